Context: an optimization exercise on an open-source flow, tuned for small area, a short achievable clock period and few clock cycles per item. The choices shown serve that exercise and are no tape-out recipe.
Function was checked by simulation only, so behaviour that the tests miss may differ from the original.
The runs stand in the order in which they began. Some may have run side by side, so a run need not build on the results above it, and the first need not be the original design.
The series may have gaps, and a smaller design here may also do less where the tests do not look.
No activity file was given, so power comes from the tool's default toggle rates.

--- flow/design.v ---
package sra_pkg;
    localparam logic [31:0] QNAN32    = 32'h7FC0_0000;
    localparam logic [30:0] INF_MAG32 = 31'h7F80_0000;
    localparam logic [15:0] QNAN16    = 16'h7FC0;
    localparam logic [1:0] MODE_F32  = 2'd0;
    localparam logic [1:0] MODE_BF16 = 2'd1;
    localparam logic [1:0] MODE_MIX  = 2'd2;
    localparam logic REG_SCALE  = 1'b0;
    localparam logic REG_FORMAT = 1'b1;
    localparam int NUM_STAGES = 10;
endpackage
module scaled_residual_add (
    input  logic        i_clk,
    input  logic        i_rst_n,
    input  logic        i_valid,
    output logic        o_stall,
    input  logic [31:0] i_addend_bits,
    input  logic [31:0] i_scaled_bits,
    input  logic        i_last_in,
    output logic        o_valid,
    input  logic        i_stall,
    output logic [31:0] o_sum_bits,
    output logic        o_last_out,
    input  logic        psel,
    input  logic        penable,
    input  logic        pwrite,
    input  logic [2:0]  paddr,
    input  logic [31:0] pwdata,
    output logic [31:0] prdata,
    output logic        pready
);
    function automatic logic [4:0] lzc24(input logic [23:0] v);
        logic [4:0] n;
        n = 5'd0;
        for (int i = 0; i < 24; i++) begin
            if (v[i]) n = 5'(23 - i);
        end
        lzc24 = n;
    endfunction
    function automatic logic [4:0] lzc29(input logic [28:0] v);
        logic [4:0] n;
        n = 5'd29;
        for (int i = 0; i < 29; i++) begin
            if (v[i]) n = 5'(28 - i);
        end
        lzc29 = n;
    endfunction
    logic [31:0] r_scale;
    logic [1:0]  r_format;
    assign pready = 1'b1;
    assign prdata = (paddr[2] == sra_pkg::REG_FORMAT) ? {30'b0, r_format} : r_scale;
    always_ff @(posedge i_clk) begin
        if (!i_rst_n) begin
            r_scale  <= 32'h3F80_0000;
            r_format <= sra_pkg::MODE_F32;
        end else if (psel && penable && pwrite) begin
            case (paddr[2])
                sra_pkg::REG_SCALE:  r_scale  <= pwdata;
                sra_pkg::REG_FORMAT: r_format <= pwdata[1:0];
                default: ;
            endcase
        end
    end
    logic       r_ov;
    logic [4:0] r_v;
    logic       en;
    assign en      = !r_ov || !i_stall;
    assign o_stall = !en;
    always_ff @(posedge i_clk) begin
        if (!i_rst_n) begin
            r_v  <= '0;
            r_ov <= 1'b0;
        end else if (en) begin
            r_v  <= {r_v[3:0], i_valid};
            r_ov <= r_v[4];
        end
    end
    logic [11:0] n_sneg, n_sone, n_stwo;
    logic signed [9:0] n_se;
    logic        n_snan, n_sinf, n_szero;
    always_comb begin
        logic [7:0]  ef;
        logic [23:0] sig, nrm;
        logic [4:0]  lz;
        logic [25:0] ext;
        ef      = r_scale[30:23];
        sig     = {ef != 8'd0, r_scale[22:0]};
        lz      = lzc24(sig);
        nrm     = sig << lz;
        n_se    = $signed({2'b0, ((ef == 8'd0) ? 8'd1 : ef)}) - $signed({5'b0, lz});
        n_snan  = (ef == 8'hFF) && (r_scale[22:0] != 23'd0);
        n_sinf  = (ef == 8'hFF) && (r_scale[22:0] == 23'd0);
        n_szero = r_scale[30:0] == 31'd0;
        ext     = {2'b0, 1'b1, nrm[22:0]};
        for (int j = 0; j < 12; j++) begin
            logic g2, g1, g0;
            g2 = ext[2*j+1];
            g1 = ext[2*j];
            g0 = (j == 0) ? 1'b0 : ext[2*j-1];
            n_sneg[j] = g2 & ~(g1 & g0);
            n_sone[j] = g1 ^ g0;
            n_stwo[j] = (g2 & ~g1 & ~g0) | (~g2 & g1 & g0);
        end
    end
    logic [31:0] n0_a;
    logic [22:0] n0_bf;
    logic signed [9:0] n0_eb;
    logic        n0_bs, n0_bnan, n0_binf, n0_bzero, n0_bf16;
    always_comb begin
        logic [31:0] b;
        logic [7:0]  ef;
        logic [23:0] sig, nrm;
        logic [4:0]  lz;
        n0_bf16 = (r_format == sra_pkg::MODE_BF16);
        n0_a = n0_bf16 ? {i_addend_bits[15:0], 16'b0} : i_addend_bits;
        b    = (r_format == sra_pkg::MODE_BF16 || r_format == sra_pkg::MODE_MIX)
             ? {i_scaled_bits[15:0], 16'b0} : i_scaled_bits;
        ef       = b[30:23];
        sig      = {ef != 8'd0, b[22:0]};
        lz       = lzc24(sig);
        nrm      = sig << lz;
        n0_bf    = nrm[22:0];
        n0_eb    = $signed({2'b0, ((ef == 8'd0) ? 8'd1 : ef)}) - $signed({5'b0, lz});
        n0_bs    = b[31];
        n0_bnan  = (ef == 8'hFF) && (b[22:0] != 23'd0);
        n0_binf  = (ef == 8'hFF) && (b[22:0] == 23'd0);
        n0_bzero = b[30:0] == 31'd0;
    end
    logic [31:0] r0_a;
    logic [22:0] r0_bf;
    logic signed [9:0] r0_eb;
    logic        r0_bs, r0_bnan, r0_binf, r0_bzero, r0_bf16, r0_last;
    logic [11:0] r0_sneg, r0_sone, r0_stwo;
    logic signed [9:0] r0_se;
    logic        r0_ss, r0_snan, r0_sinf, r0_szero;
    always_ff @(posedge i_clk) begin
        if (en) begin
            r0_a     <= n0_a;
            r0_bf    <= n0_bf;
            r0_eb    <= n0_eb;
            r0_bs    <= n0_bs;
            r0_bnan  <= n0_bnan;
            r0_binf  <= n0_binf;
            r0_bzero <= n0_bzero;
            r0_bf16  <= n0_bf16;
            r0_last  <= i_last_in;
            r0_sneg  <= n_sneg;
            r0_sone  <= n_sone;
            r0_stwo  <= n_stwo;
            r0_se    <= n_se;
            r0_ss    <= r_scale[31];
            r0_snan  <= n_snan;
            r0_sinf  <= n_sinf;
            r0_szero <= n_szero;
        end
    end
    logic [47:0] n1_s, n1_c;
    logic signed [9:0] n1_e;
    logic        n1_pnan, n1_pinf, n1_pzero;
    sra_mul_csa u_mul (
        .b  ({1'b1, r0_bf}),
        .neg(r0_sneg),
        .one(r0_sone),
        .two(r0_stwo),
        .s  (n1_s),
        .c  (n1_c)
    );
    always_comb begin
        n1_e     = r0_eb + r0_se - 10'sd127;
        n1_pnan  = r0_bnan || r0_snan || (r0_binf && r0_szero) || (r0_bzero && r0_sinf);
        n1_pinf  = (r0_binf || r0_sinf) && !n1_pnan;
        n1_pzero = (r0_bzero || r0_szero) && !(r0_bnan || r0_snan || r0_binf || r0_sinf);
    end
    logic [47:0] r1_s, r1_c;
    logic signed [9:0] r1_e;
    logic        r1_pnan, r1_pinf, r1_pzero, r1_ps;
    logic [31:0] r1_a;
    logic        r1_bf16, r1_last;
    always_ff @(posedge i_clk) begin
        if (en) begin
            r1_s     <= n1_s;
            r1_c     <= n1_c;
            r1_e     <= n1_e;
            r1_pnan  <= n1_pnan;
            r1_pinf  <= n1_pinf;
            r1_pzero <= n1_pzero;
            r1_ps    <= r0_bs ^ r0_ss;
            r1_a     <= r0_a;
            r1_bf16  <= r0_bf16;
            r1_last  <= r0_last;
        end
    end
    logic [23:0] n2_siga;
    logic [24:0] n2_mr;
    logic        n2_dpos;
    logic [4:0]  n2_dsat;
    logic [7:0]  n2_ebig;
    logic        n2_spec, n2_snan, n2_ssign;
    always_comb begin
        logic [47:0] prod, pn;
        logic        top;
        logic signed [9:0]  e;
        logic [4:0]  k;
        logic [24:0] u;
        logic [23:0] m, msk;
        logic [25:0] kmask;
        logic        stlo, rb, lsb, st, up, ovf, pinf;
        logic [24:0] mr;
        logic [7:0]  aef;
        logic [7:0]  ea;
        logic        anan, ainf, as;
        logic signed [10:0] d;
        logic [10:0] ad;
        prod = r1_s + r1_c;
        top  = prod[47];
        pn   = top ? prod : {prod[46:0], 1'b0};
        e    = r1_e + $signed({9'b0, top});
        if (e < 10'sd1) begin
            k = (e < -10'sd24) ? 5'd25 : 5'(10'sd1 - e);
        end else begin
            k = 5'd0;
        end
        u     = pn[47:23];
        m     = pn[47:24];
        stlo  = |pn[22:0];
        kmask = ~(26'h3FF_FFFF << k);
        msk   = kmask[23:0];
        rb    = |(u & ~kmask[24:0] & (kmask[24:0] + 25'd1));
        lsb   = (k < 5'd24) ? m[k] : 1'b0;
        st    = stlo | (|(u & kmask[24:0]));
        up    = rb & (st | lsb);
        mr    = ({1'b0, m | msk} + {24'b0, up}) & ~{1'b0, msk};
        ovf   = (e > 10'sd254) || ((e == 10'sd254) && mr[24]);
        pinf  = r1_pinf || (!r1_pnan && !r1_pzero && ovf);
        if (r1_pzero) begin
            mr = '0;
            e  = '0;
        end
        aef  = r1_a[30:23];
        ea   = (aef == 8'd0) ? 8'd1 : aef;
        as   = r1_a[31];
        anan = (aef == 8'hFF) && (r1_a[22:0] != 23'd0);
        ainf = (aef == 8'hFF) && (r1_a[22:0] == 23'd0);
        n2_siga = {aef != 8'd0, r1_a[22:0]};
        d       = $signed({3'b0, ea}) - 11'(e);
        n2_dpos = !d[10];
        ad      = d[10] ? 11'(-d) : 11'(d);
        n2_dsat = (ad > 11'd31) ? 5'd31 : ad[4:0];
        n2_ebig = n2_dpos ? ea : e[7:0];
        n2_mr   = mr;
        n2_snan  = anan || r1_pnan || (ainf && pinf && (as != r1_ps));
        n2_spec  = n2_snan || ainf || pinf;
        n2_ssign = ainf ? as : r1_ps;
    end
    logic [23:0] r2_siga;
    logic [24:0] r2_mr;
    logic        r2_dpos;
    logic [4:0]  r2_dsat;
    logic [7:0]  r2_ebig;
    logic        r2_as, r2_ps, r2_spec, r2_snan, r2_ssign, r2_bf16, r2_last;
    always_ff @(posedge i_clk) begin
        if (en) begin
            r2_siga  <= n2_siga;
            r2_mr    <= n2_mr;
            r2_dpos  <= n2_dpos;
            r2_dsat  <= n2_dsat;
            r2_ebig  <= n2_ebig;
            r2_as    <= r1_a[31];
            r2_ps    <= r1_ps;
            r2_spec  <= n2_spec;
            r2_snan  <= n2_snan;
            r2_ssign <= n2_ssign;
            r2_bf16  <= r1_bf16;
            r2_last  <= r1_last;
        end
    end
    logic [28:0] n3_s;
    logic        n3_sres, n3_sub;
    always_comb begin
        logic [24:0] bsig, ssig;
        logic [27:0] shin, shv, bext;
        logic [28:0] r1, r2;
        logic        sbig, ssml;
        bsig  = r2_dpos ? {1'b0, r2_siga} : r2_mr;
        ssig  = r2_dpos ? r2_mr : {1'b0, r2_siga};
        sbig  = r2_dpos ? r2_as : r2_ps;
        ssml  = r2_dpos ? r2_ps : r2_as;
        shin  = {ssig, 3'b0};
        if (r2_dsat >= 5'd28) begin
            shv = {27'b0, |ssig};
        end else begin
            shv = (shin >> r2_dsat) | {27'b0, |(shin & ~(28'hFFF_FFFF << r2_dsat))};
        end
        bext   = {bsig, 3'b0};
        n3_sub = r2_as ^ r2_ps;
        r1     = {1'b0, bext} - {1'b0, shv};
        r2     = {1'b0, shv} - {1'b0, bext};
        if (!n3_sub) begin
            n3_s    = {1'b0, bext} + {1'b0, shv};
            n3_sres = sbig;
        end else if (r1[28]) begin
            n3_s    = r2;
            n3_sres = ssml;
        end else begin
            n3_s    = r1;
            n3_sres = sbig;
        end
    end
    logic [28:0] r3_s;
    logic [7:0]  r3_ebig;
    logic        r3_sres, r3_sub, r3_spec, r3_snan, r3_ssign, r3_bf16, r3_last;
    always_ff @(posedge i_clk) begin
        if (en) begin
            r3_s     <= n3_s;
            r3_ebig  <= r2_ebig;
            r3_sres  <= n3_sres;
            r3_sub   <= n3_sub;
            r3_spec  <= r2_spec;
            r3_snan  <= r2_snan;
            r3_ssign <= r2_ssign;
            r3_bf16  <= r2_bf16;
            r3_last  <= r2_last;
        end
    end
    logic [23:0] n4_mant;
    logic        n4_up, n4_zero, n4_zs;
    logic [8:0]  n4_er;
    always_comb begin
        logic [4:0]  lz, l;
        logic [8:0]  lim;
        logic [28:0] sn;
        lz      = lzc29(r3_s);
        lim     = {1'b0, r3_ebig} + 9'd1;
        l       = ({4'b0, lz} < lim) ? lz : lim[4:0];
        sn      = r3_s << l;
        n4_mant = sn[28:5];
        n4_up   = sn[4] & ((|sn[3:0]) | sn[5]);
        n4_er   = {1'b0, r3_ebig} + 9'd2 - {4'b0, l};
        n4_zero = r3_s == 29'd0;
        n4_zs   = r3_sres && !r3_sub;
    end
    logic [23:0] r4_mant;
    logic        r4_up, r4_zero, r4_zs;
    logic [8:0]  r4_er;
    logic        r4_sres, r4_spec, r4_snan, r4_ssign, r4_bf16, r4_last;
    always_ff @(posedge i_clk) begin
        if (en) begin
            r4_mant  <= n4_mant;
            r4_up    <= n4_up;
            r4_zero  <= n4_zero;
            r4_zs    <= n4_zs;
            r4_er    <= n4_er;
            r4_sres  <= r3_sres;
            r4_spec  <= r3_spec;
            r4_snan  <= r3_snan;
            r4_ssign <= r3_ssign;
            r4_bf16  <= r3_bf16;
            r4_last  <= r3_last;
        end
    end
    logic [31:0] n5_sum;
    always_comb begin
        logic [30:0] mag;
        logic [31:0] res;
        logic [32:0] wide;
        mag = {r4_er[7:0] - 8'd1, 23'b0} + {7'b0, r4_mant} + {30'b0, r4_up};
        if (r4_spec) begin
            res = r4_snan ? sra_pkg::QNAN32 : {r4_ssign, sra_pkg::INF_MAG32};
        end else if (r4_zero) begin
            res = {r4_zs, 31'b0};
        end else if (r4_er >= 9'd255) begin
            res = {r4_sres, sra_pkg::INF_MAG32};
        end else begin
            res = {r4_sres, mag};
        end
        wide = {1'b0, res} + 33'h7FFF + {32'b0, res[16]};
        if (!r4_bf16) begin
            n5_sum = res;
        end else if (r4_spec && r4_snan) begin
            n5_sum = {16'b0, sra_pkg::QNAN16};
        end else begin
            n5_sum = {16'b0, wide[31:16]};
        end
    end
    logic [31:0] r_sum;
    logic        r_last;
    always_ff @(posedge i_clk) begin
        if (en) begin
            r_sum  <= n5_sum;
            r_last <= r4_last;
        end
    end
    assign o_valid    = r_ov;
    assign o_sum_bits = r_sum;
    assign o_last_out = r_last;
endmodule
module sra_mul_csa (
    input  logic [23:0] b,
    input  logic [11:0] neg,
    input  logic [11:0] one,
    input  logic [11:0] two,
    output logic [47:0] s,
    output logic [47:0] c
);
    logic pp0_0;
    logic pp0_1;
    logic pp0_2;
    logic pp0_3;
    logic pp0_4;
    logic pp0_5;
    logic pp0_6;
    logic pp0_7;
    logic pp0_8;
    logic pp0_9;
    logic pp0_10;
    logic pp0_11;
    logic pp0_12;
    logic pp0_13;
    logic pp0_14;
    logic pp0_15;
    logic pp0_16;
    logic pp0_17;
    logic pp0_18;
    logic pp0_19;
    logic pp0_20;
    logic pp0_21;
    logic pp0_22;
    logic pp0_23;
    logic pp0_24;
    logic nn0;
    logic pp1_0;
    logic pp1_1;
    logic pp1_2;
    logic pp1_3;
    logic pp1_4;
    logic pp1_5;
    logic pp1_6;
    logic pp1_7;
    logic pp1_8;
    logic pp1_9;
    logic pp1_10;
    logic pp1_11;
    logic pp1_12;
    logic pp1_13;
    logic pp1_14;
    logic pp1_15;
    logic pp1_16;
    logic pp1_17;
    logic pp1_18;
    logic pp1_19;
    logic pp1_20;
    logic pp1_21;
    logic pp1_22;
    logic pp1_23;
    logic pp1_24;
    logic nn1;
    logic pp2_0;
    logic pp2_1;
    logic pp2_2;
    logic pp2_3;
    logic pp2_4;
    logic pp2_5;
    logic pp2_6;
    logic pp2_7;
    logic pp2_8;
    logic pp2_9;
    logic pp2_10;
    logic pp2_11;
    logic pp2_12;
    logic pp2_13;
    logic pp2_14;
    logic pp2_15;
    logic pp2_16;
    logic pp2_17;
    logic pp2_18;
    logic pp2_19;
    logic pp2_20;
    logic pp2_21;
    logic pp2_22;
    logic pp2_23;
    logic pp2_24;
    logic nn2;
    logic pp3_0;
    logic pp3_1;
    logic pp3_2;
    logic pp3_3;
    logic pp3_4;
    logic pp3_5;
    logic pp3_6;
    logic pp3_7;
    logic pp3_8;
    logic pp3_9;
    logic pp3_10;
    logic pp3_11;
    logic pp3_12;
    logic pp3_13;
    logic pp3_14;
    logic pp3_15;
    logic pp3_16;
    logic pp3_17;
    logic pp3_18;
    logic pp3_19;
    logic pp3_20;
    logic pp3_21;
    logic pp3_22;
    logic pp3_23;
    logic pp3_24;
    logic nn3;
    logic pp4_0;
    logic pp4_1;
    logic pp4_2;
    logic pp4_3;
    logic pp4_4;
    logic pp4_5;
    logic pp4_6;
    logic pp4_7;
    logic pp4_8;
    logic pp4_9;
    logic pp4_10;
    logic pp4_11;
    logic pp4_12;
    logic pp4_13;
    logic pp4_14;
    logic pp4_15;
    logic pp4_16;
    logic pp4_17;
    logic pp4_18;
    logic pp4_19;
    logic pp4_20;
    logic pp4_21;
    logic pp4_22;
    logic pp4_23;
    logic pp4_24;
    logic nn4;
    logic pp5_0;
    logic pp5_1;
    logic pp5_2;
    logic pp5_3;
    logic pp5_4;
    logic pp5_5;
    logic pp5_6;
    logic pp5_7;
    logic pp5_8;
    logic pp5_9;
    logic pp5_10;
    logic pp5_11;
    logic pp5_12;
    logic pp5_13;
    logic pp5_14;
    logic pp5_15;
    logic pp5_16;
    logic pp5_17;
    logic pp5_18;
    logic pp5_19;
    logic pp5_20;
    logic pp5_21;
    logic pp5_22;
    logic pp5_23;
    logic pp5_24;
    logic nn5;
    logic pp6_0;
    logic pp6_1;
    logic pp6_2;
    logic pp6_3;
    logic pp6_4;
    logic pp6_5;
    logic pp6_6;
    logic pp6_7;
    logic pp6_8;
    logic pp6_9;
    logic pp6_10;
    logic pp6_11;
    logic pp6_12;
    logic pp6_13;
    logic pp6_14;
    logic pp6_15;
    logic pp6_16;
    logic pp6_17;
    logic pp6_18;
    logic pp6_19;
    logic pp6_20;
    logic pp6_21;
    logic pp6_22;
    logic pp6_23;
    logic pp6_24;
    logic nn6;
    logic pp7_0;
    logic pp7_1;
    logic pp7_2;
    logic pp7_3;
    logic pp7_4;
    logic pp7_5;
    logic pp7_6;
    logic pp7_7;
    logic pp7_8;
    logic pp7_9;
    logic pp7_10;
    logic pp7_11;
    logic pp7_12;
    logic pp7_13;
    logic pp7_14;
    logic pp7_15;
    logic pp7_16;
    logic pp7_17;
    logic pp7_18;
    logic pp7_19;
    logic pp7_20;
    logic pp7_21;
    logic pp7_22;
    logic pp7_23;
    logic pp7_24;
    logic nn7;
    logic pp8_0;
    logic pp8_1;
    logic pp8_2;
    logic pp8_3;
    logic pp8_4;
    logic pp8_5;
    logic pp8_6;
    logic pp8_7;
    logic pp8_8;
    logic pp8_9;
    logic pp8_10;
    logic pp8_11;
    logic pp8_12;
    logic pp8_13;
    logic pp8_14;
    logic pp8_15;
    logic pp8_16;
    logic pp8_17;
    logic pp8_18;
    logic pp8_19;
    logic pp8_20;
    logic pp8_21;
    logic pp8_22;
    logic pp8_23;
    logic pp8_24;
    logic nn8;
    logic pp9_0;
    logic pp9_1;
    logic pp9_2;
    logic pp9_3;
    logic pp9_4;
    logic pp9_5;
    logic pp9_6;
    logic pp9_7;
    logic pp9_8;
    logic pp9_9;
    logic pp9_10;
    logic pp9_11;
    logic pp9_12;
    logic pp9_13;
    logic pp9_14;
    logic pp9_15;
    logic pp9_16;
    logic pp9_17;
    logic pp9_18;
    logic pp9_19;
    logic pp9_20;
    logic pp9_21;
    logic pp9_22;
    logic pp9_23;
    logic pp9_24;
    logic nn9;
    logic pp10_0;
    logic pp10_1;
    logic pp10_2;
    logic pp10_3;
    logic pp10_4;
    logic pp10_5;
    logic pp10_6;
    logic pp10_7;
    logic pp10_8;
    logic pp10_9;
    logic pp10_10;
    logic pp10_11;
    logic pp10_12;
    logic pp10_13;
    logic pp10_14;
    logic pp10_15;
    logic pp10_16;
    logic pp10_17;
    logic pp10_18;
    logic pp10_19;
    logic pp10_20;
    logic pp10_21;
    logic pp10_22;
    logic pp10_23;
    logic pp10_24;
    logic nn10;
    logic pp11_0;
    logic pp11_1;
    logic pp11_2;
    logic pp11_3;
    logic pp11_4;
    logic pp11_5;
    logic pp11_6;
    logic pp11_7;
    logic pp11_8;
    logic pp11_9;
    logic pp11_10;
    logic pp11_11;
    logic pp11_12;
    logic pp11_13;
    logic pp11_14;
    logic pp11_15;
    logic pp11_16;
    logic pp11_17;
    logic pp11_18;
    logic pp11_19;
    logic pp11_20;
    logic pp11_21;
    logic pp11_22;
    logic pp11_23;
    logic pp11_24;
    logic nn11;
    logic hs1;
    logic hc2;
    logic hs3;
    logic hc4;
    logic fs5;
    logic fc6;
    logic hs7;
    logic hc8;
    logic fs9;
    logic fc10;
    logic hs11;
    logic hc12;
    logic fs13;
    logic fc14;
    logic fs15;
    logic fc16;
    logic hs17;
    logic hc18;
    logic fs19;
    logic fc20;
    logic fs21;
    logic fc22;
    logic hs23;
    logic hc24;
    logic fs25;
    logic fc26;
    logic fs27;
    logic fc28;
    logic fs29;
    logic fc30;
    logic hs31;
    logic hc32;
    logic fs33;
    logic fc34;
    logic fs35;
    logic fc36;
    logic fs37;
    logic fc38;
    logic hs39;
    logic hc40;
    logic fs41;
    logic fc42;
    logic fs43;
    logic fc44;
    logic fs45;
    logic fc46;
    logic fs47;
    logic fc48;
    logic fs49;
    logic fc50;
    logic fs51;
    logic fc52;
    logic fs53;
    logic fc54;
    logic fs55;
    logic fc56;
    logic fs57;
    logic fc58;
    logic fs59;
    logic fc60;
    logic fs61;
    logic fc62;
    logic fs63;
    logic fc64;
    logic fs65;
    logic fc66;
    logic fs67;
    logic fc68;
    logic fs69;
    logic fc70;
    logic fs71;
    logic fc72;
    logic fs73;
    logic fc74;
    logic fs75;
    logic fc76;
    logic fs77;
    logic fc78;
    logic hs79;
    logic hc80;
    logic fs81;
    logic fc82;
    logic fs83;
    logic fc84;
    logic fs85;
    logic fc86;
    logic fs87;
    logic fc88;
    logic fs89;
    logic fc90;
    logic hs91;
    logic hc92;
    logic fs93;
    logic fc94;
    logic fs95;
    logic fc96;
    logic fs97;
    logic fc98;
    logic hs99;
    logic hc100;
    logic fs101;
    logic fc102;
    logic hs103;
    logic hc104;
    logic hs105;
    logic hc106;
    logic hs107;
    logic hc108;
    logic fs109;
    logic fc110;
    logic hs111;
    logic hc112;
    logic fs113;
    logic fc114;
    logic hs115;
    logic hc116;
    logic fs117;
    logic fc118;
    logic fs119;
    logic fc120;
    logic hs121;
    logic hc122;
    logic fs123;
    logic fc124;
    logic fs125;
    logic fc126;
    logic hs127;
    logic hc128;
    logic fs129;
    logic fc130;
    logic fs131;
    logic fc132;
    logic fs133;
    logic fc134;
    logic fs135;
    logic fc136;
    logic fs137;
    logic fc138;
    logic fs139;
    logic fc140;
    logic fs141;
    logic fc142;
    logic fs143;
    logic fc144;
    logic fs145;
    logic fc146;
    logic fs147;
    logic fc148;
    logic fs149;
    logic fc150;
    logic fs151;
    logic fc152;
    logic fs153;
    logic fc154;
    logic fs155;
    logic fc156;
    logic fs157;
    logic fc158;
    logic fs159;
    logic fc160;
    logic fs161;
    logic fc162;
    logic fs163;
    logic fc164;
    logic fs165;
    logic fc166;
    logic fs167;
    logic fc168;
    logic fs169;
    logic fc170;
    logic fs171;
    logic fc172;
    logic fs173;
    logic fc174;
    logic fs175;
    logic fc176;
    logic fs177;
    logic fc178;
    logic fs179;
    logic fc180;
    logic fs181;
    logic fc182;
    logic fs183;
    logic fc184;
    logic fs185;
    logic fc186;
    logic fs187;
    logic fc188;
    logic fs189;
    logic fc190;
    logic fs191;
    logic fc192;
    logic fs193;
    logic fc194;
    logic fs195;
    logic fc196;
    logic fs197;
    logic fc198;
    logic fs199;
    logic fc200;
    logic fs201;
    logic fc202;
    logic fs203;
    logic fc204;
    logic fs205;
    logic fc206;
    logic fs207;
    logic fc208;
    logic fs209;
    logic fc210;
    logic fs211;
    logic fc212;
    logic fs213;
    logic fc214;
    logic fs215;
    logic fc216;
    logic fs217;
    logic fc218;
    logic fs219;
    logic fc220;
    logic fs221;
    logic fc222;
    logic fs223;
    logic fc224;
    logic fs225;
    logic fc226;
    logic fs227;
    logic fc228;
    logic fs229;
    logic fc230;
    logic fs231;
    logic fc232;
    logic fs233;
    logic fc234;
    logic fs235;
    logic fc236;
    logic fs237;
    logic fc238;
    logic fs239;
    logic fc240;
    logic fs241;
    logic fc242;
    logic fs243;
    logic fc244;
    logic fs245;
    logic fc246;
    logic fs247;
    logic fc248;
    logic fs249;
    logic fc250;
    logic fs251;
    logic fc252;
    logic hs253;
    logic hc254;
    logic fs255;
    logic fc256;
    logic fs257;
    logic fc258;
    logic fs259;
    logic fc260;
    logic hs261;
    logic hc262;
    logic fs263;
    logic fc264;
    logic hs265;
    logic hc266;
    logic hs267;
    logic hc268;
    logic hs269;
    logic hc270;
    logic fs271;
    logic fc272;
    logic hs273;
    logic hc274;
    logic fs275;
    logic fc276;
    logic hs277;
    logic hc278;
    logic fs279;
    logic fc280;
    logic fs281;
    logic fc282;
    logic fs283;
    logic fc284;
    logic fs285;
    logic fc286;
    logic fs287;
    logic fc288;
    logic fs289;
    logic fc290;
    logic fs291;
    logic fc292;
    logic fs293;
    logic fc294;
    logic fs295;
    logic fc296;
    logic fs297;
    logic fc298;
    logic fs299;
    logic fc300;
    logic fs301;
    logic fc302;
    logic fs303;
    logic fc304;
    logic fs305;
    logic fc306;
    logic fs307;
    logic fc308;
    logic fs309;
    logic fc310;
    logic fs311;
    logic fc312;
    logic fs313;
    logic fc314;
    logic fs315;
    logic fc316;
    logic fs317;
    logic fc318;
    logic fs319;
    logic fc320;
    logic fs321;
    logic fc322;
    logic fs323;
    logic fc324;
    logic fs325;
    logic fc326;
    logic fs327;
    logic fc328;
    logic fs329;
    logic fc330;
    logic fs331;
    logic fc332;
    logic fs333;
    logic fc334;
    logic fs335;
    logic fc336;
    logic fs337;
    logic fc338;
    logic fs339;
    logic fc340;
    logic fs341;
    logic fc342;
    logic fs343;
    logic fc344;
    logic fs345;
    logic fc346;
    logic fs347;
    logic fc348;
    logic fs349;
    logic fc350;
    logic fs351;
    logic fc352;
    logic fs353;
    logic fc354;
    logic fs355;
    logic fc356;
    logic fs357;
    logic fc358;
    logic fs359;
    logic fc360;
    logic fs361;
    logic fc362;
    logic fs363;
    logic fc364;
    logic fs365;
    logic fc366;
    logic fs367;
    logic fc368;
    logic fs369;
    logic fc370;
    logic fs371;
    logic fc372;
    logic fs373;
    logic fc374;
    logic fs375;
    logic fc376;
    logic fs377;
    logic fc378;
    logic fs379;
    logic fc380;
    logic fs381;
    logic fc382;
    logic fs383;
    logic fc384;
    logic fs385;
    logic fc386;
    logic fs387;
    logic fc388;
    logic fs389;
    logic fc390;
    logic fs391;
    logic fc392;
    logic fs393;
    logic fc394;
    logic fs395;
    logic fc396;
    logic fs397;
    logic fc398;
    logic fs399;
    logic fc400;
    logic fs401;
    logic fc402;
    logic fs403;
    logic fc404;
    logic fs405;
    logic fc406;
    logic fs407;
    logic fc408;
    logic hs409;
    logic hc410;
    logic fs411;
    logic fc412;
    logic hs413;
    logic hc414;
    logic hs415;
    logic hc416;
    logic hs417;
    logic hc418;
    logic fs419;
    logic fc420;
    logic fs421;
    logic fc422;
    logic fs423;
    logic fc424;
    logic fs425;
    logic fc426;
    logic fs427;
    logic fc428;
    logic fs429;
    logic fc430;
    logic fs431;
    logic fc432;
    logic fs433;
    logic fc434;
    logic fs435;
    logic fc436;
    logic fs437;
    logic fc438;
    logic fs439;
    logic fc440;
    logic fs441;
    logic fc442;
    logic fs443;
    logic fc444;
    logic fs445;
    logic fc446;
    logic fs447;
    logic fc448;
    logic fs449;
    logic fc450;
    logic fs451;
    logic fc452;
    logic fs453;
    logic fc454;
    logic fs455;
    logic fc456;
    logic fs457;
    logic fc458;
    logic fs459;
    logic fc460;
    logic fs461;
    logic fc462;
    logic fs463;
    logic fc464;
    logic fs465;
    logic fc466;
    logic fs467;
    logic fc468;
    logic fs469;
    logic fc470;
    logic fs471;
    logic fc472;
    logic fs473;
    logic fc474;
    logic fs475;
    logic fc476;
    logic fs477;
    logic fc478;
    logic fs479;
    logic fc480;
    logic fs481;
    logic fc482;
    logic fs483;
    logic fc484;
    logic fs485;
    logic fc486;
    logic fs487;
    logic fc488;
    logic fs489;
    logic fc490;
    logic fs491;
    logic fc492;
    logic fs493;
    logic fc494;
    logic fs495;
    logic fc496;
    logic fs497;
    logic fc498;
    logic hs499;
    logic hc500;
    logic hs501;
    logic hc502;
    logic hs503;
    logic hc504;
    logic fs505;
    logic fc506;
    logic fs507;
    logic fc508;
    logic fs509;
    logic fc510;
    logic fs511;
    logic fc512;
    logic fs513;
    logic fc514;
    logic fs515;
    logic fc516;
    logic fs517;
    logic fc518;
    logic fs519;
    logic fc520;
    logic fs521;
    logic fc522;
    logic fs523;
    logic fc524;
    logic fs525;
    logic fc526;
    logic fs527;
    logic fc528;
    logic fs529;
    logic fc530;
    logic fs531;
    logic fc532;
    logic fs533;
    logic fc534;
    logic fs535;
    logic fc536;
    logic fs537;
    logic fc538;
    logic fs539;
    logic fc540;
    logic fs541;
    logic fc542;
    logic fs543;
    logic fc544;
    logic fs545;
    logic fc546;
    logic fs547;
    logic fc548;
    logic fs549;
    logic fc550;
    logic fs551;
    logic fc552;
    logic fs553;
    logic fc554;
    logic fs555;
    logic fc556;
    logic fs557;
    logic fc558;
    logic fs559;
    logic fc560;
    logic fs561;
    logic fc562;
    logic fs563;
    logic fc564;
    logic fs565;
    logic fc566;
    logic fs567;
    logic fc568;
    logic fs569;
    logic fc570;
    logic fs571;
    logic fc572;
    logic fs573;
    logic fc574;
    logic fs575;
    logic fc576;
    logic fs577;
    logic fc578;
    logic fs579;
    logic fc580;
    logic fs581;
    logic fc582;
    logic fs583;
    logic fc584;
    logic fs585;
    logic fc586;
    logic fs587;
    logic fc588;
    logic fs589;
    logic fc590;
    logic hs591;
    logic hc592;
    assign pp0_0 = (one[0] & b[0]) ^ neg[0];
    assign pp0_1 = ((one[0] & b[1]) | (two[0] & b[0])) ^ neg[0];
    assign pp0_2 = ((one[0] & b[2]) | (two[0] & b[1])) ^ neg[0];
    assign pp0_3 = ((one[0] & b[3]) | (two[0] & b[2])) ^ neg[0];
    assign pp0_4 = ((one[0] & b[4]) | (two[0] & b[3])) ^ neg[0];
    assign pp0_5 = ((one[0] & b[5]) | (two[0] & b[4])) ^ neg[0];
    assign pp0_6 = ((one[0] & b[6]) | (two[0] & b[5])) ^ neg[0];
    assign pp0_7 = ((one[0] & b[7]) | (two[0] & b[6])) ^ neg[0];
    assign pp0_8 = ((one[0] & b[8]) | (two[0] & b[7])) ^ neg[0];
    assign pp0_9 = ((one[0] & b[9]) | (two[0] & b[8])) ^ neg[0];
    assign pp0_10 = ((one[0] & b[10]) | (two[0] & b[9])) ^ neg[0];
    assign pp0_11 = ((one[0] & b[11]) | (two[0] & b[10])) ^ neg[0];
    assign pp0_12 = ((one[0] & b[12]) | (two[0] & b[11])) ^ neg[0];
    assign pp0_13 = ((one[0] & b[13]) | (two[0] & b[12])) ^ neg[0];
    assign pp0_14 = ((one[0] & b[14]) | (two[0] & b[13])) ^ neg[0];
    assign pp0_15 = ((one[0] & b[15]) | (two[0] & b[14])) ^ neg[0];
    assign pp0_16 = ((one[0] & b[16]) | (two[0] & b[15])) ^ neg[0];
    assign pp0_17 = ((one[0] & b[17]) | (two[0] & b[16])) ^ neg[0];
    assign pp0_18 = ((one[0] & b[18]) | (two[0] & b[17])) ^ neg[0];
    assign pp0_19 = ((one[0] & b[19]) | (two[0] & b[18])) ^ neg[0];
    assign pp0_20 = ((one[0] & b[20]) | (two[0] & b[19])) ^ neg[0];
    assign pp0_21 = ((one[0] & b[21]) | (two[0] & b[20])) ^ neg[0];
    assign pp0_22 = ((one[0] & b[22]) | (two[0] & b[21])) ^ neg[0];
    assign pp0_23 = (one[0] | (two[0] & b[22])) ^ neg[0];
    assign pp0_24 = two[0] ^ neg[0];
    assign nn0 = ~neg[0];
    assign pp1_0 = (one[1] & b[0]) ^ neg[1];
    assign pp1_1 = ((one[1] & b[1]) | (two[1] & b[0])) ^ neg[1];
    assign pp1_2 = ((one[1] & b[2]) | (two[1] & b[1])) ^ neg[1];
    assign pp1_3 = ((one[1] & b[3]) | (two[1] & b[2])) ^ neg[1];
    assign pp1_4 = ((one[1] & b[4]) | (two[1] & b[3])) ^ neg[1];
    assign pp1_5 = ((one[1] & b[5]) | (two[1] & b[4])) ^ neg[1];
    assign pp1_6 = ((one[1] & b[6]) | (two[1] & b[5])) ^ neg[1];
    assign pp1_7 = ((one[1] & b[7]) | (two[1] & b[6])) ^ neg[1];
    assign pp1_8 = ((one[1] & b[8]) | (two[1] & b[7])) ^ neg[1];
    assign pp1_9 = ((one[1] & b[9]) | (two[1] & b[8])) ^ neg[1];
    assign pp1_10 = ((one[1] & b[10]) | (two[1] & b[9])) ^ neg[1];
    assign pp1_11 = ((one[1] & b[11]) | (two[1] & b[10])) ^ neg[1];
    assign pp1_12 = ((one[1] & b[12]) | (two[1] & b[11])) ^ neg[1];
    assign pp1_13 = ((one[1] & b[13]) | (two[1] & b[12])) ^ neg[1];
    assign pp1_14 = ((one[1] & b[14]) | (two[1] & b[13])) ^ neg[1];
    assign pp1_15 = ((one[1] & b[15]) | (two[1] & b[14])) ^ neg[1];
    assign pp1_16 = ((one[1] & b[16]) | (two[1] & b[15])) ^ neg[1];
    assign pp1_17 = ((one[1] & b[17]) | (two[1] & b[16])) ^ neg[1];
    assign pp1_18 = ((one[1] & b[18]) | (two[1] & b[17])) ^ neg[1];
    assign pp1_19 = ((one[1] & b[19]) | (two[1] & b[18])) ^ neg[1];
    assign pp1_20 = ((one[1] & b[20]) | (two[1] & b[19])) ^ neg[1];
    assign pp1_21 = ((one[1] & b[21]) | (two[1] & b[20])) ^ neg[1];
    assign pp1_22 = ((one[1] & b[22]) | (two[1] & b[21])) ^ neg[1];
    assign pp1_23 = (one[1] | (two[1] & b[22])) ^ neg[1];
    assign pp1_24 = two[1] ^ neg[1];
    assign nn1 = ~neg[1];
    assign pp2_0 = (one[2] & b[0]) ^ neg[2];
    assign pp2_1 = ((one[2] & b[1]) | (two[2] & b[0])) ^ neg[2];
    assign pp2_2 = ((one[2] & b[2]) | (two[2] & b[1])) ^ neg[2];
    assign pp2_3 = ((one[2] & b[3]) | (two[2] & b[2])) ^ neg[2];
    assign pp2_4 = ((one[2] & b[4]) | (two[2] & b[3])) ^ neg[2];
    assign pp2_5 = ((one[2] & b[5]) | (two[2] & b[4])) ^ neg[2];
    assign pp2_6 = ((one[2] & b[6]) | (two[2] & b[5])) ^ neg[2];
    assign pp2_7 = ((one[2] & b[7]) | (two[2] & b[6])) ^ neg[2];
    assign pp2_8 = ((one[2] & b[8]) | (two[2] & b[7])) ^ neg[2];
    assign pp2_9 = ((one[2] & b[9]) | (two[2] & b[8])) ^ neg[2];
    assign pp2_10 = ((one[2] & b[10]) | (two[2] & b[9])) ^ neg[2];
    assign pp2_11 = ((one[2] & b[11]) | (two[2] & b[10])) ^ neg[2];
    assign pp2_12 = ((one[2] & b[12]) | (two[2] & b[11])) ^ neg[2];
    assign pp2_13 = ((one[2] & b[13]) | (two[2] & b[12])) ^ neg[2];
    assign pp2_14 = ((one[2] & b[14]) | (two[2] & b[13])) ^ neg[2];
    assign pp2_15 = ((one[2] & b[15]) | (two[2] & b[14])) ^ neg[2];
    assign pp2_16 = ((one[2] & b[16]) | (two[2] & b[15])) ^ neg[2];
    assign pp2_17 = ((one[2] & b[17]) | (two[2] & b[16])) ^ neg[2];
    assign pp2_18 = ((one[2] & b[18]) | (two[2] & b[17])) ^ neg[2];
    assign pp2_19 = ((one[2] & b[19]) | (two[2] & b[18])) ^ neg[2];
    assign pp2_20 = ((one[2] & b[20]) | (two[2] & b[19])) ^ neg[2];
    assign pp2_21 = ((one[2] & b[21]) | (two[2] & b[20])) ^ neg[2];
    assign pp2_22 = ((one[2] & b[22]) | (two[2] & b[21])) ^ neg[2];
    assign pp2_23 = (one[2] | (two[2] & b[22])) ^ neg[2];
    assign pp2_24 = two[2] ^ neg[2];
    assign nn2 = ~neg[2];
    assign pp3_0 = (one[3] & b[0]) ^ neg[3];
    assign pp3_1 = ((one[3] & b[1]) | (two[3] & b[0])) ^ neg[3];
    assign pp3_2 = ((one[3] & b[2]) | (two[3] & b[1])) ^ neg[3];
    assign pp3_3 = ((one[3] & b[3]) | (two[3] & b[2])) ^ neg[3];
    assign pp3_4 = ((one[3] & b[4]) | (two[3] & b[3])) ^ neg[3];
    assign pp3_5 = ((one[3] & b[5]) | (two[3] & b[4])) ^ neg[3];
    assign pp3_6 = ((one[3] & b[6]) | (two[3] & b[5])) ^ neg[3];
    assign pp3_7 = ((one[3] & b[7]) | (two[3] & b[6])) ^ neg[3];
    assign pp3_8 = ((one[3] & b[8]) | (two[3] & b[7])) ^ neg[3];
    assign pp3_9 = ((one[3] & b[9]) | (two[3] & b[8])) ^ neg[3];
    assign pp3_10 = ((one[3] & b[10]) | (two[3] & b[9])) ^ neg[3];
    assign pp3_11 = ((one[3] & b[11]) | (two[3] & b[10])) ^ neg[3];
    assign pp3_12 = ((one[3] & b[12]) | (two[3] & b[11])) ^ neg[3];
    assign pp3_13 = ((one[3] & b[13]) | (two[3] & b[12])) ^ neg[3];
    assign pp3_14 = ((one[3] & b[14]) | (two[3] & b[13])) ^ neg[3];
    assign pp3_15 = ((one[3] & b[15]) | (two[3] & b[14])) ^ neg[3];
    assign pp3_16 = ((one[3] & b[16]) | (two[3] & b[15])) ^ neg[3];
    assign pp3_17 = ((one[3] & b[17]) | (two[3] & b[16])) ^ neg[3];
    assign pp3_18 = ((one[3] & b[18]) | (two[3] & b[17])) ^ neg[3];
    assign pp3_19 = ((one[3] & b[19]) | (two[3] & b[18])) ^ neg[3];
    assign pp3_20 = ((one[3] & b[20]) | (two[3] & b[19])) ^ neg[3];
    assign pp3_21 = ((one[3] & b[21]) | (two[3] & b[20])) ^ neg[3];
    assign pp3_22 = ((one[3] & b[22]) | (two[3] & b[21])) ^ neg[3];
    assign pp3_23 = (one[3] | (two[3] & b[22])) ^ neg[3];
    assign pp3_24 = two[3] ^ neg[3];
    assign nn3 = ~neg[3];
    assign pp4_0 = (one[4] & b[0]) ^ neg[4];
    assign pp4_1 = ((one[4] & b[1]) | (two[4] & b[0])) ^ neg[4];
    assign pp4_2 = ((one[4] & b[2]) | (two[4] & b[1])) ^ neg[4];
    assign pp4_3 = ((one[4] & b[3]) | (two[4] & b[2])) ^ neg[4];
    assign pp4_4 = ((one[4] & b[4]) | (two[4] & b[3])) ^ neg[4];
    assign pp4_5 = ((one[4] & b[5]) | (two[4] & b[4])) ^ neg[4];
    assign pp4_6 = ((one[4] & b[6]) | (two[4] & b[5])) ^ neg[4];
    assign pp4_7 = ((one[4] & b[7]) | (two[4] & b[6])) ^ neg[4];
    assign pp4_8 = ((one[4] & b[8]) | (two[4] & b[7])) ^ neg[4];
    assign pp4_9 = ((one[4] & b[9]) | (two[4] & b[8])) ^ neg[4];
    assign pp4_10 = ((one[4] & b[10]) | (two[4] & b[9])) ^ neg[4];
    assign pp4_11 = ((one[4] & b[11]) | (two[4] & b[10])) ^ neg[4];
    assign pp4_12 = ((one[4] & b[12]) | (two[4] & b[11])) ^ neg[4];
    assign pp4_13 = ((one[4] & b[13]) | (two[4] & b[12])) ^ neg[4];
    assign pp4_14 = ((one[4] & b[14]) | (two[4] & b[13])) ^ neg[4];
    assign pp4_15 = ((one[4] & b[15]) | (two[4] & b[14])) ^ neg[4];
    assign pp4_16 = ((one[4] & b[16]) | (two[4] & b[15])) ^ neg[4];
    assign pp4_17 = ((one[4] & b[17]) | (two[4] & b[16])) ^ neg[4];
    assign pp4_18 = ((one[4] & b[18]) | (two[4] & b[17])) ^ neg[4];
    assign pp4_19 = ((one[4] & b[19]) | (two[4] & b[18])) ^ neg[4];
    assign pp4_20 = ((one[4] & b[20]) | (two[4] & b[19])) ^ neg[4];
    assign pp4_21 = ((one[4] & b[21]) | (two[4] & b[20])) ^ neg[4];
    assign pp4_22 = ((one[4] & b[22]) | (two[4] & b[21])) ^ neg[4];
    assign pp4_23 = (one[4] | (two[4] & b[22])) ^ neg[4];
    assign pp4_24 = two[4] ^ neg[4];
    assign nn4 = ~neg[4];
    assign pp5_0 = (one[5] & b[0]) ^ neg[5];
    assign pp5_1 = ((one[5] & b[1]) | (two[5] & b[0])) ^ neg[5];
    assign pp5_2 = ((one[5] & b[2]) | (two[5] & b[1])) ^ neg[5];
    assign pp5_3 = ((one[5] & b[3]) | (two[5] & b[2])) ^ neg[5];
    assign pp5_4 = ((one[5] & b[4]) | (two[5] & b[3])) ^ neg[5];
    assign pp5_5 = ((one[5] & b[5]) | (two[5] & b[4])) ^ neg[5];
    assign pp5_6 = ((one[5] & b[6]) | (two[5] & b[5])) ^ neg[5];
    assign pp5_7 = ((one[5] & b[7]) | (two[5] & b[6])) ^ neg[5];
    assign pp5_8 = ((one[5] & b[8]) | (two[5] & b[7])) ^ neg[5];
    assign pp5_9 = ((one[5] & b[9]) | (two[5] & b[8])) ^ neg[5];
    assign pp5_10 = ((one[5] & b[10]) | (two[5] & b[9])) ^ neg[5];
    assign pp5_11 = ((one[5] & b[11]) | (two[5] & b[10])) ^ neg[5];
    assign pp5_12 = ((one[5] & b[12]) | (two[5] & b[11])) ^ neg[5];
    assign pp5_13 = ((one[5] & b[13]) | (two[5] & b[12])) ^ neg[5];
    assign pp5_14 = ((one[5] & b[14]) | (two[5] & b[13])) ^ neg[5];
    assign pp5_15 = ((one[5] & b[15]) | (two[5] & b[14])) ^ neg[5];
    assign pp5_16 = ((one[5] & b[16]) | (two[5] & b[15])) ^ neg[5];
    assign pp5_17 = ((one[5] & b[17]) | (two[5] & b[16])) ^ neg[5];
    assign pp5_18 = ((one[5] & b[18]) | (two[5] & b[17])) ^ neg[5];
    assign pp5_19 = ((one[5] & b[19]) | (two[5] & b[18])) ^ neg[5];
    assign pp5_20 = ((one[5] & b[20]) | (two[5] & b[19])) ^ neg[5];
    assign pp5_21 = ((one[5] & b[21]) | (two[5] & b[20])) ^ neg[5];
    assign pp5_22 = ((one[5] & b[22]) | (two[5] & b[21])) ^ neg[5];
    assign pp5_23 = (one[5] | (two[5] & b[22])) ^ neg[5];
    assign pp5_24 = two[5] ^ neg[5];
    assign nn5 = ~neg[5];
    assign pp6_0 = (one[6] & b[0]) ^ neg[6];
    assign pp6_1 = ((one[6] & b[1]) | (two[6] & b[0])) ^ neg[6];
    assign pp6_2 = ((one[6] & b[2]) | (two[6] & b[1])) ^ neg[6];
    assign pp6_3 = ((one[6] & b[3]) | (two[6] & b[2])) ^ neg[6];
    assign pp6_4 = ((one[6] & b[4]) | (two[6] & b[3])) ^ neg[6];
    assign pp6_5 = ((one[6] & b[5]) | (two[6] & b[4])) ^ neg[6];
    assign pp6_6 = ((one[6] & b[6]) | (two[6] & b[5])) ^ neg[6];
    assign pp6_7 = ((one[6] & b[7]) | (two[6] & b[6])) ^ neg[6];
    assign pp6_8 = ((one[6] & b[8]) | (two[6] & b[7])) ^ neg[6];
    assign pp6_9 = ((one[6] & b[9]) | (two[6] & b[8])) ^ neg[6];
    assign pp6_10 = ((one[6] & b[10]) | (two[6] & b[9])) ^ neg[6];
    assign pp6_11 = ((one[6] & b[11]) | (two[6] & b[10])) ^ neg[6];
    assign pp6_12 = ((one[6] & b[12]) | (two[6] & b[11])) ^ neg[6];
    assign pp6_13 = ((one[6] & b[13]) | (two[6] & b[12])) ^ neg[6];
    assign pp6_14 = ((one[6] & b[14]) | (two[6] & b[13])) ^ neg[6];
    assign pp6_15 = ((one[6] & b[15]) | (two[6] & b[14])) ^ neg[6];
    assign pp6_16 = ((one[6] & b[16]) | (two[6] & b[15])) ^ neg[6];
    assign pp6_17 = ((one[6] & b[17]) | (two[6] & b[16])) ^ neg[6];
    assign pp6_18 = ((one[6] & b[18]) | (two[6] & b[17])) ^ neg[6];
    assign pp6_19 = ((one[6] & b[19]) | (two[6] & b[18])) ^ neg[6];
    assign pp6_20 = ((one[6] & b[20]) | (two[6] & b[19])) ^ neg[6];
    assign pp6_21 = ((one[6] & b[21]) | (two[6] & b[20])) ^ neg[6];
    assign pp6_22 = ((one[6] & b[22]) | (two[6] & b[21])) ^ neg[6];
    assign pp6_23 = (one[6] | (two[6] & b[22])) ^ neg[6];
    assign pp6_24 = two[6] ^ neg[6];
    assign nn6 = ~neg[6];
    assign pp7_0 = (one[7] & b[0]) ^ neg[7];
    assign pp7_1 = ((one[7] & b[1]) | (two[7] & b[0])) ^ neg[7];
    assign pp7_2 = ((one[7] & b[2]) | (two[7] & b[1])) ^ neg[7];
    assign pp7_3 = ((one[7] & b[3]) | (two[7] & b[2])) ^ neg[7];
    assign pp7_4 = ((one[7] & b[4]) | (two[7] & b[3])) ^ neg[7];
    assign pp7_5 = ((one[7] & b[5]) | (two[7] & b[4])) ^ neg[7];
    assign pp7_6 = ((one[7] & b[6]) | (two[7] & b[5])) ^ neg[7];
    assign pp7_7 = ((one[7] & b[7]) | (two[7] & b[6])) ^ neg[7];
    assign pp7_8 = ((one[7] & b[8]) | (two[7] & b[7])) ^ neg[7];
    assign pp7_9 = ((one[7] & b[9]) | (two[7] & b[8])) ^ neg[7];
    assign pp7_10 = ((one[7] & b[10]) | (two[7] & b[9])) ^ neg[7];
    assign pp7_11 = ((one[7] & b[11]) | (two[7] & b[10])) ^ neg[7];
    assign pp7_12 = ((one[7] & b[12]) | (two[7] & b[11])) ^ neg[7];
    assign pp7_13 = ((one[7] & b[13]) | (two[7] & b[12])) ^ neg[7];
    assign pp7_14 = ((one[7] & b[14]) | (two[7] & b[13])) ^ neg[7];
    assign pp7_15 = ((one[7] & b[15]) | (two[7] & b[14])) ^ neg[7];
    assign pp7_16 = ((one[7] & b[16]) | (two[7] & b[15])) ^ neg[7];
    assign pp7_17 = ((one[7] & b[17]) | (two[7] & b[16])) ^ neg[7];
    assign pp7_18 = ((one[7] & b[18]) | (two[7] & b[17])) ^ neg[7];
    assign pp7_19 = ((one[7] & b[19]) | (two[7] & b[18])) ^ neg[7];
    assign pp7_20 = ((one[7] & b[20]) | (two[7] & b[19])) ^ neg[7];
    assign pp7_21 = ((one[7] & b[21]) | (two[7] & b[20])) ^ neg[7];
    assign pp7_22 = ((one[7] & b[22]) | (two[7] & b[21])) ^ neg[7];
    assign pp7_23 = (one[7] | (two[7] & b[22])) ^ neg[7];
    assign pp7_24 = two[7] ^ neg[7];
    assign nn7 = ~neg[7];
    assign pp8_0 = (one[8] & b[0]) ^ neg[8];
    assign pp8_1 = ((one[8] & b[1]) | (two[8] & b[0])) ^ neg[8];
    assign pp8_2 = ((one[8] & b[2]) | (two[8] & b[1])) ^ neg[8];
    assign pp8_3 = ((one[8] & b[3]) | (two[8] & b[2])) ^ neg[8];
    assign pp8_4 = ((one[8] & b[4]) | (two[8] & b[3])) ^ neg[8];
    assign pp8_5 = ((one[8] & b[5]) | (two[8] & b[4])) ^ neg[8];
    assign pp8_6 = ((one[8] & b[6]) | (two[8] & b[5])) ^ neg[8];
    assign pp8_7 = ((one[8] & b[7]) | (two[8] & b[6])) ^ neg[8];
    assign pp8_8 = ((one[8] & b[8]) | (two[8] & b[7])) ^ neg[8];
    assign pp8_9 = ((one[8] & b[9]) | (two[8] & b[8])) ^ neg[8];
    assign pp8_10 = ((one[8] & b[10]) | (two[8] & b[9])) ^ neg[8];
    assign pp8_11 = ((one[8] & b[11]) | (two[8] & b[10])) ^ neg[8];
    assign pp8_12 = ((one[8] & b[12]) | (two[8] & b[11])) ^ neg[8];
    assign pp8_13 = ((one[8] & b[13]) | (two[8] & b[12])) ^ neg[8];
    assign pp8_14 = ((one[8] & b[14]) | (two[8] & b[13])) ^ neg[8];
    assign pp8_15 = ((one[8] & b[15]) | (two[8] & b[14])) ^ neg[8];
    assign pp8_16 = ((one[8] & b[16]) | (two[8] & b[15])) ^ neg[8];
    assign pp8_17 = ((one[8] & b[17]) | (two[8] & b[16])) ^ neg[8];
    assign pp8_18 = ((one[8] & b[18]) | (two[8] & b[17])) ^ neg[8];
    assign pp8_19 = ((one[8] & b[19]) | (two[8] & b[18])) ^ neg[8];
    assign pp8_20 = ((one[8] & b[20]) | (two[8] & b[19])) ^ neg[8];
    assign pp8_21 = ((one[8] & b[21]) | (two[8] & b[20])) ^ neg[8];
    assign pp8_22 = ((one[8] & b[22]) | (two[8] & b[21])) ^ neg[8];
    assign pp8_23 = (one[8] | (two[8] & b[22])) ^ neg[8];
    assign pp8_24 = two[8] ^ neg[8];
    assign nn8 = ~neg[8];
    assign pp9_0 = (one[9] & b[0]) ^ neg[9];
    assign pp9_1 = ((one[9] & b[1]) | (two[9] & b[0])) ^ neg[9];
    assign pp9_2 = ((one[9] & b[2]) | (two[9] & b[1])) ^ neg[9];
    assign pp9_3 = ((one[9] & b[3]) | (two[9] & b[2])) ^ neg[9];
    assign pp9_4 = ((one[9] & b[4]) | (two[9] & b[3])) ^ neg[9];
    assign pp9_5 = ((one[9] & b[5]) | (two[9] & b[4])) ^ neg[9];
    assign pp9_6 = ((one[9] & b[6]) | (two[9] & b[5])) ^ neg[9];
    assign pp9_7 = ((one[9] & b[7]) | (two[9] & b[6])) ^ neg[9];
    assign pp9_8 = ((one[9] & b[8]) | (two[9] & b[7])) ^ neg[9];
    assign pp9_9 = ((one[9] & b[9]) | (two[9] & b[8])) ^ neg[9];
    assign pp9_10 = ((one[9] & b[10]) | (two[9] & b[9])) ^ neg[9];
    assign pp9_11 = ((one[9] & b[11]) | (two[9] & b[10])) ^ neg[9];
    assign pp9_12 = ((one[9] & b[12]) | (two[9] & b[11])) ^ neg[9];
    assign pp9_13 = ((one[9] & b[13]) | (two[9] & b[12])) ^ neg[9];
    assign pp9_14 = ((one[9] & b[14]) | (two[9] & b[13])) ^ neg[9];
    assign pp9_15 = ((one[9] & b[15]) | (two[9] & b[14])) ^ neg[9];
    assign pp9_16 = ((one[9] & b[16]) | (two[9] & b[15])) ^ neg[9];
    assign pp9_17 = ((one[9] & b[17]) | (two[9] & b[16])) ^ neg[9];
    assign pp9_18 = ((one[9] & b[18]) | (two[9] & b[17])) ^ neg[9];
    assign pp9_19 = ((one[9] & b[19]) | (two[9] & b[18])) ^ neg[9];
    assign pp9_20 = ((one[9] & b[20]) | (two[9] & b[19])) ^ neg[9];
    assign pp9_21 = ((one[9] & b[21]) | (two[9] & b[20])) ^ neg[9];
    assign pp9_22 = ((one[9] & b[22]) | (two[9] & b[21])) ^ neg[9];
    assign pp9_23 = (one[9] | (two[9] & b[22])) ^ neg[9];
    assign pp9_24 = two[9] ^ neg[9];
    assign nn9 = ~neg[9];
    assign pp10_0 = (one[10] & b[0]) ^ neg[10];
    assign pp10_1 = ((one[10] & b[1]) | (two[10] & b[0])) ^ neg[10];
    assign pp10_2 = ((one[10] & b[2]) | (two[10] & b[1])) ^ neg[10];
    assign pp10_3 = ((one[10] & b[3]) | (two[10] & b[2])) ^ neg[10];
    assign pp10_4 = ((one[10] & b[4]) | (two[10] & b[3])) ^ neg[10];
    assign pp10_5 = ((one[10] & b[5]) | (two[10] & b[4])) ^ neg[10];
    assign pp10_6 = ((one[10] & b[6]) | (two[10] & b[5])) ^ neg[10];
    assign pp10_7 = ((one[10] & b[7]) | (two[10] & b[6])) ^ neg[10];
    assign pp10_8 = ((one[10] & b[8]) | (two[10] & b[7])) ^ neg[10];
    assign pp10_9 = ((one[10] & b[9]) | (two[10] & b[8])) ^ neg[10];
    assign pp10_10 = ((one[10] & b[10]) | (two[10] & b[9])) ^ neg[10];
    assign pp10_11 = ((one[10] & b[11]) | (two[10] & b[10])) ^ neg[10];
    assign pp10_12 = ((one[10] & b[12]) | (two[10] & b[11])) ^ neg[10];
    assign pp10_13 = ((one[10] & b[13]) | (two[10] & b[12])) ^ neg[10];
    assign pp10_14 = ((one[10] & b[14]) | (two[10] & b[13])) ^ neg[10];
    assign pp10_15 = ((one[10] & b[15]) | (two[10] & b[14])) ^ neg[10];
    assign pp10_16 = ((one[10] & b[16]) | (two[10] & b[15])) ^ neg[10];
    assign pp10_17 = ((one[10] & b[17]) | (two[10] & b[16])) ^ neg[10];
    assign pp10_18 = ((one[10] & b[18]) | (two[10] & b[17])) ^ neg[10];
    assign pp10_19 = ((one[10] & b[19]) | (two[10] & b[18])) ^ neg[10];
    assign pp10_20 = ((one[10] & b[20]) | (two[10] & b[19])) ^ neg[10];
    assign pp10_21 = ((one[10] & b[21]) | (two[10] & b[20])) ^ neg[10];
    assign pp10_22 = ((one[10] & b[22]) | (two[10] & b[21])) ^ neg[10];
    assign pp10_23 = (one[10] | (two[10] & b[22])) ^ neg[10];
    assign pp10_24 = two[10] ^ neg[10];
    assign nn10 = ~neg[10];
    assign pp11_0 = (one[11] & b[0]) ^ neg[11];
    assign pp11_1 = ((one[11] & b[1]) | (two[11] & b[0])) ^ neg[11];
    assign pp11_2 = ((one[11] & b[2]) | (two[11] & b[1])) ^ neg[11];
    assign pp11_3 = ((one[11] & b[3]) | (two[11] & b[2])) ^ neg[11];
    assign pp11_4 = ((one[11] & b[4]) | (two[11] & b[3])) ^ neg[11];
    assign pp11_5 = ((one[11] & b[5]) | (two[11] & b[4])) ^ neg[11];
    assign pp11_6 = ((one[11] & b[6]) | (two[11] & b[5])) ^ neg[11];
    assign pp11_7 = ((one[11] & b[7]) | (two[11] & b[6])) ^ neg[11];
    assign pp11_8 = ((one[11] & b[8]) | (two[11] & b[7])) ^ neg[11];
    assign pp11_9 = ((one[11] & b[9]) | (two[11] & b[8])) ^ neg[11];
    assign pp11_10 = ((one[11] & b[10]) | (two[11] & b[9])) ^ neg[11];
    assign pp11_11 = ((one[11] & b[11]) | (two[11] & b[10])) ^ neg[11];
    assign pp11_12 = ((one[11] & b[12]) | (two[11] & b[11])) ^ neg[11];
    assign pp11_13 = ((one[11] & b[13]) | (two[11] & b[12])) ^ neg[11];
    assign pp11_14 = ((one[11] & b[14]) | (two[11] & b[13])) ^ neg[11];
    assign pp11_15 = ((one[11] & b[15]) | (two[11] & b[14])) ^ neg[11];
    assign pp11_16 = ((one[11] & b[16]) | (two[11] & b[15])) ^ neg[11];
    assign pp11_17 = ((one[11] & b[17]) | (two[11] & b[16])) ^ neg[11];
    assign pp11_18 = ((one[11] & b[18]) | (two[11] & b[17])) ^ neg[11];
    assign pp11_19 = ((one[11] & b[19]) | (two[11] & b[18])) ^ neg[11];
    assign pp11_20 = ((one[11] & b[20]) | (two[11] & b[19])) ^ neg[11];
    assign pp11_21 = ((one[11] & b[21]) | (two[11] & b[20])) ^ neg[11];
    assign pp11_22 = ((one[11] & b[22]) | (two[11] & b[21])) ^ neg[11];
    assign pp11_23 = (one[11] | (two[11] & b[22])) ^ neg[11];
    assign pp11_24 = two[11] ^ neg[11];
    assign nn11 = ~neg[11];
    assign hs1 = pp0_16 ^ pp1_14;
    assign hc2 = pp0_16 & pp1_14;
    assign hs3 = pp0_17 ^ pp1_15;
    assign hc4 = pp0_17 & pp1_15;
    assign fs5 = pp0_18 ^ pp1_16 ^ pp2_14;
    assign fc6 = (pp0_18 & pp1_16) | (pp0_18 & pp2_14) | (pp1_16 & pp2_14);
    assign hs7 = pp3_12 ^ pp4_10;
    assign hc8 = pp3_12 & pp4_10;
    assign fs9 = pp0_19 ^ pp1_17 ^ pp2_15;
    assign fc10 = (pp0_19 & pp1_17) | (pp0_19 & pp2_15) | (pp1_17 & pp2_15);
    assign hs11 = pp3_13 ^ pp4_11;
    assign hc12 = pp3_13 & pp4_11;
    assign fs13 = pp0_20 ^ pp1_18 ^ pp2_16;
    assign fc14 = (pp0_20 & pp1_18) | (pp0_20 & pp2_16) | (pp1_18 & pp2_16);
    assign fs15 = pp3_14 ^ pp4_12 ^ pp5_10;
    assign fc16 = (pp3_14 & pp4_12) | (pp3_14 & pp5_10) | (pp4_12 & pp5_10);
    assign hs17 = pp6_8 ^ pp7_6;
    assign hc18 = pp6_8 & pp7_6;
    assign fs19 = pp0_21 ^ pp1_19 ^ pp2_17;
    assign fc20 = (pp0_21 & pp1_19) | (pp0_21 & pp2_17) | (pp1_19 & pp2_17);
    assign fs21 = pp3_15 ^ pp4_13 ^ pp5_11;
    assign fc22 = (pp3_15 & pp4_13) | (pp3_15 & pp5_11) | (pp4_13 & pp5_11);
    assign hs23 = pp6_9 ^ pp7_7;
    assign hc24 = pp6_9 & pp7_7;
    assign fs25 = pp0_22 ^ pp1_20 ^ pp2_18;
    assign fc26 = (pp0_22 & pp1_20) | (pp0_22 & pp2_18) | (pp1_20 & pp2_18);
    assign fs27 = pp3_16 ^ pp4_14 ^ pp5_12;
    assign fc28 = (pp3_16 & pp4_14) | (pp3_16 & pp5_12) | (pp4_14 & pp5_12);
    assign fs29 = pp6_10 ^ pp7_8 ^ pp8_6;
    assign fc30 = (pp6_10 & pp7_8) | (pp6_10 & pp8_6) | (pp7_8 & pp8_6);
    assign hs31 = pp9_4 ^ pp10_2;
    assign hc32 = pp9_4 & pp10_2;
    assign fs33 = pp0_23 ^ pp1_21 ^ pp2_19;
    assign fc34 = (pp0_23 & pp1_21) | (pp0_23 & pp2_19) | (pp1_21 & pp2_19);
    assign fs35 = pp3_17 ^ pp4_15 ^ pp5_13;
    assign fc36 = (pp3_17 & pp4_15) | (pp3_17 & pp5_13) | (pp4_15 & pp5_13);
    assign fs37 = pp6_11 ^ pp7_9 ^ pp8_7;
    assign fc38 = (pp6_11 & pp7_9) | (pp6_11 & pp8_7) | (pp7_9 & pp8_7);
    assign hs39 = pp9_5 ^ pp10_3;
    assign hc40 = pp9_5 & pp10_3;
    assign fs41 = pp0_24 ^ pp1_22 ^ pp2_20;
    assign fc42 = (pp0_24 & pp1_22) | (pp0_24 & pp2_20) | (pp1_22 & pp2_20);
    assign fs43 = pp3_18 ^ pp4_16 ^ pp5_14;
    assign fc44 = (pp3_18 & pp4_16) | (pp3_18 & pp5_14) | (pp4_16 & pp5_14);
    assign fs45 = pp6_12 ^ pp7_10 ^ pp8_8;
    assign fc46 = (pp6_12 & pp7_10) | (pp6_12 & pp8_8) | (pp7_10 & pp8_8);
    assign fs47 = pp9_6 ^ pp10_4 ^ pp11_2;
    assign fc48 = (pp9_6 & pp10_4) | (pp9_6 & pp11_2) | (pp10_4 & pp11_2);
    assign fs49 = pp1_23 ^ pp2_21 ^ pp3_19;
    assign fc50 = (pp1_23 & pp2_21) | (pp1_23 & pp3_19) | (pp2_21 & pp3_19);
    assign fs51 = pp4_17 ^ pp5_15 ^ pp6_13;
    assign fc52 = (pp4_17 & pp5_15) | (pp4_17 & pp6_13) | (pp5_15 & pp6_13);
    assign fs53 = pp7_11 ^ pp8_9 ^ pp9_7;
    assign fc54 = (pp7_11 & pp8_9) | (pp7_11 & pp9_7) | (pp8_9 & pp9_7);
    assign fs55 = pp10_5 ^ pp11_3 ^ b[1];
    assign fc56 = (pp10_5 & pp11_3) | (pp10_5 & b[1]) | (pp11_3 & b[1]);
    assign fs57 = pp1_24 ^ pp2_22 ^ pp3_20;
    assign fc58 = (pp1_24 & pp2_22) | (pp1_24 & pp3_20) | (pp2_22 & pp3_20);
    assign fs59 = pp4_18 ^ pp5_16 ^ pp6_14;
    assign fc60 = (pp4_18 & pp5_16) | (pp4_18 & pp6_14) | (pp5_16 & pp6_14);
    assign fs61 = pp7_12 ^ pp8_10 ^ pp9_8;
    assign fc62 = (pp7_12 & pp8_10) | (pp7_12 & pp9_8) | (pp8_10 & pp9_8);
    assign fs63 = pp10_6 ^ pp11_4 ^ b[2];
    assign fc64 = (pp10_6 & pp11_4) | (pp10_6 & b[2]) | (pp11_4 & b[2]);
    assign fs65 = nn1 ^ pp2_23 ^ pp3_21;
    assign fc66 = (nn1 & pp2_23) | (nn1 & pp3_21) | (pp2_23 & pp3_21);
    assign fs67 = pp4_19 ^ pp5_17 ^ pp6_15;
    assign fc68 = (pp4_19 & pp5_17) | (pp4_19 & pp6_15) | (pp5_17 & pp6_15);
    assign fs69 = pp7_13 ^ pp8_11 ^ pp9_9;
    assign fc70 = (pp7_13 & pp8_11) | (pp7_13 & pp9_9) | (pp8_11 & pp9_9);
    assign fs71 = pp10_7 ^ pp11_5 ^ b[3];
    assign fc72 = (pp10_7 & pp11_5) | (pp10_7 & b[3]) | (pp11_5 & b[3]);
    assign fs73 = pp2_24 ^ pp3_22 ^ pp4_20;
    assign fc74 = (pp2_24 & pp3_22) | (pp2_24 & pp4_20) | (pp3_22 & pp4_20);
    assign fs75 = pp5_18 ^ pp6_16 ^ pp7_14;
    assign fc76 = (pp5_18 & pp6_16) | (pp5_18 & pp7_14) | (pp6_16 & pp7_14);
    assign fs77 = pp8_12 ^ pp9_10 ^ pp10_8;
    assign fc78 = (pp8_12 & pp9_10) | (pp8_12 & pp10_8) | (pp9_10 & pp10_8);
    assign hs79 = pp11_6 ^ b[4];
    assign hc80 = pp11_6 & b[4];
    assign fs81 = nn2 ^ pp3_23 ^ pp4_21;
    assign fc82 = (nn2 & pp3_23) | (nn2 & pp4_21) | (pp3_23 & pp4_21);
    assign fs83 = pp5_19 ^ pp6_17 ^ pp7_15;
    assign fc84 = (pp5_19 & pp6_17) | (pp5_19 & pp7_15) | (pp6_17 & pp7_15);
    assign fs85 = pp8_13 ^ pp9_11 ^ pp10_9;
    assign fc86 = (pp8_13 & pp9_11) | (pp8_13 & pp10_9) | (pp9_11 & pp10_9);
    assign fs87 = pp3_24 ^ pp4_22 ^ pp5_20;
    assign fc88 = (pp3_24 & pp4_22) | (pp3_24 & pp5_20) | (pp4_22 & pp5_20);
    assign fs89 = pp6_18 ^ pp7_16 ^ pp8_14;
    assign fc90 = (pp6_18 & pp7_16) | (pp6_18 & pp8_14) | (pp7_16 & pp8_14);
    assign hs91 = pp9_12 ^ pp10_10;
    assign hc92 = pp9_12 & pp10_10;
    assign fs93 = nn3 ^ pp4_23 ^ pp5_21;
    assign fc94 = (nn3 & pp4_23) | (nn3 & pp5_21) | (pp4_23 & pp5_21);
    assign fs95 = pp6_19 ^ pp7_17 ^ pp8_15;
    assign fc96 = (pp6_19 & pp7_17) | (pp6_19 & pp8_15) | (pp7_17 & pp8_15);
    assign fs97 = pp4_24 ^ pp5_22 ^ pp6_20;
    assign fc98 = (pp4_24 & pp5_22) | (pp4_24 & pp6_20) | (pp5_22 & pp6_20);
    assign hs99 = pp7_18 ^ pp8_16;
    assign hc100 = pp7_18 & pp8_16;
    assign fs101 = nn4 ^ pp5_23 ^ pp6_21;
    assign fc102 = (nn4 & pp5_23) | (nn4 & pp6_21) | (pp5_23 & pp6_21);
    assign hs103 = pp5_24 ^ pp6_22;
    assign hc104 = pp5_24 & pp6_22;
    assign hs105 = pp0_10 ^ pp1_8;
    assign hc106 = pp0_10 & pp1_8;
    assign hs107 = pp0_11 ^ pp1_9;
    assign hc108 = pp0_11 & pp1_9;
    assign fs109 = pp0_12 ^ pp1_10 ^ pp2_8;
    assign fc110 = (pp0_12 & pp1_10) | (pp0_12 & pp2_8) | (pp1_10 & pp2_8);
    assign hs111 = pp3_6 ^ pp4_4;
    assign hc112 = pp3_6 & pp4_4;
    assign fs113 = pp0_13 ^ pp1_11 ^ pp2_9;
    assign fc114 = (pp0_13 & pp1_11) | (pp0_13 & pp2_9) | (pp1_11 & pp2_9);
    assign hs115 = pp3_7 ^ pp4_5;
    assign hc116 = pp3_7 & pp4_5;
    assign fs117 = pp0_14 ^ pp1_12 ^ pp2_10;
    assign fc118 = (pp0_14 & pp1_12) | (pp0_14 & pp2_10) | (pp1_12 & pp2_10);
    assign fs119 = pp3_8 ^ pp4_6 ^ pp5_4;
    assign fc120 = (pp3_8 & pp4_6) | (pp3_8 & pp5_4) | (pp4_6 & pp5_4);
    assign hs121 = pp6_2 ^ pp7_0;
    assign hc122 = pp6_2 & pp7_0;
    assign fs123 = pp0_15 ^ pp1_13 ^ pp2_11;
    assign fc124 = (pp0_15 & pp1_13) | (pp0_15 & pp2_11) | (pp1_13 & pp2_11);
    assign fs125 = pp3_9 ^ pp4_7 ^ pp5_5;
    assign fc126 = (pp3_9 & pp4_7) | (pp3_9 & pp5_5) | (pp4_7 & pp5_5);
    assign hs127 = pp6_3 ^ pp7_1;
    assign hc128 = pp6_3 & pp7_1;
    assign fs129 = hs1 ^ pp2_12 ^ pp3_10;
    assign fc130 = (hs1 & pp2_12) | (hs1 & pp3_10) | (pp2_12 & pp3_10);
    assign fs131 = pp4_8 ^ pp5_6 ^ pp6_4;
    assign fc132 = (pp4_8 & pp5_6) | (pp4_8 & pp6_4) | (pp5_6 & pp6_4);
    assign fs133 = pp7_2 ^ pp8_0 ^ neg[8];
    assign fc134 = (pp7_2 & pp8_0) | (pp7_2 & neg[8]) | (pp8_0 & neg[8]);
    assign fs135 = hc2 ^ hs3 ^ pp2_13;
    assign fc136 = (hc2 & hs3) | (hc2 & pp2_13) | (hs3 & pp2_13);
    assign fs137 = pp3_11 ^ pp4_9 ^ pp5_7;
    assign fc138 = (pp3_11 & pp4_9) | (pp3_11 & pp5_7) | (pp4_9 & pp5_7);
    assign fs139 = pp6_5 ^ pp7_3 ^ pp8_1;
    assign fc140 = (pp6_5 & pp7_3) | (pp6_5 & pp8_1) | (pp7_3 & pp8_1);
    assign fs141 = hc4 ^ fs5 ^ hs7;
    assign fc142 = (hc4 & fs5) | (hc4 & hs7) | (fs5 & hs7);
    assign fs143 = pp5_8 ^ pp6_6 ^ pp7_4;
    assign fc144 = (pp5_8 & pp6_6) | (pp5_8 & pp7_4) | (pp6_6 & pp7_4);
    assign fs145 = pp8_2 ^ pp9_0 ^ neg[9];
    assign fc146 = (pp8_2 & pp9_0) | (pp8_2 & neg[9]) | (pp9_0 & neg[9]);
    assign fs147 = fc6 ^ hc8 ^ fs9;
    assign fc148 = (fc6 & hc8) | (fc6 & fs9) | (hc8 & fs9);
    assign fs149 = hs11 ^ pp5_9 ^ pp6_7;
    assign fc150 = (hs11 & pp5_9) | (hs11 & pp6_7) | (pp5_9 & pp6_7);
    assign fs151 = pp7_5 ^ pp8_3 ^ pp9_1;
    assign fc152 = (pp7_5 & pp8_3) | (pp7_5 & pp9_1) | (pp8_3 & pp9_1);
    assign fs153 = fc10 ^ hc12 ^ fs13;
    assign fc154 = (fc10 & hc12) | (fc10 & fs13) | (hc12 & fs13);
    assign fs155 = fs15 ^ hs17 ^ pp8_4;
    assign fc156 = (fs15 & hs17) | (fs15 & pp8_4) | (hs17 & pp8_4);
    assign fs157 = pp9_2 ^ pp10_0 ^ neg[10];
    assign fc158 = (pp9_2 & pp10_0) | (pp9_2 & neg[10]) | (pp10_0 & neg[10]);
    assign fs159 = fc14 ^ fc16 ^ hc18;
    assign fc160 = (fc14 & fc16) | (fc14 & hc18) | (fc16 & hc18);
    assign fs161 = fs19 ^ fs21 ^ hs23;
    assign fc162 = (fs19 & fs21) | (fs19 & hs23) | (fs21 & hs23);
    assign fs163 = pp8_5 ^ pp9_3 ^ pp10_1;
    assign fc164 = (pp8_5 & pp9_3) | (pp8_5 & pp10_1) | (pp9_3 & pp10_1);
    assign fs165 = fc20 ^ fc22 ^ hc24;
    assign fc166 = (fc20 & fc22) | (fc20 & hc24) | (fc22 & hc24);
    assign fs167 = fs25 ^ fs27 ^ fs29;
    assign fc168 = (fs25 & fs27) | (fs25 & fs29) | (fs27 & fs29);
    assign fs169 = hs31 ^ pp11_0 ^ neg[11];
    assign fc170 = (hs31 & pp11_0) | (hs31 & neg[11]) | (pp11_0 & neg[11]);
    assign fs171 = fc26 ^ fc28 ^ fc30;
    assign fc172 = (fc26 & fc28) | (fc26 & fc30) | (fc28 & fc30);
    assign fs173 = hc32 ^ fs33 ^ fs35;
    assign fc174 = (hc32 & fs33) | (hc32 & fs35) | (fs33 & fs35);
    assign fs175 = fs37 ^ hs39 ^ pp11_1;
    assign fc176 = (fs37 & hs39) | (fs37 & pp11_1) | (hs39 & pp11_1);
    assign fs177 = fc34 ^ fc36 ^ fc38;
    assign fc178 = (fc34 & fc36) | (fc34 & fc38) | (fc36 & fc38);
    assign fs179 = hc40 ^ fs41 ^ fs43;
    assign fc180 = (hc40 & fs41) | (hc40 & fs43) | (fs41 & fs43);
    assign fs181 = fs45 ^ fs47 ^ b[0];
    assign fc182 = (fs45 & fs47) | (fs45 & b[0]) | (fs47 & b[0]);
    assign fs183 = fc42 ^ fc44 ^ fc46;
    assign fc184 = (fc42 & fc44) | (fc42 & fc46) | (fc44 & fc46);
    assign fs185 = fc48 ^ fs49 ^ fs51;
    assign fc186 = (fc48 & fs49) | (fc48 & fs51) | (fs49 & fs51);
    assign fs187 = fs53 ^ fs55 ^ neg[0];
    assign fc188 = (fs53 & fs55) | (fs53 & neg[0]) | (fs55 & neg[0]);
    assign fs189 = fc50 ^ fc52 ^ fc54;
    assign fc190 = (fc50 & fc52) | (fc50 & fc54) | (fc52 & fc54);
    assign fs191 = fc56 ^ fs57 ^ fs59;
    assign fc192 = (fc56 & fs57) | (fc56 & fs59) | (fs57 & fs59);
    assign fs193 = fs61 ^ fs63 ^ neg[0];
    assign fc194 = (fs61 & fs63) | (fs61 & neg[0]) | (fs63 & neg[0]);
    assign fs195 = fc58 ^ fc60 ^ fc62;
    assign fc196 = (fc58 & fc60) | (fc58 & fc62) | (fc60 & fc62);
    assign fs197 = fc64 ^ fs65 ^ fs67;
    assign fc198 = (fc64 & fs65) | (fc64 & fs67) | (fs65 & fs67);
    assign fs199 = fs69 ^ fs71 ^ nn0;
    assign fc200 = (fs69 & fs71) | (fs69 & nn0) | (fs71 & nn0);
    assign fs201 = fc66 ^ fc68 ^ fc70;
    assign fc202 = (fc66 & fc68) | (fc66 & fc70) | (fc68 & fc70);
    assign fs203 = fc72 ^ fs73 ^ fs75;
    assign fc204 = (fc72 & fs73) | (fc72 & fs75) | (fs73 & fs75);
    assign fs205 = fs77 ^ hs79 ^ 1'b1;
    assign fc206 = (fs77 & hs79) | (fs77 & 1'b1) | (hs79 & 1'b1);
    assign fs207 = fc74 ^ fc76 ^ fc78;
    assign fc208 = (fc74 & fc76) | (fc74 & fc78) | (fc76 & fc78);
    assign fs209 = hc80 ^ fs81 ^ fs83;
    assign fc210 = (hc80 & fs81) | (hc80 & fs83) | (fs81 & fs83);
    assign fs211 = fs85 ^ pp11_7 ^ b[5];
    assign fc212 = (fs85 & pp11_7) | (fs85 & b[5]) | (pp11_7 & b[5]);
    assign fs213 = fc82 ^ fc84 ^ fc86;
    assign fc214 = (fc82 & fc84) | (fc82 & fc86) | (fc84 & fc86);
    assign fs215 = fs87 ^ fs89 ^ hs91;
    assign fc216 = (fs87 & fs89) | (fs87 & hs91) | (fs89 & hs91);
    assign fs217 = pp11_8 ^ b[6] ^ 1'b1;
    assign fc218 = (pp11_8 & b[6]) | (pp11_8 & 1'b1) | (b[6] & 1'b1);
    assign fs219 = fc88 ^ fc90 ^ hc92;
    assign fc220 = (fc88 & fc90) | (fc88 & hc92) | (fc90 & hc92);
    assign fs221 = fs93 ^ fs95 ^ pp9_13;
    assign fc222 = (fs93 & fs95) | (fs93 & pp9_13) | (fs95 & pp9_13);
    assign fs223 = pp10_11 ^ pp11_9 ^ b[7];
    assign fc224 = (pp10_11 & pp11_9) | (pp10_11 & b[7]) | (pp11_9 & b[7]);
    assign fs225 = fc94 ^ fc96 ^ fs97;
    assign fc226 = (fc94 & fc96) | (fc94 & fs97) | (fc96 & fs97);
    assign fs227 = hs99 ^ pp9_14 ^ pp10_12;
    assign fc228 = (hs99 & pp9_14) | (hs99 & pp10_12) | (pp9_14 & pp10_12);
    assign fs229 = pp11_10 ^ b[8] ^ 1'b1;
    assign fc230 = (pp11_10 & b[8]) | (pp11_10 & 1'b1) | (b[8] & 1'b1);
    assign fs231 = fc98 ^ hc100 ^ fs101;
    assign fc232 = (fc98 & hc100) | (fc98 & fs101) | (hc100 & fs101);
    assign fs233 = pp7_19 ^ pp8_17 ^ pp9_15;
    assign fc234 = (pp7_19 & pp8_17) | (pp7_19 & pp9_15) | (pp8_17 & pp9_15);
    assign fs235 = pp10_13 ^ pp11_11 ^ b[9];
    assign fc236 = (pp10_13 & pp11_11) | (pp10_13 & b[9]) | (pp11_11 & b[9]);
    assign fs237 = fc102 ^ hs103 ^ pp7_20;
    assign fc238 = (fc102 & hs103) | (fc102 & pp7_20) | (hs103 & pp7_20);
    assign fs239 = pp8_18 ^ pp9_16 ^ pp10_14;
    assign fc240 = (pp8_18 & pp9_16) | (pp8_18 & pp10_14) | (pp9_16 & pp10_14);
    assign fs241 = pp11_12 ^ b[10] ^ 1'b1;
    assign fc242 = (pp11_12 & b[10]) | (pp11_12 & 1'b1) | (b[10] & 1'b1);
    assign fs243 = hc104 ^ nn5 ^ pp6_23;
    assign fc244 = (hc104 & nn5) | (hc104 & pp6_23) | (nn5 & pp6_23);
    assign fs245 = pp7_21 ^ pp8_19 ^ pp9_17;
    assign fc246 = (pp7_21 & pp8_19) | (pp7_21 & pp9_17) | (pp8_19 & pp9_17);
    assign fs247 = pp10_15 ^ pp11_13 ^ b[11];
    assign fc248 = (pp10_15 & pp11_13) | (pp10_15 & b[11]) | (pp11_13 & b[11]);
    assign fs249 = pp6_24 ^ pp7_22 ^ pp8_20;
    assign fc250 = (pp6_24 & pp7_22) | (pp6_24 & pp8_20) | (pp7_22 & pp8_20);
    assign fs251 = pp9_18 ^ pp10_16 ^ pp11_14;
    assign fc252 = (pp9_18 & pp10_16) | (pp9_18 & pp11_14) | (pp10_16 & pp11_14);
    assign hs253 = b[12] ^ 1'b1;
    assign hc254 = b[12] & 1'b1;
    assign fs255 = nn6 ^ pp7_23 ^ pp8_21;
    assign fc256 = (nn6 & pp7_23) | (nn6 & pp8_21) | (pp7_23 & pp8_21);
    assign fs257 = pp9_19 ^ pp10_17 ^ pp11_15;
    assign fc258 = (pp9_19 & pp10_17) | (pp9_19 & pp11_15) | (pp10_17 & pp11_15);
    assign fs259 = pp7_24 ^ pp8_22 ^ pp9_20;
    assign fc260 = (pp7_24 & pp8_22) | (pp7_24 & pp9_20) | (pp8_22 & pp9_20);
    assign hs261 = pp10_18 ^ pp11_16;
    assign hc262 = pp10_18 & pp11_16;
    assign fs263 = nn7 ^ pp8_23 ^ pp9_21;
    assign fc264 = (nn7 & pp8_23) | (nn7 & pp9_21) | (pp8_23 & pp9_21);
    assign hs265 = pp8_24 ^ pp9_22;
    assign hc266 = pp8_24 & pp9_22;
    assign hs267 = pp0_6 ^ pp1_4;
    assign hc268 = pp0_6 & pp1_4;
    assign hs269 = pp0_7 ^ pp1_5;
    assign hc270 = pp0_7 & pp1_5;
    assign fs271 = pp0_8 ^ pp1_6 ^ pp2_4;
    assign fc272 = (pp0_8 & pp1_6) | (pp0_8 & pp2_4) | (pp1_6 & pp2_4);
    assign hs273 = pp3_2 ^ pp4_0;
    assign hc274 = pp3_2 & pp4_0;
    assign fs275 = pp0_9 ^ pp1_7 ^ pp2_5;
    assign fc276 = (pp0_9 & pp1_7) | (pp0_9 & pp2_5) | (pp1_7 & pp2_5);
    assign hs277 = pp3_3 ^ pp4_1;
    assign hc278 = pp3_3 & pp4_1;
    assign fs279 = hs105 ^ pp2_6 ^ pp3_4;
    assign fc280 = (hs105 & pp2_6) | (hs105 & pp3_4) | (pp2_6 & pp3_4);
    assign fs281 = pp4_2 ^ pp5_0 ^ neg[5];
    assign fc282 = (pp4_2 & pp5_0) | (pp4_2 & neg[5]) | (pp5_0 & neg[5]);
    assign fs283 = hc106 ^ hs107 ^ pp2_7;
    assign fc284 = (hc106 & hs107) | (hc106 & pp2_7) | (hs107 & pp2_7);
    assign fs285 = pp3_5 ^ pp4_3 ^ pp5_1;
    assign fc286 = (pp3_5 & pp4_3) | (pp3_5 & pp5_1) | (pp4_3 & pp5_1);
    assign fs287 = hc108 ^ fs109 ^ hs111;
    assign fc288 = (hc108 & fs109) | (hc108 & hs111) | (fs109 & hs111);
    assign fs289 = pp5_2 ^ pp6_0 ^ neg[6];
    assign fc290 = (pp5_2 & pp6_0) | (pp5_2 & neg[6]) | (pp6_0 & neg[6]);
    assign fs291 = fc110 ^ hc112 ^ fs113;
    assign fc292 = (fc110 & hc112) | (fc110 & fs113) | (hc112 & fs113);
    assign fs293 = hs115 ^ pp5_3 ^ pp6_1;
    assign fc294 = (hs115 & pp5_3) | (hs115 & pp6_1) | (pp5_3 & pp6_1);
    assign fs295 = fc114 ^ hc116 ^ fs117;
    assign fc296 = (fc114 & hc116) | (fc114 & fs117) | (hc116 & fs117);
    assign fs297 = fs119 ^ hs121 ^ neg[7];
    assign fc298 = (fs119 & hs121) | (fs119 & neg[7]) | (hs121 & neg[7]);
    assign fs299 = fc118 ^ fc120 ^ hc122;
    assign fc300 = (fc118 & fc120) | (fc118 & hc122) | (fc120 & hc122);
    assign fs301 = fs123 ^ fs125 ^ hs127;
    assign fc302 = (fs123 & fs125) | (fs123 & hs127) | (fs125 & hs127);
    assign fs303 = fc124 ^ fc126 ^ hc128;
    assign fc304 = (fc124 & fc126) | (fc124 & hc128) | (fc126 & hc128);
    assign fs305 = fs129 ^ fs131 ^ fs133;
    assign fc306 = (fs129 & fs131) | (fs129 & fs133) | (fs131 & fs133);
    assign fs307 = fc130 ^ fc132 ^ fc134;
    assign fc308 = (fc130 & fc132) | (fc130 & fc134) | (fc132 & fc134);
    assign fs309 = fs135 ^ fs137 ^ fs139;
    assign fc310 = (fs135 & fs137) | (fs135 & fs139) | (fs137 & fs139);
    assign fs311 = fc136 ^ fc138 ^ fc140;
    assign fc312 = (fc136 & fc138) | (fc136 & fc140) | (fc138 & fc140);
    assign fs313 = fs141 ^ fs143 ^ fs145;
    assign fc314 = (fs141 & fs143) | (fs141 & fs145) | (fs143 & fs145);
    assign fs315 = fc142 ^ fc144 ^ fc146;
    assign fc316 = (fc142 & fc144) | (fc142 & fc146) | (fc144 & fc146);
    assign fs317 = fs147 ^ fs149 ^ fs151;
    assign fc318 = (fs147 & fs149) | (fs147 & fs151) | (fs149 & fs151);
    assign fs319 = fc148 ^ fc150 ^ fc152;
    assign fc320 = (fc148 & fc150) | (fc148 & fc152) | (fc150 & fc152);
    assign fs321 = fs153 ^ fs155 ^ fs157;
    assign fc322 = (fs153 & fs155) | (fs153 & fs157) | (fs155 & fs157);
    assign fs323 = fc154 ^ fc156 ^ fc158;
    assign fc324 = (fc154 & fc156) | (fc154 & fc158) | (fc156 & fc158);
    assign fs325 = fs159 ^ fs161 ^ fs163;
    assign fc326 = (fs159 & fs161) | (fs159 & fs163) | (fs161 & fs163);
    assign fs327 = fc160 ^ fc162 ^ fc164;
    assign fc328 = (fc160 & fc162) | (fc160 & fc164) | (fc162 & fc164);
    assign fs329 = fs165 ^ fs167 ^ fs169;
    assign fc330 = (fs165 & fs167) | (fs165 & fs169) | (fs167 & fs169);
    assign fs331 = fc166 ^ fc168 ^ fc170;
    assign fc332 = (fc166 & fc168) | (fc166 & fc170) | (fc168 & fc170);
    assign fs333 = fs171 ^ fs173 ^ fs175;
    assign fc334 = (fs171 & fs173) | (fs171 & fs175) | (fs173 & fs175);
    assign fs335 = fc172 ^ fc174 ^ fc176;
    assign fc336 = (fc172 & fc174) | (fc172 & fc176) | (fc174 & fc176);
    assign fs337 = fs177 ^ fs179 ^ fs181;
    assign fc338 = (fs177 & fs179) | (fs177 & fs181) | (fs179 & fs181);
    assign fs339 = fc178 ^ fc180 ^ fc182;
    assign fc340 = (fc178 & fc180) | (fc178 & fc182) | (fc180 & fc182);
    assign fs341 = fs183 ^ fs185 ^ fs187;
    assign fc342 = (fs183 & fs185) | (fs183 & fs187) | (fs185 & fs187);
    assign fs343 = fc184 ^ fc186 ^ fc188;
    assign fc344 = (fc184 & fc186) | (fc184 & fc188) | (fc186 & fc188);
    assign fs345 = fs189 ^ fs191 ^ fs193;
    assign fc346 = (fs189 & fs191) | (fs189 & fs193) | (fs191 & fs193);
    assign fs347 = fc190 ^ fc192 ^ fc194;
    assign fc348 = (fc190 & fc192) | (fc190 & fc194) | (fc192 & fc194);
    assign fs349 = fs195 ^ fs197 ^ fs199;
    assign fc350 = (fs195 & fs197) | (fs195 & fs199) | (fs197 & fs199);
    assign fs351 = fc196 ^ fc198 ^ fc200;
    assign fc352 = (fc196 & fc198) | (fc196 & fc200) | (fc198 & fc200);
    assign fs353 = fs201 ^ fs203 ^ fs205;
    assign fc354 = (fs201 & fs203) | (fs201 & fs205) | (fs203 & fs205);
    assign fs355 = fc202 ^ fc204 ^ fc206;
    assign fc356 = (fc202 & fc204) | (fc202 & fc206) | (fc204 & fc206);
    assign fs357 = fs207 ^ fs209 ^ fs211;
    assign fc358 = (fs207 & fs209) | (fs207 & fs211) | (fs209 & fs211);
    assign fs359 = fc208 ^ fc210 ^ fc212;
    assign fc360 = (fc208 & fc210) | (fc208 & fc212) | (fc210 & fc212);
    assign fs361 = fs213 ^ fs215 ^ fs217;
    assign fc362 = (fs213 & fs215) | (fs213 & fs217) | (fs215 & fs217);
    assign fs363 = fc214 ^ fc216 ^ fc218;
    assign fc364 = (fc214 & fc216) | (fc214 & fc218) | (fc216 & fc218);
    assign fs365 = fs219 ^ fs221 ^ fs223;
    assign fc366 = (fs219 & fs221) | (fs219 & fs223) | (fs221 & fs223);
    assign fs367 = fc220 ^ fc222 ^ fc224;
    assign fc368 = (fc220 & fc222) | (fc220 & fc224) | (fc222 & fc224);
    assign fs369 = fs225 ^ fs227 ^ fs229;
    assign fc370 = (fs225 & fs227) | (fs225 & fs229) | (fs227 & fs229);
    assign fs371 = fc226 ^ fc228 ^ fc230;
    assign fc372 = (fc226 & fc228) | (fc226 & fc230) | (fc228 & fc230);
    assign fs373 = fs231 ^ fs233 ^ fs235;
    assign fc374 = (fs231 & fs233) | (fs231 & fs235) | (fs233 & fs235);
    assign fs375 = fc232 ^ fc234 ^ fc236;
    assign fc376 = (fc232 & fc234) | (fc232 & fc236) | (fc234 & fc236);
    assign fs377 = fs237 ^ fs239 ^ fs241;
    assign fc378 = (fs237 & fs239) | (fs237 & fs241) | (fs239 & fs241);
    assign fs379 = fc238 ^ fc240 ^ fc242;
    assign fc380 = (fc238 & fc240) | (fc238 & fc242) | (fc240 & fc242);
    assign fs381 = fs243 ^ fs245 ^ fs247;
    assign fc382 = (fs243 & fs245) | (fs243 & fs247) | (fs245 & fs247);
    assign fs383 = fc244 ^ fc246 ^ fc248;
    assign fc384 = (fc244 & fc246) | (fc244 & fc248) | (fc246 & fc248);
    assign fs385 = fs249 ^ fs251 ^ hs253;
    assign fc386 = (fs249 & fs251) | (fs249 & hs253) | (fs251 & hs253);
    assign fs387 = fc250 ^ fc252 ^ hc254;
    assign fc388 = (fc250 & fc252) | (fc250 & hc254) | (fc252 & hc254);
    assign fs389 = fs255 ^ fs257 ^ b[13];
    assign fc390 = (fs255 & fs257) | (fs255 & b[13]) | (fs257 & b[13]);
    assign fs391 = fc256 ^ fc258 ^ fs259;
    assign fc392 = (fc256 & fc258) | (fc256 & fs259) | (fc258 & fs259);
    assign fs393 = hs261 ^ b[14] ^ 1'b1;
    assign fc394 = (hs261 & b[14]) | (hs261 & 1'b1) | (b[14] & 1'b1);
    assign fs395 = fc260 ^ hc262 ^ fs263;
    assign fc396 = (fc260 & hc262) | (fc260 & fs263) | (hc262 & fs263);
    assign fs397 = pp10_19 ^ pp11_17 ^ b[15];
    assign fc398 = (pp10_19 & pp11_17) | (pp10_19 & b[15]) | (pp11_17 & b[15]);
    assign fs399 = fc264 ^ hs265 ^ pp10_20;
    assign fc400 = (fc264 & hs265) | (fc264 & pp10_20) | (hs265 & pp10_20);
    assign fs401 = pp11_18 ^ b[16] ^ 1'b1;
    assign fc402 = (pp11_18 & b[16]) | (pp11_18 & 1'b1) | (b[16] & 1'b1);
    assign fs403 = hc266 ^ nn8 ^ pp9_23;
    assign fc404 = (hc266 & nn8) | (hc266 & pp9_23) | (nn8 & pp9_23);
    assign fs405 = pp10_21 ^ pp11_19 ^ b[17];
    assign fc406 = (pp10_21 & pp11_19) | (pp10_21 & b[17]) | (pp11_19 & b[17]);
    assign fs407 = pp9_24 ^ pp10_22 ^ pp11_20;
    assign fc408 = (pp9_24 & pp10_22) | (pp9_24 & pp11_20) | (pp10_22 & pp11_20);
    assign hs409 = b[18] ^ 1'b1;
    assign hc410 = b[18] & 1'b1;
    assign fs411 = nn9 ^ pp10_23 ^ pp11_21;
    assign fc412 = (nn9 & pp10_23) | (nn9 & pp11_21) | (pp10_23 & pp11_21);
    assign hs413 = pp10_24 ^ pp11_22;
    assign hc414 = pp10_24 & pp11_22;
    assign hs415 = pp0_4 ^ pp1_2;
    assign hc416 = pp0_4 & pp1_2;
    assign hs417 = pp0_5 ^ pp1_3;
    assign hc418 = pp0_5 & pp1_3;
    assign fs419 = hs267 ^ pp2_2 ^ pp3_0;
    assign fc420 = (hs267 & pp2_2) | (hs267 & pp3_0) | (pp2_2 & pp3_0);
    assign fs421 = hc268 ^ hs269 ^ pp2_3;
    assign fc422 = (hc268 & hs269) | (hc268 & pp2_3) | (hs269 & pp2_3);
    assign fs423 = hc270 ^ fs271 ^ hs273;
    assign fc424 = (hc270 & fs271) | (hc270 & hs273) | (fs271 & hs273);
    assign fs425 = fc272 ^ hc274 ^ fs275;
    assign fc426 = (fc272 & hc274) | (fc272 & fs275) | (hc274 & fs275);
    assign fs427 = fc276 ^ hc278 ^ fs279;
    assign fc428 = (fc276 & hc278) | (fc276 & fs279) | (hc278 & fs279);
    assign fs429 = fc280 ^ fc282 ^ fs283;
    assign fc430 = (fc280 & fc282) | (fc280 & fs283) | (fc282 & fs283);
    assign fs431 = fc284 ^ fc286 ^ fs287;
    assign fc432 = (fc284 & fc286) | (fc284 & fs287) | (fc286 & fs287);
    assign fs433 = fc288 ^ fc290 ^ fs291;
    assign fc434 = (fc288 & fc290) | (fc288 & fs291) | (fc290 & fs291);
    assign fs435 = fc292 ^ fc294 ^ fs295;
    assign fc436 = (fc292 & fc294) | (fc292 & fs295) | (fc294 & fs295);
    assign fs437 = fc296 ^ fc298 ^ fs299;
    assign fc438 = (fc296 & fc298) | (fc296 & fs299) | (fc298 & fs299);
    assign fs439 = fc300 ^ fc302 ^ fs303;
    assign fc440 = (fc300 & fc302) | (fc300 & fs303) | (fc302 & fs303);
    assign fs441 = fc304 ^ fc306 ^ fs307;
    assign fc442 = (fc304 & fc306) | (fc304 & fs307) | (fc306 & fs307);
    assign fs443 = fc308 ^ fc310 ^ fs311;
    assign fc444 = (fc308 & fc310) | (fc308 & fs311) | (fc310 & fs311);
    assign fs445 = fc312 ^ fc314 ^ fs315;
    assign fc446 = (fc312 & fc314) | (fc312 & fs315) | (fc314 & fs315);
    assign fs447 = fc316 ^ fc318 ^ fs319;
    assign fc448 = (fc316 & fc318) | (fc316 & fs319) | (fc318 & fs319);
    assign fs449 = fc320 ^ fc322 ^ fs323;
    assign fc450 = (fc320 & fc322) | (fc320 & fs323) | (fc322 & fs323);
    assign fs451 = fc324 ^ fc326 ^ fs327;
    assign fc452 = (fc324 & fc326) | (fc324 & fs327) | (fc326 & fs327);
    assign fs453 = fc328 ^ fc330 ^ fs331;
    assign fc454 = (fc328 & fc330) | (fc328 & fs331) | (fc330 & fs331);
    assign fs455 = fc332 ^ fc334 ^ fs335;
    assign fc456 = (fc332 & fc334) | (fc332 & fs335) | (fc334 & fs335);
    assign fs457 = fc336 ^ fc338 ^ fs339;
    assign fc458 = (fc336 & fc338) | (fc336 & fs339) | (fc338 & fs339);
    assign fs459 = fc340 ^ fc342 ^ fs343;
    assign fc460 = (fc340 & fc342) | (fc340 & fs343) | (fc342 & fs343);
    assign fs461 = fc344 ^ fc346 ^ fs347;
    assign fc462 = (fc344 & fc346) | (fc344 & fs347) | (fc346 & fs347);
    assign fs463 = fc348 ^ fc350 ^ fs351;
    assign fc464 = (fc348 & fc350) | (fc348 & fs351) | (fc350 & fs351);
    assign fs465 = fc352 ^ fc354 ^ fs355;
    assign fc466 = (fc352 & fc354) | (fc352 & fs355) | (fc354 & fs355);
    assign fs467 = fc356 ^ fc358 ^ fs359;
    assign fc468 = (fc356 & fc358) | (fc356 & fs359) | (fc358 & fs359);
    assign fs469 = fc360 ^ fc362 ^ fs363;
    assign fc470 = (fc360 & fc362) | (fc360 & fs363) | (fc362 & fs363);
    assign fs471 = fc364 ^ fc366 ^ fs367;
    assign fc472 = (fc364 & fc366) | (fc364 & fs367) | (fc366 & fs367);
    assign fs473 = fc368 ^ fc370 ^ fs371;
    assign fc474 = (fc368 & fc370) | (fc368 & fs371) | (fc370 & fs371);
    assign fs475 = fc372 ^ fc374 ^ fs375;
    assign fc476 = (fc372 & fc374) | (fc372 & fs375) | (fc374 & fs375);
    assign fs477 = fc376 ^ fc378 ^ fs379;
    assign fc478 = (fc376 & fc378) | (fc376 & fs379) | (fc378 & fs379);
    assign fs479 = fc380 ^ fc382 ^ fs383;
    assign fc480 = (fc380 & fc382) | (fc380 & fs383) | (fc382 & fs383);
    assign fs481 = fc384 ^ fc386 ^ fs387;
    assign fc482 = (fc384 & fc386) | (fc384 & fs387) | (fc386 & fs387);
    assign fs483 = fc388 ^ fc390 ^ fs391;
    assign fc484 = (fc388 & fc390) | (fc388 & fs391) | (fc390 & fs391);
    assign fs485 = fc392 ^ fc394 ^ fs395;
    assign fc486 = (fc392 & fc394) | (fc392 & fs395) | (fc394 & fs395);
    assign fs487 = fc396 ^ fc398 ^ fs399;
    assign fc488 = (fc396 & fc398) | (fc396 & fs399) | (fc398 & fs399);
    assign fs489 = fc400 ^ fc402 ^ fs403;
    assign fc490 = (fc400 & fc402) | (fc400 & fs403) | (fc402 & fs403);
    assign fs491 = fc404 ^ fc406 ^ fs407;
    assign fc492 = (fc404 & fc406) | (fc404 & fs407) | (fc406 & fs407);
    assign fs493 = fc408 ^ hc410 ^ fs411;
    assign fc494 = (fc408 & hc410) | (fc408 & fs411) | (hc410 & fs411);
    assign fs495 = fc412 ^ hs413 ^ b[20];
    assign fc496 = (fc412 & hs413) | (fc412 & b[20]) | (hs413 & b[20]);
    assign fs497 = hc414 ^ nn10 ^ pp11_23;
    assign fc498 = (hc414 & nn10) | (hc414 & pp11_23) | (nn10 & pp11_23);
    assign hs499 = pp11_24 ^ b[22];
    assign hc500 = pp11_24 & b[22];
    assign hs501 = pp0_2 ^ pp1_0;
    assign hc502 = pp0_2 & pp1_0;
    assign hs503 = pp0_3 ^ pp1_1;
    assign hc504 = pp0_3 & pp1_1;
    assign fs505 = hs415 ^ pp2_0 ^ neg[2];
    assign fc506 = (hs415 & pp2_0) | (hs415 & neg[2]) | (pp2_0 & neg[2]);
    assign fs507 = hc416 ^ hs417 ^ pp2_1;
    assign fc508 = (hc416 & hs417) | (hc416 & pp2_1) | (hs417 & pp2_1);
    assign fs509 = hc418 ^ fs419 ^ neg[3];
    assign fc510 = (hc418 & fs419) | (hc418 & neg[3]) | (fs419 & neg[3]);
    assign fs511 = fc420 ^ fs421 ^ pp3_1;
    assign fc512 = (fc420 & fs421) | (fc420 & pp3_1) | (fs421 & pp3_1);
    assign fs513 = fc422 ^ fs423 ^ neg[4];
    assign fc514 = (fc422 & fs423) | (fc422 & neg[4]) | (fs423 & neg[4]);
    assign fs515 = fc424 ^ fs425 ^ hs277;
    assign fc516 = (fc424 & fs425) | (fc424 & hs277) | (fs425 & hs277);
    assign fs517 = fc426 ^ fs427 ^ fs281;
    assign fc518 = (fc426 & fs427) | (fc426 & fs281) | (fs427 & fs281);
    assign fs519 = fc428 ^ fs429 ^ fs285;
    assign fc520 = (fc428 & fs429) | (fc428 & fs285) | (fs429 & fs285);
    assign fs521 = fc430 ^ fs431 ^ fs289;
    assign fc522 = (fc430 & fs431) | (fc430 & fs289) | (fs431 & fs289);
    assign fs523 = fc432 ^ fs433 ^ fs293;
    assign fc524 = (fc432 & fs433) | (fc432 & fs293) | (fs433 & fs293);
    assign fs525 = fc434 ^ fs435 ^ fs297;
    assign fc526 = (fc434 & fs435) | (fc434 & fs297) | (fs435 & fs297);
    assign fs527 = fc436 ^ fs437 ^ fs301;
    assign fc528 = (fc436 & fs437) | (fc436 & fs301) | (fs437 & fs301);
    assign fs529 = fc438 ^ fs439 ^ fs305;
    assign fc530 = (fc438 & fs439) | (fc438 & fs305) | (fs439 & fs305);
    assign fs531 = fc440 ^ fs441 ^ fs309;
    assign fc532 = (fc440 & fs441) | (fc440 & fs309) | (fs441 & fs309);
    assign fs533 = fc442 ^ fs443 ^ fs313;
    assign fc534 = (fc442 & fs443) | (fc442 & fs313) | (fs443 & fs313);
    assign fs535 = fc444 ^ fs445 ^ fs317;
    assign fc536 = (fc444 & fs445) | (fc444 & fs317) | (fs445 & fs317);
    assign fs537 = fc446 ^ fs447 ^ fs321;
    assign fc538 = (fc446 & fs447) | (fc446 & fs321) | (fs447 & fs321);
    assign fs539 = fc448 ^ fs449 ^ fs325;
    assign fc540 = (fc448 & fs449) | (fc448 & fs325) | (fs449 & fs325);
    assign fs541 = fc450 ^ fs451 ^ fs329;
    assign fc542 = (fc450 & fs451) | (fc450 & fs329) | (fs451 & fs329);
    assign fs543 = fc452 ^ fs453 ^ fs333;
    assign fc544 = (fc452 & fs453) | (fc452 & fs333) | (fs453 & fs333);
    assign fs545 = fc454 ^ fs455 ^ fs337;
    assign fc546 = (fc454 & fs455) | (fc454 & fs337) | (fs455 & fs337);
    assign fs547 = fc456 ^ fs457 ^ fs341;
    assign fc548 = (fc456 & fs457) | (fc456 & fs341) | (fs457 & fs341);
    assign fs549 = fc458 ^ fs459 ^ fs345;
    assign fc550 = (fc458 & fs459) | (fc458 & fs345) | (fs459 & fs345);
    assign fs551 = fc460 ^ fs461 ^ fs349;
    assign fc552 = (fc460 & fs461) | (fc460 & fs349) | (fs461 & fs349);
    assign fs553 = fc462 ^ fs463 ^ fs353;
    assign fc554 = (fc462 & fs463) | (fc462 & fs353) | (fs463 & fs353);
    assign fs555 = fc464 ^ fs465 ^ fs357;
    assign fc556 = (fc464 & fs465) | (fc464 & fs357) | (fs465 & fs357);
    assign fs557 = fc466 ^ fs467 ^ fs361;
    assign fc558 = (fc466 & fs467) | (fc466 & fs361) | (fs467 & fs361);
    assign fs559 = fc468 ^ fs469 ^ fs365;
    assign fc560 = (fc468 & fs469) | (fc468 & fs365) | (fs469 & fs365);
    assign fs561 = fc470 ^ fs471 ^ fs369;
    assign fc562 = (fc470 & fs471) | (fc470 & fs369) | (fs471 & fs369);
    assign fs563 = fc472 ^ fs473 ^ fs373;
    assign fc564 = (fc472 & fs473) | (fc472 & fs373) | (fs473 & fs373);
    assign fs565 = fc474 ^ fs475 ^ fs377;
    assign fc566 = (fc474 & fs475) | (fc474 & fs377) | (fs475 & fs377);
    assign fs567 = fc476 ^ fs477 ^ fs381;
    assign fc568 = (fc476 & fs477) | (fc476 & fs381) | (fs477 & fs381);
    assign fs569 = fc478 ^ fs479 ^ fs385;
    assign fc570 = (fc478 & fs479) | (fc478 & fs385) | (fs479 & fs385);
    assign fs571 = fc480 ^ fs481 ^ fs389;
    assign fc572 = (fc480 & fs481) | (fc480 & fs389) | (fs481 & fs389);
    assign fs573 = fc482 ^ fs483 ^ fs393;
    assign fc574 = (fc482 & fs483) | (fc482 & fs393) | (fs483 & fs393);
    assign fs575 = fc484 ^ fs485 ^ fs397;
    assign fc576 = (fc484 & fs485) | (fc484 & fs397) | (fs485 & fs397);
    assign fs577 = fc486 ^ fs487 ^ fs401;
    assign fc578 = (fc486 & fs487) | (fc486 & fs401) | (fs487 & fs401);
    assign fs579 = fc488 ^ fs489 ^ fs405;
    assign fc580 = (fc488 & fs489) | (fc488 & fs405) | (fs489 & fs405);
    assign fs581 = fc490 ^ fs491 ^ hs409;
    assign fc582 = (fc490 & fs491) | (fc490 & hs409) | (fs491 & hs409);
    assign fs583 = fc492 ^ fs493 ^ b[19];
    assign fc584 = (fc492 & fs493) | (fc492 & b[19]) | (fs493 & b[19]);
    assign fs585 = fc494 ^ fs495 ^ 1'b1;
    assign fc586 = (fc494 & fs495) | (fc494 & 1'b1) | (fs495 & 1'b1);
    assign fs587 = fc496 ^ fs497 ^ b[21];
    assign fc588 = (fc496 & fs497) | (fc496 & b[21]) | (fs497 & b[21]);
    assign fs589 = fc498 ^ hs499 ^ 1'b1;
    assign fc590 = (fc498 & hs499) | (fc498 & 1'b1) | (hs499 & 1'b1);
    assign hs591 = hc500 ^ neg[11];
    assign hc592 = hc500 & neg[11];
    assign s[0] = pp0_0;
    assign c[0] = neg[0];
    assign s[1] = pp0_1;
    assign c[1] = 1'b0;
    assign s[2] = hs501;
    assign c[2] = neg[1];
    assign s[3] = hc502;
    assign c[3] = hs503;
    assign s[4] = hc504;
    assign c[4] = fs505;
    assign s[5] = fc506;
    assign c[5] = fs507;
    assign s[6] = fc508;
    assign c[6] = fs509;
    assign s[7] = fc510;
    assign c[7] = fs511;
    assign s[8] = fc512;
    assign c[8] = fs513;
    assign s[9] = fc514;
    assign c[9] = fs515;
    assign s[10] = fc516;
    assign c[10] = fs517;
    assign s[11] = fc518;
    assign c[11] = fs519;
    assign s[12] = fc520;
    assign c[12] = fs521;
    assign s[13] = fc522;
    assign c[13] = fs523;
    assign s[14] = fc524;
    assign c[14] = fs525;
    assign s[15] = fc526;
    assign c[15] = fs527;
    assign s[16] = fc528;
    assign c[16] = fs529;
    assign s[17] = fc530;
    assign c[17] = fs531;
    assign s[18] = fc532;
    assign c[18] = fs533;
    assign s[19] = fc534;
    assign c[19] = fs535;
    assign s[20] = fc536;
    assign c[20] = fs537;
    assign s[21] = fc538;
    assign c[21] = fs539;
    assign s[22] = fc540;
    assign c[22] = fs541;
    assign s[23] = fc542;
    assign c[23] = fs543;
    assign s[24] = fc544;
    assign c[24] = fs545;
    assign s[25] = fc546;
    assign c[25] = fs547;
    assign s[26] = fc548;
    assign c[26] = fs549;
    assign s[27] = fc550;
    assign c[27] = fs551;
    assign s[28] = fc552;
    assign c[28] = fs553;
    assign s[29] = fc554;
    assign c[29] = fs555;
    assign s[30] = fc556;
    assign c[30] = fs557;
    assign s[31] = fc558;
    assign c[31] = fs559;
    assign s[32] = fc560;
    assign c[32] = fs561;
    assign s[33] = fc562;
    assign c[33] = fs563;
    assign s[34] = fc564;
    assign c[34] = fs565;
    assign s[35] = fc566;
    assign c[35] = fs567;
    assign s[36] = fc568;
    assign c[36] = fs569;
    assign s[37] = fc570;
    assign c[37] = fs571;
    assign s[38] = fc572;
    assign c[38] = fs573;
    assign s[39] = fc574;
    assign c[39] = fs575;
    assign s[40] = fc576;
    assign c[40] = fs577;
    assign s[41] = fc578;
    assign c[41] = fs579;
    assign s[42] = fc580;
    assign c[42] = fs581;
    assign s[43] = fc582;
    assign c[43] = fs583;
    assign s[44] = fc584;
    assign c[44] = fs585;
    assign s[45] = fc586;
    assign c[45] = fs587;
    assign s[46] = fc588;
    assign c[46] = fs589;
    assign s[47] = fc590;
    assign c[47] = hs591;
endmodule
--- flow/run.sh ---
#!/bin/bash
# synth_recipe.tcl (not shown) runs the flow's synth.tcl, then flattens the netlist and writes it again
# the make line also repeats each setting of config.mk as NAME=value (left out here)
make -C /OpenROAD-flow-scripts/flow DESIGN_CONFIG=/design/flow/config.mk WORK_HOME=/design/flow/orfs CLKGATE_MAP_FILE= SYNTH_SCRIPT=/design/flow/synth_recipe.tcl finish
--- flow/config.mk ---
export PLATFORM = sky130hd
export DESIGN_NAME = scaled_residual_add
export DESIGN_NICKNAME = scaled_residual_add
export VERILOG_FILES = /design/flow/design.v
export SDC_FILE = /design/flow/constraint.sdc
export NUM_CORES = 4
export LEC_CHECK = 0
export CAP_MARGIN = 20
export CORE_MARGIN = 2
export CORE_UTILIZATION = 40
export SLEW_MARGIN = 20
--- flow/constraint.sdc ---
create_clock -name core_clock -period 9.5 [get_ports {i_clk}]
set_input_delay 1.9000 -clock core_clock [delete_from_list [all_inputs] [get_ports {i_clk}]]
set_output_delay 1.9000 -clock core_clock [all_outputs]
set_load 0.01 [all_outputs]
==> results of run 1 <==
==> routing by layer <==
metal	part of all wire	vias up	track usage
li1	-	18945	-
met5	0	-	0
met4	0.038	0	0.0913
met3	0.064	343	0.0312
met1	0.42	19945	0.315
met2	0.48	1564	0.402
==> flip-flops by register name, indices dropped and copies added (netlist names), 8 cells and up <==
name	count
r0_a	32
r2_mr	25
r4_mant	24
r1_e	10
r0_stwo	12
r0_bf	23
r3_ebig	8
r1_c	47
r0_sneg	12
r_sum	32
r0_se	9
r2_ebig	8
r0_sone	12
r_scale	32
r0_eb	9
r4_er	9
r3_s	29
r1_s	48
r2_siga	24
r1_a	32
==> final cells by class <==
class	instances	area, µm²	area share
Tap cell	1625	2030	0.0374
Clock inverter	40	408	0.00751
Sequential cell	491	14300	0.264
Timing Repair Buffer	287	2610	0.0480
Multi-Input combinational cell	3929	31500	0.579
Inverter	512	1920	0.0354
Clock buffer	66	1520	0.0281
==> final timing paths <==
kind         slack [ns]                 to          startpoint  cells past startpoint
max                0.63  r2_spec$_DFFE_PN_  r1_s[15]$_DFFE_PN_                     34
min                0.41  r4_snan$_DFFE_PN_   r3_snan$_DFFE_PN_                      0
max reg2reg        0.63  r2_spec$_DFFE_PN_  r1_s[15]$_DFFE_PN_                     34
min reg2reg        0.41  r4_snan$_DFFE_PN_   r3_snan$_DFFE_PN_                      0
==> kinds of logic after synthesis <==
logic type      share of synthesized area
simple gates                        0.133
other cells                     0.0000764
compound gates                      0.188
xor+xnor                           0.0842
flops                               0.292
fa+ha+maj                           0.162
buf+inv                            0.0683
mux                                0.0719
==> through the flow <==
stage / util / instances / total power, mW
after floorplan: - / 5276 / 10.3
after global placement: 0.430 / 6844 / 13.0
after detailed placement: 0.430 / 6844 / 13.1
after CTS: 0.446 / 6950 / 15.4
after global routing: 0.446 / 6950 / 16.5
final: 0.446 / 6950 / 15.4
==> power by group <==
part | switching [mW] | total [mW] | leakage [nW] | internal (mW)
Combinational | 5.92 | 9.54 | 15.9 | 3.62
Clock | 0.966 | 2.26 | 0.933 | 1.30
Sequential | 0.460 | 3.65 | 5.28 | 3.19
Total | 7.34 | 15.4 | 22.2 | 8.10
==> critical path, delay by kind of cell, from the launching register on <==
family,cells,cell delay (ns)
buf+inv,2,0.14
compound gates,11,2.59
flops,1,0.37
fa+ha+maj,7,2.16
xor+xnor,3,0.69
simple gates,11,2.61
==> cell usage in the layout (no fill, tap or decap), types with 60 or more instances in the layout <==
master	instances
inv_1	501
nor2_1	297
a211oi_1	72
edfxtp_1	451
a21o_1	69
o21ai_0	165
mux2i_1	191
a21oi_1	274
mux2_2	77
clkdlybuf4s50_1	171
nand3_1	117
xnor2_1	303
xor2_1	168
nor2b_1	77
nand2_1	383
ha_1	233
fa_1	250
clkbuf_16	60
nor3_1	121
buf_4	114
a22oi_1	298
==> impl_metrics.toml, run 1 <==
[floorplanning]
coreArea_mm2 = 0.122
die_area_mm2 = 0.126
fp.dieW_um = 354
row_count = 128
start_util = 0.403
die_y_um = 354
pin_count = 175

[global_routing]
grt.total_usage = 0.240
grt_pass1_wl_um = 238000
antenna_found_initial = 0
grt_start_max_net_pins = 147
grt_overflow = 0
grt_pass1_vias = 40438

[synthesis]
netlist_instances = 5274
synthFlopType = "edfxtp_1"
synth_cell_types = 118
async_reset_ff_frac = 0
syn_avg_cell_area_um2 = 9.31
yosysTopAreaCellShare = 0.276
synth.cell_area_mm2 = 0.0491
synth_area_leaders = "edfxtp_1 28%, fa_1 10%, ha_1 6.0%"
seq_area_frac_synth = 0.292
synth.most_common_cell = "inv_1"
synth_top_cell_by_area = "edfxtp_1"
yosys_warnings = 1
synth_top_cells_by_count = "501 x inv_1, 451 x edfxtp_1, 384 x nand2_1"
ys_ff_latch = 491
synth_edf_count = 451

[clock_network]
hold_buffers = 0
clock_sinks = 491
clockRootBuffer = "clkbuf_16"
cts_tree = "built"
h-tree-depth = 2
clkTransAtPathRegs_ns = 0.06
clkLatencyLatePin_ns = 0.68
post-cts-setup-buffer-count = 0
cts_buffer_depth = 3
cts_made_buffers = 59
ctsResizeCount = 0

[critical_path]
crit_path_start_kind = "register"
slowest_delay_ns = 0.52
end_kind = "register"
crit_top_cell = "ha_1"
crit_fanout = 10
critical_path_class = "register to register"
critPathRequiredTime_ns = 9.91
slowest_stage = "o31ai_2"
worst-endpoint-arrival_ns = 9.28

[drt]
wl_per_cell_um = 22.2
drc = 0
wl_um = 154000
via_count = 40797
drtIter0Drc = 3627
viasPerCell = 5.87
drt_pre_antenna_iters = 5
antenna_left = 0

[final_layout]
fin_nets = 5871
drive_gt1_frac = 0.0738
fin_area_mm2 = 0.0543
antennaDiodeCount = 0
filler_cell_count = 11736
area_growth_pct = 10.6

[place]
routabilityCongestion = 0.948
dp_hpwl_um = 113000
io_buffers = 171
placed_area_mm2 = 0.0524
pre_cts_ws_ns = 0.719

[timing]
slew_violations = 0
tns_ns = 0
min_period_over_period = 0.933
finalSetupViolCount = 0
tightest_slew_ns = 0.999
rsz0062_at_grt = "false"
skew_ns = 0.0235
finalHoldViolCount = 0
fin_crit_ns = 8.87
final.setup.worst_slack_ns = 0.634
timing.hold.ws_ns = 0.411
timing.fmax_ghz = 0.113
slew_headroom = 0.334

[hold_path]
hp-class = "register to register"

[power]
powerDensity_mw_per_mm2 = 284
peakVddDrop_mv = 0.201
p_leak_nw = 22.2

[run]
maxCapViolations = 0

[status]
status = "timing/DRC/antenna clean"
Testbench counts, summed over its fixed seeds: cycles 16,048, items 16,000.
==> run 2, diff against run 1 <==
--- a/flow/design.v
+++ b/flow/design.v
@@ -155,7 +155,6 @@
         end
     end
     logic [47:0] n1_s, n1_c;
-    logic signed [9:0] n1_e;
     logic        n1_pnan, n1_pinf, n1_pzero;
     sra_mul_csa u_mul (
         .b  ({1'b1, r0_bf}),
@@ -165,22 +164,52 @@
         .s  (n1_s),
         .c  (n1_c)
     );
+    logic        n1_sub;
+    logic [4:0]  n1_kk;
+    logic        n1_e253, n1_e254, n1_e255;
+    logic        n1_dpos;
+    logic [4:0]  n1_dsat;
+    logic [7:0]  n1_ebig;
+    logic        n1_anan, n1_ainf;
     always_comb begin
-        n1_e     = r0_eb + r0_se - 10'sd127;
+        logic signed [9:0]  e;
+        logic [7:0]  aef, ea;
+        logic signed [10:0] d;
+        logic [10:0] ad;
         n1_pnan  = r0_bnan || r0_snan || (r0_binf && r0_szero) || (r0_bzero && r0_sinf);
         n1_pinf  = (r0_binf || r0_sinf) && !n1_pnan;
         n1_pzero = (r0_bzero || r0_szero) && !(r0_bnan || r0_snan || r0_binf || r0_sinf);
+        e        = n1_pzero ? 10'sd0 : (r0_eb + r0_se - 10'sd127);
+        n1_sub   = e < 10'sd1;
+        n1_kk    = (e < -10'sd24) ? 5'd26 : 5'(10'sd1 - e);
+        n1_e253  = e == 10'sd253;
+        n1_e254  = e == 10'sd254;
+        n1_e255  = e > 10'sd254;
+        aef      = r0_a[30:23];
+        ea       = (aef == 8'd0) ? 8'd1 : aef;
+        n1_anan  = (aef == 8'hFF) && (r0_a[22:0] != 23'd0);
+        n1_ainf  = (aef == 8'hFF) && (r0_a[22:0] == 23'd0);
+        d        = $signed({3'b0, ea}) - 11'(e);
+        n1_dpos  = !d[10];
+        ad       = d[10] ? 11'(-d) : 11'(d);
+        n1_dsat  = (ad > 11'd31) ? 5'd31 : ad[4:0];
+        n1_ebig  = n1_dpos ? ea : e[7:0];
     end
     logic [47:0] r1_s, r1_c;
-    logic signed [9:0] r1_e;
     logic        r1_pnan, r1_pinf, r1_pzero, r1_ps;
     logic [31:0] r1_a;
     logic        r1_bf16, r1_last;
+    logic        r1_sub;
+    logic [4:0]  r1_kk;
+    logic        r1_e253, r1_e254, r1_e255;
+    logic        r1_dpos;
+    logic [4:0]  r1_dsat;
+    logic [7:0]  r1_ebig;
+    logic        r1_anan, r1_ainf;
     always_ff @(posedge i_clk) begin
         if (en) begin
             r1_s     <= n1_s;
             r1_c     <= n1_c;
-            r1_e     <= n1_e;
             r1_pnan  <= n1_pnan;
             r1_pinf  <= n1_pinf;
             r1_pzero <= n1_pzero;
@@ -188,108 +217,114 @@
             r1_a     <= r0_a;
             r1_bf16  <= r0_bf16;
             r1_last  <= r0_last;
+            r1_sub   <= n1_sub;
+            r1_kk    <= n1_kk;
+            r1_e253  <= n1_e253;
+            r1_e254  <= n1_e254;
+            r1_e255  <= n1_e255;
+            r1_dpos  <= n1_dpos;
+            r1_dsat  <= n1_dsat;
+            r1_ebig  <= n1_ebig;
+            r1_anan  <= n1_anan;
+            r1_ainf  <= n1_ainf;
         end
     end
-    logic [23:0] n2_siga;
-    logic [24:0] n2_mr;
-    logic        n2_dpos;
-    logic [4:0]  n2_dsat;
-    logic [7:0]  n2_ebig;
-    logic        n2_spec, n2_snan, n2_ssign;
+    logic [25:0] n2_bsig, n2_ssig;
+    logic        n2_q253, n2_q254;
+    function automatic logic [25:0] inc25(input logic [24:0] v);
+        logic [24:0] c;
+        for (int i = 0; i < 25; i++) begin
+            c[i] = &(v | (25'h1FF_FFFF << i));
+        end
+        inc25 = {c[24] & v[24], v ^ c};
+    endfunction
     always_comb begin
-        logic [47:0] prod, pn;
+        logic [47:0] prod;
         logic        top;
-        logic signed [9:0]  e;
-        logic [4:0]  k;
-        logic [24:0] u;
-        logic [23:0] m, msk;
-        logic [25:0] kmask;
-        logic        stlo, rb, lsb, st, up, ovf, pinf;
-        logic [24:0] mr;
-        logic [7:0]  aef;
-        logic [7:0]  ea;
-        logic        anan, ainf, as;
-        logic signed [10:0] d;
-        logic [10:0] ad;
+        logic [24:0] x, km;
+        logic [25:0] xi0, xi1, xis, w;
+        logic        rb_s, lsb_s, st_s, rb_n, lsb_n, st_n, rb, lsb, st, up;
         prod = r1_s + r1_c;
         top  = prod[47];
-        pn   = top ? prod : {prod[46:0], 1'b0};
-        e    = r1_e + $signed({9'b0, top});
-        if (e < 10'sd1) begin
-            k = (e < -10'sd24) ? 5'd25 : 5'(10'sd1 - e);
-        end else begin
-            k = 5'd0;
-        end
-        u     = pn[47:23];
-        m     = pn[47:24];
-        stlo  = |pn[22:0];
-        kmask = ~(26'h3FF_FFFF << k);
-        msk   = kmask[23:0];
-        rb    = |(u & ~kmask[24:0] & (kmask[24:0] + 25'd1));
-        lsb   = (k < 5'd24) ? m[k] : 1'b0;
-        st    = stlo | (|(u & kmask[24:0]));
+        x    = prod[47:23];
+        km    = ~(25'h1FF_FFFF << r1_kk);           
+        rb_s  = (r1_kk > 5'd25) ? 1'b0 : |(x & (km ^ (km >> 1)));
+        lsb_s = (r1_kk > 5'd24) ? 1'b0 : |(x & (km + 25'd1));
+        st_s  = (|prod[22:0]) | (|(x & (km >> 1)));
+        rb_n  = top ? prod[23] : prod[22];
+        lsb_n = top ? prod[24] : prod[23];
+        st_n  = top ? (|prod[22:0]) : (|prod[21:0]);
+        rb    = r1_sub ? rb_s  : rb_n;
+        lsb   = r1_sub ? lsb_s : lsb_n;
+        st    = r1_sub ? st_s  : st_n;
         up    = rb & (st | lsb);
-        mr    = ({1'b0, m | msk} + {24'b0, up}) & ~{1'b0, msk};
-        ovf   = (e > 10'sd254) || ((e == 10'sd254) && mr[24]);
-        pinf  = r1_pinf || (!r1_pnan && !r1_pzero && ovf);
+        xi0   = inc25(x);
+        xi1   = inc25(x | 25'd1) & ~26'd1;
+        xis   = inc25(x | km) & ~{1'b0, km};
         if (r1_pzero) begin
-            mr = '0;
-            e  = '0;
+            w = '0;
+        end else if (r1_sub) begin
+            w = up ? xis : {1'b0, x & ~km};
+        end else if (top) begin
+            w = up ? xi1 : {1'b0, x & ~25'd1};
+        end else begin
+            w = up ? xi0 : {1'b0, x};
         end
-        aef  = r1_a[30:23];
-        ea   = (aef == 8'd0) ? 8'd1 : aef;
-        as   = r1_a[31];
-        anan = (aef == 8'hFF) && (r1_a[22:0] != 23'd0);
-        ainf = (aef == 8'hFF) && (r1_a[22:0] == 23'd0);
-        n2_siga = {aef != 8'd0, r1_a[22:0]};
-        d       = $signed({3'b0, ea}) - 11'(e);
-        n2_dpos = !d[10];
-        ad      = d[10] ? 11'(-d) : 11'(d);
-        n2_dsat = (ad > 11'd31) ? 5'd31 : ad[4:0];
-        n2_ebig = n2_dpos ? ea : e[7:0];
-        n2_mr   = mr;
-        n2_snan  = anan || r1_pnan || (ainf && pinf && (as != r1_ps));
-        n2_spec  = n2_snan || ainf || pinf;
-        n2_ssign = ainf ? as : r1_ps;
-    end
-    logic [23:0] r2_siga;
-    logic [24:0] r2_mr;
-    logic        r2_dpos;
+        n2_bsig = r1_dpos ? {2'b0, r1_a[30:23] != 8'd0, r1_a[22:0]} : w;
+        n2_ssig = r1_dpos ? w : {2'b0, r1_a[30:23] != 8'd0, r1_a[22:0]};
+        n2_q253 = r1_e253 && !r1_pnan && !r1_pzero;
+        n2_q254 = r1_e254 && !r1_pnan && !r1_pzero;
+    end
+    logic [25:0] r2_bsig, r2_ssig;
     logic [4:0]  r2_dsat;
     logic [7:0]  r2_ebig;
-    logic        r2_as, r2_ps, r2_spec, r2_snan, r2_ssign, r2_bf16, r2_last;
+    logic        r2_dpos, r2_as, r2_ps, r2_bf16, r2_last;
+    logic        r2_anan, r2_ainf, r2_pnan, r2_pinf, r2_q253, r2_q254;
     always_ff @(posedge i_clk) begin
         if (en) begin
-            r2_siga  <= n2_siga;
-            r2_mr    <= n2_mr;
-            r2_dpos  <= n2_dpos;
-            r2_dsat  <= n2_dsat;
-            r2_ebig  <= n2_ebig;
+            r2_bsig  <= n2_bsig;
+            r2_ssig  <= n2_ssig;
+            r2_dpos  <= r1_dpos;
+            r2_dsat  <= r1_dsat;
+            r2_ebig  <= r1_ebig;
             r2_as    <= r1_a[31];
             r2_ps    <= r1_ps;
-            r2_spec  <= n2_spec;
-            r2_snan  <= n2_snan;
-            r2_ssign <= n2_ssign;
+            r2_anan  <= r1_anan;
+            r2_ainf  <= r1_ainf;
+            r2_pnan  <= r1_pnan;
+            r2_pinf  <= r1_pinf || (r1_e255 && !r1_pnan && !r1_pzero);
+            r2_q253  <= n2_q253;
+            r2_q254  <= n2_q254;
             r2_bf16  <= r1_bf16;
             r2_last  <= r1_last;
         end
     end
-    logic [28:0] n3_s;
+    logic r2_spec, r2_snan, r2_ssign;
+    always_comb begin
+        logic [1:0] wt;
+        logic       pinf;
+        wt       = r2_dpos ? r2_ssig[25:24] : r2_bsig[25:24];
+        pinf     = r2_pinf || (r2_q254 && (wt != 2'b00)) || (r2_q253 && wt[1]);
+        r2_snan  = r2_anan || r2_pnan || (r2_ainf && pinf && (r2_as != r2_ps));
+        r2_spec  = r2_snan || r2_ainf || pinf;
+        r2_ssign = r2_ainf ? r2_as : r2_ps;
+    end
+    logic [29:0] n3_s;
     logic        n3_sres, n3_sub;
     always_comb begin
-        logic [24:0] bsig, ssig;
-        logic [27:0] shin, shv, bext;
-        logic [28:0] r1, r2;
+        logic [25:0] bsig, ssig;
+        logic [28:0] shin, shv, bext;
+        logic [29:0] r1, r2;
         logic        sbig, ssml;
-        bsig  = r2_dpos ? {1'b0, r2_siga} : r2_mr;
-        ssig  = r2_dpos ? r2_mr : {1'b0, r2_siga};
+        bsig  = r2_bsig;
+        ssig  = r2_ssig;
         sbig  = r2_dpos ? r2_as : r2_ps;
         ssml  = r2_dpos ? r2_ps : r2_as;
         shin  = {ssig, 3'b0};
-        if (r2_dsat >= 5'd28) begin
-            shv = {27'b0, |ssig};
+        if (r2_dsat >= 5'd29) begin
+            shv = {28'b0, |ssig};
         end else begin
-            shv = (shin >> r2_dsat) | {27'b0, |(shin & ~(28'hFFF_FFFF << r2_dsat))};
+            shv = (shin >> r2_dsat) | {28'b0, |(shin & ~(29'h1FFF_FFFF << r2_dsat))};
         end
         bext   = {bsig, 3'b0};
         n3_sub = r2_as ^ r2_ps;
@@ -298,7 +333,7 @@
         if (!n3_sub) begin
             n3_s    = {1'b0, bext} + {1'b0, shv};
             n3_sres = sbig;
-        end else if (r1[28]) begin
+        end else if (r1[29]) begin
             n3_s    = r2;
             n3_sres = ssml;
         end else begin
@@ -306,7 +341,7 @@
             n3_sres = sbig;
         end
     end
-    logic [28:0] r3_s;
+    logic [29:0] r3_s;
     logic [7:0]  r3_ebig;
     logic        r3_sres, r3_sub, r3_spec, r3_snan, r3_ssign, r3_bf16, r3_last;
     always_ff @(posedge i_clk) begin
@@ -324,24 +359,34 @@
     end
     logic [23:0] n4_mant;
     logic        n4_up, n4_zero, n4_zs;
-    logic [8:0]  n4_er;
+    logic [4:0]  n4_l;
     always_comb begin
-        logic [4:0]  lz, l;
-        logic [8:0]  lim;
-        logic [28:0] sn;
-        lz      = lzc29(r3_s);
-        lim     = {1'b0, r3_ebig} + 9'd1;
-        l       = ({4'b0, lz} < lim) ? lz : lim[4:0];
-        sn      = r3_s << l;
-        n4_mant = sn[28:5];
-        n4_up   = sn[4] & ((|sn[3:0]) | sn[5]);
-        n4_er   = {1'b0, r3_ebig} + 9'd2 - {4'b0, l};
-        n4_zero = r3_s == 29'd0;
+        logic [31:0] v, sv;
+        logic [31:0] mk;
+        logic [4:0]  l;
+        mk = (r3_ebig < 8'd28) ? (32'h2000_0000 >> (r3_ebig + 8'd2)) << 2 : 32'd0;
+        v  = {r3_s, 2'b0} | mk;
+        sv = {r3_s, 2'b0};
+        l[4] = v[31:16] == 16'd0;
+        if (l[4]) begin v = v << 16; sv = sv << 16; end
+        l[3] = v[31:24] == 8'd0;
+        if (l[3]) begin v = v << 8; sv = sv << 8; end
+        l[2] = v[31:28] == 4'd0;
+        if (l[2]) begin v = v << 4; sv = sv << 4; end
+        l[1] = v[31:30] == 2'd0;
+        if (l[1]) begin v = v << 2; sv = sv << 2; end
+        l[0] = !v[31];
+        if (l[0]) begin sv = sv << 1; end
+        n4_l    = l;
+        n4_mant = sv[31:8];
+        n4_up   = sv[7] & ((|sv[6:2]) | sv[8]);
+        n4_zero = r3_s == 30'd0;
         n4_zs   = r3_sres && !r3_sub;
     end
     logic [23:0] r4_mant;
     logic        r4_up, r4_zero, r4_zs;
-    logic [8:0]  r4_er;
+    logic [4:0]  r4_l;
+    logic [7:0]  r4_ebig;
     logic        r4_sres, r4_spec, r4_snan, r4_ssign, r4_bf16, r4_last;
     always_ff @(posedge i_clk) begin
         if (en) begin
@@ -349,7 +394,8 @@
             r4_up    <= n4_up;
             r4_zero  <= n4_zero;
             r4_zs    <= n4_zs;
-            r4_er    <= n4_er;
+            r4_l     <= n4_l;
+            r4_ebig  <= r3_ebig;
             r4_sres  <= r3_sres;
             r4_spec  <= r3_spec;
             r4_snan  <= r3_snan;
@@ -360,15 +406,17 @@
     end
     logic [31:0] n5_sum;
     always_comb begin
+        logic [8:0]  er;
         logic [30:0] mag;
         logic [31:0] res;
         logic [32:0] wide;
-        mag = {r4_er[7:0] - 8'd1, 23'b0} + {7'b0, r4_mant} + {30'b0, r4_up};
+        er  = {1'b0, r4_ebig} + 9'd3 - {4'b0, r4_l};
+        mag = {er[7:0] - 8'd1, 23'b0} + {7'b0, r4_mant} + {30'b0, r4_up};
         if (r4_spec) begin
             res = r4_snan ? sra_pkg::QNAN32 : {r4_ssign, sra_pkg::INF_MAG32};
         end else if (r4_zero) begin
             res = {r4_zs, 31'b0};
-        end else if (r4_er >= 9'd255) begin
+        end else if (er >= 9'd255) begin
             res = {r4_sres, sra_pkg::INF_MAG32};
         end else begin
             res = {r4_sres, mag};
--- a/flow/config.mk
+++ b/flow/config.mk
@@ -8,4 +8,5 @@
 export CAP_MARGIN = 20
 export CORE_MARGIN = 2
 export CORE_UTILIZATION = 40
+export SETUP_SLACK_MARGIN = 5
 export SLEW_MARGIN = 20
==> impl_metrics.toml, run 2 <==
[final_layout]
area_growth_pct = 26.5
largest_reg_flops = 48
filler_cell_count = 11805
drive_gt1_frac = 0.234
fin_nets = 6732
top_regs = "r1_s: 48 flops, r1_c: 47 flops"
final_cell_mix = "506 x inv_1, 477 x edfxtp_1, 426 x nand2_1"
regMostFlops = "r1_s"
fin_util = 0.508
layout_commonest_cell = "inv_1"

[floorplanning]
fp.dieW_um = 364
coreArea_mm2 = 0.129
start_util = 0.402
die_area_mm2 = 0.133
die_y_um = 364
pin_count = 175
row_count = 132

[synthesis]
synth_area_leaders = "edfxtp_1 28%, fa_1 9.6%, ha_1 6.3%"
ys_ff_latch = 517
netlist_instances = 5704
synth_top_cell_by_area = "edfxtp_1"
synth_top_cells_by_count = "531 x inv_1, 477 x edfxtp_1, 451 x nand2_1"
async_reset_ff_frac = 0
synth.most_common_cell = "inv_1"
yosys_warnings = 1
synth_cell_types = 126
seq_area_frac_synth = 0.291
yosysTopAreaCellShare = 0.276
synth_edf_count = 477
synth.cell_area_mm2 = 0.0519
syn_avg_cell_area_um2 = 9.10
synthFlopType = "edfxtp_1"

[timing]
rsz0062_at_grt = "true"
skew_ns = 0.0427
timing.hold.ws_ns = 0.412
slew_violations = 0
timing.fmax_ghz = 0.188
slew_headroom = 0.220
finalHoldViolCount = 0
tightest_slew_ns = 1.17
finalSetupViolCount = 0
min_period_over_period = 0.561
tns_ns = 0
fin_crit_ns = 5.33

[status]
status = "timing/DRC/antenna clean"

[power]
p_leak_nw = 26.5
powerDensity_mw_per_mm2 = 341
peakVddDrop_mv = 0.197

[global_routing]
grt_pass1_vias = 45709
grt_overflow = 0
grt_start_max_net_pins = 179
grt_pass1_wl_um = 274000
antenna_found_initial = 3
grt.total_usage = 0.265

[clock_network]
cts_buffer_depth = 3
h-tree-depth = 2
cts_made_buffers = 59
clockRootBuffer = "clkbuf_16"
clkLatencyLatePin_ns = 0.68
hold_buffers = 0
clock_sinks = 517
cts_tree = "built"
clkTransAtPathRegs_ns = 0.06

[critical_path]
critical_path_class = "register to register"
crit_fanout = 4
critPathRequiredTime_ns = 9.89
worst-endpoint-arrival_ns = 5.73
end_kind = "register"
crit_path_start_kind = "register"

[drt]
drtIter0Drc = 4973
antenna_left = 0
drt_pre_antenna_iters = 6
via_count = 47426
wl_per_cell_um = 23.3
viasPerCell = 6.00
drc = 0
wl_um = 184000

[place]
dp_hpwl_um = 123000
io_buffers = 171
routabilityCongestion = 0.962

[run]
maxCapViolations = 0

[hold_path]
hp-class = "register to register"
-- run 2: layout make-up --
cell class                      instances  area (µm²)  area share
Inverter                              545        2160      0.0328
Tap cell                             1742        2180      0.0332
Timing Repair inverter                  5        30.0    0.000457
Antenna cell                            3        7.51    0.000114
Clock inverter                         42         447     0.00680
Timing Repair Buffer                  701        6600       0.101
Multi-Input combinational cell       4283       37600       0.573
Sequential cell                       517       15100       0.230
Clock buffer                           68        1510      0.0230
-- run 2: what timing repair did --
item,4_1_cts,5_1_grt
pin swaps,193,204
gates resized for setup,772,356
setup endpoints to repair,276,147
setup buffers,266,142
cloned,24,4
-- run 2: final timing paths --
path                                      startpoint                 end  slack (ns)  depth (start not counted)
worst min-delay path               r4_last$_DFFE_PN_    r_last$_DFFE_PN_        0.41                          0
worst max register to register  r2_dsat[0]$_DFFE_PN_  r3_s[29]$_DFFE_PN_        4.17                         24
worst min register to register     r4_last$_DFFE_PN_    r_last$_DFFE_PN_        0.41                          0
worst max-delay path            r2_dsat[0]$_DFFE_PN_  r3_s[29]$_DFFE_PN_        4.17                         24
-- run 2: cell families (layout without fill, tap and decap cells) --
logic type	Yosys count	count (layout)	share of synthesized area
xor gates and xnor gates	459	459	0.0780
muxes	280	280	0.0601
AOI/OAI and AO/OA	1485	1487	0.199
other	1	6	0.0000723
buffers and inverters	913	1361	0.0684
DFF	517	517	0.291
adders and majority gates	515	515	0.160
and+or+nand+nor	1534	1539	0.143
-- run 2: routing by layer --
layer  share of wire  track usage
met1            0.41        0.353
met2            0.45        0.421
met3           0.083       0.0453
met4           0.052        0.116
met5         0.00017            0
-- run 2: per-stage QoR --
step,std cells,power [mW],instance area [µm²],setup WS (ns)
final,7906,22.4,65700,4.17
after floorplan,5706,12.1,52400,3.36
after detailed placement,7354,15.3,55400,2.68
after global placement,7353,15.2,55400,2.75
after global routing,7903,23.7,65600,3.94
after CTS,7754,20.5,62700,4.31
-- run 2: worst max-delay path, cell delays in order (launching register included) --
cell and delay (ns):
edfxtp_1 0.34, buf_6 0.16, buf_12 0.13, mux4_2 0.52, mux2i_2 0.23, nor2_1 0.09
a21oi_2 0.20, mux2_4 0.19, inv_2 0.04, ha_4 0.15, fa_2 0.36, nand2b_1 0.10
a21oi_2 0.07, o21bai_1 0.20, a21oi_2 0.11, o41a_1 0.44, a311o_1 0.34, and4b_1 0.23
a221oi_4 0.23, a311oi_2 0.16, o31ai_1 0.25, a21oi_1 0.12, buf_4 0.16, o2111ai_2 0.14
o211ai_1 0.12
-- run 2: power breakdown --
group	total, mW	internal [mW]	switching (mW)
logic	16.0	6.89	9.13
registers	4.07	3.43	0.635
clock network	2.31	1.32	0.996
total	22.4	11.6	10.8
Testbench counts for the RTL of run 2, summed over its fixed seeds: cycles 16,048, items 16,000.
==> run 3, diff against run 2 <==
--- a/flow/design.v
+++ b/flow/design.v
@@ -45,6 +45,49 @@
         end
         lzc29 = n;
     endfunction
+    function automatic logic [59:0] padd29(input logic [28:0] a, input logic [28:0] b);
+        logic [28:0] g, p, gg, pp, gn, pn;
+        logic [29:0] s0, s1;
+        g  = a & b;
+        p  = a ^ b;
+        gg = g;
+        pp = p;
+        for (int l = 0; l < 5; l++) begin
+            gn = gg;
+            pn = pp;
+            for (int i = 0; i < 29; i++) begin
+                if ((i >> l) & 1) begin
+                    gn[i] = gg[i] | (pp[i] & gg[((i >> l) << l) - 1]);
+                    pn[i] = pp[i] & pp[((i >> l) << l) - 1];
+                end
+            end
+            gg = gn;
+            pp = pn;
+        end
+        s0 = {gg[28], p ^ {gg[27:0], 1'b0}};
+        s1 = {gg[28] | pp[28], p ^ ({gg[27:0], 1'b0} | {pp[27:0], 1'b1})};
+        padd29 = {s1, s0};
+    endfunction
+    function automatic logic [47:0] padd48(input logic [47:0] a, input logic [47:0] b);
+        logic [47:0] g, p, gg, pp, gn, pn;
+        g  = a & b;
+        p  = a ^ b;
+        gg = g;
+        pp = p;
+        for (int l = 0; l < 6; l++) begin
+            gn = gg;
+            pn = pp;
+            for (int i = 0; i < 48; i++) begin
+                if ((i >> l) & 1) begin
+                    gn[i] = gg[i] | (pp[i] & gg[((i >> l) << l) - 1]);
+                    pn[i] = pp[i] & pp[((i >> l) << l) - 1];
+                end
+            end
+            gg = gn;
+            pp = pn;
+        end
+        padd48 = p ^ {gg[46:0], 1'b0};
+    endfunction
     logic [31:0] r_scale;
     logic [1:0]  r_format;
     assign pready = 1'b1;
@@ -62,7 +105,7 @@
         end
     end
     logic       r_ov;
-    logic [4:0] r_v;
+    logic [5:0] r_v;
     logic       en;
     assign en      = !r_ov || !i_stall;
     assign o_stall = !en;
@@ -71,8 +114,8 @@
             r_v  <= '0;
             r_ov <= 1'b0;
         end else if (en) begin
-            r_v  <= {r_v[3:0], i_valid};
-            r_ov <= r_v[4];
+            r_v  <= {r_v[4:0], i_valid};
+            r_ov <= r_v[5];
         end
     end
     logic [11:0] n_sneg, n_sone, n_stwo;
@@ -197,7 +240,8 @@
     end
     logic [47:0] r1_s, r1_c;
     logic        r1_pnan, r1_pinf, r1_pzero, r1_ps;
-    logic [31:0] r1_a;
+    logic [23:0] r1_siga;
+    logic        r1_as;
     logic        r1_bf16, r1_last;
     logic        r1_sub;
     logic [4:0]  r1_kk;
@@ -214,7 +258,8 @@
             r1_pinf  <= n1_pinf;
             r1_pzero <= n1_pzero;
             r1_ps    <= r0_bs ^ r0_ss;
-            r1_a     <= r0_a;
+            r1_siga  <= {r0_a[30:23] != 8'd0, r0_a[22:0]};
+            r1_as    <= r0_a[31];
             r1_bf16  <= r0_bf16;
             r1_last  <= r0_last;
             r1_sub   <= n1_sub;
@@ -229,116 +274,131 @@
             r1_ainf  <= n1_ainf;
         end
     end
-    logic [25:0] n2_bsig, n2_ssig;
-    logic        n2_q253, n2_q254;
-    function automatic logic [25:0] inc25(input logic [24:0] v);
-        logic [24:0] c;
-        for (int i = 0; i < 25; i++) begin
-            c[i] = &(v | (25'h1FF_FFFF << i));
-        end
-        inc25 = {c[24] & v[24], v ^ c};
-    endfunction
+    logic [24:0] n2_x;
+    logic        n2_top, n2_up0, n2_up1, n2_sts;
     always_comb begin
-        logic [47:0] prod;
-        logic        top;
-        logic [24:0] x, km;
-        logic [25:0] xi0, xi1, xis, w;
-        logic        rb_s, lsb_s, st_s, rb_n, lsb_n, st_n, rb, lsb, st, up;
-        prod = r1_s + r1_c;
-        top  = prod[47];
-        x    = prod[47:23];
-        km    = ~(25'h1FF_FFFF << r1_kk);           
-        rb_s  = (r1_kk > 5'd25) ? 1'b0 : |(x & (km ^ (km >> 1)));
-        lsb_s = (r1_kk > 5'd24) ? 1'b0 : |(x & (km + 25'd1));
-        st_s  = (|prod[22:0]) | (|(x & (km >> 1)));
-        rb_n  = top ? prod[23] : prod[22];
-        lsb_n = top ? prod[24] : prod[23];
-        st_n  = top ? (|prod[22:0]) : (|prod[21:0]);
-        rb    = r1_sub ? rb_s  : rb_n;
-        lsb   = r1_sub ? lsb_s : lsb_n;
-        st    = r1_sub ? st_s  : st_n;
-        up    = rb & (st | lsb);
-        xi0   = inc25(x);
-        xi1   = inc25(x | 25'd1) & ~26'd1;
-        xis   = inc25(x | km) & ~{1'b0, km};
-        if (r1_pzero) begin
-            w = '0;
-        end else if (r1_sub) begin
-            w = up ? xis : {1'b0, x & ~km};
-        end else if (top) begin
-            w = up ? xi1 : {1'b0, x & ~25'd1};
-        end else begin
-            w = up ? xi0 : {1'b0, x};
-        end
-        n2_bsig = r1_dpos ? {2'b0, r1_a[30:23] != 8'd0, r1_a[22:0]} : w;
-        n2_ssig = r1_dpos ? w : {2'b0, r1_a[30:23] != 8'd0, r1_a[22:0]};
-        n2_q253 = r1_e253 && !r1_pnan && !r1_pzero;
-        n2_q254 = r1_e254 && !r1_pnan && !r1_pzero;
-    end
-    logic [25:0] r2_bsig, r2_ssig;
+        logic [47:0] prod, zq;
+        logic [47:0] tm;
+        prod = padd48(r1_s, r1_c);
+        zq   = (r1_s ^ r1_c) ^ {(r1_s[46:0] | r1_c[46:0]), 1'b0};
+        tm     = ~(48'hFFFF_FFFF_FFFF << (6'd22 + {1'b0, r1_kk}));
+        n2_sts = |(zq & tm);
+        n2_up0 = prod[22] & ((|zq[21:0]) | prod[23]);
+        n2_up1 = prod[23] & ((|zq[22:0]) | prod[24]);
+        n2_x   = prod[47:23];
+        n2_top = prod[47];
+    end
+    logic [24:0] r2_x;
+    logic        r2_up0, r2_up1, r2_sts, r2_top, r2_sub;
+    logic [4:0]  r2_kk, r2_kk1;
+    logic [23:0] r2_siga;
     logic [4:0]  r2_dsat;
     logic [7:0]  r2_ebig;
-    logic        r2_dpos, r2_as, r2_ps, r2_bf16, r2_last;
+    logic        r2_dpos, r2_as, r2_ps, r2_bf16, r2_last, r2_pzero;
     logic        r2_anan, r2_ainf, r2_pnan, r2_pinf, r2_q253, r2_q254;
     always_ff @(posedge i_clk) begin
         if (en) begin
-            r2_bsig  <= n2_bsig;
-            r2_ssig  <= n2_ssig;
+            r2_x     <= n2_x;
+            r2_up0   <= n2_up0;
+            r2_up1   <= n2_up1;
+            r2_sts   <= n2_sts;
+            r2_top   <= n2_top;
+            r2_sub   <= r1_sub;
+            r2_kk    <= r1_kk;
+            r2_kk1   <= r1_kk - 5'd1;
+            r2_siga  <= r1_siga;
             r2_dpos  <= r1_dpos;
             r2_dsat  <= r1_dsat;
             r2_ebig  <= r1_ebig;
-            r2_as    <= r1_a[31];
+            r2_as    <= r1_as;
             r2_ps    <= r1_ps;
+            r2_pzero <= r1_pzero;
             r2_anan  <= r1_anan;
             r2_ainf  <= r1_ainf;
             r2_pnan  <= r1_pnan;
             r2_pinf  <= r1_pinf || (r1_e255 && !r1_pnan && !r1_pzero);
-            r2_q253  <= n2_q253;
-            r2_q254  <= n2_q254;
+            r2_q253  <= r1_e253 && !r1_pnan && !r1_pzero;
+            r2_q254  <= r1_e254 && !r1_pnan && !r1_pzero;
             r2_bf16  <= r1_bf16;
             r2_last  <= r1_last;
         end
     end
-    logic r2_spec, r2_snan, r2_ssign;
+    logic [28:0] n2b_bext, n2b_shv;
+    logic        n2b_sub, n2b_sbig, n2b_ssml;
+    logic        n2b_spec, n2b_snan, n2b_ssign;
+    function automatic logic [25:0] inc25(input logic [24:0] v);
+        logic [24:0] c;
+        for (int i = 0; i < 25; i++) begin
+            c[i] = &(v | (25'h1FF_FFFF << i));
+        end
+        inc25 = {c[24] & v[24], v ^ c};
+    endfunction
     always_comb begin
-        logic [1:0] wt;
-        logic       pinf;
-        wt       = r2_dpos ? r2_ssig[25:24] : r2_bsig[25:24];
-        pinf     = r2_pinf || (r2_q254 && (wt != 2'b00)) || (r2_q253 && wt[1]);
-        r2_snan  = r2_anan || r2_pnan || (r2_ainf && pinf && (r2_as != r2_ps));
-        r2_spec  = r2_snan || r2_ainf || pinf;
-        r2_ssign = r2_ainf ? r2_as : r2_ps;
+        logic [24:0] km, msk;
+        logic [25:0] w, bsig, ssig;
+        logic [28:0] shin;
+        logic        pinf, rb_s, lsb_s, up;
+        km  = ~(25'h1FF_FFFF << r2_kk);           
+        msk = r2_sub ? km : {24'b0, r2_top};
+        rb_s  = (r2_kk1 > 5'd24) ? 1'b0 : r2_x[r2_kk1];
+        lsb_s = (r2_kk > 5'd24) ? 1'b0 : r2_x[r2_kk];
+        up    = r2_sub ? (rb_s & (r2_sts | lsb_s)) : (r2_top ? r2_up1 : r2_up0);
+        if (r2_pzero) begin
+            w = '0;
+        end else if (up) begin
+            w = inc25(r2_x | msk) & ~{1'b0, msk};
+        end else begin
+            w = {1'b0, r2_x & ~msk};
+        end
+        pinf      = r2_pinf || (r2_q254 && (w[25] || w[24])) || (r2_q253 && w[25]);
+        n2b_snan  = r2_anan || r2_pnan || (r2_ainf && pinf && (r2_as != r2_ps));
+        n2b_spec  = n2b_snan || r2_ainf || pinf;
+        n2b_ssign = r2_ainf ? r2_as : r2_ps;
+        bsig     = r2_dpos ? {2'b0, r2_siga} : w;
+        ssig     = r2_dpos ? w : {2'b0, r2_siga};
+        n2b_sbig = r2_dpos ? r2_as : r2_ps;
+        n2b_ssml = r2_dpos ? r2_ps : r2_as;
+        n2b_sub  = r2_as ^ r2_ps;
+        shin     = {ssig, 3'b0};
+        if (r2_dsat >= 5'd29) begin
+            n2b_shv = {28'b0, |ssig};
+        end else begin
+            n2b_shv = (shin >> r2_dsat) | {28'b0, |(shin & ~(29'h1FFF_FFFF << r2_dsat))};
+        end
+        n2b_bext = {bsig, 3'b0};
+    end
+    logic [28:0] r2b_bext, r2b_shv;
+    logic [7:0]  r2b_ebig;
+    logic        r2b_sub, r2b_sbig, r2b_ssml, r2b_spec, r2b_snan, r2b_ssign, r2b_bf16, r2b_last;
+    always_ff @(posedge i_clk) begin
+        if (en) begin
+            r2b_bext  <= n2b_bext;
+            r2b_shv   <= n2b_shv;
+            r2b_ebig  <= r2_ebig;
+            r2b_sub   <= n2b_sub;
+            r2b_sbig  <= n2b_sbig;
+            r2b_ssml  <= n2b_ssml;
+            r2b_spec  <= n2b_spec;
+            r2b_snan  <= n2b_snan;
+            r2b_ssign <= n2b_ssign;
+            r2b_bf16  <= r2_bf16;
+            r2b_last  <= r2_last;
+        end
     end
     logic [29:0] n3_s;
-    logic        n3_sres, n3_sub;
+    logic        n3_sres;
     always_comb begin
-        logic [25:0] bsig, ssig;
-        logic [28:0] shin, shv, bext;
         logic [29:0] r1, r2;
-        logic        sbig, ssml;
-        bsig  = r2_bsig;
-        ssig  = r2_ssig;
-        sbig  = r2_dpos ? r2_as : r2_ps;
-        ssml  = r2_dpos ? r2_ps : r2_as;
-        shin  = {ssig, 3'b0};
-        if (r2_dsat >= 5'd29) begin
-            shv = {28'b0, |ssig};
-        end else begin
-            shv = (shin >> r2_dsat) | {28'b0, |(shin & ~(29'h1FFF_FFFF << r2_dsat))};
-        end
-        bext   = {bsig, 3'b0};
-        n3_sub = r2_as ^ r2_ps;
-        r1     = {1'b0, bext} - {1'b0, shv};
-        r2     = {1'b0, shv} - {1'b0, bext};
-        if (!n3_sub) begin
-            n3_s    = {1'b0, bext} + {1'b0, shv};
-            n3_sres = sbig;
-        end else if (r1[29]) begin
+        {r1, r2} = padd29(r2b_bext, r2b_sub ? ~r2b_shv : r2b_shv);
+        if (!r2b_sub) begin
             n3_s    = r2;
-            n3_sres = ssml;
+            n3_sres = r2b_sbig;
+        end else if (r1[29]) begin
+            n3_s    = {1'b0, r1[28:0]};
+            n3_sres = r2b_sbig;
         end else begin
-            n3_s    = r1;
-            n3_sres = sbig;
+            n3_s    = {1'b0, ~r2[28:0]};
+            n3_sres = r2b_ssml;
         end
     end
     logic [29:0] r3_s;
@@ -347,14 +407,14 @@
     always_ff @(posedge i_clk) begin
         if (en) begin
             r3_s     <= n3_s;
-            r3_ebig  <= r2_ebig;
+            r3_ebig  <= r2b_ebig;
             r3_sres  <= n3_sres;
-            r3_sub   <= n3_sub;
-            r3_spec  <= r2_spec;
-            r3_snan  <= r2_snan;
-            r3_ssign <= r2_ssign;
-            r3_bf16  <= r2_bf16;
-            r3_last  <= r2_last;
+            r3_sub   <= r2b_sub;
+            r3_spec  <= r2b_spec;
+            r3_snan  <= r2b_snan;
+            r3_ssign <= r2b_ssign;
+            r3_bf16  <= r2b_bf16;
+            r3_last  <= r2b_last;
         end
     end
     logic [23:0] n4_mant;
==> impl_metrics.toml, run 3 <==
[drt]
wl_per_cell_um = 22.0
wl_um = 155000
drc = 0
antenna_left = 0
drtIter0Drc = 3946
drt_pre_antenna_iters = 7
viasPerCell = 5.77
via_count = 40663

[final_layout]
antennaDiodeCount = 0
regMostFlops = "r1_s"
fin_nets = 5936
filler_cell_count = 11759
top_regs = "r1_s: 48 flops, r1_c: 47 flops"
largest_reg_flops = 48
multi_input_area_mm2 = 0.0307
area_growth_pct = 15.9
fin_util = 0.466
layout_commonest_cell = "edfxtp_1"
register_area_mm2 = 0.0174
final_cell_mix = "553 x edfxtp_1, 528 x inv_1, 365 x nand2_1"
drive_gt1_frac = 0.131
fin_cells = 7049
fin_area_mm2 = 0.0583

[synthesis]
ys_ff_latch = 594
synth_edf_count = 553
seq_area_frac_synth = 0.346
yosysTopAreaCellShare = 0.330
synth_cell_types = 105
syn_avg_cell_area_um2 = 9.69
synth.cell_area_mm2 = 0.0504
synth_area_leaders = "edfxtp_1 33%, fa_1 10%, ha_1 5.8%"
async_reset_ff_frac = 0
synth_top_cell_by_area = "edfxtp_1"
synth.most_common_cell = "edfxtp_1"
yosys_warnings = 1
netlist_instances = 5196
synth_top_cells_by_count = "553 x edfxtp_1, 532 x inv_1, 371 x nand2_1"
synthFlopType = "edfxtp_1"

[place]
io_buffers = 171
pre_cts_ws_ns = 3.09
dpl.cell_count = 6771
placed_area_mm2 = 0.0536
dp_hpwl_um = 107000
routabilityCongestion = 0.946

[power]
p_leak_nw = 23.6
powerDensity_mw_per_mm2 = 277
peakVddDrop_mv = 0.183
power_mw = 16.2

[hold_path]
min_from = "r2b_bf16$_DFFE_PN_"
hp-class = "register to register"
min_path_cells = 0
whs_endpoint = "r3_bf16$_DFFE_PN_"

[clock_network]
h-tree-depth = 3
cts_made_buffers = 72
clock_sinks = 594
clkTransAtPathRegs_ns = 0.06
hold_buffers = 0
clkLatencyLatePin_ns = 0.68
cts_tree = "built"
clockRootBuffer = "clkbuf_16"
cts_buffer_depth = 3

[critical_path]
r2r-end = "r4_mant[5]$_DFFE_PN_"
critPathRequiredTime_ns = 7.60
critical_path.cell_chain = "buf_4, buf_12, clkbuf_16, nor2b_4, buf_2"
crit_fanout = 8
r2r_setup_slack_ns = 5.08
path_buf_inv = 4
slowest_stage = "clkbuf_16"
slowest_delay_ns = 0.16
rr_startpoint = "r3_ebig[1]$_DFFE_PN_"
crit_path_start_kind = "input pin"
end_kind = "primary output"
critical_path_class = "input pin to primary output"
critPathTopFamily = "buffers and inverters"
worst-endpoint-arrival_ns = 2.61
r2r_cells = 16

[timing]
finalHoldViolCount = 0
slew_violations = 0
fin_crit_ns = 4.51
timing.fmax_ghz = 0.222
timing.hold.ws_ns = 0.398
rsz0062_at_grt = "true"
skew_ns = 0.0524
final.setup.worst_slack_ns = 4.99
slew_headroom = 0.357
min_period_over_period = 0.475
tightest_slew_ns = 0.964
finalSetupViolCount = 0
tns_ns = 0

[floorplanning]
fp.dieW_um = 359
coreArea_mm2 = 0.125
die_y_um = 359
row_count = 130
die_area_mm2 = 0.129
pin_count = 175
start_util = 0.402

[global_routing]
grt_pass1_wl_um = 235000
grt_start_max_net_pins = 85
grt.total_usage = 0.232
antenna_found_initial = 2
grt_overflow = 0
grt_pass1_vias = 39789

[status]
status = "timing/DRC/antenna clean"

[run]
maxCapViolations = 0
==> run 3: routing by layer <==
| metal | global-route usage | vias up | wire length, µm |
|---|---|---|---|
| met5 | 0 | - | 29 |
| met4 | 0.0821 | 4 | 5390 |
| met3 | 0.0464 | 360 | 12400 |
| met2 | 0.383 | 1805 | 73100 |
| met1 | 0.302 | 19838 | 64400 |
| li1 | - | 18656 | - |
==> run 3: cell families (layout without fill, tap and decap cells) <==
| family | count (synthesis) | in the layout | synth area share |
|---|---|---|---|
| XOR/XNOR | 520 | 520 | 0.0904 |
| flip-flops | 594 | 594 | 0.346 |
| AND/OR/NAND/NOR | 1281 | 1285 | 0.122 |
| buffers and inverters | 882 | 1079 | 0.0675 |
| adder cells (fa/ha/maj) | 489 | 489 | 0.159 |
| AO/OA/AOI/OAI | 1175 | 1175 | 0.158 |
| multiplexers | 254 | 254 | 0.0567 |
| other | 1 | 3 | 0.0000745 |
==> run 3: repair_timing <==
item	in CTS	in global routing
setup endpoints to repair	396	272
hold endpoints to repair	0	0
gates cloned	8	8
pin swaps	20	62
resized for setup	285	140
setup buffers	55	75
==> run 3: final cells by class <==
cell class,count,area share
Multi-Input combinational cell,3726,0.526
Sequential cell,594,0.299
Timing Repair Buffer,406,0.0622
Inverter,540,0.0355
Tap cell,1650,0.0354
Clock buffer,89,0.0327
Clock inverter,42,0.00905
Timing Repair inverter,2,0.000300
==> run 3: how the worst max path moves through the flow <==
stage | startpoint | end | slack [ns] | cells past startpoint
2_1_floorplan | i_stall | o_stall | 2.69 | 2
3_3_place_gp | r3_ebig[1]$_DFFE_PN_ | r4_mant[11]$_DFFE_PN_ | 3.09 | 15
3_5_place_dp | r3_ebig[1]$_DFFE_PN_ | r4_mant[11]$_DFFE_PN_ | 3.09 | 15
4_1_cts | r2_kk[1]$_DFFE_PN_ | r2b_shv[1]$_SDFFCE_PP0N_ | 4.99 | 19
5_1_grt | r4_l[2]$_DFFE_PN_ | r_sum[15]$_DFFE_PN_ | 4.93 | 17
6_report | paddr[2] | prdata[27] | 4.99 | 5
==> run 3: report_power, final <==
part | internal (mW) | leakage (nW) | switching [mW]
sequential | 3.87 | 6.41 | 0.687
combinational | 3.65 | 16.0 | 5.12
clock | 1.67 | 1.18 | 1.17
Testbench counts for the RTL of run 3, summed over its fixed seeds: cycles 16,056, items 16,000.
==> run 4, diff against run 3 <==
--- a/flow/design.v
+++ b/flow/design.v
@@ -68,26 +68,6 @@
         s1 = {gg[28] | pp[28], p ^ ({gg[27:0], 1'b0} | {pp[27:0], 1'b1})};
         padd29 = {s1, s0};
     endfunction
-    function automatic logic [47:0] padd48(input logic [47:0] a, input logic [47:0] b);
-        logic [47:0] g, p, gg, pp, gn, pn;
-        g  = a & b;
-        p  = a ^ b;
-        gg = g;
-        pp = p;
-        for (int l = 0; l < 6; l++) begin
-            gn = gg;
-            pn = pp;
-            for (int i = 0; i < 48; i++) begin
-                if ((i >> l) & 1) begin
-                    gn[i] = gg[i] | (pp[i] & gg[((i >> l) << l) - 1]);
-                    pn[i] = pp[i] & pp[((i >> l) << l) - 1];
-                end
-            end
-            gg = gn;
-            pp = pn;
-        end
-        padd48 = p ^ {gg[46:0], 1'b0};
-    endfunction
     logic [31:0] r_scale;
     logic [1:0]  r_format;
     assign pready = 1'b1;
@@ -238,7 +218,12 @@
         n1_dsat  = (ad > 11'd31) ? 5'd31 : ad[4:0];
         n1_ebig  = n1_dpos ? ea : e[7:0];
     end
-    logic [47:0] r1_s, r1_c;
+    logic [16:0] n1_lo;
+    logic [15:0] n1_zq;
+    assign n1_lo = {1'b0, n1_s[15:0]} + {1'b0, n1_c[15:0]};
+    assign n1_zq = (n1_s[15:0] ^ n1_c[15:0]) ^ {(n1_s[14:0] | n1_c[14:0]), 1'b0};
+    logic [47:16] r1_s, r1_c;
+    logic        r1_c16, r1_nz;
     logic        r1_pnan, r1_pinf, r1_pzero, r1_ps;
     logic [23:0] r1_siga;
     logic        r1_as;
@@ -252,8 +237,10 @@
     logic        r1_anan, r1_ainf;
     always_ff @(posedge i_clk) begin
         if (en) begin
-            r1_s     <= n1_s;
-            r1_c     <= n1_c;
+            r1_s     <= n1_s[47:16];
+            r1_c     <= n1_c[47:16];
+            r1_c16   <= n1_lo[16];
+            r1_nz    <= |n1_zq;
             r1_pnan  <= n1_pnan;
             r1_pinf  <= n1_pinf;
             r1_pzero <= n1_pzero;
@@ -277,20 +264,21 @@
     logic [24:0] n2_x;
     logic        n2_top, n2_up0, n2_up1, n2_sts;
     always_comb begin
-        logic [47:0] prod, zq;
-        logic [47:0] tm;
-        prod = padd48(r1_s, r1_c);
-        zq   = (r1_s ^ r1_c) ^ {(r1_s[46:0] | r1_c[46:0]), 1'b0};
-        tm     = ~(48'hFFFF_FFFF_FFFF << (6'd22 + {1'b0, r1_kk}));
-        n2_sts = |(zq & tm);
-        n2_up0 = prod[22] & ((|zq[21:0]) | prod[23]);
-        n2_up1 = prod[23] & ((|zq[22:0]) | prod[24]);
+        logic [47:16] prod, zq, tm;
+        logic [32:0]  ps;
+        ps   = {1'b0, r1_s} + {1'b0, r1_c} + {32'b0, r1_c16};
+        prod = ps[31:0];
+        zq   = (r1_s ^ r1_c) ^ {(r1_s[46:16] | r1_c[46:16]), r1_c16};
+        tm     = ~(32'hFFFF_FFFF << (6'd6 + {1'b0, r1_kk}));
+        n2_sts = r1_nz | (|(zq & tm));
+        n2_up0 = prod[22] & (r1_nz | (|zq[21:16]) | prod[23]);
+        n2_up1 = prod[23] & (r1_nz | (|zq[22:16]) | prod[24]);
         n2_x   = prod[47:23];
         n2_top = prod[47];
     end
     logic [24:0] r2_x;
     logic        r2_up0, r2_up1, r2_sts, r2_top, r2_sub;
-    logic [4:0]  r2_kk, r2_kk1;
+    logic [4:0]  r2_kk;
     logic [23:0] r2_siga;
     logic [4:0]  r2_dsat;
     logic [7:0]  r2_ebig;
@@ -305,7 +293,6 @@
             r2_top   <= n2_top;
             r2_sub   <= r1_sub;
             r2_kk    <= r1_kk;
-            r2_kk1   <= r1_kk - 5'd1;
             r2_siga  <= r1_siga;
             r2_dpos  <= r1_dpos;
             r2_dsat  <= r1_dsat;
@@ -338,9 +325,12 @@
         logic [25:0] w, bsig, ssig;
         logic [28:0] shin;
         logic        pinf, rb_s, lsb_s, up;
+        logic [25:0] xs, lm;
+        logic        stw, sta, stk;
+        xs  = {r2_x, 1'b0};
         km  = ~(25'h1FF_FFFF << r2_kk);           
         msk = r2_sub ? km : {24'b0, r2_top};
-        rb_s  = (r2_kk1 > 5'd24) ? 1'b0 : r2_x[r2_kk1];
+        rb_s  = (r2_kk > 5'd25) ? 1'b0 : xs[r2_kk];
         lsb_s = (r2_kk > 5'd24) ? 1'b0 : r2_x[r2_kk];
         up    = r2_sub ? (rb_s & (r2_sts | lsb_s)) : (r2_top ? r2_up1 : r2_up0);
         if (r2_pzero) begin
@@ -359,11 +349,27 @@
         n2b_sbig = r2_dpos ? r2_as : r2_ps;
         n2b_ssml = r2_dpos ? r2_ps : r2_as;
         n2b_sub  = r2_as ^ r2_ps;
+        if (r2_dsat >= 5'd29) begin
+            lm = '1;
+        end else if (r2_dsat > 5'd3) begin
+            lm = ~(26'h3FF_FFFF << (r2_dsat - 5'd3));
+        end else begin
+            lm = '0;
+        end
+        if (r2_pzero) begin
+            stw = 1'b0;
+        end else if (up) begin
+            stw = (r2_dsat >= 5'd29) ? 1'b1 : !(&((r2_x | msk) | ~lm[24:0]));
+        end else begin
+            stw = |(r2_x & ~msk & lm[24:0]);
+        end
+        sta = |(r2_siga & lm[23:0]);
+        stk = r2_dpos ? stw : sta;
         shin     = {ssig, 3'b0};
         if (r2_dsat >= 5'd29) begin
-            n2b_shv = {28'b0, |ssig};
+            n2b_shv = {28'b0, stk};
         end else begin
-            n2b_shv = (shin >> r2_dsat) | {28'b0, |(shin & ~(29'h1FFF_FFFF << r2_dsat))};
+            n2b_shv = (shin >> r2_dsat) | {28'b0, stk};
         end
         n2b_bext = {bsig, 3'b0};
     end
==> impl_metrics.toml, run 4 <==
[status]
status = "timing/DRC/antenna clean"

[synthesis]
seq_area_frac_synth = 0.332
synth_top_cell_by_area = "edfxtp_1"
yosysTopAreaCellShare = 0.315
syn_avg_cell_area_um2 = 9.49
synth_top_cells_by_count = "519 x edfxtp_1, 516 x inv_1, 399 x nand2_1"
async_reset_ff_frac = 0
synth.most_common_cell = "edfxtp_1"
netlist_instances = 5209
synth.cell_area_mm2 = 0.0494
ys_ff_latch = 560
synth_edf_count = 519
synthFlopType = "edfxtp_1"
synth_area_leaders = "edfxtp_1 32%, fa_1 10%, ha_1 5.9%"
synth_cell_types = 102
yosys_warnings = 1

[drt]
wl_per_cell_um = 22.0
antenna_left = 0
drt_pre_antenna_iters = 6
drtIter0Drc = 3878
viasPerCell = 5.79
wl_um = 155000
drc = 0
via_count = 40704

[critical_path]
critical_path_class = "register to register"
rr_startpoint = "r0_sone[0]$_DFFE_PN_"
worst-endpoint-arrival_ns = 4.88
crit_fanout = 3
r2r-end = "r1_nz$_DFFE_PN_"
critPathRequiredTime_ns = 9.77
crit_path_start_kind = "register"
r2r_setup_slack_ns = 4.89
r2r_cells = 15
end_kind = "register"

[floorplanning]
coreArea_mm2 = 0.122
start_util = 0.404
row_count = 128
die_area_mm2 = 0.126
die_y_um = 355
fp.dieW_um = 355
pin_count = 175

[power]
peakVddDrop_mv = 0.172
powerDensity_mw_per_mm2 = 261
p_leak_nw = 23.3

[place]
placed_area_mm2 = 0.0527
pre_cts_ws_ns = 3.24
io_buffers = 171
routabilityCongestion = 0.931
dp_hpwl_um = 106000

[timing]
tightest_slew_ns = 1.13
rsz0062_at_grt = "true"
fin_crit_ns = 4.61
skew_ns = 0.0407
tns_ns = 0
finalSetupViolCount = 0
slew_headroom = 0.244
finalHoldViolCount = 0
timing.fmax_ghz = 0.217
min_period_over_period = 0.485
slew_violations = 0
final.setup.worst_slack_ns = 4.89

[final_layout]
fin_area_mm2 = 0.0576
area_growth_pct = 16.6
fin_nets = 5944
antennaDiodeCount = 0
layout_commonest_cell = "edfxtp_1"
drive_gt1_frac = 0.125
final_cell_mix = "519 x edfxtp_1, 510 x inv_1, 392 x nand2_1"
filler_cell_count = 11503

[global_routing]
gr-usage-met3 = 0.0397
grt-busiest-layer = "met2"
grt.total_usage = 0.237
grt_pass1_vias = 39633
grt_pass1_wl_um = 234000
grt_start_max_net_pins = 89
grt_overflow = 0
grt.met1_usage = 0.319
antenna_found_initial = 6
met2_usage = 0.382

[hold_path]
min_from = "r1_bf16$_DFFE_PN_"
whs_endpoint = "r2_bf16$_DFFE_PN_"
hp-class = "register to register"
min_path_cells = 0

[clock_network]
clkLatencyLatePin_ns = 0.67
clock_sinks = 560
cts_buffer_depth = 3
clockRootBuffer = "clkbuf_16"
cts_tree = "built"
clkTransAtPathRegs_ns = 0.06
cts_made_buffers = 67
h-tree-depth = 3

[run]
maxCapViolations = 0
run 4: worst max-delay path by stage:
stage,startpoint,to,slack (ns),cells past startpoint
2_1_floorplan,i_stall,o_stall,2.86,2
3_3_place_gp,r3_ebig[1]$_DFFE_PN_,r4_mant[23]$_DFFE_PN_,3.20,14
3_5_place_dp,r3_ebig[1]$_DFFE_PN_,r4_mant[23]$_DFFE_PN_,3.24,14
4_1_cts,r3_s[15]$_DFFE_PN_,r4_mant[23]$_DFFE_PN_,4.92,15
5_1_grt,r0_bf[8]$_SDFFCE_PP0N_,r1_c16$_DFFE_PN_,4.75,20
6_report,r0_sone[0]$_DFFE_PN_,r1_nz$_DFFE_PN_,4.89,15
run 4: cell families after synthesis:
family	synth area share
simple gates	0.135
compound gates	0.162
flops	0.332
other cells	0.0000759
buf+inv	0.0679
mux	0.0526
fa+ha+maj	0.161
xor+xnor	0.0899
run 4: layout make-up:
class                           instances  area [µm²]  share of cell area
Multi-Input combinational cell       3777       30800               0.536
Sequential cell                       560       16400               0.285
Timing Repair Buffer                  417        4010              0.0697
Tap cell                             1625        2030              0.0353
Inverter                              528        2010              0.0349
Clock buffer                           80        1750              0.0303
Clock inverter                         39         528             0.00917
Timing Repair inverter                  2        10.0            0.000174
run 4: worst max-delay path: stages (launching register included):
cell and delay (ns):
edfxtp_1 0.43, buf_6 0.17, buf_4 0.14, a22oi_2 0.19, xnor2_2 0.10, fa_1 0.51
inv_2 0.04, fa_1 0.49, inv_1 0.06, fa_1 0.55, fa_2 0.48, ha_4 0.30
xor2_1 0.16, nand4_1 0.10, nor3_1 0.18, nand4_1 0.32
run 4: metrics by stage:
step | power [mW] | hold slack, ns | utilization | std cells
after detailed placement | 11.7 | 0.405 | 0.431 | 6756
after floorplan | 9.52 | 0.400 | - | 5211
after CTS | 14.6 | 0.399 | 0.462 | 6967
after global routing | 16.0 | 0.402 | 0.471 | 7028
final | 15.0 | 0.400 | 0.471 | 7028
after global placement | 11.6 | 0.400 | 0.431 | 6756
run 4: power breakdown:
group / switching (mW) / total (mW) / internal [mW]
logic: 4.74 / 8.05 / 3.31
clock network: 1.08 / 2.65 / 1.58
registers: 0.634 / 4.30 / 3.67
total: 6.45 / 15.0 / 8.56
run 4: repair_timing:
item,in CTS,in global routing
setup buffers,79,55
endpoints found under the hold margin,0,0
endpoints found under the setup margin,348,226
pin swaps,51,46
resized for setup,211,176
gates cloned,13,5
hold buffers,0,0
run 4: metal layers:
metal / share of wire / vias to the layer above / wire, µm
li1: - / 18732 / -
met1: 0.42 / 19961 / 65600
met2: 0.46 / 1673 / 71500
met3: 0.077 / 336 / 11900
met4: 0.036 / 2 / 5520
met5: 0.000084 / - / 13
Testbench counts for the RTL of run 4, summed over its fixed seeds: cycles 16,056, items 16,000.
==> run 5, diff against run 4 <==
--- a/flow/config.mk
+++ b/flow/config.mk
@@ -7,6 +7,6 @@
 export LEC_CHECK = 0
 export CAP_MARGIN = 20
 export CORE_MARGIN = 2
-export CORE_UTILIZATION = 40
+export CORE_UTILIZATION = 60
 export SETUP_SLACK_MARGIN = 5
 export SLEW_MARGIN = 20
==> impl_metrics.toml, run 5 <==
[status]
status = "timing/DRC/antenna clean"

[power]
peakVddDrop_mv = 0.170
combPwrFrac = 0.537
powerDensity_mw_per_mm2 = 264
p_sw_frac = 0.431
pwr-share-clk = 0.174
switching_power_mw = 6.42
p_leak_nw = 23.2
p_seq_frac = 0.289
power_mw = 14.9
intPower_mw = 8.48

[place]
dp_hpwl_um = 102000
io_buffers = 171
routabilityCongestion = 0.968

[hold_path]
whs_endpoint = "r2_ebig[5]$_DFFE_PN_"
min_from = "r1_ebig[5]$_DFFE_PN_"
min_path_cells = 0
hp-class = "register to register"

[final_layout]
drive_gt1_frac = 0.120
fin_nets = 5936
final_cell_mix = "519 x edfxtp_1, 512 x inv_1, 390 x nand2_1"
layout_commonest_cell = "edfxtp_1"
area_growth_pct = 14.1
filler_cell_count = 6438

[critical_path]
rr_startpoint = "r0_stwo[3]$_DFFE_PN_"
slowest_delay_ns = 0.87
worst-endpoint-arrival_ns = 4.86
crit_fanout = 13
r2r-end = "r1_c16$_DFFE_PN_"
critical_path_class = "register to register"
r2r_setup_slack_ns = 4.98
r2r_cells = 15
slowest_stage = "edfxtp_1"
crit_top_cell = "fa_1"
crit_path_start_kind = "register"
end_kind = "register"
critical_path.cell_chain = "a22oi_1, xnor2_1, ha_1, inv_1, fa_1, fa_1, inv_1, fa_1, ha_1, a21oi_1, nor2b_1, o21ai_0, nand2b_1, a21oi_2, o31ai_1"
critPathRequiredTime_ns = 9.85

[run]
maxCapViolations = 0

[timing]
min_period_over_period = 0.475
tightest_slew_ns = 1.29
slew_violations = 0
finalHoldViolCount = 0
slew_headroom = 0.137
timing.fmax_ghz = 0.221
skew_ns = 0.0326
rsz0062_at_grt = "true"
finalSetupViolCount = 0
tns_ns = 0
fin_crit_ns = 4.52

[drt]
via_count = 41615
drt_pre_antenna_iters = 7
viasPerCell = 6.44
drtIter0Drc = 4423
antenna_left = 0
drc = 0
wl_um = 153000
wl_per_cell_um = 23.7

[synthesis]
synth_edf_count = 519
synth_top_cells_by_count = "519 x edfxtp_1, 516 x inv_1, 399 x nand2_1"
yosys_warnings = 1
synth_simple_gate_area_frac = 0.135
async_reset_ff_frac = 0
syn_avg_cell_area_um2 = 9.49
ys_ff_latch = 560
synthAdderAreaFrac = 0.161
synth_top_cell_by_area = "edfxtp_1"
synth_area_leaders = "edfxtp_1 32%, fa_1 10%, ha_1 5.9%"
synth-xor-area-share = 0.0899
synth.most_common_cell = "edfxtp_1"
synthFlopType = "edfxtp_1"
muxShareOfSynthArea = 0.0526
seq_area_frac_synth = 0.332
netlist_instances = 5209
synth.cell_area_mm2 = 0.0494
synth-compound-area-share = 0.162
synth_cell_types = 102
yosysTopAreaCellShare = 0.315
synth_comb_area_leader = "compound AO/OA/AOI/OAI gates"

[clock_network]
clock_sinks = 560
cts_buffer_depth = 3
h-tree-depth = 3
clockRootBuffer = "clkbuf_16"
clkLatencyLatePin_ns = 0.64
cts_tree = "built"
cts_made_buffers = 67
clkTransAtPathRegs_ns = 0.06

[global_routing]
grt_overflow = 0
grt_pass1_vias = 39948
grt.total_usage = 0.347
antenna_found_initial = 1
grt_pass1_wl_um = 230000
grt_start_max_net_pins = 174

[floorplanning]
row_count = 105
start_util = 0.604
coreArea_mm2 = 0.0818
die_y_um = 291
fp.dieW_um = 291
pin_count = 175
die_area_mm2 = 0.0847
==> run 5: worst max-delay path by stage <==
| stage | startpoint | endpoint | slack, ns | cells past startpoint |
|---|---|---|---|---|
| 4_1_cts | i_scaled_bits[10] | r0_bf[22]$_DFFE_PN_ | 4.96 | 11 |
| 3_3_place_gp | r2_kk[4]$_DFFE_PN_ | r2b_shv[6]$_SDFFCE_PN0N_ | 3.50 | 18 |
| 6_report | r0_stwo[3]$_DFFE_PN_ | r1_c16$_DFFE_PN_ | 4.98 | 15 |
| 3_5_place_dp | r2_kk[4]$_DFFE_PN_ | r2b_shv[6]$_SDFFCE_PN0N_ | 3.39 | 18 |
| 2_1_floorplan | i_stall | o_stall | 2.86 | 2 |
| 5_1_grt | r0_bf[8]$_SDFFCE_PP0N_ | r1_c16$_DFFE_PN_ | 4.75 | 19 |
==> run 5: power by group through the flow <==
stage,clock (mW),combinational [mW],sequential [mW]
CTS,2.64,7.58,4.29
detailed placement,0,7.30,4.36
global route,2.72,8.75,4.36
global placement,0,7.19,4.35
finish,2.59,8.00,4.31
floorplan,0,5.51,4.01
==> run 5: logic make-up after synthesis <==
group	Yosys count
AND/OR/NAND/NOR	1369
AO/OA/AOI/OAI	1170
buffers and inverters	880
XOR/XNOR	507
adder cells (fa/ha/maj)	485
multiplexers	237
other	1
flip-flops	560
==> run 5: worst max-delay path, delay by kind of cell (launching register included) <==
kind,cells,cell delay [ns]
buffers and inverters,2,0.10
AO/OA/AOI/OAI,5,0.79
XOR/XNOR,1,0.18
flip-flops,1,0.87
adder cells (fa/ha/maj),5,2.15
AND/OR/NAND/NOR,2,0.14
==> run 5: repair_timing <==
item | 4_1_cts | 5_1_grt
setup endpoints to repair | 434 | 207
pin swaps | 16 | 35
setup buffers | 88 | 49
resized for setup | 255 | 138
gates cloned | 9 | 11
hold buffers | 0 | 0
==> run 5: final cells by class <==
type | instances | area (µm²) | share of cell area
repair buffers | 407 | 3780 | 0.0671
well taps | 1070 | 1340 | 0.0238
diodes | 1 | 2.50 | 0.0000444
inverters | 528 | 2020 | 0.0358
repair inverters | 1 | 5.00 | 0.0000888
clock buffers | 80 | 1770 | 0.0314
flip-flops and latches | 560 | 16400 | 0.291
clock inverters | 39 | 424 | 0.00753
multi-input cells | 3780 | 30600 | 0.543
==> run 5: metrics by stage <==
stage | area, µm² | hold slack (ns) | util | std cells | setup WS (ns)
CTS | 55200 | 0.404 | 0.675 | 6404 | 4.96
global placement | 51900 | 0.401 | 0.634 | 6188 | 3.50
global route | 56400 | 0.413 | 0.689 | 6465 | 4.75
floorplan | 49600 | 0.400 | - | 5211 | 2.86
finish | 56400 | 0.410 | 0.689 | 6466 | 4.98
detailed placement | 51900 | 0.405 | 0.634 | 6188 | 3.39
==> run 5: per-layer routing <==
| layer | vias up | wire [µm] | track usage | share of wire |
|---|---|---|---|---|
| met5 | - | 0 | 0 | 0 |
| met4 | 0 | 7310 | 0.139 | 0.048 |
| met3 | 523 | 15700 | 0.0736 | 0.10 |
| met2 | 2365 | 70200 | 0.563 | 0.46 |
| met1 | 20018 | 59800 | 0.456 | 0.39 |
| li1 | 18709 | - | - | - |
==> run 6, diff against run 5 <==
--- a/flow/design.v
+++ b/flow/design.v
@@ -218,12 +218,12 @@
         n1_dsat  = (ad > 11'd31) ? 5'd31 : ad[4:0];
         n1_ebig  = n1_dpos ? ea : e[7:0];
     end
-    logic [16:0] n1_lo;
-    logic [15:0] n1_zq;
-    assign n1_lo = {1'b0, n1_s[15:0]} + {1'b0, n1_c[15:0]};
-    assign n1_zq = (n1_s[15:0] ^ n1_c[15:0]) ^ {(n1_s[14:0] | n1_c[14:0]), 1'b0};
-    logic [47:16] r1_s, r1_c;
-    logic        r1_c16, r1_nz;
+    logic [12:0] n1_lo;
+    logic [11:0] n1_zq;
+    assign n1_lo = {1'b0, n1_s[11:0]} + {1'b0, n1_c[11:0]};
+    assign n1_zq = (n1_s[11:0] ^ n1_c[11:0]) ^ {(n1_s[10:0] | n1_c[10:0]), 1'b0};
+    logic [47:12] r1_s, r1_c;
+    logic        r1_c12, r1_nz;
     logic        r1_pnan, r1_pinf, r1_pzero, r1_ps;
     logic [23:0] r1_siga;
     logic        r1_as;
@@ -237,9 +237,9 @@
     logic        r1_anan, r1_ainf;
     always_ff @(posedge i_clk) begin
         if (en) begin
-            r1_s     <= n1_s[47:16];
-            r1_c     <= n1_c[47:16];
-            r1_c16   <= n1_lo[16];
+            r1_s     <= n1_s[47:12];
+            r1_c     <= n1_c[47:12];
+            r1_c12   <= n1_lo[12];
             r1_nz    <= |n1_zq;
             r1_pnan  <= n1_pnan;
             r1_pinf  <= n1_pinf;
@@ -264,15 +264,15 @@
     logic [24:0] n2_x;
     logic        n2_top, n2_up0, n2_up1, n2_sts;
     always_comb begin
-        logic [47:16] prod, zq, tm;
-        logic [32:0]  ps;
-        ps   = {1'b0, r1_s} + {1'b0, r1_c} + {32'b0, r1_c16};
-        prod = ps[31:0];
-        zq   = (r1_s ^ r1_c) ^ {(r1_s[46:16] | r1_c[46:16]), r1_c16};
-        tm     = ~(32'hFFFF_FFFF << (6'd6 + {1'b0, r1_kk}));
+        logic [47:12] prod, zq, tm;
+        logic [36:0]  ps;
+        ps   = {1'b0, r1_s} + {1'b0, r1_c} + {36'b0, r1_c12};
+        prod = ps[35:0];
+        zq   = (r1_s ^ r1_c) ^ {(r1_s[46:12] | r1_c[46:12]), r1_c12};
+        tm     = ~(36'hF_FFFF_FFFF << (6'd10 + {1'b0, r1_kk}));
         n2_sts = r1_nz | (|(zq & tm));
-        n2_up0 = prod[22] & (r1_nz | (|zq[21:16]) | prod[23]);
-        n2_up1 = prod[23] & (r1_nz | (|zq[22:16]) | prod[24]);
+        n2_up0 = prod[22] & (r1_nz | (|zq[21:12]) | prod[23]);
+        n2_up1 = prod[23] & (r1_nz | (|zq[22:12]) | prod[24]);
         n2_x   = prod[47:23];
         n2_top = prod[47];
     end
@@ -1804,38 +1804,38 @@
     assign fc70 = (pp7_13 & pp8_11) | (pp7_13 & pp9_9) | (pp8_11 & pp9_9);
     assign fs71 = pp10_7 ^ pp11_5 ^ b[3];
     assign fc72 = (pp10_7 & pp11_5) | (pp10_7 & b[3]) | (pp11_5 & b[3]);
-    assign fs73 = pp2_24 ^ pp3_22 ^ pp4_20;
-    assign fc74 = (pp2_24 & pp3_22) | (pp2_24 & pp4_20) | (pp3_22 & pp4_20);
-    assign fs75 = pp5_18 ^ pp6_16 ^ pp7_14;
-    assign fc76 = (pp5_18 & pp6_16) | (pp5_18 & pp7_14) | (pp6_16 & pp7_14);
-    assign fs77 = pp8_12 ^ pp9_10 ^ pp10_8;
-    assign fc78 = (pp8_12 & pp9_10) | (pp8_12 & pp10_8) | (pp9_10 & pp10_8);
-    assign hs79 = pp11_6 ^ b[4];
-    assign hc80 = pp11_6 & b[4];
+    assign fs73 = 1'b1 ^ pp2_24 ^ pp3_22;
+    assign fc74 = (1'b1 & pp2_24) | (1'b1 & pp3_22) | (pp2_24 & pp3_22);
+    assign fs75 = pp4_20 ^ pp5_18 ^ pp6_16;
+    assign fc76 = (pp4_20 & pp5_18) | (pp4_20 & pp6_16) | (pp5_18 & pp6_16);
+    assign fs77 = pp7_14 ^ pp8_12 ^ pp9_10;
+    assign fc78 = (pp7_14 & pp8_12) | (pp7_14 & pp9_10) | (pp8_12 & pp9_10);
+    assign hs79 = pp10_8 ^ pp11_6;
+    assign hc80 = pp10_8 & pp11_6;
     assign fs81 = nn2 ^ pp3_23 ^ pp4_21;
     assign fc82 = (nn2 & pp3_23) | (nn2 & pp4_21) | (pp3_23 & pp4_21);
     assign fs83 = pp5_19 ^ pp6_17 ^ pp7_15;
     assign fc84 = (pp5_19 & pp6_17) | (pp5_19 & pp7_15) | (pp6_17 & pp7_15);
     assign fs85 = pp8_13 ^ pp9_11 ^ pp10_9;
     assign fc86 = (pp8_13 & pp9_11) | (pp8_13 & pp10_9) | (pp9_11 & pp10_9);
-    assign fs87 = pp3_24 ^ pp4_22 ^ pp5_20;
-    assign fc88 = (pp3_24 & pp4_22) | (pp3_24 & pp5_20) | (pp4_22 & pp5_20);
-    assign fs89 = pp6_18 ^ pp7_16 ^ pp8_14;
-    assign fc90 = (pp6_18 & pp7_16) | (pp6_18 & pp8_14) | (pp7_16 & pp8_14);
-    assign hs91 = pp9_12 ^ pp10_10;
-    assign hc92 = pp9_12 & pp10_10;
+    assign fs87 = 1'b1 ^ pp3_24 ^ pp4_22;
+    assign fc88 = (1'b1 & pp3_24) | (1'b1 & pp4_22) | (pp3_24 & pp4_22);
+    assign fs89 = pp5_20 ^ pp6_18 ^ pp7_16;
+    assign fc90 = (pp5_20 & pp6_18) | (pp5_20 & pp7_16) | (pp6_18 & pp7_16);
+    assign hs91 = pp8_14 ^ pp9_12;
+    assign hc92 = pp8_14 & pp9_12;
     assign fs93 = nn3 ^ pp4_23 ^ pp5_21;
     assign fc94 = (nn3 & pp4_23) | (nn3 & pp5_21) | (pp4_23 & pp5_21);
     assign fs95 = pp6_19 ^ pp7_17 ^ pp8_15;
     assign fc96 = (pp6_19 & pp7_17) | (pp6_19 & pp8_15) | (pp7_17 & pp8_15);
-    assign fs97 = pp4_24 ^ pp5_22 ^ pp6_20;
-    assign fc98 = (pp4_24 & pp5_22) | (pp4_24 & pp6_20) | (pp5_22 & pp6_20);
-    assign hs99 = pp7_18 ^ pp8_16;
-    assign hc100 = pp7_18 & pp8_16;
+    assign fs97 = 1'b1 ^ pp4_24 ^ pp5_22;
+    assign fc98 = (1'b1 & pp4_24) | (1'b1 & pp5_22) | (pp4_24 & pp5_22);
+    assign hs99 = pp6_20 ^ pp7_18;
+    assign hc100 = pp6_20 & pp7_18;
     assign fs101 = nn4 ^ pp5_23 ^ pp6_21;
     assign fc102 = (nn4 & pp5_23) | (nn4 & pp6_21) | (pp5_23 & pp6_21);
-    assign hs103 = pp5_24 ^ pp6_22;
-    assign hc104 = pp5_24 & pp6_22;
+    assign hs103 = 1'b1 ^ pp5_24;
+    assign hc104 = 1'b1 & pp5_24;
     assign hs105 = pp0_10 ^ pp1_8;
     assign hc106 = pp0_10 & pp1_8;
     assign hs107 = pp0_11 ^ pp1_9;
@@ -1860,144 +1860,144 @@
     assign fc126 = (pp3_9 & pp4_7) | (pp3_9 & pp5_5) | (pp4_7 & pp5_5);
     assign hs127 = pp6_3 ^ pp7_1;
     assign hc128 = pp6_3 & pp7_1;
-    assign fs129 = hs1 ^ pp2_12 ^ pp3_10;
-    assign fc130 = (hs1 & pp2_12) | (hs1 & pp3_10) | (pp2_12 & pp3_10);
-    assign fs131 = pp4_8 ^ pp5_6 ^ pp6_4;
-    assign fc132 = (pp4_8 & pp5_6) | (pp4_8 & pp6_4) | (pp5_6 & pp6_4);
-    assign fs133 = pp7_2 ^ pp8_0 ^ neg[8];
-    assign fc134 = (pp7_2 & pp8_0) | (pp7_2 & neg[8]) | (pp8_0 & neg[8]);
-    assign fs135 = hc2 ^ hs3 ^ pp2_13;
-    assign fc136 = (hc2 & hs3) | (hc2 & pp2_13) | (hs3 & pp2_13);
-    assign fs137 = pp3_11 ^ pp4_9 ^ pp5_7;
-    assign fc138 = (pp3_11 & pp4_9) | (pp3_11 & pp5_7) | (pp4_9 & pp5_7);
-    assign fs139 = pp6_5 ^ pp7_3 ^ pp8_1;
-    assign fc140 = (pp6_5 & pp7_3) | (pp6_5 & pp8_1) | (pp7_3 & pp8_1);
-    assign fs141 = hc4 ^ fs5 ^ hs7;
-    assign fc142 = (hc4 & fs5) | (hc4 & hs7) | (fs5 & hs7);
-    assign fs143 = pp5_8 ^ pp6_6 ^ pp7_4;
-    assign fc144 = (pp5_8 & pp6_6) | (pp5_8 & pp7_4) | (pp6_6 & pp7_4);
-    assign fs145 = pp8_2 ^ pp9_0 ^ neg[9];
-    assign fc146 = (pp8_2 & pp9_0) | (pp8_2 & neg[9]) | (pp9_0 & neg[9]);
-    assign fs147 = fc6 ^ hc8 ^ fs9;
-    assign fc148 = (fc6 & hc8) | (fc6 & fs9) | (hc8 & fs9);
-    assign fs149 = hs11 ^ pp5_9 ^ pp6_7;
-    assign fc150 = (hs11 & pp5_9) | (hs11 & pp6_7) | (pp5_9 & pp6_7);
-    assign fs151 = pp7_5 ^ pp8_3 ^ pp9_1;
-    assign fc152 = (pp7_5 & pp8_3) | (pp7_5 & pp9_1) | (pp8_3 & pp9_1);
-    assign fs153 = fc10 ^ hc12 ^ fs13;
-    assign fc154 = (fc10 & hc12) | (fc10 & fs13) | (hc12 & fs13);
-    assign fs155 = fs15 ^ hs17 ^ pp8_4;
-    assign fc156 = (fs15 & hs17) | (fs15 & pp8_4) | (hs17 & pp8_4);
-    assign fs157 = pp9_2 ^ pp10_0 ^ neg[10];
-    assign fc158 = (pp9_2 & pp10_0) | (pp9_2 & neg[10]) | (pp10_0 & neg[10]);
-    assign fs159 = fc14 ^ fc16 ^ hc18;
-    assign fc160 = (fc14 & fc16) | (fc14 & hc18) | (fc16 & hc18);
-    assign fs161 = fs19 ^ fs21 ^ hs23;
-    assign fc162 = (fs19 & fs21) | (fs19 & hs23) | (fs21 & hs23);
-    assign fs163 = pp8_5 ^ pp9_3 ^ pp10_1;
-    assign fc164 = (pp8_5 & pp9_3) | (pp8_5 & pp10_1) | (pp9_3 & pp10_1);
-    assign fs165 = fc20 ^ fc22 ^ hc24;
-    assign fc166 = (fc20 & fc22) | (fc20 & hc24) | (fc22 & hc24);
-    assign fs167 = fs25 ^ fs27 ^ fs29;
-    assign fc168 = (fs25 & fs27) | (fs25 & fs29) | (fs27 & fs29);
-    assign fs169 = hs31 ^ pp11_0 ^ neg[11];
-    assign fc170 = (hs31 & pp11_0) | (hs31 & neg[11]) | (pp11_0 & neg[11]);
-    assign fs171 = fc26 ^ fc28 ^ fc30;
-    assign fc172 = (fc26 & fc28) | (fc26 & fc30) | (fc28 & fc30);
-    assign fs173 = hc32 ^ fs33 ^ fs35;
-    assign fc174 = (hc32 & fs33) | (hc32 & fs35) | (fs33 & fs35);
-    assign fs175 = fs37 ^ hs39 ^ pp11_1;
-    assign fc176 = (fs37 & hs39) | (fs37 & pp11_1) | (hs39 & pp11_1);
-    assign fs177 = fc34 ^ fc36 ^ fc38;
-    assign fc178 = (fc34 & fc36) | (fc34 & fc38) | (fc36 & fc38);
-    assign fs179 = hc40 ^ fs41 ^ fs43;
-    assign fc180 = (hc40 & fs41) | (hc40 & fs43) | (fs41 & fs43);
-    assign fs181 = fs45 ^ fs47 ^ b[0];
-    assign fc182 = (fs45 & fs47) | (fs45 & b[0]) | (fs47 & b[0]);
-    assign fs183 = fc42 ^ fc44 ^ fc46;
-    assign fc184 = (fc42 & fc44) | (fc42 & fc46) | (fc44 & fc46);
-    assign fs185 = fc48 ^ fs49 ^ fs51;
-    assign fc186 = (fc48 & fs49) | (fc48 & fs51) | (fs49 & fs51);
-    assign fs187 = fs53 ^ fs55 ^ neg[0];
-    assign fc188 = (fs53 & fs55) | (fs53 & neg[0]) | (fs55 & neg[0]);
-    assign fs189 = fc50 ^ fc52 ^ fc54;
-    assign fc190 = (fc50 & fc52) | (fc50 & fc54) | (fc52 & fc54);
-    assign fs191 = fc56 ^ fs57 ^ fs59;
-    assign fc192 = (fc56 & fs57) | (fc56 & fs59) | (fs57 & fs59);
-    assign fs193 = fs61 ^ fs63 ^ neg[0];
-    assign fc194 = (fs61 & fs63) | (fs61 & neg[0]) | (fs63 & neg[0]);
-    assign fs195 = fc58 ^ fc60 ^ fc62;
-    assign fc196 = (fc58 & fc60) | (fc58 & fc62) | (fc60 & fc62);
-    assign fs197 = fc64 ^ fs65 ^ fs67;
-    assign fc198 = (fc64 & fs65) | (fc64 & fs67) | (fs65 & fs67);
-    assign fs199 = fs69 ^ fs71 ^ nn0;
-    assign fc200 = (fs69 & fs71) | (fs69 & nn0) | (fs71 & nn0);
-    assign fs201 = fc66 ^ fc68 ^ fc70;
-    assign fc202 = (fc66 & fc68) | (fc66 & fc70) | (fc68 & fc70);
-    assign fs203 = fc72 ^ fs73 ^ fs75;
-    assign fc204 = (fc72 & fs73) | (fc72 & fs75) | (fs73 & fs75);
-    assign fs205 = fs77 ^ hs79 ^ 1'b1;
-    assign fc206 = (fs77 & hs79) | (fs77 & 1'b1) | (hs79 & 1'b1);
-    assign fs207 = fc74 ^ fc76 ^ fc78;
-    assign fc208 = (fc74 & fc76) | (fc74 & fc78) | (fc76 & fc78);
-    assign fs209 = hc80 ^ fs81 ^ fs83;
-    assign fc210 = (hc80 & fs81) | (hc80 & fs83) | (fs81 & fs83);
-    assign fs211 = fs85 ^ pp11_7 ^ b[5];
-    assign fc212 = (fs85 & pp11_7) | (fs85 & b[5]) | (pp11_7 & b[5]);
-    assign fs213 = fc82 ^ fc84 ^ fc86;
-    assign fc214 = (fc82 & fc84) | (fc82 & fc86) | (fc84 & fc86);
-    assign fs215 = fs87 ^ fs89 ^ hs91;
-    assign fc216 = (fs87 & fs89) | (fs87 & hs91) | (fs89 & hs91);
-    assign fs217 = pp11_8 ^ b[6] ^ 1'b1;
-    assign fc218 = (pp11_8 & b[6]) | (pp11_8 & 1'b1) | (b[6] & 1'b1);
-    assign fs219 = fc88 ^ fc90 ^ hc92;
-    assign fc220 = (fc88 & fc90) | (fc88 & hc92) | (fc90 & hc92);
-    assign fs221 = fs93 ^ fs95 ^ pp9_13;
-    assign fc222 = (fs93 & fs95) | (fs93 & pp9_13) | (fs95 & pp9_13);
-    assign fs223 = pp10_11 ^ pp11_9 ^ b[7];
-    assign fc224 = (pp10_11 & pp11_9) | (pp10_11 & b[7]) | (pp11_9 & b[7]);
-    assign fs225 = fc94 ^ fc96 ^ fs97;
-    assign fc226 = (fc94 & fc96) | (fc94 & fs97) | (fc96 & fs97);
-    assign fs227 = hs99 ^ pp9_14 ^ pp10_12;
-    assign fc228 = (hs99 & pp9_14) | (hs99 & pp10_12) | (pp9_14 & pp10_12);
-    assign fs229 = pp11_10 ^ b[8] ^ 1'b1;
-    assign fc230 = (pp11_10 & b[8]) | (pp11_10 & 1'b1) | (b[8] & 1'b1);
-    assign fs231 = fc98 ^ hc100 ^ fs101;
-    assign fc232 = (fc98 & hc100) | (fc98 & fs101) | (hc100 & fs101);
-    assign fs233 = pp7_19 ^ pp8_17 ^ pp9_15;
-    assign fc234 = (pp7_19 & pp8_17) | (pp7_19 & pp9_15) | (pp8_17 & pp9_15);
-    assign fs235 = pp10_13 ^ pp11_11 ^ b[9];
-    assign fc236 = (pp10_13 & pp11_11) | (pp10_13 & b[9]) | (pp11_11 & b[9]);
-    assign fs237 = fc102 ^ hs103 ^ pp7_20;
-    assign fc238 = (fc102 & hs103) | (fc102 & pp7_20) | (hs103 & pp7_20);
-    assign fs239 = pp8_18 ^ pp9_16 ^ pp10_14;
-    assign fc240 = (pp8_18 & pp9_16) | (pp8_18 & pp10_14) | (pp9_16 & pp10_14);
-    assign fs241 = pp11_12 ^ b[10] ^ 1'b1;
-    assign fc242 = (pp11_12 & b[10]) | (pp11_12 & 1'b1) | (b[10] & 1'b1);
-    assign fs243 = hc104 ^ nn5 ^ pp6_23;
-    assign fc244 = (hc104 & nn5) | (hc104 & pp6_23) | (nn5 & pp6_23);
-    assign fs245 = pp7_21 ^ pp8_19 ^ pp9_17;
-    assign fc246 = (pp7_21 & pp8_19) | (pp7_21 & pp9_17) | (pp8_19 & pp9_17);
-    assign fs247 = pp10_15 ^ pp11_13 ^ b[11];
-    assign fc248 = (pp10_15 & pp11_13) | (pp10_15 & b[11]) | (pp11_13 & b[11]);
-    assign fs249 = pp6_24 ^ pp7_22 ^ pp8_20;
-    assign fc250 = (pp6_24 & pp7_22) | (pp6_24 & pp8_20) | (pp7_22 & pp8_20);
-    assign fs251 = pp9_18 ^ pp10_16 ^ pp11_14;
-    assign fc252 = (pp9_18 & pp10_16) | (pp9_18 & pp11_14) | (pp10_16 & pp11_14);
-    assign hs253 = b[12] ^ 1'b1;
-    assign hc254 = b[12] & 1'b1;
+    assign fs129 = pp2_12 ^ pp3_10 ^ pp4_8;
+    assign fc130 = (pp2_12 & pp3_10) | (pp2_12 & pp4_8) | (pp3_10 & pp4_8);
+    assign fs131 = pp5_6 ^ pp6_4 ^ pp7_2;
+    assign fc132 = (pp5_6 & pp6_4) | (pp5_6 & pp7_2) | (pp6_4 & pp7_2);
+    assign fs133 = pp8_0 ^ neg[8] ^ hs1;
+    assign fc134 = (pp8_0 & neg[8]) | (pp8_0 & hs1) | (neg[8] & hs1);
+    assign fs135 = pp2_13 ^ pp3_11 ^ pp4_9;
+    assign fc136 = (pp2_13 & pp3_11) | (pp2_13 & pp4_9) | (pp3_11 & pp4_9);
+    assign fs137 = pp5_7 ^ pp6_5 ^ pp7_3;
+    assign fc138 = (pp5_7 & pp6_5) | (pp5_7 & pp7_3) | (pp6_5 & pp7_3);
+    assign fs139 = pp8_1 ^ hc2 ^ hs3;
+    assign fc140 = (pp8_1 & hc2) | (pp8_1 & hs3) | (hc2 & hs3);
+    assign fs141 = pp5_8 ^ pp6_6 ^ pp7_4;
+    assign fc142 = (pp5_8 & pp6_6) | (pp5_8 & pp7_4) | (pp6_6 & pp7_4);
+    assign fs143 = pp8_2 ^ pp9_0 ^ neg[9];
+    assign fc144 = (pp8_2 & pp9_0) | (pp8_2 & neg[9]) | (pp9_0 & neg[9]);
+    assign fs145 = hc4 ^ hs7 ^ fs5;
+    assign fc146 = (hc4 & hs7) | (hc4 & fs5) | (hs7 & fs5);
+    assign fs147 = pp5_9 ^ pp6_7 ^ pp7_5;
+    assign fc148 = (pp5_9 & pp6_7) | (pp5_9 & pp7_5) | (pp6_7 & pp7_5);
+    assign fs149 = pp8_3 ^ pp9_1 ^ hc8;
+    assign fc150 = (pp8_3 & pp9_1) | (pp8_3 & hc8) | (pp9_1 & hc8);
+    assign fs151 = hs11 ^ fc6 ^ fs9;
+    assign fc152 = (hs11 & fc6) | (hs11 & fs9) | (fc6 & fs9);
+    assign fs153 = pp8_4 ^ pp9_2 ^ pp10_0;
+    assign fc154 = (pp8_4 & pp9_2) | (pp8_4 & pp10_0) | (pp9_2 & pp10_0);
+    assign fs155 = neg[10] ^ hc12 ^ hs17;
+    assign fc156 = (neg[10] & hc12) | (neg[10] & hs17) | (hc12 & hs17);
+    assign fs157 = fc10 ^ fs13 ^ fs15;
+    assign fc158 = (fc10 & fs13) | (fc10 & fs15) | (fs13 & fs15);
+    assign fs159 = pp8_5 ^ pp9_3 ^ pp10_1;
+    assign fc160 = (pp8_5 & pp9_3) | (pp8_5 & pp10_1) | (pp9_3 & pp10_1);
+    assign fs161 = hc18 ^ hs23 ^ fc14;
+    assign fc162 = (hc18 & hs23) | (hc18 & fc14) | (hs23 & fc14);
+    assign fs163 = fc16 ^ fs19 ^ fs21;
+    assign fc164 = (fc16 & fs19) | (fc16 & fs21) | (fs19 & fs21);
+    assign fs165 = pp11_0 ^ neg[11] ^ hc24;
+    assign fc166 = (pp11_0 & neg[11]) | (pp11_0 & hc24) | (neg[11] & hc24);
+    assign fs167 = hs31 ^ fc20 ^ fc22;
+    assign fc168 = (hs31 & fc20) | (hs31 & fc22) | (fc20 & fc22);
+    assign fs169 = fs25 ^ fs27 ^ fs29;
+    assign fc170 = (fs25 & fs27) | (fs25 & fs29) | (fs27 & fs29);
+    assign fs171 = pp11_1 ^ hc32 ^ hs39;
+    assign fc172 = (pp11_1 & hc32) | (pp11_1 & hs39) | (hc32 & hs39);
+    assign fs173 = fc26 ^ fc28 ^ fc30;
+    assign fc174 = (fc26 & fc28) | (fc26 & fc30) | (fc28 & fc30);
+    assign fs175 = fs33 ^ fs35 ^ fs37;
+    assign fc176 = (fs33 & fs35) | (fs33 & fs37) | (fs35 & fs37);
+    assign fs177 = b[0] ^ hc40 ^ fc34;
+    assign fc178 = (b[0] & hc40) | (b[0] & fc34) | (hc40 & fc34);
+    assign fs179 = fc36 ^ fc38 ^ fs41;
+    assign fc180 = (fc36 & fc38) | (fc36 & fs41) | (fc38 & fs41);
+    assign fs181 = fs43 ^ fs45 ^ fs47;
+    assign fc182 = (fs43 & fs45) | (fs43 & fs47) | (fs45 & fs47);
+    assign fs183 = neg[0] ^ fc42 ^ fc44;
+    assign fc184 = (neg[0] & fc42) | (neg[0] & fc44) | (fc42 & fc44);
+    assign fs185 = fc46 ^ fc48 ^ fs49;
+    assign fc186 = (fc46 & fc48) | (fc46 & fs49) | (fc48 & fs49);
+    assign fs187 = fs51 ^ fs53 ^ fs55;
+    assign fc188 = (fs51 & fs53) | (fs51 & fs55) | (fs53 & fs55);
+    assign fs189 = neg[0] ^ fc50 ^ fc52;
+    assign fc190 = (neg[0] & fc50) | (neg[0] & fc52) | (fc50 & fc52);
+    assign fs191 = fc54 ^ fc56 ^ fs57;
+    assign fc192 = (fc54 & fc56) | (fc54 & fs57) | (fc56 & fs57);
+    assign fs193 = fs59 ^ fs61 ^ fs63;
+    assign fc194 = (fs59 & fs61) | (fs59 & fs63) | (fs61 & fs63);
+    assign fs195 = nn0 ^ fc58 ^ fc60;
+    assign fc196 = (nn0 & fc58) | (nn0 & fc60) | (fc58 & fc60);
+    assign fs197 = fc62 ^ fc64 ^ fs65;
+    assign fc198 = (fc62 & fc64) | (fc62 & fs65) | (fc64 & fs65);
+    assign fs199 = fs67 ^ fs69 ^ fs71;
+    assign fc200 = (fs67 & fs69) | (fs67 & fs71) | (fs69 & fs71);
+    assign fs201 = b[4] ^ hs79 ^ fc66;
+    assign fc202 = (b[4] & hs79) | (b[4] & fc66) | (hs79 & fc66);
+    assign fs203 = fc68 ^ fc70 ^ fc72;
+    assign fc204 = (fc68 & fc70) | (fc68 & fc72) | (fc70 & fc72);
+    assign fs205 = fs73 ^ fs75 ^ fs77;
+    assign fc206 = (fs73 & fs75) | (fs73 & fs77) | (fs75 & fs77);
+    assign fs207 = pp11_7 ^ b[5] ^ hc80;
+    assign fc208 = (pp11_7 & b[5]) | (pp11_7 & hc80) | (b[5] & hc80);
+    assign fs209 = fc74 ^ fc76 ^ fc78;
+    assign fc210 = (fc74 & fc76) | (fc74 & fc78) | (fc76 & fc78);
+    assign fs211 = fs81 ^ fs83 ^ fs85;
+    assign fc212 = (fs81 & fs83) | (fs81 & fs85) | (fs83 & fs85);
+    assign fs213 = pp10_10 ^ pp11_8 ^ b[6];
+    assign fc214 = (pp10_10 & pp11_8) | (pp10_10 & b[6]) | (pp11_8 & b[6]);
+    assign fs215 = hs91 ^ fc82 ^ fc84;
+    assign fc216 = (hs91 & fc82) | (hs91 & fc84) | (fc82 & fc84);
+    assign fs217 = fc86 ^ fs87 ^ fs89;
+    assign fc218 = (fc86 & fs87) | (fc86 & fs89) | (fs87 & fs89);
+    assign fs219 = pp9_13 ^ pp10_11 ^ pp11_9;
+    assign fc220 = (pp9_13 & pp10_11) | (pp9_13 & pp11_9) | (pp10_11 & pp11_9);
+    assign fs221 = b[7] ^ hc92 ^ fc88;
+    assign fc222 = (b[7] & hc92) | (b[7] & fc88) | (hc92 & fc88);
+    assign fs223 = fc90 ^ fs93 ^ fs95;
+    assign fc224 = (fc90 & fs93) | (fc90 & fs95) | (fs93 & fs95);
+    assign fs225 = pp8_16 ^ pp9_14 ^ pp10_12;
+    assign fc226 = (pp8_16 & pp9_14) | (pp8_16 & pp10_12) | (pp9_14 & pp10_12);
+    assign fs227 = pp11_10 ^ b[8] ^ hs99;
+    assign fc228 = (pp11_10 & b[8]) | (pp11_10 & hs99) | (b[8] & hs99);
+    assign fs229 = fc94 ^ fc96 ^ fs97;
+    assign fc230 = (fc94 & fc96) | (fc94 & fs97) | (fc96 & fs97);
+    assign fs231 = pp7_19 ^ pp8_17 ^ pp9_15;
+    assign fc232 = (pp7_19 & pp8_17) | (pp7_19 & pp9_15) | (pp8_17 & pp9_15);
+    assign fs233 = pp10_13 ^ pp11_11 ^ b[9];
+    assign fc234 = (pp10_13 & pp11_11) | (pp10_13 & b[9]) | (pp11_11 & b[9]);
+    assign fs235 = hc100 ^ fc98 ^ fs101;
+    assign fc236 = (hc100 & fc98) | (hc100 & fs101) | (fc98 & fs101);
+    assign fs237 = pp6_22 ^ pp7_20 ^ pp8_18;
+    assign fc238 = (pp6_22 & pp7_20) | (pp6_22 & pp8_18) | (pp7_20 & pp8_18);
+    assign fs239 = pp9_16 ^ pp10_14 ^ pp11_12;
+    assign fc240 = (pp9_16 & pp10_14) | (pp9_16 & pp11_12) | (pp10_14 & pp11_12);
+    assign fs241 = b[10] ^ hs103 ^ fc102;
+    assign fc242 = (b[10] & hs103) | (b[10] & fc102) | (hs103 & fc102);
+    assign fs243 = nn5 ^ pp6_23 ^ pp7_21;
+    assign fc244 = (nn5 & pp6_23) | (nn5 & pp7_21) | (pp6_23 & pp7_21);
+    assign fs245 = pp8_19 ^ pp9_17 ^ pp10_15;
+    assign fc246 = (pp8_19 & pp9_17) | (pp8_19 & pp10_15) | (pp9_17 & pp10_15);
+    assign fs247 = pp11_13 ^ b[11] ^ hc104;
+    assign fc248 = (pp11_13 & b[11]) | (pp11_13 & hc104) | (b[11] & hc104);
+    assign fs249 = 1'b1 ^ pp6_24 ^ pp7_22;
+    assign fc250 = (1'b1 & pp6_24) | (1'b1 & pp7_22) | (pp6_24 & pp7_22);
+    assign fs251 = pp8_20 ^ pp9_18 ^ pp10_16;
+    assign fc252 = (pp8_20 & pp9_18) | (pp8_20 & pp10_16) | (pp9_18 & pp10_16);
+    assign hs253 = pp11_14 ^ b[12];
+    assign hc254 = pp11_14 & b[12];
     assign fs255 = nn6 ^ pp7_23 ^ pp8_21;
     assign fc256 = (nn6 & pp7_23) | (nn6 & pp8_21) | (pp7_23 & pp8_21);
     assign fs257 = pp9_19 ^ pp10_17 ^ pp11_15;
     assign fc258 = (pp9_19 & pp10_17) | (pp9_19 & pp11_15) | (pp10_17 & pp11_15);
-    assign fs259 = pp7_24 ^ pp8_22 ^ pp9_20;
-    assign fc260 = (pp7_24 & pp8_22) | (pp7_24 & pp9_20) | (pp8_22 & pp9_20);
-    assign hs261 = pp10_18 ^ pp11_16;
-    assign hc262 = pp10_18 & pp11_16;
+    assign fs259 = 1'b1 ^ pp7_24 ^ pp8_22;
+    assign fc260 = (1'b1 & pp7_24) | (1'b1 & pp8_22) | (pp7_24 & pp8_22);
+    assign hs261 = pp9_20 ^ pp10_18;
+    assign hc262 = pp9_20 & pp10_18;
     assign fs263 = nn7 ^ pp8_23 ^ pp9_21;
     assign fc264 = (nn7 & pp8_23) | (nn7 & pp9_21) | (pp8_23 & pp9_21);
-    assign hs265 = pp8_24 ^ pp9_22;
-    assign hc266 = pp8_24 & pp9_22;
+    assign hs265 = 1'b1 ^ pp8_24;
+    assign hc266 = 1'b1 & pp8_24;
     assign hs267 = pp0_6 ^ pp1_4;
     assign hc268 = pp0_6 & pp1_4;
     assign hs269 = pp0_7 ^ pp1_5;
@@ -2010,62 +2010,62 @@
     assign fc276 = (pp0_9 & pp1_7) | (pp0_9 & pp2_5) | (pp1_7 & pp2_5);
     assign hs277 = pp3_3 ^ pp4_1;
     assign hc278 = pp3_3 & pp4_1;
-    assign fs279 = hs105 ^ pp2_6 ^ pp3_4;
-    assign fc280 = (hs105 & pp2_6) | (hs105 & pp3_4) | (pp2_6 & pp3_4);
-    assign fs281 = pp4_2 ^ pp5_0 ^ neg[5];
-    assign fc282 = (pp4_2 & pp5_0) | (pp4_2 & neg[5]) | (pp5_0 & neg[5]);
-    assign fs283 = hc106 ^ hs107 ^ pp2_7;
-    assign fc284 = (hc106 & hs107) | (hc106 & pp2_7) | (hs107 & pp2_7);
-    assign fs285 = pp3_5 ^ pp4_3 ^ pp5_1;
-    assign fc286 = (pp3_5 & pp4_3) | (pp3_5 & pp5_1) | (pp4_3 & pp5_1);
-    assign fs287 = hc108 ^ fs109 ^ hs111;
-    assign fc288 = (hc108 & fs109) | (hc108 & hs111) | (fs109 & hs111);
-    assign fs289 = pp5_2 ^ pp6_0 ^ neg[6];
-    assign fc290 = (pp5_2 & pp6_0) | (pp5_2 & neg[6]) | (pp6_0 & neg[6]);
-    assign fs291 = fc110 ^ hc112 ^ fs113;
-    assign fc292 = (fc110 & hc112) | (fc110 & fs113) | (hc112 & fs113);
-    assign fs293 = hs115 ^ pp5_3 ^ pp6_1;
-    assign fc294 = (hs115 & pp5_3) | (hs115 & pp6_1) | (pp5_3 & pp6_1);
-    assign fs295 = fc114 ^ hc116 ^ fs117;
-    assign fc296 = (fc114 & hc116) | (fc114 & fs117) | (hc116 & fs117);
-    assign fs297 = fs119 ^ hs121 ^ neg[7];
-    assign fc298 = (fs119 & hs121) | (fs119 & neg[7]) | (hs121 & neg[7]);
-    assign fs299 = fc118 ^ fc120 ^ hc122;
-    assign fc300 = (fc118 & fc120) | (fc118 & hc122) | (fc120 & hc122);
-    assign fs301 = fs123 ^ fs125 ^ hs127;
-    assign fc302 = (fs123 & fs125) | (fs123 & hs127) | (fs125 & hs127);
-    assign fs303 = fc124 ^ fc126 ^ hc128;
-    assign fc304 = (fc124 & fc126) | (fc124 & hc128) | (fc126 & hc128);
+    assign fs279 = pp2_6 ^ pp3_4 ^ pp4_2;
+    assign fc280 = (pp2_6 & pp3_4) | (pp2_6 & pp4_2) | (pp3_4 & pp4_2);
+    assign fs281 = pp5_0 ^ neg[5] ^ hs105;
+    assign fc282 = (pp5_0 & neg[5]) | (pp5_0 & hs105) | (neg[5] & hs105);
+    assign fs283 = pp2_7 ^ pp3_5 ^ pp4_3;
+    assign fc284 = (pp2_7 & pp3_5) | (pp2_7 & pp4_3) | (pp3_5 & pp4_3);
+    assign fs285 = pp5_1 ^ hc106 ^ hs107;
+    assign fc286 = (pp5_1 & hc106) | (pp5_1 & hs107) | (hc106 & hs107);
+    assign fs287 = pp5_2 ^ pp6_0 ^ neg[6];
+    assign fc288 = (pp5_2 & pp6_0) | (pp5_2 & neg[6]) | (pp6_0 & neg[6]);
+    assign fs289 = hc108 ^ hs111 ^ fs109;
+    assign fc290 = (hc108 & hs111) | (hc108 & fs109) | (hs111 & fs109);
+    assign fs291 = pp5_3 ^ pp6_1 ^ hc112;
+    assign fc292 = (pp5_3 & pp6_1) | (pp5_3 & hc112) | (pp6_1 & hc112);
+    assign fs293 = hs115 ^ fc110 ^ fs113;
+    assign fc294 = (hs115 & fc110) | (hs115 & fs113) | (fc110 & fs113);
+    assign fs295 = neg[7] ^ hc116 ^ hs121;
+    assign fc296 = (neg[7] & hc116) | (neg[7] & hs121) | (hc116 & hs121);
+    assign fs297 = fc114 ^ fs117 ^ fs119;
+    assign fc298 = (fc114 & fs117) | (fc114 & fs119) | (fs117 & fs119);
+    assign fs299 = hc122 ^ hs127 ^ fc118;
+    assign fc300 = (hc122 & hs127) | (hc122 & fc118) | (hs127 & fc118);
+    assign fs301 = fc120 ^ fs123 ^ fs125;
+    assign fc302 = (fc120 & fs123) | (fc120 & fs125) | (fs123 & fs125);
+    assign fs303 = hc128 ^ fc124 ^ fc126;
+    assign fc304 = (hc128 & fc124) | (hc128 & fc126) | (fc124 & fc126);
     assign fs305 = fs129 ^ fs131 ^ fs133;
     assign fc306 = (fs129 & fs131) | (fs129 & fs133) | (fs131 & fs133);
-    assign fs307 = fc130 ^ fc132 ^ fc134;
-    assign fc308 = (fc130 & fc132) | (fc130 & fc134) | (fc132 & fc134);
-    assign fs309 = fs135 ^ fs137 ^ fs139;
-    assign fc310 = (fs135 & fs137) | (fs135 & fs139) | (fs137 & fs139);
-    assign fs311 = fc136 ^ fc138 ^ fc140;
-    assign fc312 = (fc136 & fc138) | (fc136 & fc140) | (fc138 & fc140);
-    assign fs313 = fs141 ^ fs143 ^ fs145;
-    assign fc314 = (fs141 & fs143) | (fs141 & fs145) | (fs143 & fs145);
-    assign fs315 = fc142 ^ fc144 ^ fc146;
-    assign fc316 = (fc142 & fc144) | (fc142 & fc146) | (fc144 & fc146);
-    assign fs317 = fs147 ^ fs149 ^ fs151;
-    assign fc318 = (fs147 & fs149) | (fs147 & fs151) | (fs149 & fs151);
-    assign fs319 = fc148 ^ fc150 ^ fc152;
-    assign fc320 = (fc148 & fc150) | (fc148 & fc152) | (fc150 & fc152);
-    assign fs321 = fs153 ^ fs155 ^ fs157;
-    assign fc322 = (fs153 & fs155) | (fs153 & fs157) | (fs155 & fs157);
-    assign fs323 = fc154 ^ fc156 ^ fc158;
-    assign fc324 = (fc154 & fc156) | (fc154 & fc158) | (fc156 & fc158);
-    assign fs325 = fs159 ^ fs161 ^ fs163;
-    assign fc326 = (fs159 & fs161) | (fs159 & fs163) | (fs161 & fs163);
-    assign fs327 = fc160 ^ fc162 ^ fc164;
-    assign fc328 = (fc160 & fc162) | (fc160 & fc164) | (fc162 & fc164);
-    assign fs329 = fs165 ^ fs167 ^ fs169;
-    assign fc330 = (fs165 & fs167) | (fs165 & fs169) | (fs167 & fs169);
-    assign fs331 = fc166 ^ fc168 ^ fc170;
-    assign fc332 = (fc166 & fc168) | (fc166 & fc170) | (fc168 & fc170);
-    assign fs333 = fs171 ^ fs173 ^ fs175;
-    assign fc334 = (fs171 & fs173) | (fs171 & fs175) | (fs173 & fs175);
+    assign fs307 = fc130 ^ fc132 ^ fs135;
+    assign fc308 = (fc130 & fc132) | (fc130 & fs135) | (fc132 & fs135);
+    assign fs309 = fs137 ^ fc134 ^ fs139;
+    assign fc310 = (fs137 & fc134) | (fs137 & fs139) | (fc134 & fs139);
+    assign fs311 = fc136 ^ fc138 ^ fs141;
+    assign fc312 = (fc136 & fc138) | (fc136 & fs141) | (fc138 & fs141);
+    assign fs313 = fs143 ^ fc140 ^ fs145;
+    assign fc314 = (fs143 & fc140) | (fs143 & fs145) | (fc140 & fs145);
+    assign fs315 = fc142 ^ fc144 ^ fs147;
+    assign fc316 = (fc142 & fc144) | (fc142 & fs147) | (fc144 & fs147);
+    assign fs317 = fs149 ^ fc146 ^ fs151;
+    assign fc318 = (fs149 & fc146) | (fs149 & fs151) | (fc146 & fs151);
+    assign fs319 = fc148 ^ fs153 ^ fc150;
+    assign fc320 = (fc148 & fs153) | (fc148 & fc150) | (fs153 & fc150);
+    assign fs321 = fs155 ^ fc152 ^ fs157;
+    assign fc322 = (fs155 & fc152) | (fs155 & fs157) | (fc152 & fs157);
+    assign fs323 = fc154 ^ fs159 ^ fc156;
+    assign fc324 = (fc154 & fs159) | (fc154 & fc156) | (fs159 & fc156);
+    assign fs325 = fc158 ^ fs161 ^ fs163;
+    assign fc326 = (fc158 & fs161) | (fc158 & fs163) | (fs161 & fs163);
+    assign fs327 = fc160 ^ fs165 ^ fc162;
+    assign fc328 = (fc160 & fs165) | (fc160 & fc162) | (fs165 & fc162);
+    assign fs329 = fc164 ^ fs167 ^ fs169;
+    assign fc330 = (fc164 & fs167) | (fc164 & fs169) | (fs167 & fs169);
+    assign fs331 = fc166 ^ fc168 ^ fs171;
+    assign fc332 = (fc166 & fc168) | (fc166 & fs171) | (fc168 & fs171);
+    assign fs333 = fc170 ^ fs173 ^ fs175;
+    assign fc334 = (fc170 & fs173) | (fc170 & fs175) | (fs173 & fs175);
     assign fs335 = fc172 ^ fc174 ^ fc176;
     assign fc336 = (fc172 & fc174) | (fc172 & fc176) | (fc174 & fc176);
     assign fs337 = fs177 ^ fs179 ^ fs181;
@@ -2086,106 +2086,106 @@
     assign fc352 = (fc196 & fc198) | (fc196 & fc200) | (fc198 & fc200);
     assign fs353 = fs201 ^ fs203 ^ fs205;
     assign fc354 = (fs201 & fs203) | (fs201 & fs205) | (fs203 & fs205);
-    assign fs355 = fc202 ^ fc204 ^ fc206;
-    assign fc356 = (fc202 & fc204) | (fc202 & fc206) | (fc204 & fc206);
-    assign fs357 = fs207 ^ fs209 ^ fs211;
-    assign fc358 = (fs207 & fs209) | (fs207 & fs211) | (fs209 & fs211);
-    assign fs359 = fc208 ^ fc210 ^ fc212;
-    assign fc360 = (fc208 & fc210) | (fc208 & fc212) | (fc210 & fc212);
-    assign fs361 = fs213 ^ fs215 ^ fs217;
-    assign fc362 = (fs213 & fs215) | (fs213 & fs217) | (fs215 & fs217);
-    assign fs363 = fc214 ^ fc216 ^ fc218;
-    assign fc364 = (fc214 & fc216) | (fc214 & fc218) | (fc216 & fc218);
-    assign fs365 = fs219 ^ fs221 ^ fs223;
-    assign fc366 = (fs219 & fs221) | (fs219 & fs223) | (fs221 & fs223);
-    assign fs367 = fc220 ^ fc222 ^ fc224;
-    assign fc368 = (fc220 & fc222) | (fc220 & fc224) | (fc222 & fc224);
-    assign fs369 = fs225 ^ fs227 ^ fs229;
-    assign fc370 = (fs225 & fs227) | (fs225 & fs229) | (fs227 & fs229);
-    assign fs371 = fc226 ^ fc228 ^ fc230;
-    assign fc372 = (fc226 & fc228) | (fc226 & fc230) | (fc228 & fc230);
-    assign fs373 = fs231 ^ fs233 ^ fs235;
-    assign fc374 = (fs231 & fs233) | (fs231 & fs235) | (fs233 & fs235);
-    assign fs375 = fc232 ^ fc234 ^ fc236;
-    assign fc376 = (fc232 & fc234) | (fc232 & fc236) | (fc234 & fc236);
-    assign fs377 = fs237 ^ fs239 ^ fs241;
-    assign fc378 = (fs237 & fs239) | (fs237 & fs241) | (fs239 & fs241);
-    assign fs379 = fc238 ^ fc240 ^ fc242;
-    assign fc380 = (fc238 & fc240) | (fc238 & fc242) | (fc240 & fc242);
-    assign fs381 = fs243 ^ fs245 ^ fs247;
-    assign fc382 = (fs243 & fs245) | (fs243 & fs247) | (fs245 & fs247);
-    assign fs383 = fc244 ^ fc246 ^ fc248;
-    assign fc384 = (fc244 & fc246) | (fc244 & fc248) | (fc246 & fc248);
-    assign fs385 = fs249 ^ fs251 ^ hs253;
-    assign fc386 = (fs249 & fs251) | (fs249 & hs253) | (fs251 & hs253);
-    assign fs387 = fc250 ^ fc252 ^ hc254;
-    assign fc388 = (fc250 & fc252) | (fc250 & hc254) | (fc252 & hc254);
-    assign fs389 = fs255 ^ fs257 ^ b[13];
-    assign fc390 = (fs255 & fs257) | (fs255 & b[13]) | (fs257 & b[13]);
-    assign fs391 = fc256 ^ fc258 ^ fs259;
-    assign fc392 = (fc256 & fc258) | (fc256 & fs259) | (fc258 & fs259);
-    assign fs393 = hs261 ^ b[14] ^ 1'b1;
-    assign fc394 = (hs261 & b[14]) | (hs261 & 1'b1) | (b[14] & 1'b1);
-    assign fs395 = fc260 ^ hc262 ^ fs263;
-    assign fc396 = (fc260 & hc262) | (fc260 & fs263) | (hc262 & fs263);
-    assign fs397 = pp10_19 ^ pp11_17 ^ b[15];
-    assign fc398 = (pp10_19 & pp11_17) | (pp10_19 & b[15]) | (pp11_17 & b[15]);
-    assign fs399 = fc264 ^ hs265 ^ pp10_20;
-    assign fc400 = (fc264 & hs265) | (fc264 & pp10_20) | (hs265 & pp10_20);
-    assign fs401 = pp11_18 ^ b[16] ^ 1'b1;
-    assign fc402 = (pp11_18 & b[16]) | (pp11_18 & 1'b1) | (b[16] & 1'b1);
-    assign fs403 = hc266 ^ nn8 ^ pp9_23;
-    assign fc404 = (hc266 & nn8) | (hc266 & pp9_23) | (nn8 & pp9_23);
-    assign fs405 = pp10_21 ^ pp11_19 ^ b[17];
-    assign fc406 = (pp10_21 & pp11_19) | (pp10_21 & b[17]) | (pp11_19 & b[17]);
-    assign fs407 = pp9_24 ^ pp10_22 ^ pp11_20;
-    assign fc408 = (pp9_24 & pp10_22) | (pp9_24 & pp11_20) | (pp10_22 & pp11_20);
-    assign hs409 = b[18] ^ 1'b1;
-    assign hc410 = b[18] & 1'b1;
+    assign fs355 = fs207 ^ fc202 ^ fc204;
+    assign fc356 = (fs207 & fc202) | (fs207 & fc204) | (fc202 & fc204);
+    assign fs357 = fc206 ^ fs209 ^ fs211;
+    assign fc358 = (fc206 & fs209) | (fc206 & fs211) | (fs209 & fs211);
+    assign fs359 = fs213 ^ fc208 ^ fc210;
+    assign fc360 = (fs213 & fc208) | (fs213 & fc210) | (fc208 & fc210);
+    assign fs361 = fc212 ^ fs215 ^ fs217;
+    assign fc362 = (fc212 & fs215) | (fc212 & fs217) | (fs215 & fs217);
+    assign fs363 = fc214 ^ fs219 ^ fc216;
+    assign fc364 = (fc214 & fs219) | (fc214 & fc216) | (fs219 & fc216);
+    assign fs365 = fc218 ^ fs221 ^ fs223;
+    assign fc366 = (fc218 & fs221) | (fc218 & fs223) | (fs221 & fs223);
+    assign fs367 = fc220 ^ fs225 ^ fc222;
+    assign fc368 = (fc220 & fs225) | (fc220 & fc222) | (fs225 & fc222);
+    assign fs369 = fs227 ^ fc224 ^ fs229;
+    assign fc370 = (fs227 & fc224) | (fs227 & fs229) | (fc224 & fs229);
+    assign fs371 = fc226 ^ fs231 ^ fs233;
+    assign fc372 = (fc226 & fs231) | (fc226 & fs233) | (fs231 & fs233);
+    assign fs373 = fc228 ^ fc230 ^ fs235;
+    assign fc374 = (fc228 & fc230) | (fc228 & fs235) | (fc230 & fs235);
+    assign fs375 = fc232 ^ fc234 ^ fs237;
+    assign fc376 = (fc232 & fc234) | (fc232 & fs237) | (fc234 & fs237);
+    assign fs377 = fs239 ^ fc236 ^ fs241;
+    assign fc378 = (fs239 & fc236) | (fs239 & fs241) | (fc236 & fs241);
+    assign fs379 = fc238 ^ fc240 ^ fs243;
+    assign fc380 = (fc238 & fc240) | (fc238 & fs243) | (fc240 & fs243);
+    assign fs381 = fs245 ^ fs247 ^ fc242;
+    assign fc382 = (fs245 & fs247) | (fs245 & fc242) | (fs247 & fc242);
+    assign fs383 = hs253 ^ fc244 ^ fc246;
+    assign fc384 = (hs253 & fc244) | (hs253 & fc246) | (fc244 & fc246);
+    assign fs385 = fs249 ^ fs251 ^ fc248;
+    assign fc386 = (fs249 & fs251) | (fs249 & fc248) | (fs251 & fc248);
+    assign fs387 = b[13] ^ hc254 ^ fc250;
+    assign fc388 = (b[13] & hc254) | (b[13] & fc250) | (hc254 & fc250);
+    assign fs389 = fc252 ^ fs255 ^ fs257;
+    assign fc390 = (fc252 & fs255) | (fc252 & fs257) | (fs255 & fs257);
+    assign fs391 = pp11_16 ^ b[14] ^ hs261;
+    assign fc392 = (pp11_16 & b[14]) | (pp11_16 & hs261) | (b[14] & hs261);
+    assign fs393 = fc256 ^ fc258 ^ fs259;
+    assign fc394 = (fc256 & fc258) | (fc256 & fs259) | (fc258 & fs259);
+    assign fs395 = pp10_19 ^ pp11_17 ^ b[15];
+    assign fc396 = (pp10_19 & pp11_17) | (pp10_19 & b[15]) | (pp11_17 & b[15]);
+    assign fs397 = hc262 ^ fc260 ^ fs263;
+    assign fc398 = (hc262 & fc260) | (hc262 & fs263) | (fc260 & fs263);
+    assign fs399 = pp9_22 ^ pp10_20 ^ pp11_18;
+    assign fc400 = (pp9_22 & pp10_20) | (pp9_22 & pp11_18) | (pp10_20 & pp11_18);
+    assign fs401 = b[16] ^ hs265 ^ fc264;
+    assign fc402 = (b[16] & hs265) | (b[16] & fc264) | (hs265 & fc264);
+    assign fs403 = nn8 ^ pp9_23 ^ pp10_21;
+    assign fc404 = (nn8 & pp9_23) | (nn8 & pp10_21) | (pp9_23 & pp10_21);
+    assign fs405 = pp11_19 ^ b[17] ^ hc266;
+    assign fc406 = (pp11_19 & b[17]) | (pp11_19 & hc266) | (b[17] & hc266);
+    assign fs407 = 1'b1 ^ pp9_24 ^ pp10_22;
+    assign fc408 = (1'b1 & pp9_24) | (1'b1 & pp10_22) | (pp9_24 & pp10_22);
+    assign hs409 = pp11_20 ^ b[18];
+    assign hc410 = pp11_20 & b[18];
     assign fs411 = nn9 ^ pp10_23 ^ pp11_21;
     assign fc412 = (nn9 & pp10_23) | (nn9 & pp11_21) | (pp10_23 & pp11_21);
-    assign hs413 = pp10_24 ^ pp11_22;
-    assign hc414 = pp10_24 & pp11_22;
+    assign hs413 = 1'b1 ^ pp10_24;
+    assign hc414 = 1'b1 & pp10_24;
     assign hs415 = pp0_4 ^ pp1_2;
     assign hc416 = pp0_4 & pp1_2;
     assign hs417 = pp0_5 ^ pp1_3;
     assign hc418 = pp0_5 & pp1_3;
-    assign fs419 = hs267 ^ pp2_2 ^ pp3_0;
-    assign fc420 = (hs267 & pp2_2) | (hs267 & pp3_0) | (pp2_2 & pp3_0);
-    assign fs421 = hc268 ^ hs269 ^ pp2_3;
-    assign fc422 = (hc268 & hs269) | (hc268 & pp2_3) | (hs269 & pp2_3);
-    assign fs423 = hc270 ^ fs271 ^ hs273;
-    assign fc424 = (hc270 & fs271) | (hc270 & hs273) | (fs271 & hs273);
-    assign fs425 = fc272 ^ hc274 ^ fs275;
-    assign fc426 = (fc272 & hc274) | (fc272 & fs275) | (hc274 & fs275);
-    assign fs427 = fc276 ^ hc278 ^ fs279;
-    assign fc428 = (fc276 & hc278) | (fc276 & fs279) | (hc278 & fs279);
-    assign fs429 = fc280 ^ fc282 ^ fs283;
-    assign fc430 = (fc280 & fc282) | (fc280 & fs283) | (fc282 & fs283);
-    assign fs431 = fc284 ^ fc286 ^ fs287;
-    assign fc432 = (fc284 & fc286) | (fc284 & fs287) | (fc286 & fs287);
-    assign fs433 = fc288 ^ fc290 ^ fs291;
-    assign fc434 = (fc288 & fc290) | (fc288 & fs291) | (fc290 & fs291);
-    assign fs435 = fc292 ^ fc294 ^ fs295;
-    assign fc436 = (fc292 & fc294) | (fc292 & fs295) | (fc294 & fs295);
+    assign fs419 = pp2_2 ^ pp3_0 ^ neg[3];
+    assign fc420 = (pp2_2 & pp3_0) | (pp2_2 & neg[3]) | (pp3_0 & neg[3]);
+    assign fs421 = pp2_3 ^ pp3_1 ^ hc268;
+    assign fc422 = (pp2_3 & pp3_1) | (pp2_3 & hc268) | (pp3_1 & hc268);
+    assign fs423 = neg[4] ^ hc270 ^ hs273;
+    assign fc424 = (neg[4] & hc270) | (neg[4] & hs273) | (hc270 & hs273);
+    assign fs425 = hc274 ^ hs277 ^ fc272;
+    assign fc426 = (hc274 & hs277) | (hc274 & fc272) | (hs277 & fc272);
+    assign fs427 = hc278 ^ fc276 ^ fs279;
+    assign fc428 = (hc278 & fc276) | (hc278 & fs279) | (fc276 & fs279);
+    assign fs429 = fc280 ^ fs283 ^ fc282;
+    assign fc430 = (fc280 & fs283) | (fc280 & fc282) | (fs283 & fc282);
+    assign fs431 = fc284 ^ fs287 ^ fc286;
+    assign fc432 = (fc284 & fs287) | (fc284 & fc286) | (fs287 & fc286);
+    assign fs433 = fc288 ^ fs291 ^ fc290;
+    assign fc434 = (fc288 & fs291) | (fc288 & fc290) | (fs291 & fc290);
+    assign fs435 = fc292 ^ fs295 ^ fc294;
+    assign fc436 = (fc292 & fs295) | (fc292 & fc294) | (fs295 & fc294);
     assign fs437 = fc296 ^ fc298 ^ fs299;
     assign fc438 = (fc296 & fc298) | (fc296 & fs299) | (fc298 & fs299);
     assign fs439 = fc300 ^ fc302 ^ fs303;
     assign fc440 = (fc300 & fc302) | (fc300 & fs303) | (fc302 & fs303);
-    assign fs441 = fc304 ^ fc306 ^ fs307;
-    assign fc442 = (fc304 & fc306) | (fc304 & fs307) | (fc306 & fs307);
-    assign fs443 = fc308 ^ fc310 ^ fs311;
-    assign fc444 = (fc308 & fc310) | (fc308 & fs311) | (fc310 & fs311);
-    assign fs445 = fc312 ^ fc314 ^ fs315;
-    assign fc446 = (fc312 & fc314) | (fc312 & fs315) | (fc314 & fs315);
-    assign fs447 = fc316 ^ fc318 ^ fs319;
-    assign fc448 = (fc316 & fc318) | (fc316 & fs319) | (fc318 & fs319);
-    assign fs449 = fc320 ^ fc322 ^ fs323;
-    assign fc450 = (fc320 & fc322) | (fc320 & fs323) | (fc322 & fs323);
-    assign fs451 = fc324 ^ fc326 ^ fs327;
-    assign fc452 = (fc324 & fc326) | (fc324 & fs327) | (fc326 & fs327);
-    assign fs453 = fc328 ^ fc330 ^ fs331;
-    assign fc454 = (fc328 & fc330) | (fc328 & fs331) | (fc330 & fs331);
+    assign fs441 = fc304 ^ fs307 ^ fc306;
+    assign fc442 = (fc304 & fs307) | (fc304 & fc306) | (fs307 & fc306);
+    assign fs443 = fc308 ^ fs311 ^ fc310;
+    assign fc444 = (fc308 & fs311) | (fc308 & fc310) | (fs311 & fc310);
+    assign fs445 = fc312 ^ fs315 ^ fc314;
+    assign fc446 = (fc312 & fs315) | (fc312 & fc314) | (fs315 & fc314);
+    assign fs447 = fc316 ^ fs319 ^ fc318;
+    assign fc448 = (fc316 & fs319) | (fc316 & fc318) | (fs319 & fc318);
+    assign fs449 = fc320 ^ fs323 ^ fc322;
+    assign fc450 = (fc320 & fs323) | (fc320 & fc322) | (fs323 & fc322);
+    assign fs451 = fc324 ^ fs327 ^ fc326;
+    assign fc452 = (fc324 & fs327) | (fc324 & fc326) | (fs327 & fc326);
+    assign fs453 = fc328 ^ fs331 ^ fc330;
+    assign fc454 = (fc328 & fs331) | (fc328 & fc330) | (fs331 & fc330);
     assign fs455 = fc332 ^ fc334 ^ fs335;
     assign fc456 = (fc332 & fc334) | (fc332 & fs335) | (fc334 & fs335);
     assign fs457 = fc336 ^ fc338 ^ fs339;
@@ -2196,134 +2196,134 @@
     assign fc462 = (fc344 & fc346) | (fc344 & fs347) | (fc346 & fs347);
     assign fs463 = fc348 ^ fc350 ^ fs351;
     assign fc464 = (fc348 & fc350) | (fc348 & fs351) | (fc350 & fs351);
-    assign fs465 = fc352 ^ fc354 ^ fs355;
-    assign fc466 = (fc352 & fc354) | (fc352 & fs355) | (fc354 & fs355);
-    assign fs467 = fc356 ^ fc358 ^ fs359;
-    assign fc468 = (fc356 & fc358) | (fc356 & fs359) | (fc358 & fs359);
-    assign fs469 = fc360 ^ fc362 ^ fs363;
-    assign fc470 = (fc360 & fc362) | (fc360 & fs363) | (fc362 & fs363);
-    assign fs471 = fc364 ^ fc366 ^ fs367;
-    assign fc472 = (fc364 & fc366) | (fc364 & fs367) | (fc366 & fs367);
-    assign fs473 = fc368 ^ fc370 ^ fs371;
-    assign fc474 = (fc368 & fc370) | (fc368 & fs371) | (fc370 & fs371);
-    assign fs475 = fc372 ^ fc374 ^ fs375;
-    assign fc476 = (fc372 & fc374) | (fc372 & fs375) | (fc374 & fs375);
-    assign fs477 = fc376 ^ fc378 ^ fs379;
-    assign fc478 = (fc376 & fc378) | (fc376 & fs379) | (fc378 & fs379);
-    assign fs479 = fc380 ^ fc382 ^ fs383;
-    assign fc480 = (fc380 & fc382) | (fc380 & fs383) | (fc382 & fs383);
-    assign fs481 = fc384 ^ fc386 ^ fs387;
-    assign fc482 = (fc384 & fc386) | (fc384 & fs387) | (fc386 & fs387);
-    assign fs483 = fc388 ^ fc390 ^ fs391;
-    assign fc484 = (fc388 & fc390) | (fc388 & fs391) | (fc390 & fs391);
-    assign fs485 = fc392 ^ fc394 ^ fs395;
-    assign fc486 = (fc392 & fc394) | (fc392 & fs395) | (fc394 & fs395);
-    assign fs487 = fc396 ^ fc398 ^ fs399;
-    assign fc488 = (fc396 & fc398) | (fc396 & fs399) | (fc398 & fs399);
-    assign fs489 = fc400 ^ fc402 ^ fs403;
-    assign fc490 = (fc400 & fc402) | (fc400 & fs403) | (fc402 & fs403);
-    assign fs491 = fc404 ^ fc406 ^ fs407;
-    assign fc492 = (fc404 & fc406) | (fc404 & fs407) | (fc406 & fs407);
-    assign fs493 = fc408 ^ hc410 ^ fs411;
-    assign fc494 = (fc408 & hc410) | (fc408 & fs411) | (hc410 & fs411);
-    assign fs495 = fc412 ^ hs413 ^ b[20];
-    assign fc496 = (fc412 & hs413) | (fc412 & b[20]) | (hs413 & b[20]);
-    assign fs497 = hc414 ^ nn10 ^ pp11_23;
-    assign fc498 = (hc414 & nn10) | (hc414 & pp11_23) | (nn10 & pp11_23);
-    assign hs499 = pp11_24 ^ b[22];
-    assign hc500 = pp11_24 & b[22];
+    assign fs465 = fc352 ^ fs355 ^ fc354;
+    assign fc466 = (fc352 & fs355) | (fc352 & fc354) | (fs355 & fc354);
+    assign fs467 = fc356 ^ fs359 ^ fc358;
+    assign fc468 = (fc356 & fs359) | (fc356 & fc358) | (fs359 & fc358);
+    assign fs469 = fc360 ^ fs363 ^ fc362;
+    assign fc470 = (fc360 & fs363) | (fc360 & fc362) | (fs363 & fc362);
+    assign fs471 = fc364 ^ fs367 ^ fc366;
+    assign fc472 = (fc364 & fs367) | (fc364 & fc366) | (fs367 & fc366);
+    assign fs473 = fs371 ^ fc368 ^ fc370;
+    assign fc474 = (fs371 & fc368) | (fs371 & fc370) | (fc368 & fc370);
+    assign fs475 = fc372 ^ fs375 ^ fc374;
+    assign fc476 = (fc372 & fs375) | (fc372 & fc374) | (fs375 & fc374);
+    assign fs477 = fc376 ^ fs379 ^ fc378;
+    assign fc478 = (fc376 & fs379) | (fc376 & fc378) | (fs379 & fc378);
+    assign fs479 = fc380 ^ fs383 ^ fs385;
+    assign fc480 = (fc380 & fs383) | (fc380 & fs385) | (fs383 & fs385);
+    assign fs481 = fc384 ^ fs387 ^ fs389;
+    assign fc482 = (fc384 & fs387) | (fc384 & fs389) | (fs387 & fs389);
+    assign fs483 = fc388 ^ fs391 ^ fc390;
+    assign fc484 = (fc388 & fs391) | (fc388 & fc390) | (fs391 & fc390);
+    assign fs485 = fs395 ^ fc392 ^ fc394;
+    assign fc486 = (fs395 & fc392) | (fs395 & fc394) | (fc392 & fc394);
+    assign fs487 = fc396 ^ fs399 ^ fc398;
+    assign fc488 = (fc396 & fs399) | (fc396 & fc398) | (fs399 & fc398);
+    assign fs489 = fc400 ^ fs403 ^ fs405;
+    assign fc490 = (fc400 & fs403) | (fc400 & fs405) | (fs403 & fs405);
+    assign fs491 = hs409 ^ fc404 ^ fs407;
+    assign fc492 = (hs409 & fc404) | (hs409 & fs407) | (fc404 & fs407);
+    assign fs493 = b[19] ^ hc410 ^ fc408;
+    assign fc494 = (b[19] & hc410) | (b[19] & fc408) | (hc410 & fc408);
+    assign fs495 = pp11_22 ^ b[20] ^ hs413;
+    assign fc496 = (pp11_22 & b[20]) | (pp11_22 & hs413) | (b[20] & hs413);
+    assign fs497 = nn10 ^ pp11_23 ^ b[21];
+    assign fc498 = (nn10 & pp11_23) | (nn10 & b[21]) | (pp11_23 & b[21]);
+    assign hs499 = 1'b1 ^ pp11_24;
+    assign hc500 = 1'b1 & pp11_24;
     assign hs501 = pp0_2 ^ pp1_0;
     assign hc502 = pp0_2 & pp1_0;
     assign hs503 = pp0_3 ^ pp1_1;
     assign hc504 = pp0_3 & pp1_1;
-    assign fs505 = hs415 ^ pp2_0 ^ neg[2];
-    assign fc506 = (hs415 & pp2_0) | (hs415 & neg[2]) | (pp2_0 & neg[2]);
-    assign fs507 = hc416 ^ hs417 ^ pp2_1;
-    assign fc508 = (hc416 & hs417) | (hc416 & pp2_1) | (hs417 & pp2_1);
-    assign fs509 = hc418 ^ fs419 ^ neg[3];
-    assign fc510 = (hc418 & fs419) | (hc418 & neg[3]) | (fs419 & neg[3]);
-    assign fs511 = fc420 ^ fs421 ^ pp3_1;
-    assign fc512 = (fc420 & fs421) | (fc420 & pp3_1) | (fs421 & pp3_1);
-    assign fs513 = fc422 ^ fs423 ^ neg[4];
-    assign fc514 = (fc422 & fs423) | (fc422 & neg[4]) | (fs423 & neg[4]);
-    assign fs515 = fc424 ^ fs425 ^ hs277;
-    assign fc516 = (fc424 & fs425) | (fc424 & hs277) | (fs425 & hs277);
-    assign fs517 = fc426 ^ fs427 ^ fs281;
-    assign fc518 = (fc426 & fs427) | (fc426 & fs281) | (fs427 & fs281);
-    assign fs519 = fc428 ^ fs429 ^ fs285;
-    assign fc520 = (fc428 & fs429) | (fc428 & fs285) | (fs429 & fs285);
-    assign fs521 = fc430 ^ fs431 ^ fs289;
-    assign fc522 = (fc430 & fs431) | (fc430 & fs289) | (fs431 & fs289);
-    assign fs523 = fc432 ^ fs433 ^ fs293;
-    assign fc524 = (fc432 & fs433) | (fc432 & fs293) | (fs433 & fs293);
-    assign fs525 = fc434 ^ fs435 ^ fs297;
-    assign fc526 = (fc434 & fs435) | (fc434 & fs297) | (fs435 & fs297);
-    assign fs527 = fc436 ^ fs437 ^ fs301;
-    assign fc528 = (fc436 & fs437) | (fc436 & fs301) | (fs437 & fs301);
-    assign fs529 = fc438 ^ fs439 ^ fs305;
-    assign fc530 = (fc438 & fs439) | (fc438 & fs305) | (fs439 & fs305);
-    assign fs531 = fc440 ^ fs441 ^ fs309;
-    assign fc532 = (fc440 & fs441) | (fc440 & fs309) | (fs441 & fs309);
-    assign fs533 = fc442 ^ fs443 ^ fs313;
-    assign fc534 = (fc442 & fs443) | (fc442 & fs313) | (fs443 & fs313);
-    assign fs535 = fc444 ^ fs445 ^ fs317;
-    assign fc536 = (fc444 & fs445) | (fc444 & fs317) | (fs445 & fs317);
-    assign fs537 = fc446 ^ fs447 ^ fs321;
-    assign fc538 = (fc446 & fs447) | (fc446 & fs321) | (fs447 & fs321);
-    assign fs539 = fc448 ^ fs449 ^ fs325;
-    assign fc540 = (fc448 & fs449) | (fc448 & fs325) | (fs449 & fs325);
-    assign fs541 = fc450 ^ fs451 ^ fs329;
-    assign fc542 = (fc450 & fs451) | (fc450 & fs329) | (fs451 & fs329);
-    assign fs543 = fc452 ^ fs453 ^ fs333;
-    assign fc544 = (fc452 & fs453) | (fc452 & fs333) | (fs453 & fs333);
-    assign fs545 = fc454 ^ fs455 ^ fs337;
-    assign fc546 = (fc454 & fs455) | (fc454 & fs337) | (fs455 & fs337);
-    assign fs547 = fc456 ^ fs457 ^ fs341;
-    assign fc548 = (fc456 & fs457) | (fc456 & fs341) | (fs457 & fs341);
-    assign fs549 = fc458 ^ fs459 ^ fs345;
-    assign fc550 = (fc458 & fs459) | (fc458 & fs345) | (fs459 & fs345);
-    assign fs551 = fc460 ^ fs461 ^ fs349;
-    assign fc552 = (fc460 & fs461) | (fc460 & fs349) | (fs461 & fs349);
-    assign fs553 = fc462 ^ fs463 ^ fs353;
-    assign fc554 = (fc462 & fs463) | (fc462 & fs353) | (fs463 & fs353);
-    assign fs555 = fc464 ^ fs465 ^ fs357;
-    assign fc556 = (fc464 & fs465) | (fc464 & fs357) | (fs465 & fs357);
-    assign fs557 = fc466 ^ fs467 ^ fs361;
-    assign fc558 = (fc466 & fs467) | (fc466 & fs361) | (fs467 & fs361);
-    assign fs559 = fc468 ^ fs469 ^ fs365;
-    assign fc560 = (fc468 & fs469) | (fc468 & fs365) | (fs469 & fs365);
-    assign fs561 = fc470 ^ fs471 ^ fs369;
-    assign fc562 = (fc470 & fs471) | (fc470 & fs369) | (fs471 & fs369);
-    assign fs563 = fc472 ^ fs473 ^ fs373;
-    assign fc564 = (fc472 & fs473) | (fc472 & fs373) | (fs473 & fs373);
-    assign fs565 = fc474 ^ fs475 ^ fs377;
-    assign fc566 = (fc474 & fs475) | (fc474 & fs377) | (fs475 & fs377);
-    assign fs567 = fc476 ^ fs477 ^ fs381;
-    assign fc568 = (fc476 & fs477) | (fc476 & fs381) | (fs477 & fs381);
-    assign fs569 = fc478 ^ fs479 ^ fs385;
-    assign fc570 = (fc478 & fs479) | (fc478 & fs385) | (fs479 & fs385);
-    assign fs571 = fc480 ^ fs481 ^ fs389;
-    assign fc572 = (fc480 & fs481) | (fc480 & fs389) | (fs481 & fs389);
-    assign fs573 = fc482 ^ fs483 ^ fs393;
-    assign fc574 = (fc482 & fs483) | (fc482 & fs393) | (fs483 & fs393);
-    assign fs575 = fc484 ^ fs485 ^ fs397;
-    assign fc576 = (fc484 & fs485) | (fc484 & fs397) | (fs485 & fs397);
-    assign fs577 = fc486 ^ fs487 ^ fs401;
-    assign fc578 = (fc486 & fs487) | (fc486 & fs401) | (fs487 & fs401);
-    assign fs579 = fc488 ^ fs489 ^ fs405;
-    assign fc580 = (fc488 & fs489) | (fc488 & fs405) | (fs489 & fs405);
-    assign fs581 = fc490 ^ fs491 ^ hs409;
-    assign fc582 = (fc490 & fs491) | (fc490 & hs409) | (fs491 & hs409);
-    assign fs583 = fc492 ^ fs493 ^ b[19];
-    assign fc584 = (fc492 & fs493) | (fc492 & b[19]) | (fs493 & b[19]);
-    assign fs585 = fc494 ^ fs495 ^ 1'b1;
-    assign fc586 = (fc494 & fs495) | (fc494 & 1'b1) | (fs495 & 1'b1);
-    assign fs587 = fc496 ^ fs497 ^ b[21];
-    assign fc588 = (fc496 & fs497) | (fc496 & b[21]) | (fs497 & b[21]);
-    assign fs589 = fc498 ^ hs499 ^ 1'b1;
-    assign fc590 = (fc498 & hs499) | (fc498 & 1'b1) | (hs499 & 1'b1);
-    assign hs591 = hc500 ^ neg[11];
-    assign hc592 = hc500 & neg[11];
+    assign fs505 = pp2_0 ^ neg[2] ^ hs415;
+    assign fc506 = (pp2_0 & neg[2]) | (pp2_0 & hs415) | (neg[2] & hs415);
+    assign fs507 = pp2_1 ^ hc416 ^ hs417;
+    assign fc508 = (pp2_1 & hc416) | (pp2_1 & hs417) | (hc416 & hs417);
+    assign fs509 = hc418 ^ hs267 ^ fs419;
+    assign fc510 = (hc418 & hs267) | (hc418 & fs419) | (hs267 & fs419);
+    assign fs511 = hs269 ^ fc420 ^ fs421;
+    assign fc512 = (hs269 & fc420) | (hs269 & fs421) | (fc420 & fs421);
+    assign fs513 = fs271 ^ fc422 ^ fs423;
+    assign fc514 = (fs271 & fc422) | (fs271 & fs423) | (fc422 & fs423);
+    assign fs515 = fs275 ^ fc424 ^ fs425;
+    assign fc516 = (fs275 & fc424) | (fs275 & fs425) | (fc424 & fs425);
+    assign fs517 = fc426 ^ fs281 ^ fs427;
+    assign fc518 = (fc426 & fs281) | (fc426 & fs427) | (fs281 & fs427);
+    assign fs519 = fs285 ^ fc428 ^ fs429;
+    assign fc520 = (fs285 & fc428) | (fs285 & fs429) | (fc428 & fs429);
+    assign fs521 = fs289 ^ fc430 ^ fs431;
+    assign fc522 = (fs289 & fc430) | (fs289 & fs431) | (fc430 & fs431);
+    assign fs523 = fs293 ^ fc432 ^ fs433;
+    assign fc524 = (fs293 & fc432) | (fs293 & fs433) | (fc432 & fs433);
+    assign fs525 = fs297 ^ fc434 ^ fs435;
+    assign fc526 = (fs297 & fc434) | (fs297 & fs435) | (fc434 & fs435);
+    assign fs527 = fs301 ^ fc436 ^ fs437;
+    assign fc528 = (fs301 & fc436) | (fs301 & fs437) | (fc436 & fs437);
+    assign fs529 = fc438 ^ fs305 ^ fs439;
+    assign fc530 = (fc438 & fs305) | (fc438 & fs439) | (fs305 & fs439);
+    assign fs531 = fc440 ^ fs309 ^ fs441;
+    assign fc532 = (fc440 & fs309) | (fc440 & fs441) | (fs309 & fs441);
+    assign fs533 = fs313 ^ fc442 ^ fs443;
+    assign fc534 = (fs313 & fc442) | (fs313 & fs443) | (fc442 & fs443);
+    assign fs535 = fs317 ^ fc444 ^ fs445;
+    assign fc536 = (fs317 & fc444) | (fs317 & fs445) | (fc444 & fs445);
+    assign fs537 = fs321 ^ fc446 ^ fs447;
+    assign fc538 = (fs321 & fc446) | (fs321 & fs447) | (fc446 & fs447);
+    assign fs539 = fs325 ^ fc448 ^ fs449;
+    assign fc540 = (fs325 & fc448) | (fs325 & fs449) | (fc448 & fs449);
+    assign fs541 = fs329 ^ fc450 ^ fs451;
+    assign fc542 = (fs329 & fc450) | (fs329 & fs451) | (fc450 & fs451);
+    assign fs543 = fs333 ^ fc452 ^ fs453;
+    assign fc544 = (fs333 & fc452) | (fs333 & fs453) | (fc452 & fs453);
+    assign fs545 = fs337 ^ fc454 ^ fs455;
+    assign fc546 = (fs337 & fc454) | (fs337 & fs455) | (fc454 & fs455);
+    assign fs547 = fs341 ^ fc456 ^ fs457;
+    assign fc548 = (fs341 & fc456) | (fs341 & fs457) | (fc456 & fs457);
+    assign fs549 = fs345 ^ fc458 ^ fs459;
+    assign fc550 = (fs345 & fc458) | (fs345 & fs459) | (fc458 & fs459);
+    assign fs551 = fs349 ^ fc460 ^ fs461;
+    assign fc552 = (fs349 & fc460) | (fs349 & fs461) | (fc460 & fs461);
+    assign fs553 = fs353 ^ fc462 ^ fs463;
+    assign fc554 = (fs353 & fc462) | (fs353 & fs463) | (fc462 & fs463);
+    assign fs555 = fs357 ^ fc464 ^ fs465;
+    assign fc556 = (fs357 & fc464) | (fs357 & fs465) | (fc464 & fs465);
+    assign fs557 = fs361 ^ fc466 ^ fs467;
+    assign fc558 = (fs361 & fc466) | (fs361 & fs467) | (fc466 & fs467);
+    assign fs559 = fs365 ^ fc468 ^ fs469;
+    assign fc560 = (fs365 & fc468) | (fs365 & fs469) | (fc468 & fs469);
+    assign fs561 = fs369 ^ fc470 ^ fs471;
+    assign fc562 = (fs369 & fc470) | (fs369 & fs471) | (fc470 & fs471);
+    assign fs563 = fs373 ^ fc472 ^ fs473;
+    assign fc564 = (fs373 & fc472) | (fs373 & fs473) | (fc472 & fs473);
+    assign fs565 = fs377 ^ fc474 ^ fs475;
+    assign fc566 = (fs377 & fc474) | (fs377 & fs475) | (fc474 & fs475);
+    assign fs567 = fs381 ^ fc476 ^ fs477;
+    assign fc568 = (fs381 & fc476) | (fs381 & fs477) | (fc476 & fs477);
+    assign fs569 = fc382 ^ fs479 ^ fc478;
+    assign fc570 = (fc382 & fs479) | (fc382 & fc478) | (fs479 & fc478);
+    assign fs571 = fc386 ^ fs481 ^ fc480;
+    assign fc572 = (fc386 & fs481) | (fc386 & fc480) | (fs481 & fc480);
+    assign fs573 = fs393 ^ fc482 ^ fs483;
+    assign fc574 = (fs393 & fc482) | (fs393 & fs483) | (fc482 & fs483);
+    assign fs575 = fs397 ^ fc484 ^ fs485;
+    assign fc576 = (fs397 & fc484) | (fs397 & fs485) | (fc484 & fs485);
+    assign fs577 = fs401 ^ fc486 ^ fs487;
+    assign fc578 = (fs401 & fc486) | (fs401 & fs487) | (fc486 & fs487);
+    assign fs579 = fc402 ^ fs489 ^ fc488;
+    assign fc580 = (fc402 & fs489) | (fc402 & fc488) | (fs489 & fc488);
+    assign fs581 = fc406 ^ fs491 ^ fc490;
+    assign fc582 = (fc406 & fs491) | (fc406 & fc490) | (fs491 & fc490);
+    assign fs583 = fs411 ^ fc492 ^ fs493;
+    assign fc584 = (fs411 & fc492) | (fs411 & fs493) | (fc492 & fs493);
+    assign fs585 = fc412 ^ fc494 ^ fs495;
+    assign fc586 = (fc412 & fc494) | (fc412 & fs495) | (fc494 & fs495);
+    assign fs587 = hc414 ^ fs497 ^ fc496;
+    assign fc588 = (hc414 & fs497) | (hc414 & fc496) | (fs497 & fc496);
+    assign fs589 = b[22] ^ hs499 ^ fc498;
+    assign fc590 = (b[22] & hs499) | (b[22] & fc498) | (hs499 & fc498);
+    assign hs591 = neg[11] ^ hc500;
+    assign hc592 = neg[11] & hc500;
     assign s[0] = pp0_0;
     assign c[0] = neg[0];
     assign s[1] = pp0_1;
==> impl_metrics.toml, run 6 <==
[status]
status = "timing/DRC/antenna clean"

[final_layout]
top_regs = "r1_c: 36 flops, r1_s: 36 flops"
layout_commonest_cell = "edfxtp_1"
final_cell_mix = "527 x edfxtp_1, 471 x inv_1, 367 x nand2_1"
fin_nets = 5843
drive_gt1_frac = 0.103
area_growth_pct = 11.9

[drt]
drt_pre_antenna_iters = 6
drtIter0Drc = 4423
drc = 0
via_count = 41173
wl_per_cell_um = 24.2
antenna_left = 0
wl_um = 154000
viasPerCell = 6.45

[critical_path]
crit_path_start_kind = "register"
r2r-end = "r1_c[24]$_DFFE_PN_"
rr_startpoint = "r0_stwo[5]$_DFFE_PN_"
critPathRequiredTime_ns = 9.86
critical_path_class = "register to register"
worst-endpoint-arrival_ns = 4.82
crit_fanout = 24
r2r_cells = 9
r2r_setup_slack_ns = 5.05
end_kind = "register"

[global_routing]
grt_overflow = 0
antenna_found_initial = 1
grt_pass1_vias = 39783
grt.total_usage = 0.348
grt_start_max_net_pins = 80
grt_pass1_wl_um = 232000

[synthesis]
yosysTopAreaCellShare = 0.316
synth.cell_area_mm2 = 0.0501
ys_ff_latch = 568
synth_top_cell_by_area = "edfxtp_1"
seq_area_frac_synth = 0.332
synth_edf_count = 527
synthFlopType = "edfxtp_1"
async_reset_ff_frac = 0
synth_top_cells_by_count = "527 x edfxtp_1, 475 x inv_1, 370 x nand2_1"
synth_area_leaders = "edfxtp_1 32%, fa_1 10%, ha_1 5.7%"
synth_cell_types = 115
syn_avg_cell_area_um2 = 9.71
synth.most_common_cell = "edfxtp_1"
yosys_warnings = 1
netlist_instances = 5164

[hold_path]
min_from = "r2b_ebig[5]$_DFFE_PN_"
hp-class = "register to register"
min_path_cells = 0
whs_endpoint = "r3_ebig[5]$_DFFE_PN_"

[power]
p_leak_nw = 22.9
p_sw_frac = 0.442
p_seq_frac = 0.285
combPwrFrac = 0.563
intPower_mw = 8.49
pwr-share-clk = 0.152
peakVddDrop_mv = 0.185
switching_power_mw = 6.74
powerDensity_mw_per_mm2 = 271

[timing]
rsz0062_at_grt = "false"
tns_ns = 0
final.setup.worst_slack_ns = 5.05
tightest_slew_ns = 1.27
min_period_over_period = 0.469
timing.fmax_ghz = 0.225
fin_crit_ns = 4.45
finalHoldViolCount = 0
slew_headroom = 0.156
skew_ns = 0.0451
finalSetupViolCount = 0
slew_violations = 0

[clock_network]
cts_buffer_depth = 3
hold_buffers = 0
clkTransAtPathRegs_ns = 0.06
h-tree-depth = 2
clock_sinks = 568
clkLatencyLatePin_ns = 0.68
cts_tree = "built"
cts_made_buffers = 61
clockRootBuffer = "clkbuf_16"

[run]
maxCapViolations = 0

[floorplanning]
die_y_um = 293
pin_count = 175
start_util = 0.603
die_area_mm2 = 0.0859
row_count = 106
coreArea_mm2 = 0.0832
fp.dieW_um = 293

[place]
io_buffers = 171
dp_hpwl_um = 108000
pre_cts_ws_ns = 3.46
routabilityCongestion = 1.00
[run 6: worst max-delay path, stage by stage (launching register included)]
cell	delay (ns)
edfxtp_1	1.19
a22oi_1	0.25
xnor2_1	0.21
fa_1	0.50
inv_1	0.05
fa_1	0.48
fa_1	0.40
fa_1	0.52
inv_1	0.05
fa_1	0.49
[run 6: repair_timing]
action                     4_1_cts  5_1_grt
setup endpoints to repair      281      204
setup buffers                   26       52
gates cloned                     7        7
resized for setup              126      107
pin swaps                       15       26
[run 6: layer usage]
| metal | part of all wire | wire, µm | track usage |
|---|---|---|---|
| met4 | 0.046 | 7080 | 0.147 |
| met2 | 0.46 | 71400 | 0.561 |
| met5 | 0 | 0 | 0 |
| met1 | 0.40 | 61000 | 0.461 |
| met3 | 0.096 | 14900 | 0.0678 |
[run 6: power by group through the flow]
stage / clock (mW) / combinational (mW) / sequential (mW)
2_1_floorplan: 0 / 5.81 / 4.06
3_3_place_gp: 0 / 7.64 / 4.38
3_5_place_dp: 0 / 7.77 / 4.39
4_1_cts: 2.36 / 7.96 / 4.34
5_1_grt: 2.45 / 9.31 / 4.40
6_report: 2.32 / 8.57 / 4.34
[run 6: final cells by class]
| class | count | area, µm² |
|---|---|---|
| antenna | 2 | 5.00 |
| clock buffer | 73 | 1570 |
| clock inverter | 40 | 363 |
| fill | 6703 | 27000 |
| inverter | 488 | 1860 |
| multi-input combinational | 3782 | 31100 |
| sequential | 568 | 16600 |
| tap | 1080 | 1350 |
| timing repair buffer | 344 | 3260 |
| timing repair inverter | 3 | 17.5 |
[run 6: cell families (layout without fill, tap and decap cells)]
logic type,Yosys count,in the layout,synth area share
flip-flops,568,568,0.332
AND/OR/NAND/NOR,1299,1304,0.126
AO/OA/AOI/OAI,1205,1207,0.169
other,1,5,0.0000748
adder cells (fa/ha/maj),491,491,0.161
XOR/XNOR,506,506,0.0884
multiplexers,271,271,0.0598
buffers and inverters,823,948,0.0640
[run 6: stage by stage]
stage	total power [mW]	cells	utilization	cell area, µm²	hold WS, ns
2_1_floorplan	9.87	5166	-	50200	0.400
3_3_place_gp	12.0	6168	0.632	52600	0.400
3_5_place_dp	12.2	6169	0.632	52600	0.405
4_1_cts	14.7	6315	0.662	55100	0.399
5_1_grt	16.2	6378	0.675	56100	0.407
6_report	15.2	6380	0.675	56100	0.402
[run 6: how the worst max path moves through the flow]
stage                    startpoint  cells past startpoint  slack (ns)                       end
3_3_place_gp                i_stall                      5        3.51    r0_a[10]$_SDFFCE_PP0N_
5_1_grt          r0_eb[1]$_DFFE_PN_                     18        4.99  r1_dsat[4]$_SDFFCE_PN1N_
3_5_place_dp                i_stall                      5        3.46    r0_a[10]$_SDFFCE_PP0N_
4_1_cts                    paddr[2]                      3        4.90                 prdata[0]
2_1_floorplan               i_stall                      2        2.82                   o_stall
6_report       r0_stwo[5]$_DFFE_PN_                      9        5.05        r1_c[24]$_DFFE_PN_
Testbench counts for the RTL of run 6, summed over its fixed seeds: cycles 16,056, items 16,000.
==> run 7, diff against run 6 <==
--- a/flow/config.mk
+++ b/flow/config.mk
@@ -7,6 +7,6 @@
 export LEC_CHECK = 0
 export CAP_MARGIN = 20
 export CORE_MARGIN = 2
-export CORE_UTILIZATION = 60
+export CORE_UTILIZATION = 70
 export SETUP_SLACK_MARGIN = 5
 export SLEW_MARGIN = 20
==> impl_metrics.toml, run 7 <==
[synthesis]
synthFlopType = "edfxtp_1"
netlist_instances = 5164
yosys_warnings = 1
syn_avg_cell_area_um2 = 9.71
synth_cell_types = 115
ys_ff_latch = 568
synth.most_common_cell = "edfxtp_1"
yosysTopAreaCellShare = 0.316
synth_edf_count = 527
async_reset_ff_frac = 0
synth_top_cells_by_count = "527 x edfxtp_1, 475 x inv_1, 370 x nand2_1"
seq_area_frac_synth = 0.332
synth_area_leaders = "edfxtp_1 32%, fa_1 10%, ha_1 5.7%"
synth_top_cell_by_area = "edfxtp_1"
synth.cell_area_mm2 = 0.0501

[clock_network]
cts_made_buffers = 59
h-tree-depth = 2
cts_buffer_depth = 3
hold_buffers = 0
cts_tree = "built"
clock_sinks = 568
clockRootBuffer = "clkbuf_16"
clkTransAtPathRegs_ns = 0.07
clkLatencyLatePin_ns = 0.68

[final_layout]
final_cell_mix = "527 x edfxtp_1, 471 x inv_1, 367 x nand2_1"
multi_input_area_mm2 = 0.0310
layout_commonest_cell = "edfxtp_1"
register_area_mm2 = 0.0166
fin_util = 0.788
area_growth_pct = 11.9
fin_nets = 5849
filler_cell_count = 4597
antennaDiodeCount = 0
drive_gt1_frac = 0.104
top_regs = "r1_c: 36 flops, r1_s: 36 flops"

[timing]
finalHoldViolCount = 0
tightest_slew_ns = 1.25
finalSetupViolCount = 0
min_period_over_period = 0.477
skew_ns = 0.0463
timing.hold.ws_ns = 0.387
slew_headroom = 0.165
timing.fmax_ghz = 0.221
tns_ns = 0
rsz0062_at_grt = "true"
slew_violations = 0
fin_crit_ns = 4.53

[critical_path]
end_kind = "register"
critical_path.cell_chain = "nor2_1, nand4_1, a31o_1, a2111oi_4, nand3_4, inv_8, nand2_1, a221o_1, nand4bb_4, buf_12, o21ai_4, inv_2, a22o_1, a211o_1"
crit_path_start_kind = "register"
slowest_stage = "a2111oi_4"
slowest_delay_ns = 0.56
critPathRequiredTime_ns = 9.92
worst-endpoint-arrival_ns = 4.95
crit_fanout = 19
critical_path_class = "register to register"

[global_routing]
grt_start_max_net_pins = 197
grt_pass1_vias = 41820
grt.total_usage = 0.405
antenna_found_initial = 3
grt_pass1_wl_um = 235000
grt_overflow = 0

[drt]
drc = 0
wl_per_cell_um = 24.9
drtIter0Drc = 5696
antenna_left = 0
viasPerCell = 6.88
wl_um = 156000
drt_pre_antenna_iters = 9
via_count = 43011

[floorplanning]
start_util = 0.704
row_count = 98
coreArea_mm2 = 0.0712
fp.dieW_um = 272
pin_count = 175
die_y_um = 272
die_area_mm2 = 0.0738

[power]
power_mw = 15.4
powerDensity_mw_per_mm2 = 274
p_leak_nw = 23.0
peakVddDrop_mv = 0.214

[place]
routabilityCongestion = 1.05
dp_hpwl_um = 105000
io_buffers = 171

[status]
status = "timing/DRC/antenna clean"

[hold_path]
hp-class = "register to register"

[run]
maxCapViolations = 0
[run 7: changes by cell type in the layout (fill, tap and decap cells not counted), sizes merged]
cell / previous run / this run
buf: 171 / 178
clkdlybuf4s50: 131 / 125
clkinv: 34 / 28
inv: 482 / 488
clkbuf: 79 / 75
dlymetal6s2s: 5 / 9
clkinvlp: 11 / 14
diode: 2 / 0
bufbuf: 0 / 1
dlygate4sd2: 31 / 32
[run 7: worst max-delay path: cells and delay by family, from the launching register on]
family                 cells  cell delay, ns
and+or+nand+nor            5            1.15
buffers and inverters      3            0.51
AOI/OAI and AO/OA          6            2.08
DFF                        1            0.51
[run 7: timing repair]
action / in CTS / in global routing
setup endpoints to repair: 371 / 122
hold endpoints to repair: 0 / 0
setup buffers: 36 / 55
gates cloned: 7 / 10
pin swaps: 12 / 31
gates resized for setup: 118 / 107
[run 7: worst paths after layout]
path,startpoint,end,slack [ns],depth (start not counted)
worst max-delay path,r3_s[29]$_SDFFCE_PP0N_,r4_mant[23]$_DFFE_PN_,4.97,14
worst min-delay path,r2b_ebig[7]$_DFFE_PN_,r3_ebig[7]$_DFFE_PN_,0.39,0
worst max register to register,r3_s[29]$_SDFFCE_PP0N_,r4_mant[23]$_DFFE_PN_,4.97,14
worst min register to register,r2b_ebig[7]$_DFFE_PN_,r3_ebig[7]$_DFFE_PN_,0.39,0
[run 7: layout make-up]
cell class	count	area share
repair inverters	4	0.000424
flip-flops and latches	568	0.297
repair buffers	351	0.0602
inverters	488	0.0331
multi-input cells	3782	0.553
clock inverters	42	0.00776
clock buffers	69	0.0276
well taps	950	0.0212
[run 7: where the power goes]
part	leakage, nW	total [mW]	internal, mW	switching, mW
clock network	0.959	2.39	1.30	1.08
registers	6.10	4.37	3.70	0.665
logic	16.0	8.62	3.48	5.15
[run 7: metal layers]
| layer | wire [µm] | up-vias | track usage |
|---|---|---|---|
| li1 | - | 18615 | - |
| met1 | 56400 | 20570 | 0.526 |
| met2 | 72100 | 3084 | 0.647 |
| met3 | 18200 | 738 | 0.0884 |
| met4 | 9210 | 4 | 0.200 |
| met5 | 49 | - | 0 |
[run 7: cell families after synthesis]
family | count (synthesis) | share of synthesized area
adder cells (fa/ha/maj) | 491 | 0.161
AND/OR/NAND/NOR | 1299 | 0.126
buffers and inverters | 823 | 0.0640
AO/OA/AOI/OAI | 1205 | 0.169
multiplexers | 271 | 0.0598
flip-flops | 568 | 0.332
XOR/XNOR | 506 | 0.0884
other | 1 | 0.0000748
[run 7: metrics by stage]
stage	setup WS (ns)	cell area (µm²)	instances
after floorplan	2.82	50200	5166
after global placement	3.45	52300	6028
after detailed placement	3.38	52300	6028
after CTS	4.86	55000	6182
after global routing	4.87	56100	6254
final	4.97	56100	6254
==> run 8, diff against run 7 <==
--- a/flow/config.mk
+++ b/flow/config.mk
@@ -5,8 +5,8 @@
 export SDC_FILE = /design/flow/constraint.sdc
 export NUM_CORES = 4
 export LEC_CHECK = 0
-export CAP_MARGIN = 20
+export CAP_MARGIN = 0
 export CORE_MARGIN = 2
-export CORE_UTILIZATION = 70
+export CORE_UTILIZATION = 60
 export SETUP_SLACK_MARGIN = 5
-export SLEW_MARGIN = 20
+export SLEW_MARGIN = 0
==> impl_metrics.toml, run 8 <==
[status]
status = "timing/DRC/antenna clean"

[timing]
min_period_over_period = 0.473
timing.fmax_ghz = 0.223
skew_ns = 0.0492
tightest_slew_ns = 1.31
finalHoldViolCount = 0
timing.hold.ws_ns = 0.389
slew_violations = 0
fin_crit_ns = 4.49
rsz0062_at_grt = "false"
tns_ns = 0
slew_headroom = 0.123
finalSetupViolCount = 0

[final_layout]
area_growth_pct = 12.2
final_cell_mix = "527 x edfxtp_1, 471 x inv_1, 367 x nand2_1"
drive_gt1_frac = 0.102
fin_nets = 5832
filler_cell_count = 6663
fin_area_mm2 = 0.0563
top_regs = "r1_c: 36 flops, r1_s: 36 flops"
layout_commonest_cell = "edfxtp_1"

[clock_network]
clkLatencyLatePin_ns = 0.68
clockRootBuffer = "clkbuf_16"
clkTransAtPathRegs_ns = 0.06
cts_made_buffers = 61
hold_buffers = 0
clock_sinks = 568
h-tree-depth = 2
cts_tree = "built"
cts_buffer_depth = 3

[hold_path]
min_path_cells = 0
hp-class = "register to register"
min_from = "r2b_ebig[5]$_DFFE_PN_"
whs_endpoint = "r3_ebig[5]$_DFFE_PN_"

[synthesis]
synthAdderAreaFrac = 0.161
synth-compound-area-share = 0.169
async_reset_ff_frac = 0
ys_ff_latch = 568
yosys_warnings = 1
synth_comb_area_leader = "compound AO/OA/AOI/OAI gates"
synth.most_common_cell = "edfxtp_1"
synth.cell_area_mm2 = 0.0501
synth_cell_types = 115
synth_edf_count = 527
muxShareOfSynthArea = 0.0598
synthFlopType = "edfxtp_1"
synth_area_leaders = "edfxtp_1 32%, fa_1 10%, ha_1 5.7%"
seq_area_frac_synth = 0.332
synth-xor-area-share = 0.0884
synth_simple_gate_area_frac = 0.126
synth_top_cell_by_area = "edfxtp_1"
syn_avg_cell_area_um2 = 9.71
yosysTopAreaCellShare = 0.316
netlist_instances = 5164
synth_top_cells_by_count = "527 x edfxtp_1, 475 x inv_1, 370 x nand2_1"

[drt]
drt_pre_antenna_iters = 7
drc = 0
via_count = 41163
viasPerCell = 6.46
wl_um = 155000
drtIter0Drc = 4333
wl_per_cell_um = 24.3
antenna_left = 0

[floorplanning]
die_area_mm2 = 0.0859
pin_count = 175
die_y_um = 293
row_count = 106
coreArea_mm2 = 0.0832
fp.dieW_um = 293
start_util = 0.603

[global_routing]
grt_pass1_vias = 39897
grt_overflow = 0
grt_pass1_wl_um = 233000
grt_start_max_net_pins = 80
grt.total_usage = 0.349
antenna_found_initial = 3

[critical_path]
r2r_setup_slack_ns = 5.01
r2r-end = "r1_c[25]$_DFFE_PN_"
critical_path_class = "register to register"
end_kind = "register"
worst-endpoint-arrival_ns = 4.87
crit_path_start_kind = "register"
r2r_cells = 10
crit_fanout = 24
rr_startpoint = "r0_stwo[5]$_DFFE_PN_"
critPathRequiredTime_ns = 9.88

[place]
placed_area_mm2 = 0.0526
io_buffers = 171
dp_hpwl_um = 108000
routabilityCongestion = 1.00

[run]
maxCapViolations = 0

[power]
combPwrFrac = 0.552
intPower_mw = 8.60
switching_power_mw = 6.71
peakVddDrop_mv = 0.183
powerDensity_mw_per_mm2 = 272
p_leak_nw = 23.0
p_sw_frac = 0.439
pwr-share-clk = 0.163
p_seq_frac = 0.285
==> run 8: cell counts after synthesis <==
Identical to the previous run, type by type.
==> run 8: layout make-up <==
class                   instances  area [µm²]  share of cell area
repair inverters                3        17.5            0.000311
diodes                          1        2.50           0.0000445
clock buffers                  68        1570              0.0280
multi-input cells            3781       31100               0.552
well taps                    1080        1350              0.0240
inverters                     488        1870              0.0332
clock inverters                46         551             0.00979
repair buffers                334        3200              0.0568
flip-flops and latches        568       16600               0.296
==> run 8: worst max path at each step <==
stage                              start                         to
CTS                             paddr[2]                  prdata[0]
finish              r0_stwo[5]$_DFFE_PN_         r1_c[25]$_DFFE_PN_
global route          r2_kk[3]$_DFFE_PN_  r2b_shv[10]$_SDFFCE_PN0N_
floorplan                        i_stall                    o_stall
detailed placement               i_stall     r0_a[10]$_SDFFCE_PP0N_
global placement                 i_stall     r0_a[10]$_SDFFCE_PP0N_
==> run 8: cells by family after synthesis <==
| group | Yosys count |
|---|---|
| flops | 568 |
| mux | 271 |
| compound gates | 1205 |
| xor+xnor | 506 |
| simple gates | 1299 |
| fa+ha+maj | 491 |
| buf+inv | 823 |
| other cells | 1 |
==> run 8: power by group through the flow <==
stage	registers, mW	clock network (mW)	logic [mW]
2_1_floorplan	4.06	0	5.81
3_3_place_gp	4.38	0	7.64
3_5_place_dp	4.39	0	7.77
4_1_cts	4.33	2.55	8.03
5_1_grt	4.41	2.63	9.20
6_report	4.36	2.50	8.45
==> run 8: repair_timing <==
item	4_1_cts	5_1_grt
resized for setup	132	107
setup endpoints to repair	241	202
setup buffers	35	35
gates cloned	8	8
pin swaps	13	20
==> run 8: metal layers <==
metal,wire length [µm],GRT usage,part of all wire,up-vias
li1,-,-,-,18571
met1,61400,0.461,0.40,19982
met2,71200,0.571,0.46,2125
met3,14600,0.0611,0.094,481
met4,7320,0.139,0.047,4
met5,135,0,0.00087,-
==> run 8: critical path, stage by stage, from the launching register on <==
cell and delay [ns]:
edfxtp_1 1.20, a22oi_1 0.27, xor2_1 0.23, fa_1 0.49
fa_1 0.55, inv_1 0.05, fa_1 0.36, inv_1 0.09
fa_1 0.43, inv_1 0.12, fa_1 0.43
==> run 8: stage by stage <==
stage	instances	setup WS [ns]	utilization	power, mW
6_report	6369	5.01	0.677	15.3
5_1_grt	6368	4.92	0.677	16.2
4_1_cts	6325	4.89	0.666	14.9
3_5_place_dp	6168	3.47	0.632	12.2
3_3_place_gp	6168	3.51	0.632	12.0
2_1_floorplan	5166	2.82	-	9.87
==> run 9, diff against run 8 <==
--- a/flow/config.mk
+++ b/flow/config.mk
@@ -5,8 +5,9 @@
 export SDC_FILE = /design/flow/constraint.sdc
 export NUM_CORES = 4
 export LEC_CHECK = 0
-export CAP_MARGIN = 0
+export CAP_MARGIN = 20
 export CORE_MARGIN = 2
 export CORE_UTILIZATION = 60
+export PLACE_DENSITY = 0.75
 export SETUP_SLACK_MARGIN = 5
-export SLEW_MARGIN = 0
+export SLEW_MARGIN = 20
==> impl_metrics.toml, run 9 <==
[clock_network]
clockRootBuffer = "clkbuf_16"
cts_tree = "built"
cts_buffer_depth = 3
cts_made_buffers = 61
clkLatencyLatePin_ns = 0.68
clkTransAtPathRegs_ns = 0.06
h-tree-depth = 2
clock_sinks = 568

[floorplanning]
die_y_um = 293
fp.dieW_um = 293
start_util = 0.603
coreArea_mm2 = 0.0832
row_count = 106
die_area_mm2 = 0.0859
pin_count = 175

[hold_path]
whs_endpoint = "r4_snan$_DFFE_PN_"
min_from = "r3_snan$_DFFE_PN_"
min_path_cells = 0
hp-class = "register to register"

[run]
maxCapViolations = 0

[timing]
slew_violations = 0
timing.fmax_ghz = 0.219
tns_ns = 0
rsz0062_at_grt = "true"
finalHoldViolCount = 0
slew_headroom = 0.180
min_period_over_period = 0.481
tightest_slew_ns = 1.23
fin_crit_ns = 4.57
finalSetupViolCount = 0
timing.hold.ws_ns = 0.410
skew_ns = 0.0471

[place]
dpl.cell_count = 6168
io_buffers = 171
dp_hpwl_um = 107000
routabilityCongestion = 1.01

[synthesis]
synth_cell_types = 115
yosys_warnings = 1
async_reset_ff_frac = 0
netlist_instances = 5164
syn_avg_cell_area_um2 = 9.71
seq_area_frac_synth = 0.332
synth_edf_count = 527
synth_area_leaders = "edfxtp_1 32%, fa_1 10%, ha_1 5.7%"
synth.most_common_cell = "edfxtp_1"
synth.cell_area_mm2 = 0.0501
synth_top_cell_by_area = "edfxtp_1"
synthFlopType = "edfxtp_1"
yosysTopAreaCellShare = 0.316
ys_ff_latch = 568
synth_top_cells_by_count = "527 x edfxtp_1, 475 x inv_1, 370 x nand2_1"

[final_layout]
layout_commonest_cell = "edfxtp_1"
filler_cell_count = 6550
top_regs = "r1_c: 36 flops, r1_s: 36 flops"
area_growth_pct = 12.3
fin_cells = 6390
drive_gt1_frac = 0.108
fin_nets = 5853
final_cell_mix = "527 x edfxtp_1, 471 x inv_1, 367 x nand2_1"

[global_routing]
grt_overflow = 0
antenna_found_initial = 3
met2_usage = 0.555
grt.met1_usage = 0.452
grt_pass1_wl_um = 231000
grt.total_usage = 0.345
grt_start_max_net_pins = 171
gr-usage-met3 = 0.0654
grt-busiest-layer = "met2"
grt_pass1_vias = 40392

[drt]
wl_um = 154000
wl_per_cell_um = 24.1
antenna_left = 0
viasPerCell = 6.53
drt_pre_antenna_iters = 7
drtIter0Drc = 4530
drc = 0
via_count = 41729

[power]
p_leak_nw = 23.0
powerDensity_mw_per_mm2 = 274
peakVddDrop_mv = 0.196

[critical_path]
critPathTopFamily = "buffers and inverters"
critPathRequiredTime_ns = 7.60
slowest_delay_ns = 0.28
r2r-end = "r4_mant[8]$_DFFE_PN_"
end_kind = "primary output"
r2r_setup_slack_ns = 4.97
critical_path.cell_chain = "buf_12, buf_12, buf_4, nor2b_1, dlygate4sd2_1"
path_buf_inv = 4
crit_fanout = 8
r2r_cells = 12
critical_path_class = "input pin to primary output"
worst-endpoint-arrival_ns = 2.67
crit_top_cell = "buf_12"
slowest_stage = "dlygate4sd2_1"
rr_startpoint = "r3_ebig[1]$_DFFE_PN_"
crit_path_start_kind = "input pin"

[status]
status = "timing/DRC/antenna clean"
## run 9: cell type report
cell class	count	area, µm²	area share
Tap cell	1080	1350	0.0240
Timing Repair Buffer	354	3360	0.0597
Antenna cell	2	5.00	0.0000889
Sequential cell	568	16600	0.296
Clock buffer	77	1590	0.0282
Clock inverter	36	379	0.00673
Timing Repair inverter	3	17.5	0.000311
Inverter	488	1860	0.0330
Multi-Input combinational cell	3782	31100	0.552
## run 9: layer usage
metal  routed length (µm)  share of wire
met5                   48        0.00031
met4                 8460          0.055
met3                15300           0.10
met2                70700           0.46
met1                59300           0.39
## run 9: worst register-to-register path: cells and delay by family, from the launching register on
kind,cells,cell delay [ns]
flip-flops,1,0.53
AO/OA/AOI/OAI,7,2.44
buffers and inverters,2,0.41
multiplexers,1,0.38
adder cells (fa/ha/maj),1,0.47
AND/OR/NAND/NOR,1,0.06
## run 9: repair_timing
item / 4_1_cts / 5_1_grt
gates cloned: 9 / 9
pin swaps: 12 / 36
resized for setup: 155 / 127
endpoints found under the setup margin: 165 / 135
setup buffers: 28 / 58
hold buffers: 0 / 0
## run 9: how the worst max path moves through the flow
stage / startpoint / endpoint / slack (ns) / depth (start not counted)
4_1_cts: paddr[2] / prdata[0] / 4.80 / 4
3_3_place_gp: i_stall / o_stall / 3.70 / 4
6_report: paddr[2] / prdata[27] / 4.93 / 5
2_1_floorplan: i_stall / o_stall / 2.82 / 2
5_1_grt: r3_ebig[1]$_DFFE_PN_ / r4_mant[9]$_DFFE_PN_ / 4.87 / 15
3_5_place_dp: paddr[2] / prdata[0] / 3.66 / 4
## run 9: report_power, final
group / internal (mW) / switching (mW)
registers: 3.70 / 0.664
logic: 3.55 / 5.18
clock network: 1.33 / 1.02
## run 9: metrics by stage
stage,power [mW],cell area (µm²),worst slack [ns],utilization
2_1_floorplan,9.87,50200,2.82,-
3_3_place_gp,12.0,52600,3.70,0.632
3_5_place_dp,12.2,52600,3.66,0.632
4_1_cts,14.8,55100,4.80,0.663
5_1_grt,16.4,56300,4.87,0.677
6_report,15.5,56300,4.93,0.677
## run 9: cells by family after synthesis
kind of cell / share of synthesized area
AO/OA/AOI/OAI: 0.169
multiplexers: 0.0598
buffers and inverters: 0.0640
flip-flops: 0.332
AND/OR/NAND/NOR: 0.126
adder cells (fa/ha/maj): 0.161
other: 0.0000748
XOR/XNOR: 0.0884
==> run 10, diff against run 9 <==
--- a/flow/config.mk
+++ b/flow/config.mk
@@ -8,6 +8,6 @@
 export CAP_MARGIN = 20
 export CORE_MARGIN = 2
 export CORE_UTILIZATION = 60
-export PLACE_DENSITY = 0.75
+export CTS_BUF_LIST = sky130_fd_sc_hd__clkbuf_8
 export SETUP_SLACK_MARGIN = 5
 export SLEW_MARGIN = 20
==> impl_metrics.toml, run 10 <==
[status]
status = "timing/DRC/antenna clean"

[timing]
skew_ns = 0.0667
slew_violations = 0
final.setup.worst_slack_ns = 5.09
finalSetupViolCount = 0
finalHoldViolCount = 0
tightest_slew_ns = 1.21
rsz0062_at_grt = "true"
fin_crit_ns = 4.41
tns_ns = 0
slew_headroom = 0.193
min_period_over_period = 0.465
timing.fmax_ghz = 0.227

[run]
maxCapViolations = 0

[drt]
drc = 0
wl_um = 155000
drt_pre_antenna_iters = 8
via_count = 41566
drtIter0Drc = 4580
antenna_left = 0
viasPerCell = 6.46
wl_per_cell_um = 24.0

[synthesis]
synth_cell_types = 115
synth_top_cells_by_count = "527 x edfxtp_1, 475 x inv_1, 370 x nand2_1"
synth.most_common_cell = "edfxtp_1"
yosysTopAreaCellShare = 0.316
async_reset_ff_frac = 0
yosys_warnings = 1
synth_edf_count = 527
synth_area_leaders = "edfxtp_1 32%, fa_1 10%, ha_1 5.7%"
ys_ff_latch = 568
netlist_instances = 5164
syn_avg_cell_area_um2 = 9.71
synthFlopType = "edfxtp_1"
seq_area_frac_synth = 0.332
synth_top_cell_by_area = "edfxtp_1"
synth.cell_area_mm2 = 0.0501

[final_layout]
fin_util = 0.674
drive_gt1_frac = 0.107
fin_nets = 5875
layout_commonest_cell = "edfxtp_1"
register_area_mm2 = 0.0166
filler_cell_count = 6718
area_growth_pct = 11.8
final_cell_mix = "527 x edfxtp_1, 491 x inv_1, 367 x nand2_1"
fin_cells = 6439
top_regs = "r1_c: 36 flops, r1_s: 36 flops"
multi_input_area_mm2 = 0.0311

[critical_path]
critical_path_class = "register to register"
critPathLaunch = "r2_kk[4]$_DFFE_PN_"
crit_fanout = 7
critPathRequiredTime_ns = 9.96
worst-endpoint-arrival_ns = 4.88
rr_startpoint = "r2_kk[4]$_DFFE_PN_"
end_kind = "register"
r2r_cells = 16
crit_path_start_kind = "register"

[floorplanning]
row_count = 106
coreArea_mm2 = 0.0832
die_y_um = 293
fp.dieW_um = 293
start_util = 0.603
die_area_mm2 = 0.0859
pin_count = 175

[hold_path]
min_from = "r1_sub$_DFFE_PN_"
hp-class = "register to register"
min_path_cells = 0

[global_routing]
grt.total_usage = 0.350
antenna_found_initial = 3
grt_overflow = 0
grt_pass1_wl_um = 233000
grt_pass1_vias = 40245
grt_start_max_net_pins = 80

[clock_network]
h-tree-depth = 3
cts_made_buffers = 98
clock_sinks = 568
clkTransAtPathRegs_ns = 0.06
cts_buffer_depth = 3
clkLatencyLatePin_ns = 0.77
cts_tree = "built"
clockRootBuffer = "clkbuf_8"

[place]
routabilityCongestion = 1.00
dp_hpwl_um = 108000
dpl.cell_count = 6169
io_buffers = 171
pre_cts_ws_ns = 3.46

[power]
peakVddDrop_mv = 0.141
powerDensity_mw_per_mm2 = 269
p_leak_nw = 23.0
## run 10: cell counts after synthesis
Identical to the previous run, type by type.
## run 10: logic make-up (layout without fill, tap and decap cells)
kind of cell    after synthesis  count (layout)  share of synthesized area
xor+xnor                    506             506                     0.0884
fa+ha+maj                   491             491                      0.161
buf+inv                     823            1004                     0.0640
compound gates             1205            1208                      0.169
mux                         271             271                     0.0598
flops                       568             568                      0.332
simple gates               1299            1304                      0.126
other cells                   1               7                  0.0000748
## run 10: worst max-delay path, cell delays in order (launching register included)
cell and delay [ns]:
edfxtp_1 0.48, buf_4 0.17, nor3_1 0.05, a31oi_2 0.19, or2_2 0.18, ha_2 0.20
o21ai_2 0.08, or4_4 0.48, buf_4 0.16, or3_4 0.39, o2111ai_1 0.24, o311ai_2 0.23
mux4_2 0.54, mux2i_2 0.24, nor2_1 0.07, a311oi_1 0.30, a21oi_2 0.11
## run 10: worst paths after layout
kind / to / slack (ns)
setup reg to reg: r2b_shv[10]$_SDFFCE_PN0N_ / 5.09
hold / removal: r2_sub$_DFFE_PN_ / 0.39
hold reg to reg: r2_sub$_DFFE_PN_ / 0.39
setup / recovery: r2b_shv[10]$_SDFFCE_PN0N_ / 5.09
## run 10: timing repair
item	in CTS	in global routing
cloned	7	7
pin swaps	12	30
endpoints found under the setup margin	239	167
hold buffers	0	0
setup buffers	32	41
resized for setup	121	106
hold endpoints to repair	0	0
## run 10: power by group
part	internal, mW	total, mW	switching [mW]
clock network	1.19	2.26	1.07
registers	3.70	4.35	0.647
logic	3.44	8.49	5.05
total	8.33	15.1	6.77
## run 10: layout make-up
cell class	count	share of cell area
Antenna cell	4	0.000179
Clock buffer	100	0.0246
Clock inverter	75	0.0103
Inverter	488	0.0332
Multi-Input combinational cell	3783	0.554
Sequential cell	568	0.297
Tap cell	1080	0.0241
Timing Repair Buffer	338	0.0563
Timing Repair inverter	3	0.000312
## run 10: metal layers
| metal | GRT usage | vias to the layer above | wire (µm) |
|---|---|---|---|
| met5 | 0 | - | 0 |
| met3 | 0.0672 | 466 | 15100 |
| met1 | 0.462 | 20211 | 60900 |
| met4 | 0.152 | 0 | 6780 |
| met2 | 0.565 | 2212 | 72000 |
| li1 | - | 18677 | - |
## run 10: through the flow
step                hold WS, ns  power (mW)  instance area (µm²)
finish                    0.394        15.1                56100
CTS                       0.393        14.6                55100
global route              0.413        16.0                56100
global placement          0.400        12.0                52600
floorplan                 0.400        9.87                50200
detailed placement        0.405        12.2                52600
==> run 11, diff against run 10 <==
--- a/flow/design.v
+++ b/flow/design.v
@@ -98,14 +98,13 @@
             r_ov <= r_v[5];
         end
     end
-    logic [11:0] n_sneg, n_sone, n_stwo;
+    logic [22:0] n_sf;
     logic signed [9:0] n_se;
     logic        n_snan, n_sinf, n_szero;
     always_comb begin
         logic [7:0]  ef;
         logic [23:0] sig, nrm;
         logic [4:0]  lz;
-        logic [25:0] ext;
         ef      = r_scale[30:23];
         sig     = {ef != 8'd0, r_scale[22:0]};
         lz      = lzc24(sig);
@@ -114,16 +113,7 @@
         n_snan  = (ef == 8'hFF) && (r_scale[22:0] != 23'd0);
         n_sinf  = (ef == 8'hFF) && (r_scale[22:0] == 23'd0);
         n_szero = r_scale[30:0] == 31'd0;
-        ext     = {2'b0, 1'b1, nrm[22:0]};
-        for (int j = 0; j < 12; j++) begin
-            logic g2, g1, g0;
-            g2 = ext[2*j+1];
-            g1 = ext[2*j];
-            g0 = (j == 0) ? 1'b0 : ext[2*j-1];
-            n_sneg[j] = g2 & ~(g1 & g0);
-            n_sone[j] = g1 ^ g0;
-            n_stwo[j] = (g2 & ~g1 & ~g0) | (~g2 & g1 & g0);
-        end
+        n_sf    = nrm[22:0];
     end
     logic [31:0] n0_a;
     logic [22:0] n0_bf;
@@ -153,6 +143,7 @@
     logic [22:0] r0_bf;
     logic signed [9:0] r0_eb;
     logic        r0_bs, r0_bnan, r0_binf, r0_bzero, r0_bf16, r0_last;
+    logic [22:0] r0_sf;
     logic [11:0] r0_sneg, r0_sone, r0_stwo;
     logic signed [9:0] r0_se;
     logic        r0_ss, r0_snan, r0_sinf, r0_szero;
@@ -167,9 +158,7 @@
             r0_bzero <= n0_bzero;
             r0_bf16  <= n0_bf16;
             r0_last  <= i_last_in;
-            r0_sneg  <= n_sneg;
-            r0_sone  <= n_sone;
-            r0_stwo  <= n_stwo;
+            r0_sf    <= n_sf;
             r0_se    <= n_se;
             r0_ss    <= r_scale[31];
             r0_snan  <= n_snan;
@@ -179,6 +168,19 @@
     end
     logic [47:0] n1_s, n1_c;
     logic        n1_pnan, n1_pinf, n1_pzero;
+    always_comb begin
+        logic [25:0] ext;
+        ext = {2'b0, 1'b1, r0_sf};
+        for (int j = 0; j < 12; j++) begin
+            logic g2, g1, g0;
+            g2 = ext[2*j+1];
+            g1 = ext[2*j];
+            g0 = (j == 0) ? 1'b0 : ext[2*j-1];
+            r0_sneg[j] = g2 & ~(g1 & g0);
+            r0_sone[j] = g1 ^ g0;
+            r0_stwo[j] = (g2 & ~g1 & ~g0) | (~g2 & g1 & g0);
+        end
+    end
     sra_mul_csa u_mul (
         .b  ({1'b1, r0_bf}),
         .neg(r0_sneg),
==> impl_metrics.toml, run 11 <==
[status]
status = "timing/DRC/antenna clean"

[critical_path]
r2r_setup_slack_ns = 4.97
critPathTopFamily = "compound AO/OA/AOI/OAI gates"
worst-endpoint-arrival_ns = 5.02
critPathRequiredTime_ns = 9.98
crit_path_start_kind = "register"
crit_fanout = 15
r2r_cells = 13
critical_path.cell_chain = "clkinvlp_4, buf_4, nand2_2, nor2_1, o21ai_0, o211ai_1, nor2_1, a2111oi_1, o221ai_1, nor4_1, o31a_1, o21ai_0, a31o_1"
r2r-end = "r2b_shv[0]$_DFFE_PN_"
slowest_delay_ns = 0.71
path_buf_inv = 2
slowest_stage = "edfxtp_1"
critical_path_class = "register to register"
rr_startpoint = "r2_dsat[3]$_DFFE_PN_"
end_kind = "register"

[timing]
min_period_over_period = 0.477
slew_headroom = 0.253
rsz0062_at_grt = "true"
skew_ns = 0.0244
tns_ns = 0
fin_crit_ns = 4.53
finalSetupViolCount = 0
timing.fmax_ghz = 0.221
tightest_slew_ns = 1.12
finalHoldViolCount = 0
slew_violations = 0

[drt]
drc = 0
via_count = 40095
antenna_left = 0
wl_per_cell_um = 23.8
drtIter0Drc = 4016
drt_pre_antenna_iters = 8
viasPerCell = 6.40
wl_um = 149000

[global_routing]
grt-busiest-layer = "met2"
grt.total_usage = 0.348
met2_usage = 0.560
gr-usage-met3 = 0.0712
antenna_found_initial = 3
grt.met1_usage = 0.461
grt_pass1_vias = 38608
grt_start_max_net_pins = 79
grt_pass1_wl_um = 224000
grt_overflow = 0

[hold_path]
hp-class = "register to register"
min_path_cells = 0
min_from = "r3_ssign$_DFFE_PN_"
whs_endpoint = "r4_ssign$_DFFE_PN_"

[clock_network]
clock_sinks = 555
clkTransAtPathRegs_ns = 0.06
cts_made_buffers = 96
clockRootBuffer = "clkbuf_8"
hold_buffers = 0
h-tree-depth = 3
clkLatencyLatePin_ns = 0.74
cts_tree = "built"
cts_buffer_depth = 3

[floorplanning]
row_count = 104
coreArea_mm2 = 0.0805
start_util = 0.607
die_y_um = 289
fp.dieW_um = 289
die_area_mm2 = 0.0838
pin_count = 175

[synthesis]
async_reset_ff_frac = 0
syn_avg_cell_area_um2 = 9.78
synth_area_leaders = "edfxtp_1 32%, fa_1 11%, ha_1 5.9%"
ys_ff_latch = 555
yosys_warnings = 1
synth_cell_types = 113
synth_edf_count = 514
netlist_instances = 4996
synth_top_cells_by_count = "514 x edfxtp_1, 484 x inv_1, 348 x nand2_1"
yosysTopAreaCellShare = 0.316
synthFlopType = "edfxtp_1"
synth.cell_area_mm2 = 0.0489
synth_top_cell_by_area = "edfxtp_1"
seq_area_frac_synth = 0.333
synth.most_common_cell = "edfxtp_1"

[power]
power_mw = 14.4
combPwrFrac = 0.558
switching_power_mw = 6.47
peakVddDrop_mv = 0.189
p_sw_frac = 0.450
p_seq_frac = 0.300
powerDensity_mw_per_mm2 = 261
pwr-share-clk = 0.142
p_leak_nw = 22.6
intPower_mw = 7.90

[run]
maxCapViolations = 0

[final_layout]
layout_commonest_cell = "edfxtp_1"
fin_nets = 5720
drive_gt1_frac = 0.125
area_growth_pct = 12.6
final_cell_mix = "514 x edfxtp_1, 505 x inv_1, 341 x nand2_1"
top_regs = "r1_c: 36 flops, r1_s: 36 flops"

[place]
routabilityCongestion = 0.996
io_buffers = 171
dp_hpwl_um = 104000
==> run 11: metal layers <==
layer / vias up / part of all wire
li1: 18049 / -
met3: 471 / 0.098
met2: 2155 / 0.46
met1: 19418 / 0.39
met4: 2 / 0.046
met5: - / 0.000087
==> run 11: cells by family (layout without fill, tap and decap cells) <==
| family | count (synthesis) | count (layout) | share of synthesized area |
|---|---|---|---|
| buf+inv | 814 | 1011 | 0.0645 |
| compound gates | 1154 | 1154 | 0.162 |
| mux | 267 | 267 | 0.0643 |
| fa+ha+maj | 490 | 490 | 0.165 |
| simple gates | 1199 | 1204 | 0.119 |
| other cells | 1 | 4 | 0.0000767 |
| flops | 555 | 555 | 0.333 |
| xor+xnor | 516 | 516 | 0.0924 |
==> run 11: final cells by class <==
| class | instances | area (µm²) |
|---|---|---|
| Sequential cell | 555 | 16300 |
| Clock inverter | 77 | 433 |
| Tap cell | 1060 | 1330 |
| Inverter | 494 | 1920 |
| Clock buffer | 96 | 1320 |
| Fill cell | 6357 | 25500 |
| Timing Repair Buffer | 342 | 3170 |
| Timing Repair inverter | 2 | 15.0 |
| Antenna cell | 1 | 2.50 |
| Multi-Input combinational cell | 3634 | 30600 |
==> run 11: stage by stage <==
step,hold WS [ns],cells,setup WS (ns),area [µm²],utilization
floorplan,0.400,4998,2.88,49100,-
global placement,0.401,5997,3.58,51500,0.639
detailed placement,0.405,5997,3.44,51500,0.639
CTS,0.401,6210,4.98,53900,0.669
global route,0.414,6261,4.91,55100,0.684
finish,0.402,6261,4.97,55100,0.684
==> run 11: how the worst max path moves through the flow <==
stage	from	endpoint	slack, ns	cells past startpoint
floorplan	i_stall	o_stall	2.88	2
global placement	r3_ebig[1]$_DFFE_PN_	r4_mant[11]$_DFFE_PN_	3.58	14
detailed placement	i_stall	r2_siga[2]$_DFFE_PN_	3.44	5
CTS	r0_sf[7]$_SDFFCE_PP0N_	r1_nz$_DFFE_PN_	4.98	15
global route	r0_se[0]$_DFFE_PN_	r1_dsat[4]$_SDFFCE_PN1N_	4.91	22
finish	r2_dsat[3]$_DFFE_PN_	r2b_shv[0]$_DFFE_PN_	4.97	13
==> run 11: what timing repair did <==
item / 4_1_cts / 5_1_grt
setup buffers: 32 / 44
resized for setup: 248 / 164
hold endpoints to repair: 0 / 0
cloned: 8 / 6
pin swaps: 12 / 34
setup endpoints to repair: 265 / 141
==> run 11: power groups by stage <==
stage / registers [mW] / logic [mW] / clock network (mW)
final: 4.31 / 8.02 / 2.05
after detailed placement: 4.31 / 7.34 / 0
after global routing: 4.35 / 8.73 / 2.20
after global placement: 4.30 / 7.22 / 0
after CTS: 4.26 / 7.61 / 2.10
after floorplan: 3.98 / 5.42 / 0
Testbench counts for the RTL of run 11, summed over its fixed seeds: cycles 16,056, items 16,000.
==> run 12, diff against run 11 <==
--- a/flow/design.v
+++ b/flow/design.v
@@ -281,6 +281,7 @@
     logic [24:0] r2_x;
     logic        r2_up0, r2_up1, r2_sts, r2_top, r2_sub;
     logic [4:0]  r2_kk;
+    logic [25:0] r2_lm;
     logic [23:0] r2_siga;
     logic [4:0]  r2_dsat;
     logic [7:0]  r2_ebig;
@@ -295,6 +296,8 @@
             r2_top   <= n2_top;
             r2_sub   <= r1_sub;
             r2_kk    <= r1_kk;
+            r2_lm    <= (r1_dsat >= 5'd29) ? '1 :
+                        (r1_dsat > 5'd3) ? ~(26'h3FF_FFFF << (r1_dsat - 5'd3)) : '0;
             r2_siga  <= r1_siga;
             r2_dpos  <= r1_dpos;
             r2_dsat  <= r1_dsat;
@@ -351,13 +354,7 @@
         n2b_sbig = r2_dpos ? r2_as : r2_ps;
         n2b_ssml = r2_dpos ? r2_ps : r2_as;
         n2b_sub  = r2_as ^ r2_ps;
-        if (r2_dsat >= 5'd29) begin
-            lm = '1;
-        end else if (r2_dsat > 5'd3) begin
-            lm = ~(26'h3FF_FFFF << (r2_dsat - 5'd3));
-        end else begin
-            lm = '0;
-        end
+        lm = r2_lm;
         if (r2_pzero) begin
             stw = 1'b0;
         end else if (up) begin
==> impl_metrics.toml, run 12 <==
[status]
status = "timing/DRC/antenna clean"

[hold_path]
whs_endpoint = "r3_ebig[0]$_DFFE_PN_"
min_from = "r2b_ebig[0]$_DFFE_PN_"
hp-class = "register to register"
min_path_cells = 0

[place]
io_buffers = 171
routabilityCongestion = 0.998
dp_hpwl_um = 100000

[drt]
viasPerCell = 6.32
via_count = 40205
drc = 0
wl_per_cell_um = 23.2
drt_pre_antenna_iters = 8
drtIter0Drc = 4533
antenna_left = 0
wl_um = 147000

[final_layout]
fin_util = 0.696
area_growth_pct = 14.4
final_cell_mix = "539 x edfxtp_1, 505 x inv_1, 409 x nand2_1"
fin_nets = 5818
layout_commonest_cell = "edfxtp_1"
drive_gt1_frac = 0.131
top_regs = "r1_c: 36 flops, r1_s: 36 flops"

[timing]
slew_headroom = 0.307
min_period_over_period = 0.472
fin_crit_ns = 4.49
finalSetupViolCount = 0
skew_ns = 0.0445
slew_violations = 0
tns_ns = 0
finalHoldViolCount = 0
timing.hold.ws_ns = 0.401
timing.fmax_ghz = 0.223
rsz0062_at_grt = "true"
tightest_slew_ns = 1.04

[synthesis]
synth_simple_gate_area_frac = 0.123
synth_top_cells_by_count = "539 x edfxtp_1, 479 x inv_1, 415 x nand2_1"
yosys_warnings = 1
netlist_instances = 5031
muxShareOfSynthArea = 0.0555
synthAdderAreaFrac = 0.164
synth_cell_types = 102
synth_top_cell_by_area = "edfxtp_1"
synth_area_leaders = "edfxtp_1 33%, fa_1 10%, ha_1 5.9%"
syn_avg_cell_area_um2 = 9.77
seq_area_frac_synth = 0.346
synth.most_common_cell = "edfxtp_1"
async_reset_ff_frac = 0
ys_ff_latch = 580
synth-compound-area-share = 0.161
yosysTopAreaCellShare = 0.329
synth-xor-area-share = 0.0873
synthFlopType = "edfxtp_1"
synth_edf_count = 539
synth_comb_area_leader = "adder cells"
synth.cell_area_mm2 = 0.0491

[critical_path]
r2r_setup_slack_ns = 5.02
r2r-end = "r4_up$_DFFE_PN_"
worst-endpoint-arrival_ns = 2.59
crit_fanout = 2
critPathRequiredTime_ns = 7.60
crit_path_start_kind = "input pin"
r2r_cells = 14
critical_path_class = "input pin to primary output"
end_kind = "primary output"
rr_startpoint = "r3_s[25]$_DFFE_PN_"

[floorplanning]
pin_count = 175
fp.dieW_um = 290
row_count = 104
coreArea_mm2 = 0.0808
start_util = 0.608
die_y_um = 290
die_area_mm2 = 0.0842

[global_routing]
grt_pass1_vias = 38243
antenna_found_initial = 3
grt.total_usage = 0.334
grt_start_max_net_pins = 87
grt_overflow = 0
grt_pass1_wl_um = 220000

[power]
peakVddDrop_mv = 0.248
powerDensity_mw_per_mm2 = 273
p_leak_nw = 23.2

[run]
maxCapViolations = 0

[clock_network]
h-tree-depth = 3
cts_buffer_depth = 3
cts_made_buffers = 98
clkLatencyLatePin_ns = 0.73
clkTransAtPathRegs_ns = 0.06
cts_tree = "built"
hold_buffers = 0
clockRootBuffer = "clkbuf_8"
clock_sinks = 580
-- run 12: cells by family after synthesis --
| group | Yosys count |
|---|---|
| AO/OA/AOI/OAI | 1167 |
| XOR/XNOR | 490 |
| adder cells (fa/ha/maj) | 489 |
| buffers and inverters | 809 |
| flip-flops | 580 |
| multiplexers | 237 |
| other | 1 |
| AND/OR/NAND/NOR | 1258 |
-- run 12: critical path, cell delays in order --
cell and delay (ns):
buf_6 0.10, buf_12 0.11, mux2_2 0.32, buf_4 0.15
-- run 12: cell type report --
| class | instances | area [µm²] |
|---|---|---|
| repair buffers | 397 | 3740 |
| flip-flops and latches | 580 | 17000 |
| multi-input cells | 3653 | 30300 |
| well taps | 1060 | 1330 |
| inverters | 491 | 1900 |
| repair inverters | 2 | 12.5 |
| fillers | 6263 | 24600 |
| clock inverters | 75 | 542 |
| diodes | 1 | 2.50 |
| clock buffers | 103 | 1420 |
-- run 12: through the flow --
step           instances  power, mW  cell area [µm²]  setup WS (ns)
2_1_floorplan       5033       9.64            49300           2.76
3_3_place_gp        6021       11.8            51600           3.06
3_5_place_dp        6021       11.9            51600           3.03
4_1_cts             6274       14.6            54600           5.00
5_1_grt             6362       16.3            56200           4.87
6_report            6362       15.3            56200           5.01
-- run 12: power by group --
| part | switching [mW] | total [mW] | leakage, nW | internal [mW] |
|---|---|---|---|---|
| clock | 1.04 | 2.26 | 1.10 | 1.22 |
| combinational | 4.91 | 8.56 | 16.0 | 3.65 |
| sequential | 0.700 | 4.51 | 6.16 | 3.81 |
| total | 6.65 | 15.3 | 23.2 | 8.68 |
-- run 12: how the worst max path moves through the flow --
stage                               startpoint                     to  slack (ns)  cells after the start
after detailed placement  r3_ebig[1]$_DFFE_PN_  r4_mant[21]$_DFFE_PN_        3.03                     16
final                                 paddr[2]              prdata[0]        5.01                      4
after global placement    r3_ebig[1]$_DFFE_PN_   r4_mant[0]$_DFFE_PN_        3.06                     16
after global routing        r3_s[25]$_DFFE_PN_   r4_mant[6]$_DFFE_PN_        4.87                     17
after CTS                     i_scaled_bits[7]    r0_bf[16]$_DFFE_PN_        5.00                     14
after floorplan                        i_stall                o_stall        2.76                      2
-- run 12: metal layers --
metal / up-vias / wire length [µm] / share of wire / global-route usage
met5: - / 12 / 0.000081 / 0
met4: 2 / 6770 / 0.046 / 0.135
met3: 481 / 14500 / 0.099 / 0.0662
met2: 2202 / 67800 / 0.46 / 0.538
met1: 19325 / 58300 / 0.40 / 0.446
li1: 18195 / - / - / -
-- run 12: repair_timing --
| action | 4_1_cts | 5_1_grt |
|---|---|---|
| cloned | 10 | 12 |
| setup endpoints to repair | 237 | 127 |
| setup buffers | 65 | 75 |
| resized for setup | 265 | 183 |
| pin swaps | 26 | 53 |
Testbench counts for the RTL of run 12, summed over its fixed seeds: cycles 16,056, items 16,000.

static timing again, ports no longer ideal:
Ports are ideal in the flow. The routed layouts listed here were re-timed in OpenROAD.
Step 1: set_driving_cell puts a clkbuf_16 on i_clk and a buf_2 on each other input, an assumption about the parent block.
Step 2 also shifts input and output timing later by t, the mid clock arrival at the registers, as if the neighbouring blocks saw the same clock.
Slacks: ideal / step 1 / step 2; pairs: ideal / step 1.
| run | shift t [ns] | setup slack, ns | hold slack, ns | clock arrival spread, ns |
|---|---|---|---|---|
| run 1 | 0.736 | 0.634 / 0.634 / 0.634 | 0.411 / 0.411 / 0.411 | 0.027 / 0.026 |
| run 2 | 0.740 | 4.167 / 4.167 / 3.934 | 0.412 / 0.412 / 0.412 | 0.044 / 0.044 |
| run 3 | 0.728 | 4.990 / 4.968 / 4.389 | 0.398 / 0.398 / 0.398 | 0.059 / 0.059 |
| run 4 | 0.724 | 4.894 / 4.894 / 4.328 | 0.400 / 0.400 / 0.400 | 0.044 / 0.045 |
| run 5 | 0.696 | 4.984 / 4.984 / 4.411 | 0.410 / 0.410 / 0.410 | 0.032 / 0.033 |
| run 6 | 0.730 | 5.047 / 4.967 / 4.385 | 0.402 / 0.402 / 0.402 | 0.047 / 0.047 |
| run 7 | 0.721 | 4.973 / 4.973 / 4.403 | 0.387 / 0.387 / 0.387 | 0.055 / 0.054 |
| run 8 | 0.732 | 5.008 / 4.971 / 4.446 | 0.389 / 0.389 / 0.389 | 0.050 / 0.050 |
| run 9 | 0.722 | 4.931 / 4.883 / 4.439 | 0.410 / 0.410 / 0.410 | 0.049 / 0.049 |
| run 10 | 0.808 | 5.087 / 4.962 / 4.344 | 0.394 / 0.394 / 0.394 | 0.067 / 0.067 |
| run 11 | 0.794 | 4.965 / 4.965 / 4.352 | 0.402 / 0.402 / 0.402 | 0.026 / 0.026 |
| run 12 | 0.780 | 5.014 / 4.976 / 4.333 | 0.401 / 0.401 / 0.401 | 0.045 / 0.045 |
After both steps every run listed still meets setup and hold. The setup slack of run 10, which loses most, moves by -0.125 ns with the drivers and by -0.743 ns with both steps.
